Background: an optimization exercise with open tools, aiming at small area. Do not read the settings as production practice.
At most, simulation tests tie the RTL to the original design; equivalence was not proved.
The runs stand in the order in which they began. Some may have run side by side, so a run need not build on the results above it, and the first need not be the original design.
The series may have gaps, and a smaller design here may also do less where the tests do not look.
No functional check of the RTL was part of runs 3 to 7, 9, 12, 13, 16, 17, 23 to 26 and 29.
No activity file was given, so power comes from the tool's default toggle rates.

===== flow/config.mk =====
export PLATFORM = sky130hd
export DESIGN_NAME = double_ended_stack_allocator_core
export DESIGN_NICKNAME = double_ended_stack_allocator_core
export VERILOG_FILES = /design/flow/design.v
export SDC_FILE = /design/flow/constraint.sdc
export NUM_CORES = 4
export LEC_CHECK = 0
export CAP_MARGIN = 20
export CORE_MARGIN = 2
export CORE_UTILIZATION = 40
export SLEW_MARGIN = 20

===== flow/constraint.sdc =====
create_clock -name core_clock -period 11.0 [get_ports {clk}]
set_input_delay 2.2000 -clock core_clock [delete_from_list [all_inputs] [get_ports {clk}]]
set_output_delay 2.2000 -clock core_clock [all_outputs]
set_load 0.01 [all_outputs]

===== flow/run.sh =====
#!/bin/bash
# synth_recipe.tcl (not shown) runs the flow's synth.tcl, then flattens the netlist and writes it again
# the make line also repeats each setting of config.mk as NAME=value (left out here)
make -C /OpenROAD-flow-scripts/flow DESIGN_CONFIG=/design/flow/config.mk WORK_HOME=/design/flow/orfs CLKGATE_MAP_FILE= SYNTH_SCRIPT=/design/flow/synth_recipe.tcl finish

===== flow/design.v =====
`timescale 1ns / 1ps
package desa_pkg;
	localparam int SIZE_BITS_DEF = 32;
	localparam int CMD_W      = 4;
	localparam int NUM_W      = 32;
	localparam int TIER_W     = 2;
	localparam int STATUS_W   = 2;
	localparam int OFFSET_W   = 33;
	localparam int FREE_W     = 32;
	localparam int CFG_DATA_W = 32;
	localparam int CFG_IDX_W  = 1;
	localparam logic [CMD_W-1:0] CMD_ALLOC_PRI   = 4'd0;
	localparam logic [CMD_W-1:0] CMD_CLEAR_PRI   = 4'd1;
	localparam logic [CMD_W-1:0] CMD_FREE_FRONT  = 4'd2;
	localparam logic [CMD_W-1:0] CMD_FREE_REAR   = 4'd3;
	localparam logic [CMD_W-1:0] CMD_FREE_GLOBAL = 4'd4;
	localparam logic [CMD_W-1:0] CMD_SET_TIER    = 4'd5;
	localparam logic [CMD_W-1:0] CMD_ALLOC_CUR   = 4'd6;
	localparam logic [CMD_W-1:0] CMD_ALLOC_NEXT  = 4'd7;
	localparam logic [CMD_W-1:0] CMD_CLEAR_FRAME = 4'd8;
	localparam logic [CMD_W-1:0] CMD_SWAP        = 4'd9;
	localparam logic [TIER_W-1:0] TIER_GLOBAL = 2'd0;
	localparam logic [TIER_W-1:0] TIER_FRONT  = 2'd1;
	localparam logic [TIER_W-1:0] TIER_REAR   = 2'd2;
	localparam logic SIDE_FRONT = 1'b0;
	localparam logic SIDE_REAR  = 1'b1;
	localparam logic [STATUS_W-1:0] ST_OK      = 2'd0;
	localparam logic [STATUS_W-1:0] ST_NOSPACE = 2'd1;
	localparam logic [STATUS_W-1:0] ST_NOCFG   = 2'd2;
	localparam logic [CFG_IDX_W-1:0] REG_PRIMARY_SIZE = 1'd0;
	localparam logic [CFG_IDX_W-1:0] REG_FRAME_SIZE   = 1'd1;
	typedef struct packed {
		logic exec;     
		logic cfg_we;   
	} ctl_t;
endpackage
`timescale 1ns / 1ps
module desa_ctrl (
	input  logic           clk,
	input  logic           arst_n,
	input  logic           in_valid,
	output logic           in_ready,
	output logic           out_valid,
	input  logic           out_ready,
	input  logic           cfg_valid,
	output logic           cfg_ready,
	output desa_pkg::ctl_t ctl
);
	localparam logic ST_EMPTY = 1'b0;
	localparam logic ST_FULL  = 1'b1;
	logic state_q;
	logic state_d;
	assign in_ready  = (state_q == ST_EMPTY) || out_ready;
	assign out_valid = (state_q == ST_FULL);
	assign cfg_ready = 1'b1;
	assign ctl.exec   = in_valid && in_ready;
	assign ctl.cfg_we = cfg_valid;
	always_comb begin
		state_d = state_q;
		case (state_q)
			ST_EMPTY: begin
				if (ctl.exec) state_d = ST_FULL;
			end
			ST_FULL: begin
				if (ctl.exec) state_d = ST_FULL;
				else if (out_ready) state_d = ST_EMPTY;
			end
			default: state_d = ST_EMPTY;
		endcase
	end
	always_ff @(posedge clk or negedge arst_n) begin
		if (!arst_n) state_q <= ST_EMPTY;
		else state_q <= state_d;
	end
endmodule
`timescale 1ns / 1ps
module desa_dp #(
	parameter int SIZE_BITS = desa_pkg::SIZE_BITS_DEF
) (
	input  logic                             clk,
	input  logic                             arst_n,
	input  desa_pkg::ctl_t                   ctl,
	input  logic [desa_pkg::CFG_IDX_W-1:0]   cfg_index,
	input  logic [desa_pkg::CFG_DATA_W-1:0]  cfg_data,
	input  logic [desa_pkg::CMD_W-1:0]       command,
	input  logic [desa_pkg::NUM_W-1:0]       num_bytes,
	input  logic [desa_pkg::TIER_W-1:0]      tier,
	output logic [desa_pkg::STATUS_W-1:0]    status,
	output logic [desa_pkg::OFFSET_W-1:0]    offset,
	output logic [desa_pkg::FREE_W-1:0]      primary_free,
	output logic [desa_pkg::FREE_W-1:0]      frame_free
);
	localparam int OffW  = desa_pkg::OFFSET_W;
	localparam int FreeW = desa_pkg::FREE_W;
	typedef logic [SIZE_BITS-1:0] size_t;
	size_t                          psize_q, fsize_q;
	size_t                          global_q, front_q, rear_q;
	size_t                          ffront_q, frear_q;
	logic [desa_pkg::TIER_W-1:0]    tier_q;
	logic                           side_q;
	size_t                          global_d, front_d, rear_d;
	size_t                          ffront_d, frear_d;
	logic [desa_pkg::TIER_W-1:0]    tier_d;
	logic                           side_d;
	logic [desa_pkg::STATUS_W-1:0]  st_d;
	logic [SIZE_BITS:0]             off_d;
	size_t                          n;
	size_t                          cfg_val;
	size_t                          pri_room, glb_room, frm_room;
	logic                           alloc_side;
	assign n       = SIZE_BITS'(num_bytes);
	assign cfg_val = SIZE_BITS'(cfg_data);
	assign glb_room = rear_q - global_q;
	assign pri_room = rear_q - front_q;
	assign frm_room = frear_q - ffront_q;
	assign alloc_side = (command == desa_pkg::CMD_ALLOC_CUR) ? side_q : ~side_q;
	always_comb begin
		global_d = global_q;
		front_d  = front_q;
		rear_d   = rear_q;
		ffront_d = ffront_q;
		frear_d  = frear_q;
		tier_d   = tier_q;
		side_d   = side_q;
		st_d     = desa_pkg::ST_OK;
		off_d    = '0;
		case (command)
			desa_pkg::CMD_ALLOC_PRI: begin
				if (psize_q == '0) begin
					st_d = desa_pkg::ST_NOCFG;
				end else begin
					case (tier_q)
						desa_pkg::TIER_GLOBAL: begin
							if (n > glb_room) begin
								st_d = desa_pkg::ST_NOSPACE;
							end else begin
								off_d    = {1'b0, global_q};
								global_d = global_q + n;
								front_d  = global_q + n;
							end
						end
						desa_pkg::TIER_FRONT: begin
							if (n > pri_room) begin
								st_d = desa_pkg::ST_NOSPACE;
							end else begin
								off_d   = {1'b0, front_q};
								front_d = front_q + n;
							end
						end
						default: begin
							if (n > pri_room) begin
								st_d = desa_pkg::ST_NOSPACE;
							end else begin
								rear_d = rear_q - n;
								off_d  = {1'b0, rear_q - n};
							end
						end
					endcase
				end
			end
			desa_pkg::CMD_CLEAR_PRI: begin
				global_d = '0;
				front_d  = '0;
				rear_d   = psize_q;
			end
			desa_pkg::CMD_FREE_FRONT: begin
				front_d = global_q;
			end
			desa_pkg::CMD_FREE_REAR: begin
				rear_d = psize_q;
			end
			desa_pkg::CMD_FREE_GLOBAL: begin
				front_d = global_q;
				rear_d  = psize_q;
			end
			desa_pkg::CMD_SET_TIER: begin
				if (tier == desa_pkg::TIER_GLOBAL || tier == desa_pkg::TIER_FRONT ||
						tier == desa_pkg::TIER_REAR) begin
					tier_d = tier;
					if (tier == desa_pkg::TIER_GLOBAL) front_d = global_q;
				end
			end
			desa_pkg::CMD_ALLOC_CUR, desa_pkg::CMD_ALLOC_NEXT: begin
				if (fsize_q == '0) begin
					st_d = desa_pkg::ST_NOCFG;
				end else if (n > frm_room) begin
					st_d = desa_pkg::ST_NOSPACE;
				end else if (alloc_side == desa_pkg::SIDE_FRONT) begin
					off_d    = {1'b0, psize_q} + {1'b0, ffront_q};
					ffront_d = ffront_q + n;
				end else begin
					frear_d = frear_q - n;
					off_d   = {1'b0, psize_q} + {1'b0, frear_q - n};
				end
			end
			desa_pkg::CMD_CLEAR_FRAME: begin
				ffront_d = '0;
				frear_d  = fsize_q;
			end
			desa_pkg::CMD_SWAP: begin
				if (fsize_q != '0) begin
					if (side_q == desa_pkg::SIDE_FRONT) begin
						ffront_d = '0;
						side_d   = desa_pkg::SIDE_REAR;
					end else begin
						frear_d = fsize_q;
						side_d  = desa_pkg::SIDE_FRONT;
					end
				end
			end
			default: begin
			end
		endcase
	end
	always_ff @(posedge clk or negedge arst_n) begin
		if (!arst_n) begin
			psize_q  <= '0;
			fsize_q  <= '0;
			global_q <= '0;
			front_q  <= '0;
			rear_q   <= '0;
			tier_q   <= desa_pkg::TIER_GLOBAL;
			ffront_q <= '0;
			frear_q  <= '0;
			side_q   <= desa_pkg::SIDE_FRONT;
		end else if (ctl.cfg_we) begin
			case (cfg_index)
				desa_pkg::REG_PRIMARY_SIZE: begin
					psize_q  <= cfg_val;
					global_q <= '0;
					front_q  <= '0;
					rear_q   <= cfg_val;
					tier_q   <= desa_pkg::TIER_GLOBAL;
				end
				desa_pkg::REG_FRAME_SIZE: begin
					fsize_q  <= cfg_val;
					ffront_q <= '0;
					frear_q  <= cfg_val;
					side_q   <= desa_pkg::SIDE_FRONT;
				end
				default: begin
				end
			endcase
		end else if (ctl.exec) begin
			global_q <= global_d;
			front_q  <= front_d;
			rear_q   <= rear_d;
			tier_q   <= tier_d;
			ffront_q <= ffront_d;
			frear_q  <= frear_d;
			side_q   <= side_d;
		end
	end
	always_ff @(posedge clk) begin
		if (ctl.exec) begin
			status       <= st_d;
			offset       <= OffW'(off_d);
			primary_free <= FreeW'(rear_d - front_d);
			frame_free   <= FreeW'(frear_d - ffront_d);
		end
	end
endmodule
`timescale 1ns / 1ps
module double_ended_stack_allocator_core #(
	parameter int SIZE_BITS = desa_pkg::SIZE_BITS_DEF
) (
	input  logic                             clk,
	input  logic                             arst_n,
	input  logic                             cmd_valid,
	output logic                             cmd_ready,
	input  logic [desa_pkg::CMD_W-1:0]       cmd_command,
	input  logic [desa_pkg::NUM_W-1:0]       cmd_num_bytes,
	input  logic [desa_pkg::TIER_W-1:0]      cmd_tier,
	output logic                             res_valid,
	input  logic                             res_ready,
	output logic [desa_pkg::STATUS_W-1:0]    res_status,
	output logic [desa_pkg::OFFSET_W-1:0]    res_offset,
	output logic [desa_pkg::FREE_W-1:0]      res_primary_free,
	output logic [desa_pkg::FREE_W-1:0]      res_frame_free,
	input  logic                             cfg_valid,
	output logic                             cfg_ready,
	input  logic [desa_pkg::CFG_IDX_W-1:0]   cfg_index,
	input  logic [desa_pkg::CFG_DATA_W-1:0]  cfg_data
);
	desa_pkg::ctl_t ctl;
	desa_ctrl u_ctrl (
		.clk       (clk),
		.arst_n    (arst_n),
		.in_valid  (cmd_valid),
		.in_ready  (cmd_ready),
		.out_valid (res_valid),
		.out_ready (res_ready),
		.cfg_valid (cfg_valid),
		.cfg_ready (cfg_ready),
		.ctl       (ctl)
	);
	desa_dp #(
		.SIZE_BITS (SIZE_BITS)
	) u_dp (
		.clk          (clk),
		.arst_n       (arst_n),
		.ctl          (ctl),
		.cfg_index    (cfg_index),
		.cfg_data     (cfg_data),
		.command      (cmd_command),
		.num_bytes    (cmd_num_bytes),
		.tier         (cmd_tier),
		.status       (res_status),
		.offset       (res_offset),
		.primary_free (res_primary_free),
		.frame_free   (res_frame_free)
	);
endmodule

==> results of run 1 <==
cell type report:
type	instances	share of cell area (%)
tap	1155	3.597
inverter	235	2.202
clock buffer	60	3.195
clock inverter	24	0.8781
timing repair buffer	273	6.234
sequential	327	21.60
multi-input combinational	3613	62.30
layout by cell type (no fill, tap or decap), types with 36 or more instances in the layout:
cell / synthesis / final
a221oi_1: 41 / 41
a22oi_1: 69 / 69
and3_1: 36 / 36
clkdlybuf4s50_1: 0 / 174
nand3_1: 100 / 100
o21ai_0: 359 / 359
o21a_1: 59 / 59
edfxtp_1: 99 / 99
xor2_1: 118 / 118
buf_4: 3 / 97
inv_1: 233 / 232
ha_1: 438 / 438
xnor2_1: 192 / 191
nand4_1: 41 / 41
nor2_1: 296 / 289
nand2b_1: 87 / 86
nor3_1: 47 / 47
a21o_1: 186 / 186
o21bai_1: 48 / 48
mux2_2: 36 / 36
dfrtp_1: 228 / 228
nand2_1: 453 / 452
a21oi_1: 437 / 435
o22ai_1: 42 / 42
clkbuf_16: 0 / 46
path summary, 6_finish.rpt:
check                                                  start                               to  slack, ns  depth (start not counted)
worst max-delay path             u_dp.front_q[1]$_DFFE_PN0P_  u_dp.primary_free[26]$_DFFE_PP_       1.04                         42
worst min-delay path            u_dp.fsize_q[25]$_DFFE_PN0P_     u_dp.fsize_q[25]$_DFFE_PN0P_       0.53                          2
worst max register to register   u_dp.front_q[1]$_DFFE_PN0P_  u_dp.primary_free[26]$_DFFE_PP_       1.04                         42
worst min register to register  u_dp.fsize_q[25]$_DFFE_PN0P_     u_dp.fsize_q[25]$_DFFE_PN0P_       0.53                          2
max in group asynchronous                             arst_n     u_dp.global_q[5]$_DFFE_PN0P_       8.07                          2
min in group asynchronous                             arst_n    u_dp.ffront_q[29]$_DFFE_PN0P_       1.55                          1
routing by layer:
metal / vias up / share of wire (%)
met5: - / 0.0076
met1: 16790 / 44
met2: 1583 / 43
met3: 299 / 8.1
met4: 2 / 4.5
li1: 16340 / -
state kept, by name, summed over array words and instances, names as in the netlist:
name,flops
u_dp.psize_q,32
u_dp.primary_free,32
u_dp.front_q,32
u_dp.side_q,1
u_dp.global_q,32
u_dp.frame_free,32
u_ctrl.state_q,1
u_dp.fsize_q,32
u_dp.status,2
u_dp.tier_q,2
u_dp.offset,33
u_dp.ffront_q,32
u_dp.frear_q,32
u_dp.rear_q,32
stage by stage:
| stage | setup slack (ns) | power (W) | utilization (%) | instance area, µm² | instances |
|---|---|---|---|---|---|
| after detailed placement | 1.168 | 0.007012 | 44.36 | 38540 | 5603 |
| after floorplan | 3.216 | 0.005324 | - | 35110 | 4323 |
| after CTS | 1.112 | 0.008725 | 46.24 | 40180 | 5687 |
| after global placement | 1.289 | 0.006996 | 44.36 | 38540 | 5603 |
| final | 1.035 | 0.008797 | 46.24 | 40180 | 5687 |
| after global routing | 0.3047 | 0.009381 | 46.24 | 40180 | 5687 |
synth_stat cells, types with 9 or more instances:
cell	instances	area, µm²
o31a_1	10	87.58
or2_2	9	56.30
and2_1	19	118.9
a21oi_1	437	2187
nand4_1	41	256.5
o31ai_1	15	112.6
nor2b_1	34	212.7
a221oi_1	41	359.1
o21bai_1	48	360.4
a22o_1	32	280.3
o22ai_1	42	262.8
a221o_1	24	240.2
o21ai_0	359	1797
or3_1	17	106.4
o211ai_1	29	217.7
buf_2	16	80.08
a22oi_1	69	518.0
ha_1	438	5480
o221ai_1	16	140.1
o21a_1	59	442.9
nor3_1	47	235.2
o21ai_1	22	110.1
dfrtp_1	228	5705
a21boi_0	10	75.07
xnor2_1	192	1682
mux2i_1	24	240.2
nor4_1	24	150.1
edfxtp_1	99	2973
a211oi_1	25	187.7
nand2_1	453	1700
nand3_1	100	500.5
nand2b_1	87	544.3
xor2_1	118	1033
a21o_1	186	1396
mux2_2	36	405.4
clkbuf_1	123	461.7
fa_1	11	220.2
nand3b_1	11	82.58
nor2_1	296	1111
a31oi_1	28	175.2
and3_1	36	225.2
inv_1	233	874.6
a31o_2	9	78.83
worst register-to-register path: cells and delay by family (launching register included):
family,cells,cell delay (ns)
AO/OA/AOI/OAI,21,5.17
AND/OR/NAND/NOR,10,1.63
adder cells (fa/ha/maj),4,1.13
buffers and inverters,5,1.08
flip-flops,1,0.52
XOR/XNOR,2,0.19
power groups by stage:
stage	registers [W]	clock network, W	logic [W]
global route	0.00182	0.00172	0.00584
finish	0.00181	0.00165	0.00534
global placement	0.00181	0	0.00519
detailed placement	0.00181	0	0.00520
CTS	0.00179	0.00169	0.00524
floorplan	0.00173	0	0.00360
logic make-up after synthesis:
family,Yosys count,share of synthesized area (%)
DFF,327,24.72
buffers and inverters,383,4.188
and+or+nand+nor,1201,15.75
adders and majority gates,449,16.24
xor gates and xnor gates,311,7.780
muxes,60,1.839
AOI/OAI and AO/OA,1591,29.48
other,1,0.01068
==> out/qor.txt, run 1 <==
met3 GRT Util -> 4.386%
min-delay worst type -> reg -> reg
most used cell, CP -> o21ai_0
Worst Path Buf+Inv -> 5
static leakage -> 17.47 nW
family with the most delay on the worst path -> compound AO/OA/AOI/OAI gates
VDD IR max -> 0.0001233 V
Die ar. -> 90,150 µm²
Top Usage Layer GRT -> met2
Hold Vio Cnt, Final -> 0
RSZ-0062 raised after global routing -> false
post-DP HPWL -> 114,700 µm
DRT Pass-1 Iters -> 6
period utilization -> 90.59%
Post-Syn Nets -> 4,848
synthesized instance count -> 4,323
Die Y -> 300.3 µm
cts hold-fix bufs -> 0
Num CTS Buffers -> 45
Clock Path Buffers -> 3
Row Count -> 108
Yosys cell types -> 102
main flop type after synthesis -> dfrtp_1
Flop pwr share -> 20.5%
Sw Pwr -> 0.004170 W
routed wire length per instance -> 25.30 µm
Setup Viol. Count Final -> 0
Max-Slew Margin vs Limit -> 30.98%
Synth async-reset ratio -> 69.72%
initial antenna violation count -> 2
vias in the first global route -> 33.65k
Core ar. -> 86,890 µm²
drt drc -> 0
# IOs -> 178
Worst path slowest cell -> a211oi_1
fin. max-slew vios -> 0
clk slew on worst S/H paths -> 0.06 ns
crit path max fanout -> 27
share of layout cells above drive strength 1 -> 6.333%
Max stage delay on crit path -> 0.63 ns
max_cap viols -> 0
global routing usage on met2 -> 48.01%
WL final -> 143,900 µm
PD cells -> 218.9 nW/µm²
Clk pwr share -> 18.8%
Setup Buffers After CTS -> 0
flip-flop and latch area -> 8678 µm²
Clock Sinks -> 327
I/O Buffers -> 176
via count of the routed design -> 35.02k
CTS tree -> done
Ant. Diodes -> 0
post-CTS sizing -> 0
gr ovfl total -> 0
CTS H-tree lvls -> 2
Final min period -> 9.965 ns
nets@finish -> 5,020
Worst EP required -> 11.35 ns
Post-synth EDFFs -> 99
worst hold slack -> 0.5334 ns
Fin Setup TNS -> 0 ns
Root Driver -> clkbuf_16
Sw Share -> 47.41%
Max Freq -> 0.1004 GHz
Avg Cell Area, Syn -> 8.121 µm²
worst-margin pin slew -> 1.032 ns
Final Wtd Congestion -> 1.008
WP data arrival -> 10.31 ns
Cell Int Power -> 0.004626 W
Multi-input gate area -> 25,030 µm²
clock skew -> 0.03275 ns
total track usage -> 31.19%
1st-iter DRT viols -> 3,633
Initial Util -> 40.41%
Yosys Warn Count -> 2
largest net degree at the start of global routing -> 144
crit start category -> register
chip width -> 300.3 µm
status -> finished clean
Layout area overhead -> 14.45%
worst skew pair latency -> 0.62 ns
Worst setup EP type -> register
Yosys reg bits -> 327
Seq/Total Area, Yosys -> 24.72%
Cell Area, Synth -> 35,110 µm²
Post-DRT Antenna Nets -> 0
routed vias/inst -> 6.157
global-route wire length before repair -> 211,700 µm
Crit Path Class -> reg -> reg
Comb power frac -> 60.7%
global-route met1 utilization -> 43.82%
FILL cells -> 8,620
==> inputs of run 2 (changes only) <==
==> flow/design.v (replaced) <==
`timescale 1ns / 1ps
package desa_pkg;
	localparam int SIZE_BITS_DEF = 32;
	localparam int CMD_W      = 4;
	localparam int NUM_W      = 32;
	localparam int TIER_W     = 2;
	localparam int STATUS_W   = 2;
	localparam int OFFSET_W   = 33;
	localparam int FREE_W     = 32;
	localparam int CFG_DATA_W = 32;
	localparam int CFG_IDX_W  = 1;
	localparam logic [CMD_W-1:0] CMD_ALLOC_PRI   = 4'd0;
	localparam logic [CMD_W-1:0] CMD_CLEAR_PRI   = 4'd1;
	localparam logic [CMD_W-1:0] CMD_FREE_FRONT  = 4'd2;
	localparam logic [CMD_W-1:0] CMD_FREE_REAR   = 4'd3;
	localparam logic [CMD_W-1:0] CMD_FREE_GLOBAL = 4'd4;
	localparam logic [CMD_W-1:0] CMD_SET_TIER    = 4'd5;
	localparam logic [CMD_W-1:0] CMD_ALLOC_CUR   = 4'd6;
	localparam logic [CMD_W-1:0] CMD_ALLOC_NEXT  = 4'd7;
	localparam logic [CMD_W-1:0] CMD_CLEAR_FRAME = 4'd8;
	localparam logic [CMD_W-1:0] CMD_SWAP        = 4'd9;
	localparam logic [TIER_W-1:0] TIER_GLOBAL = 2'd0;
	localparam logic [TIER_W-1:0] TIER_FRONT  = 2'd1;
	localparam logic [TIER_W-1:0] TIER_REAR   = 2'd2;
	localparam logic SIDE_FRONT = 1'b0;
	localparam logic SIDE_REAR  = 1'b1;
	localparam logic [STATUS_W-1:0] ST_OK      = 2'd0;
	localparam logic [STATUS_W-1:0] ST_NOSPACE = 2'd1;
	localparam logic [STATUS_W-1:0] ST_NOCFG   = 2'd2;
	localparam logic [CFG_IDX_W-1:0] REG_PRIMARY_SIZE = 1'd0;
	localparam logic [CFG_IDX_W-1:0] REG_FRAME_SIZE   = 1'd1;
	typedef struct packed {
		logic exec;     
		logic cfg_we;   
	} ctl_t;
endpackage
`timescale 1ns / 1ps
`timescale 1ns / 1ps
`timescale 1ns / 1ps
module double_ended_stack_allocator_core #(
	parameter int SIZE_BITS = desa_pkg::SIZE_BITS_DEF
) (
	input  logic                             clk,
	input  logic                             arst_n,
	input  logic                             cmd_valid,
	output logic                             cmd_ready,
	input  logic [desa_pkg::CMD_W-1:0]       cmd_command,
	input  logic [desa_pkg::NUM_W-1:0]       cmd_num_bytes,
	input  logic [desa_pkg::TIER_W-1:0]      cmd_tier,
	output logic                             res_valid,
	input  logic                             res_ready,
	output logic [desa_pkg::STATUS_W-1:0]    res_status,
	output logic [desa_pkg::OFFSET_W-1:0]    res_offset,
	output logic [desa_pkg::FREE_W-1:0]      res_primary_free,
	output logic [desa_pkg::FREE_W-1:0]      res_frame_free,
	input  logic                             cfg_valid,
	output logic                             cfg_ready,
	input  logic [desa_pkg::CFG_IDX_W-1:0]   cfg_index,
	input  logic [desa_pkg::CFG_DATA_W-1:0]  cfg_data
);
	typedef logic [31:0] w_t;
	function automatic logic [32:0] add32(input logic [31:0] a, input logic [31:0] b,
			input logic ci);
		logic c;
		c = ci;
		for (int i = 0; i < 32; i++) begin
			add32[i] = a[i] ^ b[i] ^ c;
			c = (a[i] & b[i]) | (c & (a[i] ^ b[i]));
		end
		add32[32] = c;
	endfunction
	w_t   psize_q, fsize_q, global_q, front_q, rear_q, ffront_q, frear_q;
	logic [1:0] tier_q;
	logic side_q;
	logic valid_q;
	logic [1:0] st_q;
	w_t   off_q;
	logic ofr_q;
	logic exec;
	assign cmd_ready = !valid_q || res_ready;
	assign res_valid = valid_q;
	assign cfg_ready = 1'b1;
	assign exec      = cmd_valid && cmd_ready;
	always_ff @(posedge clk or negedge arst_n) begin
		if (!arst_n) valid_q <= 1'b0;
		else if (exec) valid_q <= 1'b1;
		else if (res_ready) valid_q <= 1'b0;
	end
	logic c_apri, c_clr, c_ffront, c_frear, c_fglob, c_tier, c_afrm, c_cfrm, c_swap;
	assign c_apri   = cmd_command == 4'd0;
	assign c_clr    = cmd_command == 4'd1;
	assign c_ffront = cmd_command == 4'd2;
	assign c_frear  = cmd_command == 4'd3;
	assign c_fglob  = cmd_command == 4'd4;
	assign c_tier   = cmd_command == 4'd5;
	assign c_afrm   = cmd_command[3:1] == 3'b011;
	assign c_cfrm   = cmd_command == 4'd8;
	assign c_swap   = cmd_command == 4'd9;
	logic pcfg, fcfg;
	assign pcfg = |psize_q;
	assign fcfg = |fsize_q;
	w_t proom, froom;
	assign proom = w_t'(add32(rear_q, ~front_q, 1'b1));
	assign froom = w_t'(add32(frear_q, ~ffront_q, 1'b1));
	assign res_primary_free = proom;
	assign res_frame_free   = froom;
	logic aside, t_rear, t_glob, use_rear;
	assign aside    = side_q ^ cmd_command[0];
	assign t_rear   = tier_q[1];
	assign t_glob   = ~tier_q[1] & ~tier_q[0];
	assign use_rear = c_afrm ? aside : t_rear;
	w_t room, a_in, sum;
	assign room = c_afrm ? froom : proom;
	always_comb begin
		case ({c_afrm, use_rear})
			2'b00:   a_in = front_q;
			2'b01:   a_in = ~rear_q;
			2'b10:   a_in = ffront_q;
			default: a_in = ~frear_q;
		endcase
	end
	assign sum = w_t'(add32(a_in, cmd_num_bytes, 1'b0));
	logic nospace, nocfg, alloc, ok;
	assign alloc   = c_apri | c_afrm;
	assign nocfg   = c_afrm ? ~fcfg : ~pcfg;
	logic [32:0] cmp;
	assign cmp     = add32(room, ~cmd_num_bytes, 1'b1);
	assign nospace = ~cmp[32];
	assign ok      = alloc & ~nocfg & ~nospace;
	logic pri_ok, frm_ok;
	assign pri_ok = exec & c_apri & pcfg & ~nospace;
	assign frm_ok = exec & c_afrm & fcfg & ~nospace;
	always_ff @(posedge clk) begin
		if (exec) begin
			st_q  <= alloc ? {nocfg, ~nocfg & nospace} : 2'b00;
			off_q <= ok ? (use_rear ? ~sum : a_in) : '0;
			ofr_q <= ok & c_afrm;
		end
	end
	assign res_status = st_q;
	assign res_offset = add32(off_q, ofr_q ? psize_q : 32'd0, 1'b0);
	logic pcfg_we, fcfg_we;
	assign pcfg_we = cfg_valid & ~cfg_index[0];
	assign fcfg_we = cfg_valid &  cfg_index[0];
	w_t psize_d, fsize_d;
	assign psize_d = pcfg_we ? cfg_data : psize_q;
	assign fsize_d = fcfg_we ? cfg_data : fsize_q;
	logic p_zero, p_rear_sz, p_front_gl;
	assign p_zero     = pcfg_we | (exec & c_clr);
	assign p_rear_sz  = pcfg_we | (exec & (c_clr | c_frear | c_fglob));
	assign p_front_gl = exec & (c_ffront | c_fglob | (c_tier & cmd_tier == 2'd0));
	always_ff @(posedge clk or negedge arst_n) begin
		if (!arst_n) begin
			psize_q  <= '0;
			global_q <= '0;
			front_q  <= '0;
			rear_q   <= '0;
			tier_q   <= 2'd0;
		end else begin
			psize_q <= psize_d;
			if (p_zero) global_q <= '0;
			else if (pri_ok & t_glob) global_q <= sum;
			if (p_zero) front_q <= '0;
			else if (p_front_gl) front_q <= global_q;
			else if (pri_ok & ~t_rear) front_q <= sum;
			if (p_rear_sz) rear_q <= psize_d;
			else if (pri_ok & t_rear) rear_q <= ~sum;
			if (pcfg_we) tier_q <= 2'd0;
			else if (exec & c_tier & cmd_tier != 2'd3) tier_q <= cmd_tier;
		end
	end
	logic f_front0, f_rear_sz;
	assign f_front0  = fcfg_we | (exec & (c_cfrm | (c_swap & fcfg & ~side_q)));
	assign f_rear_sz = fcfg_we | (exec & (c_cfrm | (c_swap & fcfg & side_q)));
	always_ff @(posedge clk or negedge arst_n) begin
		if (!arst_n) begin
			fsize_q  <= '0;
			ffront_q <= '0;
			frear_q  <= '0;
			side_q   <= 1'b0;
		end else begin
			fsize_q <= fsize_d;
			if (f_front0) ffront_q <= '0;
			else if (frm_ok & ~aside) ffront_q <= sum;
			if (f_rear_sz) frear_q <= fsize_d;
			else if (frm_ok & aside) frear_q <= ~sum;
			if (fcfg_we) side_q <= 1'b0;
			else if (exec & c_swap & fcfg) side_q <= ~side_q;
		end
	end
endmodule
==> out/qor.txt, run 2 <==
Layout Check Fails -> capacitance limit, slew limit, setup timing
Post-synth EDFFs -> 35 (-65%)
FILL cells -> 3,652 (-58%)
worst-margin pin slew -> 1.528 ns (+0.4965 ns)
Yosys Warn Count -> 1 (-1)
family with the most delay on the worst path -> adder cells
CTS H-tree lvls -> 1 (-1)
Hold Vio Cnt, Final -> 0 (unchanged)
R2R Path Start -> frear_q[0]$_DFFE_PN0P_
gr ovfl total -> 0 (unchanged)
fin. max-slew vios -> 17 (+17)
vias in the first global route -> 14.07k (-58%)
Post-Syn Nets -> 1,962 (-60%)
Post-DRT Antenna Nets -> 0 (unchanged)
clk slew on worst S/H paths -> 0.06 ns (about the same)
1st-iter DRT viols -> 1,018 (-72%)
nets@finish -> 2,229 (-56%)
initial antenna violation count -> 0 (-2)
DRT Pass-1 Iters -> 5 (-1)
top sig layer -> met4
Die ar. -> 43,980 µm² (-51%)
PD cells -> 192.1 nW/µm² (-12%)
Reg2Reg Setup Slack -> -3.21 ns (-4.25 ns)
Post-Layout Cell Count -> 2,559 (-55%)
most common cell after layout, fill and taps aside -> nand2_1
routed wire length per instance -> 22.31 µm (-12%)
Yosys reg bits -> 263 (-20%)
largest family of logic cells by synthesized area -> adder cells
main flop type after synthesis -> dfrtp_1
synth top area cells -> dfrtp_1 (34%), fa_1 (14%), mux2i_1 (9.5%), nand2_1 (6.4%), edfxtp_1 (6.2%)
Worst EP required -> 8.80 ns (-2.55 ns)
total track usage -> 25.30% (-5.9 points)
Placed Instances -> 2,474 (-56%)
Worst setup EP type -> primary output
Initial Util -> 40.45% (about the same)
Reg2Reg Depth -> 51 (+21%)
simple-gate share of the synthesized area -> 12.66% (-3.1 points)
Cell Area, Synth -> 16,930 µm² (-52%)
Synth async-reset ratio -> 86.69% (+17 points)
Avg Cell Area, Syn -> 9.785 µm² (+20%)
post-DP HPWL -> 39,460 µm (-66%)
routed vias/inst -> 5.419 (-12%)
CTS tree -> done
Row Count -> 75 (-31%)
VDD IR max -> 0.0001389 V (+13%)
Crit Path Class -> reg -> out
post-synthesis mux area share -> 11.85% (+10 points)
Setup Viol. Count Final -> 229 (+229)
max_cap viols -> 1 (+1)
Seq/Total Area, Yosys -> 39.91% (+15 points)
xor/xnor cell area share of the yosys netlist -> 0.4657% (-7.3 points)
WL final -> 57,090 µm (-60%)
I/O Buffers -> 176 (unchanged)
global-route wire length before repair -> 84,700 µm (-60%)
Clock Sinks -> 263 (-20%)
status -> finished with violations
Die Y -> 209.7 µm (-30%)
WP data arrival -> 12.65 ns (+2.34 ns)
synthesized instance count -> 1,730 (-60%)
WL met1 -> 24,950 µm (-61%)
Layout area overhead -> 34.80%
Final Wtd Congestion -> 0.8899 (-12%)
Root Driver -> clkbuf_16
most used cell, CP -> fa_2
destination of the worst hold path -> global_q[24]$_DFFE_PN0P_
FF-to-FF End -> rear_q[31]$_DFFE_PN0P_
Ant. Diodes -> 0 (unchanged)
met2 wire length -> 26,560 µm (-57%)
Worst path slowest cell -> edfxtp_1
complex-gate fraction of the synthesized area -> 11.42% (-18 points)
cell taking the most area after synthesis -> dfrtp_1
DR WL met3 -> 3485 µm (-70%)
worst hold slack -> 0.5096 ns (-0.02379 ns)
crit path max fanout -> 3 (-89%)
via count of the routed design -> 13.87k (-60%)
Worst Path Buf+Inv -> 5 (unchanged)
min-delay worst type -> reg -> reg
Max stage delay on crit path -> 0.46 ns (-0.17 ns)
Clock Path Buffers -> 3 (unchanged)
Max Freq -> 0.06733 GHz (-33%)
RSZ-0062 raised after global routing -> true
hold_sp -> global_q[24]$_DFFE_PN0P_
Yosys top cell area share -> 33.71% (+17 points)
static leakage -> 9.492 nW (-46%)
Final min period -> 14.85 ns (+4.888 ns)
largest net degree at the start of global routing -> 95 (-34%)
worst skew pair latency -> 0.58 ns (-0.04 ns)
Crit path depth -> 38 (-9.5%)
commonest cells after routing, fill and taps aside -> nand2_1 (286), dfrtp_1 (227), inv_1 (155)
drt drc -> 0 (unchanged)
chip width -> 209.7 µm (-30%)
clock skew -> 0.02119 ns (-0.01157 ns)
fin worst setup slack -> -3.853 ns (-4.888 ns)
synth cell count leaders -> nand2_1 (288), dfrtp_1 (228), inv_1 (176), mux2i_1 (161), fa_1 (121)
period utilization -> 135.0% (+44 points)
Fin Setup TNS -> -665.30 ns (-665.30 ns)
Hold Crit Depth -> 2 (unchanged)
# IOs -> 178 (unchanged)
cts hold-fix bufs -> 0 (unchanged)
Max-Slew Margin vs Limit -> -1.867% (-33 points)
crit start category -> register
Core ar. -> 41,850 µm² (-52%)
Num CTS Buffers -> 29 (-36%)
share of layout cells above drive strength 1 -> 27.23% (+21 points)
top-count cell post-synth -> nand2_1
Adder-Cell Fraction of Synth Area -> 16.90% (+0.66 points)
Yosys cell types -> 56 (-45%)
[run 2: per-layer routing]
layer,global-route usage (%),vias up
met4,8.902,0
met3,3.471,103
met2,40.45,489
met1,35.40,6962
met5,0,-
li1,-,6314
[run 2: metrics by stage]
stage | util, % | setup slack [ns] | total power [W] | area, µm²
after global placement | 49.04 | -4.617 | 0.003064 | 20530
after global routing | 54.52 | -4.099 | 0.004622 | 22820
after floorplan | - | -3.980 | 0.002237 | 17380
after CTS | 52.23 | -3.944 | 0.004241 | 21860
after detailed placement | 49.11 | -4.635 | 0.003091 | 20550
final | 54.52 | -3.853 | 0.004384 | 22820
[run 2: report_power, final]
part / leakage [nW] / total [W] / internal [W] / switching [W]
registers: 3.23 / 0.00128 / 0.00113 / 0.000148
logic: 5.77 / 0.00202 / 0.00101 / 0.00101
clock network: 0.499 / 0.00109 / 0.000647 / 0.000438
total: 9.49 / 0.00438 / 0.00278 / 0.00160
[run 2: cells by family (layout without fill, tap and decap cells)]
| kind of cell | count (synthesis) | after routing |
|---|---|---|
| and+or+nand+nor | 506 | 506 |
| DFF | 263 | 263 |
| buffers and inverters | 282 | 572 |
| adders and majority gates | 156 | 156 |
| other | 1 | 1 |
| AOI/OAI and AO/OA | 317 | 317 |
| xor gates and xnor gates | 9 | 9 |
| muxes | 196 | 196 |
[run 2: area by class of cell]
cell class                 count  area [µm²]  share of cell area, %
sequential                   263        6758                  29.62
clock buffer                  35       778.2                  3.411
tap                          539       674.4                  2.956
timing repair buffer         341        3580                  15.69
inverter                     177       664.4                  2.912
multi-input combinational   1185       10090                  44.23
clock inverter                19       271.5                  1.190
[run 2: worst max path at each step]
stage          slack [ns]       startpoint                     end
2_1_floorplan       -3.98   cmd_command[3]  rear_q[31]$_DFFE_PN0P_
3_3_place_gp        -4.62   cmd_command[0]  rear_q[31]$_DFFE_PN0P_
3_5_place_dp        -4.64   cmd_command[0]  rear_q[31]$_DFFE_PN0P_
4_1_cts             -3.94  ofr_q$_DFFE_PP_          res_offset[31]
5_1_grt             -4.10  ofr_q$_DFFE_PP_          res_offset[31]
6_report            -3.85  ofr_q$_DFFE_PP_          res_offset[31]
[run 2: worst reg2reg max path, delay by kind of cell, from the launching register on]
| family | cells | cell delay [ns] |
|---|---|---|
| adders and majority gates | 32 | 10.76 |
| DFF | 1 | 0.40 |
| muxes | 1 | 0.29 |
| and+or+nand+nor | 4 | 0.70 |
| buffers and inverters | 8 | 0.83 |
| xor gates and xnor gates | 2 | 0.30 |
| AOI/OAI and AO/OA | 4 | 0.80 |
[run 2: timing repair]
item	CTS	global route
endpoints found under the setup margin	232	234
pin swaps	10	47
setup buffers	8	12
gates cloned	3	12
gates resized for setup	119	208
==> inputs of run 3 (changes only) <==
--- a/flow/design.v
+++ b/flow/design.v
@@ -60,13 +60,31 @@
 );
 	typedef logic [31:0] w_t;
+	localparam int ADD_BLK = 11;
 	function automatic logic [32:0] add32(input logic [31:0] a, input logic [31:0] b,
 			input logic ci);
-		logic c;
-		c = ci;
-		for (int i = 0; i < 32; i++) begin
-			add32[i] = a[i] ^ b[i] ^ c;
-			c = (a[i] & b[i]) | (c & (a[i] ^ b[i]));
+		logic [32:0] s;
+		logic [31:0] r;
+		logic cb, c, pp;
+		cb = ci;
+		for (int lo = 0; lo < 32; lo += ADD_BLK) begin
+			c = (lo == 0) ? ci : 1'b0;
+			for (int i = lo; i < lo + ADD_BLK && i < 32; i++) begin
+				r[i] = a[i] ^ b[i] ^ c;
+				c = (a[i] & b[i]) | (c & (a[i] ^ b[i]));
+			end
+			if (lo == 0) begin
+				for (int i = lo; i < lo + ADD_BLK && i < 32; i++) s[i] = r[i];
+				cb = c;
+			end else begin
+				pp = 1'b1;
+				for (int i = lo; i < lo + ADD_BLK && i < 32; i++) begin
+					s[i] = r[i] ^ (cb & pp);
+					pp = pp & r[i];
+				end
+				cb = c | (cb & pp);
+			end
 		end
-		add32[32] = c;
+		s[32] = cb;
+		add32 = s;
 	endfunction
 	w_t   psize_q, fsize_q, global_q, front_q, rear_q, ffront_q, frear_q;
@@ -74,4 +92,5 @@
 	logic side_q;
 	logic valid_q;
+	logic pset_q, fset_q;
 	logic [1:0] st_q;
 	w_t   off_q;
@@ -98,11 +117,11 @@
 	assign c_swap   = cmd_command == 4'd9;
 	logic pcfg, fcfg;
-	assign pcfg = |psize_q;
-	assign fcfg = |fsize_q;
+	assign pcfg = pset_q & (|psize_q);
+	assign fcfg = fset_q & (|fsize_q);
 	w_t proom, froom;
 	assign proom = w_t'(add32(rear_q, ~front_q, 1'b1));
 	assign froom = w_t'(add32(frear_q, ~ffront_q, 1'b1));
-	assign res_primary_free = proom;
-	assign res_frame_free   = froom;
+	assign res_primary_free = pcfg ? proom : '0;
+	assign res_frame_free   = fcfg ? froom : '0;
 	logic aside, t_rear, t_glob, use_rear;
 	assign aside    = side_q ^ cmd_command[0];
@@ -124,7 +143,5 @@
 	assign alloc   = c_apri | c_afrm;
 	assign nocfg   = c_afrm ? ~fcfg : ~pcfg;
-	logic [32:0] cmp;
-	assign cmp     = add32(room, ~cmd_num_bytes, 1'b1);
-	assign nospace = ~cmp[32];
+	assign nospace = cmd_num_bytes > room;
 	assign ok      = alloc & ~nocfg & ~nospace;
 	logic pri_ok, frm_ok;
@@ -135,5 +152,5 @@
 			st_q  <= alloc ? {nocfg, ~nocfg & nospace} : 2'b00;
 			off_q <= ok ? (use_rear ? ~sum : a_in) : '0;
-			ofr_q <= ok & c_afrm;
+			ofr_q <= ok & c_afrm & pset_q;
 		end
 	end
@@ -151,22 +168,18 @@
 	assign p_front_gl = exec & (c_ffront | c_fglob | (c_tier & cmd_tier == 2'd0));
 	always_ff @(posedge clk or negedge arst_n) begin
-		if (!arst_n) begin
-			psize_q  <= '0;
-			global_q <= '0;
-			front_q  <= '0;
-			rear_q   <= '0;
-			tier_q   <= 2'd0;
-		end else begin
-			psize_q <= psize_d;
-			if (p_zero) global_q <= '0;
-			else if (pri_ok & t_glob) global_q <= sum;
-			if (p_zero) front_q <= '0;
-			else if (p_front_gl) front_q <= global_q;
-			else if (pri_ok & ~t_rear) front_q <= sum;
-			if (p_rear_sz) rear_q <= psize_d;
-			else if (pri_ok & t_rear) rear_q <= ~sum;
-			if (pcfg_we) tier_q <= 2'd0;
-			else if (exec & c_tier & cmd_tier != 2'd3) tier_q <= cmd_tier;
-		end
+		if (!arst_n) pset_q <= 1'b0;
+		else if (pcfg_we) pset_q <= 1'b1;
+	end
+	always_ff @(posedge clk) psize_q <= psize_d;
+	always_ff @(posedge clk) begin
+		if (p_zero) global_q <= '0;
+		else if (pri_ok & t_glob) global_q <= sum;
+		if (p_zero) front_q <= '0;
+		else if (p_front_gl) front_q <= global_q;
+		else if (pri_ok & ~t_rear) front_q <= sum;
+		if (p_rear_sz) rear_q <= psize_d;
+		else if (pri_ok & t_rear) rear_q <= ~sum;
+		if (pcfg_we) tier_q <= 2'd0;
+		else if (exec & c_tier & cmd_tier != 2'd3) tier_q <= cmd_tier;
 	end
 	logic f_front0, f_rear_sz;
@@ -174,18 +187,15 @@
 	assign f_rear_sz = fcfg_we | (exec & (c_cfrm | (c_swap & fcfg & side_q)));
 	always_ff @(posedge clk or negedge arst_n) begin
-		if (!arst_n) begin
-			fsize_q  <= '0;
-			ffront_q <= '0;
-			frear_q  <= '0;
-			side_q   <= 1'b0;
-		end else begin
-			fsize_q <= fsize_d;
-			if (f_front0) ffront_q <= '0;
-			else if (frm_ok & ~aside) ffront_q <= sum;
-			if (f_rear_sz) frear_q <= fsize_d;
-			else if (frm_ok & aside) frear_q <= ~sum;
-			if (fcfg_we) side_q <= 1'b0;
-			else if (exec & c_swap & fcfg) side_q <= ~side_q;
-		end
+		if (!arst_n) fset_q <= 1'b0;
+		else if (fcfg_we) fset_q <= 1'b1;
+	end
+	always_ff @(posedge clk) fsize_q <= fsize_d;
+	always_ff @(posedge clk) begin
+		if (f_front0) ffront_q <= '0;
+		else if (frm_ok & ~aside) ffront_q <= sum;
+		if (f_rear_sz) frear_q <= fsize_d;
+		else if (frm_ok & aside) frear_q <= ~sum;
+		if (fcfg_we) side_q <= 1'b0;
+		else if (exec & c_swap & fcfg) side_q <= ~side_q;
 	end
 endmodule
==> out/qor.txt, run 3 <==
PD cells -> 160.4 nW/µm² (-17%)
Comb power frac -> 34.4% (-12 points)
WP data arrival -> 10.53 ns (-2.12 ns)
Clock Path Buffers -> 3 (unchanged)
top-count cell post-synth -> nand2_1
Setup Buffers After CTS -> 0 (-8)
Num CTS Buffers -> 30 (+3.4%)
CTS H-tree lvls -> 1 (unchanged)
static leakage -> 7.530 nW (-21%)
1st-iter DRT viols -> 1,569 (+54%)
worst-path cell chain -> clkdlybuf4s50_1 -> inv_1 -> nor3_2 -> o21ai_0 -> ha_1 -> fa_1 -> fa_1 -> fa_1 -> fa_1 -> fa_1 -> fa_1 -> fa_1 -> fa_1 -> fa_1 -> fa_1 -> inv_1 -> o41a_1 -> inv_1 -> and3_1 -> nand2_1 -> xor2_1 -> nor2_1 -> a2111oi_0
Initial Util -> 40.34% (-0.11 points)
Yosys cell types -> 68 (+21%)
Clk pwr share -> 30.0% (+5.2 points)
synth cell count leaders -> nand2_1 (251), nor2_1 (192), dfxtp_1 (163), inv_1 (134), fa_1 (113)
Max-Slew Margin vs Limit -> 38.68% (+41 points)
max_cap viols -> 0 (-1)
Max stage delay on crit path -> 0.63 ns (+0.17 ns)
Reg2Reg Setup Slack -> 1.07 ns (+4.28 ns)
global-route wire length before repair -> 87,350 µm (+3.1%)
Setup Viol. Count Final -> 0 (-100%)
most common cell after layout, fill and taps aside -> nand2_1
Crit Path Class -> in -> reg
Cell Area, Synth -> 17,300 µm² (+2.2%)
period utilization -> 92.69% (-42 points)
Yosys top cell area share -> 18.86% (-15 points)
crit start category -> input pin
Worst setup EP type -> register
Fin Setup TNS -> 0 ns (+665.30 ns)
Die Y -> 212.0 µm (+1.1%)
share of layout cells above drive strength 1 -> 10.51% (-17 points)
drt drc -> 0 (unchanged)
Die ar. -> 44,930 µm² (+2.2%)
largest net degree at the start of global routing -> 57 (-40%)
main flop type after synthesis -> dfxtp_1
gr ovfl total -> 0 (unchanged)
clk slew on worst S/H paths -> 0.06 ns (about the same)
WL final -> 59,610 µm (+4.4%)
Worst EP required -> 11.33 ns (+2.53 ns)
Avg Cell Area, Syn -> 9.495 µm² (-3.0%)
Yosys Warn Count -> 1 (unchanged)
I/O Buffers -> 176 (unchanged)
worst skew pair latency -> 0.58 ns (about the same)
synthesized instance count -> 1,822 (+5.3%)
Post-Syn Nets -> 2,063 (+5.1%)
Final Wtd Congestion -> 0.9537 (+7.2%)
Synth async-reset ratio -> 1.132% (-86 points)
final core utilization -> 48.27% (-6.3 points)
Root Driver -> clkbuf_16
Sw Pwr -> 0.001127 W (-30%)
Core ar. -> 42,890 µm² (+2.5%)
total track usage -> 26.34% (+1.0 points)
synth top area cells -> dfxtp_1 (19%), edfxtp_1 (17%), fa_1 (13%), mux2_2 (5.7%), nand2_1 (5.4%)
Cell Int Power -> 0.002193 W (-21%)
cell taking the most area after synthesis -> dfxtp_1
chip width -> 212.0 µm (+1.1%)
routed vias/inst -> 5.531 (+2.1%)
routed wire length per instance -> 23.16 µm (+3.8%)
post-CTS sizing -> 0 (-100%)
Max Freq -> 0.09808 GHz (+46%)
# IOs -> 178 (unchanged)
status -> finished clean
Placed Instances -> 2,518 (+1.8%)
Seq/Total Area, Yosys -> 36.48% (-3.4 points)
vias in the first global route -> 13.73k (-2.4%)
VDD IR max -> 0.0001249 V (-10%)
commonest cells after routing, fill and taps aside -> nand2_1 (251), nor2_1 (191), clkdlybuf4s50_1 (176)
CTS tree -> done
fin area -> 20,700 µm² (-9.3%)
RSZ-0062 raised after global routing -> false
Flop pwr share -> 35.7% (+6.6 points)
Post-synth EDFFs -> 99 (+180%)
Post-DP Area -> 19,740 µm² (-3.9%)
Hold Vio Cnt, Final -> 0 (unchanged)
post-DP HPWL -> 44,720 µm (+13%)
Post-Layout Cell Count -> 2,574 (+0.59%)
min-delay worst type -> reg -> reg
via count of the routed design -> 14.24k (+2.7%)
Worst path slowest cell -> clkdlybuf4s50_1
fin. max-slew vios -> 0 (-17)
cts hold-fix bufs -> 0 (unchanged)
nets@finish -> 2,206 (-1.0%)
fin worst setup slack -> 0.8045 ns (+4.657 ns)
crit path max fanout -> 9 (+6)
worst-margin pin slew -> 0.9198 ns (-0.6082 ns)
Placement Setup Slack -> 0.2357 ns (+4.871 ns)
Layout area overhead -> 19.65%
Row Count -> 76 (+1.3%)
most used cell, CP -> fa_1
clock skew -> 0.01876 ns (-0.002422 ns)
Final min period -> 10.20 ns (-4.657 ns)
Post-DRT Antenna Nets -> 0 (unchanged)
Clock Sinks -> 265 (+0.76%)
Sw Share -> 33.94% (-2.6 points)
initial antenna violation count -> 1 (+1)
FILL cells -> 3,989 (+9.2%)
Yosys reg bits -> 265 (+0.76%)
DRT Pass-1 Iters -> 5 (unchanged)
## run 3: cell count changes after synthesis, sizes merged, moves of 38 or more
cell	change
dfrtp	-225
mux2	+53
inv	-43
nor2	+84
edfxtp	+64
dfxtp	+163
nand2	-38
a211oi	+39
xnor2	+45
o21ai	-56
mux2i	-119
## run 3: per-stage QoR
stage | power, W | hold WS (ns)
after floorplan | 0.001832 | 0.4315
after global placement | 0.002308 | 0.4409
after detailed placement | 0.002324 | 0.4503
after CTS | 0.003319 | 0.4613
after global routing | 0.003468 | 0.4818
final | 0.003320 | 0.4570
## run 3: critical path, delay by kind of cell
family / cells / cell delay [ns]
adders and majority gates: 11 / 4.70
AOI/OAI and AO/OA: 3 / 1.22
buffers and inverters: 4 / 1.04
and+or+nand+nor: 4 / 0.97
xor gates and xnor gates: 1 / 0.38
## run 3: cell type report
class	instances	area (µm²)	area share, %
clock inverter	16	128.9	0.6226
timing repair buffer	213	2039	9.853
sequential	265	6312	30.49
multi-input combinational	1321	10160	49.06
antenna	1	2.502	0.01209
clock buffer	39	825.8	3.989
inverter	134	503.0	2.430
tap	585	732.0	3.536
## run 3: worst paths after layout
| path | endpoint | cells past startpoint | from |
|---|---|---|---|
| setup / recovery | off_q[28]$_SDFFCE_PN0P_ | 23 | cmd_command[2] |
| setup reg to reg | off_q[10]$_SDFFCE_PN0P_ | 27 | frear_q[11]$_DFFE_PP_ |
| hold / removal | global_q[31]$_SDFFE_PP0P_ | 2 | global_q[31]$_SDFFE_PP0P_ |
| hold reg to reg | global_q[31]$_SDFFE_PP0P_ | 2 | global_q[31]$_SDFFE_PP0P_ |
| min in group asynchronous | valid_q$_DFFE_PN0P_ | 1 | arst_n |
| max in group asynchronous | fset_q$_DFFE_PN0P_ | 1 | arst_n |
## run 3: layer usage
layer  global-route usage [%]  vias to the layer above  wire (µm)
li1                         -                     6546          -
met1                    38.45                     6942      26460
met2                    39.11                      679      25370
met3                    6.617                       70       6568
met4                    6.047                        0       1218
met5                        0                        -          0
## run 3: power by group through the flow
stage | registers (W) | clock network [W] | logic [W]
finish | 0.00119 | 0.000994 | 0.00114
floorplan | 0.00118 | 0 | 0.000652
global placement | 0.00120 | 0 | 0.00111
CTS | 0.00118 | 0.00101 | 0.00113
global route | 0.00119 | 0.00105 | 0.00123
detailed placement | 0.00120 | 0 | 0.00112
## run 3: cells by family after synthesis
logic type      share of synthesized area (%)
compound gates                          11.85
xor+xnor                                4.253
fa+ha+maj                               16.84
buf+inv                                 5.388
flops                                   36.48
mux                                     8.158
other cells                           0.02168
simple gates                            17.02
==> inputs of run 4 (changes only) <==
--- a/flow/design.v
+++ b/flow/design.v
@@ -60,5 +60,5 @@
 );
 	typedef logic [31:0] w_t;
-	localparam int ADD_BLK = 11;
+	localparam int ADD_BLK = 16;
 	function automatic logic [32:0] add32(input logic [31:0] a, input logic [31:0] b,
 			input logic ci);
==> out/qor.txt, run 4 <==
main flop type after synthesis -> dfxtp_1
R2R Path Start -> rear_q[0]$_DFFE_PP_
Yosys Warn Count -> 1 (unchanged)
Row Count -> 75 (-1.3%)
largest net degree at the start of global routing -> 97 (+70%)
Placed Instances -> 2,420 (-3.9%)
Flop pwr share -> 34.8% (-0.9 points)
status -> finished clean
Avg Cell Area, Syn -> 9.965 µm² (+4.9%)
Post-Syn Nets -> 1,944 (-5.8%)
max_cap viols -> 0 (unchanged)
worst hold slack -> 0.4574 ns (+0.0003970 ns)
clock skew -> 0.01539 ns (-0.003374 ns)
crit path max fanout -> 3 (-6)
commonest cells after routing, fill and taps aside -> nand2_1 (202), dfxtp_1 (162), clkdlybuf4s50_1 (159)
worst-margin pin slew -> 1.054 ns (+0.1347 ns)
synthesized instance count -> 1,707 (-6.3%)
chip width -> 210.2 µm (-0.83%)
destination of the worst hold path -> global_q[15]$_SDFFE_PP0P_
routed vias/inst -> 5.470 (-1.1%)
Yosys top cell area share -> 19.18% (+0.32 points)
CTS tree -> done
cell taking the most area after synthesis -> dfxtp_1
synth cell count leaders -> nand2_1 (202), dfxtp_1 (163), inv_1 (141), nor2_1 (135), mux2i_1 (130)
fin. max-slew vios -> 0 (unchanged)
gr ovfl total -> 0 (unchanged)
Synth async-reset ratio -> 1.132% (unchanged)
initial antenna violation count -> 3 (+2)
Post-Layout Cell Count -> 2,482 (-3.6%)
DRT Pass-1 Iters -> 5 (unchanged)
global-route wire length before repair -> 83,930 µm (-3.9%)
Clock Path Buffers -> 3 (unchanged)
most used cell, CP -> fa_1
Hold Crit Depth -> 2 (unchanged)
1st-iter DRT viols -> 1,170 (-25%)
Num CTS Buffers -> 29 (-3.3%)
drt drc -> 0 (unchanged)
share of layout cells above drive strength 1 -> 14.46% (+3.9 points)
nets@finish -> 2,158 (-2.2%)
Core ar. -> 41,950 µm² (-2.2%)
top-count cell post-synth -> nand2_1
critical path startpoint -> frear_q[0]$_DFFE_PP_
Worst EP required -> 8.80 ns (-2.53 ns)
Final min period -> 10.73 ns (+0.5376 ns)
Clock Sinks -> 265 (unchanged)
min-delay worst type -> reg -> reg
Comb power frac -> 37.1% (+2.7 points)
post-DP HPWL -> 43,610 µm (-2.5%)
FILL cells -> 3,846 (-3.6%)
Cell Int Power -> 0.002280 W (+4.0%)
Initial Util -> 40.55% (+0.21 points)
CTS H-tree lvls -> 1 (unchanged)
Sw Share -> 34.41% (+0.47 points)
Clk pwr share -> 28.1% (-1.9 points)
crit start category -> register
Max-Slew Margin vs Limit -> 29.70% (-9.0 points)
period utilization -> 97.57% (+4.9 points)
vias in the first global route -> 13.35k (-2.8%)
Setup Viol. Count Final -> 0 (unchanged)
Max Freq -> 0.09317 GHz (-5.0%)
via count of the routed design -> 13.58k (-4.6%)
synth top area cells -> dfxtp_1 (19%), edfxtp_1 (17%), fa_1 (14%), mux2i_1 (7.6%), mux2_2 (6.0%)
Sw Pwr -> 0.001196 W (+6.2%)
Hold Vio Cnt, Final -> 0 (unchanged)
Crit Path Class -> reg -> out
PD cells -> 165.9 nW/µm² (+3.5%)
static leakage -> 8.211 nW (+9.0%)
Die Y -> 210.2 µm (-0.83%)
Die ar. -> 44,190 µm² (-1.6%)
Max stage delay on crit path -> 0.57 ns (-0.06 ns)
most common cell after layout, fill and taps aside -> nand2_1
Final Wtd Congestion -> 0.9247 (-3.0%)
Worst setup EP type -> primary output
Cell Area, Synth -> 17,010 µm² (-1.7%)
Layout area overhead -> 23.16%
FF-to-FF End -> front_q[5]$_SDFFE_PP0P_
routed wire length per instance -> 23.03 µm (-0.56%)
Yosys cell types -> 60 (-12%)
Reg2Reg Setup Slack -> 0.54 ns (-0.53 ns)
Seq/Total Area, Yosys -> 37.10% (+0.62 points)
VDD IR max -> 0.0001091 V (-13%)
Worst path slowest cell -> clkdlybuf4s50_1
worst skew pair latency -> 0.56 ns (-0.02 ns)
total track usage -> 25.61% (-0.73 points)
hold_sp -> global_q[15]$_SDFFE_PP0P_
final core utilization -> 49.94% (+1.7 points)
# IOs -> 178 (unchanged)
Root Driver -> clkbuf_16
Post-synth EDFFs -> 99 (unchanged)
Post-DRT Antenna Nets -> 0 (unchanged)
Reg2Reg Depth -> 36 (+33%)
Yosys reg bits -> 265 (unchanged)
WL final -> 57,160 µm (-4.1%)
Ant. Diodes -> 0 (-1)
WP data arrival -> 8.53 ns (-2.00 ns)
clk slew on worst S/H paths -> 0.06 ns (about the same)
I/O Buffers -> 176 (unchanged)
==> run 4: cells by family after synthesis <==
| group | Yosys count | synth area share [%] |
|---|---|---|
| adder cells (fa/ha/maj) | 161 | 17.01 |
| flip-flops | 265 | 37.10 |
| other | 1 | 0.02205 |
| multiplexers | 221 | 13.67 |
| buffers and inverters | 232 | 5.583 |
| AND/OR/NAND/NOR | 525 | 14.67 |
| XOR/XNOR | 67 | 3.494 |
| AO/OA/AOI/OAI | 235 | 8.452 |
==> run 4: layout make-up <==
| class | instances | area (µm²) | share of cell area [%] |
|---|---|---|---|
| multi-input combinational | 1210 | 9897 | 47.24 |
| sequential | 265 | 6312 | 30.13 |
| timing repair buffer | 274 | 2597 | 12.40 |
| clock buffer | 36 | 803.3 | 3.834 |
| tap | 539 | 674.4 | 3.219 |
| inverter | 141 | 529.3 | 2.526 |
| clock inverter | 17 | 135.1 | 0.6450 |
==> run 4: what timing repair did <==
action	4_1_cts	5_1_grt
setup buffers	3	6
gates resized for setup	18	25
gates cloned	0	0
setup endpoints to repair	11	68
hold buffers	0	0
pin swaps	1	3
==> run 4: routing by layer <==
layer / up-vias / GRT usage, % / routed length [µm]
met5: - / 0 / 27
met4: 4 / 9.318 / 2134
met3: 95 / 5.319 / 4871
met2: 554 / 38.05 / 24300
met1: 6627 / 36.83 / 25820
li1: 6296 / - / -
==> run 4: through the flow <==
stage	area (µm²)	total power, W	TNS, ns	setup WS, ns
2_1_floorplan	17010	0.001913	0	0.2582
3_3_place_gp	19860	0.002480	-12.55	-0.3516
3_5_place_dp	19860	0.002499	-16.87	-0.4186
4_1_cts	20840	0.003474	0	0.006805
5_1_grt	20950	0.003643	-0.01769	-0.01769
6_report	20950	0.003476	0	0.2669
==> run 4: worst max path at each step <==
stage | endpoint | slack (ns) | cells past startpoint
4_1_cts | res_primary_free[31] | 0.007 | 27
2_1_floorplan | off_q[29]$_SDFFCE_PN0P_ | 0.26 | 26
3_3_place_gp | front_q[27]$_SDFFE_PP0P_ | -0.35 | 27
3_5_place_dp | front_q[27]$_SDFFE_PP0P_ | -0.42 | 27
6_report | res_frame_free[28] | 0.27 | 26
5_1_grt | res_frame_free[31] | -0.02 | 27
==> run 4: critical path, delay by kind of cell, from the launching register on <==
family / cells / cell delay (ns)
xor+xnor: 1 / 0.14
fa+ha+maj: 16 / 6.06
buf+inv: 5 / 0.96
flops: 1 / 0.39
simple gates: 4 / 0.45
==> run 4: power groups by stage <==
stage	registers, W	clock network, W	logic (W)
2_1_floorplan	0.00120	0	0.000711
3_3_place_gp	0.00123	0	0.00125
3_5_place_dp	0.00123	0	0.00127
4_1_cts	0.00121	0.000985	0.00128
5_1_grt	0.00122	0.00102	0.00140
6_report	0.00121	0.000977	0.00129
==> inputs of run 5 (changes only) <==
--- a/flow/design.v
+++ b/flow/design.v
@@ -60,5 +60,5 @@
 );
 	typedef logic [31:0] w_t;
-	localparam int ADD_BLK = 16;
+	localparam int ADD_BLK = 11;
 	function automatic logic [32:0] add32(input logic [31:0] a, input logic [31:0] b,
 			input logic ci);
--- a/flow/config.mk
+++ b/flow/config.mk
@@ -9,3 +9,4 @@
 export CORE_MARGIN = 2
 export CORE_UTILIZATION = 40
+export CTS_BUF_LIST = sky130_fd_sc_hd__clkbuf_4
 export SLEW_MARGIN = 20
==> out/qor.txt, run 5 <==
Post-synth EDFFs -> 99 (unchanged)
Post-Syn Nets -> 2,063 (+6.1%)
clock skew -> 0.04419 ns (+0.02880 ns)
FILL cells -> 3,997 (+3.9%)
period utilization -> 92.03% (-5.5 points)
Placement Setup Slack -> 0.2357 ns (+0.6542 ns)
Top Usage Layer GRT -> met2
Setup Buffers After CTS -> 0 (-3)
Yosys Warn Count -> 1 (unchanged)
Initial Util -> 40.34% (-0.21 points)
fin area -> 20,730 µm² (-1.0%)
main flop type after synthesis -> dfxtp_1
synthesized instance count -> 1,822 (+6.7%)
vias in the first global route -> 14.03k (+5.0%)
drt drc -> 0 (unchanged)
CTS H-tree lvls -> 3 (+2)
crit path max fanout -> 32 (+29)
most used cell, CP -> fa_1
Cell Area, Synth -> 17,300 µm² (+1.7%)
Final min period -> 10.12 ns (-0.6099 ns)
commonest cells after routing, fill and taps aside -> nand2_1 (251), nor2_1 (191), clkdlybuf4s50_1 (176)
Worst path slowest cell -> clkdlybuf4s50_1
WP data arrival -> 7.92 ns (-0.61 ns)
static leakage -> 7.652 nW (-6.8%)
destination of the worst hold path -> global_q[31]$_SDFFE_PP0P_
chip width -> 212.0 µm (+0.83%)
Max Freq -> 0.09878 GHz (+6.0%)
Die ar. -> 44,930 µm² (+1.7%)
min-delay worst type -> reg -> reg
synth top area cells -> dfxtp_1 (19%), edfxtp_1 (17%), fa_1 (13%), mux2_2 (5.7%), nand2_1 (5.4%)
largest net degree at the start of global routing -> 57 (-41%)
I/O Buffers -> 176 (unchanged)
crit start category -> register
RSZ-0062 raised after global routing -> false
share of layout cells above drive strength 1 -> 14.02% (-0.45 points)
max_cap viols -> 0 (unchanged)
Worst EP required -> 8.80 ns (about the same)
WL final -> 59,980 µm (+4.9%)
met3 GRT Util -> 6.189% (+0.87 points)
post-CTS sizing -> 0 (-18)
Reg2Reg Setup Slack -> 1.05 ns (+0.51 ns)
Max stage delay on crit path -> 0.56 ns (about the same)
clk slew on worst S/H paths -> 0.06 ns (about the same)
routed vias/inst -> 5.500 (+0.56%)
via count of the routed design -> 14.61k (+7.6%)
Post-DP Area -> 19,740 µm² (-0.57%)
Hold Crit Depth -> 2 (unchanged)
worst skew pair latency -> 0.73 ns (+0.17 ns)
global routing usage on met2 -> 39.50% (+1.5 points)
Row Count -> 76 (+1.3%)
Final Wtd Congestion -> 0.9537 (+3.1%)
FF-to-FF End -> off_q[9]$_SDFFCE_PN0P_
Yosys cell types -> 68 (+13%)
Die Y -> 212.0 µm (+0.83%)
nets@finish -> 2,250 (+4.3%)
Clock Path Buffers -> 3 (unchanged)
Hold Vio Cnt, Final -> 0 (unchanged)
synth cell count leaders -> nand2_1 (251), nor2_1 (192), dfxtp_1 (163), inv_1 (134), fa_1 (113)
Max-Slew Margin vs Limit -> 38.17% (+8.5 points)
Setup Viol. Count Final -> 0 (unchanged)
VDD IR max -> 0.00007168 V (-34%)
fin worst setup slack -> 0.8768 ns (+0.6099 ns)
hold_sp -> global_q[31]$_SDFFE_PP0P_
Num CTS Buffers -> 74 (+160%)
1st-iter DRT viols -> 1,607 (+37%)
Crit Path Class -> reg -> out
total track usage -> 26.63% (+1.0 points)
cell taking the most area after synthesis -> dfxtp_1
initial antenna violation count -> 2 (-1)
Layout area overhead -> 19.85%
PD cells -> 158.2 nW/µm² (-4.6%)
Yosys top cell area share -> 18.86% (-0.32 points)
R2R Path Start -> frear_q[11]$_DFFE_PP_
Root Driver -> clkbuf_4
Seq/Total Area, Yosys -> 36.48% (-0.62 points)
critical path startpoint -> ofr_q$_DFFE_PP_
Avg Cell Area, Syn -> 9.495 µm² (-4.7%)
most common cell after layout, fill and taps aside -> nand2_1
Clock Sinks -> 265 (unchanged)
worst-margin pin slew -> 0.9274 ns (-0.1271 ns)
cts hold-fix bufs -> 0 (unchanged)
routed wire length per instance -> 22.57 µm (-2.0%)
DRT Pass-1 Iters -> 7 (+2)
Reg2Reg Depth -> 27 (-25%)
post-DP HPWL -> 44,720 µm (+2.5%)
Worst setup EP type -> primary output
Yosys reg bits -> 265 (unchanged)
gr ovfl total -> 0 (unchanged)
# IOs -> 178 (unchanged)
status -> finished clean
fin. max-slew vios -> 0 (unchanged)
global-route wire length before repair -> 88,360 µm (+5.3%)
CTS tree -> done
worst-path cell chain -> buf_4 -> and2_1 -> ha_1 -> inv_1 -> fa_1 -> fa_1 -> fa_1 -> fa_1 -> fa_1 -> fa_1 -> fa_1 -> fa_1 -> fa_1 -> fa_1 -> or4_1 -> o41ai_4 -> nand3_4 -> nor4b_4 -> nand2b_2 -> xor2_1 -> clkdlybuf4s50_1
Synth async-reset ratio -> 1.132% (unchanged)
top-count cell post-synth -> nand2_1
global-route met1 utilization -> 39.33% (+2.5 points)
Core ar. -> 42,890 µm² (+2.2%)
Post-DRT Antenna Nets -> 0 (unchanged)
Fin Setup TNS -> 0 ns (unchanged)
## run 5: per-layer routing
metal | part of all wire (%) | wire, µm
met1 | 45 | 27100
met2 | 43 | 25720
met3 | 10 | 6231
met4 | 1.6 | 932
met5 | 0 | 0
## run 5: kinds of logic after synthesis
family | share of synthesized area (%)
XOR/XNOR | 4.253
adder cells (fa/ha/maj) | 16.84
flip-flops | 36.48
multiplexers | 8.158
AO/OA/AOI/OAI | 11.85
buffers and inverters | 5.388
other | 0.02168
AND/OR/NAND/NOR | 17.02
## run 5: through the flow
stage	util [%]	hold slack [ns]	total power [W]	instances
floorplan	-	0.4315	0.001832	1822
global placement	46.04	0.4409	0.002308	2518
detailed placement	46.04	0.4503	0.002324	2518
CTS	48.33	0.4621	0.003284	2654
global route	48.34	0.4837	0.003445	2656
finish	48.35	0.4568	0.003281	2657
## run 5: layout make-up
cell class                 instances  area, µm²  share of cell area [%]
clock buffer                     115      863.3                   4.164
tap                              585      732.0                   3.530
inverter                         134      503.0                   2.426
sequential                       265       6312                   30.44
timing repair buffer             213       2039                   9.836
clock inverter                    21      121.4                  0.5853
multi-input combinational       1321      10160                   48.98
antenna                            3      7.507                 0.03621
## run 5: worst max-delay path by stage
stage,endpoint,depth (start not counted)
final,res_offset[31],21
after detailed placement,off_q[28]$_SDFFCE_PN0P_,23
after floorplan,off_q[28]$_SDFFCE_PN0P_,25
after global placement,off_q[28]$_SDFFCE_PN0P_,23
after CTS,res_offset[31],21
after global routing,off_q[28]$_SDFFCE_PN0P_,23
## run 5: critical path, delay by kind of cell (launching register included)
kind	cells	cell delay, ns
xor+xnor	1	0.16
flops	1	0.32
compound gates	1	0.35
fa+ha+maj	11	4.17
simple gates	5	1.30
buf+inv	3	0.91
## run 5: power by group
group	switching [W]	internal, W
registers	0.0000645	0.00112
clock network	0.000456	0.000502
logic	0.000638	0.000500
==> inputs of run 6 (changes only) <==
--- a/flow/config.mk
+++ b/flow/config.mk
@@ -8,5 +8,5 @@
 export CAP_MARGIN = 20
 export CORE_MARGIN = 2
-export CORE_UTILIZATION = 40
-export CTS_BUF_LIST = sky130_fd_sc_hd__clkbuf_4
+export CORE_UTILIZATION = 60
+export CTS_BUF_LIST = sky130_fd_sc_hd__clkbuf_8
 export SLEW_MARGIN = 20
==> out/qor.txt, run 6 <==
VDD IR max -> 0.0001157 V (+61%)
Worst EP required -> 11.28 ns (+2.48 ns)
Layout area overhead -> 18.31%
FILL cells -> 2,275 (-43%)
Crit Path Class -> reg -> reg
CTS tree -> done
Initial Util -> 60.60% (+20 points)
period utilization -> 93.91% (+1.9 points)
Adder-Cell Fraction of Synth Area -> 16.84% (unchanged)
synthesized instance count -> 1,822 (unchanged)
max_cap viols -> 0 (unchanged)
Die Y -> 173.8 µm (-18%)
worst skew pair latency -> 0.57 ns (-0.16 ns)
drt drc -> 0 (unchanged)
Max-Slew Margin vs Limit -> 45.34% (+7.2 points)
global-route wire length before repair -> 84,160 µm (-4.8%)
Yosys top cell area share -> 18.86% (unchanged)
post-CTS sizing -> 0 (unchanged)
share of layout cells above drive strength 1 -> 11.49% (-2.5 points)
chip width -> 173.8 µm (-18%)
complex-gate fraction of the synthesized area -> 11.85% (unchanged)
CTS H-tree lvls -> 2 (-1)
routed wire length per instance -> 23.21 µm (+2.8%)
Sw Share -> 34.33% (-0.97 points)
commonest cells after routing, fill and taps aside -> nand2_1 (251), nor2_1 (191), clkdlybuf4s50_1 (176)
Post-Syn Nets -> 2,063 (unchanged)
Placement Setup Slack -> 0.4278 ns (+0.1921 ns)
most common cell after layout, fill and taps aside -> nand2_1
crit path to -> off_q[9]$_SDFFCE_PN0P_
Cell Area, Synth -> 17,300 µm² (unchanged)
largest net degree at the start of global routing -> 77 (+35%)
DRT Pass-1 Iters -> 5 (-2)
Setup Buffers After CTS -> 0 (unchanged)
initial antenna violation count -> 3 (+1)
Flop pwr share -> 36.1% (about the same)
post-synthesis mux area share -> 8.158% (unchanged)
routed vias/inst -> 6.120 (+11%)
nets@finish -> 2,215 (-1.6%)
synth cell count leaders -> nand2_1 (251), nor2_1 (192), dfxtp_1 (163), inv_1 (134), fa_1 (113)
Hold Vio Cnt, Final -> 0 (unchanged)
Worst setup EP type -> register
Post-synth EDFFs -> 99 (unchanged)
Setup Viol. Count Final -> 0 (unchanged)
Clk pwr share -> 29.8% (+0.6 points)
xor/xnor cell area share of the yosys netlist -> 4.253% (unchanged)
Clock Sinks -> 265 (unchanged)
worst-margin pin slew -> 0.8199 ns (-0.1075 ns)
via count of the routed design -> 14.66k (+0.29%)
fin. max-slew vios -> 0 (unchanged)
# IOs -> 178 (unchanged)
overall power -> 0.003285 W (+0.11%)
Synth async-reset ratio -> 1.132% (unchanged)
Yosys reg bits -> 265 (unchanged)
1st-iter DRT viols -> 1,787 (+11%)
main flop type after synthesis -> dfxtp_1
R2R Path Start -> frear_q[11]$_DFFE_PP_
PD cells -> 160.5 nW/µm² (+1.4%)
Post-DP Area -> 19,480 µm² (-1.3%)
crit path max fanout -> 11 (-66%)
status -> finished clean
post-DP HPWL -> 40,950 µm (-8.4%)
static leakage -> 7.585 nW (-0.87%)
Max Freq -> 0.09681 GHz (-2.0%)
vias in the first global route -> 14.12k (+0.66%)
cell taking the most area after synthesis -> dfxtp_1
Avg Cell Area, Syn -> 9.495 µm² (unchanged)
fin worst setup slack -> 0.6700 ns (-0.2068 ns)
cts hold-fix bufs -> 0 (unchanged)
I/O Buffers -> 176 (unchanged)
simple-gate share of the synthesized area -> 17.02% (unchanged)
Multi-input gate area -> 10,160 µm² (unchanged)
Sw Pwr -> 0.001128 W (-2.7%)
FF-to-FF End -> off_q[9]$_SDFFCE_PN0P_
Final Wtd Congestion -> 0.9652 (+1.2%)
total track usage -> 36.75% (+10 points)
worst hold slack -> 0.4579 ns (+0.001129 ns)
flip-flop and latch area -> 6312 µm² (unchanged)
Root Driver -> clkbuf_8
Post-DRT Antenna Nets -> 0 (unchanged)
Reg2Reg Depth -> 27 (unchanged)
Clock Path Buffers -> 3 (unchanged)
fin area -> 20,470 µm² (-1.3%)
clock skew -> 0.01403 ns (-0.03016 ns)
Row Count -> 62 (-18%)
Seq/Total Area, Yosys -> 36.48% (unchanged)
WP data arrival -> 10.61 ns (+2.69 ns)
Reg2Reg Setup Slack -> 0.67 ns (-0.38 ns)
Final min period -> 10.33 ns (+0.2068 ns)
RSZ-0062 raised after global routing -> false
min-delay worst type -> reg -> reg
gr ovfl total -> 0 (unchanged)
Yosys cell types -> 68 (unchanged)
Fin Setup TNS -> 0 ns (unchanged)
Die ar. -> 30,210 µm² (-33%)
largest family of logic cells by synthesized area -> simple AND/OR/NAND/NOR gates
Num CTS Buffers -> 45 (-39%)
WL final -> 55,590 µm (-7.3%)
Cell Int Power -> 0.002157 W (+1.6%)
Comb power frac -> 34.2% (-0.5 points)
clk slew on worst S/H paths -> 0.07 ns (about the same)
synth top area cells -> dfxtp_1 (19%), edfxtp_1 (17%), fa_1 (13%), mux2_2 (5.7%), nand2_1 (5.4%)
Yosys Warn Count -> 1 (unchanged)
top-count cell post-synth -> nand2_1
Ant. Diodes -> 0 (-3)
critical path startpoint -> frear_q[11]$_DFFE_PP_
Core ar. -> 28,550 µm² (-33%)
crit start category -> register
## run 6: cell count changes in the layout (fill, tap and decap cells not counted), moves of 7 or more
cell | previous run | this run
clkinv_1 | 12 | 5
buf_4 | 37 | 28
inv_1 | 134 | 142
clkbuf_8 | 0 | 53
clkbuf_4 | 115 | 0
clkinv_2 | 2 | 10
## run 6: per-stage QoR
| stage | cells | util [%] |
|---|---|---|
| 2_1_floorplan | 1822 | - |
| 6_report | 2395 | 71.70 |
| 5_1_grt | 2395 | 71.70 |
| 3_3_place_gp | 2311 | 68.25 |
| 3_5_place_dp | 2311 | 68.25 |
| 4_1_cts | 2395 | 71.70 |
## run 6: worst min path at each step
stage / to / depth (start not counted) / from
after floorplan: global_q[31]$_SDFFE_PP0P_ / 2 / global_q[31]$_SDFFE_PP0P_
after global placement: global_q[31]$_SDFFE_PP0P_ / 2 / global_q[31]$_SDFFE_PP0P_
after detailed placement: global_q[29]$_SDFFE_PP0P_ / 2 / global_q[29]$_SDFFE_PP0P_
after CTS: global_q[9]$_SDFFE_PP0P_ / 2 / global_q[9]$_SDFFE_PP0P_
after global routing: global_q[29]$_SDFFE_PP0P_ / 2 / global_q[29]$_SDFFE_PP0P_
final: global_q[10]$_SDFFE_PP0P_ / 2 / global_q[10]$_SDFFE_PP0P_
## run 6: cell families (layout without fill, tap and decap cells)
kind of cell	count (synthesis)	after routing
and+or+nand+nor	636	636
AOI/OAI and AO/OA	305	305
DFF	265	265
buffers and inverters	236	425
adders and majority gates	165	165
muxes	130	130
xor gates and xnor gates	84	84
other	1	1
## run 6: power by group through the flow
stage	sequential, W	clock [W]	combinational (W)
after floorplan	0.00118	0	0.000652
after global placement	0.00120	0	0.00107
after detailed placement	0.00120	0	0.00109
after CTS	0.00118	0.000978	0.00110
after global routing	0.00119	0.00102	0.00121
final	0.00119	0.000978	0.00112
## run 6: worst max-delay path, stage by stage, from the launching register on
cell	delay [ns]
edfxtp_1	0.42
ha_1	0.21
fa_1	0.39
fa_1	0.40
fa_1	0.42
fa_1	0.39
fa_1	0.40
fa_1	0.40
fa_1	0.39
fa_1	0.40
fa_1	0.39
fa_1	0.55
nand4_1	0.12
nor4_1	0.42
o21ai_0	0.33
nor3_1	0.48
nand4b_1	0.20
xnor2_1	0.20
mux2_2	0.28
ha_1	0.29
nand4_1	0.17
nor4_1	0.50
nand2_1	0.10
a22o_1	0.45
nor2_1	0.45
nand2_1	0.42
buf_4	0.32
a211oi_1	0.52
## run 6: layer usage
layer | global-route usage, % | wire (µm) | vias up
li1 | - | - | 6561
met1 | 55.50 | 24030 | 7098
met2 | 51.43 | 22460 | 906
met3 | 11.03 | 7783 | 88
met4 | 9.454 | 1302 | 4
met5 | 0 | 25 | -
## run 6: area by class of cell
class,count,share of cell area [%]
clock buffer,53,3.564
clock inverter,31,1.247
inverter,134,2.457
multi-input combinational,1321,49.62
sequential,265,30.84
tap,384,2.347
timing repair buffer,207,9.927
==> inputs of run 7 (changes only) <==
==> flow/flow/run.sh (new file) <==
#!/bin/bash
# The standard layout (standard.sh: standard synthesis, floorplan,
# power grid, placement, CTS, routing), with one change: the buffer that
# port buffering puts on every input and output port is the platform's
# smallest buffer, sky130_fd_sc_hd__buf_1, instead of the one the resizer
# picks by itself. Repair still resizes any port buffer that needs it.
set -euo pipefail
export BUFFER_PORTS_ARGS="-buffer_cell sky130_fd_sc_hd__buf_1"
bash standard.sh finish > standard.log 2>&1
==> flow/standard.sh (new file) <==
#!/bin/bash
# synth_recipe.tcl (not shown) runs the flow's synth.tcl, then flattens the netlist and writes it again
# the make line also repeats each setting of config.mk as NAME=value (left out here)
make -C /OpenROAD-flow-scripts/flow DESIGN_CONFIG=/design/flow/config.mk WORK_HOME=/design/flow/orfs CLKGATE_MAP_FILE= SYNTH_SCRIPT=/design/flow/synth_recipe.tcl "${@:-finish}"
--- a/flow/config.mk
+++ b/flow/config.mk
@@ -8,5 +8,4 @@
 export CAP_MARGIN = 20
 export CORE_MARGIN = 2
-export CORE_UTILIZATION = 60
-export CTS_BUF_LIST = sky130_fd_sc_hd__clkbuf_8
+export CORE_UTILIZATION = 40
 export SLEW_MARGIN = 20
removed: flow/run.sh
==> out/qor.txt, run 7 <==
Avg Cell Area, Syn -> 9.495 µm² (unchanged)
clk slew on worst S/H paths -> 0.07 ns (about the same)
Synth async-reset ratio -> 1.132% (unchanged)
vias in the first global route -> 13.39k (-5.2%)
Final Wtd Congestion -> 0.9288 (-3.8%)
Row Count -> 76 (+23%)
Worst Path Buf+Inv -> 4 (+3)
Seq/Total Area, Yosys -> 36.48% (unchanged)
CTS H-tree lvls -> 1 (-1)
CTS tree -> done
RSZ-0062 raised after global routing -> false
Comb power frac -> 31.1% (-3.1 points)
synth top area cells -> dfxtp_1 (19%), edfxtp_1 (17%), fa_1 (13%), mux2_2 (5.7%), nand2_1 (5.4%)
Ant. Diodes -> 0 (unchanged)
crit path max fanout -> 11 (unchanged)
most used cell, CP -> fa_1
Post-Syn Nets -> 2,063 (unchanged)
cell taking the most area after synthesis -> dfxtp_1
Setup Buffers After CTS -> 0 (unchanged)
Clock Path Buffers -> 3 (unchanged)
Initial Util -> 40.34% (-20 points)
Core ar. -> 42,890 µm² (+50%)
overall power -> 0.003192 W (-2.8%)
Die Y -> 212.0 µm (+22%)
Root Driver -> clkbuf_16
synthesized instance count -> 1,822 (unchanged)
nets@finish -> 2,200 (-0.68%)
Crit Path Class -> in -> reg
Num CTS Buffers -> 29 (-36%)
total track usage -> 25.46% (-11 points)
Post-DRT Antenna Nets -> 0 (unchanged)
1st-iter DRT viols -> 1,497 (-16%)
Hold Vio Cnt, Final -> 0 (unchanged)
WL final -> 57,700 µm (+3.8%)
Sw Share -> 35.62% (+1.3 points)
initial antenna violation count -> 1 (-2)
Max-Slew Margin vs Limit -> 43.48% (-1.9 points)
main flop type after synthesis -> dfxtp_1
VDD IR max -> 0.0001244 V (+7.5%)
worst-margin pin slew -> 0.8477 ns (+0.02787 ns)
worst skew pair latency -> 0.57 ns (about the same)
fin. max-slew vios -> 0 (unchanged)
Reg2Reg Depth -> 26 (-3.7%)
Cell Area, Synth -> 17,300 µm² (unchanged)
Final min period -> 9.871 ns (-0.4594 ns)
cts hold-fix bufs -> 0 (unchanged)
worst-path cell chain -> buf_1 -> inv_1 -> nor3_2 -> o21ai_0 -> ha_1 -> fa_1 -> fa_1 -> fa_1 -> fa_1 -> fa_1 -> fa_1 -> fa_1 -> fa_1 -> fa_1 -> fa_1 -> inv_1 -> o41a_1 -> inv_1 -> and3_1 -> nand2_1 -> xor2_1 -> nor2_1 -> a2111oi_0
Cell Int Power -> 0.002055 W (-4.7%)
Die ar. -> 44,930 µm² (+49%)
post-DP HPWL -> 43,060 µm (+5.2%)
Post-synth EDFFs -> 99 (unchanged)
# IOs -> 178 (unchanged)
gr ovfl total -> 0 (unchanged)
family with the most delay on the worst path -> adder cells
top-count cell post-synth -> nand2_1
I/O Buffers -> 176 (unchanged)
Flop pwr share -> 37.1% (+1.0 points)
Max stage delay on crit path -> 0.67 ns (+0.12 ns)
max_cap viols -> 0 (unchanged)
drt drc -> 0 (unchanged)
Max Freq -> 0.1013 GHz (+4.7%)
routed vias/inst -> 5.544 (-9.4%)
synth cell count leaders -> nand2_1 (251), nor2_1 (192), dfxtp_1 (163), inv_1 (134), fa_1 (113)
Yosys cell types -> 68 (unchanged)
largest net degree at the start of global routing -> 57 (-26%)
Clk pwr share -> 31.7% (+1.9 points)
DRT Pass-1 Iters -> 7 (+2)
Hold Crit Depth -> 2 (unchanged)
share of layout cells above drive strength 1 -> 10.50% (-0.99 points)
Worst setup EP type -> register
most common cell after layout, fill and taps aside -> nand2_1
routed wire length per instance -> 22.49 µm (-3.1%)
Sw Pwr -> 0.001137 W (+0.82%)
Layout area overhead -> 13.05%
PD cells -> 163.2 nW/µm² (+1.7%)
post-CTS sizing -> 0 (unchanged)
period utilization -> 89.73% (-4.2 points)
status -> finished clean
fin area -> 19,560 µm² (-4.4%)
Clock Sinks -> 265 (unchanged)
min-delay worst type -> reg -> reg
commonest cells after routing, fill and taps aside -> nand2_1 (251), nor2_1 (191), buf_1 (176)
via count of the routed design -> 14.23k (-2.9%)
chip width -> 212.0 µm (+22%)
Fin Setup TNS -> 0 ns (unchanged)
Worst EP required -> 11.33 ns (+0.05 ns)
crit start category -> input pin
Yosys reg bits -> 265 (unchanged)
Setup Viol. Count Final -> 0 (unchanged)
Yosys top cell area share -> 18.86% (unchanged)
Post-DP Area -> 18,600 µm² (-4.5%)
Crit path depth -> 23 (-15%)
Worst path slowest cell -> nor3_2
global-route wire length before repair -> 84,780 µm (+0.74%)
clock skew -> 0.01342 ns (-0.0006127 ns)
Yosys Warn Count -> 1 (unchanged)
WP data arrival -> 10.20 ns (-0.41 ns)
static leakage -> 7.037 nW (-7.2%)
-- run 7: cell counts after synthesis --
Identical to the previous run, type by type.
-- run 7: cell type report --
cell class | instances | area, µm²
clock buffer | 32 | 747.0
clock inverter | 21 | 207.7
fill | 4130 | 23330
inverter | 134 | 503.0
multi-input combinational | 1321 | 10160
sequential | 265 | 6312
tap | 585 | 732.0
timing repair buffer | 208 | 900.9
-- run 7: per-layer routing --
metal | up-vias | wire length (µm) | GRT usage, %
li1 | 6534 | - | -
met1 | 6926 | 25910 | 37.69
met2 | 698 | 24520 | 37.74
met3 | 66 | 6146 | 5.746
met4 | 2 | 1104 | 5.658
met5 | - | 17 | 0
-- run 7: power by group through the flow --
stage	Clock [W]	Combinational [W]	Sequential [W]
global placement	0	0.000961	0.00120
floorplan	0	0.000652	0.00118
global route	0.00106	0.00108	0.00119
detailed placement	0	0.000976	0.00120
finish	0.00101	0.000994	0.00118
CTS	0.00102	0.000982	0.00118
-- run 7: per-stage QoR --
stage	util, %	worst slack (ns)	cells	hold slack [ns]
floorplan	-	1.436	1822	0.4315
global placement	43.38	0.8030	2513	0.4404
detailed placement	43.38	0.6177	2513	0.4504
CTS	45.61	1.189	2566	0.4614
global route	45.61	0.6396	2566	0.4793
finish	45.61	1.129	2566	0.4607
-- run 7: worst register-to-register path, stage by stage, from the launching register on --
cell	delay (ns)
edfxtp_1	0.41
ha_1	0.21
fa_1	0.38
fa_1	0.41
fa_1	0.40
fa_1	0.39
fa_1	0.40
fa_1	0.40
fa_1	0.39
fa_1	0.40
fa_1	0.40
fa_1	0.56
nand4_1	0.11
nor4_1	0.34
o21ai_0	0.28
nor3_1	0.45
nand4b_1	0.18
xnor2_1	0.19
mux2_2	0.28
ha_1	0.28
nand4_1	0.18
nor4_1	0.46
a21oi_1	0.13
a22o_1	0.40
nor2_1	0.41
a41o_1	0.39
buf_4	0.53
-- run 7: kinds of logic after synthesis --
group	synth area share, %
xor gates and xnor gates	4.253
buffers and inverters	5.388
and+or+nand+nor	17.02
adders and majority gates	16.84
AOI/OAI and AO/OA	11.85
muxes	8.158
other	0.02168
DFF	36.48
-- run 7: path summary, 6_finish.rpt --
kind	from	endpoint	slack [ns]
worst max-delay path	cmd_command[2]	off_q[28]$_SDFFCE_PN0P_	1.13
worst min-delay path	global_q[10]$_SDFFE_PP0P_	global_q[10]$_SDFFE_PP0P_	0.46
worst max register to register	frear_q[11]$_DFFE_PP_	rear_q[5]$_DFFE_PP_	1.23
worst min register to register	global_q[10]$_SDFFE_PP0P_	global_q[10]$_SDFFE_PP0P_	0.46
max in group asynchronous	arst_n	fset_q$_DFFE_PN0P_	9.31
min in group asynchronous	arst_n	valid_q$_DFFE_PN0P_	1.47
==> inputs of run 8 (changes only) <==
--- a/flow/design.v
+++ b/flow/design.v
@@ -92,5 +92,5 @@
 	logic side_q;
 	logic valid_q;
-	logic pset_q, fset_q;
+	logic pnz_q, fnz_q;
 	logic [1:0] st_q;
 	w_t   off_q;
@@ -116,7 +116,8 @@
 	assign c_cfrm   = cmd_command == 4'd8;
 	assign c_swap   = cmd_command == 4'd9;
-	logic pcfg, fcfg;
-	assign pcfg = pset_q & (|psize_q);
-	assign fcfg = fset_q & (|fsize_q);
+	logic pcfg, fcfg, cfg_nz;
+	assign pcfg   = pnz_q;
+	assign fcfg   = fnz_q;
+	assign cfg_nz = |cfg_data;
 	w_t proom, froom;
 	assign proom = w_t'(add32(rear_q, ~front_q, 1'b1));
@@ -152,5 +153,5 @@
 			st_q  <= alloc ? {nocfg, ~nocfg & nospace} : 2'b00;
 			off_q <= ok ? (use_rear ? ~sum : a_in) : '0;
-			ofr_q <= ok & c_afrm & pset_q;
+			ofr_q <= ok & c_afrm & pnz_q;
 		end
 	end
@@ -168,6 +169,6 @@
 	assign p_front_gl = exec & (c_ffront | c_fglob | (c_tier & cmd_tier == 2'd0));
 	always_ff @(posedge clk or negedge arst_n) begin
-		if (!arst_n) pset_q <= 1'b0;
-		else if (pcfg_we) pset_q <= 1'b1;
+		if (!arst_n) pnz_q <= 1'b0;
+		else if (pcfg_we) pnz_q <= cfg_nz;
 	end
 	always_ff @(posedge clk) psize_q <= psize_d;
@@ -187,6 +188,6 @@
 	assign f_rear_sz = fcfg_we | (exec & (c_cfrm | (c_swap & fcfg & side_q)));
 	always_ff @(posedge clk or negedge arst_n) begin
-		if (!arst_n) fset_q <= 1'b0;
-		else if (fcfg_we) fset_q <= 1'b1;
+		if (!arst_n) fnz_q <= 1'b0;
+		else if (fcfg_we) fnz_q <= cfg_nz;
 	end
 	always_ff @(posedge clk) fsize_q <= fsize_d;
==> flow/run.sh (new file) <==
#!/bin/bash
# synth_recipe.tcl (not shown) runs the flow's synth.tcl, then flattens the netlist and writes it again
# the make line also repeats each setting of config.mk as NAME=value (left out here)
make -C /OpenROAD-flow-scripts/flow DESIGN_CONFIG=/design/flow/config.mk WORK_HOME=/design/flow/orfs CLKGATE_MAP_FILE= SYNTH_SCRIPT=/design/flow/synth_recipe.tcl finish
removed: flow/flow/run.sh
removed: flow/standard.sh
==> out/qor.txt, run 8 <==
status -> finished clean
# IOs -> 178 (unchanged)
WL final -> 57,610 µm (-0.15%)
Sw Share -> 31.13% (-4.5 points)
Worst setup EP type -> primary output
worst skew pair latency -> 0.58 ns (about the same)
Die Y -> 209.7 µm (-1.1%)
period utilization -> 91.98% (+2.2 points)
most common cell after layout, fill and taps aside -> nand2_1
crit start category -> register
worst-margin pin slew -> 1.022 ns (+0.1738 ns)
Fin Setup TNS -> 0 ns (unchanged)
flip-flop and latch area -> 6312 µm² (unchanged)
WP data arrival -> 7.92 ns (-2.28 ns)
Sw Pwr -> 0.0009784 W (-14%)
Worst path slowest cell -> o31ai_1
Yosys Warn Count -> 1 (unchanged)
Flop pwr share -> 36.6% (-0.5 points)
simple-gate share of the synthesized area -> 15.79% (-1.2 points)
Max stage delay on crit path -> 0.65 ns (-0.02 ns)
cell taking the most area after synthesis -> dfxtp_1
clk slew on worst S/H paths -> 0.06 ns (about the same)
CTS tree -> done
Num CTS Buffers -> 30 (+3.4%)
FILL cells -> 3,891 (-5.8%)
clock skew -> 0.02592 ns (+0.01250 ns)
Avg Cell Area, Syn -> 9.778 µm² (+3.0%)
Post-DRT Antenna Nets -> 0 (unchanged)
commonest cells after routing, fill and taps aside -> nand2_1 (208), clkdlybuf4s50_1 (176), dfxtp_1 (162)
Yosys top cell area share -> 19.28% (+0.42 points)
initial antenna violation count -> 1 (unchanged)
cts hold-fix bufs -> 0 (unchanged)
RSZ-0062 raised after global routing -> false
DRT Pass-1 Iters -> 5 (-2)
post-synthesis mux area share -> 9.455% (+1.3 points)
max_cap viols -> 0 (unchanged)
Worst Path Buf+Inv -> 1 (-3)
Clock Path Buffers -> 3 (unchanged)
Initial Util -> 40.44% (+0.099 points)
static leakage -> 7.995 nW (+14%)
Setup Viol. Count Final -> 0 (unchanged)
Cell Int Power -> 0.002165 W (+5.4%)
global-route wire length before repair -> 86,080 µm (+1.5%)
worst-path cell chain -> ha_1 -> fa_1 -> fa_1 -> fa_1 -> fa_1 -> fa_1 -> fa_1 -> fa_1 -> fa_1 -> fa_1 -> fa_1 -> nand4_1 -> o31ai_1 -> and4_1 -> and4b_1 -> nand2_1 -> xor2_1 -> nor2_1 -> clkdlybuf4s50_1
VDD IR max -> 0.00007615 V (-39%)
synthesized instance count -> 1,731 (-5.0%)
fin worst setup slack -> 0.8824 ns (-0.2470 ns)
largest family of logic cells by synthesized area -> adder cells
Placement Setup Slack -> 0.6636 ns (+0.04591 ns)
Max Freq -> 0.09884 GHz (-2.4%)
Setup Buffers After CTS -> 0 (unchanged)
fin area -> 20,470 µm² (+4.7%)
Clk pwr share -> 35.1% (+3.4 points)
Root Driver -> clkbuf_16
Comb power frac -> 28.3% (-2.8 points)
family with the most delay on the worst path -> adder cells
Post-Syn Nets -> 1,972 (-4.4%)
Post-DP Area -> 19,380 µm² (+4.2%)
Cell Area, Synth -> 16,920 µm² (-2.2%)
Core ar. -> 41,850 µm² (-2.4%)
CTS H-tree lvls -> 1 (unchanged)
I/O Buffers -> 176 (unchanged)
Yosys reg bits -> 265 (unchanged)
Final min period -> 10.12 ns (+0.2470 ns)
Crit Path Class -> reg -> out
chip width -> 209.7 µm (-1.1%)
Seq/Total Area, Yosys -> 37.29% (+0.81 points)
1st-iter DRT viols -> 1,210 (-19%)
complex-gate fraction of the synthesized area -> 10.50% (-1.3 points)
gr ovfl total -> 0 (unchanged)
Yosys cell types -> 66 (-2.9%)
Post-synth EDFFs -> 99 (unchanged)
largest net degree at the start of global routing -> 53 (-7.0%)
most used cell, CP -> fa_1
routed vias/inst -> 5.551 (+0.13%)
main flop type after synthesis -> dfxtp_1
Hold Vio Cnt, Final -> 0 (unchanged)
share of layout cells above drive strength 1 -> 10.68% (+0.18 points)
Synth async-reset ratio -> 1.132% (unchanged)
drt drc -> 0 (unchanged)
Adder-Cell Fraction of Synth Area -> 17.21% (+0.37 points)
fin. max-slew vios -> 0 (unchanged)
post-DP HPWL -> 40,620 µm (-5.7%)
Layout area overhead -> 20.94%
Worst EP required -> 8.80 ns (-2.53 ns)
Max-Slew Margin vs Limit -> 31.90% (-12 points)
via count of the routed design -> 13.61k (-4.3%)
PD cells -> 153.5 nW/µm² (-5.9%)
top-count cell post-synth -> nand2_1
routed wire length per instance -> 23.49 µm (+4.5%)
Row Count -> 75 (-1.3%)
post-CTS sizing -> 0 (unchanged)
nets@finish -> 2,128 (-3.3%)
Die ar. -> 43,970 µm² (-2.1%)
crit path max fanout -> 4 (-7)
final core utilization -> 48.91% (+3.3 points)
xor/xnor cell area share of the yosys netlist -> 4.502% (+0.25 points)
total track usage -> 26.23% (+0.77 points)
Clock Sinks -> 265 (unchanged)
min-delay worst type -> reg -> reg
Multi-input gate area -> 9792 µm² (-3.6%)
synth cell count leaders -> nand2_1 (209), dfxtp_1 (163), nor2_1 (150), inv_1 (141), fa_1 (113)
synth top area cells -> dfxtp_1 (19%), edfxtp_1 (18%), fa_1 (13%), mux2_2 (5.3%), nand2_1 (4.6%)
Final Wtd Congestion -> 0.9346 (+0.62%)
worst hold slack -> 0.4625 ns (+0.001839 ns)
vias in the first global route -> 13.47k (+0.61%)
[run 8: changes by cell type after synthesis, moves of 21 or more]
cell / previous run / this run
nor2_1: 192 / 150
and2_1: 41 / 70
nand2_1: 251 / 209
mux2i_1: 42 / 71
a221o_1: 1 / 27
or3_1: 21 / 0
[run 8: stage by stage]
step	std cells	total power (W)
5_1_grt	2450	0.003278
6_report	2452	0.003143
3_3_place_gp	2394	0.002040
4_1_cts	2450	0.003147
3_5_place_dp	2394	0.002047
2_1_floorplan	1731	0.001671
[run 8: kinds of logic after synthesis]
group / Yosys count
compound gates: 265
xor+xnor: 87
fa+ha+maj: 165
buf+inv: 232
flops: 265
mux: 150
other cells: 1
simple gates: 566
[run 8: final timing paths]
kind | startpoint | cells past startpoint | to | slack (ns)
max | frear_q[11]$_DFFE_PP_ | 19 | res_frame_free[31] | 0.88
min | psize_q[7]$_DFF_P_ | 2 | psize_q[7]$_DFF_P_ | 0.46
max reg2reg | frear_q[11]$_DFFE_PP_ | 27 | off_q[4]$_SDFFCE_PN0P_ | 1.10
min reg2reg | psize_q[7]$_DFF_P_ | 2 | psize_q[7]$_DFF_P_ | 0.46
max in group asynchronous | arst_n | 1 | pnz_q$_DFFE_PN0P_ | 8.96
min in group asynchronous | arst_n | 1 | valid_q$_DFFE_PN0P_ | 1.84
[run 8: power by group through the flow]
stage                     registers (W)  logic (W)  clock network, W
after floorplan                 0.00116   0.000514                 0
after global placement          0.00117   0.000870                 0
after detailed placement        0.00117   0.000877                 0
after CTS                       0.00115   0.000885           0.00111
after global routing            0.00116   0.000967           0.00115
final                           0.00115   0.000889           0.00110
[run 8: worst register-to-register path, delay by kind of cell, from the launching register on]
family	cells	cell delay [ns]
simple gates	10	2.89
xor+xnor	1	0.34
buf+inv	1	0.33
compound gates	3	1.15
fa+ha+maj	12	4.52
flops	1	0.43
[run 8: routing by layer]
metal  track usage (%)  wire, µm  up-vias
met5                 0         0        -
met4             7.850      1598        0
met3             6.060      5543      101
met2             40.20     25030      644
li1                  -         -     6233
met1             36.97     25440     6634
[run 8: cell type report]
| cell class | count | area share (%) |
|---|---|---|
| Clock inverter | 22 | 1.320 |
| Sequential cell | 265 | 30.84 |
| Timing Repair Buffer | 215 | 10.16 |
| Inverter | 141 | 2.586 |
| Tap cell | 539 | 3.295 |
| Antenna cell | 2 | 0.02445 |
| Multi-Input combinational cell | 1234 | 47.84 |
| Clock buffer | 34 | 3.943 |
==> inputs of run 9 (changes only) <==
--- a/flow/design.v
+++ b/flow/design.v
@@ -88,5 +88,5 @@
 		add32 = s;
 	endfunction
-	w_t   psize_q, fsize_q, global_q, front_q, rear_q, ffront_q, frear_q;
+	w_t   psize_q, fsize_q, global_q, front_q, nrear_q, ffront_q, nfrear_q;
 	logic [1:0] tier_q;
 	logic side_q;
@@ -121,6 +121,6 @@
 	assign cfg_nz = |cfg_data;
 	w_t proom, froom;
-	assign proom = w_t'(add32(rear_q, ~front_q, 1'b1));
-	assign froom = w_t'(add32(frear_q, ~ffront_q, 1'b1));
+	assign proom = ~w_t'(add32(nrear_q, front_q, 1'b0));
+	assign froom = ~w_t'(add32(nfrear_q, ffront_q, 1'b0));
 	assign res_primary_free = pcfg ? proom : '0;
 	assign res_frame_free   = fcfg ? froom : '0;
@@ -135,7 +135,7 @@
 		case ({c_afrm, use_rear})
 			2'b00:   a_in = front_q;
-			2'b01:   a_in = ~rear_q;
+			2'b01:   a_in = nrear_q;
 			2'b10:   a_in = ffront_q;
-			default: a_in = ~frear_q;
+			default: a_in = nfrear_q;
 		endcase
 	end
@@ -179,6 +179,6 @@
 		else if (p_front_gl) front_q <= global_q;
 		else if (pri_ok & ~t_rear) front_q <= sum;
-		if (p_rear_sz) rear_q <= psize_d;
-		else if (pri_ok & t_rear) rear_q <= ~sum;
+		if (p_rear_sz) nrear_q <= ~psize_d;
+		else if (pri_ok & t_rear) nrear_q <= sum;
 		if (pcfg_we) tier_q <= 2'd0;
 		else if (exec & c_tier & cmd_tier != 2'd3) tier_q <= cmd_tier;
@@ -195,6 +195,6 @@
 		if (f_front0) ffront_q <= '0;
 		else if (frm_ok & ~aside) ffront_q <= sum;
-		if (f_rear_sz) frear_q <= fsize_d;
-		else if (frm_ok & aside) frear_q <= ~sum;
+		if (f_rear_sz) nfrear_q <= ~fsize_d;
+		else if (frm_ok & aside) nfrear_q <= sum;
 		if (fcfg_we) side_q <= 1'b0;
 		else if (exec & c_swap & fcfg) side_q <= ~side_q;
==> flow/flow/run.sh (new file) <==
#!/bin/bash
# The standard layout (standard.sh: standard synthesis, floorplan,
# power grid, placement, CTS, routing), with one change: the buffer that
# port buffering puts on every input and output port is the platform's
# smallest buffer, sky130_fd_sc_hd__buf_1, instead of the one the resizer
# picks by itself. Repair still resizes any port buffer that needs it.
set -euo pipefail
export BUFFER_PORTS_ARGS="-buffer_cell sky130_fd_sc_hd__buf_1"
bash standard.sh finish > standard.log 2>&1
==> flow/standard.sh (new file) <==
#!/bin/bash
# synth_recipe.tcl (not shown) runs the flow's synth.tcl, then flattens the netlist and writes it again
# the make line also repeats each setting of config.mk as NAME=value (left out here)
make -C /OpenROAD-flow-scripts/flow DESIGN_CONFIG=/design/flow/config.mk WORK_HOME=/design/flow/orfs CLKGATE_MAP_FILE= SYNTH_SCRIPT=/design/flow/synth_recipe.tcl "${@:-finish}"
removed: flow/run.sh
==> out/qor.txt, run 9 <==
post-CTS sizing -> 0 (unchanged)
Hold Crit Depth -> 2 (unchanged)
Yosys cell types -> 70 (+6.1%)
Post-Syn Nets -> 2,143 (+8.7%)
total track usage -> 28.22% (+2.0 points)
synth cell count leaders -> nand2_1 (274), inv_1 (173), dfxtp_1 (163), nor2_1 (127), a21oi_1 (120)
worst hold slack -> 0.4549 ns (-0.007664 ns)
worst skew pair latency -> 0.59 ns (about the same)
1st-iter DRT viols -> 1,395 (+15%)
Worst Path Buf+Inv -> 3 (+2)
commonest cells after routing, fill and taps aside -> nand2_1 (273), buf_1 (176), inv_1 (173)
vias in the first global route -> 14.54k (+7.9%)
top-count cell post-synth -> nand2_1
I/O Buffers -> 176 (unchanged)
clk slew on worst S/H paths -> 0.06 ns (about the same)
max_cap viols -> 0 (unchanged)
Max stage delay on crit path -> 0.70 ns (+0.05 ns)
Num CTS Buffers -> 30 (unchanged)
Yosys reg bits -> 265 (unchanged)
routed vias/inst -> 5.630 (+1.4%)
Yosys Warn Count -> 1 (unchanged)
Core ar. -> 43,080 µm² (+2.9%)
Seq/Total Area, Yosys -> 36.12% (-1.2 points)
synth top area cells -> dfxtp_1 (19%), edfxtp_1 (17%), fa_1 (13%), nand2_1 (5.9%), ha_1 (3.7%)
Setup Viol. Count Final -> 0 (unchanged)
Reg2Reg Depth -> 29 (+7.4%)
Sw Pwr -> 0.0009757 W (-0.28%)
via count of the routed design -> 14.91k (+9.6%)
nets@finish -> 2,282 (+7.2%)
Max-Slew Margin vs Limit -> 27.17% (-4.7 points)
Clock Sinks -> 265 (unchanged)
Clock Path Buffers -> 3 (unchanged)
chip width -> 213.0 µm (+1.6%)
Initial Util -> 40.56% (+0.12 points)
Multi-input gate area -> 10,120 µm² (+3.3%)
fin. max-slew vios -> 0 (unchanged)
fin area -> 19,790 µm² (-3.3%)
Cell Area, Synth -> 17,470 µm² (+3.2%)
RSZ-0062 raised after global routing -> false
flip-flop and latch area -> 6312 µm² (unchanged)
gr ovfl total -> 0 (unchanged)
Crit path depth -> 29 (+10)
Max Freq -> 0.09642 GHz (-2.5%)
share of layout cells above drive strength 1 -> 7.222% (-3.5 points)
most common cell after layout, fill and taps aside -> nand2_1
static leakage -> 7.476 nW (-6.5%)
Final Wtd Congestion -> 0.9214 (-1.4%)
Fin Setup TNS -> 0 ns (unchanged)
largest net degree at the start of global routing -> 49 (-7.5%)
main flop type after synthesis -> dfxtp_1
Setup Buffers After CTS -> 0 (unchanged)
Worst setup EP type -> register
Hold Vio Cnt, Final -> 0 (unchanged)
cell taking the most area after synthesis -> dfxtp_1
cts hold-fix bufs -> 0 (unchanged)
DRT Pass-1 Iters -> 5 (unchanged)
family with the most delay on the worst path -> adder cells
drt drc -> 0 (unchanged)
Avg Cell Area, Syn -> 9.185 µm² (-6.1%)
Row Count -> 76 (+1.3%)
Clk pwr share -> 33.7% (-1.4 points)
# IOs -> 178 (unchanged)
VDD IR max -> 0.0001157 V (+52%)
worst-margin pin slew -> 1.090 ns (+0.06825 ns)
post-DP HPWL -> 46,360 µm (+14%)
PD cells -> 146.7 nW/µm² (-4.5%)
Final min period -> 10.37 ns (+0.2541 ns)
Crit Path Class -> reg -> reg
most used cell, CP -> fa_1
overall power -> 0.002903 W (-7.6%)
Post-synth EDFFs -> 99 (unchanged)
met2 wire length -> 27,500 µm (+9.8%)
min-delay worst type -> reg -> reg
CTS tree -> done
CTS H-tree lvls -> 1 (unchanged)
Root Driver -> clkbuf_16
Die ar. -> 45,360 µm² (+3.2%)
Yosys top cell area share -> 18.68% (-0.60 points)
Cell Int Power -> 0.001927 W (-11%)
synthesized instance count -> 1,902 (+9.9%)
crit path max fanout -> 24 (+20)
WL met1 -> 27,430 µm (+7.8%)
Worst EP required -> 11.50 ns (+2.70 ns)
WP data arrival -> 10.88 ns (+2.96 ns)
initial antenna violation count -> 2 (+1)
Comb power frac -> 26.7% (-1.6 points)
DR WL met3 -> 6577 µm (+19%)
Layout area overhead -> 13.26%
Post-DP Area -> 18,840 µm² (-2.8%)
top sig layer -> met5
Worst path slowest cell -> or4b_1
Sw Share -> 33.61% (+2.5 points)
Post-DRT Antenna Nets -> 0 (unchanged)
routed wire length per instance -> 24.08 µm (+2.5%)
FILL cells -> 4,191 (+7.7%)
crit start category -> register
WL final -> 63,780 µm (+11%)
clock skew -> 0.03667 ns (+0.01075 ns)
Synth async-reset ratio -> 1.132% (unchanged)
Flop pwr share -> 39.6% (+3.0 points)
global-route wire length before repair -> 93,560 µm (+8.7%)
Die Y -> 213.0 µm (+1.6%)
period utilization -> 94.29% (+2.3 points)
status -> finished clean
[run 9: worst paths after layout]
kind                                             to  slack (ns)            startpoint
setup / recovery           front_q[13]$_SDFFE_PP0P_        0.63  nrear_q[0]$_DFFE_PP_
hold / removal                   psize_q[3]$_DFF_P_        0.45    psize_q[3]$_DFF_P_
setup reg to reg           front_q[13]$_SDFFE_PP0P_        0.63  nrear_q[0]$_DFFE_PP_
max in group asynchronous         pnz_q$_DFFE_PN0P_        9.34                arst_n
min in group asynchronous         fnz_q$_DFFE_PN0P_        1.47                arst_n
hold reg to reg                  psize_q[3]$_DFF_P_        0.45    psize_q[3]$_DFF_P_
[run 9: final cells by class]
type	instances	share of cell area (%)
Clock inverter	5	0.1707
Multi-Input combinational cell	1348	51.14
Sequential cell	265	31.90
Clock buffer	49	4.565
Inverter	175	3.320
Tap cell	585	3.699
Antenna cell	1	0.01265
Timing Repair Buffer	221	5.191
[run 9: logic make-up (layout without fill, tap and decap cells)]
kind of cell,count (synthesis),after routing,share of synthesized area (%)
flops,265,265,36.12
buf+inv,289,450,6.489
other cells,1,2,0.02146
xor+xnor,88,88,4.412
simple gates,635,635,17.20
mux,91,91,5.464
fa+ha+maj,165,165,16.67
compound gates,368,368,13.62
[run 9: stage by stage]
step | setup slack, ns | util, % | cells
finish | 0.6283 | 45.94 | 2649
global route | 0.3404 | 45.93 | 2648
CTS | 0.2705 | 45.90 | 2647
detailed placement | 0.2464 | 43.73 | 2593
global placement | 0.2641 | 43.73 | 2593
floorplan | 0.6505 | - | 1902
[run 9: tightest hold or removal path, delay by kind of cell (launching register included)]
| family | cells | cell delay [ns] |
|---|---|---|
| flip-flops | 1 | 0.31 |
| AND/OR/NAND/NOR | 2 | 0.10 |
[run 9: metal layers]
layer	track usage, %	up-vias
li1	-	6781
met1	40.48	7257
met2	42.08	757
met3	5.501	117
met4	10.47	2
met5	0	-
[run 9: power groups by stage]
stage	logic, W	registers [W]	clock network [W]
after global placement	0.000753	0.00117	0
after global routing	0.000844	0.00116	0.00103
after CTS	0.000766	0.00115	0.000989
final	0.000775	0.00115	0.000978
after floorplan	0.000497	0.00115	0
after detailed placement	0.000762	0.00117	0
==> inputs of run 10 (changes only) <==
--- a/flow/design.v
+++ b/flow/design.v
@@ -88,5 +88,5 @@
 		add32 = s;
 	endfunction
-	w_t   psize_q, fsize_q, global_q, front_q, nrear_q, ffront_q, nfrear_q;
+	w_t   psize_q, fsize_q, global_q, front_q, rear_q, ffront_q, frear_q;
 	logic [1:0] tier_q;
 	logic side_q;
@@ -121,6 +121,6 @@
 	assign cfg_nz = |cfg_data;
 	w_t proom, froom;
-	assign proom = ~w_t'(add32(nrear_q, front_q, 1'b0));
-	assign froom = ~w_t'(add32(nfrear_q, ffront_q, 1'b0));
+	assign proom = w_t'(add32(rear_q, ~front_q, 1'b1));
+	assign froom = w_t'(add32(frear_q, ~ffront_q, 1'b1));
 	assign res_primary_free = pcfg ? proom : '0;
 	assign res_frame_free   = fcfg ? froom : '0;
@@ -135,7 +135,7 @@
 		case ({c_afrm, use_rear})
 			2'b00:   a_in = front_q;
-			2'b01:   a_in = nrear_q;
+			2'b01:   a_in = ~rear_q;
 			2'b10:   a_in = ffront_q;
-			default: a_in = nfrear_q;
+			default: a_in = ~frear_q;
 		endcase
 	end
@@ -179,6 +179,6 @@
 		else if (p_front_gl) front_q <= global_q;
 		else if (pri_ok & ~t_rear) front_q <= sum;
-		if (p_rear_sz) nrear_q <= ~psize_d;
-		else if (pri_ok & t_rear) nrear_q <= sum;
+		if (p_rear_sz) rear_q <= psize_d;
+		else if (pri_ok & t_rear) rear_q <= ~sum;
 		if (pcfg_we) tier_q <= 2'd0;
 		else if (exec & c_tier & cmd_tier != 2'd3) tier_q <= cmd_tier;
@@ -195,6 +195,6 @@
 		if (f_front0) ffront_q <= '0;
 		else if (frm_ok & ~aside) ffront_q <= sum;
-		if (f_rear_sz) nfrear_q <= ~fsize_d;
-		else if (frm_ok & aside) nfrear_q <= sum;
+		if (f_rear_sz) frear_q <= fsize_d;
+		else if (frm_ok & aside) frear_q <= ~sum;
 		if (fcfg_we) side_q <= 1'b0;
 		else if (exec & c_swap & fcfg) side_q <= ~side_q;
--- a/flow/config.mk
+++ b/flow/config.mk
@@ -9,3 +9,5 @@
 export CORE_MARGIN = 2
 export CORE_UTILIZATION = 40
+export CTS_CLUSTER_DIAMETER = 80
+export CTS_CLUSTER_SIZE = 20
 export SLEW_MARGIN = 20
==> out/qor.txt, run 10 <==
CTS tree -> done
Max-Slew Margin vs Limit -> 24.39% (-2.8 points)
largest net degree at the start of global routing -> 53 (+8.2%)
gr ovfl total -> 0 (unchanged)
WP data arrival -> 7.59 ns (-3.29 ns)
Max stage delay on crit path -> 0.75 ns (+0.05 ns)
Layout area overhead -> 10.86%
clk slew on worst S/H paths -> 0.09 ns (+0.03 ns)
cell taking the most area after synthesis -> dfxtp_1
Row Count -> 75 (-1.3%)
Ant. Diodes -> 0 (-1)
Setup Buffers After CTS -> 0 (unchanged)
Yosys reg bits -> 265 (unchanged)
I/O Buffers -> 176 (unchanged)
crit start category -> register
min-delay worst type -> reg -> reg
worst-path cell chain -> and2_1 -> ha_1 -> inv_1 -> fa_1 -> fa_1 -> fa_1 -> fa_1 -> fa_1 -> fa_1 -> fa_1 -> fa_1 -> fa_1 -> fa_1 -> or4_1 -> o41ai_4 -> and3b_4 -> nand2_4 -> nor3_4 -> nand2b_2 -> xor2_1 -> buf_1
initial antenna violation count -> 0 (-2)
main flop type after synthesis -> dfxtp_1
Yosys cell types -> 66 (-5.7%)
Fin Setup TNS -> 0 ns (unchanged)
most used cell, CP -> fa_1
Die ar. -> 43,970 µm² (-3.1%)
static leakage -> 7.214 nW (-3.5%)
synth cell count leaders -> nand2_1 (209), dfxtp_1 (163), nor2_1 (150), inv_1 (141), fa_1 (113)
Worst path slowest cell -> edfxtp_1
1st-iter DRT viols -> 1,410 (+1.1%)
routed wire length per instance -> 23.29 µm (-3.3%)
Yosys top cell area share -> 19.28% (+0.60 points)
vias in the first global route -> 13.35k (-8.1%)
Post-DP Area -> 18,260 µm² (-3.0%)
Yosys Warn Count -> 1 (unchanged)
Post-Syn Nets -> 1,972 (-8.0%)
Root Driver -> clkbuf_16
period utilization -> 89.02% (-5.3 points)
RSZ-0062 raised after global routing -> false
Post-DRT Antenna Nets -> 0 (unchanged)
global-route met1 utilization -> 37.19% (-3.3 points)
flip-flop and latch area -> 6312 µm² (unchanged)
Worst setup EP type -> primary output
CTS H-tree lvls -> 1 (unchanged)
# IOs -> 178 (unchanged)
global-route wire length before repair -> 84,530 µm (-9.7%)
most common cell after layout, fill and taps aside -> nand2_1
WL final -> 56,310 µm (-12%)
commonest cells after routing, fill and taps aside -> nand2_1 (208), buf_1 (176), dfxtp_1 (162)
Top Usage Layer GRT -> met2
complex-gate fraction of the synthesized area -> 10.50% (-3.1 points)
worst skew pair latency -> 0.52 ns (-0.07 ns)
drt drc -> 0 (unchanged)
met3 GRT Util -> 3.741% (-1.8 points)
Adder-Cell Fraction of Synth Area -> 17.21% (+0.54 points)
Worst EP required -> 8.80 ns (-2.70 ns)
Clock Sinks -> 265 (unchanged)
Clock Path Buffers -> 3 (unchanged)
clock skew -> 0.02702 ns (-0.009648 ns)
PD cells -> 138.7 nW/µm² (-5.4%)
synth top area cells -> dfxtp_1 (19%), edfxtp_1 (18%), fa_1 (13%), mux2_2 (5.3%), nand2_1 (4.6%)
Die Y -> 209.7 µm (-1.5%)
Synth async-reset ratio -> 1.132% (unchanged)
Multi-input gate area -> 9789 µm² (-3.3%)
Num CTS Buffers -> 17 (-43%)
top-count cell post-synth -> nand2_1
global routing usage on met2 -> 40.11% (-2.0 points)
Cell Area, Synth -> 16,920 µm² (-3.1%)
share of layout cells above drive strength 1 -> 8.888% (+1.7 points)
fin area -> 18,760 µm² (-5.2%)
post-DP HPWL -> 40,710 µm (-12%)
status -> finished clean
post-synthesis mux area share -> 9.455% (+4.0 points)
Setup Viol. Count Final -> 0 (unchanged)
VDD IR max -> 0.00008048 V (-30%)
family with the most delay on the worst path -> adder cells
Max Freq -> 0.1021 GHz (+5.9%)
Core ar. -> 41,850 µm² (-2.8%)
Hold Vio Cnt, Final -> 0 (unchanged)
via count of the routed design -> 13.56k (-9.1%)
Post-synth EDFFs -> 99 (unchanged)
post-CTS sizing -> 0 (unchanged)
chip width -> 209.7 µm (-1.5%)
FILL cells -> 4,061 (-3.1%)
Initial Util -> 40.44% (-0.12 points)
total track usage -> 25.57% (-2.7 points)
nets@finish -> 2,109 (-7.6%)
simple-gate share of the synthesized area -> 15.79% (-1.4 points)
worst-margin pin slew -> 1.124 ns (+0.03403 ns)
Seq/Total Area, Yosys -> 37.29% (+1.2 points)
Crit Path Class -> reg -> out
crit path max fanout -> 14 (-42%)
Avg Cell Area, Syn -> 9.778 µm² (+6.4%)
synthesized instance count -> 1,731 (-9.0%)
max_cap viols -> 0 (unchanged)
Final Wtd Congestion -> 0.9115 (-1.1%)
Final min period -> 9.792 ns (-0.5793 ns)
fin. max-slew vios -> 0 (unchanged)
routed vias/inst -> 5.607 (-0.41%)
xor/xnor cell area share of the yosys netlist -> 4.502% (+0.090 points)
Reg2Reg Setup Slack -> 1.29 ns (+0.66 ns)
DRT Pass-1 Iters -> 7 (+2)
Worst Path Buf+Inv -> 2 (-1)
cts hold-fix bufs -> 0 (unchanged)
largest family of logic cells by synthesized area -> adder cells
run 10: stage by stage:
step                utilization [%]  worst slack, ns  cells  total power (W)  hold WS [ns]
floorplan                         -            1.711   1731         0.001671        0.4282
global placement              43.63            1.016   2388         0.001939        0.4496
detailed placement            43.64           0.8983   2388         0.001949        0.4528
CTS                           44.83            1.196   2418         0.002609        0.4667
global route                  44.83           0.8890   2418         0.002730        0.4848
finish                        44.83            1.208   2418         0.002603        0.4659
run 10: final cells by class:
class                           count  share of cell area, %
Multi-Input combinational cell   1234                  52.17
Sequential cell                   265                  33.64
Timing Repair Buffer              209                  5.108
Tap cell                          539                  3.594
Inverter                          141                  2.821
Clock buffer                       27                  2.521
Clock inverter                      3                 0.1400
run 10: tightest hold or removal path, delay by kind of cell, from the launching register on:
kind	cells	cell delay (ns)
and+or+nand+nor	2	0.11
DFF	1	0.32
run 10: power by group:
| part | leakage (nW) | internal, W | switching, W | total [W] |
|---|---|---|---|---|
| Clock | 0.240 | 0.000303 | 0.000360 | 0.000663 |
| Combinational | 4.65 | 0.000295 | 0.000491 | 0.000786 |
| Sequential | 2.33 | 0.00111 | 0.0000481 | 0.00115 |
| Total | 7.21 | 0.00170 | 0.000899 | 0.00260 |
run 10: logic make-up (layout without fill, tap and decap cells):
logic type,after synthesis,count (layout)
simple gates,566,566
compound gates,265,265
flops,265,265
buf+inv,232,380
fa+ha+maj,165,165
mux,150,150
xor+xnor,87,87
other cells,1,1
run 10: path summary, 6_finish.rpt:
path | startpoint | endpoint | depth (start not counted)
setup reg to reg | frear_q[11]$_DFFE_PP_ | off_q[0]$_SDFFCE_PN0P_ | 26
hold reg to reg | psize_q[6]$_DFF_P_ | psize_q[6]$_DFF_P_ | 2
min in group asynchronous | arst_n | valid_q$_DFFE_PN0P_ | 1
setup / recovery | ofr_q$_DFFE_PP_ | res_offset[31] | 21
max in group asynchronous | arst_n | pnz_q$_DFFE_PN0P_ | 1
hold / removal | psize_q[6]$_DFF_P_ | psize_q[6]$_DFF_P_ | 2
run 10: metal layers:
layer | up-vias | wire, µm
met5 | - | 0
met4 | 0 | 1338
met3 | 67 | 5055
met2 | 633 | 25020
met1 | 6678 | 24900
li1 | 6179 | -
==> inputs of run 11 (changes only) <==
--- a/flow/config.mk
+++ b/flow/config.mk
@@ -9,5 +9,5 @@
 export CORE_MARGIN = 2
 export CORE_UTILIZATION = 40
-export CTS_CLUSTER_DIAMETER = 80
-export CTS_CLUSTER_SIZE = 20
+export CTS_CLUSTER_DIAMETER = 100
+export CTS_CLUSTER_SIZE = 24
 export SLEW_MARGIN = 20
==> out/qor.txt, run 11 <==
status -> finished clean
vias in the first global route -> 13.32k (-0.29%)
Clock Sinks -> 265 (unchanged)
cts hold-fix bufs -> 0 (unchanged)
worst-margin pin slew -> 1.138 ns (+0.01404 ns)
Clock Path Buffers -> 3 (unchanged)
commonest cells after routing, fill and taps aside -> nand2_1 (208), buf_1 (176), dfxtp_1 (162)
Die Y -> 209.7 µm (unchanged)
CTS tree -> done
largest net degree at the start of global routing -> 53 (unchanged)
Setup Viol. Count Final -> 0 (unchanged)
Core ar. -> 41,850 µm² (unchanged)
chip width -> 209.7 µm (unchanged)
Setup Buffers After CTS -> 0 (unchanged)
crit path max fanout -> 14 (unchanged)
Num CTS Buffers -> 15 (-2)
routed vias/inst -> 5.596 (-0.19%)
RSZ-0062 raised after global routing -> false
Avg Cell Area, Syn -> 9.778 µm² (unchanged)
static leakage -> 7.180 nW (-0.47%)
Hold Vio Cnt, Final -> 0 (unchanged)
Yosys top cell area share -> 19.28% (unchanged)
initial antenna violation count -> 1 (+1)
synth cell count leaders -> nand2_1 (209), dfxtp_1 (163), nor2_1 (150), inv_1 (141), fa_1 (113)
final core utilization -> 44.66% (-0.17 points)
Synth async-reset ratio -> 1.132% (unchanged)
Placed Instances -> 2,388 (unchanged)
WP data arrival -> 7.59 ns (about the same)
Post-DRT Antenna Nets -> 0 (unchanged)
synthesized instance count -> 1,731 (unchanged)
max_cap viols -> 0 (unchanged)
post-DP HPWL -> 40,710 µm (unchanged)
DRT Pass-1 Iters -> 6 (-1)
post-CTS sizing -> 0 (unchanged)
period utilization -> 89.03% (about the same)
Yosys reg bits -> 265 (unchanged)
Worst EP required -> 8.80 ns (about the same)
drt drc -> 0 (unchanged)
Crit Path Class -> reg -> out
Final Wtd Congestion -> 0.9115 (unchanged)
clock skew -> 0.03416 ns (+0.007140 ns)
routed wire length per instance -> 23.22 µm (-0.29%)
Final min period -> 9.793 ns (+0.0005900 ns)
Die ar. -> 43,970 µm² (unchanged)
Max-Slew Margin vs Limit -> 23.44% (-0.94 points)
Root Driver -> clkbuf_16
clk slew on worst S/H paths -> 0.10 ns (about the same)
CTS H-tree lvls -> 1 (unchanged)
min-delay worst type -> reg -> reg
Layout area overhead -> 10.45%
Yosys Warn Count -> 1 (unchanged)
synth top area cells -> dfxtp_1 (19%), edfxtp_1 (18%), fa_1 (13%), mux2_2 (5.3%), nand2_1 (4.6%)
most common cell after layout, fill and taps aside -> nand2_1
PD cells -> 136.1 nW/µm² (-1.9%)
I/O Buffers -> 176 (unchanged)
Row Count -> 75 (unchanged)
Worst setup EP type -> primary output
fin. max-slew vios -> 0 (unchanged)
Cell Area, Synth -> 16,920 µm² (unchanged)
main flop type after synthesis -> dfxtp_1
share of layout cells above drive strength 1 -> 8.703% (-0.19 points)
Post-synth EDFFs -> 99 (unchanged)
nets@finish -> 2,107 (-0.095%)
# IOs -> 178 (unchanged)
Fin Setup TNS -> 0 ns (unchanged)
crit start category -> register
global-route wire length before repair -> 84,050 µm (-0.56%)
Post-Layout Cell Count -> 2,413 (-0.21%)
WL final -> 56,040 µm (-0.49%)
cell taking the most area after synthesis -> dfxtp_1
Yosys cell types -> 66 (unchanged)
Initial Util -> 40.44% (unchanged)
via count of the routed design -> 13.50k (-0.40%)
Seq/Total Area, Yosys -> 37.29% (unchanged)
1st-iter DRT viols -> 1,360 (-3.5%)
Max Freq -> 0.1021 GHz (about the same)
Multi-input gate area -> 9789 µm² (unchanged)
gr ovfl total -> 0 (unchanged)
flip-flop and latch area -> 6312 µm² (unchanged)
total track usage -> 25.39% (-0.17 points)
Post-Syn Nets -> 1,972 (unchanged)
worst skew pair latency -> 0.51 ns (about the same)
VDD IR max -> 0.00009168 V (+14%)
FILL cells -> 4,075 (+0.34%)
top-count cell post-synth -> nand2_1
[run 11: cell counts after synthesis]
No cell type changed its count.
[run 11: kinds of logic (layout without fill, tap and decap cells)]
family	count (synthesis)	after routing	share of synthesized area, %
compound gates	265	265	10.51
xor+xnor	87	87	4.502
fa+ha+maj	165	165	17.21
buf+inv	232	374	5.227
flops	265	265	37.29
mux	150	150	9.455
other cells	1	2	0.02216
simple gates	566	566	15.79
[run 11: where the power goes]
part | internal (W) | switching (W)
clock | 0.000262 | 0.000343
combinational | 0.000295 | 0.000490
sequential | 0.00111 | 0.0000480
total | 0.00166 | 0.000881
[run 11: worst paths after layout]
check,from,endpoint,slack (ns),depth (start not counted)
setup / recovery,ofr_q$_DFFE_PP_,res_offset[31],1.21,21
hold / removal,psize_q[6]$_DFF_P_,psize_q[6]$_DFF_P_,0.47,2
setup reg to reg,frear_q[11]$_DFFE_PP_,off_q[0]$_SDFFCE_PN0P_,1.28,26
hold reg to reg,psize_q[6]$_DFF_P_,psize_q[6]$_DFF_P_,0.47,2
max in group asynchronous,arst_n,valid_q$_DFFE_PN0P_,9.28,1
min in group asynchronous,arst_n,fnz_q$_DFFE_PN0P_,1.52,1
[run 11: cell type report]
type | instances | area share (%)
Multi-Input combinational cell | 1234 | 52.37
Sequential cell | 265 | 33.77
Timing Repair Buffer | 209 | 5.127
Tap cell | 539 | 3.608
Inverter | 141 | 2.831
Clock buffer | 22 | 2.149
Clock inverter | 2 | 0.1339
Antenna cell | 1 | 0.01339
[run 11: per-stage QoR]
stage               hold slack (ns)  area, µm²  setup slack [ns]  power (W)
floorplan                    0.4282      16930             1.711   0.001671
global placement             0.4496      18260             1.016   0.001939
detailed placement           0.4528      18260            0.8983   0.001949
CTS                          0.4684      18690             1.198   0.002549
finish                       0.4691      18690             1.207   0.002544
global route                 0.4887      18690            0.8684   0.002666
[run 11: metal layers]
metal / up-vias / global-route usage [%] / wire [µm]
li1: 6172 / - / -
met1: 6696 / 36.69 / 24950
met2: 582 / 40.12 / 24980
met3: 53 / 4.130 / 4951
met4: 0 / 5.600 / 1158
met5: - / 0 / 0
[run 11: worst max-delay path, cell delays in order (launching register included)]
cell,delay [ns]
edfxtp_1,0.77
and2_1,0.23
ha_1,0.15
inv_1,0.05
fa_1,0.38
fa_1,0.40
fa_1,0.40
fa_1,0.41
fa_1,0.40
fa_1,0.44
fa_1,0.40
fa_1,0.39
fa_1,0.39
fa_1,0.56
or4_1,0.49
o41ai_4,0.28
and3b_4,0.28
nand2_4,0.07
nor3_4,0.19
nand2b_2,0.09
xor2_1,0.13
buf_1,0.16
==> inputs of run 12 (changes only) <==
--- a/flow/design.v
+++ b/flow/design.v
@@ -68,13 +68,19 @@
 		cb = ci;
 		for (int lo = 0; lo < 32; lo += ADD_BLK) begin
-			c = (lo == 0) ? ci : 1'b0;
-			for (int i = lo; i < lo + ADD_BLK && i < 32; i++) begin
-				r[i] = a[i] ^ b[i] ^ c;
-				c = (a[i] & b[i]) | (c & (a[i] ^ b[i]));
-			end
 			if (lo == 0) begin
+				c = ci;
+				for (int i = lo; i < lo + ADD_BLK && i < 32; i++) begin
+					r[i] = a[i] ^ b[i] ^ c;
+					c = (a[i] & b[i]) | (c & (a[i] ^ b[i]));
+				end
 				for (int i = lo; i < lo + ADD_BLK && i < 32; i++) s[i] = r[i];
 				cb = c;
 			end else begin
+				c = 1'b1;
+				for (int i = lo; i < lo + ADD_BLK && i < 32; i++) begin
+					r[i] = ~(~a[i] ^ ~b[i] ^ c);
+					c = (~a[i] & ~b[i]) | (c & (~a[i] ^ ~b[i]));
+				end
+				c = ~c;
 				pp = 1'b1;
 				for (int i = lo; i < lo + ADD_BLK && i < 32; i++) begin
==> out/qor.txt, run 12 <==
drt drc -> 0 (unchanged)
WL met1 -> 24,220 µm (-2.9%)
CTS H-tree lvls -> 1 (unchanged)
share of layout cells above drive strength 1 -> 11.41% (+2.7 points)
worst skew pair latency -> 0.51 ns (about the same)
initial antenna violation count -> 0 (-1)
Die ar. -> 44,510 µm² (+1.2%)
FILL cells -> 4,080 (+0.12%)
total track usage -> 24.05% (-1.3 points)
chip width -> 211.0 µm (+0.61%)
Initial Util -> 40.67% (+0.23 points)
Avg Cell Area, Syn -> 10.13 µm² (+3.6%)
DRT Pass-1 Iters -> 5 (-1)
Die Y -> 211.0 µm (+0.61%)
Post-synth EDFFs -> 99 (unchanged)
clk slew on worst S/H paths -> 0.09 ns (about the same)
1st-iter DRT viols -> 1,075 (-21%)
# IOs -> 178 (unchanged)
post-DP HPWL -> 39,380 µm (-3.3%)
routed vias/inst -> 5.576 (-0.36%)
CTS tree -> done
synth top area cells -> dfxtp_1 (19%), edfxtp_1 (17%), fa_1 (13%), mux2_2 (8.1%), ha_1 (3.8%)
routed wire length per instance -> 22.61 µm (-2.7%)
cts hold-fix bufs -> 0 (unchanged)
Setup Buffers After CTS -> 0 (unchanged)
post-synthesis mux area share -> 11.07% (+1.6 points)
largest net degree at the start of global routing -> 60 (+13%)
Root Driver -> clkbuf_16
crit start category -> register
cell taking the most area after synthesis -> dfxtp_1
Row Count -> 75 (unchanged)
top sig layer -> met4
fin. max-slew vios -> 0 (unchanged)
commonest cells after routing, fill and taps aside -> buf_1 (176), dfxtp_1 (162), nand2_1 (145)
Worst EP required -> 11.27 ns (+2.47 ns)
WL final -> 53,580 µm (-4.4%)
global-route wire length before repair -> 80,320 µm (-4.4%)
synthesized instance count -> 1,692 (-2.3%)
most common cell after layout, fill and taps aside -> buf_1
via count of the routed design -> 13.21k (-2.1%)
Yosys top cell area share -> 19.04% (-0.24 points)
post-CTS sizing -> 0 (unchanged)
Max stage delay on crit path -> 0.66 ns (-0.11 ns)
WP data arrival -> 9.94 ns (+2.35 ns)
Clock Sinks -> 265 (unchanged)
Yosys reg bits -> 265 (unchanged)
Layout area overhead -> 10.05%
Adder-Cell Fraction of Synth Area -> 17.00% (-0.21 points)
final core utilization -> 44.76% (+0.094 points)
complex-gate fraction of the synthesized area -> 11.62% (+1.1 points)
Post-Syn Nets -> 1,933 (-2.0%)
Seq/Total Area, Yosys -> 36.83% (-0.46 points)
xor/xnor cell area share of the yosys netlist -> 4.191% (-0.31 points)
crit path max fanout -> 18 (+4)
min-delay worst type -> reg -> reg
Hold Vio Cnt, Final -> 0 (unchanged)
nets@finish -> 2,064 (-2.0%)
vias in the first global route -> 13.18k (-1.0%)
max_cap viols -> 0 (unchanged)
gr ovfl total -> 0 (unchanged)
Synth async-reset ratio -> 1.132% (unchanged)
Worst path slowest cell -> a2111oi_2
PD cells -> 135.9 nW/µm² (-0.14%)
VDD IR max -> 0.00009054 V (-1.2%)
synth cell count leaders -> dfxtp_1 (163), nand2_1 (146), inv_1 (129), nor2_1 (128), mux2_2 (124)
status -> finished clean
Yosys Warn Count -> 1 (unchanged)
simple-gate share of the synthesized area -> 14.16% (-1.6 points)
static leakage -> 7.085 nW (-1.3%)
Worst setup EP type -> register
most used cell, CP -> fa_1
Clock Path Buffers -> 3 (unchanged)
largest family of logic cells by synthesized area -> adder cells
DR WL met3 -> 3880 µm (-22%)
I/O Buffers -> 176 (unchanged)
main flop type after synthesis -> dfxtp_1
Final min period -> 9.675 ns (-0.1179 ns)
Post-DRT Antenna Nets -> 0 (unchanged)
Cell Area, Synth -> 17,140 µm² (+1.2%)
Max Freq -> 0.1034 GHz (+1.2%)
Yosys cell types -> 70 (+6.1%)
met2 wire length -> 24,290 µm (-2.8%)
Core ar. -> 42,130 µm² (+0.67%)
Ant. Diodes -> 0 (-1)
top-count cell post-synth -> dfxtp_1
Fin Setup TNS -> 0 ns (unchanged)
period utilization -> 87.96% (-1.1 points)
clock skew -> 0.02449 ns (-0.009664 ns)
Final Wtd Congestion -> 0.9081 (-0.37%)
worst-margin pin slew -> 1.210 ns (+0.07198 ns)
Max-Slew Margin vs Limit -> 19.34% (-4.1 points)
worst hold slack -> 0.4594 ns (-0.009717 ns)
Crit Path Class -> reg -> reg
RSZ-0062 raised after global routing -> false
Num CTS Buffers -> 15 (unchanged)
Setup Viol. Count Final -> 0 (unchanged)
[run 12: changes by cell type after synthesis, sizes merged, moves of 14 or more]
cell and delta:
nor3 -14, mux2 +45, a21oi -25, and2 +17
a221o -25, mux2i -21, nand3 +17, o21ai +34
nand2 -64, nor2 -21
[run 12: critical path, delay by kind of cell, from the launching register on]
| kind | cells | cell delay (ns) |
|---|---|---|
| compound gates | 4 | 1.79 |
| mux | 1 | 0.15 |
| fa+ha+maj | 12 | 3.76 |
| xor+xnor | 1 | 0.38 |
| flops | 1 | 0.35 |
| buf+inv | 5 | 0.65 |
| simple gates | 8 | 2.37 |
[run 12: logic make-up after synthesis]
kind of cell / after synthesis
AO/OA/AOI/OAI: 293
multiplexers: 174
other: 1
AND/OR/NAND/NOR: 491
buffers and inverters: 221
adder cells (fa/ha/maj): 165
flip-flops: 265
XOR/XNOR: 82
[run 12: path summary, 6_finish.rpt]
| kind | startpoint | end | slack, ns | cells past startpoint |
|---|---|---|---|---|
| worst max-delay path | front_q[11]$_SDFFE_PP0P_ | off_q[10]$_SDFFCE_PN0P_ | 1.32 | 31 |
| min in group asynchronous | arst_n | valid_q$_DFFE_PN0P_ | 1.51 | 1 |
| worst min-delay path | global_q[2]$_SDFFE_PP0P_ | global_q[2]$_SDFFE_PP0P_ | 0.46 | 2 |
| max in group asynchronous | arst_n | pnz_q$_DFFE_PN0P_ | 9.32 | 1 |
| worst max register to register | front_q[11]$_SDFFE_PP0P_ | off_q[10]$_SDFFCE_PN0P_ | 1.32 | 31 |
| worst min register to register | global_q[2]$_SDFFE_PP0P_ | global_q[2]$_SDFFE_PP0P_ | 0.46 | 2 |
[run 12: through the flow]
| step | area (µm²) | setup WS (ns) | total power (W) | instances |
|---|---|---|---|---|
| final | 18860 | 1.325 | 0.002563 | 2370 |
| after global placement | 18410 | 1.203 | 0.001950 | 2345 |
| after CTS | 18860 | 1.284 | 0.002572 | 2370 |
| after detailed placement | 18420 | 0.9606 | 0.001967 | 2345 |
| after floorplan | 17140 | 1.860 | 0.001694 | 1692 |
| after global routing | 18860 | 0.9565 | 0.002693 | 2370 |
[run 12: area by class of cell]
class | instances | area, µm² | area share, %
timing repair buffer | 206 | 898.4 | 4.764
tap | 539 | 674.4 | 3.576
clock inverter | 3 | 30.03 | 0.1592
clock buffer | 22 | 411.6 | 2.183
multi-input combinational | 1206 | 10050 | 53.28
sequential | 265 | 6312 | 33.47
inverter | 129 | 484.2 | 2.568
[run 12: power breakdown]
group | internal (W) | switching, W
sequential | 0.00111 | 0.0000448
clock | 0.000268 | 0.000346
combinational | 0.000314 | 0.000481
[run 12: routing by layer]
layer / vias to the layer above / track usage [%]
li1: 6114 / -
met1: 6508 / 34.53
met2: 526 / 38.24
met3: 66 / 3.420
met4: 0 / 6.022
met5: - / 0
==> inputs of run 13 (changes only) <==
--- a/flow/design.v
+++ b/flow/design.v
@@ -60,5 +60,5 @@
 );
 	typedef logic [31:0] w_t;
-	localparam int ADD_BLK = 11;
+	localparam int ADD_BLK = 16;
 	function automatic logic [32:0] add32(input logic [31:0] a, input logic [31:0] b,
 			input logic ci);
@@ -68,19 +68,13 @@
 		cb = ci;
 		for (int lo = 0; lo < 32; lo += ADD_BLK) begin
+			c = (lo == 0) ? ci : 1'b0;
+			for (int i = lo; i < lo + ADD_BLK && i < 32; i++) begin
+				r[i] = a[i] ^ b[i] ^ c;
+				c = (a[i] & b[i]) | (c & (a[i] ^ b[i]));
+			end
 			if (lo == 0) begin
-				c = ci;
-				for (int i = lo; i < lo + ADD_BLK && i < 32; i++) begin
-					r[i] = a[i] ^ b[i] ^ c;
-					c = (a[i] & b[i]) | (c & (a[i] ^ b[i]));
-				end
 				for (int i = lo; i < lo + ADD_BLK && i < 32; i++) s[i] = r[i];
 				cb = c;
 			end else begin
-				c = 1'b1;
-				for (int i = lo; i < lo + ADD_BLK && i < 32; i++) begin
-					r[i] = ~(~a[i] ^ ~b[i] ^ c);
-					c = (~a[i] & ~b[i]) | (c & (~a[i] ^ ~b[i]));
-				end
-				c = ~c;
 				pp = 1'b1;
 				for (int i = lo; i < lo + ADD_BLK && i < 32; i++) begin
==> out/qor.txt, run 13 <==
Post-synth EDFFs -> 99 (unchanged)
max_cap viols -> 0 (unchanged)
largest net degree at the start of global routing -> 99 (+65%)
WP data arrival -> 8.52 ns (-1.42 ns)
Placed Instances -> 2,453 (+4.6%)
crit start category -> register
share of layout cells above drive strength 1 -> 11.63% (+0.21 points)
CTS tree -> done
Max-Slew Margin vs Limit -> 34.22% (+15 points)
Max Freq -> 0.09324 GHz (-9.8%)
FF-to-FF End -> off_q[5]$_SDFFCE_PN0P_
most used cell, CP -> fa_1
Num CTS Buffers -> 15 (unchanged)
Reg2Reg Depth -> 36 (+16%)
via count of the routed design -> 13.71k (+3.7%)
min-delay worst type -> reg -> reg
Yosys Warn Count -> 1 (unchanged)
PD cells -> 144.7 nW/µm² (+6.4%)
Hold Vio Cnt, Final -> 0 (unchanged)
Core ar. -> 41,950 µm² (-0.45%)
chip width -> 210.3 µm (-0.31%)
hold_sp -> global_q[7]$_SDFFE_PP0P_
gr ovfl total -> 0 (unchanged)
# IOs -> 178 (unchanged)
total track usage -> 25.04% (+1.0 points)
nets@finish -> 2,173 (+5.3%)
VDD IR max -> 0.00008310 V (-8.2%)
Clock Sinks -> 265 (unchanged)
static leakage -> 7.053 nW (-0.45%)
Root Driver -> clkbuf_16
Worst path slowest cell -> fa_1
vias in the first global route -> 13.21k (+0.20%)
initial antenna violation count -> 2 (+2)
Post-Layout Cell Count -> 2,483 (+4.8%)
Worst EP required -> 8.80 ns (-2.47 ns)
R2R Path Start -> rear_q[0]$_DFFE_PP_
Synth async-reset ratio -> 1.132% (unchanged)
Max stage delay on crit path -> 0.42 ns (-0.24 ns)
fin. max-slew vios -> 0 (unchanged)
Yosys cell types -> 67 (-4.3%)
routed wire length per instance -> 22.42 µm (-0.81%)
Final Wtd Congestion -> 0.9120 (+0.43%)
Seq/Total Area, Yosys -> 37.06% (+0.24 points)
synthesized instance count -> 1,763 (+4.2%)
Avg Cell Area, Syn -> 9.658 µm² (-4.6%)
Setup Viol. Count Final -> 0 (unchanged)
CTS H-tree lvls -> 1 (unchanged)
Yosys top cell area share -> 19.16% (+0.12 points)
Layout area overhead -> 12.65%
WL final -> 55,680 µm (+3.9%)
cts hold-fix bufs -> 0 (unchanged)
Cell Area, Synth -> 17,030 µm² (-0.64%)
period utilization -> 97.50% (+9.5 points)
commonest cells after routing, fill and taps aside -> nand2_1 (236), buf_1 (175), dfxtp_1 (162)
Crit Path Class -> reg -> out
Reg2Reg Setup Slack -> 0.57 ns (-0.75 ns)
clock skew -> 0.02847 ns (+0.003978 ns)
Yosys reg bits -> 265 (unchanged)
destination of the worst hold path -> global_q[7]$_SDFFE_PP0P_
drt drc -> 0 (unchanged)
Clock Path Buffers -> 3 (unchanged)
most common cell after layout, fill and taps aside -> nand2_1
DRT Pass-1 Iters -> 5 (unchanged)
RSZ-0062 raised after global routing -> false
Post-Syn Nets -> 2,000 (+3.5%)
status -> finished clean
Worst setup EP type -> primary output
cell taking the most area after synthesis -> dfxtp_1
synth top area cells -> dfxtp_1 (19%), edfxtp_1 (17%), fa_1 (14%), nand2_1 (5.2%), mux2_2 (5.0%)
1st-iter DRT viols -> 1,293 (+20%)
top-count cell post-synth -> nand2_1
Final min period -> 10.72 ns (+1.050 ns)
Hold Crit Depth -> 2 (unchanged)
Die Y -> 210.3 µm (-0.31%)
Die ar. -> 44,230 µm² (-0.62%)
Row Count -> 75 (unchanged)
global-route wire length before repair -> 83,340 µm (+3.8%)
Initial Util -> 40.59% (-0.078 points)
Post-DRT Antenna Nets -> 0 (unchanged)
Ant. Diodes -> 0 (unchanged)
worst skew pair latency -> 0.51 ns (about the same)
overall power -> 0.002775 W (+8.3%)
worst-margin pin slew -> 0.9867 ns (-0.2231 ns)
crit path max fanout -> 4 (-14)
post-DP HPWL -> 41,550 µm (+5.5%)
main flop type after synthesis -> dfxtp_1
clk slew on worst S/H paths -> 0.10 ns (about the same)
routed vias/inst -> 5.521 (-0.98%)
I/O Buffers -> 176 (unchanged)
synth cell count leaders -> nand2_1 (236), dfxtp_1 (163), inv_1 (136), nor2_1 (133), fa_1 (117)
[run 13: cell count changes in the layout (fill, tap and decap cells not counted), moves of 23 or more]
cell,before,now
and2_1,88,63
buf_4,29,76
mux2_2,124,75
mux2i_1,50,84
nand2_1,145,236
nand3_1,34,57
[run 13: cells by family after synthesis]
logic type	Yosys count	share of synthesized area [%]
buffers and inverters	243	5.981
adder cells (fa/ha/maj)	161	16.99
AO/OA/AOI/OAI	273	10.07
multiplexers	159	9.898
XOR/XNOR	68	3.498
AND/OR/NAND/NOR	593	16.48
flip-flops	265	37.06
other	1	0.02202
[run 13: routing by layer]
layer	vias to the layer above	wire length, µm	track usage [%]
li1	6323	-	-
met1	6769	25610	37.32
met2	542	24360	38.05
met3	74	4319	3.725
met4	0	1387	6.407
met5	-	0	0
[run 13: metrics by stage]
| step | setup WS (ns) | util, % | instance area (µm²) | hold slack (ns) | TNS [ns] |
|---|---|---|---|---|---|
| 2_1_floorplan | 0.01534 | - | 17050 | 0.4253 | 0 |
| 3_3_place_gp | -0.1783 | 44.43 | 18640 | 0.4323 | -1.431 |
| 3_5_place_dp | -0.1201 | 44.44 | 18640 | 0.4401 | -1.242 |
| 4_1_cts | 0.01206 | 45.48 | 19080 | 0.4553 | 0 |
| 5_1_grt | 0.006034 | 45.73 | 19180 | 0.4786 | 0 |
| 6_report | 0.2752 | 45.73 | 19180 | 0.4550 | 0 |
[run 13: area by class of cell]
class | count | area (µm²)
Multi-Input combinational cell | 1255 | 9837
Sequential cell | 265 | 6312
Tap cell | 539 | 674.4
Clock buffer | 22 | 411.6
Timing Repair Buffer | 261 | 1404
Inverter | 138 | 518.0
Fill cell | 3969 | 22770
Clock inverter | 3 | 23.77
[run 13: where the power goes]
group | switching (W) | leakage [nW] | internal (W)
clock | 0.000354 | 0.213 | 0.000268
combinational | 0.000591 | 4.51 | 0.000389
sequential | 0.0000522 | 2.33 | 0.00112
[run 13: critical path, delay by kind of cell, from the launching register on]
family        cells  cell delay [ns]
fa+ha+maj        16             6.12
simple gates      6             1.03
flops             1             0.40
buf+inv           3             0.28
xor+xnor          1             0.21
[run 13: how the worst max path moves through the flow]
stage / start / to / slack, ns / cells past startpoint
3_3_place_gp: cmd_command[0] / off_q[30]$_SDFFCE_PN0P_ / -0.18 / 27
2_1_floorplan: cmd_command[0] / off_q[31]$_SDFFCE_PN0P_ / 0.02 / 30
4_1_cts: rear_q[0]$_DFFE_PP_ / res_primary_free[29] / 0.01 / 26
5_1_grt: ofr_q$_DFFE_PP_ / res_offset[27] / 0.006 / 28
3_5_place_dp: cmd_command[0] / off_q[30]$_SDFFCE_PN0P_ / -0.12 / 27
6_report: rear_q[0]$_DFFE_PP_ / res_primary_free[29] / 0.28 / 26
[run 13: repair_timing]
action	in CTS	in global routing
resized for setup	0	16
setup endpoints to repair	0	45
setup buffers	0	5
==> inputs of run 14 (changes only) <==
--- a/flow/design.v
+++ b/flow/design.v
@@ -60,5 +60,5 @@
 );
 	typedef logic [31:0] w_t;
-	localparam int ADD_BLK = 16;
+	localparam int ADD_BLK = 11;
 	function automatic logic [32:0] add32(input logic [31:0] a, input logic [31:0] b,
 			input logic ci);
--- a/flow/config.mk
+++ b/flow/config.mk
@@ -9,5 +9,5 @@
 export CORE_MARGIN = 2
 export CORE_UTILIZATION = 40
-export CTS_CLUSTER_DIAMETER = 100
-export CTS_CLUSTER_SIZE = 24
+export CTS_CLUSTER_DIAMETER = 110
+export CTS_CLUSTER_SIZE = 28
 export SLEW_MARGIN = 20
==> out/qor.txt, run 14 <==
VDD IR max -> 0.00007898 V (-5.0%)
Post-DRT Antenna Nets -> 0 (unchanged)
clk slew on worst S/H paths -> 0.12 ns (+0.02 ns)
DRT Pass-1 Iters -> 5 (unchanged)
Clk pwr share -> 22.7% (+0.3 points)
Multi-input gate area -> 9789 µm² (-0.48%)
worst skew pair latency -> 0.51 ns (about the same)
via count of the routed design -> 13.53k (-1.3%)
worst-path cell chain -> and2_1 -> ha_1 -> inv_1 -> fa_1 -> fa_1 -> fa_1 -> fa_1 -> fa_1 -> fa_1 -> fa_1 -> fa_1 -> fa_1 -> fa_1 -> or4_1 -> o41ai_4 -> and3b_4 -> nand2_4 -> nor3_4 -> nand2b_2 -> xor2_1 -> buf_1
Hold Vio Cnt, Final -> 0 (unchanged)
Die Y -> 209.7 µm (-0.29%)
Die ar. -> 43,970 µm² (-0.59%)
# IOs -> 178 (unchanged)
Sw Pwr -> 0.0008776 W (-12%)
Layout area overhead -> 10.10%
nets@finish -> 2,105 (-3.1%)
Worst path slowest cell -> edfxtp_1
share of layout cells above drive strength 1 -> 8.556% (-3.1 points)
CTS H-tree lvls -> 1 (unchanged)
Cell Area, Synth -> 16,920 µm² (-0.60%)
cts hold-fix bufs -> 0 (unchanged)
synth top area cells -> dfxtp_1 (19%), edfxtp_1 (18%), fa_1 (13%), mux2_2 (5.3%), nand2_1 (4.6%)
static leakage -> 7.149 nW (+1.4%)
met2 wire length -> 24,920 µm (+2.3%)
WP data arrival -> 7.61 ns (-0.91 ns)
gr ovfl total -> 0 (unchanged)
vias in the first global route -> 13.34k (+1.0%)
max_cap viols -> 0 (unchanged)
WL met1 -> 25,180 µm (-1.7%)
cell taking the most area after synthesis -> dfxtp_1
Reg2Reg Setup Slack -> 1.34 ns (+0.77 ns)
drt drc -> 0 (unchanged)
Yosys reg bits -> 265 (unchanged)
routed vias/inst -> 5.614 (+1.7%)
global-route wire length before repair -> 84,350 µm (+1.2%)
Sw Share -> 34.98% (-0.93 points)
WL final -> 56,200 µm (+0.93%)
CTS tree -> done
routed wire length per instance -> 23.32 µm (+4.0%)
crit path max fanout -> 14 (+10)
Placed Instances -> 2,388 (-2.6%)
synthesized instance count -> 1,731 (-1.8%)
Final Wtd Congestion -> 0.9115 (about the same)
R2R Path Start -> frear_q[11]$_DFFE_PP_
Cell Int Power -> 0.001631 W (-8.3%)
period utilization -> 89.16% (-8.3 points)
Num CTS Buffers -> 13 (-2)
clock skew -> 0.03519 ns (+0.006723 ns)
total track usage -> 25.48% (+0.44 points)
Fin Setup TNS -> 0 ns (unchanged)
Core ar. -> 41,850 µm² (-0.22%)
fin worst setup slack -> 1.192 ns (+0.9172 ns)
Post-Layout Cell Count -> 2,410 (-2.9%)
DR WL met3 -> 4824 µm (+12%)
flip-flop and latch area -> 6312 µm² (unchanged)
Placement Setup Slack -> 0.8983 ns (+1.018 ns)
Root Driver -> clkbuf_16
Setup Buffers After CTS -> 0 (unchanged)
Max Freq -> 0.1020 GHz (+9.4%)
Max-Slew Margin vs Limit -> 21.26% (-13 points)
Reg2Reg Depth -> 26 (-28%)
FF-to-FF End -> off_q[9]$_SDFFCE_PN0P_
FILL cells -> 4,070 (+2.5%)
Final min period -> 9.808 ns (-0.9172 ns)
Synth async-reset ratio -> 1.132% (unchanged)
Worst setup EP type -> primary output
Flop pwr share -> 46.0% (+3.7 points)
Setup Viol. Count Final -> 0 (unchanged)
1st-iter DRT viols -> 1,429 (+11%)
fin. max-slew vios -> 0 (unchanged)
Post-synth EDFFs -> 99 (unchanged)
Clock Sinks -> 265 (unchanged)
commonest cells after routing, fill and taps aside -> nand2_1 (208), buf_1 (176), dfxtp_1 (162)
initial antenna violation count -> 1 (-1)
main flop type after synthesis -> dfxtp_1
Clock Path Buffers -> 3 (unchanged)
largest net degree at the start of global routing -> 53 (-46%)
most used cell, CP -> fa_1
RSZ-0062 raised after global routing -> false
top-count cell post-synth -> nand2_1
chip width -> 209.7 µm (-0.29%)
post-CTS sizing -> 0 (unchanged)
most common cell after layout, fill and taps aside -> nand2_1
Yosys top cell area share -> 19.28% (+0.12 points)
Comb power frac -> 31.3% (-4.0 points)
Initial Util -> 40.44% (-0.15 points)
PD cells -> 134.6 nW/µm² (-7.0%)
Crit Path Class -> reg -> out
status -> finished clean
Row Count -> 75 (unchanged)
synth cell count leaders -> nand2_1 (209), dfxtp_1 (163), nor2_1 (150), inv_1 (141), fa_1 (113)
Hold Crit Depth -> 2 (unchanged)
I/O Buffers -> 176 (unchanged)
Worst EP required -> 8.80 ns (about the same)
overall power -> 0.002509 W (-9.6%)
crit start category -> register
min-delay worst type -> reg -> reg
final core utilization -> 44.52% (-1.2 points)
Max stage delay on crit path -> 0.78 ns (+0.36 ns)
top sig layer -> met4
Yosys Warn Count -> 1 (unchanged)
post-DP HPWL -> 40,710 µm (-2.0%)
Seq/Total Area, Yosys -> 37.29% (+0.22 points)
destination of the worst hold path -> psize_q[11]$_DFF_P_
worst-margin pin slew -> 1.170 ns (+0.1836 ns)
Avg Cell Area, Syn -> 9.778 µm² (+1.2%)
Yosys cell types -> 66 (-1.5%)
Post-Syn Nets -> 1,972 (-1.4%)
hold_sp -> psize_q[11]$_DFF_P_
==> run 14: cell count changes in the layout (fill, tap and decap cells not counted), moves of 14 or more <==
cell / before / now
nor2_1: 132 / 148
xor2_1: 22 / 40
o21ai_0: 107 / 62
o211ai_1: 30 / 16
a221o_1: 1 / 27
buf_4: 76 / 29
nand3_1: 57 / 17
a211oi_1: 34 / 52
nand2_1: 236 / 208
==> run 14: power by group through the flow <==
stage,logic (W),clock network [W],registers (W)
2_1_floorplan,0.000514,0,0.00116
5_1_grt,0.000862,0.000605,0.00116
3_3_place_gp,0.000765,0,0.00117
3_5_place_dp,0.000774,0,0.00117
6_report,0.000785,0.000569,0.00115
4_1_cts,0.000781,0.000573,0.00115
==> run 14: layout make-up <==
type                    instances  share of cell area [%]
inverters                     141                   2.840
clock buffers                  20                   1.887
clock inverters                 1                 0.08729
repair buffers                209                   5.143
diodes                          1                 0.01343
multi-input cells            1234                   52.53
well taps                     539                   3.619
flip-flops and latches        265                   33.87
==> run 14: how the worst max path moves through the flow <==
stage,startpoint,to,slack [ns],depth (start not counted)
finish,ofr_q$_DFFE_PP_,res_offset[31],1.19,21
global route,cmd_command[0],off_q[31]$_SDFFCE_PN0P_,0.87,24
CTS,ofr_q$_DFFE_PP_,res_offset[31],1.19,21
detailed placement,cmd_command[0],off_q[31]$_SDFFCE_PN0P_,0.90,24
global placement,cmd_command[0],off_q[31]$_SDFFCE_PN0P_,1.02,24
floorplan,cmd_command[2],front_q[23]$_SDFFE_PP0P_,1.71,24
==> run 14: per-layer routing <==
layer | global-route usage [%] | vias to the layer above
li1 | - | 6167
met1 | 36.79 | 6676
met2 | 40.18 | 625
met3 | 4.085 | 62
met4 | 5.943 | 0
met5 | 0 | -
==> run 14: per-stage QoR <==
step                      hold slack (ns)  area, µm²
after floorplan                    0.4282      16930
after global placement             0.4496      18260
after detailed placement           0.4528      18260
after CTS                          0.4706      18630
after global routing               0.4912      18630
final                              0.4709      18630
==> run 14: worst max-delay path: cells and delay by family, from the launching register on <==
| kind | cells | cell delay (ns) |
|---|---|---|
| and+or+nand+nor | 6 | 1.36 |
| AOI/OAI and AO/OA | 1 | 0.27 |
| xor gates and xnor gates | 1 | 0.13 |
| DFF | 1 | 0.78 |
| buffers and inverters | 2 | 0.21 |
| adders and majority gates | 11 | 4.34 |
==> run 14: kinds of logic after synthesis <==
group,synth area share (%)
adder cells (fa/ha/maj),17.21
multiplexers,9.455
flip-flops,37.29
other,0.02216
AO/OA/AOI/OAI,10.51
buffers and inverters,5.227
XOR/XNOR,4.502
AND/OR/NAND/NOR,15.79
==> inputs of run 15 (changes only) <==
--- a/flow/config.mk
+++ b/flow/config.mk
@@ -8,6 +8,7 @@
 export CAP_MARGIN = 20
 export CORE_MARGIN = 2
-export CORE_UTILIZATION = 40
-export CTS_CLUSTER_DIAMETER = 110
-export CTS_CLUSTER_SIZE = 28
+export CORE_UTILIZATION = 55
+export CTS_CLUSTER_DIAMETER = 100
+export CTS_CLUSTER_SIZE = 24
+export PLACE_DENSITY = 0.7
 export SLEW_MARGIN = 20
==> out/qor.txt, run 15 <==
top-count cell post-synth -> nand2_1
synthesized instance count -> 1,731 (unchanged)
cts hold-fix bufs -> 0 (unchanged)
synth top area cells -> dfxtp_1 (19%), edfxtp_1 (18%), fa_1 (13%), mux2_2 (5.3%), nand2_1 (4.6%)
Ant. Diodes -> 0 (-1)
Clock Sinks -> 265 (unchanged)
clk slew on worst S/H paths -> 0.10 ns (-0.02 ns)
Sw Share -> 34.62% (-0.37 points)
most common cell after layout, fill and taps aside -> nand2_1
PD cells -> 137.6 nW/µm² (+2.2%)
Root Driver -> clkbuf_16
Num CTS Buffers -> 15 (+2)
hold_sp -> psize_q[14]$_DFF_P_
Worst EP required -> 11.44 ns (+2.64 ns)
Synth async-reset ratio -> 1.132% (unchanged)
CTS H-tree lvls -> 1 (unchanged)
Row Count -> 64 (-15%)
Yosys top cell area share -> 19.28% (unchanged)
top sig layer -> met4
largest net degree at the start of global routing -> 53 (unchanged)
Final min period -> 9.928 ns (+0.1200 ns)
DR WL met3 -> 6817 µm (+41%)
Post-DRT Antenna Nets -> 0 (unchanged)
Setup Viol. Count Final -> 0 (unchanged)
Flop pwr share -> 45.2% (-0.8 points)
met2 wire length -> 22,490 µm (-9.7%)
Seq/Total Area, Yosys -> 37.29% (unchanged)
post-CTS sizing -> 0 (unchanged)
Fin Setup TNS -> 0 ns (unchanged)
CTS tree -> done
Clk pwr share -> 23.9% (+1.2 points)
Die Y -> 179.4 µm (-14%)
FILL cells -> 2,652 (-35%)
Cell Int Power -> 0.001664 W (+2.0%)
Clock Path Buffers -> 3 (unchanged)
static leakage -> 7.169 nW (+0.28%)
main flop type after synthesis -> dfxtp_1
via count of the routed design -> 13.67k (+1.0%)
Cell Area, Synth -> 16,920 µm² (unchanged)
chip width -> 179.4 µm (-14%)
WL final -> 53,030 µm (-5.6%)
I/O Buffers -> 176 (unchanged)
Yosys reg bits -> 265 (unchanged)
Post-Layout Cell Count -> 2,269 (-5.9%)
total track usage -> 32.52% (+7.0 points)
Placed Instances -> 2,244 (-6.0%)
routed vias/inst -> 6.024 (+7.3%)
flip-flop and latch area -> 6312 µm² (unchanged)
Layout area overhead -> 9.315%
nets@finish -> 2,106 (+0.048%)
post-DP HPWL -> 37,830 µm (-7.1%)
Initial Util -> 55.62% (+15 points)
period utilization -> 90.25% (+1.1 points)
share of layout cells above drive strength 1 -> 8.703% (+0.15 points)
routed wire length per instance -> 23.37 µm (+0.22%)
worst skew pair latency -> 0.51 ns (about the same)
cell taking the most area after synthesis -> dfxtp_1
fin. max-slew vios -> 0 (unchanged)
Crit Path Class -> reg -> reg
clock skew -> 0.01851 ns (-0.01668 ns)
RSZ-0062 raised after global routing -> false
WL met1 -> 22,040 µm (-12%)
Post-DP Area -> 18,070 µm² (-1.1%)
Worst setup EP type -> register
# IOs -> 178 (unchanged)
Yosys Warn Count -> 1 (unchanged)
Yosys cell types -> 66 (unchanged)
synth cell count leaders -> nand2_1 (209), dfxtp_1 (163), nor2_1 (150), inv_1 (141), fa_1 (113)
worst-margin pin slew -> 1.100 ns (-0.07074 ns)
Avg Cell Area, Syn -> 9.778 µm² (unchanged)
Max Freq -> 0.1007 GHz (-1.2%)
drt drc -> 0 (unchanged)
1st-iter DRT viols -> 1,631 (+14%)
DRT Pass-1 Iters -> 5 (unchanged)
global-route wire length before repair -> 80,320 µm (-4.8%)
Hold Vio Cnt, Final -> 0 (unchanged)
Post-Syn Nets -> 1,972 (unchanged)
Multi-input gate area -> 9794 µm² (about the same)
crit path max fanout -> 18 (+4)
Die ar. -> 32,190 µm² (-27%)
status -> finished clean
crit start category -> register
Comb power frac -> 30.9% (-0.4 points)
commonest cells after routing, fill and taps aside -> nand2_1 (208), buf_1 (176), dfxtp_1 (162)
Sw Pwr -> 0.0008812 W (+0.41%)
gr ovfl total -> 0 (unchanged)
Post-synth EDFFs -> 99 (unchanged)
fin area -> 18,500 µm² (-0.71%)
Final Wtd Congestion -> 0.9366 (+2.8%)
max_cap viols -> 0 (unchanged)
Setup Buffers After CTS -> 0 (unchanged)
R2R Path Start -> frear_q[11]$_DFFE_PP_
WP data arrival -> 10.37 ns (+2.76 ns)
vias in the first global route -> 13.50k (+1.2%)
VDD IR max -> 0.00009822 V (+24%)
Core ar. -> 30,430 µm² (-27%)
worst hold slack -> 0.4687 ns (-0.002132 ns)
critical path startpoint -> frear_q[11]$_DFFE_PP_
min-delay worst type -> reg -> reg
initial antenna violation count -> 1 (unchanged)
Max-Slew Margin vs Limit -> 26.62% (+5.4 points)
-- run 15: logic make-up after synthesis --
group           count (synthesis)  share of synthesized area, %
mux                           150                         9.455
fa+ha+maj                     165                         17.21
compound gates                265                         10.51
simple gates                  566                         15.79
flops                         265                         37.29
buf+inv                       232                         5.227
xor+xnor                       87                         4.502
other cells                     1                       0.02216
-- run 15: area by class of cell --
cell class | instances | area share, %
multi-input combinational | 1234 | 52.94
inverter | 141 | 2.861
clock buffer | 22 | 2.171
timing repair buffer | 208 | 5.072
tap | 396 | 2.678
clock inverter | 3 | 0.1623
sequential | 265 | 34.12
-- run 15: worst paths after layout --
path / endpoint / slack (ns) / depth (start not counted)
worst max-delay path: front_q[5]$_SDFFE_PP0P_ / 1.07 / 25
worst min-delay path: psize_q[14]$_DFF_P_ / 0.47 / 2
worst max register to register: front_q[5]$_SDFFE_PP0P_ / 1.07 / 25
worst min register to register: psize_q[14]$_DFF_P_ / 0.47 / 2
max in group asynchronous: valid_q$_DFFE_PN0P_ / 9.32 / 1
min in group asynchronous: fnz_q$_DFFE_PN0P_ / 1.50 / 1
-- run 15: stage by stage --
stage          util, %  power [W]  setup slack, ns
6_report         60.80   0.002545            1.072
3_5_place_dp     59.38   0.001937           0.9562
3_3_place_gp     59.38   0.001923            1.115
4_1_cts          60.80   0.002531            1.267
2_1_floorplan        -   0.001671            1.711
5_1_grt          60.80   0.002655           0.8650
-- run 15: power by group through the flow --
stage	logic (W)	registers (W)	clock network (W)
CTS	0.000773	0.00115	0.000607
global placement	0.000752	0.00117	0
floorplan	0.000514	0.00116	0
finish	0.000786	0.00115	0.000608
detailed placement	0.000765	0.00117	0
global route	0.000854	0.00116	0.000640
-- run 15: routing by layer --
metal  GRT usage (%)  vias up
li1                -     6165
met1           45.59     6620
met2           48.58      787
met3           9.988       97
met4           9.756        0
met5               0        -
-- run 15: critical path: stages, from the launching register on --
cell,delay [ns]
edfxtp_1,0.47
ha_1,0.23
fa_1,0.38
fa_1,0.39
fa_1,0.42
fa_1,0.40
fa_1,0.39
fa_1,0.42
fa_1,0.40
fa_1,0.39
fa_1,0.39
fa_1,0.54
nand4_1,0.10
o31ai_1,0.82
and4_1,0.41
and4b_1,0.29
xor2_1,0.30
o21ai_0,0.13
ha_1,0.34
nand4_1,0.15
nor4_1,0.62
and3_1,0.39
o21ai_2,0.08
buf_4,0.25
nor2_2,0.86
a221o_1,0.28
==> inputs of run 16 (changes only) <==
--- a/flow/design.v
+++ b/flow/design.v
@@ -123,6 +123,6 @@
 	assign proom = w_t'(add32(rear_q, ~front_q, 1'b1));
 	assign froom = w_t'(add32(frear_q, ~ffront_q, 1'b1));
-	assign res_primary_free = pcfg ? proom : '0;
-	assign res_frame_free   = fcfg ? froom : '0;
+	assign res_primary_free = proom;
+	assign res_frame_free   = froom;
 	logic aside, t_rear, t_glob, use_rear;
 	assign aside    = side_q ^ cmd_command[0];
@@ -153,5 +153,5 @@
 			st_q  <= alloc ? {nocfg, ~nocfg & nospace} : 2'b00;
 			off_q <= ok ? (use_rear ? ~sum : a_in) : '0;
-			ofr_q <= ok & c_afrm & pnz_q;
+			ofr_q <= ok & c_afrm;
 		end
 	end
@@ -165,12 +165,16 @@
 	assign fsize_d = fcfg_we ? cfg_data : fsize_q;
 	logic p_zero, p_rear_sz, p_front_gl;
-	assign p_zero     = pcfg_we | (exec & c_clr);
-	assign p_rear_sz  = pcfg_we | (exec & (c_clr | c_frear | c_fglob));
+	assign p_zero     = pcfg_we | ~pnz_q | (exec & c_clr);
+	assign p_rear_sz  = pcfg_we | ~pnz_q | (exec & (c_clr | c_frear | c_fglob));
 	assign p_front_gl = exec & (c_ffront | c_fglob | (c_tier & cmd_tier == 2'd0));
 	always_ff @(posedge clk or negedge arst_n) begin
-		if (!arst_n) pnz_q <= 1'b0;
-		else if (pcfg_we) pnz_q <= cfg_nz;
-	end
-	always_ff @(posedge clk) psize_q <= psize_d;
+		if (!arst_n) begin
+			pnz_q   <= 1'b0;
+			psize_q <= '0;
+		end else begin
+			if (pcfg_we) pnz_q <= cfg_nz;
+			psize_q <= psize_d;
+		end
+	end
 	always_ff @(posedge clk) begin
 		if (p_zero) global_q <= '0;
@@ -185,11 +189,15 @@
 	end
 	logic f_front0, f_rear_sz;
-	assign f_front0  = fcfg_we | (exec & (c_cfrm | (c_swap & fcfg & ~side_q)));
-	assign f_rear_sz = fcfg_we | (exec & (c_cfrm | (c_swap & fcfg & side_q)));
+	assign f_front0  = fcfg_we | ~fnz_q | (exec & (c_cfrm | (c_swap & fcfg & ~side_q)));
+	assign f_rear_sz = fcfg_we | ~fnz_q | (exec & (c_cfrm | (c_swap & fcfg & side_q)));
 	always_ff @(posedge clk or negedge arst_n) begin
-		if (!arst_n) fnz_q <= 1'b0;
-		else if (fcfg_we) fnz_q <= cfg_nz;
-	end
-	always_ff @(posedge clk) fsize_q <= fsize_d;
+		if (!arst_n) begin
+			fnz_q   <= 1'b0;
+			fsize_q <= '0;
+		end else begin
+			if (fcfg_we) fnz_q <= cfg_nz;
+			fsize_q <= fsize_d;
+		end
+	end
 	always_ff @(posedge clk) begin
 		if (f_front0) ffront_q <= '0;
--- a/flow/config.mk
+++ b/flow/config.mk
@@ -8,7 +8,6 @@
 export CAP_MARGIN = 20
 export CORE_MARGIN = 2
-export CORE_UTILIZATION = 55
+export CORE_UTILIZATION = 40
 export CTS_CLUSTER_DIAMETER = 100
 export CTS_CLUSTER_SIZE = 24
-export PLACE_DENSITY = 0.7
 export SLEW_MARGIN = 20
==> out/qor.txt, run 16 <==
clock skew -> 0.03477 ns (+0.01626 ns)
initial antenna violation count -> 0 (-1)
DRT Pass-1 Iters -> 7 (+2)
Cell Area, Synth -> 17,010 µm² (+0.50%)
PD cells -> 146.9 nW/µm² (+6.7%)
1st-iter DRT viols -> 953 (-42%)
cell taking the most area after synthesis -> edfxtp_1
Post-Layout Cell Count -> 2,408 (+6.1%)
Worst path slowest cell -> edfxtp_1
crit start category -> register
Die ar. -> 44,190 µm² (+37%)
WP data arrival -> 8.12 ns (-2.25 ns)
worst-path cell chain -> and2_1 -> ha_1 -> inv_1 -> fa_1 -> fa_1 -> fa_1 -> fa_1 -> fa_1 -> fa_1 -> fa_1 -> fa_1 -> fa_1 -> fa_1 -> or4_1 -> o41ai_4 -> nand3b_2 -> or4_4 -> or2_4 -> or4_4 -> xor2_1 -> buf_1
routed wire length per instance -> 22.88 µm (-2.1%)
WL met1 -> 22,610 µm (+2.6%)
synth cell count leaders -> nand2_1 (264), inv_1 (149), nor2_1 (115), fa_1 (113)
Num CTS Buffers -> 15 (unchanged)
DR WL met3 -> 2695 µm (-60%)
total track usage -> 24.97% (-7.5 points)
gr ovfl total -> 0 (unchanged)
main flop type after synthesis -> edfxtp_1
most used cell, CP -> fa_1
met2 wire length -> 27,180 µm (+21%)
largest net degree at the start of global routing -> 68 (+28%)
Crit Path Class -> reg -> out
period utilization -> 93.85% (+3.6 points)
Hold Vio Cnt, Final -> 0 (unchanged)
vias in the first global route -> 13.40k (-0.78%)
fin. max-slew vios -> 0 (unchanged)
RSZ-0062 raised after global routing -> false
Fin Setup TNS -> 0 ns (unchanged)
Final Wtd Congestion -> 0.9235 (-1.4%)
Row Count -> 75 (+17%)
static leakage -> 7.164 nW (about the same)
Initial Util -> 40.55% (-15 points)
Reg2Reg Depth -> 34 (+36%)
synth top area cells -> edfxtp_1 (17%), fa_1 (13%), dfxtp_1 (12%), dfrtp_1 (9.9%), nand2_1 (5.8%)
routed vias/inst -> 5.521 (-8.4%)
drt drc -> 0 (unchanged)
Max-Slew Margin vs Limit -> 37.13% (+11 points)
Root Driver -> clkbuf_16
Worst EP required -> 8.80 ns (-2.64 ns)
Max Freq -> 0.09686 GHz (-3.8%)
Post-DRT Antenna Nets -> 0 (unchanged)
# IOs -> 178 (unchanged)
Setup Viol. Count Final -> 0 (unchanged)
post-DP HPWL -> 40,800 µm (+7.9%)
via count of the routed design -> 13.29k (-2.7%)
chip width -> 210.2 µm (+17%)
crit path max fanout -> 12 (-6)
Clock Path Buffers -> 3 (unchanged)
top-count cell post-synth -> nand2_1
nets@finish -> 2,101 (-0.24%)
clk slew on worst S/H paths -> 0.10 ns (about the same)
min-delay worst type -> reg -> reg
FILL cells -> 4,082 (+54%)
Avg Cell Area, Syn -> 9.895 µm² (+1.2%)
Ant. Diodes -> 0 (unchanged)
Synth async-reset ratio -> 25.28% (+24 points)
Yosys cell types -> 60 (-9.1%)
Yosys Warn Count -> 1 (unchanged)
global-route wire length before repair -> 82,390 µm (+2.6%)
status -> finished clean
WL final -> 55,090 µm (+3.9%)
synthesized instance count -> 1,719 (-0.69%)
Clock Sinks -> 265 (unchanged)
fin worst setup slack -> 0.6760 ns (-0.3964 ns)
Placement Setup Slack -> 1.010 ns (+0.05420 ns)
Yosys top cell area share -> 17.48% (-1.8 points)
Layout area overhead -> 10.89%
most common cell after layout, fill and taps aside -> nand2_1
Final min period -> 10.32 ns (+0.3964 ns)
max_cap viols -> 0 (unchanged)
Post-Syn Nets -> 1,960 (-0.61%)
commonest cells after routing, fill and taps aside -> nand2_1 (264), buf_1 (175), inv_1 (149)
Post-synth EDFFs -> 99 (unchanged)
worst hold slack -> 0.4752 ns (+0.006464 ns)
Seq/Total Area, Yosys -> 38.98% (+1.7 points)
cts hold-fix bufs -> 0 (unchanged)
top sig layer -> met4
Hold Crit Depth -> 2 (unchanged)
post-CTS sizing -> 0 (unchanged)
Setup Buffers After CTS -> 0 (unchanged)
Core ar. -> 41,950 µm² (+38%)
Max stage delay on crit path -> 0.63 ns (-0.23 ns)
Die Y -> 210.2 µm (+17%)
VDD IR max -> 0.00007825 V (-20%)
CTS tree -> done
share of layout cells above drive strength 1 -> 9.096% (+0.39 points)
I/O Buffers -> 176 (unchanged)
worst skew pair latency -> 0.53 ns (+0.02 ns)
Placed Instances -> 2,382 (+6.1%)
overall power -> 0.002770 W (+8.8%)
Worst setup EP type -> primary output
worst-margin pin slew -> 0.9430 ns (-0.1565 ns)
CTS H-tree lvls -> 1 (unchanged)
Yosys reg bits -> 265 (unchanged)
run 16: kinds of logic after synthesis:
logic type	Yosys count	synth area share, %
AO/OA/AOI/OAI	302	11.47
XOR/XNOR	90	4.634
adder cells (fa/ha/maj)	165	17.12
buffers and inverters	244	5.414
flip-flops	265	38.98
multiplexers	141	8.922
other	1	0.02205
AND/OR/NAND/NOR	511	13.43
run 16: layout make-up:
cell class | instances | area (µm²) | area share, %
Clock buffer | 23 | 405.4 | 2.149
Clock inverter | 3 | 36.28 | 0.1924
Inverter | 149 | 559.3 | 2.965
Multi-Input combinational cell | 1210 | 9544 | 50.60
Sequential cell | 265 | 6633 | 35.16
Tap cell | 539 | 674.4 | 3.575
Timing Repair Buffer | 219 | 1010 | 5.353
run 16: stage by stage:
stage	util [%]	instance area, µm²
detailed placement	43.91	18420
global route	44.97	18860
global placement	43.91	18420
finish	44.97	18860
CTS	44.97	18860
floorplan	-	17010
run 16: power breakdown:
group	total [W]	leakage (nW)	internal [W]	switching (W)
combinational	0.000965	4.36	0.000355	0.000611
sequential	0.00119	2.59	0.00113	0.0000595
clock	0.000614	0.212	0.000265	0.000349
run 16: worst max-delay path: cells and delay by family, from the launching register on:
| family | cells | cell delay (ns) |
|---|---|---|
| simple gates | 6 | 1.98 |
| xor+xnor | 1 | 0.19 |
| compound gates | 1 | 0.31 |
| fa+ha+maj | 11 | 4.25 |
| flops | 1 | 0.63 |
| buf+inv | 2 | 0.21 |
run 16: final timing paths:
kind                                     startpoint                        to  slack [ns]
setup / recovery                    ofr_q$_DFFE_PP_            res_offset[31]        0.68
hold / removal             front_q[12]$_SDFFE_PP0P_  front_q[12]$_SDFFE_PP0P_        0.48
setup reg to reg                rear_q[0]$_DFFE_PP_   off_q[10]$_SDFFCE_PN0P_        1.36
hold reg to reg            front_q[12]$_SDFFE_PP0P_  front_q[12]$_SDFFE_PP0P_        0.48
max in group asynchronous                    arst_n     psize_q[22]$_DFF_PN0_        8.50
min in group asynchronous                    arst_n      fsize_q[5]$_DFF_PN0_        1.86
run 16: per-layer routing:
layer / up-vias / track usage, %
met5: - / 0
met4: 0 / 10.42
met3: 93 / 2.205
met2: 453 / 43.58
met1: 6590 / 31.91
li1: 6158 / -
==> inputs of run 17 (changes only) <==
--- a/flow/config.mk
+++ b/flow/config.mk
@@ -6,4 +6,5 @@
 export NUM_CORES = 4
 export LEC_CHECK = 0
+export ABC_AREA = 1
 export CAP_MARGIN = 20
 export CORE_MARGIN = 2
==> out/qor.txt, run 17 <==
CTS tree -> done
Yosys Warn Count -> 1 (unchanged)
flip-flop and latch area -> 6631 µm² (about the same)
post-DP HPWL -> 45,510 µm (+12%)
Root Driver -> clkbuf_16
Final Wtd Congestion -> 0.9749 (+5.6%)
critical path startpoint -> cmd_command[0]
Setup Buffers After CTS -> 0 (unchanged)
global-route wire length before repair -> 90,250 µm (+9.5%)
Crit path depth -> 27 (+29%)
Core ar. -> 42,980 µm² (+2.5%)
Avg Cell Area, Syn -> 8.249 µm² (-17%)
most used cell, CP -> fa_1
synth top area cells -> edfxtp_1 (17%), fa_1 (13%), dfxtp_1 (11%), nand2_1 (11%), dfrtp_1 (9.6%)
static leakage -> 8.237 nW (+15%)
cell taking the most area after synthesis -> edfxtp_1
commonest cells after routing, fill and taps aside -> nand2_1 (522), inv_1 (322), o21ai_0 (226)
share of layout cells above drive strength 1 -> 5.516% (-3.6 points)
Synth async-reset ratio -> 25.28% (unchanged)
Post-synth EDFFs -> 99 (unchanged)
Worst EP required -> 11.32 ns (+2.52 ns)
Clock Sinks -> 265 (unchanged)
Final min period -> 10.03 ns (-0.2937 ns)
synthesized instance count -> 2,110 (+23%)
Seq/Total Area, Yosys -> 38.10% (-0.89 points)
worst skew pair latency -> 0.52 ns (about the same)
crit path max fanout -> 24 (+12)
Row Count -> 76 (+1.3%)
R2R Path Start -> frear_q[0]$_DFFE_PP_
gr ovfl total -> 0 (unchanged)
Layout area overhead -> 9.417%
DRT Pass-1 Iters -> 5 (-2)
Reg2Reg Depth -> 41 (+21%)
FF-to-FF End -> off_q[30]$_SDFFCE_PN0P_
drt drc -> 0 (unchanged)
Max-Slew Margin vs Limit -> 34.50% (-2.6 points)
nets@finish -> 2,481 (+18%)
Die Y -> 212.6 µm (+1.1%)
Crit Path Class -> in -> reg
chip width -> 212.6 µm (+1.1%)
Initial Util -> 40.50% (-0.056 points)
family with the most delay on the worst path -> adder cells
Yosys top cell area share -> 17.08% (-0.40 points)
1st-iter DRT viols -> 1,174 (+23%)
FILL cells -> 4,438 (+8.7%)
Post-Layout Cell Count -> 2,833 (+18%)
Yosys reg bits -> 265 (unchanged)
Post-Syn Nets -> 2,351 (+20%)
RSZ-0062 raised after global routing -> false
routed vias/inst -> 5.363 (-2.9%)
crit start category -> input pin
Die ar. -> 45,200 µm² (+2.3%)
Worst path slowest cell -> fa_1
largest net degree at the start of global routing -> 68 (unchanged)
Post-DRT Antenna Nets -> 0 (unchanged)
max_cap viols -> 0 (unchanged)
Worst setup EP type -> register
Worst Path Buf+Inv -> 4 (+2)
WP data arrival -> 10.35 ns (+2.23 ns)
Clock Path Buffers -> 3 (unchanged)
initial antenna violation count -> 0 (unchanged)
top-count cell post-synth -> nand2_1
total track usage -> 26.76% (+1.8 points)
clk slew on worst S/H paths -> 0.10 ns (about the same)
period utilization -> 91.18% (-2.7 points)
Yosys cell types -> 57 (-5.0%)
VDD IR max -> 0.00009138 V (+17%)
Max Freq -> 0.09970 GHz (+2.9%)
min-delay worst type -> reg -> reg
WL final -> 60,310 µm (+9.5%)
Num CTS Buffers -> 15 (unchanged)
Fin Setup TNS -> 0 ns (unchanged)
Cell Area, Synth -> 17,410 µm² (+2.3%)
routed wire length per instance -> 21.29 µm (-6.9%)
CTS H-tree lvls -> 1 (unchanged)
# IOs -> 178 (unchanged)
Reg2Reg Setup Slack -> 1.07 ns (-0.29 ns)
status -> finished clean
via count of the routed design -> 15.19k (+14%)
main flop type after synthesis -> edfxtp_1
Multi-input gate area -> 9089 µm² (-4.8%)
Placed Instances -> 2,808 (+18%)
vias in the first global route -> 15.20k (+13%)
cts hold-fix bufs -> 0 (unchanged)
clock skew -> 0.02556 ns (-0.009208 ns)
Setup Viol. Count Final -> 0 (unchanged)
worst-margin pin slew -> 0.9814 ns (+0.03838 ns)
PD cells -> 151.0 nW/µm² (+2.8%)
post-CTS sizing -> 0 (unchanged)
fin. max-slew vios -> 0 (unchanged)
crit path to -> off_q[23]$_SDFFCE_PN0P_
Max stage delay on crit path -> 0.52 ns (-0.11 ns)
most common cell after layout, fill and taps aside -> nand2_1
I/O Buffers -> 176 (unchanged)
worst hold slack -> 0.4691 ns (-0.006063 ns)
synth cell count leaders -> nand2_1 (525), inv_1 (323), o21ai_0 (226), a21oi_1 (138), fa_1 (113)
Ant. Diodes -> 0 (unchanged)
Hold Vio Cnt, Final -> 0 (unchanged)
run 17: area by class of cell:
class / count / share of cell area, %
Inverter: 334 / 6.583
Clock inverter: 3 / 0.1708
Multi-Input combinational cell: 1419 / 47.72
Timing Repair Buffer: 205 / 4.750
Tap cell: 585 / 3.843
Sequential cell: 265 / 34.82
Clock buffer: 22 / 2.109
run 17: worst min path at each step:
stage          cells after the start                        end                       from  slack, ns
2_1_floorplan                      2   front_q[13]$_SDFFE_PP0P_   front_q[13]$_SDFFE_PP0P_       0.44
3_3_place_gp                       2  global_q[14]$_SDFFE_PP0P_  global_q[14]$_SDFFE_PP0P_       0.45
3_5_place_dp                       2  global_q[21]$_SDFFE_PP0P_  global_q[21]$_SDFFE_PP0P_       0.46
4_1_cts                            2   front_q[14]$_SDFFE_PP0P_   front_q[14]$_SDFFE_PP0P_       0.47
5_1_grt                            2   global_q[5]$_SDFFE_PP0P_   global_q[5]$_SDFFE_PP0P_       0.49
6_report                           2   front_q[14]$_SDFFE_PP0P_   front_q[14]$_SDFFE_PP0P_       0.47
run 17: report_power, final:
group          internal, W  total (W)  switching (W)  leakage (nW)
combinational     0.000343    0.00107       0.000724          5.41
sequential         0.00113    0.00120      0.0000659          2.63
clock             0.000262   0.000610       0.000348         0.204
run 17: worst register-to-register path, delay by kind of cell (launching register included):
| kind | cells | cell delay, ns |
|---|---|---|
| AND/OR/NAND/NOR | 17 | 3.24 |
| flip-flops | 1 | 0.39 |
| adder cells (fa/ha/maj) | 13 | 4.55 |
| AO/OA/AOI/OAI | 2 | 0.23 |
| multiplexers | 1 | 0.11 |
| buffers and inverters | 7 | 1.05 |
| XOR/XNOR | 1 | 0.23 |
run 17: routing by layer:
| metal | global-route usage, % | vias up | part of all wire, % |
|---|---|---|---|
| met4 | 13.77 | 0 | 5.8 |
| met3 | 2.570 | 148 | 5.8 |
| li1 | - | 7036 | - |
| met5 | 0 | - | 0 |
| met2 | 46.52 | 618 | 50 |
| met1 | 33.10 | 7391 | 39 |
run 17: cell families (layout without fill, tap and decap cells):
kind of cell    Yosys count  in the layout  share of synthesized area (%)
mux                       6              6                         0.3451
buf+inv                 426            564                          9.812
simple gates            767            767                          19.09
fa+ha+maj               165            165                          16.73
compound gates          445            445                          14.09
flops                   265            265                          38.10
other cells               1              1                        0.02154
xor+xnor                 35             35                          1.804
run 17: metrics by stage:
step                setup slack, ns  instance area [µm²]  power, W  utilization, %
finish                       0.9697                19040  0.002876           44.31
global route                 0.5521                19040  0.003046           44.31
CTS                           1.097                19040  0.002895           44.31
detailed placement           0.6383                18610  0.002288           43.30
global placement             0.8767                18610  0.002271           43.30
floorplan                     1.989                17410  0.001884               -
==> inputs of run 18 (changes only) <==
--- a/flow/design.v
+++ b/flow/design.v
@@ -123,6 +123,6 @@
 	assign proom = w_t'(add32(rear_q, ~front_q, 1'b1));
 	assign froom = w_t'(add32(frear_q, ~ffront_q, 1'b1));
-	assign res_primary_free = proom;
-	assign res_frame_free   = froom;
+	assign res_primary_free = pcfg ? proom : '0;
+	assign res_frame_free   = fcfg ? froom : '0;
 	logic aside, t_rear, t_glob, use_rear;
 	assign aside    = side_q ^ cmd_command[0];
@@ -153,5 +153,5 @@
 			st_q  <= alloc ? {nocfg, ~nocfg & nospace} : 2'b00;
 			off_q <= ok ? (use_rear ? ~sum : a_in) : '0;
-			ofr_q <= ok & c_afrm;
+			ofr_q <= ok & c_afrm & pnz_q;
 		end
 	end
@@ -165,16 +165,12 @@
 	assign fsize_d = fcfg_we ? cfg_data : fsize_q;
 	logic p_zero, p_rear_sz, p_front_gl;
-	assign p_zero     = pcfg_we | ~pnz_q | (exec & c_clr);
-	assign p_rear_sz  = pcfg_we | ~pnz_q | (exec & (c_clr | c_frear | c_fglob));
+	assign p_zero     = pcfg_we | (exec & c_clr);
+	assign p_rear_sz  = pcfg_we | (exec & (c_clr | c_frear | c_fglob));
 	assign p_front_gl = exec & (c_ffront | c_fglob | (c_tier & cmd_tier == 2'd0));
 	always_ff @(posedge clk or negedge arst_n) begin
-		if (!arst_n) begin
-			pnz_q   <= 1'b0;
-			psize_q <= '0;
-		end else begin
-			if (pcfg_we) pnz_q <= cfg_nz;
-			psize_q <= psize_d;
-		end
-	end
+		if (!arst_n) pnz_q <= 1'b0;
+		else if (pcfg_we) pnz_q <= cfg_nz;
+	end
+	always_ff @(posedge clk) psize_q <= psize_d;
 	always_ff @(posedge clk) begin
 		if (p_zero) global_q <= '0;
@@ -189,15 +185,11 @@
 	end
 	logic f_front0, f_rear_sz;
-	assign f_front0  = fcfg_we | ~fnz_q | (exec & (c_cfrm | (c_swap & fcfg & ~side_q)));
-	assign f_rear_sz = fcfg_we | ~fnz_q | (exec & (c_cfrm | (c_swap & fcfg & side_q)));
+	assign f_front0  = fcfg_we | (exec & (c_cfrm | (c_swap & fcfg & ~side_q)));
+	assign f_rear_sz = fcfg_we | (exec & (c_cfrm | (c_swap & fcfg & side_q)));
 	always_ff @(posedge clk or negedge arst_n) begin
-		if (!arst_n) begin
-			fnz_q   <= 1'b0;
-			fsize_q <= '0;
-		end else begin
-			if (fcfg_we) fnz_q <= cfg_nz;
-			fsize_q <= fsize_d;
-		end
-	end
+		if (!arst_n) fnz_q <= 1'b0;
+		else if (fcfg_we) fnz_q <= cfg_nz;
+	end
+	always_ff @(posedge clk) fsize_q <= fsize_d;
 	always_ff @(posedge clk) begin
 		if (f_front0) ffront_q <= '0;
==> out/qor.txt, run 18 <==
post-CTS sizing -> 0 (unchanged)
Post-DRT Antenna Nets -> 0 (unchanged)
CTS H-tree lvls -> 1 (unchanged)
Initial Util -> 40.28% (-0.21 points)
Post-DP Area -> 18,430 µm² (-0.98%)
Clock Sinks -> 265 (unchanged)
Yosys reg bits -> 265 (unchanged)
worst skew pair latency -> 0.51 ns (about the same)
synthesized instance count -> 2,178 (+3.2%)
WP data arrival -> 9.74 ns (-0.61 ns)
Core ar. -> 42,890 µm² (-0.22%)
worst-margin pin slew -> 1.156 ns (+0.1748 ns)
static leakage -> 7.970 nW (-3.2%)
nets@finish -> 2,538 (+2.3%)
Max-Slew Margin vs Limit -> 22.65% (-12 points)
initial antenna violation count -> 0 (unchanged)
share of layout cells above drive strength 1 -> 5.076% (-0.44 points)
max_cap viols -> 0 (unchanged)
Clock Path Buffers -> 3 (unchanged)
synth top area cells -> dfxtp_1 (19%), edfxtp_1 (17%), fa_1 (13%), nand2_1 (10%), inv_1 (7.2%)
drt drc -> 0 (unchanged)
fin. max-slew vios -> 0 (unchanged)
Row Count -> 76 (unchanged)
Setup Viol. Count Final -> 0 (unchanged)
Max Freq -> 0.1069 GHz (+7.2%)
fin area -> 18,880 µm² (-0.85%)
WL final -> 59,630 µm (-1.1%)
Final Wtd Congestion -> 0.9721 (-0.29%)
Die Y -> 211.8 µm (-0.36%)
Yosys top cell area share -> 18.89% (+1.8 points)
Seq/Total Area, Yosys -> 36.53% (-1.6 points)
cell taking the most area after synthesis -> dfxtp_1
routed wire length per instance -> 20.63 µm (-3.1%)
FILL cells -> 4,413 (-0.56%)
Root Driver -> clkbuf_16
clk slew on worst S/H paths -> 0.10 ns (about the same)
crit path max fanout -> 33 (+38%)
# IOs -> 178 (unchanged)
most used cell, CP -> fa_1
synth cell count leaders -> nand2_1 (483), inv_1 (332), o21ai_0 (218), nor2_1 (215), dfxtp_1 (163)
period utilization -> 85.07% (-6.1 points)
Max stage delay on crit path -> 0.65 ns (+0.13 ns)
Post-Layout Cell Count -> 2,890 (+2.0%)
Worst path slowest cell -> nor2_8
gr ovfl total -> 0 (unchanged)
min-delay worst type -> reg -> reg
Post-Syn Nets -> 2,419 (+2.9%)
Layout area overhead -> 9.292%
final core utilization -> 44.03% (-0.28 points)
Cell Area, Synth -> 17,280 µm² (-0.74%)
VDD IR max -> 0.00008758 V (-4.2%)
Final min period -> 9.358 ns (-0.6723 ns)
Hold Vio Cnt, Final -> 0 (unchanged)
global-route wire length before repair -> 88,000 µm (-2.5%)
Avg Cell Area, Syn -> 7.932 µm² (-3.8%)
crit start category -> register
commonest cells after routing, fill and taps aside -> nand2_1 (481), inv_1 (332), o21ai_0 (218)
total track usage -> 26.37% (-0.40 points)
clock skew -> 0.03056 ns (+0.004995 ns)
Post-synth EDFFs -> 99 (unchanged)
PD cells -> 140.7 nW/µm² (-6.8%)
Crit Path Class -> reg -> reg
cts hold-fix bufs -> 0 (unchanged)
most common cell after layout, fill and taps aside -> nand2_1
main flop type after synthesis -> dfxtp_1
overall power -> 0.002657 W (-7.6%)
Fin Setup TNS -> 0 ns (unchanged)
1st-iter DRT viols -> 1,081 (-7.9%)
Synth async-reset ratio -> 1.132% (-24 points)
largest net degree at the start of global routing -> 69 (+1.5%)
Worst setup EP type -> register
status -> finished clean
CTS tree -> done
I/O Buffers -> 176 (unchanged)
Num CTS Buffers -> 15 (unchanged)
chip width -> 211.8 µm (-0.36%)
DRT Pass-1 Iters -> 5 (unchanged)
vias in the first global route -> 14.77k (-2.8%)
routed vias/inst -> 5.201 (-3.0%)
top-count cell post-synth -> nand2_1
Yosys Warn Count -> 1 (unchanged)
Worst EP required -> 11.38 ns (+0.06 ns)
Placed Instances -> 2,865 (+2.0%)
via count of the routed design -> 15.03k (-1.1%)
post-DP HPWL -> 43,490 µm (-4.4%)
Ant. Diodes -> 0 (unchanged)
Setup Buffers After CTS -> 0 (unchanged)
Yosys cell types -> 55 (-3.5%)
RSZ-0062 raised after global routing -> false
Die ar. -> 44,870 µm² (-0.73%)
[run 18: cell types whose count changed in the layout (fill, tap and decap cells not counted), sizes merged, moves of 9 or more]
cell / change
inv: +9
a211oi: -10
a21oi: +17
dfrtp: -64
nand3: -13
o21ai: -12
o21a: -9
a221oi: -10
nor2: +122
nand2: -46
o22ai: +10
dfxtp: +64
[run 18: metal layers]
layer | GRT usage, % | wire (µm) | vias up
met2 | 46.42 | 29090 | 553
met1 | 31.85 | 23730 | 7191
met4 | 14.11 | 3616 | 0
met3 | 2.581 | 3195 | 136
li1 | - | - | 7151
met5 | 0 | 0 | -
[run 18: kinds of logic (layout without fill, tap and decap cells)]
kind of cell | Yosys count | in the layout | share of synthesized area, %
AOI/OAI and AO/OA | 432 | 432 | 13.32
xor gates and xnor gates | 43 | 43 | 2.223
adders and majority gates | 165 | 165 | 16.86
buffers and inverters | 436 | 563 | 10.13
DFF | 265 | 265 | 36.53
muxes | 13 | 13 | 0.7532
other | 1 | 1 | 0.02171
and+or+nand+nor | 823 | 823 | 20.16
[run 18: layout make-up]
| type | instances | area [µm²] | area share, % |
|---|---|---|---|
| clock inverters | 2 | 21.27 | 0.1126 |
| clock buffers | 23 | 425.4 | 2.253 |
| multi-input cells | 1477 | 9263 | 49.06 |
| flip-flops and latches | 265 | 6311 | 33.42 |
| repair buffers | 198 | 850.8 | 4.506 |
| inverters | 340 | 1279 | 6.772 |
| well taps | 585 | 732.0 | 3.876 |
[run 18: path summary, 6_finish.rpt]
check | start | endpoint | slack, ns | cells after the start
setup / recovery | frear_q[0]$_DFFE_PP_ | global_q[5]$_SDFFE_PP0P_ | 1.64 | 37
min in group asynchronous | arst_n | valid_q$_DFFE_PN0P_ | 1.52 | 1
max in group asynchronous | arst_n | fnz_q$_DFFE_PN0P_ | 9.29 | 1
hold reg to reg | global_q[24]$_SDFFE_PP0P_ | global_q[24]$_SDFFE_PP0P_ | 0.46 | 2
hold / removal | global_q[24]$_SDFFE_PP0P_ | global_q[24]$_SDFFE_PP0P_ | 0.46 | 2
setup reg to reg | frear_q[0]$_DFFE_PP_ | global_q[5]$_SDFFE_PP0P_ | 1.64 | 37
[run 18: worst max-delay path, delay by kind of cell (launching register included)]
kind | cells | cell delay (ns)
AND/OR/NAND/NOR | 17 | 2.50
flip-flops | 1 | 0.42
buffers and inverters | 3 | 0.54
adder cells (fa/ha/maj) | 13 | 4.79
AO/OA/AOI/OAI | 3 | 0.63
XOR/XNOR | 1 | 0.26
[run 18: report_power, final]
| group | switching, W | internal, W |
|---|---|---|
| clock network | 0.000350 | 0.000275 |
| registers | 0.0000520 | 0.00111 |
| logic | 0.000575 | 0.000293 |
| total | 0.000977 | 0.00168 |
[run 18: per-stage QoR]
| stage | setup WS (ns) | hold WS [ns] |
|---|---|---|
| CTS | 1.700 | 0.4556 |
| finish | 1.642 | 0.4585 |
| global route | 1.245 | 0.4772 |
| global placement | 1.454 | 0.4390 |
| detailed placement | 1.355 | 0.4407 |
| floorplan | 2.052 | 0.4305 |
==> inputs of run 19 (changes only) <==
==> flow/flow/run.sh (replaced) <==
#!/bin/bash
set -euo pipefail
export BUFFER_PORTS_ARGS="-buffer_cell sky130_fd_sc_hd__buf_1"
export RECOVER_POWER=100
bash standard.sh finish > standard.log 2>&1
--- a/flow/config.mk
+++ b/flow/config.mk
@@ -6,5 +6,4 @@
 export NUM_CORES = 4
 export LEC_CHECK = 0
-export ABC_AREA = 1
 export CAP_MARGIN = 20
 export CORE_MARGIN = 2
==> out/qor.txt, run 19 <==
cell taking the most area after synthesis -> dfxtp_1
cts hold-fix bufs -> 0 (unchanged)
simple-gate share of the synthesized area -> 15.79% (-4.4 points)
CTS tree -> done
Initial Util -> 40.44% (+0.15 points)
Worst EP required -> 8.80 ns (-2.58 ns)
commonest cells after routing, fill and taps aside -> nand2_1 (209), buf_1 (174), dfxtp_1 (162)
Seq/Total Area, Yosys -> 37.29% (+0.76 points)
Die ar. -> 43,970 µm² (-2.0%)
Die Y -> 209.7 µm (-1.0%)
worst skew pair latency -> 0.51 ns (about the same)
Final Wtd Congestion -> 0.9115 (-6.2%)
Row Count -> 75 (-1.3%)
VDD IR max -> 0.00009151 V (+4.5%)
Crit Path Class -> reg -> out
synthesized instance count -> 1,731 (-21%)
Yosys top cell area share -> 19.28% (+0.39 points)
Hold Vio Cnt, Final -> 0 (unchanged)
share of layout cells above drive strength 1 -> 6.407% (+1.3 points)
WP data arrival -> 7.90 ns (-1.84 ns)
Fin Setup TNS -> 0 ns (unchanged)
Root Driver -> clkbuf_16
fin. max-slew vios -> 227 (+227)
post-CTS sizing -> 0 (unchanged)
Yosys reg bits -> 265 (unchanged)
static leakage -> 7.094 nW (-11%)
largest family of logic cells by synthesized area -> adder cells
synth cell count leaders -> nand2_1 (209), dfxtp_1 (163), nor2_1 (150), inv_1 (141), fa_1 (113)
WL final -> 56,080 µm (-6.0%)
max_cap viols -> 6 (+6)
xor/xnor cell area share of the yosys netlist -> 4.502% (+2.3 points)
Cell Area, Synth -> 16,920 µm² (-2.0%)
I/O Buffers -> 176 (unchanged)
Layout Check Fails -> capacitance limit, slew limit
post-DP HPWL -> 40,710 µm (-6.4%)
Core ar. -> 41,850 µm² (-2.4%)
status -> finished with violations
routed vias/inst -> 5.637 (+8.4%)
final core utilization -> 44.42% (+0.39 points)
most common cell after layout, fill and taps aside -> nand2_1
Clock Sinks -> 265 (unchanged)
Post-Syn Nets -> 1,972 (-18%)
initial antenna violation count -> 1 (+1)
1st-iter DRT viols -> 1,315 (+22%)
drt drc -> 0 (unchanged)
gr ovfl total -> 0 (unchanged)
synth top area cells -> dfxtp_1 (19%), edfxtp_1 (18%), fa_1 (13%), mux2_2 (5.3%), nand2_1 (4.6%)
nets@finish -> 2,107 (-17%)
crit path max fanout -> 19 (-42%)
global-route wire length before repair -> 84,050 µm (-4.5%)
Worst setup EP type -> primary output
Max Freq -> 0.09901 GHz (-7.4%)
Setup Buffers After CTS -> 0 (unchanged)
clk slew on worst S/H paths -> 0.11 ns (about the same)
Post-DRT Antenna Nets -> 0 (unchanged)
Adder-Cell Fraction of Synth Area -> 17.21% (+0.35 points)
Yosys cell types -> 66 (+20%)
DRT Pass-1 Iters -> 5 (unchanged)
Num CTS Buffers -> 15 (unchanged)
main flop type after synthesis -> dfxtp_1
chip width -> 209.7 µm (-1.0%)
min-delay worst type -> reg -> reg
routed wire length per instance -> 23.24 µm (+13%)
PD cells -> 136.7 nW/µm² (-2.8%)
Final min period -> 10.10 ns (+0.7424 ns)
Setup Viol. Count Final -> 0 (unchanged)
via count of the routed design -> 13.60k (-9.5%)
Avg Cell Area, Syn -> 9.778 µm² (+23%)
clock skew -> 0.03696 ns (+0.006404 ns)
post-synthesis mux area share -> 9.455% (+8.7 points)
RSZ-0062 raised after global routing -> false
period utilization -> 91.82% (+6.7 points)
Clock Path Buffers -> 3 (unchanged)
total track usage -> 25.39% (-0.97 points)
Layout area overhead -> 9.847%
largest net degree at the start of global routing -> 53 (-23%)
vias in the first global route -> 13.32k (-9.9%)
Post-synth EDFFs -> 99 (unchanged)
top-count cell post-synth -> nand2_1
complex-gate fraction of the synthesized area -> 10.50% (-2.8 points)
Yosys Warn Count -> 1 (unchanged)
worst-margin pin slew -> 3.180 ns (+2.023 ns)
Synth async-reset ratio -> 1.132% (unchanged)
# IOs -> 178 (unchanged)
crit start category -> register
Max-Slew Margin vs Limit -> -112.0% (-130 points)
CTS H-tree lvls -> 1 (unchanged)
run 19: worst paths after layout:
| kind | start | to | slack, ns | cells after the start |
|---|---|---|---|---|
| max in group asynchronous | arst_n | valid_q$_DFFE_PN0P_ | 9.28 | 1 |
| min in group asynchronous | arst_n | fnz_q$_DFFE_PN0P_ | 1.52 | 1 |
| setup / recovery | ofr_q$_DFFE_PP_ | res_offset[32] | 0.90 | 25 |
| hold / removal | psize_q[6]$_DFF_P_ | psize_q[6]$_DFF_P_ | 0.47 | 2 |
| hold reg to reg | psize_q[6]$_DFF_P_ | psize_q[6]$_DFF_P_ | 0.47 | 2 |
| setup reg to reg | frear_q[11]$_DFFE_PP_ | front_q[7]$_SDFFE_PP0P_ | 0.99 | 27 |
run 19: layout make-up:
| cell class | instances | area, µm² |
|---|---|---|
| Antenna cell | 1 | 2.502 |
| Clock buffer | 22 | 401.6 |
| Clock inverter | 2 | 25.02 |
| Fill cell | 4094 | 23260 |
| Inverter | 141 | 529.3 |
| Multi-Input combinational cell | 1234 | 9728 |
| Sequential cell | 265 | 6312 |
| Tap cell | 539 | 674.4 |
| Timing Repair Buffer | 209 | 918.4 |
run 19: critical path, stage by stage (launching register included):
cell and delay, ns:
edfxtp_1 0.76, clkbuf_1 1.01, and2_1 0.25, ha_1 0.14, inv_1 0.04, fa_1 0.34, inv_1 0.09, fa_1 0.19
fa_1 0.20, fa_1 0.22, fa_1 0.22, fa_1 0.20, fa_1 0.20, fa_1 0.21, fa_1 0.24, inv_1 0.08
fa_1 0.45, or4b_1 0.63, or3_1 0.53, o41ai_4 0.39, and3b_4 0.26, nand2_1 0.13, nor3_4 0.21, nand2b_2 0.09
o21ai_0 0.13, buf_1 0.17
run 19: cell families (layout without fill, tap and decap cells):
family,after synthesis,after routing
adder cells (fa/ha/maj),165,165
XOR/XNOR,87,87
multiplexers,150,150
AO/OA/AOI/OAI,265,265
flip-flops,265,265
buffers and inverters,232,374
AND/OR/NAND/NOR,566,566
other,1,2
run 19: power breakdown:
part           switching [W]  internal [W]
registers          0.0000482       0.00111
logic               0.000488      0.000292
clock network       0.000344      0.000262
run 19: through the flow:
step                setup slack, ns  instances  area [µm²]  power [W]  hold WS (ns)
floorplan                     1.711       1731       16930   0.001671        0.4282
global placement              1.016       2388       18260   0.001939        0.4496
detailed placement           0.8983       2388       18260   0.001949        0.4528
CTS                           1.198       2412       18690   0.002549        0.4684
global route                 0.5196       2412       18590   0.002662        0.4889
finish                       0.8997       2413       18590   0.002541        0.4694
run 19: routing by layer:
layer | share of wire (%) | track usage, % | up-vias | routed length [µm]
met2 | 44 | 40.12 | 655 | 24860
li1 | - | - | 6176 | -
met4 | 2.3 | 5.600 | 0 | 1313
met5 | 0 | 0 | - | 0
met3 | 9.3 | 4.130 | 67 | 5233
met1 | 44 | 36.69 | 6704 | 24670
==> inputs of run 20 (changes only) <==
==> flow/flow/run.sh (replaced) <==
#!/bin/bash
# The standard layout (standard.sh) with two changes:
#  1. after the standard synthesis, the gates between the registers, adder
#     cells and tie cells are mapped again by ABC for area (flow/abc.script);
#     the registers themselves are untouched (same instances, names, types);
#  2. port buffering uses the platform's smallest buffer, buf_1.
# Each tool writes its full output to a log file here.
set -euo pipefail
export BUFFER_PORTS_ARGS="-buffer_cell sky130_fd_sc_hd__buf_1"
R=$PWD/orfs/results/$FLOW_PLATFORM/double_ended_stack_allocator_core/base
LIB=$FLOW_HOME/platforms/$FLOW_PLATFORM/lib/sky130_fd_sc_hd__tt_025C_1v80.lib
YOSYS=$(dirname $(command -v yosys 2>/dev/null || echo $FLOW_HOME/../tools/install/yosys/bin/yosys))/yosys
[ -x "$YOSYS" ] || YOSYS=$FLOW_HOME/../tools/install/yosys/bin/yosys

bash standard.sh synth > standard_synth.log 2>&1
cp $R/1_2_yosys.v standard_1_2_yosys.v

DU=$(cat flow/dont_use.txt)
sed -e "s|@LIB@|$LIB|g" -e "s|@IN@|$PWD/standard_1_2_yosys.v|" -e "s|@TOP@|$FLOW_TOP|g" \
    -e "s|@DU@|$DU|" -e "s|@CONSTR@|$PWD/flow/abc.constr|" -e "s|@SCRIPT@|$PWD/flow/abc.script|" \
    -e "s|@D@|11000|" -e "s|@STAT@|$PWD/reabc_stat.txt|" -e "s|@OUT@|$PWD/reabc.v|" \
    flow/reabc.ys.in > reabc.ys
$YOSYS -s reabc.ys > reabc.log 2>&1

rm -f $R/1_synth.odb $R/1_synth.sdc
cp reabc.v $R/1_2_yosys.v
touch $R/1_2_yosys.v
bash standard.sh finish > standard.log 2>&1
==> flow/flow/abc.constr (new file) <==
set_driving_cell sky130_fd_sc_hd__buf_1
set_load 5
==> flow/flow/abc.script (new file) <==
strash
dch
map
topo
stime -c
==> flow/flow/dont_use.txt (new file) <==
-dont_use sky130_fd_sc_hd__lpflow_bleeder_1 -dont_use sky130_fd_sc_hd__lpflow_clkbufkapwr_1 -dont_use sky130_fd_sc_hd__lpflow_clkbufkapwr_16 -dont_use sky130_fd_sc_hd__lpflow_clkbufkapwr_2 -dont_use sky130_fd_sc_hd__lpflow_clkbufkapwr_4 -dont_use sky130_fd_sc_hd__lpflow_clkbufkapwr_8 -dont_use sky130_fd_sc_hd__lpflow_clkinvkapwr_1 -dont_use sky130_fd_sc_hd__lpflow_clkinvkapwr_16 -dont_use sky130_fd_sc_hd__lpflow_clkinvkapwr_2 -dont_use sky130_fd_sc_hd__lpflow_clkinvkapwr_4 -dont_use sky130_fd_sc_hd__lpflow_clkinvkapwr_8 -dont_use sky130_fd_sc_hd__lpflow_decapkapwr_12 -dont_use sky130_fd_sc_hd__lpflow_decapkapwr_3 -dont_use sky130_fd_sc_hd__lpflow_decapkapwr_4 -dont_use sky130_fd_sc_hd__lpflow_decapkapwr_6 -dont_use sky130_fd_sc_hd__lpflow_decapkapwr_8 -dont_use sky130_fd_sc_hd__lpflow_inputiso0n_1 -dont_use sky130_fd_sc_hd__lpflow_inputiso0p_1 -dont_use sky130_fd_sc_hd__lpflow_inputiso1n_1 -dont_use sky130_fd_sc_hd__lpflow_inputiso1p_1 -dont_use sky130_fd_sc_hd__lpflow_inputisolatch_1 -dont_use sky130_fd_sc_hd__lpflow_isobufsrc_1 -dont_use sky130_fd_sc_hd__lpflow_isobufsrc_16 -dont_use sky130_fd_sc_hd__lpflow_isobufsrc_2 -dont_use sky130_fd_sc_hd__lpflow_isobufsrc_4 -dont_use sky130_fd_sc_hd__lpflow_isobufsrc_8 -dont_use sky130_fd_sc_hd__lpflow_isobufsrckapwr_16 -dont_use sky130_fd_sc_hd__lpflow_lsbuf_lh_hl_isowell_tap_1 -dont_use sky130_fd_sc_hd__lpflow_lsbuf_lh_hl_isowell_tap_2 -dont_use sky130_fd_sc_hd__lpflow_lsbuf_lh_hl_isowell_tap_4 -dont_use sky130_fd_sc_hd__lpflow_lsbuf_lh_isowell_4 -dont_use sky130_fd_sc_hd__lpflow_lsbuf_lh_isowell_tap_1 -dont_use sky130_fd_sc_hd__lpflow_lsbuf_lh_isowell_tap_2 -dont_use sky130_fd_sc_hd__lpflow_lsbuf_lh_isowell_tap_4 -dont_use sky130_fd_sc_hd__probe_p_8 -dont_use sky130_fd_sc_hd__probec_p_8 
==> flow/flow/reabc.ys.in (new file) <==
# Re-map the combinational logic of the standard synthesis for area. The
# registers, full/half adder cells and tie cells stay as they are (same
# instances, names and cell types); only the gates between them are mapped
# again by ABC.
read_liberty -ignore_miss_func @LIB@
read_verilog @IN@
hierarchy -top @TOP@
setattr -mod -set keep_hierarchy 1 sky130_fd_sc_hd__df* sky130_fd_sc_hd__edf* sky130_fd_sc_hd__fa_* sky130_fd_sc_hd__ha_* sky130_fd_sc_hd__conb_*
flatten
opt_clean
delete t:$scopeinfo
abc -liberty @LIB@ @DU@ -constr @CONSTR@ -script @SCRIPT@ -D @D@
opt_clean
tee -o @STAT@ stat -liberty @LIB@
select @TOP@
write_verilog -noattr -noexpr -nohex -nodec -selected @OUT@
==> out/qor.txt, run 20 <==
Hold Vio Cnt, Final -> 0 (unchanged)
Initial Util -> 40.25% (-0.19 points)
R2R Path Start -> ffront_q[11]$_SDFFE_PP0P_
commonest cells after routing, fill and taps aside -> clkinv_1 (330), nand2_1 (319), nor2_1 (182)
Reg2Reg Depth -> 29 (+7.4%)
# IOs -> 178 (unchanged)
clock skew -> 0.02945 ns (-0.007507 ns)
worst-margin pin slew -> 1.168 ns (-2.012 ns)
CTS H-tree lvls -> 1 (unchanged)
Worst setup EP type -> register
period utilization -> 88.04% (-3.8 points)
crit path max fanout -> 32 (+13)
gr ovfl total -> 0 (unchanged)
post-CTS sizing -> 0 (unchanged)
Clock Path Buffers -> 3 (unchanged)
Cell Area, Synth -> 16,770 µm² (-0.91%)
PD cells -> 141.8 nW/µm² (+3.7%)
clk slew on worst S/H paths -> 0.11 ns (about the same)
most common cell after layout, fill and taps aside -> clkinv_1
static leakage -> 7.523 nW (+6.0%)
global-route wire length before repair -> 90,900 µm (+8.2%)
Max stage delay on crit path -> 0.67 ns (-0.34 ns)
status -> finished clean
CTS tree -> done
Hold Crit Depth -> 2 (unchanged)
post-DP HPWL -> 43,170 µm (+6.0%)
Num CTS Buffers -> 15 (unchanged)
Post-DRT Antenna Nets -> 0 (unchanged)
Reg2Reg Setup Slack -> 1.32 ns (+0.33 ns)
Final Wtd Congestion -> 0.9358 (+2.7%)
drt drc -> 0 (unchanged)
Die Y -> 208.8 µm (-0.45%)
routed vias/inst -> 5.606 (-0.55%)
WL final -> 60,310 µm (+7.5%)
routed wire length per instance -> 22.06 µm (-5.1%)
hold_sp -> fsize_q[30]$_DFF_P_
Max-Slew Margin vs Limit -> 21.94% (+130 points)
FF-to-FF End -> rear_q[5]$_DFFE_PP_
Post-Layout Cell Count -> 2,734 (+13%)
chip width -> 208.8 µm (-0.45%)
Layout area overhead -> 13.21%
worst skew pair latency -> 0.51 ns (about the same)
DRT Pass-1 Iters -> 6 (+1)
RSZ-0062 raised after global routing -> false
Die ar. -> 43,580 µm² (-0.89%)
largest net degree at the start of global routing -> 65 (+23%)
Setup Buffers After CTS -> 0 (unchanged)
most used cell, CP -> fa_1
Worst EP required -> 11.13 ns (+2.33 ns)
Placement Setup Slack -> 1.032 ns (+0.1340 ns)
Setup Viol. Count Final -> 0 (unchanged)
Max Freq -> 0.1033 GHz (+4.3%)
nets@finish -> 2,425 (+15%)
Post-Syn Nets -> 2,195 (+11%)
WP data arrival -> 9.81 ns (+1.91 ns)
Row Count -> 75 (unchanged)
min-delay worst type -> reg -> reg
via count of the routed design -> 15.33k (+13%)
Core ar. -> 41,670 µm² (-0.45%)
cts hold-fix bufs -> 0 (unchanged)
destination of the worst hold path -> fsize_q[30]$_DFF_P_
1st-iter DRT viols -> 1,559 (+19%)
Crit Path Class -> reg -> reg
share of layout cells above drive strength 1 -> 6.070% (-0.34 points)
Worst path slowest cell -> nor3_1
max_cap viols -> 0 (-6)
VDD IR max -> 0.0001069 V (+17%)
vias in the first global route -> 14.70k (+10%)
Fin Setup TNS -> 0 ns (unchanged)
Clock Sinks -> 265 (unchanged)
critical path startpoint -> ffront_q[11]$_SDFFE_PP0P_
fin. max-slew vios -> 0 (-100%)
initial antenna violation count -> 6 (+5)
synthesized instance count -> 1,954 (+13%)
Avg Cell Area, Syn -> 8.583 µm² (-12%)
Placed Instances -> 2,706 (+13%)
Yosys Warn Count -> 1 (unchanged)
crit start category -> register
Root Driver -> clkbuf_16
Final min period -> 9.685 ns (-0.4155 ns)
I/O Buffers -> 176 (unchanged)
total track usage -> 27.49% (+2.1 points)
fin worst setup slack -> 1.315 ns (+0.4155 ns)
run 20: stage by stage:
step / power [W] / area [µm²] / hold WS [ns] / utilization [%]
6_report: 0.002691 / 18990 / 0.4587 / 45.57
3_3_place_gp: 0.002071 / 18530 / 0.4316 / 44.47
2_1_floorplan: 0.001761 / 16770 / 0.4164 / -
3_5_place_dp: 0.002085 / 18530 / 0.4370 / 44.47
4_1_cts: 0.002696 / 18970 / 0.4600 / 45.53
5_1_grt: 0.002846 / 18980 / 0.4856 / 45.56
run 20: how the worst max path moves through the flow:
stage	to	slack, ns	depth (start not counted)
after global routing	rear_q[5]$_DFFE_PP_	0.95	29
after CTS	res_offset[32]	1.21	19
after global placement	rear_q[23]$_DFFE_PP_	1.21	28
after floorplan	frear_q[23]$_DFFE_PP_	0.24	26
final	rear_q[5]$_DFFE_PP_	1.32	29
after detailed placement	rear_q[23]$_DFFE_PP_	1.03	29
run 20: worst max-delay path, delay by kind of cell, from the launching register on:
kind | cells | cell delay, ns
compound gates | 4 | 0.96
fa+ha+maj | 12 | 4.68
buf+inv | 5 | 1.14
flops | 1 | 0.35
simple gates | 8 | 2.17
run 20: report_power, final:
part / internal [W] / switching (W) / total, W
sequential: 0.00111 / 0.0000473 / 0.00116
combinational: 0.000309 / 0.000605 / 0.000914
clock: 0.000268 / 0.000350 / 0.000618
run 20: layout make-up:
class | count | area (µm²)
tap | 539 | 674.4
sequential | 265 | 6311
clock inverter | 2 | 27.53
timing repair buffer | 213 | 988.4
fill | 4245 | 22680
inverter | 332 | 1246
clock buffer | 22 | 411.6
multi-input combinational | 1357 | 9318
antenna | 4 | 10.01
run 20: metal layers:
layer | vias to the layer above | GRT usage (%) | routed length, µm
met5 | - | 0 | 16
met1 | 7390 | 37.84 | 25870
met3 | 104 | 3.862 | 4690
li1 | 7131 | - | -
met4 | 2 | 8.103 | 1921
met2 | 699 | 45.16 | 27810
==> inputs of run 21 (changes only) <==
==> flow/flow/run.sh (replaced) <==
#!/bin/bash
# The standard layout (standard.sh: standard synthesis, floorplan,
# power grid, placement, CTS, routing), with one change: the buffer that
# port buffering puts on every input and output port is the platform's
# smallest buffer, sky130_fd_sc_hd__buf_1, instead of the one the resizer
# picks by itself. Repair still resizes any port buffer that needs it.
set -euo pipefail
export BUFFER_PORTS_ARGS="-buffer_cell sky130_fd_sc_hd__buf_1"
bash standard.sh finish > standard.log 2>&1
--- a/flow/config.mk
+++ b/flow/config.mk
@@ -9,4 +9,5 @@
 export CORE_MARGIN = 2
 export CORE_UTILIZATION = 40
+export CTS_BUF_LIST = sky130_fd_sc_hd__clkbuf_8 sky130_fd_sc_hd__clkbuf_16
 export CTS_CLUSTER_DIAMETER = 100
 export CTS_CLUSTER_SIZE = 24
removed: flow/flow/abc.constr
removed: flow/flow/abc.script
removed: flow/flow/dont_use.txt
removed: flow/flow/reabc.ys.in
==> out/qor.txt, run 21 <==
CTS tree -> done
fin area -> 18,690 µm² (-1.5%)
WL final -> 56,010 µm (-7.1%)
Hold Vio Cnt, Final -> 0 (unchanged)
Final min period -> 9.796 ns (+0.1107 ns)
most common cell after layout, fill and taps aside -> nand2_1
Crit Path Class -> reg -> out
Final Wtd Congestion -> 0.9115 (-2.6%)
nets@finish -> 2,107 (-13%)
FF-to-FF End -> off_q[29]$_SDFFCE_PN0P_
critical path startpoint -> ofr_q$_DFFE_PP_
status -> finished clean
Max stage delay on crit path -> 0.77 ns (+0.10 ns)
Initial Util -> 40.44% (+0.19 points)
main flop type after synthesis -> dfxtp_1
Die Y -> 209.7 µm (+0.45%)
Die ar. -> 43,970 µm² (+0.90%)
I/O Buffers -> 176 (unchanged)
max_cap viols -> 0 (unchanged)
fin worst setup slack -> 1.204 ns (-0.1107 ns)
Yosys reg bits -> 265
DRT Pass-1 Iters -> 6 (unchanged)
Setup Buffers After CTS -> 0 (unchanged)
crit path max fanout -> 14 (-56%)
worst-margin pin slew -> 1.152 ns (-0.01620 ns)
Root Driver -> clkbuf_16
FILL cells -> 4,075 (-4.0%)
Reg2Reg Setup Slack -> 1.29 ns (-0.03 ns)
overall power -> 0.002538 W (-5.7%)
gr ovfl total -> 0 (unchanged)
RSZ-0062 raised after global routing -> false
largest net degree at the start of global routing -> 53 (-18%)
Row Count -> 75 (unchanged)
worst-path cell chain -> and2_1 -> ha_1 -> inv_1 -> fa_1 -> fa_1 -> fa_1 -> fa_1 -> fa_1 -> fa_1 -> fa_1 -> fa_1 -> fa_1 -> fa_1 -> or4_1 -> o41ai_4 -> and3b_4 -> nand2_4 -> nor3_4 -> nand2b_2 -> xor2_1 -> buf_1
min-delay worst type -> reg -> reg
via count of the routed design -> 13.52k (-12%)
synthesized instance count -> 1,731 (-11%)
worst skew pair latency -> 0.51 ns (about the same)
Post-DRT Antenna Nets -> 0 (unchanged)
Worst path slowest cell -> edfxtp_1
Layout area overhead -> 10.45%
routed wire length per instance -> 23.21 µm (+5.2%)
Avg Cell Area, Syn -> 9.778 µm² (+14%)
vias in the first global route -> 13.32k (-9.4%)
worst hold slack -> 0.4691 ns (+0.01043 ns)
Cell Area, Synth -> 16,920 µm² (+0.92%)
cell taking the most area after synthesis -> dfxtp_1
Worst setup EP type -> primary output
total track usage -> 25.39% (-2.1 points)
Post-synth EDFFs -> 99
fin. max-slew vios -> 0 (unchanged)
routed vias/inst -> 5.604 (about the same)
drt drc -> 0 (unchanged)
post-CTS sizing -> 0 (unchanged)
Num CTS Buffers -> 15 (unchanged)
top-count cell post-synth -> nand2_1
synth cell count leaders -> nand2_1 (209), dfxtp_1 (163), nor2_1 (150), inv_1 (141), fa_1 (113)
Max-Slew Margin vs Limit -> 22.50% (+0.56 points)
Placement Setup Slack -> 0.8983 ns (-0.1340 ns)
# IOs -> 178 (unchanged)
Yosys top cell area share -> 19.28%
Post-DP Area -> 18,260 µm² (-1.4%)
Setup Viol. Count Final -> 0 (unchanged)
Clock Path Buffers -> 3 (unchanged)
Seq/Total Area, Yosys -> 37.29%
clk slew on worst S/H paths -> 0.11 ns (about the same)
post-DP HPWL -> 40,710 µm (-5.7%)
Multi-input gate area -> 9789 µm² (+5.1%)
cts hold-fix bufs -> 0 (unchanged)
PD cells -> 135.8 nW/µm² (-4.2%)
chip width -> 209.7 µm (+0.45%)
period utilization -> 89.05% (+1.0 points)
global-route wire length before repair -> 84,050 µm (-7.5%)
1st-iter DRT viols -> 1,364 (-13%)
Post-Syn Nets -> 1,972 (-10%)
Yosys cell types -> 66
clock skew -> 0.03545 ns (+0.005997 ns)
synth top area cells -> dfxtp_1 (19%), edfxtp_1 (18%), fa_1 (13%), mux2_2 (5.3%), nand2_1 (4.6%)
crit start category -> register
share of layout cells above drive strength 1 -> 8.703% (+2.6 points)
Fin Setup TNS -> 0 ns (unchanged)
CTS H-tree lvls -> 1 (unchanged)
flip-flop and latch area -> 6312 µm² (about the same)
Clock Sinks -> 265 (unchanged)
initial antenna violation count -> 1 (-5)
Core ar. -> 41,850 µm² (+0.45%)
VDD IR max -> 0.00009226 V (-14%)
Worst EP required -> 8.80 ns (-2.33 ns)
commonest cells after routing, fill and taps aside -> nand2_1 (208), buf_1 (176), dfxtp_1 (162)
Reg2Reg Depth -> 26 (-10%)
most used cell, CP -> fa_1
static leakage -> 7.209 nW (-4.2%)
crit path to -> res_offset[31]
Synth async-reset ratio -> 1.132%
R2R Path Start -> frear_q[11]$_DFFE_PP_
Yosys Warn Count -> 1 (unchanged)
WP data arrival -> 7.60 ns (-2.21 ns)
Max Freq -> 0.1021 GHz (-1.1%)
==> run 21: changes by cell type in the layout (fill, tap and decap cells not counted), moves of 27 or more <==
cell,before,now
o21ai_0,143,62
a221o_1,0,27
xnor2_1,13,46
nand3_1,73,17
clkinv_1,330,0
nor2_1,182,148
mux2_2,0,79
inv_1,0,148
mux2i_1,1,71
o211a_1,64,0
or2_2,47,4
and2_1,0,70
nand2_1,319,208
==> run 21: area by class of cell <==
class	count	area share, %
Antenna cell	1	0.01339
Clock buffer	15	2.008
Clock inverter	9	0.2744
Inverter	141	2.831
Multi-Input combinational cell	1234	52.37
Sequential cell	265	33.77
Tap cell	539	3.608
Timing Repair Buffer	209	5.127
==> run 21: how the worst min path moves through the flow <==
stage | startpoint | end | slack [ns] | cells past startpoint
2_1_floorplan | fsize_q[25]$_DFF_P_ | fsize_q[25]$_DFF_P_ | 0.43 | 2
3_3_place_gp | psize_q[2]$_DFF_P_ | psize_q[2]$_DFF_P_ | 0.45 | 2
3_5_place_dp | psize_q[6]$_DFF_P_ | psize_q[6]$_DFF_P_ | 0.45 | 2
4_1_cts | psize_q[11]$_DFF_P_ | psize_q[11]$_DFF_P_ | 0.47 | 2
5_1_grt | fsize_q[14]$_DFF_P_ | fsize_q[14]$_DFF_P_ | 0.49 | 1
6_report | psize_q[6]$_DFF_P_ | psize_q[6]$_DFF_P_ | 0.47 | 2
==> run 21: cell families (layout without fill, tap and decap cells) <==
family / Yosys count / count (layout) / synth area share [%]
flops: 265 / 265 / 37.29
compound gates: 265 / 265 / 10.51
simple gates: 566 / 566 / 15.79
fa+ha+maj: 165 / 165 / 17.21
mux: 150 / 150 / 9.455
xor+xnor: 87 / 87 / 4.502
buf+inv: 232 / 374 / 5.227
other cells: 1 / 2 / 0.02216
==> run 21: critical path: cells and delay by family (launching register included) <==
family          cells  cell delay, ns
xor+xnor            1            0.13
simple gates        6            1.35
compound gates      1            0.28
buf+inv             2            0.21
fa+ha+maj          11            4.33
flops               1            0.77
==> run 21: through the flow <==
step,instances,utilization (%)
final,2413,44.66
after floorplan,1731,-
after CTS,2412,44.66
after global routing,2412,44.66
after detailed placement,2388,43.64
after global placement,2388,43.63
==> run 21: layer usage <==
metal | up-vias | track usage, % | wire length (µm)
met5 | - | 0 | 0
met4 | 0 | 5.600 | 1156
met3 | 53 | 4.130 | 4993
met2 | 604 | 40.12 | 24940
met1 | 6695 | 36.69 | 24920
li1 | 6171 | - | -
==> run 21: where the power goes <==
group	switching, W	internal [W]
logic	0.000490	0.000295
clock network	0.000343	0.000256
registers	0.0000480	0.00111
total	0.000881	0.00166
==> inputs of run 22 (changes only) <==
--- a/flow/config.mk
+++ b/flow/config.mk
@@ -9,6 +9,6 @@
 export CORE_MARGIN = 2
 export CORE_UTILIZATION = 40
-export CTS_BUF_LIST = sky130_fd_sc_hd__clkbuf_8 sky130_fd_sc_hd__clkbuf_16
-export CTS_CLUSTER_DIAMETER = 100
-export CTS_CLUSTER_SIZE = 24
+export CTS_BUF_LIST = sky130_fd_sc_hd__clkbuf_8
+export CTS_CLUSTER_DIAMETER = 60
+export CTS_CLUSTER_SIZE = 12
 export SLEW_MARGIN = 20
==> out/qor.txt, run 22 <==
min-delay worst type -> reg -> reg
Worst setup EP type -> primary output
main flop type after synthesis -> dfxtp_1
drt drc -> 0 (unchanged)
top-count cell post-synth -> nand2_1
status -> finished clean
worst skew pair latency -> 0.63 ns (+0.12 ns)
Post-synth EDFFs -> 99 (unchanged)
Max Freq -> 0.1014 GHz (-0.64%)
Fin Setup TNS -> 0 ns (unchanged)
Final Wtd Congestion -> 0.9115 (unchanged)
Initial Util -> 40.44% (unchanged)
Layout area overhead -> 11.64%
DRT Pass-1 Iters -> 6 (unchanged)
worst-margin pin slew -> 1.188 ns (+0.03634 ns)
CTS H-tree lvls -> 1 (unchanged)
Post-DRT Antenna Nets -> 0 (unchanged)
Yosys top cell area share -> 19.28% (unchanged)
Max-Slew Margin vs Limit -> 20.05% (-2.4 points)
Post-DP Area -> 18,260 µm² (unchanged)
1st-iter DRT viols -> 1,501 (+10%)
I/O Buffers -> 176 (unchanged)
VDD IR max -> 0.00007985 V (-13%)
Die Y -> 209.7 µm (unchanged)
clock skew -> 0.03506 ns (-0.0003911 ns)
Root Driver -> clkbuf_8
crit start category -> register
Worst EP required -> 8.80 ns (about the same)
share of layout cells above drive strength 1 -> 9.679% (+0.98 points)
via count of the routed design -> 13.61k (+0.66%)
Die ar. -> 43,970 µm² (unchanged)
commonest cells after routing, fill and taps aside -> nand2_1 (208), buf_1 (176), dfxtp_1 (162)
WP data arrival -> 7.66 ns (+0.06 ns)
Setup Viol. Count Final -> 0 (unchanged)
Clock Sinks -> 265 (unchanged)
post-DP HPWL -> 40,710 µm (unchanged)
Clock Path Buffers -> 3 (unchanged)
largest net degree at the start of global routing -> 53 (unchanged)
overall power -> 0.002679 W (+5.6%)
Yosys cell types -> 66 (unchanged)
synth top area cells -> dfxtp_1 (19%), edfxtp_1 (18%), fa_1 (13%), mux2_2 (5.3%), nand2_1 (4.6%)
WL final -> 56,560 µm (+0.99%)
post-CTS sizing -> 0 (unchanged)
Avg Cell Area, Syn -> 9.778 µm² (unchanged)
fin. max-slew vios -> 0 (unchanged)
Post-Syn Nets -> 1,972 (unchanged)
Yosys reg bits -> 265 (unchanged)
Core ar. -> 41,850 µm² (unchanged)
gr ovfl total -> 0 (unchanged)
fin area -> 18,890 µm² (+1.1%)
total track usage -> 25.71% (+0.31 points)
Seq/Total Area, Yosys -> 37.29% (unchanged)
cell taking the most area after synthesis -> dfxtp_1
max_cap viols -> 0 (unchanged)
Crit Path Class -> reg -> out
routed wire length per instance -> 23.17 µm (-0.17%)
Hold Vio Cnt, Final -> 0 (unchanged)
routed vias/inst -> 5.576 (-0.50%)
Row Count -> 75 (unchanged)
Setup Buffers After CTS -> 0 (unchanged)
Synth async-reset ratio -> 1.132% (unchanged)
initial antenna violation count -> 1 (unchanged)
clk slew on worst S/H paths -> 0.09 ns (-0.02 ns)
Cell Area, Synth -> 16,920 µm² (unchanged)
crit path max fanout -> 14 (unchanged)
synth cell count leaders -> nand2_1 (209), dfxtp_1 (163), nor2_1 (150), inv_1 (141), fa_1 (113)
most common cell after layout, fill and taps aside -> nand2_1
Yosys Warn Count -> 1 (unchanged)
cts hold-fix bufs -> 0 (unchanged)
period utilization -> 89.62% (+0.57 points)
nets@finish -> 2,120 (+0.62%)
chip width -> 209.7 µm (unchanged)
synthesized instance count -> 1,731 (unchanged)
static leakage -> 7.343 nW (+1.9%)
CTS tree -> done
Final min period -> 9.858 ns (+0.06281 ns)
global-route wire length before repair -> 84,860 µm (+0.96%)
Num CTS Buffers -> 28 (+13)
RSZ-0062 raised after global routing -> false
# IOs -> 178 (unchanged)
PD cells -> 141.8 nW/µm² (+4.4%)
vias in the first global route -> 13.49k (+1.3%)
-- run 22: cell counts after synthesis --
No cell type changed its count.
-- run 22: layout make-up --
type,instances,area [µm²]
flip-flops and latches,265,6312
inverters,141,529.3
clock inverters,20,187.7
clock buffers,32,440.4
multi-input cells,1234,9789
diodes,1,2.502
repair buffers,209,958.4
well taps,539,674.4
fillers,4065,22960
-- run 22: logic make-up (layout without fill, tap and decap cells) --
| kind of cell | count (synthesis) | count (layout) | synth area share [%] |
|---|---|---|---|
| xor gates and xnor gates | 87 | 87 | 4.502 |
| buffers and inverters | 232 | 402 | 5.227 |
| adders and majority gates | 165 | 165 | 17.21 |
| and+or+nand+nor | 566 | 566 | 15.79 |
| AOI/OAI and AO/OA | 265 | 265 | 10.51 |
| DFF | 265 | 265 | 37.29 |
| muxes | 150 | 150 | 9.455 |
| other | 1 | 2 | 0.02216 |
-- run 22: worst paths after layout --
kind,start,slack (ns),cells past startpoint,to
max in group asynchronous,arst_n,9.39,1,pnz_q$_DFFE_PN0P_
max reg2reg,frear_q[11]$_DFFE_PP_,1.31,26,off_q[4]$_SDFFCE_PN0P_
min reg2reg,psize_q[2]$_DFF_P_,0.46,2,psize_q[2]$_DFF_P_
min in group asynchronous,arst_n,1.40,1,valid_q$_DFFE_PN0P_
min,psize_q[2]$_DFF_P_,0.46,2,psize_q[2]$_DFF_P_
max,ofr_q$_DFFE_PP_,1.14,21,res_offset[31]
-- run 22: through the flow --
step,hold WS [ns],cells,utilization [%],setup slack (ns)
2_1_floorplan,0.4282,1731,-,1.711
3_3_place_gp,0.4496,2388,43.63,1.016
3_5_place_dp,0.4528,2388,43.64,0.8983
4_1_cts,0.4640,2440,45.14,1.088
5_1_grt,0.4840,2440,45.14,0.8369
6_report,0.4597,2441,45.15,1.142
-- run 22: where the power goes --
group | switching (W) | total, W | internal (W)
Sequential | 0.0000478 | 0.00115 | 0.00111
Combinational | 0.000491 | 0.000786 | 0.000295
Clock | 0.000378 | 0.000740 | 0.000362
-- run 22: worst max-delay path: stages (launching register included) --
cell	delay, ns
edfxtp_1	0.76
and2_1	0.23
ha_1	0.15
inv_1	0.05
fa_1	0.38
fa_1	0.40
fa_1	0.40
fa_1	0.41
fa_1	0.40
fa_1	0.44
fa_1	0.41
fa_1	0.39
fa_1	0.39
fa_1	0.55
or4_1	0.49
o41ai_4	0.28
and3b_4	0.28
nand2_4	0.07
nor3_4	0.19
nand2b_2	0.09
xor2_1	0.13
buf_1	0.16
-- run 22: routing by layer --
layer | up-vias | part of all wire (%) | track usage [%]
met1 | 6695 | 44 | 36.96
met3 | 72 | 9.4 | 4.280
met2 | 630 | 44 | 40.47
met4 | 0 | 2.3 | 6.261
met5 | - | 0 | 0
li1 | 6215 | - | -
==> inputs of run 23 (changes only) <==
--- a/flow/design.v
+++ b/flow/design.v
@@ -60,5 +60,5 @@
 );
 	typedef logic [31:0] w_t;
-	localparam int ADD_BLK = 11;
+	localparam int ADD_BLK = 8;
 	function automatic logic [32:0] add32(input logic [31:0] a, input logic [31:0] b,
 			input logic ci);
--- a/flow/config.mk
+++ b/flow/config.mk
@@ -9,6 +9,5 @@
 export CORE_MARGIN = 2
 export CORE_UTILIZATION = 40
-export CTS_BUF_LIST = sky130_fd_sc_hd__clkbuf_8
-export CTS_CLUSTER_DIAMETER = 60
-export CTS_CLUSTER_SIZE = 12
+export CTS_CLUSTER_DIAMETER = 100
+export CTS_CLUSTER_SIZE = 24
 export SLEW_MARGIN = 20
==> out/qor.txt, run 23 <==
final core utilization -> 44.25% (-0.89 points)
worst-path cell chain -> buf_4 -> and2_1 -> ha_1 -> inv_1 -> fa_1 -> fa_1 -> fa_1 -> fa_1 -> fa_1 -> fa_1 -> or4_1 -> o31a_1 -> o41a_1 -> or3_4 -> or3_1 -> xor2_1 -> buf_1
PD cells -> 139.4 nW/µm² (-1.7%)
WL final -> 55,160 µm (-2.5%)
synth top area cells -> dfxtp_1 (19%), edfxtp_1 (17%), fa_1 (13%), mux2_2 (8.4%), ha_1 (4.4%)
Post-Syn Nets -> 1,997 (+1.3%)
Num CTS Buffers -> 15 (-46%)
clock skew -> 0.02076 ns (-0.01430 ns)
crit path max fanout -> 32 (+18)
top-count cell post-synth -> dfxtp_1
Setup Buffers After CTS -> 0 (unchanged)
Max Freq -> 0.1111 GHz (+9.5%)
I/O Buffers -> 176 (unchanged)
post-CTS sizing -> 0 (unchanged)
Clock Path Buffers -> 3 (unchanged)
global-route wire length before repair -> 82,960 µm (-2.2%)
synth cell count leaders -> dfxtp_1 (163), nand2_1 (147), nor2_1 (139), inv_1 (131), mux2_2 (128)
worst-margin pin slew -> 1.052 ns (-0.1364 ns)
Avg Cell Area, Syn -> 9.838 µm² (+0.62%)
1st-iter DRT viols -> 1,131 (-25%)
Post-DRT Antenna Nets -> 0 (unchanged)
Initial Util -> 40.28% (-0.16 points)
clk slew on worst S/H paths -> 0.10 ns (about the same)
VDD IR max -> 0.00007533 V (-5.7%)
Crit Path Class -> reg -> out
Max-Slew Margin vs Limit -> 28.07% (+8.0 points)
post-DP HPWL -> 40,640 µm (-0.18%)
main flop type after synthesis -> dfxtp_1
Seq/Total Area, Yosys -> 36.61% (-0.67 points)
Clk pwr share -> 23.4% (-4.2 points)
Final Wtd Congestion -> 0.8908 (-2.3%)
max_cap viols -> 0 (unchanged)
DRT Pass-1 Iters -> 5 (-1)
Die Y -> 211.6 µm (+0.90%)
Core ar. -> 42,790 µm² (+2.2%)
Post-Layout Cell Count -> 2,433 (-0.33%)
# IOs -> 178 (unchanged)
crit start category -> register
routed wire length per instance -> 22.67 µm (-2.2%)
Fin Setup TNS -> 0 ns (unchanged)
CTS H-tree lvls -> 1 (unchanged)
share of layout cells above drive strength 1 -> 10.34% (+0.66 points)
chip width -> 211.6 µm (+0.90%)
FILL cells -> 4,169 (+2.6%)
min-delay worst type -> reg -> reg
Sw Share -> 35.00% (+0.80 points)
gr ovfl total -> 0 (unchanged)
CTS tree -> done
Worst path slowest cell -> o41a_1
RSZ-0062 raised after global routing -> false
Row Count -> 76 (+1.3%)
Synth async-reset ratio -> 1.132% (unchanged)
Layout area overhead -> 9.858%
cts hold-fix bufs -> 0 (unchanged)
WP data arrival -> 6.80 ns (-0.86 ns)
Cell Area, Synth -> 17,240 µm² (+1.8%)
Clock Sinks -> 265 (unchanged)
worst skew pair latency -> 0.51 ns (-0.12 ns)
status -> finished clean
Placed Instances -> 2,407 (+0.80%)
Sw Pwr -> 0.0009242 W (+0.85%)
most common cell after layout, fill and taps aside -> buf_1
initial antenna violation count -> 0 (-1)
vias in the first global route -> 13.76k (+2.0%)
Final min period -> 9.004 ns (-0.8543 ns)
total track usage -> 24.70% (-1.0 points)
Setup Viol. Count Final -> 0 (unchanged)
Multi-input gate area -> 10,130 µm² (+3.5%)
most used cell, CP -> fa_1
static leakage -> 6.680 nW (-9.0%)
Worst EP required -> 8.80 ns (about the same)
drt drc -> 0 (unchanged)
Cell Int Power -> 0.001716 W (-2.6%)
Comb power frac -> 32.8% (+3.5 points)
routed vias/inst -> 5.621 (+0.81%)
Yosys reg bits -> 265 (unchanged)
Yosys Warn Count -> 1 (unchanged)
Post-synth EDFFs -> 99 (unchanged)
flip-flop and latch area -> 6312 µm² (unchanged)
period utilization -> 81.85% (-7.8 points)
Hold Vio Cnt, Final -> 0 (unchanged)
cell taking the most area after synthesis -> dfxtp_1
Root Driver -> clkbuf_16
Flop pwr share -> 43.8% (+0.7 points)
synthesized instance count -> 1,752 (+1.2%)
Die ar. -> 44,770 µm² (+1.8%)
Worst setup EP type -> primary output
via count of the routed design -> 13.68k (+0.48%)
Yosys cell types -> 59 (-11%)
Yosys top cell area share -> 18.93% (-0.35 points)
worst hold slack -> 0.4671 ns (+0.007379 ns)
fin. max-slew vios -> 0 (unchanged)
nets@finish -> 2,123 (+0.14%)
Max stage delay on crit path -> 0.52 ns (-0.24 ns)
commonest cells after routing, fill and taps aside -> buf_1 (176), dfxtp_1 (162), nand2_1 (146)
largest net degree at the start of global routing -> 51 (-3.8%)
-- run 23: changes by cell type in the layout (fill, tap and decap cells not counted), sizes merged, moves of 23 or more --
cell,before,now
inv,156,133
a221o,27,0
nand3,17,63
mux2i,71,34
mux2,79,128
nand2,210,147
-- run 23: area by class of cell --
type / count / share of cell area (%)
well taps: 546 / 3.608
repair buffers: 205 / 4.639
flip-flops and latches: 265 / 33.34
diodes: 1 / 0.01322
clock inverters: 3 / 0.1388
clock buffers: 22 / 2.174
multi-input cells: 1260 / 53.50
inverters: 131 / 2.597
-- run 23: worst paths after layout --
check	startpoint	endpoint	slack, ns	cells past startpoint
setup / recovery	ofr_q$_DFFE_PP_	res_offset[31]	2.00	17
hold / removal	global_q[8]$_SDFFE_PP0P_	global_q[8]$_SDFFE_PP0P_	0.47	2
setup reg to reg	frear_q[8]$_DFFE_PP_	off_q[12]$_SDFFCE_PN0P_	2.23	24
hold reg to reg	global_q[8]$_SDFFE_PP0P_	global_q[8]$_SDFFE_PP0P_	0.47	2
max in group asynchronous	arst_n	valid_q$_DFFE_PN0P_	9.34	1
min in group asynchronous	arst_n	pnz_q$_DFFE_PN0P_	1.49	1
-- run 23: cells by family after synthesis --
group                    after synthesis  synth area share, %
flip-flops                           265                36.61
XOR/XNOR                              93                4.726
AO/OA/AOI/OAI                        312                11.85
multiplexers                         162                10.34
buffers and inverters                227                5.001
other                                  1              0.02176
adder cells (fa/ha/maj)              169                17.02
AND/OR/NAND/NOR                      523                14.43
-- run 23: critical path: cells and delay by family (launching register included) --
family / cells / cell delay, ns
xor gates and xnor gates: 1 / 0.18
AOI/OAI and AO/OA: 2 / 0.90
buffers and inverters: 3 / 0.67
DFF: 1 / 0.34
and+or+nand+nor: 4 / 1.45
adders and majority gates: 7 / 2.75
-- run 23: metrics by stage --
| step | setup slack, ns | power [W] | instance area (µm²) |
|---|---|---|---|
| CTS | 1.976 | 0.002648 | 18930 |
| floorplan | 2.908 | 0.001738 | 17240 |
| global placement | 1.839 | 0.002024 | 18500 |
| detailed placement | 1.740 | 0.002037 | 18500 |
| global route | 1.783 | 0.002769 | 18930 |
| finish | 1.996 | 0.002640 | 18940 |
-- run 23: routing by layer --
layer / global-route usage [%] / wire length (µm)
met5: 0 / 0
met4: 7.965 / 1827
met1: 33.96 / 24360
met2: 40.68 / 25450
met3: 2.848 / 3519
-- run 23: power groups by stage --
stage	Clock, W	Sequential (W)	Combinational (W)
global placement	0	0.00118	0.000848
finish	0.000618	0.00116	0.000867
global route	0.000655	0.00117	0.000948
detailed placement	0	0.00118	0.000859
floorplan	0	0.00116	0.000576
CTS	0.000628	0.00116	0.000864
==> inputs of run 24 (changes only) <==
--- a/flow/design.v
+++ b/flow/design.v
@@ -60,5 +60,5 @@
 );
 	typedef logic [31:0] w_t;
-	localparam int ADD_BLK = 8;
+	localparam int ADD_BLK = 11;
 	function automatic logic [32:0] add32(input logic [31:0] a, input logic [31:0] b,
 			input logic ci);
@@ -173,9 +173,9 @@
 	end
 	always_ff @(posedge clk) psize_q <= psize_d;
+	w_t global_d;
+	assign global_d = p_zero ? '0 : ((pri_ok & t_glob) ? sum : global_q);
 	always_ff @(posedge clk) begin
-		if (p_zero) global_q <= '0;
-		else if (pri_ok & t_glob) global_q <= sum;
-		if (p_zero) front_q <= '0;
-		else if (p_front_gl) front_q <= global_q;
+		global_q <= global_d;
+		if (p_zero | p_front_gl | (pri_ok & t_glob)) front_q <= global_d;
 		else if (pri_ok & ~t_rear) front_q <= sum;
 		if (p_rear_sz) rear_q <= psize_d;
==> out/qor.txt, run 24 <==
Post-synth EDFFs -> 131 (+32%)
Max-Slew Margin vs Limit -> 24.77% (-3.3 points)
status -> finished clean
WL final -> 55,520 µm (+0.66%)
Num CTS Buffers -> 15 (unchanged)
Clock Path Buffers -> 3 (unchanged)
# IOs -> 178 (unchanged)
hold_sp -> psize_q[7]$_DFF_P_
Fin Setup TNS -> 0 ns (unchanged)
RSZ-0062 raised after global routing -> false
Setup Viol. Count Final -> 0 (unchanged)
R2R Path Start -> ffront_q[11]$_SDFFE_PP0P_
Clock Sinks -> 265 (unchanged)
cell taking the most area after synthesis -> edfxtp_1
flip-flop and latch area -> 6633 µm² (+5.1%)
total track usage -> 24.72% (+0.026 points)
DRT Pass-1 Iters -> 9 (+4)
I/O Buffers -> 176 (unchanged)
Sw Pwr -> 0.001507 W (+63%)
period utilization -> 94.77% (+13 points)
Final Wtd Congestion -> 0.9202 (+3.3%)
CTS H-tree lvls -> 1 (unchanged)
Worst EP required -> 11.24 ns (+2.44 ns)
Worst setup EP type -> register
Clk pwr share -> 17.2% (-6.2 points)
Yosys cell types -> 67 (+14%)
FF-to-FF End -> off_q[11]$_SDFFCE_PN0P_
Synth async-reset ratio -> 1.132% (unchanged)
destination of the worst hold path -> psize_q[7]$_DFF_P_
Setup Buffers After CTS -> 0 (unchanged)
Yosys top cell area share -> 23.09% (+4.2 points)
Comb power frac -> 47.9% (+15 points)
Reg2Reg Setup Slack -> 0.58 ns (-1.65 ns)
Multi-input gate area -> 9630 µm² (-4.9%)
WP data arrival -> 10.67 ns (+3.87 ns)
worst-margin pin slew -> 1.128 ns (+0.07666 ns)
Final min period -> 10.42 ns (+1.421 ns)
FILL cells -> 4,101 (-1.6%)
1st-iter DRT viols -> 1,250 (+11%)
CTS tree -> done
global-route wire length before repair -> 81,830 µm (-1.4%)
commonest cells after routing, fill and taps aside -> nand2_1 (248), buf_1 (176), edfxtp_1 (131)
static leakage -> 7.083 nW (+6.0%)
cts hold-fix bufs -> 0 (unchanged)
routed vias/inst -> 5.651 (+0.53%)
min-delay worst type -> reg -> reg
fin area -> 18,790 µm² (-0.75%)
Core ar. -> 42,040 µm² (-1.8%)
initial antenna violation count -> 0 (unchanged)
most common cell after layout, fill and taps aside -> nand2_1
Sw Share -> 40.72% (+5.7 points)
Placed Instances -> 2,364 (-1.8%)
chip width -> 210.4 µm (-0.56%)
Seq/Total Area, Yosys -> 38.92% (+2.3 points)
Ant. Diodes -> 0 (-1)
vias in the first global route -> 13.39k (-2.7%)
Flop pwr share -> 34.9% (-8.9 points)
Cell Int Power -> 0.002193 W (+28%)
Hold Crit Depth -> 2 (unchanged)
Yosys reg bits -> 265 (unchanged)
fin. max-slew vios -> 0 (unchanged)
clk slew on worst S/H paths -> 0.11 ns (about the same)
routed wire length per instance -> 23.24 µm (+2.5%)
worst hold slack -> 0.4676 ns (+0.0004440 ns)
overall power -> 0.003700 W (+40%)
Post-Layout Cell Count -> 2,389 (-1.8%)
PD cells -> 196.9 nW/µm² (+41%)
post-DP HPWL -> 40,420 µm (-0.55%)
Yosys Warn Count -> 1 (unchanged)
Layout area overhead -> 10.29%
post-CTS sizing -> 0 (unchanged)
Hold Vio Cnt, Final -> 0 (unchanged)
Row Count -> 75 (-1.3%)
max_cap viols -> 0 (unchanged)
largest net degree at the start of global routing -> 44 (-14%)
crit start category -> register
Avg Cell Area, Syn -> 9.953 µm² (+1.2%)
Root Driver -> clkbuf_16
via count of the routed design -> 13.50k (-1.3%)
Die Y -> 210.4 µm (-0.56%)
worst skew pair latency -> 0.52 ns (about the same)
Post-DRT Antenna Nets -> 0 (unchanged)
clock skew -> 0.02520 ns (+0.004435 ns)
crit path max fanout -> 33 (+3.1%)
drt drc -> 0 (unchanged)
Post-Syn Nets -> 1,953 (-2.2%)
Post-DP Area -> 18,340 µm² (-0.85%)
Reg2Reg Depth -> 26 (+8.3%)
most used cell, CP -> fa_1
synthesized instance count -> 1,712 (-2.3%)
synth top area cells -> edfxtp_1 (23%), dfxtp_1 (15%), fa_1 (13%), mux2_2 (5.9%), nand2_1 (5.5%)
Die ar. -> 44,270 µm² (-1.1%)
Max Freq -> 0.09593 GHz (-14%)
share of layout cells above drive strength 1 -> 8.811% (-1.5 points)
nets@finish -> 2,083 (-1.9%)
VDD IR max -> 0.00008422 V (+12%)
Max stage delay on crit path -> 0.92 ns (+0.40 ns)
synth cell count leaders -> nand2_1 (248), dfxtp_1 (131), edfxtp_1 (131), inv_1 (128), nor2_1 (121)
Crit Path Class -> reg -> reg
Initial Util -> 40.53% (+0.25 points)
main flop type after synthesis -> edfxtp_1
gr ovfl total -> 0 (unchanged)
Cell Area, Synth -> 17,040 µm² (-1.1%)
top-count cell post-synth -> nand2_1
Worst path slowest cell -> or3_2
-- run 24: cell count changes after synthesis, sizes merged, moves of 10 or more --
cell     change
nor3        +12
o2bb2ai     +14
edfxtp      +32
a22oi       -17
dfxtp       -32
nor2        -18
nand3       -47
nand2      +101
o21ai       -25
a22o        +20
o211ai      -12
mux2i       +10
mux2        -38
-- run 24: kinds of logic after synthesis --
| group | after synthesis | synth area share [%] |
|---|---|---|
| compound gates | 268 | 10.65 |
| xor+xnor | 84 | 4.317 |
| fa+ha+maj | 165 | 17.09 |
| buf+inv | 226 | 5.015 |
| flops | 265 | 38.92 |
| mux | 134 | 8.532 |
| other cells | 1 | 0.02201 |
| simple gates | 569 | 15.46 |
-- run 24: metrics by stage --
stage | util (%) | setup WS, ns
4_1_cts | 44.71 | 0.7162
3_3_place_gp | 43.62 | 0.7707
5_1_grt | 44.71 | 0.2942
6_report | 44.71 | 0.5752
3_5_place_dp | 43.62 | 0.5947
2_1_floorplan | - | 0.6498
-- run 24: final cells by class --
type                            instances  area share [%]
Clock inverter                          3          0.2929
Tap cell                              539           3.588
Sequential cell                       265           35.29
Multi-Input combinational cell       1221           51.24
Inverter                              129           2.576
Clock buffer                           22           2.137
Timing Repair Buffer                  210           4.873
-- run 24: worst max-delay path, delay by kind of cell (launching register included) --
family / cells / cell delay (ns)
AOI/OAI and AO/OA: 4 / 1.30
DFF: 1 / 0.39
xor gates and xnor gates: 1 / 0.21
adders and majority gates: 12 / 4.79
and+or+nand+nor: 8 / 3.38
buffers and inverters: 1 / 0.06
-- run 24: worst max-delay path by stage --
stage / to / depth (start not counted) / from
6_report: off_q[11]$_SDFFCE_PN0P_ / 26 / ffront_q[11]$_SDFFE_PP0P_
5_1_grt: off_q[11]$_SDFFCE_PN0P_ / 26 / ffront_q[11]$_SDFFE_PP0P_
4_1_cts: off_q[11]$_SDFFCE_PN0P_ / 26 / ffront_q[11]$_SDFFE_PP0P_
3_5_place_dp: frear_q[30]$_DFFE_PP_ / 22 / cmd_command[3]
3_3_place_gp: frear_q[30]$_DFFE_PP_ / 22 / cmd_command[3]
2_1_floorplan: front_q[0]$_DFFE_PP_ / 28 / ffront_q[11]$_SDFFE_PP0P_
-- run 24: per-layer routing --
metal / GRT usage (%) / part of all wire, %
met1: 33.36 / 42
met2: 40.27 / 46
met3: 3.903 / 7.8
met4: 9.155 / 3.7
met5: 0 / 0
-- run 24: power by group through the flow --
stage | clock network, W | registers (W) | logic (W)
after floorplan | 0 | 0.00129 | 0.00121
after global placement | 0 | 0.00131 | 0.00171
after detailed placement | 0 | 0.00131 | 0.00175
after CTS | 0.000647 | 0.00129 | 0.00176
after global routing | 0.000680 | 0.00131 | 0.00194
final | 0.000636 | 0.00129 | 0.00177
==> inputs of run 25 (changes only) <==
--- a/flow/design.v
+++ b/flow/design.v
@@ -60,5 +60,5 @@
 );
 	typedef logic [31:0] w_t;
-	localparam int ADD_BLK = 11;
+	localparam int ADD_BLK = 8;
 	function automatic logic [32:0] add32(input logic [31:0] a, input logic [31:0] b,
 			input logic ci);
@@ -173,9 +173,9 @@
 	end
 	always_ff @(posedge clk) psize_q <= psize_d;
-	w_t global_d;
-	assign global_d = p_zero ? '0 : ((pri_ok & t_glob) ? sum : global_q);
 	always_ff @(posedge clk) begin
-		global_q <= global_d;
-		if (p_zero | p_front_gl | (pri_ok & t_glob)) front_q <= global_d;
+		if (p_zero) global_q <= '0;
+		else if (pri_ok & t_glob) global_q <= sum;
+		if (p_zero) front_q <= '0;
+		else if (p_front_gl) front_q <= global_q;
 		else if (pri_ok & ~t_rear) front_q <= sum;
 		if (p_rear_sz) rear_q <= psize_d;
--- a/flow/config.mk
+++ b/flow/config.mk
@@ -6,4 +6,5 @@
 export NUM_CORES = 4
 export LEC_CHECK = 0
+export ABC_AREA = 1
 export CAP_MARGIN = 20
 export CORE_MARGIN = 2
==> out/qor.txt, run 25 <==
status -> finished clean
Root Driver -> clkbuf_16
Placement Setup Slack -> 1.713 ns (+1.118 ns)
PD cells -> 146.6 nW/µm² (-26%)
simple-gate share of the synthesized area -> 20.76% (+5.3 points)
met3 GRT Util -> 3.604% (-0.30 points)
DRT Pass-1 Iters -> 6 (-3)
Num CTS Buffers -> 15 (unchanged)
1st-iter DRT viols -> 1,428 (+14%)
nets@finish -> 2,582 (+24%)
Clock Sinks -> 265 (unchanged)
synth cell count leaders -> nand2_1 (488), inv_1 (315), nor2_1 (249), o21ai_0 (218), dfxtp_1 (163)
Yosys reg bits -> 265 (unchanged)
largest family of logic cells by synthesized area -> simple AND/OR/NAND/NOR gates
Adder-Cell Fraction of Synth Area -> 16.87% (-0.22 points)
RSZ-0062 raised after global routing -> false
synth top area cells -> dfxtp_1 (19%), edfxtp_1 (17%), fa_1 (13%), nand2_1 (11%), inv_1 (6.8%)
Hold Crit Depth -> 2 (unchanged)
Max-Slew Margin vs Limit -> 32.58% (+7.8 points)
largest net degree at the start of global routing -> 69 (+57%)
post-DP HPWL -> 42,260 µm (+4.6%)
Crit path depth -> 37 (+42%)
flip-flop and latch area -> 6311 µm² (-4.8%)
Worst Path Buf+Inv -> 3 (+2)
Max stage delay on crit path -> 1.01 ns (+0.09 ns)
Worst path slowest cell -> nor2_4
Die ar. -> 45,150 µm² (+2.0%)
crit path max fanout -> 55 (+67%)
Final Wtd Congestion -> 0.9147 (-0.60%)
Fin Setup TNS -> 0 ns (unchanged)
Post-synth EDFFs -> 99 (-24%)
Clock Path Buffers -> 3 (unchanged)
Final min period -> 9.022 ns (-1.403 ns)
period utilization -> 82.02% (-13 points)
Yosys top cell area share -> 18.77% (-4.3 points)
max_cap viols -> 0 (unchanged)
Seq/Total Area, Yosys -> 36.30% (-2.6 points)
total track usage -> 25.70% (+0.98 points)
commonest cells after routing, fill and taps aside -> nand2_1 (484), inv_1 (314), nor2_1 (249)
main flop type after synthesis -> dfxtp_1
Setup Viol. Count Final -> 0 (unchanged)
# IOs -> 178 (unchanged)
drt drc -> 0 (unchanged)
Row Count -> 76 (+1.3%)
Post-Syn Nets -> 2,460 (+26%)
via count of the routed design -> 15.07k (+12%)
crit start category -> register
I/O Buffers -> 176 (unchanged)
Worst setup EP type -> register
top-count cell post-synth -> nand2_1
family with the most delay on the worst path -> adder cells
Post-DRT Antenna Nets -> 0 (unchanged)
worst skew pair latency -> 0.53 ns (about the same)
synthesized instance count -> 2,215 (+29%)
Synth async-reset ratio -> 1.132% (unchanged)
xor/xnor cell area share of the yosys netlist -> 2.915% (-1.4 points)
Yosys Warn Count -> 1 (unchanged)
Initial Util -> 40.45% (-0.084 points)
Multi-input gate area -> 9475 µm² (-1.6%)
chip width -> 212.5 µm (+0.99%)
Top Usage Layer GRT -> met2
Max Freq -> 0.1108 GHz (+16%)
Hold Vio Cnt, Final -> 0 (unchanged)
Yosys cell types -> 53 (-21%)
routed wire length per instance -> 19.58 µm (-16%)
Layout area overhead -> 9.737%
most common cell after layout, fill and taps aside -> nand2_1
WL final -> 57,420 µm (+3.4%)
FILL cells -> 4,418 (+7.7%)
VDD IR max -> 0.0001070 V (+27%)
Reg2Reg Depth -> 37 (+42%)
initial antenna violation count -> 1 (+1)
min-delay worst type -> reg -> reg
global-route met1 utilization -> 36.14% (+2.8 points)
Post-Layout Cell Count -> 2,932 (+23%)
CTS tree -> done
static leakage -> 8.050 nW (+14%)
CTS H-tree lvls -> 1 (unchanged)
Core ar. -> 42,980 µm² (+2.2%)
share of layout cells above drive strength 1 -> 4.774% (-4.0 points)
vias in the first global route -> 14.52k (+8.4%)
global-route wire length before repair -> 87,110 µm (+6.4%)
overall power -> 0.002797 W (-24%)
Crit Path Class -> reg -> reg
complex-gate fraction of the synthesized area -> 13.05% (+2.4 points)
cell taking the most area after synthesis -> dfxtp_1
Cell Area, Synth -> 17,390 µm² (+2.0%)
most used cell, CP -> fa_1
post-CTS sizing -> 0 (unchanged)
Setup Buffers After CTS -> 0 (unchanged)
worst-margin pin slew -> 1.011 ns (-0.1179 ns)
fin. max-slew vios -> 0 (unchanged)
post-synthesis mux area share -> 0.6333% (-7.9 points)
Placed Instances -> 2,905 (+23%)
Die Y -> 212.5 µm (+0.99%)
routed vias/inst -> 5.139 (-9.1%)
WP data arrival -> 9.44 ns (-1.23 ns)
clk slew on worst S/H paths -> 0.11 ns (about the same)
global routing usage on met2 -> 41.37% (+1.1 points)
fin worst setup slack -> 1.978 ns (+1.403 ns)
clock skew -> 0.03395 ns (+0.008751 ns)
gr ovfl total -> 0 (unchanged)
Avg Cell Area, Syn -> 7.849 µm² (-21%)
Worst EP required -> 11.41 ns (+0.17 ns)
cts hold-fix bufs -> 0 (unchanged)
[run 25: cell families after synthesis]
kind of cell,Yosys count
AND/OR/NAND/NOR,870
XOR/XNOR,57
buffers and inverters,423
multiplexers,11
adder cells (fa/ha/maj),169
AO/OA/AOI/OAI,419
flip-flops,265
other,1
[run 25: path summary, 6_finish.rpt]
kind	slack [ns]	startpoint	endpoint
worst max-delay path	1.98	rear_q[0]$_DFFE_PP_	global_q[4]$_SDFFE_PP0P_
worst max register to register	1.98	rear_q[0]$_DFFE_PP_	global_q[4]$_SDFFE_PP0P_
worst min-delay path	0.48	global_q[19]$_SDFFE_PP0P_	global_q[19]$_SDFFE_PP0P_
max in group asynchronous	9.08	arst_n	valid_q$_DFFE_PN0P_
worst min register to register	0.48	global_q[19]$_SDFFE_PP0P_	global_q[19]$_SDFFE_PP0P_
min in group asynchronous	1.60	arst_n	fnz_q$_DFFE_PN0P_
[run 25: worst min-delay path, cell delays in order, from the launching register on]
cell and delay, ns:
dfxtp_1 0.32, nand2_1 0.06, a21oi_1 0.05
[run 25: final cells by class]
class                           count  share of cell area, %
Tap cell                          585                  3.837
Clock inverter                      3                 0.3082
Timing Repair Buffer              203                  4.525
Sequential cell                   265                  33.08
Clock buffer                       23                  2.177
Antenna cell                        1                0.01312
Multi-Input combinational cell   1527                  49.67
Inverter                          325                  6.394
[run 25: per-stage QoR]
step | hold slack, ns | instance area, µm² | util, %
3_3_place_gp | 0.4553 | 18600 | 43.28
5_1_grt | 0.4944 | 19080 | 44.38
6_report | 0.4765 | 19080 | 44.39
3_5_place_dp | 0.4587 | 18600 | 43.28
4_1_cts | 0.4738 | 19080 | 44.38
2_1_floorplan | 0.4378 | 17390 | -
[run 25: power by group]
| part | switching [W] | internal [W] |
|---|---|---|
| Combinational | 0.000644 | 0.000330 |
| Clock | 0.000358 | 0.000295 |
| Sequential | 0.0000544 | 0.00112 |
[run 25: metal layers]
layer | routed length, µm | vias to the layer above
li1 | - | 7297
met3 | 4746 | 72
met4 | 1587 | 0
met2 | 25930 | 592
met5 | 0 | -
met1 | 25160 | 7106
==> inputs of run 26 (changes only) <==
--- a/flow/design.v
+++ b/flow/design.v
@@ -60,5 +60,5 @@
 );
 	typedef logic [31:0] w_t;
-	localparam int ADD_BLK = 8;
+	localparam int ADD_BLK = 11;
 	function automatic logic [32:0] add32(input logic [31:0] a, input logic [31:0] b,
 			input logic ci);
@@ -173,9 +173,9 @@
 	end
 	always_ff @(posedge clk) psize_q <= psize_d;
+	w_t global_d;
+	assign global_d = p_zero ? '0 : ((pri_ok & t_glob) ? sum : global_q);
 	always_ff @(posedge clk) begin
-		if (p_zero) global_q <= '0;
-		else if (pri_ok & t_glob) global_q <= sum;
-		if (p_zero) front_q <= '0;
-		else if (p_front_gl) front_q <= global_q;
+		global_q <= global_d;
+		if (p_zero | p_front_gl | (pri_ok & t_glob)) front_q <= global_d;
 		else if (pri_ok & ~t_rear) front_q <= sum;
 		if (p_rear_sz) rear_q <= psize_d;
==> out/qor.txt, run 26 <==
Synth async-reset ratio -> 1.132% (unchanged)
Post-Layout Cell Count -> 2,848 (-2.9%)
Max Freq -> 0.1044 GHz (-5.8%)
hold_sp -> fsize_q[21]$_DFF_P_
PD cells -> 188.1 nW/µm² (+28%)
cell taking the most area after synthesis -> edfxtp_1
Yosys Warn Count -> 1 (unchanged)
worst skew pair latency -> 0.52 ns (about the same)
Hold Vio Cnt, Final -> 0 (unchanged)
Post-Syn Nets -> 2,371 (-3.6%)
Max-Slew Margin vs Limit -> 37.93% (+5.3 points)
crit path max fanout -> 25 (-55%)
fin. max-slew vios -> 0 (unchanged)
largest net degree at the start of global routing -> 69 (unchanged)
worst hold slack -> 0.4779 ns (+0.001391 ns)
Root Driver -> clkbuf_16
Yosys cell types -> 51 (-3.8%)
Post-DRT Antenna Nets -> 0 (unchanged)
Setup Viol. Count Final -> 0 (unchanged)
Worst setup EP type -> register
Clock Path Buffers -> 3 (unchanged)
nets@finish -> 2,495 (-3.4%)
max_cap viols -> 0 (unchanged)
Ant. Diodes -> 0 (-1)
post-DP HPWL -> 45,500 µm (+7.7%)
static leakage -> 8.281 nW (+2.9%)
RSZ-0062 raised after global routing -> false
Worst EP required -> 11.27 ns (-0.14 ns)
gr ovfl total -> 0 (unchanged)
clock skew -> 0.02609 ns (-0.007859 ns)
Placed Instances -> 2,822 (-2.9%)
largest family of logic cells by synthesized area -> simple AND/OR/NAND/NOR gates
complex-gate fraction of the synthesized area -> 11.63% (-1.4 points)
clk slew on worst S/H paths -> 0.10 ns (about the same)
CTS tree -> done
drt drc -> 0 (unchanged)
Worst Path Buf+Inv -> 4 (+1)
Crit Path Class -> in -> reg
initial antenna violation count -> 0 (-1)
synth top area cells -> edfxtp_1 (23%), dfxtp_1 (15%), fa_1 (13%), nand2_1 (11%), inv_1 (7.1%)
Num CTS Buffers -> 15 (unchanged)
simple-gate share of the synthesized area -> 20.85% (+0.096 points)
routed vias/inst -> 5.218 (+1.5%)
cts hold-fix bufs -> 0 (unchanged)
min-delay worst type -> reg -> reg
Worst path slowest cell -> fa_1
Cell Area, Synth -> 17,450 µm² (+0.37%)
post-CTS sizing -> 0 (unchanged)
Avg Cell Area, Syn -> 8.192 µm² (+4.4%)
flip-flop and latch area -> 6631 µm² (+5.1%)
I/O Buffers -> 176 (unchanged)
Reg2Reg Depth -> 35 (-5.4%)
Fin Setup TNS -> 0 ns (unchanged)
Core ar. -> 43,080 µm² (+0.22%)
# IOs -> 178 (unchanged)
1st-iter DRT viols -> 1,296 (-9.2%)
FILL cells -> 4,390 (-0.63%)
Row Count -> 76 (unchanged)
WP data arrival -> 9.84 ns (+0.40 ns)
family with the most delay on the worst path -> adder cells
Placement Setup Slack -> 0.9002 ns (-0.8125 ns)
Seq/Total Area, Yosys -> 38.00% (+1.7 points)
DRT Pass-1 Iters -> 6 (unchanged)
Multi-input gate area -> 9134 µm² (-3.6%)
Final Wtd Congestion -> 0.9598 (+4.9%)
Final min period -> 9.577 ns (+0.5551 ns)
worst-margin pin slew -> 0.9300 ns (-0.08055 ns)
top-count cell post-synth -> nand2_1
Yosys top cell area share -> 22.54% (+3.8 points)
Reg2Reg Setup Slack -> 1.78 ns (-0.20 ns)
CTS H-tree lvls -> 1 (unchanged)
global-route wire length before repair -> 90,000 µm (+3.3%)
Die ar. -> 45,310 µm² (+0.36%)
Yosys reg bits -> 265 (unchanged)
routed wire length per instance -> 21.28 µm (+8.6%)
status -> finished clean
Initial Util -> 40.51% (+0.059 points)
final core utilization -> 44.21% (-0.18 points)
Clock Sinks -> 265 (unchanged)
most common cell after layout, fill and taps aside -> nand2_1
post-synthesis mux area share -> 0.7457% (+0.11 points)
R2R Path Start -> rear_q[0]$_DFFE_PP_
Setup Buffers After CTS -> 0 (unchanged)
Die Y -> 212.9 µm (+0.18%)
via count of the routed design -> 14.86k (-1.4%)
main flop type after synthesis -> edfxtp_1
Adder-Cell Fraction of Synth Area -> 16.69% (-0.18 points)
commonest cells after routing, fill and taps aside -> nand2_1 (519), inv_1 (328), o21ai_0 (177)
period utilization -> 87.06% (+5.0 points)
destination of the worst hold path -> fsize_q[21]$_DFF_P_
VDD IR max -> 0.00008662 V (-19%)
WL final -> 60,600 µm (+5.5%)
total track usage -> 26.83% (+1.1 points)
fin worst setup slack -> 1.423 ns (-0.5551 ns)
Post-synth EDFFs -> 131 (+32%)
chip width -> 212.9 µm (+0.18%)
Max stage delay on crit path -> 0.50 ns (-0.51 ns)
xor/xnor cell area share of the yosys netlist -> 2.252% (-0.66 points)
Layout area overhead -> 9.135%
FF-to-FF End -> off_q[10]$_SDFFCE_PN0P_
most used cell, CP -> fa_1
synthesized instance count -> 2,130 (-3.8%)
share of layout cells above drive strength 1 -> 5.921% (+1.1 points)
vias in the first global route -> 14.97k (+3.1%)
Hold Crit Depth -> 2 (unchanged)
crit start category -> input pin
synth cell count leaders -> nand2_1 (522), inv_1 (328), o21ai_0 (177), nor2_1 (149)
[run 26: cells by family after synthesis]
kind of cell / count (synthesis)
muxes: 13
AOI/OAI and AO/OA: 377
DFF: 265
xor gates and xnor gates: 44
adders and majority gates: 165
other: 1
buffers and inverters: 432
and+or+nand+nor: 833
[run 26: metal layers]
layer	vias up	wire length (µm)	share of wire, %	GRT usage (%)
li1	7029	-	-	-
met1	7163	23280	38	31.99
met2	524	29940	49	46.80
met3	145	3322	5.5	3.074
met4	0	4048	6.7	15.58
met5	-	0	0	0
[run 26: how the worst max path moves through the flow]
stage / start / end / slack (ns) / depth (start not counted)
floorplan: cmd_command[2] / front_q[23]$_DFFE_PP_ / 2.01 / 32
global placement: cmd_command[2] / front_q[23]$_DFFE_PP_ / 1.06 / 28
detailed placement: cmd_command[2] / front_q[23]$_DFFE_PP_ / 0.90 / 28
CTS: cmd_command[2] / front_q[23]$_DFFE_PP_ / 1.40 / 28
global route: cmd_command[2] / front_q[23]$_DFFE_PP_ / 0.93 / 28
finish: cmd_command[2] / front_q[23]$_DFFE_PP_ / 1.42 / 28
[run 26: where the power goes]
group          internal [W]  leakage, nW  switching [W]
Sequential          0.00120         2.38      0.0000778
Combinational      0.000581         5.69        0.00111
Clock              0.000264        0.213       0.000349
Total               0.00205         8.28        0.00153
[run 26: cell type report]
cell class / count / share of cell area (%)
clock buffer: 22 / 2.109
multi-input combinational: 1433 / 47.96
sequential: 265 / 34.82
tap: 585 / 3.844
timing repair buffer: 198 / 4.336
inverter: 341 / 6.721
clock inverter: 4 / 0.2037
[run 26: metrics by stage]
step	power (W)	area, µm²
5_1_grt	0.003837	19040
4_1_cts	0.003595	19040
3_3_place_gp	0.002954	18600
6_report	0.003582	19040
2_1_floorplan	0.002442	17450
3_5_place_dp	0.002987	18600
[run 26: worst reg2reg max path, delay by kind of cell (launching register included)]
family | cells | cell delay, ns
fa+ha+maj | 13 | 4.79
flops | 1 | 0.43
xor+xnor | 1 | 0.16
buf+inv | 3 | 0.62
simple gates | 17 | 2.49
compound gates | 1 | 0.47
==> inputs of run 27 (changes only) <==
--- a/flow/design.v
+++ b/flow/design.v
@@ -173,9 +173,9 @@
 	end
 	always_ff @(posedge clk) psize_q <= psize_d;
-	w_t global_d;
-	assign global_d = p_zero ? '0 : ((pri_ok & t_glob) ? sum : global_q);
 	always_ff @(posedge clk) begin
-		global_q <= global_d;
-		if (p_zero | p_front_gl | (pri_ok & t_glob)) front_q <= global_d;
+		if (p_zero) global_q <= '0;
+		else if (pri_ok & t_glob) global_q <= sum;
+		if (p_zero) front_q <= '0;
+		else if (p_front_gl) front_q <= global_q;
 		else if (pri_ok & ~t_rear) front_q <= sum;
 		if (p_rear_sz) rear_q <= psize_d;
--- a/flow/config.mk
+++ b/flow/config.mk
@@ -6,9 +6,8 @@
 export NUM_CORES = 4
 export LEC_CHECK = 0
-export ABC_AREA = 1
-export CAP_MARGIN = 20
+export CAP_MARGIN = 0
 export CORE_MARGIN = 2
 export CORE_UTILIZATION = 40
 export CTS_CLUSTER_DIAMETER = 100
 export CTS_CLUSTER_SIZE = 24
-export SLEW_MARGIN = 20
+export SLEW_MARGIN = 0
==> out/qor.txt, run 27 <==
RSZ-0062 raised after global routing -> false
Die ar. -> 43,970 µm² (-2.9%)
Reg2Reg Setup Slack -> 1.33 ns (-0.45 ns)
most common cell after layout, fill and taps aside -> nand2_1
main flop type after synthesis -> dfxtp_1
Worst setup EP type -> primary output
nets@finish -> 2,107 (-16%)
synth cell count leaders -> nand2_1 (209), dfxtp_1 (163), nor2_1 (150), inv_1 (141), fa_1 (113)
Max stage delay on crit path -> 0.75 ns (+0.25 ns)
crit path to -> res_offset[31]
routed wire length per instance -> 23.36 µm (+9.8%)
gr ovfl total -> 0 (unchanged)
Setup Viol. Count Final -> 0 (unchanged)
worst-margin pin slew -> 1.386 ns (+0.4559 ns)
Layout area overhead -> 10.50%
Core ar. -> 41,850 µm² (-2.8%)
drt drc -> 0 (unchanged)
commonest cells after routing, fill and taps aside -> nand2_1 (208), buf_1 (176), dfxtp_1 (162)
share of layout cells above drive strength 1 -> 8.591% (+2.7 points)
min-delay worst type -> reg -> reg
Yosys cell types -> 66 (+29%)
Setup Buffers After CTS -> 0 (unchanged)
Num CTS Buffers -> 15 (unchanged)
Initial Util -> 40.44% (-0.068 points)
synthesized instance count -> 1,731 (-19%)
Fin Setup TNS -> 0 ns (unchanged)
PD cells -> 136.9 nW/µm² (-27%)
post-DP HPWL -> 40,680 µm (-11%)
static leakage -> 7.181 nW (-13%)
overall power -> 0.002560 W (-29%)
Die Y -> 209.7 µm (-1.5%)
synth top area cells -> dfxtp_1 (19%), edfxtp_1 (18%), fa_1 (13%), mux2_2 (5.3%), nand2_1 (4.6%)
I/O Buffers -> 176 (unchanged)
fin area -> 18,700 µm² (-1.8%)
Yosys Warn Count -> 1 (unchanged)
Worst path slowest cell -> edfxtp_1
Post-synth EDFFs -> 99 (-24%)
DRT Pass-1 Iters -> 5 (-1)
via count of the routed design -> 13.58k (-8.6%)
crit start category -> register
Reg2Reg Depth -> 26 (-26%)
Synth async-reset ratio -> 1.132% (unchanged)
Hold Vio Cnt, Final -> 0 (unchanged)
total track usage -> 25.59% (-1.2 points)
initial antenna violation count -> 1 (+1)
clock skew -> 0.03210 ns (+0.006011 ns)
WP data arrival -> 7.59 ns (-2.25 ns)
family with the most delay on the worst path -> adder cells
max_cap viols -> 0 (unchanged)
Worst EP required -> 8.80 ns (-2.47 ns)
cts hold-fix bufs -> 0 (unchanged)
period utilization -> 89.02% (+2.0 points)
Clock Sinks -> 265 (unchanged)
Crit path depth -> 21 (-25%)
clk slew on worst S/H paths -> 0.10 ns (about the same)
fin. max-slew vios -> 0 (unchanged)
Placed Instances -> 2,388 (-15%)
Row Count -> 75 (-1.3%)
vias in the first global route -> 13.40k (-10%)
Post-DP Area -> 18,260 µm² (-1.8%)
R2R Path Start -> frear_q[11]$_DFFE_PP_
Post-Layout Cell Count -> 2,414 (-15%)
FILL cells -> 4,099 (-6.6%)
worst hold slack -> 0.4708 ns (-0.007145 ns)
Post-DRT Antenna Nets -> 0 (unchanged)
WL final -> 56,390 µm (-6.9%)
Cell Area, Synth -> 16,920 µm² (-3.0%)
Avg Cell Area, Syn -> 9.778 µm² (+19%)
Root Driver -> clkbuf_16
most used cell, CP -> fa_1
FF-to-FF End -> off_q[4]$_SDFFCE_PN0P_
post-CTS sizing -> 0 (unchanged)
Yosys top cell area share -> 19.28% (-3.3 points)
Yosys reg bits -> 265 (unchanged)
routed vias/inst -> 5.626 (+7.8%)
top-count cell post-synth -> nand2_1
Final Wtd Congestion -> 0.9115 (-5.0%)
1st-iter DRT viols -> 1,324 (+2.2%)
Crit Path Class -> reg -> out
Max Freq -> 0.1021 GHz (-2.2%)
Final min period -> 9.792 ns (+0.2151 ns)
global-route wire length before repair -> 84,630 µm (-6.0%)
# IOs -> 178 (unchanged)
VDD IR max -> 0.00007792 V (-10%)
Worst Path Buf+Inv -> 2 (-2)
CTS tree -> done
crit path max fanout -> 14 (-44%)
worst-path cell chain -> and2_1 -> ha_1 -> inv_1 -> fa_1 -> fa_1 -> fa_1 -> fa_1 -> fa_1 -> fa_1 -> fa_1 -> fa_1 -> fa_1 -> fa_1 -> or4_1 -> o41ai_4 -> and3b_4 -> nand2_4 -> nor3_4 -> nand2b_2 -> xor2_1 -> buf_1
Seq/Total Area, Yosys -> 37.29% (-0.72 points)
worst skew pair latency -> 0.52 ns (about the same)
cell taking the most area after synthesis -> dfxtp_1
largest net degree at the start of global routing -> 53 (-23%)
status -> finished clean
chip width -> 209.7 µm (-1.5%)
Clock Path Buffers -> 3 (unchanged)
CTS H-tree lvls -> 1 (unchanged)
Post-Syn Nets -> 1,972 (-17%)
Max-Slew Margin vs Limit -> 7.262% (-31 points)
critical path startpoint -> ofr_q$_DFFE_PP_
==> run 27: where the power goes <==
part | switching (W) | leakage [nW] | internal (W)
clock | 0.000354 | 0.207 | 0.000265
sequential | 0.0000486 | 2.33 | 0.00111
combinational | 0.000491 | 4.65 | 0.000295
total | 0.000893 | 7.18 | 0.00167
==> run 27: worst min path at each step <==
| stage | from | endpoint | slack, ns | depth (start not counted) |
|---|---|---|---|---|
| after floorplan | fsize_q[25]$_DFF_P_ | fsize_q[25]$_DFF_P_ | 0.43 | 2 |
| after global placement | psize_q[2]$_DFF_P_ | psize_q[2]$_DFF_P_ | 0.45 | 2 |
| after detailed placement | psize_q[11]$_DFF_P_ | psize_q[11]$_DFF_P_ | 0.45 | 2 |
| after global routing | fsize_q[14]$_DFF_P_ | fsize_q[14]$_DFF_P_ | 0.49 | 1 |
| final | psize_q[2]$_DFF_P_ | psize_q[2]$_DFF_P_ | 0.47 | 2 |
| after CTS | psize_q[11]$_DFF_P_ | psize_q[11]$_DFF_P_ | 0.47 | 2 |
==> run 27: final cells by class <==
type | instances | area (µm²) | area share, %
inverter | 141 | 529.3 | 2.830
multi-input combinational | 1234 | 9787 | 52.33
clock buffer | 24 | 409.1 | 2.188
timing repair buffer | 209 | 958.4 | 5.124
antenna | 1 | 2.502 | 0.01338
tap | 539 | 674.4 | 3.606
clock inverter | 1 | 30.03 | 0.1606
sequential | 265 | 6312 | 33.75
==> run 27: per-stage QoR <==
step / util, % / setup slack, ns
2_1_floorplan: - / 1.711
6_report: 44.69 / 1.208
4_1_cts: 44.68 / 1.195
5_1_grt: 44.68 / 0.9159
3_5_place_dp: 43.63 / 0.9143
3_3_place_gp: 43.63 / 1.016
==> run 27: cells by family (layout without fill, tap and decap cells) <==
| kind of cell | count (synthesis) | after routing | synth area share, % |
|---|---|---|---|
| other | 1 | 2 | 0.02216 |
| adder cells (fa/ha/maj) | 165 | 165 | 17.21 |
| buffers and inverters | 232 | 375 | 5.227 |
| AO/OA/AOI/OAI | 265 | 265 | 10.51 |
| multiplexers | 150 | 150 | 9.455 |
| XOR/XNOR | 87 | 87 | 4.502 |
| AND/OR/NAND/NOR | 566 | 566 | 15.79 |
| flip-flops | 265 | 265 | 37.29 |
==> run 27: layer usage <==
metal	global-route usage, %	vias to the layer above	part of all wire [%]	wire (µm)
li1	-	6178	-	-
met1	37.21	6709	44	25090
met2	40.28	631	44	24960
met3	3.980	62	9.2	5166
met4	5.600	0	2.1	1181
met5	0	-	0	0
==> run 27: worst min-delay path, cell delays in order, from the launching register on <==
cell and delay [ns]:
dfxtp_1 0.32, nand2_1 0.05, nand2_1 0.06
==> inputs of run 28 (changes only) <==
--- a/flow/config.mk
+++ b/flow/config.mk
@@ -6,8 +6,8 @@
 export NUM_CORES = 4
 export LEC_CHECK = 0
-export CAP_MARGIN = 0
+export CAP_MARGIN = 20
 export CORE_MARGIN = 2
 export CORE_UTILIZATION = 40
-export CTS_CLUSTER_DIAMETER = 100
-export CTS_CLUSTER_SIZE = 24
-export SLEW_MARGIN = 0
+export CTS_CLUSTER_DIAMETER = 105
+export CTS_CLUSTER_SIZE = 26
+export SLEW_MARGIN = 20
==> out/qor.txt, run 28 <==
Layout area overhead -> 10.50% (about the same)
global routing usage on met2 -> 40.12% (-0.16 points)
Max Freq -> 0.1019 GHz (-0.18%)
Avg Cell Area, Syn -> 9.778 µm² (unchanged)
FILL cells -> 4,066 (-0.81%)
cell taking the most area after synthesis -> dfxtp_1
Synth async-reset ratio -> 1.132% (unchanged)
Root Driver -> clkbuf_16
Die Y -> 209.7 µm (unchanged)
R2R Path Start -> frear_q[11]$_DFFE_PP_
Max-Slew Margin vs Limit -> 31.12% (+24 points)
Die ar. -> 43,970 µm² (unchanged)
fin worst setup slack -> 1.190 ns (-0.01766 ns)
clk slew on worst S/H paths -> 0.11 ns (about the same)
final core utilization -> 44.68% (about the same)
drt drc -> 0 (unchanged)
CTS tree -> done
crit start category -> register
Yosys top cell area share -> 19.28% (unchanged)
Initial Util -> 40.44% (unchanged)
global-route met1 utilization -> 36.84% (-0.37 points)
post-CTS sizing -> 0 (unchanged)
fin. max-slew vios -> 0 (unchanged)
global-route wire length before repair -> 84,010 µm (-0.73%)
static leakage -> 7.179 nW (about the same)
Hold Vio Cnt, Final -> 0 (unchanged)
Top Usage Layer GRT -> met2
via count of the routed design -> 13.60k (+0.17%)
Setup Buffers After CTS -> 0 (unchanged)
cts hold-fix bufs -> 0 (unchanged)
most common cell after layout, fill and taps aside -> nand2_1
Row Count -> 75 (unchanged)
Post-Syn Nets -> 1,972 (unchanged)
RSZ-0062 raised after global routing -> false
PD cells -> 136.6 nW/µm² (-0.20%)
max_cap viols -> 0 (unchanged)
commonest cells after routing, fill and taps aside -> nand2_1 (208), buf_1 (176), dfxtp_1 (162)
WP data arrival -> 7.61 ns (+0.02 ns)
Yosys reg bits -> 265 (unchanged)
period utilization -> 89.18% (+0.16 points)
FF-to-FF End -> off_q[29]$_SDFFCE_PN0P_
Multi-input gate area -> 9789 µm² (about the same)
initial antenna violation count -> 1 (unchanged)
Post-synth EDFFs -> 99 (unchanged)
share of layout cells above drive strength 1 -> 8.649% (+0.058 points)
worst skew pair latency -> 0.52 ns (about the same)
Worst EP required -> 8.80 ns (about the same)
min-delay worst type -> reg -> reg
Post-DRT Antenna Nets -> 0 (unchanged)
destination of the worst hold path -> psize_q[6]$_DFF_P_
largest net degree at the start of global routing -> 53 (unchanged)
Reg2Reg Setup Slack -> 1.24 ns (-0.09 ns)
CTS H-tree lvls -> 1 (unchanged)
chip width -> 209.7 µm (unchanged)
met3 GRT Util -> 4.115% (+0.13 points)
Cell Area, Synth -> 16,920 µm² (unchanged)
# IOs -> 178 (unchanged)
Post-DP Area -> 18,260 µm² (about the same)
Crit Path Class -> reg -> out
flip-flop and latch area -> 6312 µm² (unchanged)
top-count cell post-synth -> nand2_1
Yosys cell types -> 66 (unchanged)
Fin Setup TNS -> 0 ns (unchanged)
post-DP HPWL -> 40,710 µm (about the same)
synth cell count leaders -> nand2_1 (209), dfxtp_1 (163), nor2_1 (150), inv_1 (141), fa_1 (113)
critical path startpoint -> ofr_q$_DFFE_PP_
Final min period -> 9.810 ns (+0.01766 ns)
routed vias/inst -> 5.637 (+0.21%)
Worst setup EP type -> primary output
status -> finished clean
total track usage -> 25.43% (-0.16 points)
Placement Setup Slack -> 0.8983 ns (-0.01603 ns)
Final Wtd Congestion -> 0.9115 (unchanged)
clock skew -> 0.03343 ns (+0.001334 ns)
Core ar. -> 41,850 µm² (unchanged)
Setup Viol. Count Final -> 0 (unchanged)
Clock Sinks -> 265 (unchanged)
DRT Pass-1 Iters -> 5 (unchanged)
synth top area cells -> dfxtp_1 (19%), edfxtp_1 (18%), fa_1 (13%), mux2_2 (5.3%), nand2_1 (4.6%)
synthesized instance count -> 1,731 (unchanged)
hold_sp -> psize_q[6]$_DFF_P_
VDD IR max -> 0.00008073 V (+3.6%)
Clock Path Buffers -> 3 (unchanged)
nets@finish -> 2,106 (-0.047%)
I/O Buffers -> 176 (unchanged)
vias in the first global route -> 13.30k (-0.72%)
Seq/Total Area, Yosys -> 37.29% (unchanged)
1st-iter DRT viols -> 1,341 (+1.3%)
worst-margin pin slew -> 1.024 ns (-0.3622 ns)
Yosys Warn Count -> 1 (unchanged)
gr ovfl total -> 0 (unchanged)
crit path max fanout -> 14 (unchanged)
Num CTS Buffers -> 14 (-1)
WL final -> 56,140 µm (-0.44%)
worst hold slack -> 0.4706 ns (-0.0001490 ns)
Hold Crit Depth -> 2 (unchanged)
routed wire length per instance -> 23.27 µm (-0.40%)
Reg2Reg Depth -> 26 (unchanged)
main flop type after synthesis -> dfxtp_1
fin area -> 18,700 µm² (about the same)
-- run 28: worst max-delay path by stage --
stage | end | slack, ns | cells after the start
final | res_offset[31] | 1.19 | 21
after global routing | off_q[31]$_SDFFCE_PN0P_ | 0.89 | 24
after CTS | res_offset[31] | 1.19 | 21
after detailed placement | off_q[31]$_SDFFCE_PN0P_ | 0.90 | 24
after global placement | off_q[31]$_SDFFCE_PN0P_ | 1.02 | 24
after floorplan | front_q[23]$_SDFFE_PP0P_ | 1.71 | 24
-- run 28: report_power, final --
part / leakage [nW] / internal, W / total [W] / switching, W
clock network: 0.206 / 0.000263 / 0.000613 / 0.000350
logic: 4.65 / 0.000295 / 0.000786 / 0.000491
registers: 2.33 / 0.00111 / 0.00115 / 0.0000483
-- run 28: cells by family (layout without fill, tap and decap cells) --
kind of cell	Yosys count	after routing	synth area share, %
AOI/OAI and AO/OA	265	265	10.51
xor gates and xnor gates	87	87	4.502
adders and majority gates	165	165	17.21
buffers and inverters	232	374	5.227
DFF	265	265	37.29
muxes	150	150	9.455
other	1	2	0.02216
and+or+nand+nor	566	566	15.79
-- run 28: critical path: stages (launching register included) --
cell      delay, ns
edfxtp_1       0.75
and2_1         0.23
ha_1           0.15
inv_1          0.05
fa_1           0.38
fa_1           0.40
fa_1           0.40
fa_1           0.41
fa_1           0.40
fa_1           0.44
fa_1           0.40
fa_1           0.39
fa_1           0.39
fa_1           0.58
or4_1          0.50
o41ai_4        0.28
and3b_4        0.28
nand2_4        0.07
nor3_4         0.19
nand2b_2       0.09
xor2_1         0.13
buf_1          0.16
-- run 28: metrics by stage --
| stage | cells | power (W) |
|---|---|---|
| 2_1_floorplan | 1731 | 0.001671 |
| 3_3_place_gp | 2388 | 0.001939 |
| 3_5_place_dp | 2388 | 0.001949 |
| 4_1_cts | 2412 | 0.002554 |
| 5_1_grt | 2412 | 0.002672 |
| 6_report | 2413 | 0.002554 |
-- run 28: area by class of cell --
type,count,share of cell area [%]
multi-input combinational,1234,52.34
sequential,265,33.75
timing repair buffer,209,5.125
tap,539,3.606
inverter,141,2.830
clock buffer,23,2.168
clock inverter,1,0.1606
antenna,1,0.01338
-- run 28: layer usage --
layer	wire [µm]	share of wire, %	up-vias
li1	-	-	6182
met1	24720	44	6721
met2	25080	45	642
met3	5171	9.2	58
met4	1174	2.1	0
met5	0	0	-
==> inputs of run 29 (changes only) <==
--- a/flow/design.v
+++ b/flow/design.v
@@ -88,5 +88,5 @@
 		add32 = s;
 	endfunction
-	w_t   psize_q, fsize_q, global_q, front_q, rear_q, ffront_q, frear_q;
+	w_t   psize_q, fsize_q, global_q, front_q, nrear_q, ffront_q, nfrear_q;
 	logic [1:0] tier_q;
 	logic side_q;
@@ -121,6 +121,6 @@
 	assign cfg_nz = |cfg_data;
 	w_t proom, froom;
-	assign proom = w_t'(add32(rear_q, ~front_q, 1'b1));
-	assign froom = w_t'(add32(frear_q, ~ffront_q, 1'b1));
+	assign proom = ~w_t'(add32(nrear_q, front_q, 1'b0));
+	assign froom = ~w_t'(add32(nfrear_q, ffront_q, 1'b0));
 	assign res_primary_free = pcfg ? proom : '0;
 	assign res_frame_free   = fcfg ? froom : '0;
@@ -135,7 +135,7 @@
 		case ({c_afrm, use_rear})
 			2'b00:   a_in = front_q;
-			2'b01:   a_in = ~rear_q;
+			2'b01:   a_in = nrear_q;
 			2'b10:   a_in = ffront_q;
-			default: a_in = ~frear_q;
+			default: a_in = nfrear_q;
 		endcase
 	end
@@ -179,6 +179,6 @@
 		else if (p_front_gl) front_q <= global_q;
 		else if (pri_ok & ~t_rear) front_q <= sum;
-		if (p_rear_sz) rear_q <= psize_d;
-		else if (pri_ok & t_rear) rear_q <= ~sum;
+		if (p_rear_sz) nrear_q <= ~psize_d;
+		else if (pri_ok & t_rear) nrear_q <= sum;
 		if (pcfg_we) tier_q <= 2'd0;
 		else if (exec & c_tier & cmd_tier != 2'd3) tier_q <= cmd_tier;
@@ -195,6 +195,6 @@
 		if (f_front0) ffront_q <= '0;
 		else if (frm_ok & ~aside) ffront_q <= sum;
-		if (f_rear_sz) frear_q <= fsize_d;
-		else if (frm_ok & aside) frear_q <= ~sum;
+		if (f_rear_sz) nfrear_q <= ~fsize_d;
+		else if (frm_ok & aside) nfrear_q <= sum;
 		if (fcfg_we) side_q <= 1'b0;
 		else if (exec & c_swap & fcfg) side_q <= ~side_q;
--- a/flow/config.mk
+++ b/flow/config.mk
@@ -9,5 +9,5 @@
 export CORE_MARGIN = 2
 export CORE_UTILIZATION = 40
-export CTS_CLUSTER_DIAMETER = 105
-export CTS_CLUSTER_SIZE = 26
+export CTS_CLUSTER_DIAMETER = 100
+export CTS_CLUSTER_SIZE = 24
 export SLEW_MARGIN = 20
==> out/qor.txt, run 29 <==
status -> finished clean
Hold Crit Depth -> 2 (unchanged)
Comb power frac -> 30.4% (-0.4 points)
Clock Sinks -> 265 (unchanged)
I/O Buffers -> 176 (unchanged)
drt drc -> 0 (unchanged)
CTS H-tree lvls -> 1 (unchanged)
Setup Viol. Count Final -> 0 (unchanged)
PD cells -> 132.0 nW/µm² (-3.3%)
FILL cells -> 4,254 (+4.6%)
period utilization -> 94.38% (+5.2 points)
chip width -> 213.0 µm (+1.6%)
Ant. Diodes -> 0 (-1)
Setup Buffers After CTS -> 0 (unchanged)
most used cell, CP -> fa_1
Yosys Warn Count -> 1 (unchanged)
Max stage delay on crit path -> 0.71 ns (-0.04 ns)
final core utilization -> 44.77% (+0.090 points)
Sw Pwr -> 0.0009121 W (+2.5%)
CTS tree -> done
Yosys top cell area share -> 18.68% (-0.60 points)
top sig layer -> met5
synthesized instance count -> 1,902 (+9.9%)
hold_sp -> psize_q[3]$_DFF_P_
fin. max-slew vios -> 0 (unchanged)
global-route wire length before repair -> 92,430 µm (+10%)
R2R Path Start -> nrear_q[0]$_DFFE_PP_
static leakage -> 7.226 nW (+0.65%)
Worst path slowest cell -> or4b_1
Core ar. -> 43,080 µm² (+2.9%)
Post-synth EDFFs -> 99 (unchanged)
largest net degree at the start of global routing -> 49 (-7.5%)
cell taking the most area after synthesis -> dfxtp_1
crit path max fanout -> 24 (+10)
Clk pwr share -> 24.5% (+0.5 points)
most common cell after layout, fill and taps aside -> nand2_1
Max-Slew Margin vs Limit -> 27.68% (-3.4 points)
Multi-input gate area -> 10,120 µm² (+3.4%)
DRT Pass-1 Iters -> 5 (unchanged)
Post-Syn Nets -> 2,143 (+8.7%)
Clock Path Buffers -> 3 (unchanged)
Initial Util -> 40.56% (+0.12 points)
crit start category -> register
max_cap viols -> 0 (unchanged)
vias in the first global route -> 14.33k (+7.7%)
Sw Share -> 35.83% (+0.99 points)
Reg2Reg Depth -> 29 (+12%)
RSZ-0062 raised after global routing -> false
fin worst setup slack -> 0.6185 ns (-0.5719 ns)
Worst EP required -> 11.46 ns (+2.66 ns)
DR WL met3 -> 6099 µm (+18%)
top-count cell post-synth -> nand2_1
Final Wtd Congestion -> 0.9214 (+1.1%)
Hold Vio Cnt, Final -> 0 (unchanged)
Post-DRT Antenna Nets -> 0 (unchanged)
clock skew -> 0.03363 ns (+0.0001979 ns)
Flop pwr share -> 45.1% (about the same)
Fin Setup TNS -> 0 ns (unchanged)
post-DP HPWL -> 46,360 µm (+14%)
min-delay worst type -> reg -> reg
Seq/Total Area, Yosys -> 36.12% (-1.2 points)
WL final -> 63,220 µm (+13%)
routed wire length per instance -> 24.14 µm (+3.7%)
clk slew on worst S/H paths -> 0.10 ns (about the same)
WP data arrival -> 10.84 ns (+3.23 ns)
Cell Area, Synth -> 17,470 µm² (+3.2%)
met2 wire length -> 27,010 µm (+7.7%)
Root Driver -> clkbuf_16
Die Y -> 213.0 µm (+1.6%)
# IOs -> 178 (unchanged)
commonest cells after routing, fill and taps aside -> nand2_1 (273), buf_1 (176), inv_1 (173)
initial antenna violation count -> 4 (+3)
nets@finish -> 2,267 (+7.6%)
Placement Setup Slack -> 0.2464 ns (-0.6519 ns)
VDD IR max -> 0.00008359 V (+3.5%)
1st-iter DRT viols -> 1,263 (-5.8%)
Synth async-reset ratio -> 1.132% (unchanged)
Layout area overhead -> 10.40% (about the same)
share of layout cells above drive strength 1 -> 6.146% (-2.5 points)
Die ar. -> 45,360 µm² (+3.2%)
routed vias/inst -> 5.633 (about the same)
synth top area cells -> dfxtp_1 (19%), edfxtp_1 (17%), fa_1 (13%), nand2_1 (5.9%), ha_1 (3.7%)
FF-to-FF End -> front_q[13]$_SDFFE_PP0P_
Max Freq -> 0.09633 GHz (-5.5%)
Reg2Reg Setup Slack -> 0.62 ns (-0.62 ns)
via count of the routed design -> 14.75k (+8.5%)
Yosys cell types -> 70 (+6.1%)
Yosys reg bits -> 265 (unchanged)
cts hold-fix bufs -> 0 (unchanged)
overall power -> 0.002546 W (-0.32%)
worst skew pair latency -> 0.52 ns (about the same)
total track usage -> 27.90% (+2.5 points)
WL met1 -> 27,650 µm (+12%)
Worst setup EP type -> register
post-CTS sizing -> 0 (unchanged)
Num CTS Buffers -> 15 (+1)
worst-margin pin slew -> 1.075 ns (+0.05114 ns)
destination of the worst hold path -> psize_q[3]$_DFF_P_
Crit Path Class -> reg -> reg
main flop type after synthesis -> dfxtp_1
gr ovfl total -> 0 (unchanged)
synth cell count leaders -> nand2_1 (274), inv_1 (173), dfxtp_1 (163), nor2_1 (127), a21oi_1 (120)
Row Count -> 76 (+1.3%)
flip-flop and latch area -> 6312 µm² (unchanged)
Final min period -> 10.38 ns (+0.5719 ns)
Avg Cell Area, Syn -> 9.185 µm² (-6.1%)
Cell Int Power -> 0.001634 W (-1.8%)
[run 29: power groups by stage]
stage | clock network [W] | logic (W) | registers [W]
after floorplan | 0 | 0.000497 | 0.00115
after global placement | 0 | 0.000753 | 0.00117
after detailed placement | 0 | 0.000762 | 0.00117
after CTS | 0.000629 | 0.000766 | 0.00115
after global routing | 0.000656 | 0.000845 | 0.00115
final | 0.000623 | 0.000775 | 0.00115
[run 29: layout make-up]
cell class,count,share of cell area (%)
clock buffers,24,2.121
flip-flops and latches,265,32.73
inverters,175,3.406
well taps,585,3.795
clock inverters,1,0.1557
repair buffers,221,5.326
multi-input cells,1348,52.47
[run 29: cells by family after synthesis]
group | after synthesis | synth area share (%)
simple gates | 635 | 17.20
flops | 265 | 36.12
other cells | 1 | 0.02146
fa+ha+maj | 165 | 16.67
xor+xnor | 88 | 4.412
buf+inv | 289 | 6.489
compound gates | 368 | 13.62
mux | 91 | 5.464
[run 29: through the flow]
stage               hold slack [ns]  cells  instance area (µm²)
floorplan                    0.4288   1902                17470
finish                       0.4607   2619                19290
CTS                          0.4633   2618                19280
global placement             0.4472   2593                18840
detailed placement           0.4470   2593                18840
global route                 0.4902   2619                19290
[run 29: worst max-delay path by stage]
| stage | start | end | slack, ns | cells after the start |
|---|---|---|---|---|
| after floorplan | front_q[0]$_SDFFE_PP0P_ | nrear_q[0]$_DFFE_PP_ | 0.65 | 29 |
| after global placement | nrear_q[0]$_DFFE_PP_ | front_q[21]$_SDFFE_PP0P_ | 0.26 | 29 |
| after detailed placement | front_q[0]$_SDFFE_PP0P_ | front_q[21]$_SDFFE_PP0P_ | 0.25 | 29 |
| after CTS | nrear_q[0]$_DFFE_PP_ | front_q[21]$_SDFFE_PP0P_ | 0.26 | 29 |
| after global routing | nrear_q[0]$_DFFE_PP_ | front_q[7]$_SDFFE_PP0P_ | 0.34 | 29 |
| final | nrear_q[0]$_DFFE_PP_ | front_q[13]$_SDFFE_PP0P_ | 0.62 | 29 |
[run 29: worst max-delay path: cells and delay by family, from the launching register on]
family | cells | cell delay [ns]
and+or+nand+nor | 7 | 2.39
buffers and inverters | 3 | 0.57
xor gates and xnor gates | 1 | 0.20
DFF | 1 | 0.39
adders and majority gates | 12 | 4.55
AOI/OAI and AO/OA | 6 | 2.19
[run 29: metal layers]
layer	up-vias	global-route usage, %
met4	6	9.911
met1	7166	39.97
li1	6723	-
met2	732	41.56
met3	126	5.810
met5	-	0

==> separate check: timing with driven ports <==
How much do the figures lean on ideal ports? The routed layouts below were timed once more, with nothing changed but the port constraints.
Step 1 assumes that a clkbuf_16 drives the clock port and a buf_2 every other input.
Step 2 times the ports against the registers' clock, not the clock port: input delays grow and output delays shrink by t, the midpoint of the rising clock arrivals with the driver on.
Slacks: ideal ports / drivers / drivers and shift; pairs: ideal ports / drivers.
run | t (ns) | slack for setup (ns) | worst setup path after step 2
run 1 | 0.672 | 1.035 / 1.035 / 1.035 | register to register
run 2 | 0.625 | -3.853 / -3.906 / -4.118 | input to register
run 3 | 0.625 | 0.804 / 0.826 / 0.200 | input to register
run 4 | 0.601 | 0.267 / 0.214 / -0.215 | input to register
run 5 | 0.763 | 0.877 / 0.824 / 0.206 | input to register
run 6 | 0.612 | 0.670 / 0.670 / 0.252 | input to register
run 7 | 0.615 | 1.129 / 1.155 / 0.540 | input to register
run 8 | 0.625 | 0.882 / 0.829 / 0.604 | input to register
run 9 | 0.622 | 0.628 / 0.628 / 0.628 | register to register
run 10 | 0.565 | 1.208 / 1.153 / 0.781 | input to register
run 11 | 0.543 | 1.207 / 1.153 / 0.783 | input to register
run 12 | 0.555 | 1.325 / 1.325 / 0.996 | input to register
run 13 | 0.553 | 0.275 / 0.220 / -0.079 | input to register
run 14 | 0.554 | 1.192 / 1.136 / 0.808 | input to register
run 15 | 0.554 | 1.072 / 1.072 / 0.832 | input to register
run 16 | 0.565 | 0.676 / 0.619 / 0.853 | input to register
run 17 | 0.558 | 0.970 / 0.994 / 0.436 | input to register
run 18 | 0.545 | 1.642 / 1.642 / 1.309 | input to register
run 19 | 0.540 | 0.900 / 0.847 / 0.494 | input to register
run 20 | 0.546 | 1.315 / 1.270 / 0.952 | input to register
run 21 | 0.542 | 1.204 / 1.151 / 0.813 | input to register
run 22 | 0.657 | 1.142 / 1.092 / 0.739 | input to register
run 23 | 0.548 | 1.996 / 1.944 / 1.671 | input to register
run 24 | 0.557 | 0.575 / 0.575 / 0.461 | input to register
run 25 | 0.574 | 1.978 / 1.978 / 1.701 | input to register
run 26 | 0.565 | 1.423 / 1.456 / 0.891 | input to register
run 27 | 0.557 | 1.208 / 1.154 / 0.850 | input to register
run 28 | 0.559 | 1.190 / 1.138 / 0.739 | input to register
run 29 | 0.557 | 0.618 / 0.618 / 0.618 | register to register
Met with ideal ports but missed after step 2: setup timing in run 4 and run 13. For run 5, which loses most, drivers alone change the setup slack by -0.053 ns; drivers and shift together by -0.671 ns.
